Context: an optimization exercise on an open-source flow, tuned for small area, a short achievable clock period and few clock cycles per item. The choices shown serve that exercise and are no tape-out recipe. At most, simulation tests tie the RTL to the original design; equivalence was not proved. Order is by start time. A run may have started before the one above it ended, and the first run may already hold edits. Not every run is shown, and edits may drop behaviour that the tests do not exercise. No functional check of the RTL was part of runs 1 and 7 to 9. Power figures rest on the tool's default switching activity, not on a simulated workload.

==> config.mk <==
export PLATFORM = sky130hd
export DESIGN_NAME = mdc_top
export DESIGN_NICKNAME = mdc_top
export VERILOG_FILES = /design/flow/design.v
export SDC_FILE = /design/flow/constraint.sdc
export NUM_CORES = 4
export LEC_CHECK = 0
export CAP_MARGIN = 20
export CORE_MARGIN = 2
export CORE_UTILIZATION = 40
export SLEW_MARGIN = 20
==> run.sh <==
#!/bin/bash
# synth_recipe.tcl (not shown) runs the flow's synth.tcl, then flattens the netlist and writes it again
# the make line also repeats each setting of config.mk as NAME=value (left out here)
make -C /OpenROAD-flow-scripts/flow DESIGN_CONFIG=/design/flow/config.mk WORK_HOME=/design/flow/orfs CLKGATE_MAP_FILE= SYNTH_SCRIPT=/design/flow/synth_recipe.tcl finish
==> constraint.sdc <==
create_clock -name core_clock -period 9.0 [get_ports {clk}]
set_input_delay 1.8000 -clock core_clock [delete_from_list [all_inputs] [get_ports {clk}]]
set_output_delay 1.8000 -clock core_clock [all_outputs]
set_load 0.01 [all_outputs]
==> design.v <==
`default_nettype none
package mdc_pkg;
    parameter int code_w = 15;   
    parameter int elem_w = 11;   
    parameter int det_w  = 23;   
    parameter int mat_n  = 4;    
    typedef logic [code_w-1:0] code_t;
    typedef logic signed [elem_w-1:0] elem_t;
    typedef logic signed [det_w-1:0] det_t;
endpackage
`default_nettype wire
`timescale 1ns/100ps
`default_nettype none
module element_decoder (
    input  wire mdc_pkg::code_t code,
    output mdc_pkg::elem_t      elem
);
    logic [3:0] syn;   
    always_comb begin
        syn = '0;
        for (int p = 1; p <= 15; p++) begin
            if (code[15 - p]) syn = syn ^ 4'(p);
        end
    end
    assign elem = {code[12] ^ (syn == 4'd3),
                   code[10] ^ (syn == 4'd5),
                   code[9]  ^ (syn == 4'd6),
                   code[8]  ^ (syn == 4'd7),
                   code[6]  ^ (syn == 4'd9),
                   code[5]  ^ (syn == 4'd10),
                   code[4]  ^ (syn == 4'd11),
                   code[3]  ^ (syn == 4'd12),
                   code[2]  ^ (syn == 4'd13),
                   code[1]  ^ (syn == 4'd14),
                   code[0]  ^ (syn == 4'd15)};
endmodule
`default_nettype wire
`timescale 1ns/100ps
`default_nettype none
module mdc_top (
    input  wire logic           clk,
    input  wire logic           rst_n,
    input  wire logic           in_valid,
    input  wire mdc_pkg::code_t in_data,
    output logic                in_credit,
    output logic                out_valid,
    output mdc_pkg::det_t       out_data,
    input  wire logic           out_credit
);
    function automatic logic yields(input logic [3:0] p);
        yields = (p[3:2] != 2'd0) && (p[1:0] != 2'd0);
    endfunction
    logic           iv_r;
    mdc_pkg::code_t cw_r;
    logic           oc_r;
    always_ff @(posedge clk or negedge rst_n) begin
        if (!rst_n) begin
            iv_r <= 1'b0;
            oc_r <= 1'b0;
        end else begin
            iv_r <= in_valid;
            oc_r <= out_credit;
        end
    end
    always_ff @(posedge clk) begin
        cw_r <= in_data;
    end
    mdc_pkg::elem_t elem;
    mdc_pkg::elem_t win [6];   
    logic [3:0]     rpos;      
    logic           pv;        
    element_decoder dec_i (
        .code (cw_r),
        .elem (elem)
    );
    always_ff @(posedge clk) begin
        if (iv_r) begin
            win[0] <= elem;
            for (int i = 1; i < 6; i++) win[i] <= win[i-1];
        end
    end
    always_ff @(posedge clk or negedge rst_n) begin
        if (!rst_n) begin
            rpos <= '0;
            pv   <= 1'b0;
        end else begin
            if (iv_r) rpos <= rpos + 4'd1;
            pv <= iv_r && yields(rpos);
        end
    end
    mdc_pkg::det_t det;
    assign det = win[5] * win[0] - win[4] * win[1];
    mdc_pkg::det_t o_data;
    logic          o_full;    
    mdc_pkg::det_t q_data;
    logic          q_full;
    logic [5:0]    cred;      
    logic          o_keep;
    logic          o_next;
    logic          cred_ok;
    assign o_keep  = o_full && !out_valid;
    assign o_next  = o_keep || q_full || pv;
    assign cred_ok = (cred + 6'(oc_r) > 6'(out_valid)) || out_credit;
    always_ff @(posedge clk) begin
        if (!o_keep) o_data <= q_full ? q_data : det;
        if (pv && (o_keep != q_full)) q_data <= det;
    end
    always_ff @(posedge clk or negedge rst_n) begin
        if (!rst_n) begin
            o_full    <= 1'b0;
            q_full    <= 1'b0;
            out_valid <= 1'b0;
            cred      <= '0;
        end else begin
            o_full    <= o_next;
            q_full    <= o_keep ? (q_full || pv) : (q_full && pv);
            out_valid <= o_next && cred_ok;
            cred      <= cred + 6'(oc_r) - 6'(out_valid);
        end
    end
    assign out_data = o_data;
    logic [2:0] owed;    
    logic [3:0] ment;    
    logic [5:0] spare;
    logic       ic_ok;
    logic [3:0] ment_n;
    logic [5:0] spare_n;
    assign ment_n  = in_credit ? ment + 4'd1 : ment;
    assign spare_n = spare - 6'(in_credit && yields(ment));
    assign ic_ok   = (owed + 3'(iv_r) > 3'(in_credit)) && (spare_n >= 6'(yields(ment_n)));
    always_ff @(posedge clk or negedge rst_n) begin
        if (!rst_n) begin
            in_credit <= 1'b0;
            owed      <= '0;
            ment      <= 4'd4;
            spare     <= 6'd2;
        end else begin
            in_credit <= ic_ok;
            owed      <= owed + 3'(iv_r) - 3'(in_credit);
            ment      <= ment_n;
            spare     <= spare_n + 6'(oc_r);
        end
    end
endmodule
`default_nettype wire
==> summary.md, run 1 <==
| Metric | Value |
|---|---|
| Outcome | `complete, no violations` |
| Post-route ant nets | `0` |
| Post-Syn Area | `0.01606 mm²` |
| Io pins | `44` |
| Mux contribution to synthesized area | `1.325%` |
| Setup violations, final | `0` |
| Post-DR wirelength/cell | `15.63 µm` |
| # Max-Cap Violations | `0` |
| Measured slew at the worst slew-check pin | `1.038 ns` |
| Final hold vios | `0` |
| Initial antenna violation count | `0` |
| Quantity of gates resized following cts | `0` |
| Cells after DPL | `1978` |
| Starting density of the core | `40.50%` |
| First drt pass iteration count | `4` |
| Fill count | `3727` |
| Post-synthesis adder-cell area fraction | `42.24%` |
| GRT overflow | `0` |
| Setup bufs post-CTS | `0` |
| CP endpoint kind | `register` |
| Die area | `0.04176 mm²` |
| Final Core Density | `44.27%` |
| # diodes | `0` |
| CTS Hold Bufs | `0` |
| Syn_area_per_cell | `10.98 µm²` |
| Largest net degree at the start of global routing | `74` |
| Synth area leader | `fa_1` |
| Overall Global Routing Usage | `16.47%` |
| Critical path launch point | `win[4][10]` |
| Area Overhead vs Synth | `9.305%` |
| Simple-Gate Fraction of Synth Area | `11.42%` |
| Xor/xnor share of the synthesized area | `5.104%` |
| EDFF count, synth | `112` |
| Synthesized flop and latch total | `157` |
| CP required | `9.19 ns` |
| Yosys warnings | `3` |
| Syn Nets | `1858` |
| Setup Crit Path Kind | `register to register` |
| Synth cell count leaders | `inv_1 (343), fa_1 (275), and2_1 (151)` |
| DP HPWL | `25400 µm` |
| CTS tree | `built` |
| Clk slew on worst S/H paths | `0.07 ns` |
| Ratio of final minimum period to clock period | `78.02%` |
| Fin cells | `2010` |
| Predominant post-synthesis flop cell | `edfxtp_1` |
| Clock sink total | `157` |
| Iter 0 DRT Violations | `420` |
| Nets | `1868` |
| Worst Skew | `0.01084 ns` |
| RSZ-0062 raised after global routing | `no` |
| CTS buffer count | `17` |
| Tightest Hold Check Type | `register to register` |
| Arr. time, crit path | `7.22 ns` |
| Main area contributors after synthesis | `fa_1 (34%), edfxtp_1 (21%), inv_1 (8.0%), ha_1 (7.9%), and2_1 (5.9%)` |
| Clock Path Buffers | `2` |
| Seq/Total Area, Yosys | `27.51%` |
| Row Count | `73` |
| RR Startpoint | `win[4][10]` |
| Crit Path Max Fanout | `12` |
| Die X | `204.3 µm` |
| Yosys top cell area share | `34.29%` |
| Largest family of logic cells by synthesized area | `adder cells` |
| Clk Latency, worst-skew pair | `0.44 ns` |
| Synth unique cells | `59` |
| Final slew viol count | `0` |
| Asr flop ratio synth | `19.11%` |
| Compound-Gate Fraction of Synth Area | `3.063%` |
| CTS H-tree lvls | `4` |
| Clock root cell | `clkbuf_16` |
| Setup TNS | `0 ns` |
| Gate Count Post-Synth | `1462` |
| Remaining DRCs | `0` |
| Fmax | `142.4 MHz` |
| Slew headroom | `30.83%` |
| Total number of vias | `9486` |
| Vias in the first global route | `10200` |
| Core area | `0.03964 mm²` |
| Hold_sp | `win[3][4]` |
| Vias per cell | `4.719` |
| Fraction of layout cells with a size suffix above 1 | `4.512%` |
| Die Ht | `204.3 µm` |
| First-pass GRT wire length | `53190 µm` |
| I/O Buffers | `43` |
| GPL Wtd Cong | `0.8143` |
| Clock period minus worst slack | `7.022 ns` |
| Count leader, synth | `inv_1` |
| Detailed Route WL | `31430 µm` |
| Startpoint Class | `register` |
## critical path, stage by stage (launching register included)
cell and delay [ns]:
edfxtp_1 0.55, nand2_1 0.17, inv_1 0.09, fa_1 0.88
inv_1 0.11, fa_1 0.50, inv_1 0.06, fa_1 0.49
inv_1 0.05, fa_1 0.54, fa_1 0.45, fa_1 0.49
inv_1 0.05, fa_1 0.47, inv_1 0.04, ha_1 0.34
nand2_1 0.12, or3_1 0.36, o22ai_1 0.28, o31ai_1 0.14
a21oi_2 0.26, o21ai_0 0.16, xnor2_1 0.15
## cell families after synthesis
family	count (synthesis)
XOR/XNOR	91
adder cells (fa/ha/maj)	377
multiplexers	19
flip-flops	157
buffers and inverters	399
AO/OA/AOI/OAI	69
AND/OR/NAND/NOR	350
## final timing paths
path / end / slack, ns / cells past startpoint
setup / recovery: q_data[20] / 1.98 / 22
hold / removal: win[4][4] / 0.42 / 0
setup reg to reg: q_data[20] / 1.98 / 22
hold reg to reg: win[4][4] / 0.42 / 0
max in group asynchronous: spare[1] / 6.94 / 2
min in group asynchronous: spare[0] / 1.74 / 2
## metrics by stage
stage | cell area [µm²] | hold WS [ns] | worst slack (ns)
CTS | 17550 | 0.4137 | 1.961
detailed placement | 16960 | 0.4045 | 1.980
floorplan | 16060 | 0.4003 | 2.489
global route | 17550 | 0.4231 | 1.644
global placement | 16960 | 0.4005 | 2.070
finish | 17550 | 0.4163 | 1.978
## placed cells by master (no fill, tap or decap), types with 3 or more instances in the layout
master / n
inv_1: 343
fa_1: 275
and2_1: 150
nand2_1: 114
edfxtp_1: 112
ha_1: 102
xnor2_1: 71
clkdlybuf4s50_1: 43
nor2_1: 28
dfrtp_1: 27
nor2b_1: 20
clkbuf_16: 20
mux2_2: 18
xor2_1: 17
dfxtp_1: 15
a21oi_1: 13
o21ai_0: 11
a21o_1: 8
nand2b_1: 7
nor3_1: 6
nand3_1: 5
a31oi_1: 5
o21a_1: 4
nand4_1: 4
or3_1: 3
inv_6: 3
inv_4: 3
buf_4: 3
## final cells by class
| cell class | count | area [µm²] | share of cell area [%] |
|---|---|---|---|
| Clock buffer | 23 | 521.8 | 2.973 |
| Clock inverter | 9 | 67.56 | 0.3850 |
| Inverter | 344 | 1291 | 7.358 |
| Multi-Input combinational cell | 906 | 10140 | 57.79 |
| Sequential cell | 157 | 4418 | 25.17 |
| Tap cell | 525 | 656.9 | 3.743 |
| Timing Repair Buffer | 46 | 452.9 | 2.581 |
## sequential cells by signal, indices dropped and copies added, names as in the netlist
name	flops
win	66
o_data	23
q_data	23
cw_r	15
cred	6
spare	6
ment	4
rpos	4
owed	3
in_credit	1
iv_r	1
o_full	1
oc_r	1
out_valid	1
pv	1
q_full	1
## per-layer routing
| layer | part of all wire, % | up-vias | track usage (%) |
|---|---|---|---|
| li1 | - | 4409 | - |
| met1 | 43 | 4923 | 21.62 |
| met2 | 52 | 128 | 28.86 |
| met3 | 2.9 | 26 | 2.360 |
| met4 | 1.3 | 0 | 3.701 |
| met5 | 0 | - | 0 |
Power of run 1 is left out: the tool's default activity adds up to more than one toggle a clock period on the data nets, which glitch-free logic cannot reach.
==> run 2, diff against run 1 <==
--- a/design.v
+++ b/design.v
@@ -39,2 +39,1492 @@
 `default_nettype none
+module minor_engine (
+    input  wire logic        clk,
+    input  wire logic        rst_n,
+    input  wire logic [10:0] w0,
+    input  wire logic [10:0] w3,
+    input  wire logic [10:0] w4,
+    input  wire logic        v_in,
+    output logic             v_out,
+    output logic      [22:0] det
+);
+    logic [10:0] a, b, c, d;
+    logic bone0;
+    logic btwo1;
+    logic bone2;
+    logic btwo3;
+    logic bone4;
+    logic btwo5;
+    logic bone6;
+    logic btwo7;
+    logic bone8;
+    logic btwo9;
+    logic bone10;
+    logic btwo11;
+    logic neg12;
+    logic pp13;
+    logic pp14;
+    logic pp15;
+    logic pp16;
+    logic pp17;
+    logic pp18;
+    logic pp19;
+    logic pp20;
+    logic pp21;
+    logic pp22;
+    logic pp23;
+    logic pp24;
+    logic neg25;
+    logic pp26;
+    logic pp27;
+    logic pp28;
+    logic pp29;
+    logic pp30;
+    logic pp31;
+    logic pp32;
+    logic pp33;
+    logic pp34;
+    logic pp35;
+    logic pp36;
+    logic pp37;
+    logic neg38;
+    logic pp39;
+    logic pp40;
+    logic pp41;
+    logic pp42;
+    logic pp43;
+    logic pp44;
+    logic pp45;
+    logic pp46;
+    logic pp47;
+    logic pp48;
+    logic pp49;
+    logic pp50;
+    logic neg51;
+    logic pp52;
+    logic pp53;
+    logic pp54;
+    logic pp55;
+    logic pp56;
+    logic pp57;
+    logic pp58;
+    logic pp59;
+    logic pp60;
+    logic pp61;
+    logic pp62;
+    logic pp63;
+    logic neg64;
+    logic pp65;
+    logic pp66;
+    logic pp67;
+    logic pp68;
+    logic pp69;
+    logic pp70;
+    logic pp71;
+    logic pp72;
+    logic pp73;
+    logic pp74;
+    logic pp75;
+    logic pp76;
+    logic neg77;
+    logic pp78;
+    logic pp79;
+    logic pp80;
+    logic pp81;
+    logic pp82;
+    logic pp83;
+    logic pp84;
+    logic pp85;
+    logic pp86;
+    logic pp87;
+    logic pp88;
+    logic pp89;
+    logic h90;
+    logic hk91;
+    logic h92;
+    logic hk93;
+    logic h94;
+    logic hk95;
+    logic h96;
+    logic hk97;
+    logic h98;
+    logic hk99;
+    logic h100;
+    logic hk101;
+    logic s102;
+    logic k103;
+    logic h104;
+    logic hk105;
+    logic s106;
+    logic k107;
+    logic h108;
+    logic hk109;
+    logic s110;
+    logic k111;
+    logic s112;
+    logic k113;
+    logic s114;
+    logic k115;
+    logic s116;
+    logic k117;
+    logic s118;
+    logic k119;
+    logic s120;
+    logic k121;
+    logic s122;
+    logic k123;
+    logic s124;
+    logic k125;
+    logic s126;
+    logic k127;
+    logic h128;
+    logic hk129;
+    logic s130;
+    logic k131;
+    logic h132;
+    logic hk133;
+    logic h134;
+    logic hk135;
+    logic h136;
+    logic hk137;
+    logic h138;
+    logic hk139;
+    logic h140;
+    logic hk141;
+    logic s142;
+    logic k143;
+    logic s144;
+    logic k145;
+    logic s146;
+    logic k147;
+    logic s148;
+    logic k149;
+    logic s150;
+    logic k151;
+    logic s152;
+    logic k153;
+    logic s154;
+    logic k155;
+    logic s156;
+    logic k157;
+    logic s158;
+    logic k159;
+    logic s160;
+    logic k161;
+    logic s162;
+    logic k163;
+    logic s164;
+    logic k165;
+    logic h166;
+    logic hk167;
+    logic h168;
+    logic hk169;
+    logic h170;
+    logic hk171;
+    logic h172;
+    logic hk173;
+    logic s174;
+    logic k175;
+    logic s176;
+    logic k177;
+    logic s178;
+    logic k179;
+    logic s180;
+    logic k181;
+    logic s182;
+    logic k183;
+    logic s184;
+    logic k185;
+    logic s186;
+    logic k187;
+    logic s188;
+    logic k189;
+    logic s190;
+    logic k191;
+    logic s192;
+    logic k193;
+    logic s194;
+    logic k195;
+    logic s196;
+    logic k197;
+    logic s198;
+    logic k199;
+    logic s200;
+    logic k201;
+    logic s202;
+    logic k203;
+    logic s204;
+    logic k205;
+    logic h206;
+    logic hk207;
+    logic h208;
+    logic hk209;
+    logic aone210;
+    logic atwo211;
+    logic aone212;
+    logic atwo213;
+    logic aone214;
+    logic atwo215;
+    logic aone216;
+    logic atwo217;
+    logic aone218;
+    logic atwo219;
+    logic aone220;
+    logic atwo221;
+    logic pp222;
+    logic pp223;
+    logic pp224;
+    logic pp225;
+    logic pp226;
+    logic pp227;
+    logic pp228;
+    logic pp229;
+    logic pp230;
+    logic pp231;
+    logic pp232;
+    logic pp233;
+    logic pp234;
+    logic pp235;
+    logic pp236;
+    logic pp237;
+    logic pp238;
+    logic pp239;
+    logic pp240;
+    logic pp241;
+    logic pp242;
+    logic pp243;
+    logic pp244;
+    logic pp245;
+    logic pp246;
+    logic pp247;
+    logic pp248;
+    logic pp249;
+    logic pp250;
+    logic pp251;
+    logic pp252;
+    logic pp253;
+    logic pp254;
+    logic pp255;
+    logic pp256;
+    logic pp257;
+    logic pp258;
+    logic pp259;
+    logic pp260;
+    logic pp261;
+    logic pp262;
+    logic pp263;
+    logic pp264;
+    logic pp265;
+    logic pp266;
+    logic pp267;
+    logic pp268;
+    logic pp269;
+    logic pp270;
+    logic pp271;
+    logic pp272;
+    logic pp273;
+    logic pp274;
+    logic pp275;
+    logic pp276;
+    logic pp277;
+    logic pp278;
+    logic pp279;
+    logic pp280;
+    logic pp281;
+    logic pp282;
+    logic pp283;
+    logic pp284;
+    logic pp285;
+    logic pp286;
+    logic pp287;
+    logic pp288;
+    logic pp289;
+    logic pp290;
+    logic pp291;
+    logic pp292;
+    logic pp293;
+    logic h294;
+    logic hk295;
+    logic h296;
+    logic hk297;
+    logic s298;
+    logic k299;
+    logic h300;
+    logic hk301;
+    logic s302;
+    logic k303;
+    logic h304;
+    logic hk305;
+    logic s306;
+    logic k307;
+    logic s308;
+    logic k309;
+    logic h310;
+    logic hk311;
+    logic s312;
+    logic k313;
+    logic s314;
+    logic k315;
+    logic h316;
+    logic hk317;
+    logic s318;
+    logic k319;
+    logic s320;
+    logic k321;
+    logic s322;
+    logic k323;
+    logic h324;
+    logic hk325;
+    logic s326;
+    logic k327;
+    logic h328;
+    logic hk329;
+    logic h330;
+    logic hk331;
+    logic h332;
+    logic hk333;
+    logic s334;
+    logic k335;
+    logic h336;
+    logic hk337;
+    logic s338;
+    logic k339;
+    logic h340;
+    logic hk341;
+    logic s342;
+    logic k343;
+    logic s344;
+    logic k345;
+    logic s346;
+    logic k347;
+    logic s348;
+    logic k349;
+    logic s350;
+    logic k351;
+    logic s352;
+    logic k353;
+    logic s354;
+    logic k355;
+    logic s356;
+    logic k357;
+    logic s358;
+    logic k359;
+    logic s360;
+    logic k361;
+    logic s362;
+    logic k363;
+    logic s364;
+    logic k365;
+    logic s366;
+    logic k367;
+    logic s368;
+    logic k369;
+    logic s370;
+    logic k371;
+    logic s372;
+    logic k373;
+    logic s374;
+    logic k375;
+    logic s376;
+    logic k377;
+    logic s378;
+    logic k379;
+    logic s380;
+    logic k381;
+    logic s382;
+    logic k383;
+    logic s384;
+    logic k385;
+    logic s386;
+    logic k387;
+    logic h388;
+    logic hk389;
+    logic s390;
+    logic k391;
+    logic h392;
+    logic hk393;
+    logic h394;
+    logic hk395;
+    logic h396;
+    logic hk397;
+    logic s398;
+    logic k399;
+    logic s400;
+    logic k401;
+    logic s402;
+    logic k403;
+    logic s404;
+    logic k405;
+    logic s406;
+    logic k407;
+    logic s408;
+    logic k409;
+    logic s410;
+    logic k411;
+    logic s412;
+    logic k413;
+    logic s414;
+    logic k415;
+    logic s416;
+    logic k417;
+    logic s418;
+    logic k419;
+    logic s420;
+    logic k421;
+    logic s422;
+    logic k423;
+    logic s424;
+    logic k425;
+    logic s426;
+    logic k427;
+    logic s428;
+    logic k429;
+    logic s430;
+    logic k431;
+    logic s432;
+    logic k433;
+    logic h434;
+    logic hk435;
+    logic h436;
+    logic hk437;
+    logic s438;
+    logic k439;
+    logic s440;
+    logic k441;
+    logic s442;
+    logic k443;
+    logic s444;
+    logic k445;
+    logic s446;
+    logic k447;
+    logic s448;
+    logic k449;
+    logic s450;
+    logic k451;
+    logic s452;
+    logic k453;
+    logic s454;
+    logic k455;
+    logic s456;
+    logic k457;
+    logic s458;
+    logic k459;
+    logic s460;
+    logic k461;
+    logic s462;
+    logic k463;
+    logic s464;
+    logic k465;
+    logic s466;
+    logic k467;
+    logic s468;
+    logic k469;
+    logic s470;
+    logic k471;
+    logic s472;
+    logic k473;
+    logic s474;
+    logic k475;
+    logic s476;
+    logic k477;
+    logic s478;
+    logic k479;
+    logic h480;
+    logic g481;
+    logic p482;
+    logic g483;
+    logic p484;
+    logic g485;
+    logic p486;
+    logic g487;
+    logic p488;
+    logic g489;
+    logic p490;
+    logic g491;
+    logic p492;
+    logic g493;
+    logic p494;
+    logic g495;
+    logic p496;
+    logic g497;
+    logic p498;
+    logic g499;
+    logic p500;
+    logic g501;
+    logic p502;
+    logic g503;
+    logic p504;
+    logic g505;
+    logic p506;
+    logic g507;
+    logic p508;
+    logic g509;
+    logic p510;
+    logic g511;
+    logic p512;
+    logic g513;
+    logic p514;
+    logic g515;
+    logic p516;
+    logic g517;
+    logic p518;
+    logic g519;
+    logic p520;
+    logic g521;
+    logic p522;
+    logic g523;
+    logic p524;
+    logic g525;
+    logic p526;
+    logic gg527;
+    logic pg528;
+    logic gg529;
+    logic pg530;
+    logic gg531;
+    logic pg532;
+    logic gg533;
+    logic pg534;
+    logic gg535;
+    logic pg536;
+    logic gg537;
+    logic pg538;
+    logic gg539;
+    logic pg540;
+    logic gg541;
+    logic pg542;
+    logic gg543;
+    logic pg544;
+    logic gg545;
+    logic pg546;
+    logic gg547;
+    logic pg548;
+    logic gg549;
+    logic pg550;
+    logic gg551;
+    logic pg552;
+    logic gg553;
+    logic pg554;
+    logic gg555;
+    logic pg556;
+    logic gg557;
+    logic pg558;
+    logic gg559;
+    logic pg560;
+    logic gg561;
+    logic pg562;
+    logic gg563;
+    logic pg564;
+    logic gg565;
+    logic pg566;
+    logic gg567;
+    logic pg568;
+    logic gg569;
+    logic pg570;
+    logic gg571;
+    logic pg572;
+    logic gg573;
+    logic pg574;
+    logic gg575;
+    logic pg576;
+    logic gg577;
+    logic pg578;
+    logic gg579;
+    logic pg580;
+    logic gg581;
+    logic pg582;
+    logic gg583;
+    logic pg584;
+    logic gg585;
+    logic pg586;
+    logic gg587;
+    logic pg588;
+    logic gg589;
+    logic pg590;
+    logic gg591;
+    logic pg592;
+    logic gg593;
+    logic pg594;
+    logic gg595;
+    logic pg596;
+    logic gg597;
+    logic pg598;
+    logic gg599;
+    logic pg600;
+    logic gg601;
+    logic pg602;
+    logic gg603;
+    logic pg604;
+    logic gg605;
+    logic pg606;
+    logic gg607;
+    logic pg608;
+    logic gg609;
+    logic pg610;
+    logic gg611;
+    logic pg612;
+    logic gg613;
+    logic pg614;
+    logic gg615;
+    logic pg616;
+    logic gg617;
+    logic pg618;
+    logic gg619;
+    logic pg620;
+    logic gg621;
+    logic pg622;
+    logic bc0;
+    logic bc1;
+    logic bc2;
+    logic bc3;
+    logic bc4;
+    logic bc5;
+    logic bc6;
+    logic bc7;
+    logic bc8;
+    logic bc9;
+    logic bc10;
+    logic bc11;
+    logic bc12;
+    logic bc13;
+    logic bc14;
+    logic bc15;
+    logic bc16;
+    logic bc17;
+    logic bc18;
+    logic bc19;
+    logic bc20;
+    logic bc21;
+    logic bc22;
+    logic bc23;
+    logic bc24;
+    logic bc25;
+    logic bc26;
+    logic bc27;
+    logic bc28;
+    logic bc29;
+    logic bc30;
+    logic bc31;
+    logic bc32;
+    logic bc33;
+    logic bc34;
+    logic bc35;
+    logic bc36;
+    logic bc37;
+    logic bc38;
+    logic bc39;
+    logic bc40;
+    logic bc41;
+    logic bc42;
+    logic bc43;
+    logic aone0;
+    logic atwo0;
+    logic aneg0;
+    logic aone1;
+    logic atwo1;
+    logic aneg1;
+    logic aone2;
+    logic atwo2;
+    logic aneg2;
+    logic aone3;
+    logic atwo3;
+    logic aneg3;
+    logic aone4;
+    logic atwo4;
+    logic aneg4;
+    logic aone5;
+    logic atwo5;
+    logic aneg5;
+    logic cs0;
+    logic cs1;
+    logic cs2;
+    logic cs3;
+    logic cs4;
+    logic cs5;
+    logic cs6;
+    logic cs7;
+    logic cs8;
+    logic cs9;
+    logic cs10;
+    logic cs11;
+    logic cs12;
+    logic cs13;
+    logic cs14;
+    logic cs15;
+    logic cs16;
+    logic cs17;
+    logic cs18;
+    logic cs19;
+    logic cs20;
+    logic cs21;
+    logic cs22;
+    logic cs23;
+    logic cs24;
+    logic cs25;
+    logic cs26;
+    logic cs27;
+    logic cs28;
+    logic cs29;
+    logic cs30;
+    logic cs31;
+    logic cs32;
+    logic cs33;
+    logic cs34;
+    logic cs35;
+    logic cs36;
+    logic cs37;
+    logic cs38;
+    logic cs39;
+    logic cs40;
+    logic cs41;
+    logic cs42;
+    logic cs43;
+    logic cs44;
+    logic cs45;
+    assign a = w4;
+    assign b = w3;
+    assign c = w0;
+    assign d = w0;
+    assign bone0 = b[0] ^ 1'b0;
+    assign btwo1 = (b[1] & ~b[0] & ~1'b0) | (~b[1] & b[0] & 1'b0);
+    assign bone2 = b[2] ^ b[1];
+    assign btwo3 = (b[3] & ~b[2] & ~b[1]) | (~b[3] & b[2] & b[1]);
+    assign bone4 = b[4] ^ b[3];
+    assign btwo5 = (b[5] & ~b[4] & ~b[3]) | (~b[5] & b[4] & b[3]);
+    assign bone6 = b[6] ^ b[5];
+    assign btwo7 = (b[7] & ~b[6] & ~b[5]) | (~b[7] & b[6] & b[5]);
+    assign bone8 = b[8] ^ b[7];
+    assign btwo9 = (b[9] & ~b[8] & ~b[7]) | (~b[9] & b[8] & b[7]);
+    assign bone10 = b[10] ^ b[9];
+    assign btwo11 = (b[10] & ~b[10] & ~b[9]) | (~b[10] & b[10] & b[9]);
+    assign neg12 = ~b[1];
+    assign pp13 = ((bone0 & c[0])) ^ neg12;
+    assign pp14 = ((bone0 & c[1]) | (btwo1 & c[0])) ^ neg12;
+    assign pp15 = ((bone0 & c[2]) | (btwo1 & c[1])) ^ neg12;
+    assign pp16 = ((bone0 & c[3]) | (btwo1 & c[2])) ^ neg12;
+    assign pp17 = ((bone0 & c[4]) | (btwo1 & c[3])) ^ neg12;
+    assign pp18 = ((bone0 & c[5]) | (btwo1 & c[4])) ^ neg12;
+    assign pp19 = ((bone0 & c[6]) | (btwo1 & c[5])) ^ neg12;
+    assign pp20 = ((bone0 & c[7]) | (btwo1 & c[6])) ^ neg12;
+    assign pp21 = ((bone0 & c[8]) | (btwo1 & c[7])) ^ neg12;
+    assign pp22 = ((bone0 & c[9]) | (btwo1 & c[8])) ^ neg12;
+    assign pp23 = ((bone0 & c[10]) | (btwo1 & c[9])) ^ neg12;
+    assign pp24 = ~(((bone0 & c[10]) | (btwo1 & c[10])) ^ neg12);
+    assign neg25 = ~b[3];
+    assign pp26 = ((bone2 & c[0])) ^ neg25;
+    assign pp27 = ((bone2 & c[1]) | (btwo3 & c[0])) ^ neg25;
+    assign pp28 = ((bone2 & c[2]) | (btwo3 & c[1])) ^ neg25;
+    assign pp29 = ((bone2 & c[3]) | (btwo3 & c[2])) ^ neg25;
+    assign pp30 = ((bone2 & c[4]) | (btwo3 & c[3])) ^ neg25;
+    assign pp31 = ((bone2 & c[5]) | (btwo3 & c[4])) ^ neg25;
+    assign pp32 = ((bone2 & c[6]) | (btwo3 & c[5])) ^ neg25;
+    assign pp33 = ((bone2 & c[7]) | (btwo3 & c[6])) ^ neg25;
+    assign pp34 = ((bone2 & c[8]) | (btwo3 & c[7])) ^ neg25;
+    assign pp35 = ((bone2 & c[9]) | (btwo3 & c[8])) ^ neg25;
+    assign pp36 = ((bone2 & c[10]) | (btwo3 & c[9])) ^ neg25;
+    assign pp37 = ~(((bone2 & c[10]) | (btwo3 & c[10])) ^ neg25);
+    assign neg38 = ~b[5];
+    assign pp39 = ((bone4 & c[0])) ^ neg38;
+    assign pp40 = ((bone4 & c[1]) | (btwo5 & c[0])) ^ neg38;
+    assign pp41 = ((bone4 & c[2]) | (btwo5 & c[1])) ^ neg38;
+    assign pp42 = ((bone4 & c[3]) | (btwo5 & c[2])) ^ neg38;
+    assign pp43 = ((bone4 & c[4]) | (btwo5 & c[3])) ^ neg38;
+    assign pp44 = ((bone4 & c[5]) | (btwo5 & c[4])) ^ neg38;
+    assign pp45 = ((bone4 & c[6]) | (btwo5 & c[5])) ^ neg38;
+    assign pp46 = ((bone4 & c[7]) | (btwo5 & c[6])) ^ neg38;
+    assign pp47 = ((bone4 & c[8]) | (btwo5 & c[7])) ^ neg38;
+    assign pp48 = ((bone4 & c[9]) | (btwo5 & c[8])) ^ neg38;
+    assign pp49 = ((bone4 & c[10]) | (btwo5 & c[9])) ^ neg38;
+    assign pp50 = ~(((bone4 & c[10]) | (btwo5 & c[10])) ^ neg38);
+    assign neg51 = ~b[7];
+    assign pp52 = ((bone6 & c[0])) ^ neg51;
+    assign pp53 = ((bone6 & c[1]) | (btwo7 & c[0])) ^ neg51;
+    assign pp54 = ((bone6 & c[2]) | (btwo7 & c[1])) ^ neg51;
+    assign pp55 = ((bone6 & c[3]) | (btwo7 & c[2])) ^ neg51;
+    assign pp56 = ((bone6 & c[4]) | (btwo7 & c[3])) ^ neg51;
+    assign pp57 = ((bone6 & c[5]) | (btwo7 & c[4])) ^ neg51;
+    assign pp58 = ((bone6 & c[6]) | (btwo7 & c[5])) ^ neg51;
+    assign pp59 = ((bone6 & c[7]) | (btwo7 & c[6])) ^ neg51;
+    assign pp60 = ((bone6 & c[8]) | (btwo7 & c[7])) ^ neg51;
+    assign pp61 = ((bone6 & c[9]) | (btwo7 & c[8])) ^ neg51;
+    assign pp62 = ((bone6 & c[10]) | (btwo7 & c[9])) ^ neg51;
+    assign pp63 = ~(((bone6 & c[10]) | (btwo7 & c[10])) ^ neg51);
+    assign neg64 = ~b[9];
+    assign pp65 = ((bone8 & c[0])) ^ neg64;
+    assign pp66 = ((bone8 & c[1]) | (btwo9 & c[0])) ^ neg64;
+    assign pp67 = ((bone8 & c[2]) | (btwo9 & c[1])) ^ neg64;
+    assign pp68 = ((bone8 & c[3]) | (btwo9 & c[2])) ^ neg64;
+    assign pp69 = ((bone8 & c[4]) | (btwo9 & c[3])) ^ neg64;
+    assign pp70 = ((bone8 & c[5]) | (btwo9 & c[4])) ^ neg64;
+    assign pp71 = ((bone8 & c[6]) | (btwo9 & c[5])) ^ neg64;
+    assign pp72 = ((bone8 & c[7]) | (btwo9 & c[6])) ^ neg64;
+    assign pp73 = ((bone8 & c[8]) | (btwo9 & c[7])) ^ neg64;
+    assign pp74 = ((bone8 & c[9]) | (btwo9 & c[8])) ^ neg64;
+    assign pp75 = ((bone8 & c[10]) | (btwo9 & c[9])) ^ neg64;
+    assign pp76 = ~(((bone8 & c[10]) | (btwo9 & c[10])) ^ neg64);
+    assign neg77 = ~b[10];
+    assign pp78 = ((bone10 & c[0])) ^ neg77;
+    assign pp79 = ((bone10 & c[1]) | (btwo11 & c[0])) ^ neg77;
+    assign pp80 = ((bone10 & c[2]) | (btwo11 & c[1])) ^ neg77;
+    assign pp81 = ((bone10 & c[3]) | (btwo11 & c[2])) ^ neg77;
+    assign pp82 = ((bone10 & c[4]) | (btwo11 & c[3])) ^ neg77;
+    assign pp83 = ((bone10 & c[5]) | (btwo11 & c[4])) ^ neg77;
+    assign pp84 = ((bone10 & c[6]) | (btwo11 & c[5])) ^ neg77;
+    assign pp85 = ((bone10 & c[7]) | (btwo11 & c[6])) ^ neg77;
+    assign pp86 = ((bone10 & c[8]) | (btwo11 & c[7])) ^ neg77;
+    assign pp87 = ((bone10 & c[9]) | (btwo11 & c[8])) ^ neg77;
+    assign pp88 = ((bone10 & c[10]) | (btwo11 & c[9])) ^ neg77;
+    assign pp89 = ~(((bone10 & c[10]) | (btwo11 & c[10])) ^ neg77);
+    assign h90 = pp23 ^ pp34;
+    assign hk91 = pp23 & pp34;
+    assign h92 = pp24 ^ pp35;
+    assign hk93 = pp24 & pp35;
+    assign h94 = pp36 ^ pp47;
+    assign hk95 = pp36 & pp47;
+    assign h96 = pp37 ^ pp48;
+    assign hk97 = pp37 & pp48;
+    assign h98 = pp19 ^ pp30;
+    assign hk99 = pp19 & pp30;
+    assign h100 = pp20 ^ pp31;
+    assign hk101 = pp20 & pp31;
+    assign s102 = pp21 ^ pp32 ^ pp43;
+    assign k103 = (pp21 & pp32) | (pp21 & pp43) | (pp32 & pp43);
+    assign h104 = pp54 ^ pp65;
+    assign hk105 = pp54 & pp65;
+    assign s106 = pp22 ^ pp33 ^ pp44;
+    assign k107 = (pp22 & pp33) | (pp22 & pp44) | (pp33 & pp44);
+    assign h108 = pp55 ^ pp66;
+    assign hk109 = pp55 & pp66;
+    assign s110 = h90 ^ pp45 ^ pp56;
+    assign k111 = (h90 & pp45) | (h90 & pp56) | (pp45 & pp56);
+    assign s112 = pp67 ^ pp78 ^ neg77;
+    assign k113 = (pp67 & pp78) | (pp67 & neg77) | (pp78 & neg77);
+    assign s114 = hk91 ^ h92 ^ pp46;
+    assign k115 = (hk91 & h92) | (hk91 & pp46) | (h92 & pp46);
+    assign s116 = pp57 ^ pp68 ^ pp79;
+    assign k117 = (pp57 & pp68) | (pp57 & pp79) | (pp68 & pp79);
+    assign s118 = hk93 ^ h94 ^ pp58;
+    assign k119 = (hk93 & h94) | (hk93 & pp58) | (h94 & pp58);
+    assign s120 = pp69 ^ pp80 ^ 1'b1;
+    assign k121 = (pp69 & pp80) | (pp69 & 1'b1) | (pp80 & 1'b1);
+    assign s122 = hk95 ^ h96 ^ pp59;
+    assign k123 = (hk95 & h96) | (hk95 & pp59) | (h96 & pp59);
+    assign s124 = pp70 ^ pp81 ^ 1'b1;
+    assign k125 = (pp70 & pp81) | (pp70 & 1'b1) | (pp81 & 1'b1);
+    assign s126 = hk97 ^ pp49 ^ pp60;
+    assign k127 = (hk97 & pp49) | (hk97 & pp60) | (pp49 & pp60);
+    assign h128 = pp71 ^ pp82;
+    assign hk129 = pp71 & pp82;
+    assign s130 = pp50 ^ pp61 ^ pp72;
+    assign k131 = (pp50 & pp61) | (pp50 & pp72) | (pp61 & pp72);
+    assign h132 = pp83 ^ 1'b1;
+    assign hk133 = pp83 & 1'b1;
+    assign h134 = pp62 ^ pp73;
+    assign hk135 = pp62 & pp73;
+    assign h136 = pp63 ^ pp74;
+    assign hk137 = pp63 & pp74;
+    assign h138 = pp17 ^ pp28;
+    assign hk139 = pp17 & pp28;
+    assign h140 = pp18 ^ pp29;
+    assign hk141 = pp18 & pp29;
+    assign s142 = h98 ^ pp41 ^ pp52;
+    assign k143 = (h98 & pp41) | (h98 & pp52) | (pp41 & pp52);
+    assign s144 = hk99 ^ h100 ^ pp42;
+    assign k145 = (hk99 & h100) | (hk99 & pp42) | (h100 & pp42);
+    assign s146 = hk101 ^ s102 ^ h104;
+    assign k147 = (hk101 & s102) | (hk101 & h104) | (s102 & h104);
+    assign s148 = k103 ^ hk105 ^ s106;
+    assign k149 = (k103 & hk105) | (k103 & s106) | (hk105 & s106);
+    assign s150 = k107 ^ hk109 ^ s110;
+    assign k151 = (k107 & hk109) | (k107 & s110) | (hk109 & s110);
+    assign s152 = k111 ^ k113 ^ s114;
+    assign k153 = (k111 & k113) | (k111 & s114) | (k113 & s114);
+    assign s154 = k115 ^ k117 ^ s118;
+    assign k155 = (k115 & k117) | (k115 & s118) | (k117 & s118);
+    assign s156 = k119 ^ k121 ^ s122;
+    assign k157 = (k119 & k121) | (k119 & s122) | (k121 & s122);
+    assign s158 = k123 ^ k125 ^ s126;
+    assign k159 = (k123 & k125) | (k123 & s126) | (k125 & s126);
+    assign s160 = k127 ^ hk129 ^ s130;
+    assign k161 = (k127 & hk129) | (k127 & s130) | (hk129 & s130);
+    assign s162 = k131 ^ hk133 ^ h134;
+    assign k163 = (k131 & hk133) | (k131 & h134) | (hk133 & h134);
+    assign s164 = hk135 ^ h136 ^ pp85;
+    assign k165 = (hk135 & h136) | (hk135 & pp85) | (h136 & pp85);
+    assign h166 = hk137 ^ pp75;
+    assign hk167 = hk137 & pp75;
+    assign h168 = pp76 ^ pp87;
+    assign hk169 = pp76 & pp87;
+    assign h170 = pp15 ^ pp26;
+    assign hk171 = pp15 & pp26;
+    assign h172 = pp16 ^ pp27;
+    assign hk173 = pp16 & pp27;
+    assign s174 = h138 ^ pp39 ^ neg38;
+    assign k175 = (h138 & pp39) | (h138 & neg38) | (pp39 & neg38);
+    assign s176 = hk139 ^ h140 ^ pp40;
+    assign k177 = (hk139 & h140) | (hk139 & pp40) | (h140 & pp40);
+    assign s178 = hk141 ^ s142 ^ neg51;
+    assign k179 = (hk141 & s142) | (hk141 & neg51) | (s142 & neg51);
+    assign s180 = k143 ^ s144 ^ pp53;
+    assign k181 = (k143 & s144) | (k143 & pp53) | (s144 & pp53);
+    assign s182 = k145 ^ s146 ^ neg64;
+    assign k183 = (k145 & s146) | (k145 & neg64) | (s146 & neg64);
+    assign s184 = k147 ^ s148 ^ h108;
+    assign k185 = (k147 & s148) | (k147 & h108) | (s148 & h108);
+    assign s186 = k149 ^ s150 ^ s112;
+    assign k187 = (k149 & s150) | (k149 & s112) | (s150 & s112);
+    assign s188 = k151 ^ s152 ^ s116;
+    assign k189 = (k151 & s152) | (k151 & s116) | (s152 & s116);
+    assign s190 = k153 ^ s154 ^ s120;
+    assign k191 = (k153 & s154) | (k153 & s120) | (s154 & s120);
+    assign s192 = k155 ^ s156 ^ s124;
+    assign k193 = (k155 & s156) | (k155 & s124) | (s156 & s124);
+    assign s194 = k157 ^ s158 ^ h128;
+    assign k195 = (k157 & s158) | (k157 & h128) | (s158 & h128);
+    assign s196 = k159 ^ s160 ^ h132;
+    assign k197 = (k159 & s160) | (k159 & h132) | (s160 & h132);
+    assign s198 = k161 ^ s162 ^ pp84;
+    assign k199 = (k161 & s162) | (k161 & pp84) | (s162 & pp84);
+    assign s200 = k163 ^ s164 ^ 1'b1;
+    assign k201 = (k163 & s164) | (k163 & 1'b1) | (s164 & 1'b1);
+    assign s202 = k165 ^ h166 ^ pp86;
+    assign k203 = (k165 & h166) | (k165 & pp86) | (h166 & pp86);
+    assign s204 = hk167 ^ h168 ^ 1'b1;
+    assign k205 = (hk167 & h168) | (hk167 & 1'b1) | (h168 & 1'b1);
+    assign h206 = hk169 ^ pp88;
+    assign hk207 = hk169 & pp88;
+    assign h208 = pp89 ^ 1'b1;
+    assign hk209 = pp89 & 1'b1;
+    assign aone210 = a[0] ^ 1'b0;
+    assign atwo211 = (a[1] & ~a[0] & ~1'b0) | (~a[1] & a[0] & 1'b0);
+    assign aone212 = a[2] ^ a[1];
+    assign atwo213 = (a[3] & ~a[2] & ~a[1]) | (~a[3] & a[2] & a[1]);
+    assign aone214 = a[4] ^ a[3];
+    assign atwo215 = (a[5] & ~a[4] & ~a[3]) | (~a[5] & a[4] & a[3]);
+    assign aone216 = a[6] ^ a[5];
+    assign atwo217 = (a[7] & ~a[6] & ~a[5]) | (~a[7] & a[6] & a[5]);
+    assign aone218 = a[8] ^ a[7];
+    assign atwo219 = (a[9] & ~a[8] & ~a[7]) | (~a[9] & a[8] & a[7]);
+    assign aone220 = a[10] ^ a[9];
+    assign atwo221 = (a[10] & ~a[10] & ~a[9]) | (~a[10] & a[10] & a[9]);
+    always_ff @(posedge clk) begin
+        bc0 <= pp13;
+        bc1 <= neg12;
+        bc2 <= pp14;
+        bc3 <= h170;
+        bc4 <= neg25;
+        bc5 <= hk171;
+        bc6 <= h172;
+        bc7 <= hk173;
+        bc8 <= s174;
+        bc9 <= k175;
+        bc10 <= s176;
+        bc11 <= k177;
+        bc12 <= s178;
+        bc13 <= k179;
+        bc14 <= s180;
+        bc15 <= k181;
+        bc16 <= s182;
+        bc17 <= k183;
+        bc18 <= s184;
+        bc19 <= k185;
+        bc20 <= s186;
+        bc21 <= k187;
+        bc22 <= s188;
+        bc23 <= k189;
+        bc24 <= s190;
+        bc25 <= k191;
+        bc26 <= s192;
+        bc27 <= k193;
+        bc28 <= s194;
+        bc29 <= k195;
+        bc30 <= s196;
+        bc31 <= k197;
+        bc32 <= s198;
+        bc33 <= k199;
+        bc34 <= s200;
+        bc35 <= k201;
+        bc36 <= s202;
+        bc37 <= k203;
+        bc38 <= s204;
+        bc39 <= k205;
+        bc40 <= h206;
+        bc41 <= hk207;
+        bc42 <= h208;
+        bc43 <= hk209;
+        aone0 <= aone210;
+        atwo0 <= atwo211;
+        aneg0 <= a[1];
+        aone1 <= aone212;
+        atwo1 <= atwo213;
+        aneg1 <= a[3];
+        aone2 <= aone214;
+        atwo2 <= atwo215;
+        aneg2 <= a[5];
+        aone3 <= aone216;
+        atwo3 <= atwo217;
+        aneg3 <= a[7];
+        aone4 <= aone218;
+        atwo4 <= atwo219;
+        aneg4 <= a[9];
+        aone5 <= aone220;
+        atwo5 <= atwo221;
+        aneg5 <= a[10];
+    end
+    assign pp222 = ((aone0 & d[0])) ^ aneg0;
+    assign pp223 = ((aone0 & d[1]) | (atwo0 & d[0])) ^ aneg0;
+    assign pp224 = ((aone0 & d[2]) | (atwo0 & d[1])) ^ aneg0;
+    assign pp225 = ((aone0 & d[3]) | (atwo0 & d[2])) ^ aneg0;
+    assign pp226 = ((aone0 & d[4]) | (atwo0 & d[3])) ^ aneg0;
+    assign pp227 = ((aone0 & d[5]) | (atwo0 & d[4])) ^ aneg0;
+    assign pp228 = ((aone0 & d[6]) | (atwo0 & d[5])) ^ aneg0;
+    assign pp229 = ((aone0 & d[7]) | (atwo0 & d[6])) ^ aneg0;
+    assign pp230 = ((aone0 & d[8]) | (atwo0 & d[7])) ^ aneg0;
+    assign pp231 = ((aone0 & d[9]) | (atwo0 & d[8])) ^ aneg0;
+    assign pp232 = ((aone0 & d[10]) | (atwo0 & d[9])) ^ aneg0;
+    assign pp233 = ~(((aone0 & d[10]) | (atwo0 & d[10])) ^ aneg0);
+    assign pp234 = ((aone1 & d[0])) ^ aneg1;
+    assign pp235 = ((aone1 & d[1]) | (atwo1 & d[0])) ^ aneg1;
+    assign pp236 = ((aone1 & d[2]) | (atwo1 & d[1])) ^ aneg1;
+    assign pp237 = ((aone1 & d[3]) | (atwo1 & d[2])) ^ aneg1;
+    assign pp238 = ((aone1 & d[4]) | (atwo1 & d[3])) ^ aneg1;
+    assign pp239 = ((aone1 & d[5]) | (atwo1 & d[4])) ^ aneg1;
+    assign pp240 = ((aone1 & d[6]) | (atwo1 & d[5])) ^ aneg1;
+    assign pp241 = ((aone1 & d[7]) | (atwo1 & d[6])) ^ aneg1;
+    assign pp242 = ((aone1 & d[8]) | (atwo1 & d[7])) ^ aneg1;
+    assign pp243 = ((aone1 & d[9]) | (atwo1 & d[8])) ^ aneg1;
+    assign pp244 = ((aone1 & d[10]) | (atwo1 & d[9])) ^ aneg1;
+    assign pp245 = ~(((aone1 & d[10]) | (atwo1 & d[10])) ^ aneg1);
+    assign pp246 = ((aone2 & d[0])) ^ aneg2;
+    assign pp247 = ((aone2 & d[1]) | (atwo2 & d[0])) ^ aneg2;
+    assign pp248 = ((aone2 & d[2]) | (atwo2 & d[1])) ^ aneg2;
+    assign pp249 = ((aone2 & d[3]) | (atwo2 & d[2])) ^ aneg2;
+    assign pp250 = ((aone2 & d[4]) | (atwo2 & d[3])) ^ aneg2;
+    assign pp251 = ((aone2 & d[5]) | (atwo2 & d[4])) ^ aneg2;
+    assign pp252 = ((aone2 & d[6]) | (atwo2 & d[5])) ^ aneg2;
+    assign pp253 = ((aone2 & d[7]) | (atwo2 & d[6])) ^ aneg2;
+    assign pp254 = ((aone2 & d[8]) | (atwo2 & d[7])) ^ aneg2;
+    assign pp255 = ((aone2 & d[9]) | (atwo2 & d[8])) ^ aneg2;
+    assign pp256 = ((aone2 & d[10]) | (atwo2 & d[9])) ^ aneg2;
+    assign pp257 = ~(((aone2 & d[10]) | (atwo2 & d[10])) ^ aneg2);
+    assign pp258 = ((aone3 & d[0])) ^ aneg3;
+    assign pp259 = ((aone3 & d[1]) | (atwo3 & d[0])) ^ aneg3;
+    assign pp260 = ((aone3 & d[2]) | (atwo3 & d[1])) ^ aneg3;
+    assign pp261 = ((aone3 & d[3]) | (atwo3 & d[2])) ^ aneg3;
+    assign pp262 = ((aone3 & d[4]) | (atwo3 & d[3])) ^ aneg3;
+    assign pp263 = ((aone3 & d[5]) | (atwo3 & d[4])) ^ aneg3;
+    assign pp264 = ((aone3 & d[6]) | (atwo3 & d[5])) ^ aneg3;
+    assign pp265 = ((aone3 & d[7]) | (atwo3 & d[6])) ^ aneg3;
+    assign pp266 = ((aone3 & d[8]) | (atwo3 & d[7])) ^ aneg3;
+    assign pp267 = ((aone3 & d[9]) | (atwo3 & d[8])) ^ aneg3;
+    assign pp268 = ((aone3 & d[10]) | (atwo3 & d[9])) ^ aneg3;
+    assign pp269 = ~(((aone3 & d[10]) | (atwo3 & d[10])) ^ aneg3);
+    assign pp270 = ((aone4 & d[0])) ^ aneg4;
+    assign pp271 = ((aone4 & d[1]) | (atwo4 & d[0])) ^ aneg4;
+    assign pp272 = ((aone4 & d[2]) | (atwo4 & d[1])) ^ aneg4;
+    assign pp273 = ((aone4 & d[3]) | (atwo4 & d[2])) ^ aneg4;
+    assign pp274 = ((aone4 & d[4]) | (atwo4 & d[3])) ^ aneg4;
+    assign pp275 = ((aone4 & d[5]) | (atwo4 & d[4])) ^ aneg4;
+    assign pp276 = ((aone4 & d[6]) | (atwo4 & d[5])) ^ aneg4;
+    assign pp277 = ((aone4 & d[7]) | (atwo4 & d[6])) ^ aneg4;
+    assign pp278 = ((aone4 & d[8]) | (atwo4 & d[7])) ^ aneg4;
+    assign pp279 = ((aone4 & d[9]) | (atwo4 & d[8])) ^ aneg4;
+    assign pp280 = ((aone4 & d[10]) | (atwo4 & d[9])) ^ aneg4;
+    assign pp281 = ~(((aone4 & d[10]) | (atwo4 & d[10])) ^ aneg4);
+    assign pp282 = ((aone5 & d[0])) ^ aneg5;
+    assign pp283 = ((aone5 & d[1]) | (atwo5 & d[0])) ^ aneg5;
+    assign pp284 = ((aone5 & d[2]) | (atwo5 & d[1])) ^ aneg5;
+    assign pp285 = ((aone5 & d[3]) | (atwo5 & d[2])) ^ aneg5;
+    assign pp286 = ((aone5 & d[4]) | (atwo5 & d[3])) ^ aneg5;
+    assign pp287 = ((aone5 & d[5]) | (atwo5 & d[4])) ^ aneg5;
+    assign pp288 = ((aone5 & d[6]) | (atwo5 & d[5])) ^ aneg5;
+    assign pp289 = ((aone5 & d[7]) | (atwo5 & d[6])) ^ aneg5;
+    assign pp290 = ((aone5 & d[8]) | (atwo5 & d[7])) ^ aneg5;
+    assign pp291 = ((aone5 & d[9]) | (atwo5 & d[8])) ^ aneg5;
+    assign pp292 = ((aone5 & d[10]) | (atwo5 & d[9])) ^ aneg5;
+    assign pp293 = ~(((aone5 & d[10]) | (atwo5 & d[10])) ^ aneg5);
+    assign h294 = bc11 ^ bc12;
+    assign hk295 = bc11 & bc12;
+    assign h296 = bc13 ^ bc14;
+    assign hk297 = bc13 & bc14;
+    assign s298 = bc15 ^ bc16 ^ pp230;
+    assign k299 = (bc15 & bc16) | (bc15 & pp230) | (bc16 & pp230);
+    assign h300 = pp240 ^ pp250;
+    assign hk301 = pp240 & pp250;
+    assign s302 = bc17 ^ bc18 ^ pp231;
+    assign k303 = (bc17 & bc18) | (bc17 & pp231) | (bc18 & pp231);
+    assign h304 = pp241 ^ pp251;
+    assign hk305 = pp241 & pp251;
+    assign s306 = bc19 ^ bc20 ^ pp232;
+    assign k307 = (bc19 & bc20) | (bc19 & pp232) | (bc20 & pp232);
+    assign s308 = pp242 ^ pp252 ^ pp262;
+    assign k309 = (pp242 & pp252) | (pp242 & pp262) | (pp252 & pp262);
+    assign h310 = pp272 ^ pp282;
+    assign hk311 = pp272 & pp282;
+    assign s312 = bc21 ^ bc22 ^ pp233;
+    assign k313 = (bc21 & bc22) | (bc21 & pp233) | (bc22 & pp233);
+    assign s314 = pp243 ^ pp253 ^ pp263;
+    assign k315 = (pp243 & pp253) | (pp243 & pp263) | (pp253 & pp263);
+    assign h316 = pp273 ^ pp283;
+    assign hk317 = pp273 & pp283;
+    assign s318 = bc23 ^ bc24 ^ pp244;
+    assign k319 = (bc23 & bc24) | (bc23 & pp244) | (bc24 & pp244);
+    assign s320 = pp254 ^ pp264 ^ pp274;
+    assign k321 = (pp254 & pp264) | (pp254 & pp274) | (pp264 & pp274);
+    assign s322 = bc25 ^ bc26 ^ pp245;
+    assign k323 = (bc25 & bc26) | (bc25 & pp245) | (bc26 & pp245);
+    assign h324 = pp255 ^ pp265;
+    assign hk325 = pp255 & pp265;
+    assign s326 = bc27 ^ bc28 ^ pp256;
+    assign k327 = (bc27 & bc28) | (bc27 & pp256) | (bc28 & pp256);
+    assign h328 = bc29 ^ bc30;
+    assign hk329 = bc29 & bc30;
+    assign h330 = bc3 ^ bc4;
+    assign hk331 = bc3 & bc4;
+    assign h332 = bc5 ^ bc6;
+    assign hk333 = bc5 & bc6;
+    assign s334 = bc7 ^ bc8 ^ pp226;
+    assign k335 = (bc7 & bc8) | (bc7 & pp226) | (bc8 & pp226);
+    assign h336 = pp236 ^ pp246;
+    assign hk337 = pp236 & pp246;
+    assign s338 = bc9 ^ bc10 ^ pp227;
+    assign k339 = (bc9 & bc10) | (bc9 & pp227) | (bc10 & pp227);
+    assign h340 = pp237 ^ pp247;
+    assign hk341 = pp237 & pp247;
+    assign s342 = h294 ^ pp228 ^ pp238;
+    assign k343 = (h294 & pp228) | (h294 & pp238) | (pp228 & pp238);
+    assign s344 = pp248 ^ pp258 ^ aneg3;
+    assign k345 = (pp248 & pp258) | (pp248 & aneg3) | (pp258 & aneg3);
+    assign s346 = hk295 ^ h296 ^ pp229;
+    assign k347 = (hk295 & h296) | (hk295 & pp229) | (h296 & pp229);
+    assign s348 = pp239 ^ pp249 ^ pp259;
+    assign k349 = (pp239 & pp249) | (pp239 & pp259) | (pp249 & pp259);
+    assign s350 = hk297 ^ s298 ^ h300;
+    assign k351 = (hk297 & s298) | (hk297 & h300) | (s298 & h300);
+    assign s352 = pp260 ^ pp270 ^ aneg4;
+    assign k353 = (pp260 & pp270) | (pp260 & aneg4) | (pp270 & aneg4);
+    assign s354 = k299 ^ hk301 ^ s302;
+    assign k355 = (k299 & hk301) | (k299 & s302) | (hk301 & s302);
+    assign s356 = h304 ^ pp261 ^ pp271;
+    assign k357 = (h304 & pp261) | (h304 & pp271) | (pp261 & pp271);
+    assign s358 = k303 ^ hk305 ^ s306;
+    assign k359 = (k303 & hk305) | (k303 & s306) | (hk305 & s306);
+    assign s360 = s308 ^ h310 ^ aneg5;
+    assign k361 = (s308 & h310) | (s308 & aneg5) | (h310 & aneg5);
+    assign s362 = k307 ^ k309 ^ hk311;
+    assign k363 = (k307 & k309) | (k307 & hk311) | (k309 & hk311);
+    assign s364 = s312 ^ s314 ^ h316;
+    assign k365 = (s312 & s314) | (s312 & h316) | (s314 & h316);
+    assign s366 = k313 ^ k315 ^ hk317;
+    assign k367 = (k313 & k315) | (k313 & hk317) | (k315 & hk317);
+    assign s368 = s318 ^ s320 ^ pp284;
+    assign k369 = (s318 & s320) | (s318 & pp284) | (s320 & pp284);
+    assign s370 = k319 ^ k321 ^ s322;
+    assign k371 = (k319 & k321) | (k319 & s322) | (k321 & s322);
+    assign s372 = h324 ^ pp275 ^ pp285;
+    assign k373 = (h324 & pp275) | (h324 & pp285) | (pp275 & pp285);
+    assign s374 = k323 ^ hk325 ^ s326;
+    assign k375 = (k323 & hk325) | (k323 & s326) | (hk325 & s326);
+    assign s376 = pp266 ^ pp276 ^ pp286;
+    assign k377 = (pp266 & pp276) | (pp266 & pp286) | (pp276 & pp286);
+    assign s378 = k327 ^ h328 ^ pp257;
+    assign k379 = (k327 & h328) | (k327 & pp257) | (h328 & pp257);
+    assign s380 = pp267 ^ pp277 ^ pp287;
+    assign k381 = (pp267 & pp277) | (pp267 & pp287) | (pp277 & pp287);
+    assign s382 = hk329 ^ bc31 ^ bc32;
+    assign k383 = (hk329 & bc31) | (hk329 & bc32) | (bc31 & bc32);
+    assign s384 = pp268 ^ pp278 ^ pp288;
+    assign k385 = (pp268 & pp278) | (pp268 & pp288) | (pp278 & pp288);
+    assign s386 = bc33 ^ bc34 ^ pp269;
+    assign k387 = (bc33 & bc34) | (bc33 & pp269) | (bc34 & pp269);
+    assign h388 = pp279 ^ pp289;
+    assign hk389 = pp279 & pp289;
+    assign s390 = bc35 ^ bc36 ^ pp280;
+    assign k391 = (bc35 & bc36) | (bc35 & pp280) | (bc36 & pp280);
+    assign h392 = bc37 ^ bc38;
+    assign hk393 = bc37 & bc38;
+    assign h394 = bc0 ^ bc1;
+    assign hk395 = bc0 & bc1;
+    assign h396 = h330 ^ pp224;
+    assign hk397 = h330 & pp224;
+    assign s398 = hk331 ^ h332 ^ pp225;
+    assign k399 = (hk331 & h332) | (hk331 & pp225) | (h332 & pp225);
+    assign s400 = hk333 ^ s334 ^ h336;
+    assign k401 = (hk333 & s334) | (hk333 & h336) | (s334 & h336);
+    assign s402 = k335 ^ hk337 ^ s338;
+    assign k403 = (k335 & hk337) | (k335 & s338) | (hk337 & s338);
+    assign s404 = k339 ^ hk341 ^ s342;
+    assign k405 = (k339 & hk341) | (k339 & s342) | (hk341 & s342);
+    assign s406 = k343 ^ k345 ^ s346;
+    assign k407 = (k343 & k345) | (k343 & s346) | (k345 & s346);
+    assign s408 = k347 ^ k349 ^ s350;
+    assign k409 = (k347 & k349) | (k347 & s350) | (k349 & s350);
+    assign s410 = k351 ^ k353 ^ s354;
+    assign k411 = (k351 & k353) | (k351 & s354) | (k353 & s354);
+    assign s412 = k355 ^ k357 ^ s358;
+    assign k413 = (k355 & k357) | (k355 & s358) | (k357 & s358);
+    assign s414 = k359 ^ k361 ^ s362;
+    assign k415 = (k359 & k361) | (k359 & s362) | (k361 & s362);
+    assign s416 = k363 ^ k365 ^ s366;
+    assign k417 = (k363 & k365) | (k363 & s366) | (k365 & s366);
+    assign s418 = k367 ^ k369 ^ s370;
+    assign k419 = (k367 & k369) | (k367 & s370) | (k369 & s370);
+    assign s420 = k371 ^ k373 ^ s374;
+    assign k421 = (k371 & k373) | (k371 & s374) | (k373 & s374);
+    assign s422 = k375 ^ k377 ^ s378;
+    assign k423 = (k375 & k377) | (k375 & s378) | (k377 & s378);
+    assign s424 = k379 ^ k381 ^ s382;
+    assign k425 = (k379 & k381) | (k379 & s382) | (k381 & s382);
+    assign s426 = k383 ^ k385 ^ s386;
+    assign k427 = (k383 & k385) | (k383 & s386) | (k385 & s386);
+    assign s428 = k387 ^ hk389 ^ s390;
+    assign k429 = (k387 & hk389) | (k387 & s390) | (hk389 & s390);
+    assign s430 = k391 ^ h392 ^ pp281;
+    assign k431 = (k391 & h392) | (k391 & pp281) | (h392 & pp281);
+    assign s432 = hk393 ^ bc39 ^ bc40;
+    assign k433 = (hk393 & bc39) | (hk393 & bc40) | (bc39 & bc40);
+    assign h434 = bc41 ^ bc42;
+    assign hk435 = bc41 & bc42;
+    assign h436 = h394 ^ pp222;
+    assign hk437 = h394 & pp222;
+    assign s438 = hk395 ^ bc2 ^ pp223;
+    assign k439 = (hk395 & bc2) | (hk395 & pp223) | (bc2 & pp223);
+    assign s440 = h396 ^ pp234 ^ aneg1;
+    assign k441 = (h396 & pp234) | (h396 & aneg1) | (pp234 & aneg1);
+    assign s442 = hk397 ^ s398 ^ pp235;
+    assign k443 = (hk397 & s398) | (hk397 & pp235) | (s398 & pp235);
+    assign s444 = k399 ^ s400 ^ aneg2;
+    assign k445 = (k399 & s400) | (k399 & aneg2) | (s400 & aneg2);
+    assign s446 = k401 ^ s402 ^ h340;
+    assign k447 = (k401 & s402) | (k401 & h340) | (s402 & h340);
+    assign s448 = k403 ^ s404 ^ s344;
+    assign k449 = (k403 & s404) | (k403 & s344) | (s404 & s344);
+    assign s450 = k405 ^ s406 ^ s348;
+    assign k451 = (k405 & s406) | (k405 & s348) | (s406 & s348);
+    assign s452 = k407 ^ s408 ^ s352;
+    assign k453 = (k407 & s408) | (k407 & s352) | (s408 & s352);
+    assign s454 = k409 ^ s410 ^ s356;
+    assign k455 = (k409 & s410) | (k409 & s356) | (s410 & s356);
+    assign s456 = k411 ^ s412 ^ s360;
+    assign k457 = (k411 & s412) | (k411 & s360) | (s412 & s360);
+    assign s458 = k413 ^ s414 ^ s364;
+    assign k459 = (k413 & s414) | (k413 & s364) | (s414 & s364);
+    assign s460 = k415 ^ s416 ^ s368;
+    assign k461 = (k415 & s416) | (k415 & s368) | (s416 & s368);
+    assign s462 = k417 ^ s418 ^ s372;
+    assign k463 = (k417 & s418) | (k417 & s372) | (s418 & s372);
+    assign s464 = k419 ^ s420 ^ s376;
+    assign k465 = (k419 & s420) | (k419 & s376) | (s420 & s376);
+    assign s466 = k421 ^ s422 ^ s380;
+    assign k467 = (k421 & s422) | (k421 & s380) | (s422 & s380);
+    assign s468 = k423 ^ s424 ^ s384;
+    assign k469 = (k423 & s424) | (k423 & s384) | (s424 & s384);
+    assign s470 = k425 ^ s426 ^ h388;
+    assign k471 = (k425 & s426) | (k425 & h388) | (s426 & h388);
+    assign s472 = k427 ^ s428 ^ pp290;
+    assign k473 = (k427 & s428) | (k427 & pp290) | (s428 & pp290);
+    assign s474 = k429 ^ s430 ^ pp291;
+    assign k475 = (k429 & s430) | (k429 & pp291) | (s430 & pp291);
+    assign s476 = k431 ^ s432 ^ pp292;
+    assign k477 = (k431 & s432) | (k431 & pp292) | (s432 & pp292);
+    assign s478 = k433 ^ h434 ^ pp293;
+    assign k479 = (k433 & h434) | (k433 & pp293) | (h434 & pp293);
+    assign h480 = hk435 ^ bc43;
+    always_ff @(posedge clk) begin
+        cs0 <= h436;
+        cs1 <= aneg0;
+        cs2 <= hk437;
+        cs3 <= s438;
+        cs4 <= k439;
+        cs5 <= s440;
+        cs6 <= k441;
+        cs7 <= s442;
+        cs8 <= k443;
+        cs9 <= s444;
+        cs10 <= k445;
+        cs11 <= s446;
+        cs12 <= k447;
+        cs13 <= s448;
+        cs14 <= k449;
+        cs15 <= s450;
+        cs16 <= k451;
+        cs17 <= s452;
+        cs18 <= k453;
+        cs19 <= s454;
+        cs20 <= k455;
+        cs21 <= s456;
+        cs22 <= k457;
+        cs23 <= s458;
+        cs24 <= k459;
+        cs25 <= s460;
+        cs26 <= k461;
+        cs27 <= s462;
+        cs28 <= k463;
+        cs29 <= s464;
+        cs30 <= k465;
+        cs31 <= s466;
+        cs32 <= k467;
+        cs33 <= s468;
+        cs34 <= k469;
+        cs35 <= s470;
+        cs36 <= k471;
+        cs37 <= s472;
+        cs38 <= k473;
+        cs39 <= s474;
+        cs40 <= k475;
+        cs41 <= s476;
+        cs42 <= k477;
+        cs43 <= s478;
+        cs44 <= k479;
+        cs45 <= h480;
+    end
+    assign g481 = cs0 & cs1;
+    assign p482 = cs0 ^ cs1;
+    assign g483 = cs2 & cs3;
+    assign p484 = cs2 ^ cs3;
+    assign g485 = cs4 & cs5;
+    assign p486 = cs4 ^ cs5;
+    assign g487 = cs6 & cs7;
+    assign p488 = cs6 ^ cs7;
+    assign g489 = cs8 & cs9;
+    assign p490 = cs8 ^ cs9;
+    assign g491 = cs10 & cs11;
+    assign p492 = cs10 ^ cs11;
+    assign g493 = cs12 & cs13;
+    assign p494 = cs12 ^ cs13;
+    assign g495 = cs14 & cs15;
+    assign p496 = cs14 ^ cs15;
+    assign g497 = cs16 & cs17;
+    assign p498 = cs16 ^ cs17;
+    assign g499 = cs18 & cs19;
+    assign p500 = cs18 ^ cs19;
+    assign g501 = cs20 & cs21;
+    assign p502 = cs20 ^ cs21;
+    assign g503 = cs22 & cs23;
+    assign p504 = cs22 ^ cs23;
+    assign g505 = cs24 & cs25;
+    assign p506 = cs24 ^ cs25;
+    assign g507 = cs26 & cs27;
+    assign p508 = cs26 ^ cs27;
+    assign g509 = cs28 & cs29;
+    assign p510 = cs28 ^ cs29;
+    assign g511 = cs30 & cs31;
+    assign p512 = cs30 ^ cs31;
+    assign g513 = cs32 & cs33;
+    assign p514 = cs32 ^ cs33;
+    assign g515 = cs34 & cs35;
+    assign p516 = cs34 ^ cs35;
+    assign g517 = cs36 & cs37;
+    assign p518 = cs36 ^ cs37;
+    assign g519 = cs38 & cs39;
+    assign p520 = cs38 ^ cs39;
+    assign g521 = cs40 & cs41;
+    assign p522 = cs40 ^ cs41;
+    assign g523 = cs42 & cs43;
+    assign p524 = cs42 ^ cs43;
+    assign g525 = cs44 & cs45;
+    assign p526 = cs44 ^ cs45;
+    assign gg527 = g483 | (p484 & g481);
+    assign pg528 = p484 & p482;
+    assign gg529 = g487 | (p488 & g485);
+    assign pg530 = p488 & p486;
+    assign gg531 = g491 | (p492 & g489);
+    assign pg532 = p492 & p490;
+    assign gg533 = g495 | (p496 & g493);
+    assign pg534 = p496 & p494;
+    assign gg535 = g499 | (p500 & g497);
+    assign pg536 = p500 & p498;
+    assign gg537 = g503 | (p504 & g501);
+    assign pg538 = p504 & p502;
+    assign gg539 = g507 | (p508 & g505);
+    assign pg540 = p508 & p506;
+    assign gg541 = g511 | (p512 & g509);
+    assign pg542 = p512 & p510;
+    assign gg543 = g515 | (p516 & g513);
+    assign pg544 = p516 & p514;
+    assign gg545 = g519 | (p520 & g517);
+    assign pg546 = p520 & p518;
+    assign gg547 = g523 | (p524 & g521);
+    assign pg548 = p524 & p522;
+    assign gg549 = g485 | (p486 & gg527);
+    assign pg550 = p486 & pg528;
+    assign gg551 = gg529 | (pg530 & gg527);
+    assign pg552 = pg530 & pg528;
+    assign gg553 = g493 | (p494 & gg531);
+    assign pg554 = p494 & pg532;
+    assign gg555 = gg533 | (pg534 & gg531);
+    assign pg556 = pg534 & pg532;
+    assign gg557 = g501 | (p502 & gg535);
+    assign pg558 = p502 & pg536;
+    assign gg559 = gg537 | (pg538 & gg535);
+    assign pg560 = pg538 & pg536;
+    assign gg561 = g509 | (p510 & gg539);
+    assign pg562 = p510 & pg540;
+    assign gg563 = gg541 | (pg542 & gg539);
+    assign pg564 = pg542 & pg540;
+    assign gg565 = g517 | (p518 & gg543);
+    assign pg566 = p518 & pg544;
+    assign gg567 = gg545 | (pg546 & gg543);
+    assign pg568 = pg546 & pg544;
+    assign gg569 = g525 | (p526 & gg547);
+    assign pg570 = p526 & pg548;
+    assign gg571 = g489 | (p490 & gg551);
+    assign pg572 = p490 & pg552;
+    assign gg573 = gg531 | (pg532 & gg551);
+    assign pg574 = pg532 & pg552;
+    assign gg575 = gg553 | (pg554 & gg551);
+    assign pg576 = pg554 & pg552;
+    assign gg577 = gg555 | (pg556 & gg551);
+    assign pg578 = pg556 & pg552;
+    assign gg579 = g505 | (p506 & gg559);
+    assign pg580 = p506 & pg560;
+    assign gg581 = gg539 | (pg540 & gg559);
+    assign pg582 = pg540 & pg560;
+    assign gg583 = gg561 | (pg562 & gg559);
+    assign pg584 = pg562 & pg560;
+    assign gg585 = gg563 | (pg564 & gg559);
+    assign pg586 = pg564 & pg560;
+    assign gg587 = g521 | (p522 & gg567);
+    assign pg588 = p522 & pg568;
+    assign gg589 = gg547 | (pg548 & gg567);
+    assign pg590 = pg548 & pg568;
+    assign gg591 = gg569 | (pg570 & gg567);
+    assign pg592 = pg570 & pg568;
+    assign gg593 = g497 | (p498 & gg577);
+    assign pg594 = p498 & pg578;
+    assign gg595 = gg535 | (pg536 & gg577);
+    assign pg596 = pg536 & pg578;
+    assign gg597 = gg557 | (pg558 & gg577);
+    assign pg598 = pg558 & pg578;
+    assign gg599 = gg559 | (pg560 & gg577);
+    assign pg600 = pg560 & pg578;
+    assign gg601 = gg579 | (pg580 & gg577);
+    assign pg602 = pg580 & pg578;
+    assign gg603 = gg581 | (pg582 & gg577);
+    assign pg604 = pg582 & pg578;
+    assign gg605 = gg583 | (pg584 & gg577);
+    assign pg606 = pg584 & pg578;
+    assign gg607 = gg585 | (pg586 & gg577);
+    assign pg608 = pg586 & pg578;
+    assign gg609 = g513 | (p514 & gg607);
+    assign pg610 = p514 & pg608;
+    assign gg611 = gg543 | (pg544 & gg607);
+    assign pg612 = pg544 & pg608;
+    assign gg613 = gg565 | (pg566 & gg607);
+    assign pg614 = pg566 & pg608;
+    assign gg615 = gg567 | (pg568 & gg607);
+    assign pg616 = pg568 & pg608;
+    assign gg617 = gg587 | (pg588 & gg607);
+    assign pg618 = pg588 & pg608;
+    assign gg619 = gg589 | (pg590 & gg607);
+    assign pg620 = pg590 & pg608;
+    assign gg621 = gg591 | (pg592 & gg607);
+    assign pg622 = pg592 & pg608;
+    assign det = {p526 ^ gg619, p524 ^ gg617, p522 ^ gg615, p520 ^ gg613, p518 ^ gg611, p516 ^ gg609, p514 ^ gg607, p512 ^ gg605, p510 ^ gg603, p508 ^ gg601, p506 ^ gg599, p504 ^ gg597, p502 ^ gg595, p500 ^ gg593, p498 ^ gg577, p496 ^ gg575, p494 ^ gg573, p492 ^ gg571, p490 ^ gg551, p488 ^ gg549, p486 ^ gg527, p484 ^ g481, p482};
+    always_ff @(posedge clk or negedge rst_n) begin
+        if (!rst_n) v_out <= 1'b0;
+        else        v_out <= v_in;
+    end
+endmodule
+`default_nettype wire
+`timescale 1ns/100ps
+`default_nettype none
 module mdc_top (
@@ -52,19 +1542,6 @@
     endfunction
-    logic           iv_r;
-    mdc_pkg::code_t cw_r;
-    logic           oc_r;
-    always_ff @(posedge clk or negedge rst_n) begin
-        if (!rst_n) begin
-            iv_r <= 1'b0;
-            oc_r <= 1'b0;
-        end else begin
-            iv_r <= in_valid;
-            oc_r <= out_credit;
-        end
-    end
-    always_ff @(posedge clk) begin
-        cw_r <= in_data;
-    end
+    logic           iv_r;      
+    logic           oc_r;      
     mdc_pkg::elem_t elem;
-    mdc_pkg::elem_t win [6];   
+    mdc_pkg::elem_t win [5];   
     logic [3:0]     rpos;      
@@ -72,3 +1549,3 @@
     element_decoder dec_i (
-        .code (cw_r),
+        .code (in_data),
         .elem (elem)
@@ -76,5 +1553,5 @@
     always_ff @(posedge clk) begin
-        if (iv_r) begin
+        if (in_valid) begin
             win[0] <= elem;
-            for (int i = 1; i < 6; i++) win[i] <= win[i-1];
+            for (int i = 1; i < 5; i++) win[i] <= win[i-1];
         end
@@ -83,2 +1560,4 @@
         if (!rst_n) begin
+            iv_r <= 1'b0;
+            oc_r <= 1'b0;
             rpos <= '0;
@@ -86,4 +1565,6 @@
         end else begin
-            if (iv_r) rpos <= rpos + 4'd1;
-            pv <= iv_r && yields(rpos);
+            iv_r <= in_valid;
+            oc_r <= out_credit;
+            if (in_valid) rpos <= rpos + 4'd1;
+            pv <= in_valid && yields(rpos);
         end
@@ -91,3 +1572,13 @@
     mdc_pkg::det_t det;
-    assign det = win[5] * win[0] - win[4] * win[1];
+    logic          dv;   
+    minor_engine eng_i (
+        .clk   (clk),
+        .rst_n (rst_n),
+        .w0    (win[0]),
+        .w3    (win[3]),
+        .w4    (win[4]),
+        .v_in  (pv),
+        .v_out (dv),
+        .det   (det)
+    );
     mdc_pkg::det_t o_data;
@@ -101,3 +1592,3 @@
     assign o_keep  = o_full && !out_valid;
-    assign o_next  = o_keep || q_full || pv;
+    assign o_next  = o_keep || q_full || dv;
     assign cred_ok = (cred + 6'(oc_r) > 6'(out_valid)) || out_credit;
@@ -105,3 +1596,3 @@
         if (!o_keep) o_data <= q_full ? q_data : det;
-        if (pv && (o_keep != q_full)) q_data <= det;
+        if (dv && (o_keep != q_full)) q_data <= det;
     end
@@ -115,3 +1606,3 @@
             o_full    <= o_next;
-            q_full    <= o_keep ? (q_full || pv) : (q_full && pv);
+            q_full    <= o_keep ? (q_full || dv) : (q_full && dv);
             out_valid <= o_next && cred_ok;
==> summary.md, run 2 <==
| Metric | Value |
|---|---|
| EDFF count, synth | `101` |
| GPL Wtd Cong | `0.8132` |
| Synth cell count leaders | `inv_1 (151), nand2_1 (148), fa_1 (111)` |
| Measured slew at the worst slew-check pin | `0.9964 ns` |
| CP endpoint kind | `register` |
| Met3 GRT Util | `2.211%` |
| First drt pass iteration count | `5` |
| Leakage | `6.855 nW` |
| CP required | `9.42 ns` |
| Die X | `195.2 µm` |
| Fraction of layout cells with a size suffix above 1 | `7.199%` |
| Worst VDD drop | `0.1240 mV` |
| Arr. time, crit path | `4.25 ns` |
| Setup TNS | `0 ns` |
| Final slew viol count | `0` |
| Asr flop ratio synth | `12.97%` |
| Clock sink total | `239` |
| RSZ-0062 raised after global routing | `no` |
| Combinational share of power | `51.5%` |
| CTS tree | `built` |
| Post-Syn Area | `0.01462 mm²` |
| Iter 0 DRT Violations | `710` |
| Pint | `3.876 mW` |
| Fmax | `260.7 MHz` |
| P_sw | `2.496 mW` |
| Clock root cell | `clkbuf_16` |
| Leading cell types in the layout, fill and taps excluded | `inv_1 (151), nand2_1 (148), fa_1 (111), dfxtp_1 (107), edfxtp_1 (101)` |
| Clock Path Buffers | `3` |
| Remaining DRCs | `0` |
| Starting density of the core | `40.32%` |
| Count leader, synth | `inv_1` |
| Initial antenna violation count | `0` |
| WHS | `0.3682 ns` |
| Biggest regs | `win: 55 flops, o_data: 23 flops, q_data: 23 flops` |
| Post-DR wirelength/cell | `15.30 µm` |
| Setup Crit Path Kind | `register to register` |
| I/O Buffers | `43` |
| Yosys warnings | `5` |
| Switching part of the total | `39.17%` |
| Total number of vias | `9323` |
| DP HPWL | `19950 µm` |
| Ratio of final minimum period to clock period | `42.62%` |
| Die Ht | `195.2 µm` |
| CTS Hold Bufs | `0` |
| Seq/Total Area, Yosys | `40.72%` |
| Overall Global Routing Usage | `15.27%` |
| Syn_area_per_cell | `10.73 µm²` |
| Vias in the first global route | `9531` |
| Max reg flops | `55` |
| Area Overhead vs Synth | `12.06%` |
| Fill count | `3386` |
| Nets | `1576` |
| Row Count | `70` |
| Seq pwr share | `30.6%` |
| Clk slew on worst S/H paths | `0.06 ns` |
| Gate Count Post-Synth | `1363` |
| Die area | `0.03810 mm²` |
| Startpoint Class | `register` |
| Synth area leader | `edfxtp_1` |
| Worst Skew | `0.01489 ns` |
| Io pins | `44` |
| Outcome | `complete, no violations` |
| Clock period minus worst slack | `3.836 ns` |
| Slew headroom | `33.57%` |
| Quantity of gates resized following cts | `0` |
| Setup bufs post-CTS | `0` |
| CTS H-tree lvls | `1` |
| Final hold vios | `0` |
| Detailed Route WL | `28420 µm` |
| Tightest Hold Check Type | `register to register` |
| Post-route ant nets | `0` |
| Most used routing layer | `met2` |
| Met2 usage | `25.79%` |
| Setup violations, final | `0` |
| Vias per cell | `5.020` |
| Largest net degree at the start of global routing | `63` |
| First-pass GRT wire length | `48140 µm` |
| M1 GR Usage | `20.45%` |
| Pwr/cell area | `388.9 mW/mm²` |
| Crit Path Max Fanout | `21` |
| Final Core Density | `45.19%` |
| Yosys top cell area share | `20.74%` |
| # Max-Cap Violations | `0` |
| Predominant post-synthesis flop cell | `dfxtp_1` |
| Synth unique cells | `67` |
| Clock power share | `17.9%` |
| Clk Latency, worst-skew pair | `0.54 ns` |
| GRT overflow | `0` |
| Syn Nets | `1572` |
| Largest Register | `win` |
| Main area contributors after synthesis | `edfxtp_1 (21%), fa_1 (15%), dfxtp_1 (15%), ha_1 (6.8%), xnor2_1 (5.5%)` |
| Commonest non-fill, non-tap cell in the layout | `inv_1` |
| Core area | `0.03626 mm²` |
| CTS buffer count | `28` |
| Synthesized flop and latch total | `239` |
| # diodes | `0` |
run 2: cell count changes after synthesis, moves of 21 or more:
| cell | before | now |
|---|---|---|
| a21oi_1 | 13 | 52 |
| a22oi_1 | 2 | 86 |
| and2_1 | 151 | 10 |
| dfxtp_1 | 15 | 107 |
| fa_1 | 275 | 111 |
| ha_1 | 102 | 79 |
| inv_1 | 343 | 151 |
| nand2_1 | 114 | 148 |
| o21ai_0 | 11 | 54 |
| xnor2_1 | 71 | 92 |
| xor2_1 | 17 | 58 |
run 2: final cells by class:
| class | instances | area [µm²] | area share (%) |
|---|---|---|---|
| repair buffers | 59 | 545.5 | 3.330 |
| clock buffers | 36 | 814.5 | 4.971 |
| flip-flops and latches | 239 | 5953 | 36.33 |
| inverters | 153 | 574.3 | 3.505 |
| well taps | 468 | 585.6 | 3.574 |
| clock inverters | 16 | 133.9 | 0.8171 |
| multi-input cells | 886 | 7777 | 47.47 |
run 2: stage by stage:
step | cell area (µm²) | setup WS (ns) | power (mW) | instances
2_1_floorplan | 14620 | 5.724 | 4.397 | 1363
3_3_place_gp | 15430 | 5.057 | 5.186 | 1805
3_5_place_dp | 15430 | 5.066 | 5.309 | 1805
4_1_cts | 16380 | 5.161 | 6.485 | 1857
5_1_grt | 16380 | 4.852 | 7.116 | 1857
6_report | 16380 | 5.164 | 6.372 | 1857
run 2: kinds of logic after synthesis:
family	after synthesis	share of synthesized area [%]
compound gates	253	11.54
simple gates	249	7.462
flops	239	40.72
buf+inv	238	6.110
fa+ha+maj	192	22.09
xor+xnor	151	9.096
mux	41	2.986
run 2: path summary, 6_finish.rpt:
path	from	end	slack (ns)	depth (start not counted)
setup / recovery	win[3][1]	eng_i.bc24	5.16	9
hold / removal	win[4][0]	eng_i.aone0	0.37	0
setup reg to reg	win[3][1]	eng_i.bc24	5.16	9
hold reg to reg	win[4][0]	eng_i.aone0	0.37	0
max in group asynchronous	rst_n	spare[1]	7.02	2
min in group asynchronous	rst_n	ment[0]	1.65	2
run 2: routing by layer:
layer	share of wire, %	routed length, µm
met4	1.8	510
met2	47	13330
met3	5.2	1469
met5	0	0
met1	46	13110
run 2: power by group through the flow:
stage	sequential (mW)	clock (mW)	combinational [mW]
after floorplan	1.92	0	2.48
after global placement	1.96	0	3.22
after detailed placement	1.97	0	3.34
after CTS	1.95	1.18	3.35
after global routing	2.00	1.22	3.90
final	1.95	1.14	3.28
run 2: worst max-delay path, stage by stage (launching register included):
cell	delay (ns)
edfxtp_1	0.68
nor2_1	0.87
o21ai_0	0.16
a21oi_1	0.19
ha_1	0.27
fa_1	0.51
inv_1	0.05
fa_1	0.47
inv_1	0.05
fa_1	0.45
Testbench counts for the RTL of run 2, summed over its fixed seeds: cycles 4,120, results 2,304.
==> run 3, diff against run 2 <==
==> design.v (replaced) <==
`default_nettype none
package mdc_pkg;
    parameter int code_w = 15;   
    parameter int elem_w = 11;   
    parameter int det_w  = 23;   
    parameter int mat_n  = 4;    
    typedef logic [code_w-1:0] code_t;
    typedef logic signed [elem_w-1:0] elem_t;
    typedef logic signed [det_w-1:0] det_t;
endpackage
`default_nettype wire
`timescale 1ns/100ps
`default_nettype none
module element_decoder (
    input  wire mdc_pkg::code_t code,
    output mdc_pkg::elem_t      elem
);
    logic [3:0] syn;   
    always_comb begin
        syn = '0;
        for (int p = 1; p <= 15; p++) begin
            if (code[15 - p]) syn = syn ^ 4'(p);
        end
    end
    assign elem = {code[12] ^ (syn == 4'd3),
                   code[10] ^ (syn == 4'd5),
                   code[9]  ^ (syn == 4'd6),
                   code[8]  ^ (syn == 4'd7),
                   code[6]  ^ (syn == 4'd9),
                   code[5]  ^ (syn == 4'd10),
                   code[4]  ^ (syn == 4'd11),
                   code[3]  ^ (syn == 4'd12),
                   code[2]  ^ (syn == 4'd13),
                   code[1]  ^ (syn == 4'd14),
                   code[0]  ^ (syn == 4'd15)};
endmodule
`default_nettype wire
`timescale 1ns/100ps
`default_nettype none
module minor_engine (
    input  wire logic        clk,
    input  wire logic        rst_n,
    input  wire logic        shift,   
    input  wire logic [10:0] w0,      
    input  wire logic [10:0] w2,      
    input  wire logic        v_in,
    output logic             v_out,
    output logic      [22:0] det
);
    logic [10:0] c, d;
    logic eone0;
    logic etwo1;
    logic eone2;
    logic etwo3;
    logic eone4;
    logic etwo5;
    logic eone6;
    logic etwo7;
    logic eone8;
    logic etwo9;
    logic eone10;
    logic etwo11;
    logic neg12;
    logic pp13;
    logic pp14;
    logic pp15;
    logic pp16;
    logic pp17;
    logic pp18;
    logic pp19;
    logic pp20;
    logic pp21;
    logic pp22;
    logic pp23;
    logic pp24;
    logic neg25;
    logic pp26;
    logic pp27;
    logic pp28;
    logic pp29;
    logic pp30;
    logic pp31;
    logic pp32;
    logic pp33;
    logic pp34;
    logic pp35;
    logic pp36;
    logic pp37;
    logic neg38;
    logic pp39;
    logic pp40;
    logic pp41;
    logic pp42;
    logic pp43;
    logic pp44;
    logic pp45;
    logic pp46;
    logic pp47;
    logic pp48;
    logic pp49;
    logic pp50;
    logic neg51;
    logic pp52;
    logic pp53;
    logic pp54;
    logic pp55;
    logic pp56;
    logic pp57;
    logic pp58;
    logic pp59;
    logic pp60;
    logic pp61;
    logic pp62;
    logic pp63;
    logic neg64;
    logic pp65;
    logic pp66;
    logic pp67;
    logic pp68;
    logic pp69;
    logic pp70;
    logic pp71;
    logic pp72;
    logic pp73;
    logic pp74;
    logic pp75;
    logic pp76;
    logic neg77;
    logic pp78;
    logic pp79;
    logic pp80;
    logic pp81;
    logic pp82;
    logic pp83;
    logic pp84;
    logic pp85;
    logic pp86;
    logic pp87;
    logic pp88;
    logic pp89;
    logic h90;
    logic hk91;
    logic h92;
    logic hk93;
    logic h94;
    logic hk95;
    logic h96;
    logic hk97;
    logic h98;
    logic hk99;
    logic h100;
    logic hk101;
    logic s102;
    logic k103;
    logic h104;
    logic hk105;
    logic s106;
    logic k107;
    logic h108;
    logic hk109;
    logic s110;
    logic k111;
    logic s112;
    logic k113;
    logic s114;
    logic k115;
    logic s116;
    logic k117;
    logic s118;
    logic k119;
    logic s120;
    logic k121;
    logic s122;
    logic k123;
    logic s124;
    logic k125;
    logic s126;
    logic k127;
    logic h128;
    logic hk129;
    logic s130;
    logic k131;
    logic h132;
    logic hk133;
    logic h134;
    logic hk135;
    logic h136;
    logic hk137;
    logic h138;
    logic hk139;
    logic h140;
    logic hk141;
    logic s142;
    logic k143;
    logic s144;
    logic k145;
    logic s146;
    logic k147;
    logic s148;
    logic k149;
    logic s150;
    logic k151;
    logic s152;
    logic k153;
    logic s154;
    logic k155;
    logic s156;
    logic k157;
    logic s158;
    logic k159;
    logic s160;
    logic k161;
    logic s162;
    logic k163;
    logic s164;
    logic k165;
    logic h166;
    logic hk167;
    logic h168;
    logic hk169;
    logic h170;
    logic hk171;
    logic h172;
    logic hk173;
    logic s174;
    logic k175;
    logic s176;
    logic k177;
    logic s178;
    logic k179;
    logic s180;
    logic k181;
    logic s182;
    logic k183;
    logic s184;
    logic k185;
    logic s186;
    logic k187;
    logic s188;
    logic k189;
    logic s190;
    logic k191;
    logic s192;
    logic k193;
    logic s194;
    logic k195;
    logic s196;
    logic k197;
    logic s198;
    logic k199;
    logic s200;
    logic k201;
    logic s202;
    logic k203;
    logic s204;
    logic k205;
    logic h206;
    logic hk207;
    logic h208;
    logic hk209;
    logic pp210;
    logic pp211;
    logic pp212;
    logic pp213;
    logic pp214;
    logic pp215;
    logic pp216;
    logic pp217;
    logic pp218;
    logic pp219;
    logic pp220;
    logic pp221;
    logic pp222;
    logic pp223;
    logic pp224;
    logic pp225;
    logic pp226;
    logic pp227;
    logic pp228;
    logic pp229;
    logic pp230;
    logic pp231;
    logic pp232;
    logic pp233;
    logic pp234;
    logic pp235;
    logic pp236;
    logic pp237;
    logic pp238;
    logic pp239;
    logic pp240;
    logic pp241;
    logic pp242;
    logic pp243;
    logic pp244;
    logic pp245;
    logic pp246;
    logic pp247;
    logic pp248;
    logic pp249;
    logic pp250;
    logic pp251;
    logic pp252;
    logic pp253;
    logic pp254;
    logic pp255;
    logic pp256;
    logic pp257;
    logic pp258;
    logic pp259;
    logic pp260;
    logic pp261;
    logic pp262;
    logic pp263;
    logic pp264;
    logic pp265;
    logic pp266;
    logic pp267;
    logic pp268;
    logic pp269;
    logic pp270;
    logic pp271;
    logic pp272;
    logic pp273;
    logic pp274;
    logic pp275;
    logic pp276;
    logic pp277;
    logic pp278;
    logic pp279;
    logic pp280;
    logic pp281;
    logic h282;
    logic hk283;
    logic h284;
    logic hk285;
    logic s286;
    logic k287;
    logic h288;
    logic hk289;
    logic s290;
    logic k291;
    logic h292;
    logic hk293;
    logic s294;
    logic k295;
    logic s296;
    logic k297;
    logic h298;
    logic hk299;
    logic s300;
    logic k301;
    logic s302;
    logic k303;
    logic h304;
    logic hk305;
    logic s306;
    logic k307;
    logic s308;
    logic k309;
    logic s310;
    logic k311;
    logic h312;
    logic hk313;
    logic s314;
    logic k315;
    logic h316;
    logic hk317;
    logic h318;
    logic hk319;
    logic h320;
    logic hk321;
    logic s322;
    logic k323;
    logic h324;
    logic hk325;
    logic s326;
    logic k327;
    logic h328;
    logic hk329;
    logic s330;
    logic k331;
    logic s332;
    logic k333;
    logic s334;
    logic k335;
    logic s336;
    logic k337;
    logic s338;
    logic k339;
    logic s340;
    logic k341;
    logic s342;
    logic k343;
    logic s344;
    logic k345;
    logic s346;
    logic k347;
    logic s348;
    logic k349;
    logic s350;
    logic k351;
    logic s352;
    logic k353;
    logic s354;
    logic k355;
    logic s356;
    logic k357;
    logic s358;
    logic k359;
    logic s360;
    logic k361;
    logic s362;
    logic k363;
    logic s364;
    logic k365;
    logic s366;
    logic k367;
    logic s368;
    logic k369;
    logic s370;
    logic k371;
    logic s372;
    logic k373;
    logic s374;
    logic k375;
    logic h376;
    logic hk377;
    logic s378;
    logic k379;
    logic h380;
    logic hk381;
    logic h382;
    logic hk383;
    logic h384;
    logic hk385;
    logic s386;
    logic k387;
    logic s388;
    logic k389;
    logic s390;
    logic k391;
    logic s392;
    logic k393;
    logic s394;
    logic k395;
    logic s396;
    logic k397;
    logic s398;
    logic k399;
    logic s400;
    logic k401;
    logic s402;
    logic k403;
    logic s404;
    logic k405;
    logic s406;
    logic k407;
    logic s408;
    logic k409;
    logic s410;
    logic k411;
    logic s412;
    logic k413;
    logic s414;
    logic k415;
    logic s416;
    logic k417;
    logic s418;
    logic k419;
    logic s420;
    logic k421;
    logic h422;
    logic hk423;
    logic h424;
    logic hk425;
    logic s426;
    logic k427;
    logic s428;
    logic k429;
    logic s430;
    logic k431;
    logic s432;
    logic k433;
    logic s434;
    logic k435;
    logic s436;
    logic k437;
    logic s438;
    logic k439;
    logic s440;
    logic k441;
    logic s442;
    logic k443;
    logic s444;
    logic k445;
    logic s446;
    logic k447;
    logic s448;
    logic k449;
    logic s450;
    logic k451;
    logic s452;
    logic k453;
    logic s454;
    logic k455;
    logic s456;
    logic k457;
    logic s458;
    logic k459;
    logic s460;
    logic k461;
    logic s462;
    logic k463;
    logic s464;
    logic k465;
    logic s466;
    logic k467;
    logic h468;
    logic g469;
    logic p470;
    logic g471;
    logic p472;
    logic g473;
    logic p474;
    logic g475;
    logic p476;
    logic g477;
    logic p478;
    logic g479;
    logic p480;
    logic g481;
    logic p482;
    logic g483;
    logic p484;
    logic g485;
    logic p486;
    logic g487;
    logic p488;
    logic g489;
    logic p490;
    logic g491;
    logic p492;
    logic g493;
    logic p494;
    logic g495;
    logic p496;
    logic g497;
    logic p498;
    logic g499;
    logic p500;
    logic g501;
    logic p502;
    logic g503;
    logic p504;
    logic g505;
    logic p506;
    logic g507;
    logic p508;
    logic g509;
    logic p510;
    logic g511;
    logic p512;
    logic g513;
    logic p514;
    logic gg515;
    logic pg516;
    logic gg517;
    logic pg518;
    logic gg519;
    logic pg520;
    logic gg521;
    logic pg522;
    logic gg523;
    logic pg524;
    logic gg525;
    logic pg526;
    logic gg527;
    logic pg528;
    logic gg529;
    logic pg530;
    logic gg531;
    logic pg532;
    logic gg533;
    logic pg534;
    logic gg535;
    logic pg536;
    logic gg537;
    logic pg538;
    logic gg539;
    logic pg540;
    logic gg541;
    logic pg542;
    logic gg543;
    logic pg544;
    logic gg545;
    logic pg546;
    logic gg547;
    logic pg548;
    logic gg549;
    logic pg550;
    logic gg551;
    logic pg552;
    logic gg553;
    logic pg554;
    logic gg555;
    logic pg556;
    logic gg557;
    logic pg558;
    logic gg559;
    logic pg560;
    logic gg561;
    logic pg562;
    logic gg563;
    logic pg564;
    logic gg565;
    logic pg566;
    logic gg567;
    logic pg568;
    logic gg569;
    logic pg570;
    logic gg571;
    logic pg572;
    logic gg573;
    logic pg574;
    logic gg575;
    logic pg576;
    logic gg577;
    logic pg578;
    logic gg579;
    logic pg580;
    logic gg581;
    logic pg582;
    logic gg583;
    logic pg584;
    logic gg585;
    logic pg586;
    logic gg587;
    logic pg588;
    logic gg589;
    logic pg590;
    logic gg591;
    logic pg592;
    logic gg593;
    logic pg594;
    logic gg595;
    logic pg596;
    logic gg597;
    logic pg598;
    logic gg599;
    logic pg600;
    logic gg601;
    logic pg602;
    logic gg603;
    logic pg604;
    logic gg605;
    logic pg606;
    logic gg607;
    logic pg608;
    logic gg609;
    logic pg610;
    logic bc0;
    logic bc1;
    logic bc2;
    logic bc3;
    logic bc4;
    logic bc5;
    logic bc6;
    logic bc7;
    logic bc8;
    logic bc9;
    logic bc10;
    logic bc11;
    logic bc12;
    logic bc13;
    logic bc14;
    logic bc15;
    logic bc16;
    logic bc17;
    logic bc18;
    logic bc19;
    logic bc20;
    logic bc21;
    logic bc22;
    logic bc23;
    logic bc24;
    logic bc25;
    logic bc26;
    logic bc27;
    logic bc28;
    logic bc29;
    logic bc30;
    logic bc31;
    logic bc32;
    logic bc33;
    logic bc34;
    logic bc35;
    logic bc36;
    logic bc37;
    logic bc38;
    logic bc39;
    logic bc40;
    logic bc41;
    logic bc42;
    logic bc43;
    logic aone0;
    logic atwo0;
    logic aneg0;
    logic aone1;
    logic atwo1;
    logic aneg1;
    logic aone2;
    logic atwo2;
    logic aneg2;
    logic aone3;
    logic atwo3;
    logic aneg3;
    logic aone4;
    logic atwo4;
    logic aneg4;
    logic aone5;
    logic atwo5;
    logic aneg5;
    logic cs0;
    logic cs1;
    logic cs2;
    logic cs3;
    logic cs4;
    logic cs5;
    logic cs6;
    logic cs7;
    logic cs8;
    logic cs9;
    logic cs10;
    logic cs11;
    logic cs12;
    logic cs13;
    logic cs14;
    logic cs15;
    logic cs16;
    logic cs17;
    logic cs18;
    logic cs19;
    logic cs20;
    logic cs21;
    logic cs22;
    logic cs23;
    logic cs24;
    logic cs25;
    logic cs26;
    logic cs27;
    logic cs28;
    logic cs29;
    logic cs30;
    logic cs31;
    logic cs32;
    logic cs33;
    logic cs34;
    logic cs35;
    logic cs36;
    logic cs37;
    logic cs38;
    logic cs39;
    logic cs40;
    logic cs41;
    logic cs42;
    logic cs43;
    logic cs44;
    logic cs45;
    logic bone0;
    logic aone0_w;
    logic btwo0;
    logic atwo0_w;
    logic bneg0;
    logic aneg0_w;
    logic bone1;
    logic aone1_w;
    logic btwo1;
    logic atwo1_w;
    logic bneg1;
    logic aneg1_w;
    logic bone2;
    logic aone2_w;
    logic btwo2;
    logic atwo2_w;
    logic bneg2;
    logic aneg2_w;
    logic bone3;
    logic aone3_w;
    logic btwo3;
    logic atwo3_w;
    logic bneg3;
    logic aneg3_w;
    logic bone4;
    logic aone4_w;
    logic btwo4;
    logic atwo4_w;
    logic bneg4;
    logic aneg4_w;
    logic bone5;
    logic aone5_w;
    logic btwo5;
    logic atwo5_w;
    logic bneg5;
    logic aneg5_w;
    assign c = w0;
    assign d = w0;
    assign eone0 = w2[0] ^ 1'b0;
    assign etwo1 = (w2[1] & ~w2[0] & ~1'b0) | (~w2[1] & w2[0] & 1'b0);
    assign eone2 = w2[2] ^ w2[1];
    assign etwo3 = (w2[3] & ~w2[2] & ~w2[1]) | (~w2[3] & w2[2] & w2[1]);
    assign eone4 = w2[4] ^ w2[3];
    assign etwo5 = (w2[5] & ~w2[4] & ~w2[3]) | (~w2[5] & w2[4] & w2[3]);
    assign eone6 = w2[6] ^ w2[5];
    assign etwo7 = (w2[7] & ~w2[6] & ~w2[5]) | (~w2[7] & w2[6] & w2[5]);
    assign eone8 = w2[8] ^ w2[7];
    assign etwo9 = (w2[9] & ~w2[8] & ~w2[7]) | (~w2[9] & w2[8] & w2[7]);
    assign eone10 = w2[10] ^ w2[9];
    assign etwo11 = (w2[10] & ~w2[10] & ~w2[9]) | (~w2[10] & w2[10] & w2[9]);
    assign neg12 = ~bneg0;
    assign pp13 = ((bone0 & c[0])) ^ neg12;
    assign pp14 = ((bone0 & c[1]) | (btwo0 & c[0])) ^ neg12;
    assign pp15 = ((bone0 & c[2]) | (btwo0 & c[1])) ^ neg12;
    assign pp16 = ((bone0 & c[3]) | (btwo0 & c[2])) ^ neg12;
    assign pp17 = ((bone0 & c[4]) | (btwo0 & c[3])) ^ neg12;
    assign pp18 = ((bone0 & c[5]) | (btwo0 & c[4])) ^ neg12;
    assign pp19 = ((bone0 & c[6]) | (btwo0 & c[5])) ^ neg12;
    assign pp20 = ((bone0 & c[7]) | (btwo0 & c[6])) ^ neg12;
    assign pp21 = ((bone0 & c[8]) | (btwo0 & c[7])) ^ neg12;
    assign pp22 = ((bone0 & c[9]) | (btwo0 & c[8])) ^ neg12;
    assign pp23 = ((bone0 & c[10]) | (btwo0 & c[9])) ^ neg12;
    assign pp24 = ~(((bone0 & c[10]) | (btwo0 & c[10])) ^ neg12);
    assign neg25 = ~bneg1;
    assign pp26 = ((bone1 & c[0])) ^ neg25;
    assign pp27 = ((bone1 & c[1]) | (btwo1 & c[0])) ^ neg25;
    assign pp28 = ((bone1 & c[2]) | (btwo1 & c[1])) ^ neg25;
    assign pp29 = ((bone1 & c[3]) | (btwo1 & c[2])) ^ neg25;
    assign pp30 = ((bone1 & c[4]) | (btwo1 & c[3])) ^ neg25;
    assign pp31 = ((bone1 & c[5]) | (btwo1 & c[4])) ^ neg25;
    assign pp32 = ((bone1 & c[6]) | (btwo1 & c[5])) ^ neg25;
    assign pp33 = ((bone1 & c[7]) | (btwo1 & c[6])) ^ neg25;
    assign pp34 = ((bone1 & c[8]) | (btwo1 & c[7])) ^ neg25;
    assign pp35 = ((bone1 & c[9]) | (btwo1 & c[8])) ^ neg25;
    assign pp36 = ((bone1 & c[10]) | (btwo1 & c[9])) ^ neg25;
    assign pp37 = ~(((bone1 & c[10]) | (btwo1 & c[10])) ^ neg25);
    assign neg38 = ~bneg2;
    assign pp39 = ((bone2 & c[0])) ^ neg38;
    assign pp40 = ((bone2 & c[1]) | (btwo2 & c[0])) ^ neg38;
    assign pp41 = ((bone2 & c[2]) | (btwo2 & c[1])) ^ neg38;
    assign pp42 = ((bone2 & c[3]) | (btwo2 & c[2])) ^ neg38;
    assign pp43 = ((bone2 & c[4]) | (btwo2 & c[3])) ^ neg38;
    assign pp44 = ((bone2 & c[5]) | (btwo2 & c[4])) ^ neg38;
    assign pp45 = ((bone2 & c[6]) | (btwo2 & c[5])) ^ neg38;
    assign pp46 = ((bone2 & c[7]) | (btwo2 & c[6])) ^ neg38;
    assign pp47 = ((bone2 & c[8]) | (btwo2 & c[7])) ^ neg38;
    assign pp48 = ((bone2 & c[9]) | (btwo2 & c[8])) ^ neg38;
    assign pp49 = ((bone2 & c[10]) | (btwo2 & c[9])) ^ neg38;
    assign pp50 = ~(((bone2 & c[10]) | (btwo2 & c[10])) ^ neg38);
    assign neg51 = ~bneg3;
    assign pp52 = ((bone3 & c[0])) ^ neg51;
    assign pp53 = ((bone3 & c[1]) | (btwo3 & c[0])) ^ neg51;
    assign pp54 = ((bone3 & c[2]) | (btwo3 & c[1])) ^ neg51;
    assign pp55 = ((bone3 & c[3]) | (btwo3 & c[2])) ^ neg51;
    assign pp56 = ((bone3 & c[4]) | (btwo3 & c[3])) ^ neg51;
    assign pp57 = ((bone3 & c[5]) | (btwo3 & c[4])) ^ neg51;
    assign pp58 = ((bone3 & c[6]) | (btwo3 & c[5])) ^ neg51;
    assign pp59 = ((bone3 & c[7]) | (btwo3 & c[6])) ^ neg51;
    assign pp60 = ((bone3 & c[8]) | (btwo3 & c[7])) ^ neg51;
    assign pp61 = ((bone3 & c[9]) | (btwo3 & c[8])) ^ neg51;
    assign pp62 = ((bone3 & c[10]) | (btwo3 & c[9])) ^ neg51;
    assign pp63 = ~(((bone3 & c[10]) | (btwo3 & c[10])) ^ neg51);
    assign neg64 = ~bneg4;
    assign pp65 = ((bone4 & c[0])) ^ neg64;
    assign pp66 = ((bone4 & c[1]) | (btwo4 & c[0])) ^ neg64;
    assign pp67 = ((bone4 & c[2]) | (btwo4 & c[1])) ^ neg64;
    assign pp68 = ((bone4 & c[3]) | (btwo4 & c[2])) ^ neg64;
    assign pp69 = ((bone4 & c[4]) | (btwo4 & c[3])) ^ neg64;
    assign pp70 = ((bone4 & c[5]) | (btwo4 & c[4])) ^ neg64;
    assign pp71 = ((bone4 & c[6]) | (btwo4 & c[5])) ^ neg64;
    assign pp72 = ((bone4 & c[7]) | (btwo4 & c[6])) ^ neg64;
    assign pp73 = ((bone4 & c[8]) | (btwo4 & c[7])) ^ neg64;
    assign pp74 = ((bone4 & c[9]) | (btwo4 & c[8])) ^ neg64;
    assign pp75 = ((bone4 & c[10]) | (btwo4 & c[9])) ^ neg64;
    assign pp76 = ~(((bone4 & c[10]) | (btwo4 & c[10])) ^ neg64);
    assign neg77 = ~bneg5;
    assign pp78 = ((bone5 & c[0])) ^ neg77;
    assign pp79 = ((bone5 & c[1]) | (btwo5 & c[0])) ^ neg77;
    assign pp80 = ((bone5 & c[2]) | (btwo5 & c[1])) ^ neg77;
    assign pp81 = ((bone5 & c[3]) | (btwo5 & c[2])) ^ neg77;
    assign pp82 = ((bone5 & c[4]) | (btwo5 & c[3])) ^ neg77;
    assign pp83 = ((bone5 & c[5]) | (btwo5 & c[4])) ^ neg77;
    assign pp84 = ((bone5 & c[6]) | (btwo5 & c[5])) ^ neg77;
    assign pp85 = ((bone5 & c[7]) | (btwo5 & c[6])) ^ neg77;
    assign pp86 = ((bone5 & c[8]) | (btwo5 & c[7])) ^ neg77;
    assign pp87 = ((bone5 & c[9]) | (btwo5 & c[8])) ^ neg77;
    assign pp88 = ((bone5 & c[10]) | (btwo5 & c[9])) ^ neg77;
    assign pp89 = ~(((bone5 & c[10]) | (btwo5 & c[10])) ^ neg77);
    assign h90 = pp23 ^ pp34;
    assign hk91 = pp23 & pp34;
    assign h92 = pp24 ^ pp35;
    assign hk93 = pp24 & pp35;
    assign h94 = pp36 ^ pp47;
    assign hk95 = pp36 & pp47;
    assign h96 = pp37 ^ pp48;
    assign hk97 = pp37 & pp48;
    assign h98 = pp19 ^ pp30;
    assign hk99 = pp19 & pp30;
    assign h100 = pp20 ^ pp31;
    assign hk101 = pp20 & pp31;
    assign s102 = pp21 ^ pp32 ^ pp43;
    assign k103 = (pp21 & pp32) | (pp21 & pp43) | (pp32 & pp43);
    assign h104 = pp54 ^ pp65;
    assign hk105 = pp54 & pp65;
    assign s106 = pp22 ^ pp33 ^ pp44;
    assign k107 = (pp22 & pp33) | (pp22 & pp44) | (pp33 & pp44);
    assign h108 = pp55 ^ pp66;
    assign hk109 = pp55 & pp66;
    assign s110 = h90 ^ pp45 ^ pp56;
    assign k111 = (h90 & pp45) | (h90 & pp56) | (pp45 & pp56);
    assign s112 = pp67 ^ pp78 ^ neg77;
    assign k113 = (pp67 & pp78) | (pp67 & neg77) | (pp78 & neg77);
    assign s114 = hk91 ^ h92 ^ pp46;
    assign k115 = (hk91 & h92) | (hk91 & pp46) | (h92 & pp46);
    assign s116 = pp57 ^ pp68 ^ pp79;
    assign k117 = (pp57 & pp68) | (pp57 & pp79) | (pp68 & pp79);
    assign s118 = hk93 ^ h94 ^ pp58;
    assign k119 = (hk93 & h94) | (hk93 & pp58) | (h94 & pp58);
    assign s120 = pp69 ^ pp80 ^ 1'b1;
    assign k121 = (pp69 & pp80) | (pp69 & 1'b1) | (pp80 & 1'b1);
    assign s122 = hk95 ^ h96 ^ pp59;
    assign k123 = (hk95 & h96) | (hk95 & pp59) | (h96 & pp59);
    assign s124 = pp70 ^ pp81 ^ 1'b1;
    assign k125 = (pp70 & pp81) | (pp70 & 1'b1) | (pp81 & 1'b1);
    assign s126 = hk97 ^ pp49 ^ pp60;
    assign k127 = (hk97 & pp49) | (hk97 & pp60) | (pp49 & pp60);
    assign h128 = pp71 ^ pp82;
    assign hk129 = pp71 & pp82;
    assign s130 = pp50 ^ pp61 ^ pp72;
    assign k131 = (pp50 & pp61) | (pp50 & pp72) | (pp61 & pp72);
    assign h132 = pp83 ^ 1'b1;
    assign hk133 = pp83 & 1'b1;
    assign h134 = pp62 ^ pp73;
    assign hk135 = pp62 & pp73;
    assign h136 = pp63 ^ pp74;
    assign hk137 = pp63 & pp74;
    assign h138 = pp17 ^ pp28;
    assign hk139 = pp17 & pp28;
    assign h140 = pp18 ^ pp29;
    assign hk141 = pp18 & pp29;
    assign s142 = h98 ^ pp41 ^ pp52;
    assign k143 = (h98 & pp41) | (h98 & pp52) | (pp41 & pp52);
    assign s144 = hk99 ^ h100 ^ pp42;
    assign k145 = (hk99 & h100) | (hk99 & pp42) | (h100 & pp42);
    assign s146 = hk101 ^ s102 ^ h104;
    assign k147 = (hk101 & s102) | (hk101 & h104) | (s102 & h104);
    assign s148 = k103 ^ hk105 ^ s106;
    assign k149 = (k103 & hk105) | (k103 & s106) | (hk105 & s106);
    assign s150 = k107 ^ hk109 ^ s110;
    assign k151 = (k107 & hk109) | (k107 & s110) | (hk109 & s110);
    assign s152 = k111 ^ k113 ^ s114;
    assign k153 = (k111 & k113) | (k111 & s114) | (k113 & s114);
    assign s154 = k115 ^ k117 ^ s118;
    assign k155 = (k115 & k117) | (k115 & s118) | (k117 & s118);
    assign s156 = k119 ^ k121 ^ s122;
    assign k157 = (k119 & k121) | (k119 & s122) | (k121 & s122);
    assign s158 = k123 ^ k125 ^ s126;
    assign k159 = (k123 & k125) | (k123 & s126) | (k125 & s126);
    assign s160 = k127 ^ hk129 ^ s130;
    assign k161 = (k127 & hk129) | (k127 & s130) | (hk129 & s130);
    assign s162 = k131 ^ hk133 ^ h134;
    assign k163 = (k131 & hk133) | (k131 & h134) | (hk133 & h134);
    assign s164 = hk135 ^ h136 ^ pp85;
    assign k165 = (hk135 & h136) | (hk135 & pp85) | (h136 & pp85);
    assign h166 = hk137 ^ pp75;
    assign hk167 = hk137 & pp75;
    assign h168 = pp76 ^ pp87;
    assign hk169 = pp76 & pp87;
    assign h170 = pp15 ^ pp26;
    assign hk171 = pp15 & pp26;
    assign h172 = pp16 ^ pp27;
    assign hk173 = pp16 & pp27;
    assign s174 = h138 ^ pp39 ^ neg38;
    assign k175 = (h138 & pp39) | (h138 & neg38) | (pp39 & neg38);
    assign s176 = hk139 ^ h140 ^ pp40;
    assign k177 = (hk139 & h140) | (hk139 & pp40) | (h140 & pp40);
    assign s178 = hk141 ^ s142 ^ neg51;
    assign k179 = (hk141 & s142) | (hk141 & neg51) | (s142 & neg51);
    assign s180 = k143 ^ s144 ^ pp53;
    assign k181 = (k143 & s144) | (k143 & pp53) | (s144 & pp53);
    assign s182 = k145 ^ s146 ^ neg64;
    assign k183 = (k145 & s146) | (k145 & neg64) | (s146 & neg64);
    assign s184 = k147 ^ s148 ^ h108;
    assign k185 = (k147 & s148) | (k147 & h108) | (s148 & h108);
    assign s186 = k149 ^ s150 ^ s112;
    assign k187 = (k149 & s150) | (k149 & s112) | (s150 & s112);
    assign s188 = k151 ^ s152 ^ s116;
    assign k189 = (k151 & s152) | (k151 & s116) | (s152 & s116);
    assign s190 = k153 ^ s154 ^ s120;
    assign k191 = (k153 & s154) | (k153 & s120) | (s154 & s120);
    assign s192 = k155 ^ s156 ^ s124;
    assign k193 = (k155 & s156) | (k155 & s124) | (s156 & s124);
    assign s194 = k157 ^ s158 ^ h128;
    assign k195 = (k157 & s158) | (k157 & h128) | (s158 & h128);
    assign s196 = k159 ^ s160 ^ h132;
    assign k197 = (k159 & s160) | (k159 & h132) | (s160 & h132);
    assign s198 = k161 ^ s162 ^ pp84;
    assign k199 = (k161 & s162) | (k161 & pp84) | (s162 & pp84);
    assign s200 = k163 ^ s164 ^ 1'b1;
    assign k201 = (k163 & s164) | (k163 & 1'b1) | (s164 & 1'b1);
    assign s202 = k165 ^ h166 ^ pp86;
    assign k203 = (k165 & h166) | (k165 & pp86) | (h166 & pp86);
    assign s204 = hk167 ^ h168 ^ 1'b1;
    assign k205 = (hk167 & h168) | (hk167 & 1'b1) | (h168 & 1'b1);
    assign h206 = hk169 ^ pp88;
    assign hk207 = hk169 & pp88;
    assign h208 = pp89 ^ 1'b1;
    assign hk209 = pp89 & 1'b1;
    always_ff @(posedge clk) begin
        if (shift) begin
            bone0 <= eone0;
            aone0_w <= bone0;
            btwo0 <= etwo1;
            atwo0_w <= btwo0;
            bneg0 <= w2[1];
            aneg0_w <= bneg0;
            bone1 <= eone2;
            aone1_w <= bone1;
            btwo1 <= etwo3;
            atwo1_w <= btwo1;
            bneg1 <= w2[3];
            aneg1_w <= bneg1;
            bone2 <= eone4;
            aone2_w <= bone2;
            btwo2 <= etwo5;
            atwo2_w <= btwo2;
            bneg2 <= w2[5];
            aneg2_w <= bneg2;
            bone3 <= eone6;
            aone3_w <= bone3;
            btwo3 <= etwo7;
            atwo3_w <= btwo3;
            bneg3 <= w2[7];
            aneg3_w <= bneg3;
            bone4 <= eone8;
            aone4_w <= bone4;
            btwo4 <= etwo9;
            atwo4_w <= btwo4;
            bneg4 <= w2[9];
            aneg4_w <= bneg4;
            bone5 <= eone10;
            aone5_w <= bone5;
            btwo5 <= etwo11;
            atwo5_w <= btwo5;
            bneg5 <= w2[10];
            aneg5_w <= bneg5;
        end
    end
    always_ff @(posedge clk) begin
        bc0 <= pp13;
        bc1 <= neg12;
        bc2 <= pp14;
        bc3 <= h170;
        bc4 <= neg25;
        bc5 <= hk171;
        bc6 <= h172;
        bc7 <= hk173;
        bc8 <= s174;
        bc9 <= k175;
        bc10 <= s176;
        bc11 <= k177;
        bc12 <= s178;
        bc13 <= k179;
        bc14 <= s180;
        bc15 <= k181;
        bc16 <= s182;
        bc17 <= k183;
        bc18 <= s184;
        bc19 <= k185;
        bc20 <= s186;
        bc21 <= k187;
        bc22 <= s188;
        bc23 <= k189;
        bc24 <= s190;
        bc25 <= k191;
        bc26 <= s192;
        bc27 <= k193;
        bc28 <= s194;
        bc29 <= k195;
        bc30 <= s196;
        bc31 <= k197;
        bc32 <= s198;
        bc33 <= k199;
        bc34 <= s200;
        bc35 <= k201;
        bc36 <= s202;
        bc37 <= k203;
        bc38 <= s204;
        bc39 <= k205;
        bc40 <= h206;
        bc41 <= hk207;
        bc42 <= h208;
        bc43 <= hk209;
        aone0 <= aone0_w;
        atwo0 <= atwo0_w;
        aneg0 <= aneg0_w;
        aone1 <= aone1_w;
        atwo1 <= atwo1_w;
        aneg1 <= aneg1_w;
        aone2 <= aone2_w;
        atwo2 <= atwo2_w;
        aneg2 <= aneg2_w;
        aone3 <= aone3_w;
        atwo3 <= atwo3_w;
        aneg3 <= aneg3_w;
        aone4 <= aone4_w;
        atwo4 <= atwo4_w;
        aneg4 <= aneg4_w;
        aone5 <= aone5_w;
        atwo5 <= atwo5_w;
        aneg5 <= aneg5_w;
    end
    assign pp210 = ((aone0 & d[0])) ^ aneg0;
    assign pp211 = ((aone0 & d[1]) | (atwo0 & d[0])) ^ aneg0;
    assign pp212 = ((aone0 & d[2]) | (atwo0 & d[1])) ^ aneg0;
    assign pp213 = ((aone0 & d[3]) | (atwo0 & d[2])) ^ aneg0;
    assign pp214 = ((aone0 & d[4]) | (atwo0 & d[3])) ^ aneg0;
    assign pp215 = ((aone0 & d[5]) | (atwo0 & d[4])) ^ aneg0;
    assign pp216 = ((aone0 & d[6]) | (atwo0 & d[5])) ^ aneg0;
    assign pp217 = ((aone0 & d[7]) | (atwo0 & d[6])) ^ aneg0;
    assign pp218 = ((aone0 & d[8]) | (atwo0 & d[7])) ^ aneg0;
    assign pp219 = ((aone0 & d[9]) | (atwo0 & d[8])) ^ aneg0;
    assign pp220 = ((aone0 & d[10]) | (atwo0 & d[9])) ^ aneg0;
    assign pp221 = ~(((aone0 & d[10]) | (atwo0 & d[10])) ^ aneg0);
    assign pp222 = ((aone1 & d[0])) ^ aneg1;
    assign pp223 = ((aone1 & d[1]) | (atwo1 & d[0])) ^ aneg1;
    assign pp224 = ((aone1 & d[2]) | (atwo1 & d[1])) ^ aneg1;
    assign pp225 = ((aone1 & d[3]) | (atwo1 & d[2])) ^ aneg1;
    assign pp226 = ((aone1 & d[4]) | (atwo1 & d[3])) ^ aneg1;
    assign pp227 = ((aone1 & d[5]) | (atwo1 & d[4])) ^ aneg1;
    assign pp228 = ((aone1 & d[6]) | (atwo1 & d[5])) ^ aneg1;
    assign pp229 = ((aone1 & d[7]) | (atwo1 & d[6])) ^ aneg1;
    assign pp230 = ((aone1 & d[8]) | (atwo1 & d[7])) ^ aneg1;
    assign pp231 = ((aone1 & d[9]) | (atwo1 & d[8])) ^ aneg1;
    assign pp232 = ((aone1 & d[10]) | (atwo1 & d[9])) ^ aneg1;
    assign pp233 = ~(((aone1 & d[10]) | (atwo1 & d[10])) ^ aneg1);
    assign pp234 = ((aone2 & d[0])) ^ aneg2;
    assign pp235 = ((aone2 & d[1]) | (atwo2 & d[0])) ^ aneg2;
    assign pp236 = ((aone2 & d[2]) | (atwo2 & d[1])) ^ aneg2;
    assign pp237 = ((aone2 & d[3]) | (atwo2 & d[2])) ^ aneg2;
    assign pp238 = ((aone2 & d[4]) | (atwo2 & d[3])) ^ aneg2;
    assign pp239 = ((aone2 & d[5]) | (atwo2 & d[4])) ^ aneg2;
    assign pp240 = ((aone2 & d[6]) | (atwo2 & d[5])) ^ aneg2;
    assign pp241 = ((aone2 & d[7]) | (atwo2 & d[6])) ^ aneg2;
    assign pp242 = ((aone2 & d[8]) | (atwo2 & d[7])) ^ aneg2;
    assign pp243 = ((aone2 & d[9]) | (atwo2 & d[8])) ^ aneg2;
    assign pp244 = ((aone2 & d[10]) | (atwo2 & d[9])) ^ aneg2;
    assign pp245 = ~(((aone2 & d[10]) | (atwo2 & d[10])) ^ aneg2);
    assign pp246 = ((aone3 & d[0])) ^ aneg3;
    assign pp247 = ((aone3 & d[1]) | (atwo3 & d[0])) ^ aneg3;
    assign pp248 = ((aone3 & d[2]) | (atwo3 & d[1])) ^ aneg3;
    assign pp249 = ((aone3 & d[3]) | (atwo3 & d[2])) ^ aneg3;
    assign pp250 = ((aone3 & d[4]) | (atwo3 & d[3])) ^ aneg3;
    assign pp251 = ((aone3 & d[5]) | (atwo3 & d[4])) ^ aneg3;
    assign pp252 = ((aone3 & d[6]) | (atwo3 & d[5])) ^ aneg3;
    assign pp253 = ((aone3 & d[7]) | (atwo3 & d[6])) ^ aneg3;
    assign pp254 = ((aone3 & d[8]) | (atwo3 & d[7])) ^ aneg3;
    assign pp255 = ((aone3 & d[9]) | (atwo3 & d[8])) ^ aneg3;
    assign pp256 = ((aone3 & d[10]) | (atwo3 & d[9])) ^ aneg3;
    assign pp257 = ~(((aone3 & d[10]) | (atwo3 & d[10])) ^ aneg3);
    assign pp258 = ((aone4 & d[0])) ^ aneg4;
    assign pp259 = ((aone4 & d[1]) | (atwo4 & d[0])) ^ aneg4;
    assign pp260 = ((aone4 & d[2]) | (atwo4 & d[1])) ^ aneg4;
    assign pp261 = ((aone4 & d[3]) | (atwo4 & d[2])) ^ aneg4;
    assign pp262 = ((aone4 & d[4]) | (atwo4 & d[3])) ^ aneg4;
    assign pp263 = ((aone4 & d[5]) | (atwo4 & d[4])) ^ aneg4;
    assign pp264 = ((aone4 & d[6]) | (atwo4 & d[5])) ^ aneg4;
    assign pp265 = ((aone4 & d[7]) | (atwo4 & d[6])) ^ aneg4;
    assign pp266 = ((aone4 & d[8]) | (atwo4 & d[7])) ^ aneg4;
    assign pp267 = ((aone4 & d[9]) | (atwo4 & d[8])) ^ aneg4;
    assign pp268 = ((aone4 & d[10]) | (atwo4 & d[9])) ^ aneg4;
    assign pp269 = ~(((aone4 & d[10]) | (atwo4 & d[10])) ^ aneg4);
    assign pp270 = ((aone5 & d[0])) ^ aneg5;
    assign pp271 = ((aone5 & d[1]) | (atwo5 & d[0])) ^ aneg5;
    assign pp272 = ((aone5 & d[2]) | (atwo5 & d[1])) ^ aneg5;
    assign pp273 = ((aone5 & d[3]) | (atwo5 & d[2])) ^ aneg5;
    assign pp274 = ((aone5 & d[4]) | (atwo5 & d[3])) ^ aneg5;
    assign pp275 = ((aone5 & d[5]) | (atwo5 & d[4])) ^ aneg5;
    assign pp276 = ((aone5 & d[6]) | (atwo5 & d[5])) ^ aneg5;
    assign pp277 = ((aone5 & d[7]) | (atwo5 & d[6])) ^ aneg5;
    assign pp278 = ((aone5 & d[8]) | (atwo5 & d[7])) ^ aneg5;
    assign pp279 = ((aone5 & d[9]) | (atwo5 & d[8])) ^ aneg5;
    assign pp280 = ((aone5 & d[10]) | (atwo5 & d[9])) ^ aneg5;
    assign pp281 = ~(((aone5 & d[10]) | (atwo5 & d[10])) ^ aneg5);
    assign h282 = bc11 ^ bc12;
    assign hk283 = bc11 & bc12;
    assign h284 = bc13 ^ bc14;
    assign hk285 = bc13 & bc14;
    assign s286 = bc15 ^ bc16 ^ pp218;
    assign k287 = (bc15 & bc16) | (bc15 & pp218) | (bc16 & pp218);
    assign h288 = pp228 ^ pp238;
    assign hk289 = pp228 & pp238;
    assign s290 = bc17 ^ bc18 ^ pp219;
    assign k291 = (bc17 & bc18) | (bc17 & pp219) | (bc18 & pp219);
    assign h292 = pp229 ^ pp239;
    assign hk293 = pp229 & pp239;
    assign s294 = bc19 ^ bc20 ^ pp220;
    assign k295 = (bc19 & bc20) | (bc19 & pp220) | (bc20 & pp220);
    assign s296 = pp230 ^ pp240 ^ pp250;
    assign k297 = (pp230 & pp240) | (pp230 & pp250) | (pp240 & pp250);
    assign h298 = pp260 ^ pp270;
    assign hk299 = pp260 & pp270;
    assign s300 = bc21 ^ bc22 ^ pp221;
    assign k301 = (bc21 & bc22) | (bc21 & pp221) | (bc22 & pp221);
    assign s302 = pp231 ^ pp241 ^ pp251;
    assign k303 = (pp231 & pp241) | (pp231 & pp251) | (pp241 & pp251);
    assign h304 = pp261 ^ pp271;
    assign hk305 = pp261 & pp271;
    assign s306 = bc23 ^ bc24 ^ pp232;
    assign k307 = (bc23 & bc24) | (bc23 & pp232) | (bc24 & pp232);
    assign s308 = pp242 ^ pp252 ^ pp262;
    assign k309 = (pp242 & pp252) | (pp242 & pp262) | (pp252 & pp262);
    assign s310 = bc25 ^ bc26 ^ pp233;
    assign k311 = (bc25 & bc26) | (bc25 & pp233) | (bc26 & pp233);
    assign h312 = pp243 ^ pp253;
    assign hk313 = pp243 & pp253;
    assign s314 = bc27 ^ bc28 ^ pp244;
    assign k315 = (bc27 & bc28) | (bc27 & pp244) | (bc28 & pp244);
    assign h316 = bc29 ^ bc30;
    assign hk317 = bc29 & bc30;
    assign h318 = bc3 ^ bc4;
    assign hk319 = bc3 & bc4;
    assign h320 = bc5 ^ bc6;
    assign hk321 = bc5 & bc6;
    assign s322 = bc7 ^ bc8 ^ pp214;
    assign k323 = (bc7 & bc8) | (bc7 & pp214) | (bc8 & pp214);
    assign h324 = pp224 ^ pp234;
    assign hk325 = pp224 & pp234;
    assign s326 = bc9 ^ bc10 ^ pp215;
    assign k327 = (bc9 & bc10) | (bc9 & pp215) | (bc10 & pp215);
    assign h328 = pp225 ^ pp235;
    assign hk329 = pp225 & pp235;
    assign s330 = h282 ^ pp216 ^ pp226;
    assign k331 = (h282 & pp216) | (h282 & pp226) | (pp216 & pp226);
    assign s332 = pp236 ^ pp246 ^ aneg3;
    assign k333 = (pp236 & pp246) | (pp236 & aneg3) | (pp246 & aneg3);
    assign s334 = hk283 ^ h284 ^ pp217;
    assign k335 = (hk283 & h284) | (hk283 & pp217) | (h284 & pp217);
    assign s336 = pp227 ^ pp237 ^ pp247;
    assign k337 = (pp227 & pp237) | (pp227 & pp247) | (pp237 & pp247);
    assign s338 = hk285 ^ s286 ^ h288;
    assign k339 = (hk285 & s286) | (hk285 & h288) | (s286 & h288);
    assign s340 = pp248 ^ pp258 ^ aneg4;
    assign k341 = (pp248 & pp258) | (pp248 & aneg4) | (pp258 & aneg4);
    assign s342 = k287 ^ hk289 ^ s290;
    assign k343 = (k287 & hk289) | (k287 & s290) | (hk289 & s290);
    assign s344 = h292 ^ pp249 ^ pp259;
    assign k345 = (h292 & pp249) | (h292 & pp259) | (pp249 & pp259);
    assign s346 = k291 ^ hk293 ^ s294;
    assign k347 = (k291 & hk293) | (k291 & s294) | (hk293 & s294);
    assign s348 = s296 ^ h298 ^ aneg5;
    assign k349 = (s296 & h298) | (s296 & aneg5) | (h298 & aneg5);
    assign s350 = k295 ^ k297 ^ hk299;
    assign k351 = (k295 & k297) | (k295 & hk299) | (k297 & hk299);
    assign s352 = s300 ^ s302 ^ h304;
    assign k353 = (s300 & s302) | (s300 & h304) | (s302 & h304);
    assign s354 = k301 ^ k303 ^ hk305;
    assign k355 = (k301 & k303) | (k301 & hk305) | (k303 & hk305);
    assign s356 = s306 ^ s308 ^ pp272;
    assign k357 = (s306 & s308) | (s306 & pp272) | (s308 & pp272);
    assign s358 = k307 ^ k309 ^ s310;
    assign k359 = (k307 & k309) | (k307 & s310) | (k309 & s310);
    assign s360 = h312 ^ pp263 ^ pp273;
    assign k361 = (h312 & pp263) | (h312 & pp273) | (pp263 & pp273);
    assign s362 = k311 ^ hk313 ^ s314;
    assign k363 = (k311 & hk313) | (k311 & s314) | (hk313 & s314);
    assign s364 = pp254 ^ pp264 ^ pp274;
    assign k365 = (pp254 & pp264) | (pp254 & pp274) | (pp264 & pp274);
    assign s366 = k315 ^ h316 ^ pp245;
    assign k367 = (k315 & h316) | (k315 & pp245) | (h316 & pp245);
    assign s368 = pp255 ^ pp265 ^ pp275;
    assign k369 = (pp255 & pp265) | (pp255 & pp275) | (pp265 & pp275);
    assign s370 = hk317 ^ bc31 ^ bc32;
    assign k371 = (hk317 & bc31) | (hk317 & bc32) | (bc31 & bc32);
    assign s372 = pp256 ^ pp266 ^ pp276;
    assign k373 = (pp256 & pp266) | (pp256 & pp276) | (pp266 & pp276);
    assign s374 = bc33 ^ bc34 ^ pp257;
    assign k375 = (bc33 & bc34) | (bc33 & pp257) | (bc34 & pp257);
    assign h376 = pp267 ^ pp277;
    assign hk377 = pp267 & pp277;
    assign s378 = bc35 ^ bc36 ^ pp268;
    assign k379 = (bc35 & bc36) | (bc35 & pp268) | (bc36 & pp268);
    assign h380 = bc37 ^ bc38;
    assign hk381 = bc37 & bc38;
    assign h382 = bc0 ^ bc1;
    assign hk383 = bc0 & bc1;
    assign h384 = h318 ^ pp212;
    assign hk385 = h318 & pp212;
    assign s386 = hk319 ^ h320 ^ pp213;
    assign k387 = (hk319 & h320) | (hk319 & pp213) | (h320 & pp213);
    assign s388 = hk321 ^ s322 ^ h324;
    assign k389 = (hk321 & s322) | (hk321 & h324) | (s322 & h324);
    assign s390 = k323 ^ hk325 ^ s326;
    assign k391 = (k323 & hk325) | (k323 & s326) | (hk325 & s326);
    assign s392 = k327 ^ hk329 ^ s330;
    assign k393 = (k327 & hk329) | (k327 & s330) | (hk329 & s330);
    assign s394 = k331 ^ k333 ^ s334;
    assign k395 = (k331 & k333) | (k331 & s334) | (k333 & s334);
    assign s396 = k335 ^ k337 ^ s338;
    assign k397 = (k335 & k337) | (k335 & s338) | (k337 & s338);
    assign s398 = k339 ^ k341 ^ s342;
    assign k399 = (k339 & k341) | (k339 & s342) | (k341 & s342);
    assign s400 = k343 ^ k345 ^ s346;
    assign k401 = (k343 & k345) | (k343 & s346) | (k345 & s346);
    assign s402 = k347 ^ k349 ^ s350;
    assign k403 = (k347 & k349) | (k347 & s350) | (k349 & s350);
    assign s404 = k351 ^ k353 ^ s354;
    assign k405 = (k351 & k353) | (k351 & s354) | (k353 & s354);
    assign s406 = k355 ^ k357 ^ s358;
    assign k407 = (k355 & k357) | (k355 & s358) | (k357 & s358);
    assign s408 = k359 ^ k361 ^ s362;
    assign k409 = (k359 & k361) | (k359 & s362) | (k361 & s362);
    assign s410 = k363 ^ k365 ^ s366;
    assign k411 = (k363 & k365) | (k363 & s366) | (k365 & s366);
    assign s412 = k367 ^ k369 ^ s370;
    assign k413 = (k367 & k369) | (k367 & s370) | (k369 & s370);
    assign s414 = k371 ^ k373 ^ s374;
    assign k415 = (k371 & k373) | (k371 & s374) | (k373 & s374);
    assign s416 = k375 ^ hk377 ^ s378;
    assign k417 = (k375 & hk377) | (k375 & s378) | (hk377 & s378);
    assign s418 = k379 ^ h380 ^ pp269;
    assign k419 = (k379 & h380) | (k379 & pp269) | (h380 & pp269);
    assign s420 = hk381 ^ bc39 ^ bc40;
    assign k421 = (hk381 & bc39) | (hk381 & bc40) | (bc39 & bc40);
    assign h422 = bc41 ^ bc42;
    assign hk423 = bc41 & bc42;
    assign h424 = h382 ^ pp210;
    assign hk425 = h382 & pp210;
    assign s426 = hk383 ^ bc2 ^ pp211;
    assign k427 = (hk383 & bc2) | (hk383 & pp211) | (bc2 & pp211);
    assign s428 = h384 ^ pp222 ^ aneg1;
    assign k429 = (h384 & pp222) | (h384 & aneg1) | (pp222 & aneg1);
    assign s430 = hk385 ^ s386 ^ pp223;
    assign k431 = (hk385 & s386) | (hk385 & pp223) | (s386 & pp223);
    assign s432 = k387 ^ s388 ^ aneg2;
    assign k433 = (k387 & s388) | (k387 & aneg2) | (s388 & aneg2);
    assign s434 = k389 ^ s390 ^ h328;
    assign k435 = (k389 & s390) | (k389 & h328) | (s390 & h328);
    assign s436 = k391 ^ s392 ^ s332;
    assign k437 = (k391 & s392) | (k391 & s332) | (s392 & s332);
    assign s438 = k393 ^ s394 ^ s336;
    assign k439 = (k393 & s394) | (k393 & s336) | (s394 & s336);
    assign s440 = k395 ^ s396 ^ s340;
    assign k441 = (k395 & s396) | (k395 & s340) | (s396 & s340);
    assign s442 = k397 ^ s398 ^ s344;
    assign k443 = (k397 & s398) | (k397 & s344) | (s398 & s344);
    assign s444 = k399 ^ s400 ^ s348;
    assign k445 = (k399 & s400) | (k399 & s348) | (s400 & s348);
    assign s446 = k401 ^ s402 ^ s352;
    assign k447 = (k401 & s402) | (k401 & s352) | (s402 & s352);
    assign s448 = k403 ^ s404 ^ s356;
    assign k449 = (k403 & s404) | (k403 & s356) | (s404 & s356);
    assign s450 = k405 ^ s406 ^ s360;
    assign k451 = (k405 & s406) | (k405 & s360) | (s406 & s360);
    assign s452 = k407 ^ s408 ^ s364;
    assign k453 = (k407 & s408) | (k407 & s364) | (s408 & s364);
    assign s454 = k409 ^ s410 ^ s368;
    assign k455 = (k409 & s410) | (k409 & s368) | (s410 & s368);
    assign s456 = k411 ^ s412 ^ s372;
    assign k457 = (k411 & s412) | (k411 & s372) | (s412 & s372);
    assign s458 = k413 ^ s414 ^ h376;
    assign k459 = (k413 & s414) | (k413 & h376) | (s414 & h376);
    assign s460 = k415 ^ s416 ^ pp278;
    assign k461 = (k415 & s416) | (k415 & pp278) | (s416 & pp278);
    assign s462 = k417 ^ s418 ^ pp279;
    assign k463 = (k417 & s418) | (k417 & pp279) | (s418 & pp279);
    assign s464 = k419 ^ s420 ^ pp280;
    assign k465 = (k419 & s420) | (k419 & pp280) | (s420 & pp280);
    assign s466 = k421 ^ h422 ^ pp281;
    assign k467 = (k421 & h422) | (k421 & pp281) | (h422 & pp281);
    assign h468 = hk423 ^ bc43;
    always_ff @(posedge clk) begin
        cs0 <= h424;
        cs1 <= aneg0;
        cs2 <= hk425;
        cs3 <= s426;
        cs4 <= k427;
        cs5 <= s428;
        cs6 <= k429;
        cs7 <= s430;
        cs8 <= k431;
        cs9 <= s432;
        cs10 <= k433;
        cs11 <= s434;
        cs12 <= k435;
        cs13 <= s436;
        cs14 <= k437;
        cs15 <= s438;
        cs16 <= k439;
        cs17 <= s440;
        cs18 <= k441;
        cs19 <= s442;
        cs20 <= k443;
        cs21 <= s444;
        cs22 <= k445;
        cs23 <= s446;
        cs24 <= k447;
        cs25 <= s448;
        cs26 <= k449;
        cs27 <= s450;
        cs28 <= k451;
        cs29 <= s452;
        cs30 <= k453;
        cs31 <= s454;
        cs32 <= k455;
        cs33 <= s456;
        cs34 <= k457;
        cs35 <= s458;
        cs36 <= k459;
        cs37 <= s460;
        cs38 <= k461;
        cs39 <= s462;
        cs40 <= k463;
        cs41 <= s464;
        cs42 <= k465;
        cs43 <= s466;
        cs44 <= k467;
        cs45 <= h468;
    end
    assign g469 = cs0 & cs1;
    assign p470 = cs0 ^ cs1;
    assign g471 = cs2 & cs3;
    assign p472 = cs2 ^ cs3;
    assign g473 = cs4 & cs5;
    assign p474 = cs4 ^ cs5;
    assign g475 = cs6 & cs7;
    assign p476 = cs6 ^ cs7;
    assign g477 = cs8 & cs9;
    assign p478 = cs8 ^ cs9;
    assign g479 = cs10 & cs11;
    assign p480 = cs10 ^ cs11;
    assign g481 = cs12 & cs13;
    assign p482 = cs12 ^ cs13;
    assign g483 = cs14 & cs15;
    assign p484 = cs14 ^ cs15;
    assign g485 = cs16 & cs17;
    assign p486 = cs16 ^ cs17;
    assign g487 = cs18 & cs19;
    assign p488 = cs18 ^ cs19;
    assign g489 = cs20 & cs21;
    assign p490 = cs20 ^ cs21;
    assign g491 = cs22 & cs23;
    assign p492 = cs22 ^ cs23;
    assign g493 = cs24 & cs25;
    assign p494 = cs24 ^ cs25;
    assign g495 = cs26 & cs27;
    assign p496 = cs26 ^ cs27;
    assign g497 = cs28 & cs29;
    assign p498 = cs28 ^ cs29;
    assign g499 = cs30 & cs31;
    assign p500 = cs30 ^ cs31;
    assign g501 = cs32 & cs33;
    assign p502 = cs32 ^ cs33;
    assign g503 = cs34 & cs35;
    assign p504 = cs34 ^ cs35;
    assign g505 = cs36 & cs37;
    assign p506 = cs36 ^ cs37;
    assign g507 = cs38 & cs39;
    assign p508 = cs38 ^ cs39;
    assign g509 = cs40 & cs41;
    assign p510 = cs40 ^ cs41;
    assign g511 = cs42 & cs43;
    assign p512 = cs42 ^ cs43;
    assign g513 = cs44 & cs45;
    assign p514 = cs44 ^ cs45;
    assign gg515 = g471 | (p472 & g469);
    assign pg516 = p472 & p470;
    assign gg517 = g475 | (p476 & g473);
    assign pg518 = p476 & p474;
    assign gg519 = g479 | (p480 & g477);
    assign pg520 = p480 & p478;
    assign gg521 = g483 | (p484 & g481);
    assign pg522 = p484 & p482;
    assign gg523 = g487 | (p488 & g485);
    assign pg524 = p488 & p486;
    assign gg525 = g491 | (p492 & g489);
    assign pg526 = p492 & p490;
    assign gg527 = g495 | (p496 & g493);
    assign pg528 = p496 & p494;
    assign gg529 = g499 | (p500 & g497);
    assign pg530 = p500 & p498;
    assign gg531 = g503 | (p504 & g501);
    assign pg532 = p504 & p502;
    assign gg533 = g507 | (p508 & g505);
    assign pg534 = p508 & p506;
    assign gg535 = g511 | (p512 & g509);
    assign pg536 = p512 & p510;
    assign gg537 = g473 | (p474 & gg515);
    assign pg538 = p474 & pg516;
    assign gg539 = gg517 | (pg518 & gg515);
    assign pg540 = pg518 & pg516;
    assign gg541 = g481 | (p482 & gg519);
    assign pg542 = p482 & pg520;
    assign gg543 = gg521 | (pg522 & gg519);
    assign pg544 = pg522 & pg520;
    assign gg545 = g489 | (p490 & gg523);
    assign pg546 = p490 & pg524;
    assign gg547 = gg525 | (pg526 & gg523);
    assign pg548 = pg526 & pg524;
    assign gg549 = g497 | (p498 & gg527);
    assign pg550 = p498 & pg528;
    assign gg551 = gg529 | (pg530 & gg527);
    assign pg552 = pg530 & pg528;
    assign gg553 = g505 | (p506 & gg531);
    assign pg554 = p506 & pg532;
    assign gg555 = gg533 | (pg534 & gg531);
    assign pg556 = pg534 & pg532;
    assign gg557 = g513 | (p514 & gg535);
    assign pg558 = p514 & pg536;
    assign gg559 = g477 | (p478 & gg539);
    assign pg560 = p478 & pg540;
    assign gg561 = gg519 | (pg520 & gg539);
    assign pg562 = pg520 & pg540;
    assign gg563 = gg541 | (pg542 & gg539);
    assign pg564 = pg542 & pg540;
    assign gg565 = gg543 | (pg544 & gg539);
    assign pg566 = pg544 & pg540;
    assign gg567 = g493 | (p494 & gg547);
    assign pg568 = p494 & pg548;
    assign gg569 = gg527 | (pg528 & gg547);
    assign pg570 = pg528 & pg548;
    assign gg571 = gg549 | (pg550 & gg547);
    assign pg572 = pg550 & pg548;
    assign gg573 = gg551 | (pg552 & gg547);
    assign pg574 = pg552 & pg548;
    assign gg575 = g509 | (p510 & gg555);
    assign pg576 = p510 & pg556;
    assign gg577 = gg535 | (pg536 & gg555);
    assign pg578 = pg536 & pg556;
    assign gg579 = gg557 | (pg558 & gg555);
    assign pg580 = pg558 & pg556;
    assign gg581 = g485 | (p486 & gg565);
    assign pg582 = p486 & pg566;
    assign gg583 = gg523 | (pg524 & gg565);
    assign pg584 = pg524 & pg566;
    assign gg585 = gg545 | (pg546 & gg565);
    assign pg586 = pg546 & pg566;
    assign gg587 = gg547 | (pg548 & gg565);
    assign pg588 = pg548 & pg566;
    assign gg589 = gg567 | (pg568 & gg565);
    assign pg590 = pg568 & pg566;
    assign gg591 = gg569 | (pg570 & gg565);
    assign pg592 = pg570 & pg566;
    assign gg593 = gg571 | (pg572 & gg565);
    assign pg594 = pg572 & pg566;
    assign gg595 = gg573 | (pg574 & gg565);
    assign pg596 = pg574 & pg566;
    assign gg597 = g501 | (p502 & gg595);
    assign pg598 = p502 & pg596;
    assign gg599 = gg531 | (pg532 & gg595);
    assign pg600 = pg532 & pg596;
    assign gg601 = gg553 | (pg554 & gg595);
    assign pg602 = pg554 & pg596;
    assign gg603 = gg555 | (pg556 & gg595);
    assign pg604 = pg556 & pg596;
    assign gg605 = gg575 | (pg576 & gg595);
    assign pg606 = pg576 & pg596;
    assign gg607 = gg577 | (pg578 & gg595);
    assign pg608 = pg578 & pg596;
    assign gg609 = gg579 | (pg580 & gg595);
    assign pg610 = pg580 & pg596;
    assign det = {p514 ^ gg607, p512 ^ gg605, p510 ^ gg603, p508 ^ gg601, p506 ^ gg599, p504 ^ gg597, p502 ^ gg595, p500 ^ gg593, p498 ^ gg591, p496 ^ gg589, p494 ^ gg587, p492 ^ gg585, p490 ^ gg583, p488 ^ gg581, p486 ^ gg565, p484 ^ gg563, p482 ^ gg561, p480 ^ gg559, p478 ^ gg539, p476 ^ gg537, p474 ^ gg515, p472 ^ g469, p470};
    always_ff @(posedge clk or negedge rst_n) begin
        if (!rst_n) v_out <= 1'b0;
        else        v_out <= v_in;
    end
endmodule
`default_nettype wire
`timescale 1ns/100ps
`default_nettype none
module mdc_top (
    input  wire logic           clk,
    input  wire logic           rst_n,
    input  wire logic           in_valid,
    input  wire mdc_pkg::code_t in_data,
    output logic                in_credit,
    output logic                out_valid,
    output mdc_pkg::det_t       out_data,
    input  wire logic           out_credit
);
    function automatic logic yields(input logic [3:0] p);
        yields = (p[3:2] != 2'd0) && (p[1:0] != 2'd0);
    endfunction
    logic           iv_r;      
    logic           oc_r;      
    mdc_pkg::elem_t elem;
    mdc_pkg::elem_t win [3];   
    logic [3:0]     rpos;      
    logic           pv;        
    element_decoder dec_i (
        .code (in_data),
        .elem (elem)
    );
    always_ff @(posedge clk) begin
        if (in_valid) begin
            win[0] <= elem;
            for (int i = 1; i < 3; i++) win[i] <= win[i-1];
        end
    end
    always_ff @(posedge clk or negedge rst_n) begin
        if (!rst_n) begin
            iv_r <= 1'b0;
            oc_r <= 1'b0;
            rpos <= '0;
            pv   <= 1'b0;
        end else begin
            iv_r <= in_valid;
            oc_r <= out_credit;
            if (in_valid) rpos <= rpos + 4'd1;
            pv <= in_valid && yields(rpos);
        end
    end
    mdc_pkg::det_t det;
    logic          dv;   
    minor_engine eng_i (
        .clk   (clk),
        .rst_n (rst_n),
        .shift (in_valid),
        .w0    (win[0]),
        .w2    (win[2]),
        .v_in  (pv),
        .v_out (dv),
        .det   (det)
    );
    mdc_pkg::det_t o_data;
    logic          o_full;    
    mdc_pkg::det_t q_data;
    logic          q_full;
    logic [5:0]    cred;      
    logic          o_keep;
    logic          o_next;
    logic          cred_ok;
    assign o_keep  = o_full && !out_valid;
    assign o_next  = o_keep || q_full || dv;
    assign cred_ok = (cred + 6'(oc_r) > 6'(out_valid)) || out_credit;
    always_ff @(posedge clk) begin
        if (!o_keep) o_data <= q_full ? q_data : det;
        if (dv && (o_keep != q_full)) q_data <= det;
    end
    always_ff @(posedge clk or negedge rst_n) begin
        if (!rst_n) begin
            o_full    <= 1'b0;
            q_full    <= 1'b0;
            out_valid <= 1'b0;
            cred      <= '0;
        end else begin
            o_full    <= o_next;
            q_full    <= o_keep ? (q_full || dv) : (q_full && dv);
            out_valid <= o_next && cred_ok;
            cred      <= cred + 6'(oc_r) - 6'(out_valid);
        end
    end
    assign out_data = o_data;
    logic [2:0] owed;    
    logic [3:0] ment;    
    logic [5:0] spare;
    logic       ic_ok;
    logic [3:0] ment_n;
    logic [5:0] spare_n;
    assign ment_n  = in_credit ? ment + 4'd1 : ment;
    assign spare_n = spare - 6'(in_credit && yields(ment));
    assign ic_ok   = (owed + 3'(iv_r) > 3'(in_credit)) && (spare_n >= 6'(yields(ment_n)));
    always_ff @(posedge clk or negedge rst_n) begin
        if (!rst_n) begin
            in_credit <= 1'b0;
            owed      <= '0;
            ment      <= 4'd4;
            spare     <= 6'd2;
        end else begin
            in_credit <= ic_ok;
            owed      <= owed + 3'(iv_r) - 3'(in_credit);
            ment      <= ment_n;
            spare     <= spare_n + 6'(oc_r);
        end
    end
endmodule
`default_nettype wire
==> flow/run.sh (new file) <==
#!/bin/bash
set -euo pipefail
export BUFFER_PORTS_ARGS="-buffer_cell sky130_fd_sc_hd__buf_2"
bash standard.sh > standard_make.log 2>&1
==> standard.sh (new file) <==
#!/bin/bash
# synth_recipe.tcl (not shown) runs the flow's synth.tcl, then flattens the netlist and writes it again
# the make line also repeats each setting of config.mk as NAME=value (left out here)
make -C /OpenROAD-flow-scripts/flow DESIGN_CONFIG=/design/flow/config.mk WORK_HOME=/design/flow/orfs CLKGATE_MAP_FILE= SYNTH_SCRIPT=/design/flow/synth_recipe.tcl "${@:-finish}"
removed: run.sh
==> summary.md, run 3 <==
| Metric | Value |
|---|---|
| Outcome | `complete, no violations` |
| Sequential cell area | `0.006314 mm²` |
| Clock sink total | `251` |
| Row Count | `69` |
| Area Overhead vs Synth | `11.11%` |
| Clk Latency, worst-skew pair | `0.54 ns` |
| CTS tree | `built` |
| Iter 0 DRT Violations | `303` |
| Yosys top cell area share | `23.52%` |
| CTS Hold Bufs | `0` |
| Initial antenna violation count | `0` |
| Predominant post-synthesis flop cell | `edfxtp_1` |
| Die area | `0.03760 mm²` |
| Vias in the first global route | `8670` |
| Setup TNS | `0 ns` |
| Die Ht | `193.9 µm` |
| CP required | `9.41 ns` |
| GPL Wtd Cong | `0.7792` |
| Seq/Total Area, Yosys | `43.76%` |
| Clock period minus worst slack | `3.231 ns` |
| Detailed Route WL | `26520 µm` |
| Largest Register | `win` |
| First drt pass iteration count | `5` |
| Fmax | `309.5 MHz` |
| Fraction of layout cells with a size suffix above 1 | `10.70%` |
| Main area contributors after synthesis | `edfxtp_1 (24%), fa_1 (15%), dfxtp_1 (15%), xnor2_1 (7.4%), ha_1 (6.9%)` |
| Synth unique cells | `55` |
| Synth area leader | `edfxtp_1` |
| Largest net degree at the start of global routing | `75` |
| I/O Buffers | `43` |
| Count leader, synth | `inv_1` |
| GRT overflow | `0` |
| Max reg flops | `33` |
| Arr. time, crit path | `3.64 ns` |
| DP HPWL | `18450 µm` |
| Simple-Gate Fraction of Synth Area | `4.987%` |
| Quantity of gates resized following cts | `0` |
| Overall Global Routing Usage | `14.35%` |
| Largest family of logic cells by synthesized area | `adder cells` |
| # Max-Cap Violations | `0` |
| Crit Path Max Fanout | `12` |
| Syn Nets | `1426` |
| Measured slew at the worst slew-check pin | `1.035 ns` |
| Nets | `1448` |
| First-pass GRT wire length | `44570 µm` |
| Yosys warnings | `5` |
| Leading cell types in the layout, fill and taps excluded | `inv_1 (148), xnor2_1 (122), edfxtp_1 (113), fa_1 (111), dfxtp_1 (107)` |
| Core area | `0.03557 mm²` |
| Post-route ant nets | `0` |
| Synth cell count leaders | `inv_1 (148), xnor2_1 (122), edfxtp_1 (113)` |
| Final slew viol count | `0` |
| Setup Crit Path Kind | `register to register` |
| Syn_area_per_cell | `11.85 µm²` |
| Clk slew on worst S/H paths | `0.06 ns` |
| Post-Syn Area | `0.01443 mm²` |
| Total number of vias | `8332` |
| Compound-Gate Fraction of Synth Area | `8.508%` |
| Vias per cell | `4.836` |
| Setup bufs post-CTS | `0` |
| Clock root cell | `clkbuf_16` |
| Setup violations, final | `0` |
| Final hold vios | `0` |
| Multi-input logic area | `0.007310 mm²` |
| # diodes | `0` |
| CTS buffer count | `29` |
| Slew headroom | `31.02%` |
| RSZ-0062 raised after global routing | `no` |
| Post-DR wirelength/cell | `15.39 µm` |
| Starting density of the core | `40.56%` |
| CP endpoint kind | `register` |
| Remaining DRCs | `0` |
| Commonest non-fill, non-tap cell in the layout | `inv_1` |
| Tightest Hold Check Type | `register to register` |
| Post-synthesis adder-cell area fraction | `22.25%` |
| Synthesized flop and latch total | `251` |
| Startpoint Class | `register` |
| Biggest regs | `win: 33 flops, o_data: 23 flops, q_data: 23 flops` |
| EDFF count, synth | `113` |
| CTS H-tree lvls | `1` |
| Die X | `193.9 µm` |
| Mux contribution to synthesized area | `1.232%` |
| Fill count | `3295` |
| Io pins | `44` |
| Worst Skew | `0.009905 ns` |
| Xor/xnor share of the synthesized area | `13.69%` |
| Gate Count Post-Synth | `1217` |
| Ratio of final minimum period to clock period | `35.90%` |
| Asr flop ratio synth | `12.35%` |
| Clock Path Buffers | `3` |
## run 3: cell types whose count changed in the layout (fill, tap and decap cells not counted), sizes merged, moves of 9 or more
cell,change
a21oi,-33
a221oi,-9
a22oi,+14
buf,+38
clkdlybuf4s50,-42
edfxtp,+12
inv,-10
mux2i,-18
nand2,-74
nor2,-13
o21ai,-30
xnor2,+33
xor2,+29
## run 3: kinds of logic (layout without fill, tap and decap cells)
family                     count (synthesis)  after routing
AOI/OAI and AO/OA                        179            179
xor gates and xnor gates                 215            215
adders and majority gates                190            190
buffers and inverters                    214            259
DFF                                      251            251
muxes                                     16             16
and+or+nand+nor                          152            152
## run 3: stage by stage
stage	utilization (%)	hold WS (ns)	cells	setup WS, ns	cell area, µm²
6_report	45.06	0.3393	1723	5.769	16030
5_1_grt	45.06	0.3497	1723	5.567	16030
4_1_cts	45.06	0.3405	1723	5.769	16030
3_5_place_dp	42.37	0.3269	1669	5.400	15070
3_3_place_gp	42.37	0.3283	1669	5.433	15070
2_1_floorplan	-	0.3233	1217	5.746	14430
## run 3: layout make-up
| cell class | instances | share of cell area, % |
|---|---|---|
| multi-input cells | 752 | 45.60 |
| flip-flops and latches | 251 | 39.39 |
| clock buffers | 40 | 5.417 |
| well taps | 461 | 3.598 |
| inverters | 150 | 3.513 |
| repair buffers | 55 | 1.920 |
| clock inverters | 14 | 0.5620 |
## run 3: worst paths after layout
| kind | from | endpoint | slack [ns] | cells past startpoint |
|---|---|---|---|---|
| max | eng_i.aone1 | eng_i.cs29 | 5.77 | 8 |
| min | eng_i.aone3_w | eng_i.aone3 | 0.34 | 0 |
| max reg2reg | eng_i.aone1 | eng_i.cs29 | 5.77 | 8 |
| min reg2reg | eng_i.aone3_w | eng_i.aone3 | 0.34 | 0 |
| max in group asynchronous | rst_n | ment[1] | 7.24 | 1 |
| min in group asynchronous | rst_n | owed[0] | 1.30 | 1 |
## run 3: layer usage
metal | global-route usage [%] | routed length, µm
met5 | 0 | 0
met3 | 2.157 | 1058
met2 | 24.13 | 12280
met4 | 4.012 | 549
met1 | 19.36 | 12630
## run 3: critical path, stage by stage, from the launching register on
cell and delay [ns]:
dfxtp_1 0.63, o21ai_0 0.21, xor2_1 0.19, fa_1 0.49
fa_1 0.56, inv_1 0.06, fa_1 0.48, inv_1 0.05
fa_1 0.44
Testbench counts for the RTL of run 3, summed over its fixed seeds: cycles 4,120, results 2,304.
Power of run 3 is not shown: the default activity estimate is doubtful for this run.
==> run 4, diff against run 3 <==
==> flow/run.sh (replaced) <==
#!/bin/bash
set -euo pipefail
export BUFFER_PORTS_ARGS="-buffer_cell sky130_fd_sc_hd__buf_2"
export SETUP_SLACK_MARGIN=6.1
bash standard.sh > standard_make.log 2>&1
==> summary.md, run 4 <==
| Metric | Value |
|---|---|
| Largest net degree at the start of global routing | `75` |
| Critical path's largest stage delay | `0.51 ns` |
| Worst path slowest cell | `fa_2` |
| RSZ-0062 raised after global routing | `yes` |
| Register-to-register setup slack | `5.90 ns` |
| Worst Skew | `0.01773 ns` |
| Outcome | `complete, no violations` |
| Setup TNS | `0 ns` |
| I/O Buffers | `43` |
| Vias in the first global route | `8922` |
| Startpoint Class | `register` |
| Final slew viol count | `0` |
| CTS H-tree lvls | `1` |
| Detailed Route WL | `29510 µm` |
| Most used routing layer | `met2` |
| Total number of vias | `8756` |
| Gate Count Post-Synth | `1217` |
| Clk slew on worst S/H paths | `0.06 ns` |
| Die Ht | `193.9 µm` |
| First drt pass iteration count | `5` |
| Slew headroom | `35.96%` |
| Critical Path End | `eng_i.cs29` |
| Fill count | `3176` |
| CTS buffer count | `28` |
| Post-DR wirelength/cell | `16.57 µm` |
| Asr flop ratio synth | `12.35%` |
| Overall Global Routing Usage | `15.49%` |
| Synth cell count leaders | `inv_1 (148), xnor2_1 (122), edfxtp_1 (113)` |
| Setup violations, final | `0` |
| Setup Crit Path Kind | `register to register` |
| Crit Path Max Fanout | `8` |
| Synth unique cells | `55` |
| Nets | `1507` |
| Arr. time, crit path | `3.57 ns` |
| Fraction of layout cells with a size suffix above 1 | `21.67%` |
| Synth area leader | `edfxtp_1` |
| DP HPWL | `18900 µm` |
| M1 GR Usage | `20.93%` |
| Worst path bufs/invs | `3` |
| Reg2reg end | `eng_i.cs29` |
| Area Overhead vs Synth | `19.06%` |
| Yosys warnings | `5` |
| Ratio of final minimum period to clock period | `34.45%` |
| Synthesized flop and latch total | `251` |
| Critical path launch point | `win[0][10]` |
| Post-Syn Area | `0.01443 mm²` |
| Met3 GRT Util | `2.279%` |
| Yosys top cell area share | `23.52%` |
| Cell Chain, Critical Path | `buf_12 > a22oi_2 > xnor2_2 > fa_1 > fa_1 > inv_1 > fa_1 > inv_2 > fa_2` |
| Vias per cell | `4.916` |
| Die area | `0.03760 mm²` |
| Syn_area_per_cell | `11.85 µm²` |
| Largest Register | `win` |
| Die X | `193.9 µm` |
| Clk Latency, worst-skew pair | `0.54 ns` |
| Post-route ant nets | `0` |
| Main area contributors after synthesis | `edfxtp_1 (24%), fa_1 (15%), dfxtp_1 (15%), xnor2_1 (7.4%), ha_1 (6.9%)` |
| CTS tree | `built` |
| Fmax | `322.6 MHz` |
| Clock Path Buffers | `3` |
| WHS | `0.3397 ns` |
| Seq/Total Area, Yosys | `43.76%` |
| Iter 0 DRT Violations | `376` |
| Count leader, synth | `inv_1` |
| Predominant post-synthesis flop cell | `edfxtp_1` |
| Tightest Hold Check Type | `register to register` |
| # diodes | `0` |
| Clock sink total | `251` |
| R2R depth | `9` |
| Starting density of the core | `40.56%` |
| Io pins | `44` |
| CP endpoint kind | `register` |
| GPL Wtd Cong | `0.7612` |
| GRT overflow | `0` |
| Delay-heaviest family, CP | `adder cells` |
| First-pass GRT wire length | `47430 µm` |
| Final hold vios | `0` |
| Syn Nets | `1426` |
| # Max-Cap Violations | `0` |
| CP required | `9.47 ns` |
| RR Startpoint | `win[0][10]` |
| Max reg flops | `33` |
| Clock period minus worst slack | `3.100 ns` |
| Commonest non-fill, non-tap cell in the layout | `inv_1` |
| Clock root cell | `clkbuf_16` |
| Met2 usage | `25.74%` |
| Measured slew at the worst slew-check pin | `0.9606 ns` |
| Initial antenna violation count | `0` |
| Core area | `0.03557 mm²` |
| Remaining DRCs | `0` |
| Row Count | `69` |
| Crit path depth | `9` |
| Leading cell types in the layout, fill and taps excluded | `inv_1 (138), xnor2_1 (115), edfxtp_1 (113), dfxtp_1 (92), fa_1 (91)` |
| Biggest regs | `win: 33 flops, o_data: 23 flops, q_data: 23 flops` |
| EDFF count, synth | `113` |
| CTS Hold Bufs | `0` |
| CP most frequent cell | `fa_1` |
## run 4: how the worst min path moves through the flow
stage	from	end	slack, ns	cells past startpoint
final	eng_i.atwo0_w	eng_i.atwo0	0.34	0
after global routing	eng_i.aone5_w	eng_i.aone5	0.35	0
after CTS	eng_i.atwo3_w	eng_i.atwo3	0.34	0
after detailed placement	eng_i.atwo0_w	eng_i.atwo0	0.33	0
after global placement	eng_i.aone3_w	eng_i.aone3	0.33	0
after floorplan	eng_i.aneg0_w	eng_i.aneg0	0.32	0
## run 4: metal layers
metal,vias to the layer above,part of all wire (%)
met5,-,0
met4,0,2.8
met3,56,4.6
met2,205,47
met1,4288,46
li1,4207,-
## run 4: cells by family after synthesis
logic type	Yosys count	share of synthesized area, %
xor+xnor	215	13.69
buf+inv	214	5.568
fa+ha+maj	190	22.25
simple gates	152	4.987
flops	251	43.76
mux	16	1.232
compound gates	179	8.508
## run 4: stage by stage
stage	util [%]	setup WS [ns]	instances	cell area, µm²
floorplan	-	5.748	1217	14710
finish	48.29	5.900	1781	17180
CTS	47.51	5.929	1770	16900
global route	48.29	5.829	1781	17180
global placement	42.86	5.464	1670	15240
detailed placement	42.86	5.445	1670	15240
## run 4: layout make-up
type                       count  area, µm²  share of cell area [%]
multi-input combinational    752       7716                   44.92
sequential                   251       6336                   36.89
timing repair buffer         115       1044                   6.075
clock buffer                  39      824.5                   4.800
tap                          461      576.8                   3.358
inverter                     150      570.5                   3.322
clock inverter                13      108.9                  0.6337
## run 4: repair_timing
action	4_1_cts	5_1_grt
gates cloned	6	1
pin swaps	14	31
gates resized for setup	65	46
setup endpoints to repair	39	78
setup buffers	42	10
Power of run 4 is not shown: the default activity estimate is doubtful for this run.
==> run 5, diff against run 4 <==
==> flow/run.sh (replaced) <==
#!/bin/bash
set -euo pipefail
export BUFFER_PORTS_ARGS="-buffer_cell sky130_fd_sc_hd__buf_2"
export CTS_ARGS="-sink_clustering_enable -repair_clock_nets -dont_use_dummy_load -buf_list sky130_fd_sc_hd__clkbuf_8"
bash standard.sh > standard_make.log 2>&1
==> summary.md, run 5 <==
| Metric | Value |
|---|---|
| Outcome | `complete, no violations` |
| Biggest regs | `win: 33 flops, o_data: 23 flops, q_data: 23 flops` |
| Die area | `0.03760 mm²` |
| Yosys warnings | `5` |
| Worst Skew | `0.04605 ns` |
| Die X | `193.9 µm` |
| Final slew viol count | `0` |
| Crit Path Max Fanout | `12` |
| Main area contributors after synthesis | `edfxtp_1 (24%), fa_1 (15%), dfxtp_1 (15%), xnor2_1 (7.4%), ha_1 (6.9%)` |
| Post-Place Cell Area | `0.01507 mm²` |
| Clk slew on worst S/H paths | `0.06 ns` |
| Starting density of the core | `40.56%` |
| EDFF count, synth | `113` |
| First-pass GRT wire length | `44510 µm` |
| Iter 0 DRT Violations | `376` |
| Synth cell count leaders | `inv_1 (148), xnor2_1 (122), edfxtp_1 (113)` |
| Synth area leader | `edfxtp_1` |
| Clk Latency, worst-skew pair | `0.55 ns` |
| Setup violations, final | `0` |
| CTS buffer count | `44` |
| Leading cell types in the layout, fill and taps excluded | `inv_1 (148), xnor2_1 (122), edfxtp_1 (113), fa_1 (111), dfxtp_1 (107)` |
| Count leader, synth | `inv_1` |
| Max reg flops | `33` |
| Fmax | `305.6 MHz` |
| Synth unique cells | `55` |
| Post-Syn Area | `0.01443 mm²` |
| Total number of vias | `8376` |
| Clock sink total | `251` |
| Clock root cell | `clkbuf_8` |
| Row Count | `69` |
| Core area | `0.03557 mm²` |
| Synthesized flop and latch total | `251` |
| Measured slew at the worst slew-check pin | `1.033 ns` |
| Final hold vios | `0` |
| Yosys top cell area share | `23.52%` |
| RSZ-0062 raised after global routing | `no` |
| Syn_area_per_cell | `11.85 µm²` |
| DP HPWL | `18450 µm` |
| Vias in the first global route | `8742` |
| CTS tree | `built` |
| Predominant post-synthesis flop cell | `edfxtp_1` |
| Vias per cell | `4.890` |
| Arr. time, crit path | `3.66 ns` |
| Detailed Route WL | `26550 µm` |
| CTS Hold Bufs | `0` |
| Clock Path Buffers | `3` |
| Ratio of final minimum period to clock period | `36.35%` |
| Asr flop ratio synth | `12.35%` |
| Tightest Hold Check Type | `register to register` |
| Critical path's largest stage delay | `0.63 ns` |
| Setup Crit Path Kind | `register to register` |
| WHS | `0.3310 ns` |
| Setup TNS | `0 ns` |
| GRT overflow | `0` |
| Pre-CTS setup slack | `5.400 ns` |
| Post-route ant nets | `0` |
| Slew headroom | `31.16%` |
| Io pins | `44` |
| Syn Nets | `1426` |
| Setup bufs post-CTS | `0` |
| Largest net degree at the start of global routing | `75` |
| Fraction of layout cells with a size suffix above 1 | `10.30%` |
| Clock period minus worst slack | `3.272 ns` |
| Largest Register | `win` |
| Quantity of gates resized following cts | `0` |
| CP most frequent cell | `fa_1` |
| Remaining DRCs | `0` |
| # Max-Cap Violations | `0` |
| CP endpoint kind | `register` |
| Overall Global Routing Usage | `14.46%` |
| Final instance area | `0.01568 mm²` |
| Worst path slowest cell | `dfxtp_1` |
| CTS H-tree lvls | `2` |
| # diodes | `0` |
| Startpoint Class | `register` |
| I/O Buffers | `43` |
| Seq/Total Area, Yosys | `43.76%` |
| Setup ws final | `5.728 ns` |
| Area Overhead vs Synth | `8.664%` |
| Post-DR wirelength/cell | `15.50 µm` |
| Cell Chain, Critical Path | `o21ai_0 > xor2_1 > fa_1 > fa_1 > inv_1 > fa_1 > inv_1 > fa_1` |
| GPL Wtd Cong | `0.7792` |
| Die Ht | `193.9 µm` |
| Commonest non-fill, non-tap cell in the layout | `inv_1` |
| Initial antenna violation count | `0` |
| Gate Count Post-Synth | `1217` |
| Nets | `1463` |
| CP required | `9.39 ns` |
| First drt pass iteration count | `5` |
run 5: changes by cell type in the layout (fill, tap and decap cells not counted), sizes merged, moves of 2 or more:
cell / previous run / this run
clkbuf: 40 / 44
buf: 109 / 55
clkinv: 11 / 0
bufbuf: 5 / 0
clkinvlp: 2 / 0
run 5: critical path, delay by kind of cell, from the launching register on:
| family | cells | cell delay (ns) |
|---|---|---|
| buffers and inverters | 2 | 0.11 |
| flip-flops | 1 | 0.63 |
| adder cells (fa/ha/maj) | 4 | 1.97 |
| XOR/XNOR | 1 | 0.20 |
| AO/OA/AOI/OAI | 1 | 0.22 |
run 5: final timing paths:
path | from | endpoint | cells past startpoint | slack [ns]
worst max-delay path | eng_i.aone1 | eng_i.cs29 | 8 | 5.73
worst min-delay path | eng_i.aone1_w | eng_i.aone1 | 0 | 0.33
worst max register to register | eng_i.aone1 | eng_i.cs29 | 8 | 5.73
worst min register to register | eng_i.aone1_w | eng_i.aone1 | 0 | 0.33
max in group asynchronous | rst_n | spare[5] | 1 | 7.24
min in group asynchronous | rst_n | rpos[1] | 1 | 1.29
run 5: kinds of logic (layout without fill, tap and decap cells):
group / count (synthesis) / in the layout / share of synthesized area, %
flops: 251 / 251 / 43.76
xor+xnor: 215 / 215 / 13.69
buf+inv: 214 / 249 / 5.568
fa+ha+maj: 190 / 190 / 22.25
compound gates: 179 / 179 / 8.508
simple gates: 152 / 152 / 4.987
mux: 16 / 16 / 1.232
run 5: per-layer routing:
layer	GRT usage [%]	wire [µm]	vias up
li1	-	-	4079
met1	19.16	12500	4093
met2	23.93	12250	155
met3	2.592	1147	49
met4	5.079	656	0
met5	0	0	-
run 5: through the flow:
step	std cells	util, %
floorplan	1217	-
global placement	1669	42.37
detailed placement	1669	42.37
CTS	1713	44.07
global route	1713	44.07
finish	1713	44.07
run 5: final cells by class:
| type | count | area [µm²] |
|---|---|---|
| fillers | 3327 | 19890 |
| multi-input cells | 752 | 7310 |
| flip-flops and latches | 251 | 6314 |
| clock buffers | 44 | 605.6 |
| well taps | 461 | 576.8 |
| inverters | 150 | 563.0 |
| repair buffers | 55 | 307.8 |
Power of run 5 is not shown: the default activity estimate is doubtful for this run.
==> run 6, diff against run 5 <==
==> flow/run.sh (replaced) <==
#!/bin/bash
set -euo pipefail
export BUFFER_PORTS_ARGS="-buffer_cell sky130_fd_sc_hd__buf_2"
bash standard.sh > standard_make.log 2>&1
--- a/config.mk
+++ b/config.mk
@@ -10,2 +10,3 @@
 export CORE_UTILIZATION = 40
+export CTS_BUF_LIST = sky130_fd_sc_hd__clkbuf_8
 export SLEW_MARGIN = 20
==> summary.md, run 6 <==
| Metric | Value |
|---|---|
| Clock Path Buffers | `3` |
| Leading cell types in the layout, fill and taps excluded | `inv_1 (163), xnor2_1 (122), edfxtp_1 (113), fa_1 (111), dfxtp_1 (107)` |
| DP HPWL | `18450 µm` |
| Tightest Hold Check Type | `register to register` |
| Commonest non-fill, non-tap cell in the layout | `inv_1` |
| Syn Nets | `1426` |
| # diodes | `0` |
| Die area | `0.03760 mm²` |
| # Max-Cap Violations | `0` |
| GPL Wtd Cong | `0.7792` |
| Starting density of the core | `40.56%` |
| First-pass GRT wire length | `45010 µm` |
| Pre-CTS setup slack | `5.400 ns` |
| Final slew viol count | `0` |
| Detailed Route WL | `26820 µm` |
| Outcome | `complete, no violations` |
| CTS H-tree lvls | `2` |
| Die X | `193.9 µm` |
| Synth cell count leaders | `inv_1 (148), xnor2_1 (122), edfxtp_1 (113)` |
| Ratio of final minimum period to clock period | `35.84%` |
| Setup violations, final | `0` |
| Remaining DRCs | `0` |
| CP required | `9.43 ns` |
| Area Overhead vs Synth | `11.32%` |
| Row Count | `69` |
| RSZ-0062 raised after global routing | `no` |
| Startpoint Class | `register` |
| Fraction of layout cells with a size suffix above 1 | `11.63%` |
| Vias per cell | `4.842` |
| Synth unique cells | `55` |
| First drt pass iteration count | `5` |
| CP endpoint kind | `register` |
| Io pins | `44` |
| Seq/Total Area, Yosys | `43.76%` |
| Setup ws final | `5.775 ns` |
| Clock root cell | `clkbuf_8` |
| CTS tree | `built` |
| I/O Buffers | `43` |
| Arr. time, crit path | `3.66 ns` |
| Fmax | `310.0 MHz` |
| Biggest regs | `win: 33 flops, o_data: 23 flops, q_data: 23 flops` |
| Synth area leader | `edfxtp_1` |
| Count leader, synth | `inv_1` |
| Vias in the first global route | `8829` |
| Gate Count Post-Synth | `1217` |
| Setup bufs post-CTS | `0` |
| Slew headroom | `31.33%` |
| Predominant post-synthesis flop cell | `edfxtp_1` |
| Quantity of gates resized following cts | `0` |
| Asr flop ratio synth | `12.35%` |
| Measured slew at the worst slew-check pin | `1.030 ns` |
| Core area | `0.03557 mm²` |
| Syn_area_per_cell | `11.85 µm²` |
| Clock period minus worst slack | `3.226 ns` |
| Overall Global Routing Usage | `14.65%` |
| Largest net degree at the start of global routing | `75` |
| CTS Hold Bufs | `0` |
| Initial antenna violation count | `0` |
| Worst Skew | `0.02378 ns` |
| Setup Crit Path Kind | `register to register` |
| CTS buffer count | `44` |
| Largest Register | `win` |
| Clk Latency, worst-skew pair | `0.56 ns` |
| Total number of vias | `8478` |
| Yosys top cell area share | `23.52%` |
| Clock sink total | `251` |
| Nets | `1463` |
| Crit Path Max Fanout | `12` |
| Post-route ant nets | `0` |
| Iter 0 DRT Violations | `372` |
| Main area contributors after synthesis | `edfxtp_1 (24%), fa_1 (15%), dfxtp_1 (15%), xnor2_1 (7.4%), ha_1 (6.9%)` |
| GRT overflow | `0` |
| Clk slew on worst S/H paths | `0.06 ns` |
| Post-Syn Area | `0.01443 mm²` |
| Final hold vios | `0` |
| Post-DR wirelength/cell | `15.32 µm` |
| EDFF count, synth | `113` |
| Final Core Density | `45.15%` |
| Max reg flops | `33` |
| Yosys warnings | `5` |
| Setup TNS | `0 ns` |
| Die Ht | `193.9 µm` |
| Synthesized flop and latch total | `251` |
run 6: routing by layer:
layer  track usage [%]  part of all wire, %
met5                 0                    0
met3             2.679                  4.4
met2             24.22                   46
met4             5.443                  2.5
met1             19.29                   47
run 6: path summary, 6_finish.rpt:
kind                                    end          start  slack, ns  cells after the start
min in group asynchronous           rpos[1]          rst_n       1.28                      1
max in group asynchronous          spare[5]          rst_n       7.27                      1
worst min-delay path            eng_i.aone2  eng_i.aone2_w       0.34                      0
worst max register to register   eng_i.cs29    eng_i.aone1       5.77                      8
worst max-delay path             eng_i.cs29    eng_i.aone1       5.77                      8
worst min register to register  eng_i.aone2  eng_i.aone2_w       0.34                      0
run 6: worst max-delay path: stages, from the launching register on:
cell and delay [ns]:
dfxtp_1 0.63, o21ai_0 0.21, xor2_1 0.19, fa_1 0.49
fa_1 0.56, inv_1 0.06, fa_1 0.47, inv_1 0.05
fa_1 0.44
run 6: final cells by class:
type / count / area [µm²]
Clock buffer: 56 / 770.7
Clock inverter: 26 / 217.7
Fill cell: 3304 / 19510
Inverter: 150 / 563.0
Multi-Input combinational cell: 752 / 7310
Sequential cell: 251 / 6314
Tap cell: 461 / 576.8
Timing Repair Buffer: 55 / 307.8
run 6: cells by family (layout without fill, tap and decap cells):
logic type,after synthesis,after routing,synth area share (%)
compound gates,179,179,8.508
mux,16,16,1.232
fa+ha+maj,190,190,22.25
buf+inv,214,287,5.568
xor+xnor,215,215,13.69
simple gates,152,152,4.987
flops,251,251,43.76
run 6: through the flow:
stage / hold WS, ns / instances / area [µm²]
after floorplan: 0.3233 / 1217 / 14430
after CTS: 0.3400 / 1751 / 16060
after global placement: 0.3283 / 1669 / 15070
after detailed placement: 0.3269 / 1669 / 15070
after global routing: 0.3487 / 1751 / 16060
final: 0.3375 / 1751 / 16060
Power of run 6 is not shown: the default activity estimate is doubtful for this run.
==> run 7, diff against run 6 <==
==> design.v (replaced) <==
`default_nettype none
package mdc_pkg;
    parameter int code_w = 15;   
    parameter int elem_w = 11;   
    parameter int det_w  = 23;   
    parameter int mat_n  = 4;    
    typedef logic [code_w-1:0] code_t;
    typedef logic signed [elem_w-1:0] elem_t;
    typedef logic signed [det_w-1:0] det_t;
endpackage
`default_nettype wire
`timescale 1ns/100ps
`default_nettype none
module element_decoder (
    input  wire mdc_pkg::code_t code,
    output mdc_pkg::elem_t      elem
);
    logic [3:0] syn;   
    always_comb begin
        syn = '0;
        for (int p = 1; p <= 15; p++) begin
            if (code[15 - p]) syn = syn ^ 4'(p);
        end
    end
    assign elem = {code[12] ^ (syn == 4'd3),
                   code[10] ^ (syn == 4'd5),
                   code[9]  ^ (syn == 4'd6),
                   code[8]  ^ (syn == 4'd7),
                   code[6]  ^ (syn == 4'd9),
                   code[5]  ^ (syn == 4'd10),
                   code[4]  ^ (syn == 4'd11),
                   code[3]  ^ (syn == 4'd12),
                   code[2]  ^ (syn == 4'd13),
                   code[1]  ^ (syn == 4'd14),
                   code[0]  ^ (syn == 4'd15)};
endmodule
`default_nettype wire
`timescale 1ns/100ps
`default_nettype none
module minor_engine (
    input  wire logic        clk,
    input  wire logic        rst_n,
    input  wire logic        shift,   
    input  wire logic [10:0] w0,      
    input  wire logic [10:0] w2,      
    input  wire logic        v_in,
    output logic             v_out,
    output logic      [22:0] det
);
    logic [10:0] c, d;
    logic eone0;
    logic etwo1;
    logic eone2;
    logic etwo3;
    logic eone4;
    logic etwo5;
    logic eone6;
    logic etwo7;
    logic eone8;
    logic etwo9;
    logic eone10;
    logic etwo11;
    logic pp12;
    logic pp13;
    logic pp14;
    logic pp15;
    logic pp16;
    logic pp17;
    logic pp18;
    logic pp19;
    logic pp20;
    logic pp21;
    logic pp22;
    logic pp23;
    logic pp24;
    logic pp25;
    logic pp26;
    logic pp27;
    logic pp28;
    logic pp29;
    logic pp30;
    logic pp31;
    logic pp32;
    logic pp33;
    logic pp34;
    logic pp35;
    logic pp36;
    logic pp37;
    logic pp38;
    logic pp39;
    logic pp40;
    logic pp41;
    logic pp42;
    logic pp43;
    logic pp44;
    logic pp45;
    logic pp46;
    logic pp47;
    logic pp48;
    logic pp49;
    logic pp50;
    logic pp51;
    logic pp52;
    logic pp53;
    logic pp54;
    logic pp55;
    logic pp56;
    logic pp57;
    logic pp58;
    logic pp59;
    logic pp60;
    logic pp61;
    logic pp62;
    logic pp63;
    logic pp64;
    logic pp65;
    logic pp66;
    logic pp67;
    logic pp68;
    logic pp69;
    logic pp70;
    logic pp71;
    logic pp72;
    logic pp73;
    logic pp74;
    logic pp75;
    logic pp76;
    logic pp77;
    logic pp78;
    logic pp79;
    logic pp80;
    logic pp81;
    logic pp82;
    logic pp83;
    logic h84;
    logic hk85;
    logic h86;
    logic hk87;
    logic h88;
    logic hk89;
    logic h90;
    logic hk91;
    logic h92;
    logic hk93;
    logic h94;
    logic hk95;
    logic s96;
    logic k97;
    logic h98;
    logic hk99;
    logic s100;
    logic k101;
    logic h102;
    logic hk103;
    logic s104;
    logic k105;
    logic s106;
    logic k107;
    logic s108;
    logic k109;
    logic s110;
    logic k111;
    logic s112;
    logic k113;
    logic s114;
    logic k115;
    logic s116;
    logic k117;
    logic s118;
    logic k119;
    logic s120;
    logic k121;
    logic h122;
    logic hk123;
    logic s124;
    logic k125;
    logic h126;
    logic hk127;
    logic h128;
    logic hk129;
    logic h130;
    logic hk131;
    logic h132;
    logic hk133;
    logic h134;
    logic hk135;
    logic s136;
    logic k137;
    logic s138;
    logic k139;
    logic s140;
    logic k141;
    logic s142;
    logic k143;
    logic s144;
    logic k145;
    logic s146;
    logic k147;
    logic s148;
    logic k149;
    logic s150;
    logic k151;
    logic s152;
    logic k153;
    logic s154;
    logic k155;
    logic s156;
    logic k157;
    logic s158;
    logic k159;
    logic h160;
    logic hk161;
    logic h162;
    logic hk163;
    logic h164;
    logic hk165;
    logic h166;
    logic hk167;
    logic s168;
    logic k169;
    logic s170;
    logic k171;
    logic s172;
    logic k173;
    logic s174;
    logic k175;
    logic s176;
    logic k177;
    logic s178;
    logic k179;
    logic s180;
    logic k181;
    logic s182;
    logic k183;
    logic s184;
    logic k185;
    logic s186;
    logic k187;
    logic s188;
    logic k189;
    logic s190;
    logic k191;
    logic s192;
    logic k193;
    logic s194;
    logic k195;
    logic s196;
    logic k197;
    logic s198;
    logic k199;
    logic h200;
    logic hk201;
    logic h202;
    logic hk203;
    logic pp204;
    logic pp205;
    logic pp206;
    logic pp207;
    logic pp208;
    logic pp209;
    logic pp210;
    logic pp211;
    logic pp212;
    logic pp213;
    logic pp214;
    logic pp215;
    logic pp216;
    logic pp217;
    logic pp218;
    logic pp219;
    logic pp220;
    logic pp221;
    logic pp222;
    logic pp223;
    logic pp224;
    logic pp225;
    logic pp226;
    logic pp227;
    logic pp228;
    logic pp229;
    logic pp230;
    logic pp231;
    logic pp232;
    logic pp233;
    logic pp234;
    logic pp235;
    logic pp236;
    logic pp237;
    logic pp238;
    logic pp239;
    logic pp240;
    logic pp241;
    logic pp242;
    logic pp243;
    logic pp244;
    logic pp245;
    logic pp246;
    logic pp247;
    logic pp248;
    logic pp249;
    logic pp250;
    logic pp251;
    logic pp252;
    logic pp253;
    logic pp254;
    logic pp255;
    logic pp256;
    logic pp257;
    logic pp258;
    logic pp259;
    logic pp260;
    logic pp261;
    logic pp262;
    logic pp263;
    logic pp264;
    logic pp265;
    logic pp266;
    logic pp267;
    logic pp268;
    logic pp269;
    logic pp270;
    logic pp271;
    logic pp272;
    logic pp273;
    logic pp274;
    logic pp275;
    logic h276;
    logic hk277;
    logic h278;
    logic hk279;
    logic s280;
    logic k281;
    logic h282;
    logic hk283;
    logic s284;
    logic k285;
    logic h286;
    logic hk287;
    logic s288;
    logic k289;
    logic s290;
    logic k291;
    logic h292;
    logic hk293;
    logic s294;
    logic k295;
    logic s296;
    logic k297;
    logic h298;
    logic hk299;
    logic s300;
    logic k301;
    logic s302;
    logic k303;
    logic s304;
    logic k305;
    logic h306;
    logic hk307;
    logic s308;
    logic k309;
    logic h310;
    logic hk311;
    logic h312;
    logic hk313;
    logic h314;
    logic hk315;
    logic s316;
    logic k317;
    logic h318;
    logic hk319;
    logic s320;
    logic k321;
    logic h322;
    logic hk323;
    logic s324;
    logic k325;
    logic s326;
    logic k327;
    logic s328;
    logic k329;
    logic s330;
    logic k331;
    logic s332;
    logic k333;
    logic s334;
    logic k335;
    logic s336;
    logic k337;
    logic s338;
    logic k339;
    logic s340;
    logic k341;
    logic s342;
    logic k343;
    logic s344;
    logic k345;
    logic s346;
    logic k347;
    logic s348;
    logic k349;
    logic s350;
    logic k351;
    logic s352;
    logic k353;
    logic s354;
    logic k355;
    logic s356;
    logic k357;
    logic s358;
    logic k359;
    logic s360;
    logic k361;
    logic s362;
    logic k363;
    logic s364;
    logic k365;
    logic s366;
    logic k367;
    logic s368;
    logic k369;
    logic h370;
    logic hk371;
    logic s372;
    logic k373;
    logic h374;
    logic hk375;
    logic h376;
    logic hk377;
    logic h378;
    logic hk379;
    logic s380;
    logic k381;
    logic s382;
    logic k383;
    logic s384;
    logic k385;
    logic s386;
    logic k387;
    logic s388;
    logic k389;
    logic s390;
    logic k391;
    logic s392;
    logic k393;
    logic s394;
    logic k395;
    logic s396;
    logic k397;
    logic s398;
    logic k399;
    logic s400;
    logic k401;
    logic s402;
    logic k403;
    logic s404;
    logic k405;
    logic s406;
    logic k407;
    logic s408;
    logic k409;
    logic s410;
    logic k411;
    logic s412;
    logic k413;
    logic s414;
    logic k415;
    logic h416;
    logic hk417;
    logic h418;
    logic hk419;
    logic s420;
    logic k421;
    logic s422;
    logic k423;
    logic s424;
    logic k425;
    logic s426;
    logic k427;
    logic s428;
    logic k429;
    logic s430;
    logic k431;
    logic s432;
    logic k433;
    logic s434;
    logic k435;
    logic s436;
    logic k437;
    logic s438;
    logic k439;
    logic s440;
    logic k441;
    logic s442;
    logic k443;
    logic s444;
    logic k445;
    logic s446;
    logic k447;
    logic s448;
    logic k449;
    logic s450;
    logic k451;
    logic s452;
    logic k453;
    logic s454;
    logic k455;
    logic s456;
    logic k457;
    logic s458;
    logic k459;
    logic s460;
    logic k461;
    logic h462;
    logic g463;
    logic p464;
    logic g465;
    logic p466;
    logic g467;
    logic p468;
    logic g469;
    logic p470;
    logic g471;
    logic p472;
    logic g473;
    logic p474;
    logic g475;
    logic p476;
    logic g477;
    logic p478;
    logic g479;
    logic p480;
    logic g481;
    logic p482;
    logic g483;
    logic p484;
    logic g485;
    logic p486;
    logic g487;
    logic p488;
    logic g489;
    logic p490;
    logic g491;
    logic p492;
    logic g493;
    logic p494;
    logic g495;
    logic p496;
    logic g497;
    logic p498;
    logic g499;
    logic p500;
    logic g501;
    logic p502;
    logic g503;
    logic p504;
    logic g505;
    logic p506;
    logic g507;
    logic p508;
    logic gg509;
    logic pg510;
    logic gg511;
    logic pg512;
    logic gg513;
    logic pg514;
    logic gg515;
    logic pg516;
    logic gg517;
    logic pg518;
    logic gg519;
    logic pg520;
    logic gg521;
    logic pg522;
    logic gg523;
    logic pg524;
    logic gg525;
    logic pg526;
    logic gg527;
    logic pg528;
    logic gg529;
    logic pg530;
    logic gg531;
    logic pg532;
    logic gg533;
    logic pg534;
    logic gg535;
    logic pg536;
    logic gg537;
    logic pg538;
    logic gg539;
    logic pg540;
    logic gg541;
    logic pg542;
    logic gg543;
    logic pg544;
    logic gg545;
    logic pg546;
    logic gg547;
    logic pg548;
    logic gg549;
    logic pg550;
    logic gg551;
    logic pg552;
    logic gg553;
    logic pg554;
    logic gg555;
    logic pg556;
    logic gg557;
    logic pg558;
    logic gg559;
    logic pg560;
    logic gg561;
    logic pg562;
    logic gg563;
    logic pg564;
    logic gg565;
    logic pg566;
    logic gg567;
    logic pg568;
    logic gg569;
    logic pg570;
    logic gg571;
    logic pg572;
    logic gg573;
    logic pg574;
    logic gg575;
    logic pg576;
    logic gg577;
    logic pg578;
    logic gg579;
    logic pg580;
    logic gg581;
    logic pg582;
    logic gg583;
    logic pg584;
    logic gg585;
    logic pg586;
    logic gg587;
    logic pg588;
    logic gg589;
    logic pg590;
    logic gg591;
    logic pg592;
    logic gg593;
    logic pg594;
    logic gg595;
    logic pg596;
    logic gg597;
    logic pg598;
    logic gg599;
    logic pg600;
    logic gg601;
    logic pg602;
    logic gg603;
    logic pg604;
    logic bc0;
    logic bc1;
    logic bc2;
    logic bc3;
    logic bc4;
    logic bc5;
    logic bc6;
    logic bc7;
    logic bc8;
    logic bc9;
    logic bc10;
    logic bc11;
    logic bc12;
    logic bc13;
    logic bc14;
    logic bc15;
    logic bc16;
    logic bc17;
    logic bc18;
    logic bc19;
    logic bc20;
    logic bc21;
    logic bc22;
    logic bc23;
    logic bc24;
    logic bc25;
    logic bc26;
    logic bc27;
    logic bc28;
    logic bc29;
    logic bc30;
    logic bc31;
    logic bc32;
    logic bc33;
    logic bc34;
    logic bc35;
    logic bc36;
    logic bc37;
    logic bc38;
    logic bc39;
    logic bc40;
    logic bc41;
    logic bc42;
    logic bc43;
    logic aone0;
    logic atwo0;
    logic aneg0;
    logic aone1;
    logic atwo1;
    logic aneg1;
    logic aone2;
    logic atwo2;
    logic aneg2;
    logic aone3;
    logic atwo3;
    logic aneg3;
    logic aone4;
    logic atwo4;
    logic aneg4;
    logic aone5;
    logic atwo5;
    logic aneg5;
    logic cs0;
    logic cs1;
    logic cs2;
    logic cs3;
    logic cs4;
    logic cs5;
    logic cs6;
    logic cs7;
    logic cs8;
    logic cs9;
    logic cs10;
    logic cs11;
    logic cs12;
    logic cs13;
    logic cs14;
    logic cs15;
    logic cs16;
    logic cs17;
    logic cs18;
    logic cs19;
    logic cs20;
    logic cs21;
    logic cs22;
    logic cs23;
    logic cs24;
    logic cs25;
    logic cs26;
    logic cs27;
    logic cs28;
    logic cs29;
    logic cs30;
    logic cs31;
    logic cs32;
    logic cs33;
    logic cs34;
    logic cs35;
    logic cs36;
    logic cs37;
    logic cs38;
    logic cs39;
    logic cs40;
    logic cs41;
    logic cs42;
    logic cs43;
    logic cs44;
    logic cs45;
    logic bone0;
    logic aone0_w;
    logic btwo0;
    logic atwo0_w;
    logic bnneg0;
    logic aneg0_w;
    logic bone1;
    logic aone1_w;
    logic btwo1;
    logic atwo1_w;
    logic bnneg1;
    logic aneg1_w;
    logic bone2;
    logic aone2_w;
    logic btwo2;
    logic atwo2_w;
    logic bnneg2;
    logic aneg2_w;
    logic bone3;
    logic aone3_w;
    logic btwo3;
    logic atwo3_w;
    logic bnneg3;
    logic aneg3_w;
    logic bone4;
    logic aone4_w;
    logic btwo4;
    logic atwo4_w;
    logic bnneg4;
    logic aneg4_w;
    logic bone5;
    logic aone5_w;
    logic btwo5;
    logic atwo5_w;
    logic bnneg5;
    logic aneg5_w;
    assign c = w0;
    assign d = w0;
    assign eone0 = w2[0] ^ 1'b0;
    assign etwo1 = (w2[1] & ~w2[0] & ~1'b0) | (~w2[1] & w2[0] & 1'b0);
    assign eone2 = w2[2] ^ w2[1];
    assign etwo3 = (w2[3] & ~w2[2] & ~w2[1]) | (~w2[3] & w2[2] & w2[1]);
    assign eone4 = w2[4] ^ w2[3];
    assign etwo5 = (w2[5] & ~w2[4] & ~w2[3]) | (~w2[5] & w2[4] & w2[3]);
    assign eone6 = w2[6] ^ w2[5];
    assign etwo7 = (w2[7] & ~w2[6] & ~w2[5]) | (~w2[7] & w2[6] & w2[5]);
    assign eone8 = w2[8] ^ w2[7];
    assign etwo9 = (w2[9] & ~w2[8] & ~w2[7]) | (~w2[9] & w2[8] & w2[7]);
    assign eone10 = w2[10] ^ w2[9];
    assign etwo11 = (w2[10] & ~w2[10] & ~w2[9]) | (~w2[10] & w2[10] & w2[9]);
    assign pp12 = ((bone0 & c[0])) ^ bnneg0;
    assign pp13 = ((bone0 & c[1]) | (btwo0 & c[0])) ^ bnneg0;
    assign pp14 = ((bone0 & c[2]) | (btwo0 & c[1])) ^ bnneg0;
    assign pp15 = ((bone0 & c[3]) | (btwo0 & c[2])) ^ bnneg0;
    assign pp16 = ((bone0 & c[4]) | (btwo0 & c[3])) ^ bnneg0;
    assign pp17 = ((bone0 & c[5]) | (btwo0 & c[4])) ^ bnneg0;
    assign pp18 = ((bone0 & c[6]) | (btwo0 & c[5])) ^ bnneg0;
    assign pp19 = ((bone0 & c[7]) | (btwo0 & c[6])) ^ bnneg0;
    assign pp20 = ((bone0 & c[8]) | (btwo0 & c[7])) ^ bnneg0;
    assign pp21 = ((bone0 & c[9]) | (btwo0 & c[8])) ^ bnneg0;
    assign pp22 = ((bone0 & c[10]) | (btwo0 & c[9])) ^ bnneg0;
    assign pp23 = ~(((bone0 & c[10]) | (btwo0 & c[10])) ^ bnneg0);
    assign pp24 = ((bone1 & c[0])) ^ bnneg1;
    assign pp25 = ((bone1 & c[1]) | (btwo1 & c[0])) ^ bnneg1;
    assign pp26 = ((bone1 & c[2]) | (btwo1 & c[1])) ^ bnneg1;
    assign pp27 = ((bone1 & c[3]) | (btwo1 & c[2])) ^ bnneg1;
    assign pp28 = ((bone1 & c[4]) | (btwo1 & c[3])) ^ bnneg1;
    assign pp29 = ((bone1 & c[5]) | (btwo1 & c[4])) ^ bnneg1;
    assign pp30 = ((bone1 & c[6]) | (btwo1 & c[5])) ^ bnneg1;
    assign pp31 = ((bone1 & c[7]) | (btwo1 & c[6])) ^ bnneg1;
    assign pp32 = ((bone1 & c[8]) | (btwo1 & c[7])) ^ bnneg1;
    assign pp33 = ((bone1 & c[9]) | (btwo1 & c[8])) ^ bnneg1;
    assign pp34 = ((bone1 & c[10]) | (btwo1 & c[9])) ^ bnneg1;
    assign pp35 = ~(((bone1 & c[10]) | (btwo1 & c[10])) ^ bnneg1);
    assign pp36 = ((bone2 & c[0])) ^ bnneg2;
    assign pp37 = ((bone2 & c[1]) | (btwo2 & c[0])) ^ bnneg2;
    assign pp38 = ((bone2 & c[2]) | (btwo2 & c[1])) ^ bnneg2;
    assign pp39 = ((bone2 & c[3]) | (btwo2 & c[2])) ^ bnneg2;
    assign pp40 = ((bone2 & c[4]) | (btwo2 & c[3])) ^ bnneg2;
    assign pp41 = ((bone2 & c[5]) | (btwo2 & c[4])) ^ bnneg2;
    assign pp42 = ((bone2 & c[6]) | (btwo2 & c[5])) ^ bnneg2;
    assign pp43 = ((bone2 & c[7]) | (btwo2 & c[6])) ^ bnneg2;
    assign pp44 = ((bone2 & c[8]) | (btwo2 & c[7])) ^ bnneg2;
    assign pp45 = ((bone2 & c[9]) | (btwo2 & c[8])) ^ bnneg2;
    assign pp46 = ((bone2 & c[10]) | (btwo2 & c[9])) ^ bnneg2;
    assign pp47 = ~(((bone2 & c[10]) | (btwo2 & c[10])) ^ bnneg2);
    assign pp48 = ((bone3 & c[0])) ^ bnneg3;
    assign pp49 = ((bone3 & c[1]) | (btwo3 & c[0])) ^ bnneg3;
    assign pp50 = ((bone3 & c[2]) | (btwo3 & c[1])) ^ bnneg3;
    assign pp51 = ((bone3 & c[3]) | (btwo3 & c[2])) ^ bnneg3;
    assign pp52 = ((bone3 & c[4]) | (btwo3 & c[3])) ^ bnneg3;
    assign pp53 = ((bone3 & c[5]) | (btwo3 & c[4])) ^ bnneg3;
    assign pp54 = ((bone3 & c[6]) | (btwo3 & c[5])) ^ bnneg3;
    assign pp55 = ((bone3 & c[7]) | (btwo3 & c[6])) ^ bnneg3;
    assign pp56 = ((bone3 & c[8]) | (btwo3 & c[7])) ^ bnneg3;
    assign pp57 = ((bone3 & c[9]) | (btwo3 & c[8])) ^ bnneg3;
    assign pp58 = ((bone3 & c[10]) | (btwo3 & c[9])) ^ bnneg3;
    assign pp59 = ~(((bone3 & c[10]) | (btwo3 & c[10])) ^ bnneg3);
    assign pp60 = ((bone4 & c[0])) ^ bnneg4;
    assign pp61 = ((bone4 & c[1]) | (btwo4 & c[0])) ^ bnneg4;
    assign pp62 = ((bone4 & c[2]) | (btwo4 & c[1])) ^ bnneg4;
    assign pp63 = ((bone4 & c[3]) | (btwo4 & c[2])) ^ bnneg4;
    assign pp64 = ((bone4 & c[4]) | (btwo4 & c[3])) ^ bnneg4;
    assign pp65 = ((bone4 & c[5]) | (btwo4 & c[4])) ^ bnneg4;
    assign pp66 = ((bone4 & c[6]) | (btwo4 & c[5])) ^ bnneg4;
    assign pp67 = ((bone4 & c[7]) | (btwo4 & c[6])) ^ bnneg4;
    assign pp68 = ((bone4 & c[8]) | (btwo4 & c[7])) ^ bnneg4;
    assign pp69 = ((bone4 & c[9]) | (btwo4 & c[8])) ^ bnneg4;
    assign pp70 = ((bone4 & c[10]) | (btwo4 & c[9])) ^ bnneg4;
    assign pp71 = ~(((bone4 & c[10]) | (btwo4 & c[10])) ^ bnneg4);
    assign pp72 = ((bone5 & c[0])) ^ bnneg5;
    assign pp73 = ((bone5 & c[1]) | (btwo5 & c[0])) ^ bnneg5;
    assign pp74 = ((bone5 & c[2]) | (btwo5 & c[1])) ^ bnneg5;
    assign pp75 = ((bone5 & c[3]) | (btwo5 & c[2])) ^ bnneg5;
    assign pp76 = ((bone5 & c[4]) | (btwo5 & c[3])) ^ bnneg5;
    assign pp77 = ((bone5 & c[5]) | (btwo5 & c[4])) ^ bnneg5;
    assign pp78 = ((bone5 & c[6]) | (btwo5 & c[5])) ^ bnneg5;
    assign pp79 = ((bone5 & c[7]) | (btwo5 & c[6])) ^ bnneg5;
    assign pp80 = ((bone5 & c[8]) | (btwo5 & c[7])) ^ bnneg5;
    assign pp81 = ((bone5 & c[9]) | (btwo5 & c[8])) ^ bnneg5;
    assign pp82 = ((bone5 & c[10]) | (btwo5 & c[9])) ^ bnneg5;
    assign pp83 = ~(((bone5 & c[10]) | (btwo5 & c[10])) ^ bnneg5);
    assign h84 = pp22 ^ pp32;
    assign hk85 = pp22 & pp32;
    assign h86 = pp23 ^ pp33;
    assign hk87 = pp23 & pp33;
    assign h88 = pp34 ^ pp44;
    assign hk89 = pp34 & pp44;
    assign h90 = pp35 ^ pp45;
    assign hk91 = pp35 & pp45;
    assign h92 = pp18 ^ pp28;
    assign hk93 = pp18 & pp28;
    assign h94 = pp19 ^ pp29;
    assign hk95 = pp19 & pp29;
    assign s96 = pp20 ^ pp30 ^ pp40;
    assign k97 = (pp20 & pp30) | (pp20 & pp40) | (pp30 & pp40);
    assign h98 = pp50 ^ pp60;
    assign hk99 = pp50 & pp60;
    assign s100 = pp21 ^ pp31 ^ pp41;
    assign k101 = (pp21 & pp31) | (pp21 & pp41) | (pp31 & pp41);
    assign h102 = pp51 ^ pp61;
    assign hk103 = pp51 & pp61;
    assign s104 = h84 ^ pp42 ^ pp52;
    assign k105 = (h84 & pp42) | (h84 & pp52) | (pp42 & pp52);
    assign s106 = pp62 ^ pp72 ^ bnneg5;
    assign k107 = (pp62 & pp72) | (pp62 & bnneg5) | (pp72 & bnneg5);
    assign s108 = hk85 ^ h86 ^ pp43;
    assign k109 = (hk85 & h86) | (hk85 & pp43) | (h86 & pp43);
    assign s110 = pp53 ^ pp63 ^ pp73;
    assign k111 = (pp53 & pp63) | (pp53 & pp73) | (pp63 & pp73);
    assign s112 = hk87 ^ h88 ^ pp54;
    assign k113 = (hk87 & h88) | (hk87 & pp54) | (h88 & pp54);
    assign s114 = pp64 ^ pp74 ^ 1'b1;
    assign k115 = (pp64 & pp74) | (pp64 & 1'b1) | (pp74 & 1'b1);
    assign s116 = hk89 ^ h90 ^ pp55;
    assign k117 = (hk89 & h90) | (hk89 & pp55) | (h90 & pp55);
    assign s118 = pp65 ^ pp75 ^ 1'b1;
    assign k119 = (pp65 & pp75) | (pp65 & 1'b1) | (pp75 & 1'b1);
    assign s120 = hk91 ^ pp46 ^ pp56;
    assign k121 = (hk91 & pp46) | (hk91 & pp56) | (pp46 & pp56);
    assign h122 = pp66 ^ pp76;
    assign hk123 = pp66 & pp76;
    assign s124 = pp47 ^ pp57 ^ pp67;
    assign k125 = (pp47 & pp57) | (pp47 & pp67) | (pp57 & pp67);
    assign h126 = pp77 ^ 1'b1;
    assign hk127 = pp77 & 1'b1;
    assign h128 = pp58 ^ pp68;
    assign hk129 = pp58 & pp68;
    assign h130 = pp59 ^ pp69;
    assign hk131 = pp59 & pp69;
    assign h132 = pp16 ^ pp26;
    assign hk133 = pp16 & pp26;
    assign h134 = pp17 ^ pp27;
    assign hk135 = pp17 & pp27;
    assign s136 = h92 ^ pp38 ^ pp48;
    assign k137 = (h92 & pp38) | (h92 & pp48) | (pp38 & pp48);
    assign s138 = hk93 ^ h94 ^ pp39;
    assign k139 = (hk93 & h94) | (hk93 & pp39) | (h94 & pp39);
    assign s140 = hk95 ^ s96 ^ h98;
    assign k141 = (hk95 & s96) | (hk95 & h98) | (s96 & h98);
    assign s142 = k97 ^ hk99 ^ s100;
    assign k143 = (k97 & hk99) | (k97 & s100) | (hk99 & s100);
    assign s144 = k101 ^ hk103 ^ s104;
    assign k145 = (k101 & hk103) | (k101 & s104) | (hk103 & s104);
    assign s146 = k105 ^ k107 ^ s108;
    assign k147 = (k105 & k107) | (k105 & s108) | (k107 & s108);
    assign s148 = k109 ^ k111 ^ s112;
    assign k149 = (k109 & k111) | (k109 & s112) | (k111 & s112);
    assign s150 = k113 ^ k115 ^ s116;
    assign k151 = (k113 & k115) | (k113 & s116) | (k115 & s116);
    assign s152 = k117 ^ k119 ^ s120;
    assign k153 = (k117 & k119) | (k117 & s120) | (k119 & s120);
    assign s154 = k121 ^ hk123 ^ s124;
    assign k155 = (k121 & hk123) | (k121 & s124) | (hk123 & s124);
    assign s156 = k125 ^ hk127 ^ h128;
    assign k157 = (k125 & hk127) | (k125 & h128) | (hk127 & h128);
    assign s158 = hk129 ^ h130 ^ pp79;
    assign k159 = (hk129 & h130) | (hk129 & pp79) | (h130 & pp79);
    assign h160 = hk131 ^ pp70;
    assign hk161 = hk131 & pp70;
    assign h162 = pp71 ^ pp81;
    assign hk163 = pp71 & pp81;
    assign h164 = pp14 ^ pp24;
    assign hk165 = pp14 & pp24;
    assign h166 = pp15 ^ pp25;
    assign hk167 = pp15 & pp25;
    assign s168 = h132 ^ pp36 ^ bnneg2;
    assign k169 = (h132 & pp36) | (h132 & bnneg2) | (pp36 & bnneg2);
    assign s170 = hk133 ^ h134 ^ pp37;
    assign k171 = (hk133 & h134) | (hk133 & pp37) | (h134 & pp37);
    assign s172 = hk135 ^ s136 ^ bnneg3;
    assign k173 = (hk135 & s136) | (hk135 & bnneg3) | (s136 & bnneg3);
    assign s174 = k137 ^ s138 ^ pp49;
    assign k175 = (k137 & s138) | (k137 & pp49) | (s138 & pp49);
    assign s176 = k139 ^ s140 ^ bnneg4;
    assign k177 = (k139 & s140) | (k139 & bnneg4) | (s140 & bnneg4);
    assign s178 = k141 ^ s142 ^ h102;
    assign k179 = (k141 & s142) | (k141 & h102) | (s142 & h102);
    assign s180 = k143 ^ s144 ^ s106;
    assign k181 = (k143 & s144) | (k143 & s106) | (s144 & s106);
    assign s182 = k145 ^ s146 ^ s110;
    assign k183 = (k145 & s146) | (k145 & s110) | (s146 & s110);
    assign s184 = k147 ^ s148 ^ s114;
    assign k185 = (k147 & s148) | (k147 & s114) | (s148 & s114);
    assign s186 = k149 ^ s150 ^ s118;
    assign k187 = (k149 & s150) | (k149 & s118) | (s150 & s118);
    assign s188 = k151 ^ s152 ^ h122;
    assign k189 = (k151 & s152) | (k151 & h122) | (s152 & h122);
    assign s190 = k153 ^ s154 ^ h126;
    assign k191 = (k153 & s154) | (k153 & h126) | (s154 & h126);
    assign s192 = k155 ^ s156 ^ pp78;
    assign k193 = (k155 & s156) | (k155 & pp78) | (s156 & pp78);
    assign s194 = k157 ^ s158 ^ 1'b1;
    assign k195 = (k157 & s158) | (k157 & 1'b1) | (s158 & 1'b1);
    assign s196 = k159 ^ h160 ^ pp80;
    assign k197 = (k159 & h160) | (k159 & pp80) | (h160 & pp80);
    assign s198 = hk161 ^ h162 ^ 1'b1;
    assign k199 = (hk161 & h162) | (hk161 & 1'b1) | (h162 & 1'b1);
    assign h200 = hk163 ^ pp82;
    assign hk201 = hk163 & pp82;
    assign h202 = pp83 ^ 1'b1;
    assign hk203 = pp83 & 1'b1;
    always_ff @(posedge clk) begin
        if (shift) begin
            bone0 <= eone0;
            aone0_w <= bone0;
            btwo0 <= etwo1;
            atwo0_w <= btwo0;
            bnneg0 <= ~w2[1];
            aneg0_w <= ~bnneg0;
            bone1 <= eone2;
            aone1_w <= bone1;
            btwo1 <= etwo3;
            atwo1_w <= btwo1;
            bnneg1 <= ~w2[3];
            aneg1_w <= ~bnneg1;
            bone2 <= eone4;
            aone2_w <= bone2;
            btwo2 <= etwo5;
            atwo2_w <= btwo2;
            bnneg2 <= ~w2[5];
            aneg2_w <= ~bnneg2;
            bone3 <= eone6;
            aone3_w <= bone3;
            btwo3 <= etwo7;
            atwo3_w <= btwo3;
            bnneg3 <= ~w2[7];
            aneg3_w <= ~bnneg3;
            bone4 <= eone8;
            aone4_w <= bone4;
            btwo4 <= etwo9;
            atwo4_w <= btwo4;
            bnneg4 <= ~w2[9];
            aneg4_w <= ~bnneg4;
            bone5 <= eone10;
            aone5_w <= bone5;
            btwo5 <= etwo11;
            atwo5_w <= btwo5;
            bnneg5 <= ~w2[10];
            aneg5_w <= ~bnneg5;
        end
    end
    always_ff @(posedge clk) begin
        bc0 <= pp12;
        bc1 <= bnneg0;
        bc2 <= pp13;
        bc3 <= h164;
        bc4 <= bnneg1;
        bc5 <= hk165;
        bc6 <= h166;
        bc7 <= hk167;
        bc8 <= s168;
        bc9 <= k169;
        bc10 <= s170;
        bc11 <= k171;
        bc12 <= s172;
        bc13 <= k173;
        bc14 <= s174;
        bc15 <= k175;
        bc16 <= s176;
        bc17 <= k177;
        bc18 <= s178;
        bc19 <= k179;
        bc20 <= s180;
        bc21 <= k181;
        bc22 <= s182;
        bc23 <= k183;
        bc24 <= s184;
        bc25 <= k185;
        bc26 <= s186;
        bc27 <= k187;
        bc28 <= s188;
        bc29 <= k189;
        bc30 <= s190;
        bc31 <= k191;
        bc32 <= s192;
        bc33 <= k193;
        bc34 <= s194;
        bc35 <= k195;
        bc36 <= s196;
        bc37 <= k197;
        bc38 <= s198;
        bc39 <= k199;
        bc40 <= h200;
        bc41 <= hk201;
        bc42 <= h202;
        bc43 <= hk203;
        aone0 <= aone0_w;
        atwo0 <= atwo0_w;
        aneg0 <= aneg0_w;
        aone1 <= aone1_w;
        atwo1 <= atwo1_w;
        aneg1 <= aneg1_w;
        aone2 <= aone2_w;
        atwo2 <= atwo2_w;
        aneg2 <= aneg2_w;
        aone3 <= aone3_w;
        atwo3 <= atwo3_w;
        aneg3 <= aneg3_w;
        aone4 <= aone4_w;
        atwo4 <= atwo4_w;
        aneg4 <= aneg4_w;
        aone5 <= aone5_w;
        atwo5 <= atwo5_w;
        aneg5 <= aneg5_w;
    end
    assign pp204 = ((aone0 & d[0])) ^ aneg0;
    assign pp205 = ((aone0 & d[1]) | (atwo0 & d[0])) ^ aneg0;
    assign pp206 = ((aone0 & d[2]) | (atwo0 & d[1])) ^ aneg0;
    assign pp207 = ((aone0 & d[3]) | (atwo0 & d[2])) ^ aneg0;
    assign pp208 = ((aone0 & d[4]) | (atwo0 & d[3])) ^ aneg0;
    assign pp209 = ((aone0 & d[5]) | (atwo0 & d[4])) ^ aneg0;
    assign pp210 = ((aone0 & d[6]) | (atwo0 & d[5])) ^ aneg0;
    assign pp211 = ((aone0 & d[7]) | (atwo0 & d[6])) ^ aneg0;
    assign pp212 = ((aone0 & d[8]) | (atwo0 & d[7])) ^ aneg0;
    assign pp213 = ((aone0 & d[9]) | (atwo0 & d[8])) ^ aneg0;
    assign pp214 = ((aone0 & d[10]) | (atwo0 & d[9])) ^ aneg0;
    assign pp215 = ~(((aone0 & d[10]) | (atwo0 & d[10])) ^ aneg0);
    assign pp216 = ((aone1 & d[0])) ^ aneg1;
    assign pp217 = ((aone1 & d[1]) | (atwo1 & d[0])) ^ aneg1;
    assign pp218 = ((aone1 & d[2]) | (atwo1 & d[1])) ^ aneg1;
    assign pp219 = ((aone1 & d[3]) | (atwo1 & d[2])) ^ aneg1;
    assign pp220 = ((aone1 & d[4]) | (atwo1 & d[3])) ^ aneg1;
    assign pp221 = ((aone1 & d[5]) | (atwo1 & d[4])) ^ aneg1;
    assign pp222 = ((aone1 & d[6]) | (atwo1 & d[5])) ^ aneg1;
    assign pp223 = ((aone1 & d[7]) | (atwo1 & d[6])) ^ aneg1;
    assign pp224 = ((aone1 & d[8]) | (atwo1 & d[7])) ^ aneg1;
    assign pp225 = ((aone1 & d[9]) | (atwo1 & d[8])) ^ aneg1;
    assign pp226 = ((aone1 & d[10]) | (atwo1 & d[9])) ^ aneg1;
    assign pp227 = ~(((aone1 & d[10]) | (atwo1 & d[10])) ^ aneg1);
    assign pp228 = ((aone2 & d[0])) ^ aneg2;
    assign pp229 = ((aone2 & d[1]) | (atwo2 & d[0])) ^ aneg2;
    assign pp230 = ((aone2 & d[2]) | (atwo2 & d[1])) ^ aneg2;
    assign pp231 = ((aone2 & d[3]) | (atwo2 & d[2])) ^ aneg2;
    assign pp232 = ((aone2 & d[4]) | (atwo2 & d[3])) ^ aneg2;
    assign pp233 = ((aone2 & d[5]) | (atwo2 & d[4])) ^ aneg2;
    assign pp234 = ((aone2 & d[6]) | (atwo2 & d[5])) ^ aneg2;
    assign pp235 = ((aone2 & d[7]) | (atwo2 & d[6])) ^ aneg2;
    assign pp236 = ((aone2 & d[8]) | (atwo2 & d[7])) ^ aneg2;
    assign pp237 = ((aone2 & d[9]) | (atwo2 & d[8])) ^ aneg2;
    assign pp238 = ((aone2 & d[10]) | (atwo2 & d[9])) ^ aneg2;
    assign pp239 = ~(((aone2 & d[10]) | (atwo2 & d[10])) ^ aneg2);
    assign pp240 = ((aone3 & d[0])) ^ aneg3;
    assign pp241 = ((aone3 & d[1]) | (atwo3 & d[0])) ^ aneg3;
    assign pp242 = ((aone3 & d[2]) | (atwo3 & d[1])) ^ aneg3;
    assign pp243 = ((aone3 & d[3]) | (atwo3 & d[2])) ^ aneg3;
    assign pp244 = ((aone3 & d[4]) | (atwo3 & d[3])) ^ aneg3;
    assign pp245 = ((aone3 & d[5]) | (atwo3 & d[4])) ^ aneg3;
    assign pp246 = ((aone3 & d[6]) | (atwo3 & d[5])) ^ aneg3;
    assign pp247 = ((aone3 & d[7]) | (atwo3 & d[6])) ^ aneg3;
    assign pp248 = ((aone3 & d[8]) | (atwo3 & d[7])) ^ aneg3;
    assign pp249 = ((aone3 & d[9]) | (atwo3 & d[8])) ^ aneg3;
    assign pp250 = ((aone3 & d[10]) | (atwo3 & d[9])) ^ aneg3;
    assign pp251 = ~(((aone3 & d[10]) | (atwo3 & d[10])) ^ aneg3);
    assign pp252 = ((aone4 & d[0])) ^ aneg4;
    assign pp253 = ((aone4 & d[1]) | (atwo4 & d[0])) ^ aneg4;
    assign pp254 = ((aone4 & d[2]) | (atwo4 & d[1])) ^ aneg4;
    assign pp255 = ((aone4 & d[3]) | (atwo4 & d[2])) ^ aneg4;
    assign pp256 = ((aone4 & d[4]) | (atwo4 & d[3])) ^ aneg4;
    assign pp257 = ((aone4 & d[5]) | (atwo4 & d[4])) ^ aneg4;
    assign pp258 = ((aone4 & d[6]) | (atwo4 & d[5])) ^ aneg4;
    assign pp259 = ((aone4 & d[7]) | (atwo4 & d[6])) ^ aneg4;
    assign pp260 = ((aone4 & d[8]) | (atwo4 & d[7])) ^ aneg4;
    assign pp261 = ((aone4 & d[9]) | (atwo4 & d[8])) ^ aneg4;
    assign pp262 = ((aone4 & d[10]) | (atwo4 & d[9])) ^ aneg4;
    assign pp263 = ~(((aone4 & d[10]) | (atwo4 & d[10])) ^ aneg4);
    assign pp264 = ((aone5 & d[0])) ^ aneg5;
    assign pp265 = ((aone5 & d[1]) | (atwo5 & d[0])) ^ aneg5;
    assign pp266 = ((aone5 & d[2]) | (atwo5 & d[1])) ^ aneg5;
    assign pp267 = ((aone5 & d[3]) | (atwo5 & d[2])) ^ aneg5;
    assign pp268 = ((aone5 & d[4]) | (atwo5 & d[3])) ^ aneg5;
    assign pp269 = ((aone5 & d[5]) | (atwo5 & d[4])) ^ aneg5;
    assign pp270 = ((aone5 & d[6]) | (atwo5 & d[5])) ^ aneg5;
    assign pp271 = ((aone5 & d[7]) | (atwo5 & d[6])) ^ aneg5;
    assign pp272 = ((aone5 & d[8]) | (atwo5 & d[7])) ^ aneg5;
    assign pp273 = ((aone5 & d[9]) | (atwo5 & d[8])) ^ aneg5;
    assign pp274 = ((aone5 & d[10]) | (atwo5 & d[9])) ^ aneg5;
    assign pp275 = ~(((aone5 & d[10]) | (atwo5 & d[10])) ^ aneg5);
    assign h276 = bc11 ^ bc12;
    assign hk277 = bc11 & bc12;
    assign h278 = bc13 ^ bc14;
    assign hk279 = bc13 & bc14;
    assign s280 = bc15 ^ bc16 ^ pp212;
    assign k281 = (bc15 & bc16) | (bc15 & pp212) | (bc16 & pp212);
    assign h282 = pp222 ^ pp232;
    assign hk283 = pp222 & pp232;
    assign s284 = bc17 ^ bc18 ^ pp213;
    assign k285 = (bc17 & bc18) | (bc17 & pp213) | (bc18 & pp213);
    assign h286 = pp223 ^ pp233;
    assign hk287 = pp223 & pp233;
    assign s288 = bc19 ^ bc20 ^ pp214;
    assign k289 = (bc19 & bc20) | (bc19 & pp214) | (bc20 & pp214);
    assign s290 = pp224 ^ pp234 ^ pp244;
    assign k291 = (pp224 & pp234) | (pp224 & pp244) | (pp234 & pp244);
    assign h292 = pp254 ^ pp264;
    assign hk293 = pp254 & pp264;
    assign s294 = bc21 ^ bc22 ^ pp215;
    assign k295 = (bc21 & bc22) | (bc21 & pp215) | (bc22 & pp215);
    assign s296 = pp225 ^ pp235 ^ pp245;
    assign k297 = (pp225 & pp235) | (pp225 & pp245) | (pp235 & pp245);
    assign h298 = pp255 ^ pp265;
    assign hk299 = pp255 & pp265;
    assign s300 = bc23 ^ bc24 ^ pp226;
    assign k301 = (bc23 & bc24) | (bc23 & pp226) | (bc24 & pp226);
    assign s302 = pp236 ^ pp246 ^ pp256;
    assign k303 = (pp236 & pp246) | (pp236 & pp256) | (pp246 & pp256);
    assign s304 = bc25 ^ bc26 ^ pp227;
    assign k305 = (bc25 & bc26) | (bc25 & pp227) | (bc26 & pp227);
    assign h306 = pp237 ^ pp247;
    assign hk307 = pp237 & pp247;
    assign s308 = bc27 ^ bc28 ^ pp238;
    assign k309 = (bc27 & bc28) | (bc27 & pp238) | (bc28 & pp238);
    assign h310 = bc29 ^ bc30;
    assign hk311 = bc29 & bc30;
    assign h312 = bc3 ^ bc4;
    assign hk313 = bc3 & bc4;
    assign h314 = bc5 ^ bc6;
    assign hk315 = bc5 & bc6;
    assign s316 = bc7 ^ bc8 ^ pp208;
    assign k317 = (bc7 & bc8) | (bc7 & pp208) | (bc8 & pp208);
    assign h318 = pp218 ^ pp228;
    assign hk319 = pp218 & pp228;
    assign s320 = bc9 ^ bc10 ^ pp209;
    assign k321 = (bc9 & bc10) | (bc9 & pp209) | (bc10 & pp209);
    assign h322 = pp219 ^ pp229;
    assign hk323 = pp219 & pp229;
    assign s324 = h276 ^ pp210 ^ pp220;
    assign k325 = (h276 & pp210) | (h276 & pp220) | (pp210 & pp220);
    assign s326 = pp230 ^ pp240 ^ aneg3;
    assign k327 = (pp230 & pp240) | (pp230 & aneg3) | (pp240 & aneg3);
    assign s328 = hk277 ^ h278 ^ pp211;
    assign k329 = (hk277 & h278) | (hk277 & pp211) | (h278 & pp211);
    assign s330 = pp221 ^ pp231 ^ pp241;
    assign k331 = (pp221 & pp231) | (pp221 & pp241) | (pp231 & pp241);
    assign s332 = hk279 ^ s280 ^ h282;
    assign k333 = (hk279 & s280) | (hk279 & h282) | (s280 & h282);
    assign s334 = pp242 ^ pp252 ^ aneg4;
    assign k335 = (pp242 & pp252) | (pp242 & aneg4) | (pp252 & aneg4);
    assign s336 = k281 ^ hk283 ^ s284;
    assign k337 = (k281 & hk283) | (k281 & s284) | (hk283 & s284);
    assign s338 = h286 ^ pp243 ^ pp253;
    assign k339 = (h286 & pp243) | (h286 & pp253) | (pp243 & pp253);
    assign s340 = k285 ^ hk287 ^ s288;
    assign k341 = (k285 & hk287) | (k285 & s288) | (hk287 & s288);
    assign s342 = s290 ^ h292 ^ aneg5;
    assign k343 = (s290 & h292) | (s290 & aneg5) | (h292 & aneg5);
    assign s344 = k289 ^ k291 ^ hk293;
    assign k345 = (k289 & k291) | (k289 & hk293) | (k291 & hk293);
    assign s346 = s294 ^ s296 ^ h298;
    assign k347 = (s294 & s296) | (s294 & h298) | (s296 & h298);
    assign s348 = k295 ^ k297 ^ hk299;
    assign k349 = (k295 & k297) | (k295 & hk299) | (k297 & hk299);
    assign s350 = s300 ^ s302 ^ pp266;
    assign k351 = (s300 & s302) | (s300 & pp266) | (s302 & pp266);
    assign s352 = k301 ^ k303 ^ s304;
    assign k353 = (k301 & k303) | (k301 & s304) | (k303 & s304);
    assign s354 = h306 ^ pp257 ^ pp267;
    assign k355 = (h306 & pp257) | (h306 & pp267) | (pp257 & pp267);
    assign s356 = k305 ^ hk307 ^ s308;
    assign k357 = (k305 & hk307) | (k305 & s308) | (hk307 & s308);
    assign s358 = pp248 ^ pp258 ^ pp268;
    assign k359 = (pp248 & pp258) | (pp248 & pp268) | (pp258 & pp268);
    assign s360 = k309 ^ h310 ^ pp239;
    assign k361 = (k309 & h310) | (k309 & pp239) | (h310 & pp239);
    assign s362 = pp249 ^ pp259 ^ pp269;
    assign k363 = (pp249 & pp259) | (pp249 & pp269) | (pp259 & pp269);
    assign s364 = hk311 ^ bc31 ^ bc32;
    assign k365 = (hk311 & bc31) | (hk311 & bc32) | (bc31 & bc32);
    assign s366 = pp250 ^ pp260 ^ pp270;
    assign k367 = (pp250 & pp260) | (pp250 & pp270) | (pp260 & pp270);
    assign s368 = bc33 ^ bc34 ^ pp251;
    assign k369 = (bc33 & bc34) | (bc33 & pp251) | (bc34 & pp251);
    assign h370 = pp261 ^ pp271;
    assign hk371 = pp261 & pp271;
    assign s372 = bc35 ^ bc36 ^ pp262;
    assign k373 = (bc35 & bc36) | (bc35 & pp262) | (bc36 & pp262);
    assign h374 = bc37 ^ bc38;
    assign hk375 = bc37 & bc38;
    assign h376 = bc0 ^ bc1;
    assign hk377 = bc0 & bc1;
    assign h378 = h312 ^ pp206;
    assign hk379 = h312 & pp206;
    assign s380 = hk313 ^ h314 ^ pp207;
    assign k381 = (hk313 & h314) | (hk313 & pp207) | (h314 & pp207);
    assign s382 = hk315 ^ s316 ^ h318;
    assign k383 = (hk315 & s316) | (hk315 & h318) | (s316 & h318);
    assign s384 = k317 ^ hk319 ^ s320;
    assign k385 = (k317 & hk319) | (k317 & s320) | (hk319 & s320);
    assign s386 = k321 ^ hk323 ^ s324;
    assign k387 = (k321 & hk323) | (k321 & s324) | (hk323 & s324);
    assign s388 = k325 ^ k327 ^ s328;
    assign k389 = (k325 & k327) | (k325 & s328) | (k327 & s328);
    assign s390 = k329 ^ k331 ^ s332;
    assign k391 = (k329 & k331) | (k329 & s332) | (k331 & s332);
    assign s392 = k333 ^ k335 ^ s336;
    assign k393 = (k333 & k335) | (k333 & s336) | (k335 & s336);
    assign s394 = k337 ^ k339 ^ s340;
    assign k395 = (k337 & k339) | (k337 & s340) | (k339 & s340);
    assign s396 = k341 ^ k343 ^ s344;
    assign k397 = (k341 & k343) | (k341 & s344) | (k343 & s344);
    assign s398 = k345 ^ k347 ^ s348;
    assign k399 = (k345 & k347) | (k345 & s348) | (k347 & s348);
    assign s400 = k349 ^ k351 ^ s352;
    assign k401 = (k349 & k351) | (k349 & s352) | (k351 & s352);
    assign s402 = k353 ^ k355 ^ s356;
    assign k403 = (k353 & k355) | (k353 & s356) | (k355 & s356);
    assign s404 = k357 ^ k359 ^ s360;
    assign k405 = (k357 & k359) | (k357 & s360) | (k359 & s360);
    assign s406 = k361 ^ k363 ^ s364;
    assign k407 = (k361 & k363) | (k361 & s364) | (k363 & s364);
    assign s408 = k365 ^ k367 ^ s368;
    assign k409 = (k365 & k367) | (k365 & s368) | (k367 & s368);
    assign s410 = k369 ^ hk371 ^ s372;
    assign k411 = (k369 & hk371) | (k369 & s372) | (hk371 & s372);
    assign s412 = k373 ^ h374 ^ pp263;
    assign k413 = (k373 & h374) | (k373 & pp263) | (h374 & pp263);
    assign s414 = hk375 ^ bc39 ^ bc40;
    assign k415 = (hk375 & bc39) | (hk375 & bc40) | (bc39 & bc40);
    assign h416 = bc41 ^ bc42;
    assign hk417 = bc41 & bc42;
    assign h418 = h376 ^ pp204;
    assign hk419 = h376 & pp204;
    assign s420 = hk377 ^ bc2 ^ pp205;
    assign k421 = (hk377 & bc2) | (hk377 & pp205) | (bc2 & pp205);
    assign s422 = h378 ^ pp216 ^ aneg1;
    assign k423 = (h378 & pp216) | (h378 & aneg1) | (pp216 & aneg1);
    assign s424 = hk379 ^ s380 ^ pp217;
    assign k425 = (hk379 & s380) | (hk379 & pp217) | (s380 & pp217);
    assign s426 = k381 ^ s382 ^ aneg2;
    assign k427 = (k381 & s382) | (k381 & aneg2) | (s382 & aneg2);
    assign s428 = k383 ^ s384 ^ h322;
    assign k429 = (k383 & s384) | (k383 & h322) | (s384 & h322);
    assign s430 = k385 ^ s386 ^ s326;
    assign k431 = (k385 & s386) | (k385 & s326) | (s386 & s326);
    assign s432 = k387 ^ s388 ^ s330;
    assign k433 = (k387 & s388) | (k387 & s330) | (s388 & s330);
    assign s434 = k389 ^ s390 ^ s334;
    assign k435 = (k389 & s390) | (k389 & s334) | (s390 & s334);
    assign s436 = k391 ^ s392 ^ s338;
    assign k437 = (k391 & s392) | (k391 & s338) | (s392 & s338);
    assign s438 = k393 ^ s394 ^ s342;
    assign k439 = (k393 & s394) | (k393 & s342) | (s394 & s342);
    assign s440 = k395 ^ s396 ^ s346;
    assign k441 = (k395 & s396) | (k395 & s346) | (s396 & s346);
    assign s442 = k397 ^ s398 ^ s350;
    assign k443 = (k397 & s398) | (k397 & s350) | (s398 & s350);
    assign s444 = k399 ^ s400 ^ s354;
    assign k445 = (k399 & s400) | (k399 & s354) | (s400 & s354);
    assign s446 = k401 ^ s402 ^ s358;
    assign k447 = (k401 & s402) | (k401 & s358) | (s402 & s358);
    assign s448 = k403 ^ s404 ^ s362;
    assign k449 = (k403 & s404) | (k403 & s362) | (s404 & s362);
    assign s450 = k405 ^ s406 ^ s366;
    assign k451 = (k405 & s406) | (k405 & s366) | (s406 & s366);
    assign s452 = k407 ^ s408 ^ h370;
    assign k453 = (k407 & s408) | (k407 & h370) | (s408 & h370);
    assign s454 = k409 ^ s410 ^ pp272;
    assign k455 = (k409 & s410) | (k409 & pp272) | (s410 & pp272);
    assign s456 = k411 ^ s412 ^ pp273;
    assign k457 = (k411 & s412) | (k411 & pp273) | (s412 & pp273);
    assign s458 = k413 ^ s414 ^ pp274;
    assign k459 = (k413 & s414) | (k413 & pp274) | (s414 & pp274);
    assign s460 = k415 ^ h416 ^ pp275;
    assign k461 = (k415 & h416) | (k415 & pp275) | (h416 & pp275);
    assign h462 = hk417 ^ bc43;
    always_ff @(posedge clk) begin
        cs0 <= h418;
        cs1 <= aneg0;
        cs2 <= hk419;
        cs3 <= s420;
        cs4 <= k421;
        cs5 <= s422;
        cs6 <= k423;
        cs7 <= s424;
        cs8 <= k425;
        cs9 <= s426;
        cs10 <= k427;
        cs11 <= s428;
        cs12 <= k429;
        cs13 <= s430;
        cs14 <= k431;
        cs15 <= s432;
        cs16 <= k433;
        cs17 <= s434;
        cs18 <= k435;
        cs19 <= s436;
        cs20 <= k437;
        cs21 <= s438;
        cs22 <= k439;
        cs23 <= s440;
        cs24 <= k441;
        cs25 <= s442;
        cs26 <= k443;
        cs27 <= s444;
        cs28 <= k445;
        cs29 <= s446;
        cs30 <= k447;
        cs31 <= s448;
        cs32 <= k449;
        cs33 <= s450;
        cs34 <= k451;
        cs35 <= s452;
        cs36 <= k453;
        cs37 <= s454;
        cs38 <= k455;
        cs39 <= s456;
        cs40 <= k457;
        cs41 <= s458;
        cs42 <= k459;
        cs43 <= s460;
        cs44 <= k461;
        cs45 <= h462;
    end
    assign g463 = cs0 & cs1;
    assign p464 = cs0 ^ cs1;
    assign g465 = cs2 & cs3;
    assign p466 = cs2 ^ cs3;
    assign g467 = cs4 & cs5;
    assign p468 = cs4 ^ cs5;
    assign g469 = cs6 & cs7;
    assign p470 = cs6 ^ cs7;
    assign g471 = cs8 & cs9;
    assign p472 = cs8 ^ cs9;
    assign g473 = cs10 & cs11;
    assign p474 = cs10 ^ cs11;
    assign g475 = cs12 & cs13;
    assign p476 = cs12 ^ cs13;
    assign g477 = cs14 & cs15;
    assign p478 = cs14 ^ cs15;
    assign g479 = cs16 & cs17;
    assign p480 = cs16 ^ cs17;
    assign g481 = cs18 & cs19;
    assign p482 = cs18 ^ cs19;
    assign g483 = cs20 & cs21;
    assign p484 = cs20 ^ cs21;
    assign g485 = cs22 & cs23;
    assign p486 = cs22 ^ cs23;
    assign g487 = cs24 & cs25;
    assign p488 = cs24 ^ cs25;
    assign g489 = cs26 & cs27;
    assign p490 = cs26 ^ cs27;
    assign g491 = cs28 & cs29;
    assign p492 = cs28 ^ cs29;
    assign g493 = cs30 & cs31;
    assign p494 = cs30 ^ cs31;
    assign g495 = cs32 & cs33;
    assign p496 = cs32 ^ cs33;
    assign g497 = cs34 & cs35;
    assign p498 = cs34 ^ cs35;
    assign g499 = cs36 & cs37;
    assign p500 = cs36 ^ cs37;
    assign g501 = cs38 & cs39;
    assign p502 = cs38 ^ cs39;
    assign g503 = cs40 & cs41;
    assign p504 = cs40 ^ cs41;
    assign g505 = cs42 & cs43;
    assign p506 = cs42 ^ cs43;
    assign g507 = cs44 & cs45;
    assign p508 = cs44 ^ cs45;
    assign gg509 = g465 | (p466 & g463);
    assign pg510 = p466 & p464;
    assign gg511 = g469 | (p470 & g467);
    assign pg512 = p470 & p468;
    assign gg513 = g473 | (p474 & g471);
    assign pg514 = p474 & p472;
    assign gg515 = g477 | (p478 & g475);
    assign pg516 = p478 & p476;
    assign gg517 = g481 | (p482 & g479);
    assign pg518 = p482 & p480;
    assign gg519 = g485 | (p486 & g483);
    assign pg520 = p486 & p484;
    assign gg521 = g489 | (p490 & g487);
    assign pg522 = p490 & p488;
    assign gg523 = g493 | (p494 & g491);
    assign pg524 = p494 & p492;
    assign gg525 = g497 | (p498 & g495);
    assign pg526 = p498 & p496;
    assign gg527 = g501 | (p502 & g499);
    assign pg528 = p502 & p500;
    assign gg529 = g505 | (p506 & g503);
    assign pg530 = p506 & p504;
    assign gg531 = g467 | (p468 & gg509);
    assign pg532 = p468 & pg510;
    assign gg533 = gg511 | (pg512 & gg509);
    assign pg534 = pg512 & pg510;
    assign gg535 = g475 | (p476 & gg513);
    assign pg536 = p476 & pg514;
    assign gg537 = gg515 | (pg516 & gg513);
    assign pg538 = pg516 & pg514;
    assign gg539 = g483 | (p484 & gg517);
    assign pg540 = p484 & pg518;
    assign gg541 = gg519 | (pg520 & gg517);
    assign pg542 = pg520 & pg518;
    assign gg543 = g491 | (p492 & gg521);
    assign pg544 = p492 & pg522;
    assign gg545 = gg523 | (pg524 & gg521);
    assign pg546 = pg524 & pg522;
    assign gg547 = g499 | (p500 & gg525);
    assign pg548 = p500 & pg526;
    assign gg549 = gg527 | (pg528 & gg525);
    assign pg550 = pg528 & pg526;
    assign gg551 = g507 | (p508 & gg529);
    assign pg552 = p508 & pg530;
    assign gg553 = g471 | (p472 & gg533);
    assign pg554 = p472 & pg534;
    assign gg555 = gg513 | (pg514 & gg533);
    assign pg556 = pg514 & pg534;
    assign gg557 = gg535 | (pg536 & gg533);
    assign pg558 = pg536 & pg534;
    assign gg559 = gg537 | (pg538 & gg533);
    assign pg560 = pg538 & pg534;
    assign gg561 = g487 | (p488 & gg541);
    assign pg562 = p488 & pg542;
    assign gg563 = gg521 | (pg522 & gg541);
    assign pg564 = pg522 & pg542;
    assign gg565 = gg543 | (pg544 & gg541);
    assign pg566 = pg544 & pg542;
    assign gg567 = gg545 | (pg546 & gg541);
    assign pg568 = pg546 & pg542;
    assign gg569 = g503 | (p504 & gg549);
    assign pg570 = p504 & pg550;
    assign gg571 = gg529 | (pg530 & gg549);
    assign pg572 = pg530 & pg550;
    assign gg573 = gg551 | (pg552 & gg549);
    assign pg574 = pg552 & pg550;
    assign gg575 = g479 | (p480 & gg559);
    assign pg576 = p480 & pg560;
    assign gg577 = gg517 | (pg518 & gg559);
    assign pg578 = pg518 & pg560;
    assign gg579 = gg539 | (pg540 & gg559);
    assign pg580 = pg540 & pg560;
    assign gg581 = gg541 | (pg542 & gg559);
    assign pg582 = pg542 & pg560;
    assign gg583 = gg561 | (pg562 & gg559);
    assign pg584 = pg562 & pg560;
    assign gg585 = gg563 | (pg564 & gg559);
    assign pg586 = pg564 & pg560;
    assign gg587 = gg565 | (pg566 & gg559);
    assign pg588 = pg566 & pg560;
    assign gg589 = gg567 | (pg568 & gg559);
    assign pg590 = pg568 & pg560;
    assign gg591 = g495 | (p496 & gg589);
    assign pg592 = p496 & pg590;
    assign gg593 = gg525 | (pg526 & gg589);
    assign pg594 = pg526 & pg590;
    assign gg595 = gg547 | (pg548 & gg589);
    assign pg596 = pg548 & pg590;
    assign gg597 = gg549 | (pg550 & gg589);
    assign pg598 = pg550 & pg590;
    assign gg599 = gg569 | (pg570 & gg589);
    assign pg600 = pg570 & pg590;
    assign gg601 = gg571 | (pg572 & gg589);
    assign pg602 = pg572 & pg590;
    assign gg603 = gg573 | (pg574 & gg589);
    assign pg604 = pg574 & pg590;
    assign det = {p508 ^ gg601, p506 ^ gg599, p504 ^ gg597, p502 ^ gg595, p500 ^ gg593, p498 ^ gg591, p496 ^ gg589, p494 ^ gg587, p492 ^ gg585, p490 ^ gg583, p488 ^ gg581, p486 ^ gg579, p484 ^ gg577, p482 ^ gg575, p480 ^ gg559, p478 ^ gg557, p476 ^ gg555, p474 ^ gg553, p472 ^ gg533, p470 ^ gg531, p468 ^ gg509, p466 ^ g463, p464};
    always_ff @(posedge clk or negedge rst_n) begin
        if (!rst_n) v_out <= 1'b0;
        else        v_out <= v_in;
    end
endmodule
`default_nettype wire
`timescale 1ns/100ps
`default_nettype none
module mdc_top (
    input  wire logic           clk,
    input  wire logic           rst_n,
    input  wire logic           in_valid,
    input  wire mdc_pkg::code_t in_data,
    output logic                in_credit,
    output logic                out_valid,
    output mdc_pkg::det_t       out_data,
    input  wire logic           out_credit
);
    function automatic logic yields(input logic [3:0] p);
        yields = (p[3:2] != 2'd0) && (p[1:0] != 2'd0);
    endfunction
    logic           iv_r;      
    logic           oc_r;      
    mdc_pkg::elem_t elem;
    mdc_pkg::elem_t win [3];   
    logic [3:0]     rpos;      
    logic           pv;        
    element_decoder dec_i (
        .code (in_data),
        .elem (elem)
    );
    always_ff @(posedge clk) begin
        if (in_valid) begin
            win[0] <= elem;
            for (int i = 1; i < 3; i++) win[i] <= win[i-1];
        end
    end
    always_ff @(posedge clk or negedge rst_n) begin
        if (!rst_n) begin
            iv_r <= 1'b0;
            oc_r <= 1'b0;
            rpos <= '0;
            pv   <= 1'b0;
        end else begin
            iv_r <= in_valid;
            oc_r <= out_credit;
            if (in_valid) rpos <= rpos + 4'd1;
            pv <= in_valid && yields(rpos);
        end
    end
    mdc_pkg::det_t det;
    logic          dv;   
    minor_engine eng_i (
        .clk   (clk),
        .rst_n (rst_n),
        .shift (in_valid),
        .w0    (win[0]),
        .w2    (win[2]),
        .v_in  (pv),
        .v_out (dv),
        .det   (det)
    );
    mdc_pkg::det_t o_data;
    logic          o_full;    
    mdc_pkg::det_t q_data;
    logic          q_full;
    logic [5:0]    cred;      
    logic          o_keep;
    logic          o_next;
    logic          cred_ok;
    assign o_keep  = o_full && !out_valid;
    assign o_next  = o_keep || q_full || dv;
    assign cred_ok = (cred + 6'(oc_r) > 6'(out_valid)) || out_credit;
    always_ff @(posedge clk) begin
        if (!o_keep) o_data <= q_full ? q_data : det;
        if (dv && (o_keep != q_full)) q_data <= det;
    end
    always_ff @(posedge clk or negedge rst_n) begin
        if (!rst_n) begin
            o_full    <= 1'b0;
            q_full    <= 1'b0;
            out_valid <= 1'b0;
            cred      <= '0;
        end else begin
            o_full    <= o_next;
            q_full    <= o_keep ? (q_full || dv) : (q_full && dv);
            out_valid <= o_next && cred_ok;
            cred      <= cred + 6'(oc_r) - 6'(out_valid);
        end
    end
    assign out_data = o_data;
    logic [2:0] owed;    
    logic [3:0] ment;    
    logic [5:0] spare;
    logic       ic_ok;
    logic [3:0] ment_n;
    logic [5:0] spare_n;
    assign ment_n  = in_credit ? ment + 4'd1 : ment;
    assign spare_n = spare - 6'(in_credit && yields(ment));
    assign ic_ok   = (owed + 3'(iv_r) > 3'(in_credit)) && (spare_n >= 6'(yields(ment_n)));
    always_ff @(posedge clk or negedge rst_n) begin
        if (!rst_n) begin
            in_credit <= 1'b0;
            owed      <= '0;
            ment      <= 4'd4;
            spare     <= 6'd2;
        end else begin
            in_credit <= ic_ok;
            owed      <= owed + 3'(iv_r) - 3'(in_credit);
            ment      <= ment_n;
            spare     <= spare_n + 6'(oc_r);
        end
    end
endmodule
`default_nettype wire
==> summary.md, run 7 <==
| Metric | Value |
|---|---|
| RSZ-0062 raised after global routing | `no` |
| Clk Latency, worst-skew pair | `0.56 ns` |
| Yosys top cell area share | `23.61%` |
| Synth cell count leaders | `xnor2_1 (159), inv_1 (158), edfxtp_1 (113)` |
| Setup ws final | `5.320 ns` |
| Clock Path Buffers | `3` |
| Crit Path Max Fanout | `23` |
| Synth unique cells | `50` |
| Overall Global Routing Usage | `14.81%` |
| Remaining DRCs | `0` |
| Multi-input logic area | `0.007224 mm²` |
| Largest Register | `win` |
| WHS | `0.3347 ns` |
| Measured slew at the worst slew-check pin | `1.012 ns` |
| DP HPWL | `18610 µm` |
| Row Count | `69` |
| Slew headroom | `32.51%` |
| Clk slew on worst S/H paths | `0.06 ns` |
| Leading cell types in the layout, fill and taps excluded | `inv_1 (174), xnor2_1 (159), edfxtp_1 (113), fa_1 (111), dfxtp_1 (107)` |
| Biggest regs | `win: 33 flops, o_data: 23 flops, q_data: 23 flops` |
| Seq/Total Area, Yosys | `43.92%` |
| Largest net degree at the start of global routing | `75` |
| CTS tree | `built` |
| Ratio of final minimum period to clock period | `40.89%` |
| Most used routing layer | `met2` |
| # Max-Cap Violations | `0` |
| Tightest Hold Check Type | `register to register` |
| CTS Hold Bufs | `0` |
| Synthesized flop and latch total | `251` |
| Worst Skew | `0.02582 ns` |
| Sequential cell area | `0.006314 mm²` |
| Initial antenna violation count | `0` |
| Die X | `193.6 µm` |
| CTS H-tree lvls | `2` |
| Iter 0 DRT Violations | `306` |
| GRT overflow | `0` |
| I/O Buffers | `43` |
| Max reg flops | `33` |
| Setup bufs post-CTS | `0` |
| Main area contributors after synthesis | `edfxtp_1 (24%), fa_1 (15%), dfxtp_1 (15%), xnor2_1 (9.7%), ha_1 (6.9%)` |
| Starting density of the core | `40.51%` |
| Core area | `0.03548 mm²` |
| Pre-CTS setup slack | `5.339 ns` |
| Startpoint Class | `register` |
| CP endpoint kind | `register` |
| M1 GR Usage | `20.01%` |
| Final instance area | `0.01592 mm²` |
| Setup Crit Path Kind | `register to register` |
| Syn Nets | `1429` |
| CTS buffer count | `43` |
| EDFF count, synth | `113` |
| Fill count | `3263` |
| Total number of vias | `8350` |
| Final hold vios | `0` |
| Outcome | `complete, no violations` |
| GPL Wtd Cong | `0.7856` |
| Clock period minus worst slack | `3.680 ns` |
| Die Ht | `193.6 µm` |
| Count leader, synth | `xnor2_1` |
| Nets | `1465` |
| Setup violations, final | `0` |
| Predominant post-synthesis flop cell | `edfxtp_1` |
| Post-Syn Area | `0.01438 mm²` |
| # diodes | `0` |
| CP required | `9.42 ns` |
| Clock root cell | `clkbuf_8` |
| Final slew viol count | `0` |
| Detailed Route WL | `26620 µm` |
| Met2 usage | `24.25%` |
| Gate Count Post-Synth | `1220` |
| Die area | `0.03747 mm²` |
| Met3 GRT Util | `2.720%` |
| Asr flop ratio synth | `12.35%` |
| First drt pass iteration count | `5` |
| Quantity of gates resized following cts | `0` |
| Yosys warnings | `5` |
| Post-Place Cell Area | `0.01501 mm²` |
| Setup TNS | `0 ns` |
| Fraction of layout cells with a size suffix above 1 | `10.47%` |
| Commonest non-fill, non-tap cell in the layout | `inv_1` |
| Clock sink total | `251` |
| Post-route ant nets | `0` |
| Vias per cell | `4.771` |
| Syn_area_per_cell | `11.78 µm²` |
| Fmax | `271.8 MHz` |
| Vias in the first global route | `8933` |
| Post-DR wirelength/cell | `15.21 µm` |
| Synth area leader | `edfxtp_1` |
| Io pins | `44` |
| First-pass GRT wire length | `45600 µm` |
| Arr. time, crit path | `4.10 ns` |
| Area Overhead vs Synth | `10.75%` |
## run 7: cell count changes after synthesis, sizes merged, moves of 4 or more
cell | previous run | this run
nor2 | 26 | 17
and3 | 1 | 6
buf | 30 | 25
nand2b | 7 | 3
mux2 | 14 | 18
or3 | 1 | 6
xnor2 | 126 | 159
inv | 150 | 159
nand2 | 74 | 70
nand3b | 6 | 1
xor2 | 87 | 54
## run 7: critical path, stage by stage (launching register included)
cell	delay (ns)
edfxtp_1	0.99
a22oi_1	0.19
xor2_1	0.22
fa_1	0.57
inv_1	0.06
fa_1	0.50
inv_1	0.05
fa_1	0.47
inv_1	0.05
fa_1	0.44
## run 7: kinds of logic (layout without fill, tap and decap cells)
kind of cell	after synthesis	after routing	share of synthesized area (%)
fa+ha+maj	190	190	22.33
mux	21	21	1.619
buf+inv	223	292	5.823
compound gates	176	176	8.478
simple gates	146	146	4.848
flops	251	251	43.92
xor+xnor	213	213	12.98
## run 7: metrics by stage
stage | std cells | util [%]
floorplan | 1220 | -
global placement | 1672 | 42.30
detailed placement | 1672 | 42.30
CTS | 1750 | 44.87
global route | 1750 | 44.87
finish | 1750 | 44.87
## run 7: final cells by class
type                            count  share of cell area [%]
Clock buffer                       50                   4.323
Clock inverter                     28                   1.399
Inverter                          161                   3.796
Multi-Input combinational cell    746                   45.38
Sequential cell                   251                   39.66
Tap cell                          461                   3.623
Timing Repair Buffer               53                   1.823
## run 7: final timing paths
kind / from / endpoint / slack [ns] / depth (start not counted)
min: eng_i.aone0_w / eng_i.aone0 / 0.33 / 0
min in group asynchronous: rst_n / ment[1] / 1.30 / 1
max: win[0][8] / eng_i.cs17 / 5.32 / 9
min reg2reg: eng_i.aone0_w / eng_i.aone0 / 0.33 / 0
max reg2reg: win[0][8] / eng_i.cs17 / 5.32 / 9
max in group asynchronous: rst_n / cred[3] / 7.24 / 1
## run 7: metal layers
layer / part of all wire [%] / vias up
met5: 0 / -
met2: 46 / 175
met3: 4.2 / 48
li1: - / 4125
met4: 2.1 / 0
met1: 48 / 4002
Power of run 7 is not shown: the default activity estimate is doubtful for this run.
==> run 8, diff against run 7 <==
--- a/config.mk
+++ b/config.mk
@@ -11,2 +11,2 @@
 export CTS_BUF_LIST = sky130_fd_sc_hd__clkbuf_8
-export SLEW_MARGIN = 20
+export SLEW_MARGIN = 80
==> summary.md, run 8 <==
| Metric | Value |
|---|---|
| Outcome | `complete, no violations` |
| Startpoint Class | `register` |
| Quantity of gates resized following cts | `0` |
| Core area | `0.03548 mm²` |
| Total number of vias | `8682` |
| GRT overflow | `0` |
| RR Startpoint | `win[0][5]` |
| RSZ-0062 raised after global routing | `no` |
| Biggest regs | `win: 33 flops, o_data: 23 flops, q_data: 23 flops` |
| Starting density of the core | `40.51%` |
| Fraction of layout cells with a size suffix above 1 | `18.76%` |
| CP endpoint kind | `register` |
| Count leader, synth | `xnor2_1` |
| Predominant post-synthesis flop cell | `edfxtp_1` |
| Fill count | `3189` |
| Synth cell count leaders | `xnor2_1 (159), inv_1 (158), edfxtp_1 (113)` |
| CTS buffer count | `43` |
| Clock period minus worst slack | `3.477 ns` |
| Commonest non-fill, non-tap cell in the layout | `inv_1` |
| Setup violations, final | `0` |
| Post-DR wirelength/cell | `14.98 µm` |
| Worst Skew | `0.02245 ns` |
| Vias in the first global route | `9206` |
| Die X | `193.6 µm` |
| Tightest Hold Check Type | `register to register` |
| Measured slew at the worst slew-check pin | `0.2956 ns` |
| Clock sink total | `251` |
| Post-Place Cell Area | `0.01567 mm²` |
| GPL Wtd Cong | `0.7856` |
| Clock root cell | `clkbuf_8` |
| Fmax | `287.6 MHz` |
| Arr. time, crit path | `3.90 ns` |
| Setup bufs post-CTS | `0` |
| Cells after DPL | `1737` |
| # diodes | `0` |
| Yosys warnings | `5` |
| CTS H-tree lvls | `2` |
| Asr flop ratio synth | `12.35%` |
| Iter 0 DRT Violations | `447` |
| Io pins | `44` |
| Final slew viol count | `0` |
| Row Count | `69` |
| Setup Crit Path Kind | `register to register` |
| Ratio of final minimum period to clock period | `38.63%` |
| Crit Path Max Fanout | `5` |
| Synth area leader | `edfxtp_1` |
| Vias per cell | `4.770` |
| Overall Global Routing Usage | `15.00%` |
| Remaining DRCs | `0` |
| Main area contributors after synthesis | `edfxtp_1 (24%), fa_1 (15%), dfxtp_1 (15%), xnor2_1 (9.7%), ha_1 (6.9%)` |
| Synthesized flop and latch total | `251` |
| Slew headroom | `80.20%` |
| Final hold vios | `0` |
| Clk Latency, worst-skew pair | `0.56 ns` |
| Gate Count Post-Synth | `1220` |
| WHS | `0.3377 ns` |
| CTS Hold Bufs | `0` |
| Critical path launch point | `win[0][5]` |
| Clk slew on worst S/H paths | `0.07 ns` |
| First drt pass iteration count | `4` |
| Post-route ant nets | `0` |
| Seq/Total Area, Yosys | `43.92%` |
| Die area | `0.03747 mm²` |
| # Max-Cap Violations | `0` |
| Max reg flops | `33` |
| Leading cell types in the layout, fill and taps excluded | `inv_1 (172), xnor2_1 (143), edfxtp_1 (113), fa_1 (111), a22oi_1 (100)` |
| Syn Nets | `1429` |
| Clock Path Buffers | `3` |
| Syn_area_per_cell | `11.78 µm²` |
| Post-Syn Area | `0.01438 mm²` |
| Synth unique cells | `50` |
| Yosys top cell area share | `23.61%` |
| Hold_sp | `eng_i.aone5_w` |
| First-pass GRT wire length | `46290 µm` |
| CTS tree | `built` |
| Setup TNS | `0 ns` |
| Die Ht | `193.6 µm` |
| EDFF count, synth | `113` |
| Fin cells | `1820` |
| Largest net degree at the start of global routing | `32` |
| Initial antenna violation count | `0` |
| Nets | `1534` |
| I/O Buffers | `43` |
| Detailed Route WL | `27260 µm` |
| Final instance area | `0.01680 mm²` |
| DP HPWL | `20050 µm` |
| CP required | `9.43 ns` |
| Largest Register | `win` |
| Area Overhead vs Synth | `16.85%` |
run 8: cell count changes in the layout (fill, tap and decap cells not counted), moves of 7 or more:
cell             change
buf_2               +34
buf_4                -8
buf_6                +9
clkdlybuf4s18_2     +16
clkinv_2             +7
dfxtp_1             -17
dfxtp_2             +10
dfxtp_4              +7
xnor2_1             -16
xnor2_2             +12
run 8: metal layers:
metal	part of all wire (%)	global-route usage [%]
met5	0	0
met4	2.3	5.174
met3	3.8	2.493
met2	47	24.85
met1	47	19.97
run 8: cell families after synthesis:
group | share of synthesized area, %
muxes | 1.619
DFF | 43.92
and+or+nand+nor | 4.848
buffers and inverters | 5.823
AOI/OAI and AO/OA | 8.478
xor gates and xnor gates | 12.98
adders and majority gates | 22.33
run 8: final timing paths:
kind                               endpoint  slack [ns]  depth (start not counted)
worst max-delay path             eng_i.cs25        5.52                         10
worst min-delay path            eng_i.aone5        0.34                          0
worst max register to register   eng_i.cs25        5.52                         10
worst min register to register  eng_i.aone5        0.34                          0
max in group asynchronous          spare[1]        7.57                          2
min in group asynchronous           rpos[0]        1.03                          1
run 8: cell type report:
type / count / area (µm²) / area share, %
well taps: 461 / 576.8 / 3.434
flip-flops and latches: 251 / 6354 / 37.82
repair buffers: 122 / 848.3 / 5.050
clock buffers: 51 / 701.9 / 4.179
multi-input cells: 746 / 7505 / 44.68
inverters: 161 / 609.3 / 3.628
clock inverters: 28 / 202.7 / 1.207
run 8: worst max-delay path: stages, from the launching register on:
cell and delay, ns:
edfxtp_1 0.43, buf_2 0.19, clkdlybuf4s18_2 0.27, buf_2 0.18
a22oi_1 0.20, xor2_1 0.19, fa_1 0.45, fa_1 0.44
fa_1 0.51, inv_1 0.05, fa_1 0.43
run 8: stage by stage:
step           setup slack, ns  util, %
5_1_grt                  5.387    47.34
6_report                 5.523    47.34
3_5_place_dp             5.442    44.17
3_3_place_gp             5.401    42.30
4_1_cts                  5.509    46.72
2_1_floorplan            5.642        -
Power of run 8 is not shown: the default activity estimate is doubtful for this run.
==> run 9, diff against run 8 <==
--- a/config.mk
+++ b/config.mk
@@ -11,2 +11,2 @@
 export CTS_BUF_LIST = sky130_fd_sc_hd__clkbuf_8
-export SLEW_MARGIN = 80
+export SLEW_MARGIN = 60
==> summary.md, run 9 <==
| Metric | Value |
|---|---|
| Clock root cell | `clkbuf_8` |
| RR Startpoint | `eng_i.cs1` |
| Remaining DRCs | `0` |
| Setup violations, final | `0` |
| Commonest non-fill, non-tap cell in the layout | `inv_1` |
| Starting density of the core | `40.51%` |
| Synth area leader | `edfxtp_1` |
| GRT overflow | `0` |
| Tightest Hold Check Type | `register to register` |
| Met3 GRT Util | `2.371%` |
| Syn Nets | `1429` |
| Fraction of layout cells with a size suffix above 1 | `11.96%` |
| GPL Wtd Cong | `0.7856` |
| I/O Buffers | `43` |
| Most used routing layer | `met2` |
| CP required | `9.29 ns` |
| CTS H-tree lvls | `2` |
| R2R depth | `10` |
| Core area | `0.03548 mm²` |
| Critical path launch point | `eng_i.cs1` |
| Initial antenna violation count | `0` |
| Post-DR wirelength/cell | `15.16 µm` |
| Setup bufs post-CTS | `0` |
| Worst Skew | `0.02138 ns` |
| Asr flop ratio synth | `12.35%` |
| Synth cell count leaders | `xnor2_1 (159), inv_1 (158), edfxtp_1 (113)` |
| Seq/Total Area, Yosys | `43.92%` |
| Detailed Route WL | `26760 µm` |
| Setup Crit Path Kind | `register to register` |
| Met2 usage | `24.62%` |
| Total number of vias | `8439` |
| Die Ht | `193.6 µm` |
| Quantity of gates resized following cts | `0` |
| Crit Path Max Fanout | `6` |
| Yosys top cell area share | `23.61%` |
| Predominant post-synthesis flop cell | `edfxtp_1` |
| CTS Hold Bufs | `0` |
| Fin cells | `1765` |
| Row Count | `69` |
| Fill count | `3263` |
| Count leader, synth | `xnor2_1` |
| Clock period minus worst slack | `3.461 ns` |
| Biggest regs | `win: 33 flops, o_data: 23 flops, q_data: 23 flops` |
| Fmax | `289.0 MHz` |
| # diodes | `0` |
| Die area | `0.03747 mm²` |
| Area Overhead vs Synth | `11.39%` |
| Hold_sp | `eng_i.aone5_w` |
| Yosys warnings | `5` |
| Final slew viol count | `0` |
| Nets | `1479` |
| Synthesized flop and latch total | `251` |
| Io pins | `44` |
| First drt pass iteration count | `5` |
| Post-Syn Area | `0.01438 mm²` |
| Measured slew at the worst slew-check pin | `0.5748 ns` |
| Setup ws final | `5.539 ns` |
| Outcome | `complete, no violations` |
| Pre-CTS setup slack | `5.331 ns` |
| M1 GR Usage | `19.78%` |
| Max reg flops | `33` |
| Arr. time, crit path | `3.75 ns` |
| Vias per cell | `4.781` |
| Ratio of final minimum period to clock period | `38.45%` |
| Syn_area_per_cell | `11.78 µm²` |
| CTS tree | `built` |
| Setup TNS | `0 ns` |
| Clock Path Buffers | `3` |
| Final hold vios | `0` |
| Largest Register | `win` |
| CTS buffer count | `44` |
| Cells after DPL | `1684` |
| Final Core Density | `45.13%` |
| Synth unique cells | `50` |
| Overall Global Routing Usage | `14.83%` |
| RSZ-0062 raised after global routing | `no` |
| First-pass GRT wire length | `46120 µm` |
| Iter 0 DRT Violations | `404` |
| Clk Latency, worst-skew pair | `0.55 ns` |
| DP HPWL | `19040 µm` |
| Slew headroom | `61.68%` |
| Main area contributors after synthesis | `edfxtp_1 (24%), fa_1 (15%), dfxtp_1 (15%), xnor2_1 (9.7%), ha_1 (6.9%)` |
| CP endpoint kind | `register` |
| Die X | `193.6 µm` |
| Hold depth | `0` |
| Vias in the first global route | `9086` |
| Clk slew on worst S/H paths | `0.06 ns` |
| Post-route ant nets | `0` |
| Startpoint Class | `register` |
| EDFF count, synth | `113` |
| Leading cell types in the layout, fill and taps excluded | `inv_1 (179), xnor2_1 (159), edfxtp_1 (113), fa_1 (111), dfxtp_1 (101)` |
| Largest net degree at the start of global routing | `75` |
| Clock sink total | `251` |
| # Max-Cap Violations | `0` |
| Gate Count Post-Synth | `1220` |
## run 9: changes by cell type in the layout (fill, tap and decap cells not counted), sizes merged, moves of 5 or more
cell           previous run  this run
clkdlybuf4s15             6         0
buf                      97        66
inv                     175       182
clkdlybuf4s18            16         0
clkbuf                   54        49
clkinv                   10         5
## run 9: logic make-up (layout without fill, tap and decap cells)
kind of cell | after synthesis | count (layout) | share of synthesized area (%)
and+or+nand+nor | 146 | 146 | 4.848
muxes | 21 | 21 | 1.619
adders and majority gates | 190 | 190 | 22.33
AOI/OAI and AO/OA | 176 | 176 | 8.478
xor gates and xnor gates | 213 | 213 | 12.98
DFF | 251 | 251 | 43.92
buffers and inverters | 223 | 307 | 5.823
## run 9: final timing paths
kind,slack [ns],to
max,5.54,o_data[17]
min,0.34,eng_i.aone5
max reg2reg,5.54,o_data[17]
min reg2reg,0.34,eng_i.aone5
max in group asynchronous,7.49,spare[1]
min in group asynchronous,1.19,ment[3]
## run 9: per-stage QoR
| step | hold slack [ns] | instance area (µm²) |
|---|---|---|
| floorplan | 0.3233 | 14380 |
| global placement | 0.3252 | 15010 |
| detailed placement | 0.3268 | 15120 |
| CTS | 0.3412 | 15980 |
| global route | 0.3510 | 16010 |
| finish | 0.3401 | 16010 |
## run 9: final cells by class
cell class	instances	area [µm²]	share of cell area, %
multi-input combinational	746	7227	45.13
timing repair buffer	66	417.9	2.610
inverter	161	605.6	3.782
tap	461	576.8	3.602
sequential	251	6321	39.47
clock inverter	31	190.2	1.188
clock buffer	49	674.4	4.212
## run 9: layer usage
layer,part of all wire [%],vias to the layer above,routed length (µm)
met2,47,205,12450
met5,0,-,0
li1,-,4156,-
met1,46,4034,12400
met4,2.1,0,553
met3,5.1,44,1356
## run 9: worst max-delay path: stages (launching register included)
cell and delay, ns:
dfxtp_1 0.30, ha_1 0.21, fa_1 0.45, a21o_1 0.22
a31oi_1 0.26, a21oi_1 0.20, o21ai_1 0.38, o21ai_0 0.26
fa_1 0.48, xor2_1 0.17, mux2_2 0.27
Power of run 9 is not shown: the default activity estimate is doubtful for this run.
==> run 10, diff against run 9 <==
==> design.v: back to that of run 3 <==
==> flow/run.sh (replaced) <==
#!/bin/bash
set -euo pipefail
export BUFFER_PORTS_ARGS="-buffer_cell sky130_fd_sc_hd__buf_2"
export SETUP_SLACK_MARGIN=5.8
bash standard.sh > standard_make.log 2>&1
--- a/config.mk
+++ b/config.mk
@@ -11,2 +11,2 @@
 export CTS_BUF_LIST = sky130_fd_sc_hd__clkbuf_8
-export SLEW_MARGIN = 60
+export SLEW_MARGIN = 20
==> summary.md, run 10 <==
| Metric | Value |
|---|---|
| Fraction of layout cells with a size suffix above 1 | `13.13%` |
| Fill count | `3277` |
| Die X | `193.9 µm` |
| Delay-heaviest family, CP | `adder cells` |
| Post-DR wirelength/cell | `15.37 µm` |
| Clock Path Buffers | `3` |
| Synth unique cells | `55` |
| Multi-input logic area | `0.007335 mm²` |
| Clock sink total | `251` |
| Post-route ant nets | `0` |
| CTS H-tree lvls | `2` |
| Worst Skew | `0.01624 ns` |
| Clk slew on worst S/H paths | `0.06 ns` |
| CTS buffer count | `45` |
| Gate Count Post-Synth | `1217` |
| Post-Syn Area | `0.01443 mm²` |
| Initial antenna violation count | `0` |
| Startpoint Class | `register` |
| Biggest regs | `win: 33 flops, o_data: 23 flops, q_data: 23 flops` |
| Nets | `1468` |
| DP HPWL | `18590 µm` |
| Total number of vias | `8496` |
| Setup Crit Path Kind | `register to register` |
| Overall Global Routing Usage | `14.56%` |
| Post-Place Cell Area | `0.01507 mm²` |
| Cell Chain, Critical Path | `buf_12 > a22oi_2 > xor2_1 > fa_1 > inv_1 > fa_1 > inv_1 > fa_1 > inv_1 > fa_1` |
| Setup violations, final | `0` |
| Pre-CTS setup slack | `5.413 ns` |
| RSZ-0062 raised after global routing | `yes` |
| Clock period minus worst slack | `3.130 ns` |
| Crit Path Max Fanout | `12` |
| Row Count | `69` |
| Count leader, synth | `inv_1` |
| CP most frequent cell | `fa_1` |
| Leading cell types in the layout, fill and taps excluded | `inv_1 (163), xnor2_1 (122), edfxtp_1 (113), fa_1 (111), dfxtp_1 (99)` |
| Iter 0 DRT Violations | `390` |
| Fmax | `319.5 MHz` |
| Clock root cell | `clkbuf_8` |
| Die area | `0.03760 mm²` |
| Ratio of final minimum period to clock period | `34.78%` |
| Asr flop ratio synth | `12.35%` |
| Largest net degree at the start of global routing | `75` |
| EDFF count, synth | `113` |
| Worst path slowest cell | `fa_1` |
| Measured slew at the worst slew-check pin | `1.014 ns` |
| Register-to-register setup slack | `5.87 ns` |
| Vias in the first global route | `8842` |
| Critical path launch point | `win[0][8]` |
| Outcome | `complete, no violations` |
| Slew headroom | `32.40%` |
| Critical Path End | `eng_i.cs17` |
| GPL Wtd Cong | `0.7579` |
| Final instance area | `0.01620 mm²` |
| Commonest non-fill, non-tap cell in the layout | `inv_1` |
| Yosys top cell area share | `23.52%` |
| GRT overflow | `0` |
| Crit path depth | `10` |
| Die Ht | `193.9 µm` |
| Critical path's largest stage delay | `0.54 ns` |
| Final hold vios | `0` |
| RR Startpoint | `win[0][8]` |
| Vias per cell | `4.838` |
| Main area contributors after synthesis | `edfxtp_1 (24%), fa_1 (15%), dfxtp_1 (15%), xnor2_1 (7.4%), ha_1 (6.9%)` |
| Final slew viol count | `0` |
| Starting density of the core | `40.56%` |
| Setup TNS | `0 ns` |
| CTS tree | `built` |
| Yosys warnings | `5` |
| R2R depth | `10` |
| Largest Register | `win` |
| Final Core Density | `45.54%` |
| First-pass GRT wire length | `44870 µm` |
| Worst path bufs/invs | `4` |
| Arr. time, crit path | `3.56 ns` |
| Area Overhead vs Synth | `12.27%` |
| Sequential cell area | `0.006324 mm²` |
| CP endpoint kind | `register` |
| Synth area leader | `edfxtp_1` |
| Predominant post-synthesis flop cell | `edfxtp_1` |
| I/O Buffers | `43` |
| Max reg flops | `33` |
| First drt pass iteration count | `5` |
| Clk Latency, worst-skew pair | `0.56 ns` |
| Synth cell count leaders | `inv_1 (148), xnor2_1 (122), edfxtp_1 (113)` |
| Synthesized flop and latch total | `251` |
| # Max-Cap Violations | `0` |
| Core area | `0.03557 mm²` |
| Seq/Total Area, Yosys | `43.76%` |
| Syn Nets | `1426` |
| Syn_area_per_cell | `11.85 µm²` |
| # diodes | `0` |
| Io pins | `44` |
| Setup ws final | `5.870 ns` |
| CP required | `9.43 ns` |
| Detailed Route WL | `26990 µm` |
| Tightest Hold Check Type | `register to register` |
| Reg2reg end | `eng_i.cs17` |
| Remaining DRCs | `0` |
## run 10: cell types whose count changed after synthesis, moves of 4 or more
cell / delta
xnor2_1: -37
xor2_1: +30
inv_1: -10
nor2_1: +9
buf_1: +5
nand3b_1: +5
nor3_1: -5
and3_1: -4
mux2_2: -4
nand2_1: +4
or3_1: -4
## run 10: repair_timing
item | in CTS | in global routing
gates resized for setup | 3 | 23
hold buffers | 0 | 0
cloned | 0 | 2
setup buffers | 0 | 2
setup endpoints to repair | 3 | 15
hold endpoints to repair | 0 | 0
## run 10: kinds of logic after synthesis
kind of cell,synth area share [%]
flops,43.76
buf+inv,5.568
xor+xnor,13.69
compound gates,8.508
mux,1.232
fa+ha+maj,22.25
simple gates,4.987
## run 10: layout make-up
type	count	area share [%]
multi-input combinational	752	45.28
sequential	251	39.04
clock buffer	53	4.504
clock inverter	30	1.506
tap	461	3.561
timing repair buffer	59	2.603
inverter	150	3.499
## run 10: worst min path at each step
stage	from	endpoint	slack, ns	cells past startpoint
finish	eng_i.atwo4_w	eng_i.atwo4	0.33	0
global route	eng_i.aone2_w	eng_i.aone2	0.35	0
CTS	eng_i.atwo4_w	eng_i.atwo4	0.33	0
detailed placement	eng_i.aone2_w	eng_i.aone2	0.33	0
global placement	eng_i.atwo2_w	eng_i.atwo2	0.33	0
floorplan	eng_i.aneg0_w	eng_i.aneg0	0.32	0
## run 10: per-stage QoR
stage	std cells	hold slack [ns]
after floorplan	1217	0.3233
after global placement	1669	0.3276
after detailed placement	1669	0.3278
after CTS	1752	0.3294
after global routing	1756	0.3453
final	1756	0.3346
## run 10: routing by layer
layer / GRT usage, % / up-vias / share of wire (%)
met5: 0 / - / 0
met4: 5.079 / 0 / 2.0
met3: 2.766 / 47 / 3.9
met2: 24.22 / 156 / 47
met1: 19.08 / 4158 / 47
li1: - / 4135 / -
Testbench counts for the RTL of run 10, summed over its fixed seeds: cycles 4,120, results 2,304.
Power of run 10 is not shown: the default activity estimate is doubtful for this run.
==> run 11, diff against run 10 <==
==> flow/run.sh (replaced) <==
#!/bin/bash
set -euo pipefail
export BUFFER_PORTS_ARGS="-buffer_cell sky130_fd_sc_hd__buf_2"
bash standard.sh > standard_make.log 2>&1
--- a/config.mk
+++ b/config.mk
@@ -10,3 +10,5 @@
 export CORE_UTILIZATION = 40
-export CTS_BUF_LIST = sky130_fd_sc_hd__clkbuf_8
+export CTS_BUF_LIST = sky130_fd_sc_hd__clkbuf_16
+export CTS_CLUSTER_DIAMETER = 90
+export CTS_CLUSTER_SIZE = 24
 export SLEW_MARGIN = 20
==> summary.md, run 11 <==
| Metric | Value |
|---|---|
| Ratio of final minimum period to clock period | `35.97%` |
| CTS Hold Bufs | `0` |
| Synth area leader | `edfxtp_1` |
| Worst path slowest cell | `dfxtp_1` |
| Die Ht | `193.9 µm` |
| Syn Nets | `1426` |
| Post-route ant nets | `0` |
| Remaining DRCs | `0` |
| Yosys top cell area share | `23.52%` |
| Xor/xnor share of the synthesized area | `13.69%` |
| Synthesized flop and latch total | `251` |
| Overall Global Routing Usage | `14.17%` |
| Detailed Route WL | `26170 µm` |
| Tightest Hold Check Type | `register to register` |
| Count leader, synth | `inv_1` |
| Cell Chain, Critical Path | `o21ai_0 > xor2_1 > fa_1 > fa_1 > inv_1 > fa_1 > inv_1 > fa_1` |
| RSZ-0062 raised after global routing | `no` |
| CP required | `9.38 ns` |
| Setup violations, final | `0` |
| CTS tree | `built` |
| Gate Count Post-Synth | `1217` |
| CTS buffer count | `15` |
| Quantity of gates resized following cts | `0` |
| Io pins | `44` |
| Area Overhead vs Synth | `7.485%` |
| Total number of vias | `8236` |
| EDFF count, synth | `113` |
| Core area | `0.03557 mm²` |
| Mux contribution to synthesized area | `1.232%` |
| Compound-Gate Fraction of Synth Area | `8.508%` |
| Main area contributors after synthesis | `edfxtp_1 (24%), fa_1 (15%), dfxtp_1 (15%), xnor2_1 (7.4%), ha_1 (6.9%)` |
| Starting density of the core | `40.56%` |
| Startpoint Class | `register` |
| Largest net degree at the start of global routing | `75` |
| DP HPWL | `18450 µm` |
| Clk Latency, worst-skew pair | `0.50 ns` |
| Crit Path Max Fanout | `12` |
| Clk slew on worst S/H paths | `0.09 ns` |
| Asr flop ratio synth | `12.35%` |
| GPL Wtd Cong | `0.7792` |
| Final slew viol count | `0` |
| Die area | `0.03760 mm²` |
| Predominant post-synthesis flop cell | `edfxtp_1` |
| # Max-Cap Violations | `0` |
| Yosys warnings | `5` |
| First drt pass iteration count | `5` |
| Die X | `193.9 µm` |
| Vias per cell | `4.862` |
| Post-synthesis adder-cell area fraction | `22.25%` |
| Nets | `1434` |
| Post-Syn Area | `0.01443 mm²` |
| Iter 0 DRT Violations | `367` |
| I/O Buffers | `43` |
| Synth unique cells | `55` |
| Clock sink total | `251` |
| Post-DR wirelength/cell | `15.45 µm` |
| Fmax | `308.9 MHz` |
| GRT overflow | `0` |
| Syn_area_per_cell | `11.85 µm²` |
| Leading cell types in the layout, fill and taps excluded | `inv_1 (151), xnor2_1 (122), edfxtp_1 (113), fa_1 (111), dfxtp_1 (107)` |
| Seq/Total Area, Yosys | `43.76%` |
| Setup TNS | `0 ns` |
| Largest family of logic cells by synthesized area | `adder cells` |
| Row Count | `69` |
| Commonest non-fill, non-tap cell in the layout | `inv_1` |
| Initial antenna violation count | `0` |
| Max reg flops | `33` |
| CTS H-tree lvls | `1` |
| Largest Register | `win` |
| Worst Skew | `0.02132 ns` |
| Clock root cell | `clkbuf_16` |
| Slew headroom | `31.85%` |
| Synth cell count leaders | `inv_1 (148), xnor2_1 (122), edfxtp_1 (113)` |
| Setup Crit Path Kind | `register to register` |
| Pre-CTS setup slack | `5.400 ns` |
| Fraction of layout cells with a size suffix above 1 | `8.597%` |
| Worst path bufs/invs | `2` |
| Delay-heaviest family, CP | `adder cells` |
| Biggest regs | `win: 33 flops, o_data: 23 flops, q_data: 23 flops` |
| # diodes | `0` |
| Simple-Gate Fraction of Synth Area | `4.987%` |
| CP endpoint kind | `register` |
| Outcome | `complete, no violations` |
| First-pass GRT wire length | `44030 µm` |
| Setup ws final | `5.763 ns` |
| Measured slew at the worst slew-check pin | `1.022 ns` |
| Clock Path Buffers | `3` |
| CP most frequent cell | `fa_1` |
| Arr. time, crit path | `3.62 ns` |
| Critical path's largest stage delay | `0.65 ns` |
| Vias in the first global route | `8509` |
| Final hold vios | `0` |
| Clock period minus worst slack | `3.237 ns` |
| Setup bufs post-CTS | `0` |
run 11: cell count changes in the layout (fill, tap and decap cells not counted), moves of 4 or more:
cell       change
clkbuf_8      -53
a22oi_1        +5
a22oi_2        -5
dfxtp_1        +8
clkbuf_16     +13
inv_1         -12
bufinv_16      -4
clkinv_2       -5
dfxtp_2        -8
run 11: cell type report:
type | instances | area (µm²)
repair buffers | 55 | 307.8
inverters | 150 | 563.0
flip-flops and latches | 251 | 6314
multi-input cells | 752 | 7310
clock buffers | 15 | 375.4
well taps | 461 | 576.8
clock inverters | 10 | 60.06
fillers | 3331 | 20060
run 11: logic make-up (layout without fill, tap and decap cells):
logic type / Yosys count / in the layout
XOR/XNOR: 215 / 215
adder cells (fa/ha/maj): 190 / 190
flip-flops: 251 / 251
multiplexers: 16 / 16
AND/OR/NAND/NOR: 152 / 152
AO/OA/AOI/OAI: 179 / 179
buffers and inverters: 214 / 230
run 11: path summary, 6_finish.rpt:
kind                                     from          end  slack (ns)  depth (start not counted)
worst min register to register  eng_i.aneg4_w  eng_i.aneg4        0.35                          0
worst max register to register    eng_i.aone1   eng_i.cs29        5.76                          8
max in group asynchronous               rst_n           pv        7.19                          1
worst max-delay path              eng_i.aone1   eng_i.cs29        5.76                          8
worst min-delay path            eng_i.aneg4_w  eng_i.aneg4        0.35                          0
min in group asynchronous               rst_n         oc_r        1.35                          1
run 11: metal layers:
layer  up-vias  track usage, %  share of wire [%]
li1       4032               -                  -
met1      4049           19.25                 48
met2       126           23.89                 46
met3        29           2.105                3.5
met4         0           3.563                2.2
met5         -               0                  0
run 11: stage by stage:
| step | instances | area (µm²) | utilization, % | hold slack, ns |
|---|---|---|---|---|
| 2_1_floorplan | 1217 | 14430 | - | 0.3233 |
| 3_3_place_gp | 1669 | 15070 | 42.37 | 0.3283 |
| 3_5_place_dp | 1669 | 15070 | 42.37 | 0.3269 |
| 4_1_cts | 1694 | 15510 | 43.59 | 0.3405 |
| 5_1_grt | 1694 | 15510 | 43.59 | 0.3584 |
| 6_report | 1694 | 15510 | 43.59 | 0.3467 |
Power of run 11 is not shown: the default activity estimate is doubtful for this run.
==> run 12, diff against run 11 <==
==> flow/run.sh (replaced) <==
#!/bin/bash
set -euo pipefail
export BUFFER_PORTS_ARGS="-buffer_cell sky130_fd_sc_hd__buf_2"
export SETUP_SLACK_MARGIN=6.0
bash standard.sh > standard_make.log 2>&1
==> summary.md, run 12 <==
| Metric | Value |
|---|---|
| Biggest regs | `win: 33 flops, o_data: 23 flops, q_data: 23 flops` |
| Multi-input logic area | `0.007543 mm²` |
| Total number of vias | `8621` |
| Area Overhead vs Synth | `14.52%` |
| Final hold vios | `0` |
| Initial antenna violation count | `1` |
| GRT overflow | `0` |
| Fill count | `3249` |
| Row Count | `69` |
| Post-route ant nets | `0` |
| Detailed Route WL | `29020 µm` |
| Startpoint Class | `register` |
| CTS H-tree lvls | `1` |
| Core area | `0.03557 mm²` |
| Fraction of layout cells with a size suffix above 1 | `17.01%` |
| # diodes | `0` |
| CP endpoint kind | `register` |
| Setup violations, final | `0` |
| Ratio of final minimum period to clock period | `34.06%` |
| CTS tree | `built` |
| RR Startpoint | `win[0][8]` |
| Yosys top cell area share | `23.52%` |
| Fmax | `326.3 MHz` |
| # Max-Cap Violations | `0` |
| WHS | `0.3454 ns` |
| Setup Crit Path Kind | `register to register` |
| Synth area leader | `edfxtp_1` |
| Crit Path Max Fanout | `8` |
| Synth unique cells | `55` |
| Outcome | `complete, no violations` |
| Post-DR wirelength/cell | `16.54 µm` |
| Asr flop ratio synth | `12.35%` |
| Worst Skew | `0.02062 ns` |
| Clk slew on worst S/H paths | `0.09 ns` |
| Measured slew at the worst slew-check pin | `0.9701 ns` |
| Remaining DRCs | `0` |
| Slew headroom | `35.33%` |
| Overall Global Routing Usage | `14.92%` |
| Die X | `193.9 µm` |
| I/O Buffers | `43` |
| Sequential cell area | `0.006335 mm²` |
| Clock Path Buffers | `3` |
| Gate Count Post-Synth | `1217` |
| Largest Register | `win` |
| Critical path launch point | `win[0][8]` |
| Starting density of the core | `40.56%` |
| Clk Latency, worst-skew pair | `0.50 ns` |
| First-pass GRT wire length | `46440 µm` |
| RSZ-0062 raised after global routing | `yes` |
| Leading cell types in the layout, fill and taps excluded | `inv_1 (147), xnor2_1 (116), edfxtp_1 (113), fa_1 (104), dfxtp_1 (93)` |
| Yosys warnings | `5` |
| Setup TNS | `0 ns` |
| GPL Wtd Cong | `0.7862` |
| Clock root cell | `clkbuf_16` |
| Synth cell count leaders | `inv_1 (148), xnor2_1 (122), edfxtp_1 (113)` |
| Seq/Total Area, Yosys | `43.76%` |
| Post-Syn Area | `0.01443 mm²` |
| Register-to-register setup slack | `5.93 ns` |
| Tightest Hold Check Type | `register to register` |
| Count leader, synth | `inv_1` |
| Vias in the first global route | `8809` |
| Max reg flops | `33` |
| Nets | `1493` |
| First drt pass iteration count | `4` |
| DP HPWL | `18770 µm` |
| CTS buffer count | `15` |
| EDFF count, synth | `113` |
| Die area | `0.03760 mm²` |
| Largest net degree at the start of global routing | `75` |
| Syn Nets | `1426` |
| Io pins | `44` |
| CTS Hold Bufs | `0` |
| Clock sink total | `251` |
| Arr. time, crit path | `3.51 ns` |
| Syn_area_per_cell | `11.85 µm²` |
| Iter 0 DRT Violations | `407` |
| Commonest non-fill, non-tap cell in the layout | `inv_1` |
| Main area contributors after synthesis | `edfxtp_1 (24%), fa_1 (15%), dfxtp_1 (15%), xnor2_1 (7.4%), ha_1 (6.9%)` |
| Synthesized flop and latch total | `251` |
| Die Ht | `193.9 µm` |
| Final slew viol count | `0` |
| Hold_sp | `eng_i.aone0_w` |
| Vias per cell | `4.915` |
| CP required | `9.44 ns` |
| Clock period minus worst slack | `3.065 ns` |
| Predominant post-synthesis flop cell | `edfxtp_1` |
==> run 12: cell counts after synthesis <==
No cell type changed its count.
==> run 12: kinds of logic (layout without fill, tap and decap cells) <==
| family | count (synthesis) | count (layout) | synth area share, % |
|---|---|---|---|
| and+or+nand+nor | 152 | 152 | 4.987 |
| adders and majority gates | 190 | 190 | 22.25 |
| xor gates and xnor gates | 215 | 215 | 13.69 |
| DFF | 251 | 251 | 43.76 |
| muxes | 16 | 16 | 1.232 |
| buffers and inverters | 214 | 290 | 5.568 |
| AOI/OAI and AO/OA | 179 | 179 | 8.508 |
==> run 12: layout make-up <==
type,count,area share [%]
clock buffers,15,2.272
clock inverters,11,0.4393
inverters,150,3.454
multi-input cells,752,45.66
flip-flops and latches,251,38.34
well taps,461,3.491
repair buffers,114,6.339
==> run 12: per-layer routing <==
layer / GRT usage (%) / wire, µm
met1: 20.63 / 13820
met2: 25.04 / 13550
met3: 1.705 / 1166
met4: 3.928 / 473
met5: 0 / 0
==> run 12: path summary, 6_finish.rpt <==
check	cells after the start	end
worst min-delay path	0	eng_i.aone0
worst max register to register	10	eng_i.cs17
worst max-delay path	10	eng_i.cs17
worst min register to register	0	eng_i.aone0
max in group asynchronous	1	in_credit
min in group asynchronous	1	spare[4]
==> run 12: critical path: stages (launching register included) <==
cell and delay, ns:
edfxtp_1 0.43, buf_12 0.17, a22oi_2 0.16, xor2_1 0.10, fa_1 0.52, inv_1 0.05, fa_1 0.48, inv_1 0.05
fa_1 0.50, inv_2 0.04, fa_2 0.52
==> run 12: metrics by stage <==
stage	setup slack [ns]	std cells	utilization (%)	cell area, µm²
detailed placement	5.399	1669	42.63	15160
CTS	5.944	1721	45.11	16050
floorplan	5.748	1217	-	14560
finish	5.935	1754	46.45	16520
global route	5.805	1754	46.45	16520
global placement	5.449	1669	42.63	15160
==> run 12: timing repair <==
action,in CTS,in global routing
setup buffers,23,27
pin swaps,23,15
endpoints found under the setup margin,30,62
cloned,3,6
resized for setup,45,32
Power of run 12 is not shown: the default activity estimate is doubtful for this run.
==> run 13, diff against run 12 <==
==> flow/run.sh (replaced) <==
#!/bin/bash
set -euo pipefail
export BUFFER_PORTS_ARGS="-buffer_cell sky130_fd_sc_hd__buf_2"
export SETUP_SLACK_MARGIN=5.8
bash standard.sh > standard_make.log 2>&1
==> summary.md, run 13 <==
| Metric | Value |
|---|---|
| Largest net degree at the start of global routing | `75` |
| Critical path's largest stage delay | `0.50 ns` |
| DR WL met2 | `12490 µm` |
| Vias in the first global route | `8491` |
| Tightest Hold Check Type | `register to register` |
| Die X | `193.9 µm` |
| Leading cell types in the layout, fill and taps excluded | `inv_1 (151), xnor2_1 (122), edfxtp_1 (113), fa_1 (110), dfxtp_1 (98)` |
| WHS | `0.3484 ns` |
| Fraction of layout cells with a size suffix above 1 | `10.55%` |
| Synth area leader | `edfxtp_1` |
| Io pins | `44` |
| Final slew viol count | `0` |
| Ratio of final minimum period to clock period | `34.80%` |
| Count leader, synth | `inv_1` |
| Initial antenna violation count | `0` |
| Worst path slowest cell | `fa_1` |
| Gate Count Post-Synth | `1217` |
| Clock sink total | `251` |
| Max reg flops | `33` |
| Clock Path Buffers | `3` |
| Detailed Route WL | `26720 µm` |
| Fill count | `3306` |
| Measured slew at the worst slew-check pin | `0.9944 ns` |
| Largest Register | `win` |
| Area Overhead vs Synth | `8.994%` |
| Critical path launch point | `win[0][9]` |
| Clock root cell | `clkbuf_16` |
| Remaining DRCs | `0` |
| EDFF count, synth | `113` |
| Main area contributors after synthesis | `edfxtp_1 (24%), fa_1 (15%), dfxtp_1 (15%), xnor2_1 (7.4%), ha_1 (6.9%)` |
| # diodes | `0` |
| First-pass GRT wire length | `43930 µm` |
| Crit Path Max Fanout | `23` |
| Slew headroom | `33.71%` |
| Seq/Total Area, Yosys | `43.76%` |
| Commonest non-fill, non-tap cell in the layout | `inv_1` |
| GPL Wtd Cong | `0.7579` |
| Yosys warnings | `5` |
| Max layer used | `met4` |
| WL met1 | `12690 µm` |
| CP required | `9.36 ns` |
| Fin cells | `1703` |
| Post-route ant nets | `0` |
| Pre-CTS setup slack | `5.413 ns` |
| Starting density of the core | `40.56%` |
| CP most frequent cell | `fa_1` |
| Syn_area_per_cell | `11.85 µm²` |
| Total number of vias | `8282` |
| Synth unique cells | `55` |
| Setup ws final | `5.868 ns` |
| Asr flop ratio synth | `12.35%` |
| Predominant post-synthesis flop cell | `edfxtp_1` |
| Setup TNS | `0 ns` |
| Vias per cell | `4.863` |
| Biggest regs | `win: 33 flops, o_data: 23 flops, q_data: 23 flops` |
| Overall Global Routing Usage | `14.15%` |
| Arr. time, crit path | `3.50 ns` |
| Outcome | `complete, no violations` |
| Startpoint Class | `register` |
| Iter 0 DRT Violations | `443` |
| I/O Buffers | `43` |
| Cell Chain, Critical Path | `buf_8 > a22oi_1 > xnor2_1 > fa_2 > fa_1 > inv_1 > fa_1 > inv_1 > fa_1` |
| CTS buffer count | `15` |
| Syn Nets | `1426` |
| Clk slew on worst S/H paths | `0.09 ns` |
| Clk Latency, worst-skew pair | `0.49 ns` |
| RSZ-0062 raised after global routing | `yes` |
| CP endpoint kind | `register` |
| Synth cell count leaders | `inv_1 (148), xnor2_1 (122), edfxtp_1 (113)` |
| Synthesized flop and latch total | `251` |
| Yosys top cell area share | `23.52%` |
| First drt pass iteration count | `5` |
| Core area | `0.03557 mm²` |
| Clock period minus worst slack | `3.132 ns` |
| Fmax | `319.3 MHz` |
| Setup Crit Path Kind | `register to register` |
| Setup violations, final | `0` |
| Post-Syn Area | `0.01443 mm²` |
| Hold_sp | `eng_i.aone2_w` |
| # Max-Cap Violations | `0` |
| Row Count | `69` |
| Worst path bufs/invs | `3` |
| Worst Skew | `0.01490 ns` |
| CTS H-tree lvls | `1` |
| Nets | `1443` |
| Cells after DPL | `1669` |
| RR Startpoint | `win[0][9]` |
| DP HPWL | `18590 µm` |
| Final hold vios | `0` |
| GRT overflow | `0` |
| Die area | `0.03760 mm²` |
| Met3 Wirelength | `1075 µm` |
| Delay-heaviest family, CP | `adder cells` |
| Die Ht | `193.9 µm` |
| Post-DR wirelength/cell | `15.69 µm` |
| CTS tree | `built` |
==> run 13: layer usage <==
| layer | up-vias | track usage [%] |
|---|---|---|
| li1 | 4053 | - |
| met1 | 4055 | 19.48 |
| met2 | 134 | 23.90 |
| met3 | 40 | 1.844 |
| met4 | 0 | 3.283 |
| met5 | - | 0 |
==> run 13: logic make-up after synthesis <==
family,synth area share [%]
multiplexers,1.232
flip-flops,43.76
adder cells (fa/ha/maj),22.25
AND/OR/NAND/NOR,4.987
AO/OA/AOI/OAI,8.508
buffers and inverters,5.568
XOR/XNOR,13.69
==> run 13: final timing paths <==
check,endpoint,slack (ns),cells after the start
worst max-delay path,eng_i.cs19,5.87,9
worst min-delay path,eng_i.aone2,0.35,0
worst max register to register,eng_i.cs19,5.87,9
worst min register to register,eng_i.aone2,0.35,0
max in group asynchronous,q_full,7.21,1
min in group asynchronous,owed[0],1.34,1
==> run 13: per-stage QoR <==
stage	utilization (%)	cell area (µm²)
after global routing	44.21	15720
after detailed placement	42.37	15070
after global placement	42.37	15070
after floorplan	-	14430
final	44.21	15720
after CTS	43.63	15520
==> run 13: worst reg2reg max path, cell delays in order, from the launching register on <==
cell	delay, ns
edfxtp_1	0.41
buf_8	0.19
a22oi_1	0.23
xnor2_1	0.19
fa_2	0.48
fa_1	0.50
inv_1	0.05
fa_1	0.47
inv_1	0.05
fa_1	0.44
==> run 13: final cells by class <==
type	instances	area [µm²]	area share (%)
Multi-Input combinational cell	752	7337	46.66
Sequential cell	251	6325	40.22
Tap cell	461	576.8	3.668
Inverter	150	566.8	3.605
Timing Repair Buffer	64	480.5	3.056
Clock buffer	15	375.4	2.387
Clock inverter	10	62.56	0.3979
==> run 13: timing repair <==
action | in CTS | in global routing
hold buffers | 0 | 0
pin swaps | 0 | 2
setup endpoints to repair | 3 | 15
setup buffers | 0 | 6
resized for setup | 3 | 26
gates cloned | 0 | 3
Power of run 13 is not shown: the default activity estimate is doubtful for this run.
==> run 14, diff against run 13 <==
--- a/config.mk
+++ b/config.mk
@@ -9,3 +9,3 @@
 export CORE_MARGIN = 2
-export CORE_UTILIZATION = 40
+export CORE_UTILIZATION = 65
 export CTS_BUF_LIST = sky130_fd_sc_hd__clkbuf_16
@@ -14 +14,2 @@
 export SLEW_MARGIN = 20
+export TNS_END_PERCENT = 20
==> summary.md, run 14 <==
| Metric | Value |
|---|---|
| Clock root cell | `clkbuf_16` |
| Vias in the first global route | `8763` |
| CP required | `9.37 ns` |
| Post-route ant nets | `0` |
| Starting density of the core | `66.10%` |
| Worst hold endpoint | `eng_i.aone2` |
| Fraction of layout cells with a size suffix above 1 | `10.87%` |
| Overall Global Routing Usage | `23.12%` |
| Largest family of logic cells by synthesized area | `adder cells` |
| Final instance area | `0.01544 mm²` |
| Fill count | `1554` |
| Vias per cell | `5.550` |
| Compound-Gate Fraction of Synth Area | `8.508%` |
| Fin cells | `1522` |
| Row Count | `54` |
| CP endpoint kind | `register` |
| CTS H-tree lvls | `1` |
| Final slew viol count | `0` |
| RSZ-0062 raised after global routing | `yes` |
| Largest net degree at the start of global routing | `75` |
| Post-DR wirelength/cell | `17.24 µm` |
| Clk Latency, worst-skew pair | `0.49 ns` |
| Fmax | `315.8 MHz` |
| Setup violations, final | `0` |
| Simple-Gate Fraction of Synth Area | `4.987%` |
| Remaining DRCs | `0` |
| Worst Skew | `0.02203 ns` |
| Yosys warnings | `5` |
| Ratio of final minimum period to clock period | `35.19%` |
| Syn_area_per_cell | `11.85 µm²` |
| Startpoint Class | `register` |
| Cell Chain, Critical Path | `a22oi_2 > xnor2_2 > fa_1 > inv_1 > fa_2 > fa_1 > inv_1 > fa_1` |
| R2R depth | `8` |
| Hold depth | `0` |
| Area Overhead vs Synth | `7.060%` |
| GPL Wtd Cong | `0.8552` |
| Die Ht | `153.0 µm` |
| Register-to-register setup slack | `5.83 ns` |
| Post-Place Cell Area | `0.01483 mm²` |
| Sequential cell area | `0.006327 mm²` |
| # diodes | `0` |
| Post-synthesis adder-cell area fraction | `22.25%` |
| Synth cell count leaders | `inv_1 (148), xnor2_1 (122), edfxtp_1 (113)` |
| Commonest non-fill, non-tap cell in the layout | `inv_1` |
| Post-Syn Area | `0.01443 mm²` |
| Die X | `153.0 µm` |
| Critical path's largest stage delay | `0.59 ns` |
| Slew headroom | `40.94%` |
| RR Startpoint | `win[0][10]` |
| Tightest Hold Check Type | `register to register` |
| Iter 0 DRT Violations | `555` |
| EDFF count, synth | `113` |
| Count leader, synth | `inv_1` |
| Initial antenna violation count | `0` |
| Max reg flops | `33` |
| Syn Nets | `1426` |
| Multi-input logic area | `0.007363 mm²` |
| Predominant post-synthesis flop cell | `edfxtp_1` |
| CTS buffer count | `14` |
| Crit Path Max Fanout | `7` |
| Outcome | `complete, no violations` |
| Measured slew at the worst slew-check pin | `0.8859 ns` |
| Asr flop ratio synth | `12.35%` |
| Detailed Route WL | `26240 µm` |
| Io pins | `44` |
| Main area contributors after synthesis | `edfxtp_1 (24%), fa_1 (15%), dfxtp_1 (15%), xnor2_1 (7.4%), ha_1 (6.9%)` |
| Delay-heaviest family, CP | `adder cells` |
| CTS tree | `built` |
| I/O Buffers | `43` |
| Total number of vias | `8447` |
| Yosys top cell area share | `23.52%` |
| Clock sink total | `251` |
| Synth area leader | `edfxtp_1` |
| Hold_sp | `eng_i.aone2_w` |
| Setup TNS | `0 ns` |
| Nets | `1443` |
| Die area | `0.02340 mm²` |
| Setup Crit Path Kind | `register to register` |
| First drt pass iteration count | `6` |
| First-pass GRT wire length | `44100 µm` |
| Clk slew on worst S/H paths | `0.10 ns` |
| Clock Path Buffers | `3` |
| Leading cell types in the layout, fill and taps excluded | `inv_1 (154), xnor2_1 (121), edfxtp_1 (113), fa_1 (110), dfxtp_1 (96)` |
| Final hold vios | `0` |
| Arr. time, crit path | `3.54 ns` |
| Gate Count Post-Synth | `1217` |
| Core area | `0.02182 mm²` |
| CP most frequent cell | `fa_1` |
| Largest Register | `win` |
| Synth unique cells | `55` |
| Seq/Total Area, Yosys | `43.76%` |
| Reg2reg end | `eng_i.cs27` |
| Mux contribution to synthesized area | `1.232%` |
| Worst path bufs/invs | `2` |
| Worst path slowest cell | `edfxtp_1` |
| GRT overflow | `0` |
| Biggest regs | `win: 33 flops, o_data: 23 flops, q_data: 23 flops` |
| Clock period minus worst slack | `3.167 ns` |
| DP HPWL | `17900 µm` |
| CTS Hold Bufs | `0` |
| Xor/xnor share of the synthesized area | `13.69%` |
| Synthesized flop and latch total | `251` |
| # Max-Cap Violations | `0` |
| Cells after DPL | `1486` |
[run 14: cell types whose count changed in the layout (fill, tap and decap cells not counted), moves of 3 or more]
cell,delta
buf_6,+3
buf_4,+4
inv_1,+3
buf_12,-3
[run 14: timing repair]
| item | CTS | global route |
|---|---|---|
| resized for setup | 5 | 24 |
| setup buffers | 9 | 3 |
| cloned | 0 | 0 |
| setup endpoints to repair | 31 | 18 |
| pin swaps | 0 | 4 |
[run 14: per-stage QoR]
stage	utilization (%)	hold slack (ns)	setup WS, ns
floorplan	-	0.3233	5.746
global placement	67.94	0.3241	5.444
detailed placement	67.94	0.3269	5.363
CTS	70.28	0.3479	5.817
global route	70.77	0.3564	5.728
finish	70.77	0.3483	5.833
[run 14: cell type report]
cell class	instances	share of cell area (%)
clock buffers	16	2.592
clock inverters	8	0.2430
inverters	150	3.670
multi-input cells	752	47.68
flip-flops and latches	251	40.97
well taps	280	2.268
repair buffers	65	2.584
[run 14: kinds of logic (layout without fill, tap and decap cells)]
kind of cell	count (synthesis)	count (layout)
XOR/XNOR	215	215
buffers and inverters	214	239
flip-flops	251	251
adder cells (fa/ha/maj)	190	190
AND/OR/NAND/NOR	152	152
AO/OA/AOI/OAI	179	179
multiplexers	16	16
[run 14: how the worst max path moves through the flow]
stage | startpoint | endpoint | slack, ns | depth (start not counted)
global route | win[0][10] | eng_i.cs27 | 5.73 | 8
CTS | win[0][8] | eng_i.cs25 | 5.82 | 8
finish | win[0][10] | eng_i.cs27 | 5.83 | 8
global placement | win[0][8] | eng_i.cs17 | 5.44 | 9
floorplan | in_data[2] | win[0][6] | 5.75 | 6
detailed placement | win[0][8] | eng_i.cs17 | 5.36 | 9
[run 14: worst register-to-register path: stages (launching register included)]
cell and delay (ns):
edfxtp_1 0.59, a22oi_2 0.36, xnor2_2 0.11, fa_1 0.55, inv_1 0.06, fa_2 0.39
fa_1 0.51, inv_1 0.06, fa_1 0.43
[run 14: per-layer routing]
| layer | vias to the layer above | routed length (µm) | GRT usage, % |
|---|---|---|---|
| met5 | - | 0 | 0 |
| met4 | 0 | 508 | 6.041 |
| met3 | 38 | 1269 | 2.920 |
| met2 | 208 | 12140 | 37.52 |
| met1 | 4148 | 12320 | 33.54 |
| li1 | 4053 | - | - |
Power of run 14 is not shown: the default activity estimate is doubtful for this run.
==> run 15, diff against run 14 <==
==> flow/run.sh (replaced) <==
#!/bin/bash
set -euo pipefail
export BUFFER_PORTS_ARGS="-buffer_cell sky130_fd_sc_hd__buf_2"
export SETUP_SLACK_MARGIN=5.9
bash standard.sh > standard_make.log 2>&1
==> summary.md, run 15 <==
| Metric | Value |
|---|---|
| Fill count | `1612` |
| Measured slew at the worst slew-check pin | `1.047 ns` |
| EDFF count, synth | `113` |
| Main area contributors after synthesis | `edfxtp_1 (24%), fa_1 (15%), dfxtp_1 (15%), xnor2_1 (7.4%), ha_1 (6.9%)` |
| Gate Count Post-Synth | `1217` |
| Met3 GRT Util | `2.722%` |
| CTS H-tree lvls | `1` |
| Multi-input logic area | `0.007360 mm²` |
| CP required | `9.36 ns` |
| Max reg flops | `33` |
| Total number of vias | `8556` |
| Largest net degree at the start of global routing | `75` |
| Post-route ant nets | `0` |
| Seq/Total Area, Yosys | `43.76%` |
| Setup TNS | `0 ns` |
| Most used routing layer | `met2` |
| Final slew viol count | `0` |
| Post-DR wirelength/cell | `17.61 µm` |
| Synth area leader | `edfxtp_1` |
| GPL Wtd Cong | `0.8460` |
| Crit Path Max Fanout | `6` |
| I/O Buffers | `43` |
| Setup violations, final | `0` |
| Starting density of the core | `66.10%` |
| Clock root cell | `clkbuf_16` |
| DP HPWL | `18360 µm` |
| M1 GR Usage | `33.85%` |
| Predominant post-synthesis flop cell | `edfxtp_1` |
| CTS tree | `built` |
| Core area | `0.02182 mm²` |
| CTS Hold Bufs | `0` |
| Arr. time, crit path | `3.51 ns` |
| Clock Path Buffers | `3` |
| Post-Syn Area | `0.01443 mm²` |
| Pre-CTS setup slack | `5.369 ns` |
| Delay-heaviest family, CP | `adder cells` |
| Area Overhead vs Synth | `7.832%` |
| # diodes | `0` |
| Largest Register | `win` |
| Remaining DRCs | `0` |
| Leading cell types in the layout, fill and taps excluded | `inv_1 (151), xnor2_1 (121), edfxtp_1 (113), fa_1 (109), dfxtp_1 (97)` |
| Detailed Route WL | `26910 µm` |
| CP endpoint kind | `register` |
| Outcome | `complete, no violations` |
| Yosys warnings | `5` |
| Clk slew on worst S/H paths | `0.09 ns` |
| Die area | `0.02340 mm²` |
| Commonest non-fill, non-tap cell in the layout | `inv_1` |
| Tightest Hold Check Type | `register to register` |
| Worst Skew | `0.01575 ns` |
| Clk Latency, worst-skew pair | `0.48 ns` |
| Synthesized flop and latch total | `251` |
| Slew headroom | `30.19%` |
| Die Ht | `153.0 µm` |
| Fmax | `318.2 MHz` |
| Synth cell count leaders | `inv_1 (148), xnor2_1 (122), edfxtp_1 (113)` |
| First-pass GRT wire length | `44540 µm` |
| Iter 0 DRT Violations | `545` |
| WHS | `0.3453 ns` |
| Nets | `1449` |
| Ratio of final minimum period to clock period | `34.92%` |
| Startpoint Class | `register` |
| GRT overflow | `0` |
| Biggest regs | `win: 33 flops, o_data: 23 flops, q_data: 23 flops` |
| Die X | `153.0 µm` |
| Sequential cell area | `0.006326 mm²` |
| Initial antenna violation count | `0` |
| Cells after DPL | `1487` |
| Setup ws final | `5.857 ns` |
| First drt pass iteration count | `5` |
| Worst path slowest cell | `edfxtp_1` |
| Syn_area_per_cell | `11.85 µm²` |
| Row Count | `54` |
| CTS buffer count | `15` |
| Io pins | `44` |
| Clock period minus worst slack | `3.143 ns` |
| Fraction of layout cells with a size suffix above 1 | `11.38%` |
| Fin cells | `1528` |
| Count leader, synth | `inv_1` |
| Clock sink total | `251` |
| Vias in the first global route | `8870` |
| Met2 usage | `38.10%` |
| Worst path bufs/invs | `3` |
| RSZ-0062 raised after global routing | `yes` |
| Synth unique cells | `55` |
| Cell Chain, Critical Path | `a22oi_2 > xor2_2 > fa_1 > inv_1 > fa_1 > inv_1 > fa_1 > inv_2 > fa_1` |
| Vias per cell | `5.599` |
| # Max-Cap Violations | `0` |
| CP most frequent cell | `fa_1` |
| Overall Global Routing Usage | `23.41%` |
| Syn Nets | `1426` |
| Setup Crit Path Kind | `register to register` |
| Yosys top cell area share | `23.52%` |
| Final hold vios | `0` |
| Asr flop ratio synth | `12.35%` |
| Critical path's largest stage delay | `0.56 ns` |
-- run 15: cell counts after synthesis --
Identical to the previous run, type by type.
-- run 15: stage by stage --
stage / instance area [µm²] / utilization (%)
finish: 15560 / 71.28
global route: 15560 / 71.28
global placement: 14830 / 67.97
CTS: 15440 / 70.73
floorplan: 14430 / -
detailed placement: 14830 / 67.97
-- run 15: worst paths after layout --
path,cells after the start,startpoint,slack (ns),endpoint
worst max-delay path,9,win[0][8],5.86,eng_i.cs17
worst min-delay path,0,eng_i.aone4_w,0.35,eng_i.aone4
worst max register to register,9,win[0][8],5.86,eng_i.cs17
worst min register to register,0,eng_i.aone4_w,0.35,eng_i.aone4
max in group asynchronous,1,rst_n,7.16,spare[4]
min in group asynchronous,1,rst_n,1.37,iv_r
-- run 15: logic make-up (layout without fill, tap and decap cells) --
logic type | after synthesis | count (layout) | synth area share [%]
AOI/OAI and AO/OA | 179 | 179 | 8.508
xor gates and xnor gates | 215 | 215 | 13.69
and+or+nand+nor | 152 | 152 | 4.987
DFF | 251 | 251 | 43.76
buffers and inverters | 214 | 245 | 5.568
adders and majority gates | 190 | 190 | 22.25
muxes | 16 | 16 | 1.232
-- run 15: cell type report --
type / instances / area share (%)
Sequential cell: 251 / 40.67
Timing Repair Buffer: 70 / 3.056
Clock inverter: 8 / 0.3619
Inverter: 150 / 3.619
Clock buffer: 17 / 2.735
Tap cell: 280 / 2.252
Multi-Input combinational cell: 752 / 47.31
-- run 15: metal layers --
| metal | routed length, µm | up-vias |
|---|---|---|
| met5 | 0 | - |
| met4 | 548 | 0 |
| met3 | 1118 | 46 |
| met2 | 12550 | 197 |
| met1 | 12700 | 4238 |
| li1 | - | 4075 |
-- run 15: repair_timing --
item | 4_1_cts | 5_1_grt
setup buffers | 11 | 4
gates cloned | 0 | 1
setup endpoints to repair | 33 | 27
gates resized for setup | 13 | 16
pin swaps | 2 | 6
Power of run 15 is not shown: the default activity estimate is doubtful for this run.
==> run 16, diff against run 15 <==
==> flow/run.sh (replaced) <==
#!/bin/bash
set -euo pipefail
export BUFFER_PORTS_ARGS="-buffer_cell sky130_fd_sc_hd__buf_2"
export SETUP_SLACK_MARGIN=5.8
bash standard.sh > standard_make.log 2>&1
--- a/config.mk
+++ b/config.mk
@@ -14,2 +14 @@
 export SLEW_MARGIN = 20
-export TNS_END_PERCENT = 20
==> summary.md, run 16 <==
| Metric | Value |
|---|---|
| Outcome | `complete, no violations` |
| CTS buffer count | `14` |
| Multi-input logic area | `0.007357 mm²` |
| Leading cell types in the layout, fill and taps excluded | `inv_1 (154), xnor2_1 (122), edfxtp_1 (113), fa_1 (110), dfxtp_1 (98)` |
| Yosys warnings | `5` |
| Asr flop ratio synth | `12.35%` |
| Seq/Total Area, Yosys | `43.76%` |
| Area Overhead vs Synth | `6.860%` |
| CP required | `9.35 ns` |
| Starting density of the core | `66.10%` |
| Vias in the first global route | `8649` |
| Final slew viol count | `0` |
| Synth cell count leaders | `inv_1 (148), xnor2_1 (122), edfxtp_1 (113)` |
| Gate Count Post-Synth | `1217` |
| Die X | `153.0 µm` |
| Clock Path Buffers | `3` |
| Detailed Route WL | `25910 µm` |
| CTS H-tree lvls | `1` |
| Fill count | `1567` |
| Synth unique cells | `55` |
| Syn_area_per_cell | `11.85 µm²` |
| Row Count | `54` |
| Slew headroom | `40.18%` |
| Worst Skew | `0.01627 ns` |
| Clock root cell | `clkbuf_16` |
| Synth area leader | `edfxtp_1` |
| Die Ht | `153.0 µm` |
| Final hold vios | `0` |
| Post-Syn Area | `0.01443 mm²` |
| EDFF count, synth | `113` |
| Core area | `0.02182 mm²` |
| Max reg flops | `33` |
| Total number of vias | `8371` |
| Count leader, synth | `inv_1` |
| Clk slew on worst S/H paths | `0.10 ns` |
| I/O Buffers | `43` |
| Overall Global Routing Usage | `22.81%` |
| Setup violations, final | `0` |
| Commonest non-fill, non-tap cell in the layout | `inv_1` |
| Post-DR wirelength/cell | `17.04 µm` |
| # Max-Cap Violations | `0` |
| Io pins | `44` |
| Predominant post-synthesis flop cell | `edfxtp_1` |
| DP HPWL | `18080 µm` |
| Vias per cell | `5.507` |
| Tightest Hold Check Type | `register to register` |
| Main area contributors after synthesis | `edfxtp_1 (24%), fa_1 (15%), dfxtp_1 (15%), xnor2_1 (7.4%), ha_1 (6.9%)` |
| CP endpoint kind | `register` |
| CTS tree | `built` |
| Sequential cell area | `0.006325 mm²` |
| Synthesized flop and latch total | `251` |
| Clock period minus worst slack | `3.121 ns` |
| Syn Nets | `1426` |
| Setup TNS | `0 ns` |
| Crit Path Max Fanout | `7` |
| First-pass GRT wire length | `43470 µm` |
| Arr. time, crit path | `3.47 ns` |
| Ratio of final minimum period to clock period | `34.67%` |
| RSZ-0062 raised after global routing | `yes` |
| Yosys top cell area share | `23.52%` |
| First drt pass iteration count | `5` |
| GPL Wtd Cong | `0.8451` |
| Initial antenna violation count | `0` |
| Biggest regs | `win: 33 flops, o_data: 23 flops, q_data: 23 flops` |
| Startpoint Class | `register` |
| Clk Latency, worst-skew pair | `0.49 ns` |
| # diodes | `0` |
| Fraction of layout cells with a size suffix above 1 | `10.56%` |
| Clock sink total | `251` |
| Largest Register | `win` |
| Remaining DRCs | `0` |
| Setup Crit Path Kind | `register to register` |
| Largest net degree at the start of global routing | `75` |
| Measured slew at the worst slew-check pin | `0.8973 ns` |
| Fmax | `320.4 MHz` |
| Iter 0 DRT Violations | `487` |
| Register-to-register setup slack | `5.88 ns` |
| GRT overflow | `0` |
| Post-route ant nets | `0` |
| Die area | `0.02340 mm²` |
| Nets | `1441` |
==> run 16: cell types whose count changed in the layout (fill, tap and decap cells not counted), sizes merged <==
cell,change
buf,-6
clkbuf,-3
clkinv,-3
clkinvlp,+1
inv,+3
==> run 16: final cells by class <==
cell class                      instances  area share, %
Clock buffer                           15          2.435
Inverter                              150          3.677
Tap cell                              280          2.273
Multi-Input combinational cell        752          47.72
Clock inverter                          9         0.2678
Sequential cell                       251          41.03
Timing Repair Buffer                   63          2.597
==> run 16: worst max-delay path, stage by stage, from the launching register on <==
cell,delay (ns)
edfxtp_1,0.58
buf_6,0.21
a22oi_2,0.20
xnor2_1,0.16
ha_1,0.28
fa_1,0.51
inv_1,0.05
fa_1,0.47
inv_1,0.05
fa_1,0.46
==> run 16: cell families after synthesis <==
logic type / count (synthesis) / synth area share [%]
xor+xnor: 215 / 13.69
flops: 251 / 43.76
simple gates: 152 / 4.987
buf+inv: 214 / 5.568
fa+ha+maj: 190 / 22.25
mux: 16 / 1.232
compound gates: 179 / 8.508
==> run 16: what timing repair did <==
action / CTS / global route
cloned: 0 / 0
setup buffers: 9 / 0
pin swaps: 0 / 1
setup endpoints to repair: 31 / 14
gates resized for setup: 6 / 21
hold buffers: 0 / 0
==> run 16: worst paths after layout <==
kind,to,depth (start not counted),start
max in group asynchronous,cred[5],1,rst_n
worst max-delay path,eng_i.bc24,9,win[0][10]
min in group asynchronous,owed[0],1,rst_n
worst min-delay path,eng_i.aneg2,0,eng_i.aneg2_w
worst min register to register,eng_i.aneg2,0,eng_i.aneg2_w
worst max register to register,eng_i.bc24,9,win[0][10]
==> run 16: per-layer routing <==
| layer | part of all wire, % | track usage [%] | vias up |
|---|---|---|---|
| met5 | 0 | 0 | - |
| met4 | 1.9 | 6.658 | 0 |
| met3 | 4.4 | 2.325 | 35 |
| met2 | 47 | 37.03 | 205 |
| met1 | 47 | 33.16 | 4070 |
| li1 | - | - | 4061 |
==> run 16: metrics by stage <==
stage	util, %	worst slack [ns]	instance area (µm²)	hold WS [ns]	std cells
floorplan	-	5.747	14430	0.3233	1217
global placement	67.97	5.431	14830	0.3236	1487
detailed placement	67.97	5.375	14830	0.3269	1487
CTS	70.28	5.802	15340	0.3449	1520
global route	70.64	5.774	15420	0.3572	1520
finish	70.64	5.879	15420	0.3392	1520
Power of run 16 is not shown: the default activity estimate is doubtful for this run.
==> run 17, diff against run 16 <==
--- a/config.mk
+++ b/config.mk
@@ -7,2 +7,3 @@
 export LEC_CHECK = 0
+export ABC_AREA = 1
 export CAP_MARGIN = 20
==> summary.md, run 17 <==
| Metric | Value |
|---|---|
| Clock Path Buffers | `3` |
| GPL Wtd Cong | `0.8797` |
| Total power | `5.583 mW` |
| Leading cell types in the layout, fill and taps excluded | `nand2_1 (259), inv_1 (226), xor2_1 (160), edfxtp_1 (113), fa_1 (105)` |
| Outcome | `complete, no violations` |
| Met2 usage | `43.03%` |
| Yosys warnings | `5` |
| Io pins | `44` |
| Post-route ant nets | `0` |
| Critical path's largest stage delay | `0.54 ns` |
| GRT overflow | `0` |
| M1 GR Usage | `35.04%` |
| Final slew viol count | `0` |
| First drt pass iteration count | `5` |
| Max reg flops | `33` |
| Clock period minus worst slack | `3.302 ns` |
| Area Overhead vs Synth | `9.579%` |
| Ratio of final minimum period to clock period | `36.69%` |
| # diodes | `0` |
| Setup violations, final | `0` |
| Setup TNS | `0 ns` |
| Synth cell count leaders | `nand2_1 (259), inv_1 (231), xor2_1 (162)` |
| Overall Global Routing Usage | `25.98%` |
| Syn Nets | `1678` |
| CP required | `9.44 ns` |
| Final instance area | `0.01632 mm²` |
| Largest Register | `win` |
| Commonest non-fill, non-tap cell in the layout | `nand2_1` |
| Post-Place Cell Area | `0.01536 mm²` |
| Row Count | `55` |
| Synth unique cells | `38` |
| Clk slew on worst S/H paths | `0.09 ns` |
| Vias in the first global route | `9865` |
| Count leader, synth | `nand2_1` |
| Clock root cell | `clkbuf_16` |
| Core area | `0.02257 mm²` |
| Asr flop ratio synth | `12.35%` |
| Arr. time, crit path | `3.74 ns` |
| Remaining DRCs | `0` |
| Pre-CTS setup slack | `5.152 ns` |
| Most used routing layer | `met2` |
| Yosys top cell area share | `22.79%` |
| Nets | `1754` |
| Largest net degree at the start of global routing | `75` |
| Fmax | `302.8 MHz` |
| CTS tree | `built` |
| Total number of vias | `9961` |
| Synthesized flop and latch total | `251` |
| # Max-Cap Violations | `0` |
| Pwr/cell area | `342.2 mW/mm²` |
| Setup Crit Path Kind | `register to register` |
| Detailed Route WL | `30510 µm` |
| Seq/Total Area, Yosys | `42.40%` |
| Synth area leader | `edfxtp_1` |
| RSZ-0062 raised after global routing | `yes` |
| Final Core Density | `72.29%` |
| Measured slew at the worst slew-check pin | `0.9205 ns` |
| DP HPWL | `21420 µm` |
| Critical path launch point | `win[0][9]` |
| Clk Latency, worst-skew pair | `0.50 ns` |
| CTS buffer count | `14` |
| Startpoint Class | `register` |
| Predominant post-synthesis flop cell | `edfxtp_1` |
| EDFF count, synth | `113` |
| Gate Count Post-Synth | `1469` |
| Worst VDD drop | `0.1808 mV` |
| CP endpoint kind | `register` |
| Die X | `155.4 µm` |
| CP most frequent cell | `fa_1` |
| Reg2reg end | `eng_i.cs29` |
| Final hold vios | `0` |
| R2R depth | `10` |
| Die area | `0.02414 mm²` |
| Die Ht | `155.4 µm` |
| Slew headroom | `38.63%` |
| Met3 GRT Util | `4.457%` |
| Post-DR wirelength/cell | `16.61 µm` |
| Tightest Hold Check Type | `register to register` |
| Leakage | `7.638 nW` |
| Crit Path Max Fanout | `6` |
| Critical Path End | `eng_i.cs29` |
| Setup ws final | `5.698 ns` |
| Cell Chain, Critical Path | `clkinvlp_4 > buf_6 > o22ai_4 > xor2_2 > fa_1 > fa_1 > inv_2 > fa_1 > inv_2 > fa_2` |
| Starting density of the core | `65.97%` |
| RR Startpoint | `win[0][9]` |
| Worst path slowest cell | `fa_1` |
| CTS Hold Bufs | `0` |
| Register-to-register setup slack | `5.70 ns` |
| Fraction of layout cells with a size suffix above 1 | `12.82%` |
| I/O Buffers | `43` |
| Syn_area_per_cell | `10.14 µm²` |
| Biggest regs | `win: 33 flops, o_data: 23 flops, q_data: 23 flops` |
| CTS H-tree lvls | `1` |
| Initial antenna violation count | `0` |
| Vias per cell | `5.422` |
| Clock sink total | `251` |
| Main area contributors after synthesis | `edfxtp_1 (23%), fa_1 (15%), dfxtp_1 (14%), xor2_1 (9.5%), ha_1 (6.6%)` |
| First-pass GRT wire length | `49590 µm` |
| Worst Skew | `0.01040 ns` |
| Iter 0 DRT Violations | `784` |
| Post-Syn Area | `0.01489 mm²` |
## run 17: cell type report
type | instances | area, µm²
multi-input combinational | 914 | 7525
sequential | 251 | 6317
fill | 1729 | 6255
inverter | 268 | 1062
timing repair buffer | 89 | 590.6
clock buffer | 15 | 375.4
tap | 285 | 356.6
timing repair inverter | 7 | 47.55
clock inverter | 8 | 42.54
## run 17: power by group
| part | total, mW | internal [mW] | switching [mW] |
|---|---|---|---|
| registers | 1.94 | 1.77 | 0.174 |
| clock network | 0.668 | 0.307 | 0.361 |
| logic | 2.97 | 1.22 | 1.76 |
## run 17: kinds of logic after synthesis
group	after synthesis	synth area share, %
flip-flops	251	42.40
AO/OA/AOI/OAI	146	5.949
multiplexers	8	0.6050
XOR/XNOR	179	10.53
buffers and inverters	304	7.722
AND/OR/NAND/NOR	391	11.23
adder cells (fa/ha/maj)	190	21.56
## run 17: critical path: cells and delay by family, from the launching register on
kind	cells	cell delay, ns
AOI/OAI and AO/OA	1	0.12
xor gates and xnor gates	1	0.17
adders and majority gates	4	2.00
buffers and inverters	4	0.55
DFF	1	0.41
## run 17: layer usage
layer / wire, µm / vias to the layer above
met2: 13720 / 328
met3: 2056 / 92
met5: 0 / -
met1: 13480 / 4721
met4: 1259 / 0
li1: - / 4820
## run 17: worst min-delay path by stage
stage | startpoint | end | cells after the start
after floorplan | eng_i.aneg0_w | eng_i.aneg0 | 0
after global placement | eng_i.aone4_w | eng_i.aone4 | 0
after detailed placement | eng_i.atwo1_w | eng_i.atwo1 | 0
after CTS | eng_i.atwo1_w | eng_i.atwo1 | 0
after global routing | eng_i.aone4_w | eng_i.aone4 | 0
final | eng_i.aone0_w | eng_i.aone0 | 0
## run 17: through the flow
step / hold slack, ns / std cells
2_1_floorplan: 0.3233 / 1469
6_report: 0.3466 / 1837
4_1_cts: 0.3479 / 1820
3_3_place_gp: 0.3232 / 1767
3_5_place_dp: 0.3269 / 1767
5_1_grt: 0.3551 / 1837
## run 17: repair_timing
action                     CTS  global route
setup buffers               24            16
setup endpoints to repair   41            29
resized for setup           22            39
pin swaps                    2            13
gates cloned                 6             1
==> run 18, diff against run 17 <==
--- a/config.mk
+++ b/config.mk
@@ -7,3 +7,2 @@
 export LEC_CHECK = 0
-export ABC_AREA = 1
 export CAP_MARGIN = 20
@@ -11,5 +10,5 @@
 export CORE_UTILIZATION = 65
-export CTS_BUF_LIST = sky130_fd_sc_hd__clkbuf_16
-export CTS_CLUSTER_DIAMETER = 90
-export CTS_CLUSTER_SIZE = 24
+export CTS_BUF_LIST = sky130_fd_sc_hd__clkbuf_8
+export CTS_CLUSTER_DIAMETER = 60
+export CTS_CLUSTER_SIZE = 14
 export SLEW_MARGIN = 20
==> summary.md, run 18 <==
| Metric | Value |
|---|---|
| Initial antenna violation count | `0` |
| RR Startpoint | `win[0][9]` |
| Post-route ant nets | `0` |
| Worst Skew | `0.02667 ns` |
| RSZ-0062 raised after global routing | `yes` |
| I/O Buffers | `43` |
| Fill count | `1549` |
| Synth unique cells | `55` |
| Post-Place Cell Area | `0.01483 mm²` |
| Max reg flops | `33` |
| Slew headroom | `40.26%` |
| Clock Path Buffers | `3` |
| Startpoint Class | `register` |
| First-pass GRT wire length | `43380 µm` |
| CP endpoint kind | `register` |
| Clk slew on worst S/H paths | `0.09 ns` |
| Die area | `0.02340 mm²` |
| Hold depth | `0` |
| Synthesized flop and latch total | `251` |
| Setup Crit Path Kind | `register to register` |
| Vias in the first global route | `8739` |
| Leading cell types in the layout, fill and taps excluded | `inv_1 (157), xnor2_1 (122), edfxtp_1 (113), fa_1 (110), dfxtp_1 (96)` |
| Max layer used | `met4` |
| Crit Path Max Fanout | `7` |
| Yosys warnings | `5` |
| Die Ht | `153.0 µm` |
| Final Core Density | `71.36%` |
| CP required | `9.43 ns` |
| Iter 0 DRT Violations | `494` |
| Clk Latency, worst-skew pair | `0.55 ns` |
| Post-Syn Area | `0.01443 mm²` |
| Remaining DRCs | `0` |
| Synth area leader | `edfxtp_1` |
| CTS tree | `built` |
| Critical Path End | `eng_i.cs25` |
| Seq/Total Area, Yosys | `43.76%` |
| Overall Global Routing Usage | `22.65%` |
| Predominant post-synthesis flop cell | `edfxtp_1` |
| DR WL met2 | `11930 µm` |
| GRT overflow | `0` |
| First drt pass iteration count | `5` |
| Met3 Wirelength | `1193 µm` |
| Tightest Hold Check Type | `register to register` |
| # diodes | `0` |
| R2R depth | `8` |
| WL met1 | `12540 µm` |
| Asr flop ratio synth | `12.35%` |
| Biggest regs | `win: 33 flops, o_data: 23 flops, q_data: 23 flops` |
| Setup TNS | `0 ns` |
| Final instance area | `0.01557 mm²` |
| Gate Count Post-Synth | `1217` |
| Final hold vios | `0` |
| Measured slew at the worst slew-check pin | `0.8962 ns` |
| Area Overhead vs Synth | `7.953%` |
| CTS Hold Bufs | `0` |
| Setup violations, final | `0` |
| Fraction of layout cells with a size suffix above 1 | `12.15%` |
| Starting density of the core | `66.10%` |
| Row Count | `54` |
| Commonest non-fill, non-tap cell in the layout | `inv_1` |
| Detailed Route WL | `26250 µm` |
| CTS buffer count | `24` |
| Fmax | `320.0 MHz` |
| CTS H-tree lvls | `1` |
| Critical path launch point | `win[0][9]` |
| Largest Register | `win` |
| DP HPWL | `18080 µm` |
| Post-DR wirelength/cell | `16.97 µm` |
| EDFF count, synth | `113` |
| Clock period minus worst slack | `3.125 ns` |
| Total number of vias | `8516` |
| # Max-Cap Violations | `0` |
| Syn Nets | `1426` |
| GPL Wtd Cong | `0.8451` |
| Clock root cell | `clkbuf_8` |
| Register-to-register setup slack | `5.88 ns` |
| Clock sink total | `251` |
| Largest net degree at the start of global routing | `75` |
| Synth cell count leaders | `inv_1 (148), xnor2_1 (122), edfxtp_1 (113)` |
| Main area contributors after synthesis | `edfxtp_1 (24%), fa_1 (15%), dfxtp_1 (15%), xnor2_1 (7.4%), ha_1 (6.9%)` |
| Outcome | `complete, no violations` |
| Count leader, synth | `inv_1` |
| Io pins | `44` |
| Arr. time, crit path | `3.55 ns` |
| Ratio of final minimum period to clock period | `34.72%` |
| Core area | `0.02182 mm²` |
| Syn_area_per_cell | `11.85 µm²` |
| Reg2reg end | `eng_i.cs25` |
| Yosys top cell area share | `23.52%` |
| Nets | `1458` |
| Final slew viol count | `0` |
| Die X | `153.0 µm` |
| Vias per cell | `5.505` |
-- run 18: cell count changes in the layout (fill, tap and decap cells not counted), moves of 16 or more --
cell and delta:
xor2_1 -77, nand3_1 -46, clkinvlp_4 -16, inv_1 -69
clkbuf_8 +28, a22oi_1 +94, o22ai_1 -90, nand2_1 -185
xnor2_1 +105, inv_2 -17, buf_4 -20
-- run 18: cell type report --
| cell class | count | area, µm² | share of cell area (%) |
|---|---|---|---|
| clock inverters | 16 | 132.6 | 0.8516 |
| multi-input cells | 752 | 7351 | 47.20 |
| well taps | 280 | 350.3 | 2.250 |
| clock buffers | 28 | 385.4 | 2.474 |
| flip-flops and latches | 251 | 6327 | 40.63 |
| repair buffers | 70 | 464.2 | 2.981 |
| inverters | 150 | 563.0 | 3.615 |
-- run 18: routing by layer --
layer | GRT usage (%) | vias up
li1 | - | 4101
met1 | 32.78 | 4166
met2 | 36.90 | 202
met3 | 2.608 | 47
met4 | 6.173 | 0
met5 | 0 | -
-- run 18: worst min path at each step --
stage                  start     endpoint  slack (ns)
2_1_floorplan  eng_i.aneg0_w  eng_i.aneg0        0.32
3_3_place_gp   eng_i.aneg1_w  eng_i.aneg1        0.32
3_5_place_dp   eng_i.aone3_w  eng_i.aone3        0.33
4_1_cts        eng_i.atwo2_w  eng_i.atwo2        0.33
5_1_grt        eng_i.atwo2_w  eng_i.atwo2        0.34
6_report       eng_i.atwo2_w  eng_i.atwo2        0.33
-- run 18: cell families after synthesis --
kind of cell	after synthesis	synth area share [%]
compound gates	179	8.508
xor+xnor	215	13.69
fa+ha+maj	190	22.25
buf+inv	214	5.568
flops	251	43.76
mux	16	1.232
simple gates	152	4.987
-- run 18: critical path, cell delays in order, from the launching register on --
cell and delay, ns:
edfxtp_1 0.57, buf_4 0.22, a22oi_2 0.17, xor2_1 0.19
fa_1 0.46, fa_1 0.44, fa_1 0.51, inv_1 0.05
fa_1 0.43
-- run 18: per-stage QoR --
stage / std cells / hold WS, ns / worst slack, ns
2_1_floorplan: 1217 / 0.3233 / 5.747
4_1_cts: 1538 / 0.3263 / 5.801
3_5_place_dp: 1487 / 0.3269 / 5.375
3_3_place_gp: 1487 / 0.3236 / 5.431
6_report: 1547 / 0.3261 / 5.875
5_1_grt: 1547 / 0.3442 / 5.787
-- run 18: repair_timing --
item                                    CTS  global route
pin swaps                                 0             5
gates cloned                              0             1
endpoints found under the setup margin   29            14
setup buffers                             7             8
resized for setup                         2            25
Power of run 18 is not shown: the default activity estimate is doubtful for this run.
==> run 19, diff against run 18 <==
--- a/config.mk
+++ b/config.mk
@@ -10,5 +10,5 @@
 export CORE_UTILIZATION = 65
-export CTS_BUF_LIST = sky130_fd_sc_hd__clkbuf_8
-export CTS_CLUSTER_DIAMETER = 60
-export CTS_CLUSTER_SIZE = 14
+export CTS_BUF_LIST = sky130_fd_sc_hd__clkbuf_16
+export CTS_CLUSTER_DIAMETER = 110
+export CTS_CLUSTER_SIZE = 30
 export SLEW_MARGIN = 20
==> summary.md, run 19 <==
| Metric | Value |
|---|---|
| Clock sink total | `251` |
| Syn_area_per_cell | `11.85 µm²` |
| Fraction of layout cells with a size suffix above 1 | `10.25%` |
| Row Count | `54` |
| Nets | `1442` |
| Final slew viol count | `0` |
| Clock root cell | `clkbuf_16` |
| First drt pass iteration count | `5` |
| Leading cell types in the layout, fill and taps excluded | `inv_1 (153), xnor2_1 (122), edfxtp_1 (113), fa_1 (111)` |
| Clock Path Buffers | `3` |
| R2R depth | `10` |
| Starting density of the core | `66.10%` |
| Critical path launch point | `win[0][7]` |
| Detailed Route WL | `25610 µm` |
| Cells after DPL | `1487` |
| Remaining DRCs | `0` |
| Clk slew on worst S/H paths | `0.11 ns` |
| Vias in the first global route | `8548` |
| EDFF count, synth | `113` |
| CTS buffer count | `12` |
| Largest net degree at the start of global routing | `75` |
| Arr. time, crit path | `3.47 ns` |
| Synth unique cells | `55` |
| Ratio of final minimum period to clock period | `34.42%` |
| Iter 0 DRT Violations | `520` |
| RR Startpoint | `win[0][7]` |
| Fin cells | `1519` |
| Fmax | `322.8 MHz` |
| CTS tree | `built` |
| GRT overflow | `0` |
| Predominant post-synthesis flop cell | `edfxtp_1` |
| Yosys warnings | `5` |
| I/O Buffers | `43` |
| Post-Place Cell Area | `0.01483 mm²` |
| Hold_sp | `eng_i.atwo3_w` |
| Post-DR wirelength/cell | `16.86 µm` |
| Asr flop ratio synth | `12.35%` |
| Tightest Hold Check Type | `register to register` |
| Setup TNS | `0 ns` |
| Die X | `153.0 µm` |
| Seq/Total Area, Yosys | `43.76%` |
| Die Ht | `153.0 µm` |
| Setup violations, final | `0` |
| Crit Path Max Fanout | `23` |
| Initial antenna violation count | `0` |
| Final hold vios | `0` |
| Gate Count Post-Synth | `1217` |
| Post-route ant nets | `0` |
| Syn Nets | `1426` |
| Core area | `0.02182 mm²` |
| # diodes | `0` |
| Vias per cell | `5.506` |
| Die area | `0.02340 mm²` |
| GPL Wtd Cong | `0.8451` |
| CP required | `9.37 ns` |
| Measured slew at the worst slew-check pin | `0.9008 ns` |
| Hold depth | `0` |
| Synthesized flop and latch total | `251` |
| Area Overhead vs Synth | `6.401%` |
| WHS | `0.3506 ns` |
| Max reg flops | `33` |
| Synth area leader | `edfxtp_1` |
| First-pass GRT wire length | `42770 µm` |
| Clk Latency, worst-skew pair | `0.48 ns` |
| DP HPWL | `18080 µm` |
| Post-Syn Area | `0.01443 mm²` |
| Setup Crit Path Kind | `register to register` |
| Synth cell count leaders | `inv_1 (148), xnor2_1 (122), edfxtp_1 (113)` |
| Main area contributors after synthesis | `edfxtp_1 (24%), fa_1 (15%), dfxtp_1 (15%), xnor2_1 (7.4%), ha_1 (6.9%)` |
| CTS Hold Bufs | `0` |
| Outcome | `complete, no violations` |
| Worst Skew | `0.02451 ns` |
| Commonest non-fill, non-tap cell in the layout | `inv_1` |
| Startpoint Class | `register` |
| # Max-Cap Violations | `0` |
| RSZ-0062 raised after global routing | `yes` |
| CTS H-tree lvls | `1` |
| Slew headroom | `39.95%` |
| Overall Global Routing Usage | `22.41%` |
| Io pins | `44` |
| CP endpoint kind | `register` |
| Count leader, synth | `inv_1` |
| Yosys top cell area share | `23.52%` |
| Total number of vias | `8364` |
| Biggest regs | `win: 33 flops, o_data: 23 flops, q_data: 23 flops` |
| Final instance area | `0.01535 mm²` |
| Clock period minus worst slack | `3.098 ns` |
| Largest Register | `win` |
run 19: cell counts after synthesis:
Identical to the previous run, type by type.
run 19: repair_timing:
| item | 4_1_cts | 5_1_grt |
|---|---|---|
| setup endpoints to repair | 29 | 11 |
| pin swaps | 0 | 0 |
| setup buffers | 9 | 3 |
| gates resized for setup | 6 | 15 |
| gates cloned | 0 | 0 |
run 19: area by class of cell:
type                    instances  area, µm²
inverters                     150      566.8
flip-flops and latches        251       6327
repair buffers                 66      406.6
fillers                      1587       6474
well taps                     280      350.3
clock inverters                 7      42.54
clock buffers                  13      325.3
multi-input cells             752       7331
run 19: through the flow:
step | utilization [%] | setup slack (ns)
6_report | 70.34 | 5.902
4_1_cts | 70.00 | 5.828
5_1_grt | 70.34 | 5.765
3_5_place_dp | 67.97 | 5.375
3_3_place_gp | 67.97 | 5.431
2_1_floorplan | - | 5.747
run 19: metal layers:
metal	track usage, %	share of wire, %	vias to the layer above
met2	36.49	46	201
met4	6.129	1.7	0
li1	-	-	4061
met5	0	0	-
met1	32.69	47	4071
met3	2.240	4.5	31
run 19: cells by family after synthesis:
family / Yosys count / synth area share [%]
AOI/OAI and AO/OA: 179 / 8.508
xor gates and xnor gates: 215 / 13.69
adders and majority gates: 190 / 22.25
buffers and inverters: 214 / 5.568
DFF: 251 / 43.76
muxes: 16 / 1.232
and+or+nand+nor: 152 / 4.987
run 19: path summary, 6_finish.rpt:
path,to,slack [ns]
hold / removal,eng_i.atwo3,0.35
min in group asynchronous,ment[0],1.35
max in group asynchronous,pv,7.19
setup reg to reg,eng_i.cs17,5.90
hold reg to reg,eng_i.atwo3,0.35
setup / recovery,eng_i.cs17,5.90
run 19: critical path, cell delays in order, from the launching register on:
cell,delay (ns)
edfxtp_1,0.41
buf_6,0.20
a22oi_2,0.17
xor2_1,0.11
fa_1,0.55
inv_1,0.05
fa_1,0.49
inv_1,0.05
fa_1,0.47
inv_1,0.05
fa_1,0.43
Power of run 19 is not shown: the default activity estimate is doubtful for this run.
==> run 20, diff against run 19 <==
==> flow/run.sh (replaced) <==
#!/bin/bash
set -euo pipefail
export BUFFER_PORTS_ARGS="-buffer_cell sky130_fd_sc_hd__buf_2"
export SETUP_SLACK_MARGIN=5.9
bash standard.sh > standard_make.log 2>&1
==> summary.md, run 20 <==
| Metric | Value |
|---|---|
| Outcome | `complete, no violations` |
| Slew headroom | `29.32%` |
| Vias in the first global route | `8821` |
| Startpoint Class | `register` |
| Gate Count Post-Synth | `1217` |
| Setup Crit Path Kind | `register to register` |
| Nets | `1464` |
| Max reg flops | `33` |
| Overall Global Routing Usage | `23.31%` |
| Setup violations, final | `0` |
| Seq/Total Area, Yosys | `43.76%` |
| Post-DR wirelength/cell | `17.60 µm` |
| Reg2reg end | `eng_i.cs29` |
| Post-Syn Area | `0.01443 mm²` |
| Die Ht | `153.0 µm` |
| Yosys warnings | `5` |
| Arr. time, crit path | `3.44 ns` |
| Post-route ant nets | `0` |
| Worst Skew | `0.02711 ns` |
| I/O Buffers | `43` |
| Io pins | `44` |
| CP required | `9.38 ns` |
| Ratio of final minimum period to clock period | `34.08%` |
| # diodes | `0` |
| Fmax | `326.1 MHz` |
| RR Startpoint | `win[0][10]` |
| Iter 0 DRT Violations | `634` |
| Tightest Hold Check Type | `register to register` |
| Remaining DRCs | `0` |
| Clk slew on worst S/H paths | `0.12 ns` |
| EDFF count, synth | `113` |
| Initial antenna violation count | `0` |
| Commonest non-fill, non-tap cell in the layout | `inv_1` |
| Die X | `153.0 µm` |
| Syn Nets | `1426` |
| Synthesized flop and latch total | `251` |
| Critical Path End | `eng_i.cs29` |
| Clock Path Buffers | `3` |
| Synth area leader | `edfxtp_1` |
| Biggest regs | `win: 33 flops, o_data: 23 flops, q_data: 23 flops` |
| Synth cell count leaders | `inv_1 (148), xnor2_1 (122), edfxtp_1 (113)` |
| Row Count | `54` |
| Predominant post-synthesis flop cell | `edfxtp_1` |
| Fraction of layout cells with a size suffix above 1 | `13.40%` |
| Vias per cell | `5.565` |
| Clock sink total | `251` |
| Detailed Route WL | `27120 µm` |
| Asr flop ratio synth | `12.35%` |
| Final Core Density | `71.96%` |
| CTS buffer count | `12` |
| Count leader, synth | `inv_1` |
| Measured slew at the worst slew-check pin | `1.060 ns` |
| Register-to-register setup slack | `5.93 ns` |
| Syn_area_per_cell | `11.85 µm²` |
| Final hold vios | `0` |
| Final slew viol count | `0` |
| CTS H-tree lvls | `1` |
| Setup TNS | `0 ns` |
| Leading cell types in the layout, fill and taps excluded | `inv_1 (152), xnor2_1 (118), edfxtp_1 (113), fa_1 (109), dfxtp_1 (94)` |
| R2R depth | `9` |
| Crit Path Max Fanout | `6` |
| Clock root cell | `clkbuf_16` |
| # Max-Cap Violations | `0` |
| Core area | `0.02182 mm²` |
| DP HPWL | `18410 µm` |
| Synth unique cells | `55` |
| CTS tree | `built` |
| Largest net degree at the start of global routing | `75` |
| Total number of vias | `8576` |
| Starting density of the core | `66.10%` |
| First-pass GRT wire length | `44730 µm` |
| RSZ-0062 raised after global routing | `yes` |
| Clock period minus worst slack | `3.067 ns` |
| First drt pass iteration count | `5` |
| GPL Wtd Cong | `0.8648` |
| Critical path launch point | `win[0][10]` |
| Yosys top cell area share | `23.52%` |
| Area Overhead vs Synth | `8.855%` |
| Main area contributors after synthesis | `edfxtp_1 (24%), fa_1 (15%), dfxtp_1 (15%), xnor2_1 (7.4%), ha_1 (6.9%)` |
| GRT overflow | `0` |
| CTS Hold Bufs | `0` |
| CP endpoint kind | `register` |
| Hold depth | `0` |
| Clk Latency, worst-skew pair | `0.49 ns` |
| Die area | `0.02340 mm²` |
| Largest Register | `win` |
run 20: changes by cell type in the layout (fill, tap and decap cells not counted), moves of 3 or more:
cell and change:
a22oi_2 +9, buf_12 +3, xnor2_1 -4, a22oi_1 -9, o21ai_0 -3, buf_4 +16
run 20: stage by stage:
stage	hold slack (ns)	cell area [µm²]	setup slack, ns	std cells
final	0.3464	15700	5.933	1541
after global routing	0.3511	15700	5.821	1541
after CTS	0.3483	15380	5.885	1519
after detailed placement	0.3269	14870	5.411	1487
after global placement	0.3243	14870	5.440	1487
after floorplan	0.3233	14460	5.747	1217
run 20: cell families (layout without fill, tap and decap cells):
family | after synthesis | count (layout) | share of synthesized area [%]
buffers and inverters | 214 | 258 | 5.568
DFF | 251 | 251 | 43.76
xor gates and xnor gates | 215 | 215 | 13.69
and+or+nand+nor | 152 | 152 | 4.987
adders and majority gates | 190 | 190 | 22.25
muxes | 16 | 16 | 1.232
AOI/OAI and AO/OA | 179 | 179 | 8.508
run 20: worst min-delay path by stage:
stage / slack (ns) / from / end
floorplan: 0.32 / eng_i.aneg0_w / eng_i.aneg0
global placement: 0.32 / eng_i.atwo0_w / eng_i.atwo0
detailed placement: 0.33 / eng_i.aneg2_w / eng_i.aneg2
CTS: 0.35 / eng_i.aneg5_w / eng_i.aneg5
global route: 0.35 / eng_i.atwo4_w / eng_i.atwo4
finish: 0.35 / eng_i.aneg5_w / eng_i.aneg5
run 20: critical path, stage by stage, from the launching register on:
cell	delay, ns
edfxtp_1	0.44
buf_6	0.17
a22oi_2	0.22
xnor2_2	0.15
fa_1	0.45
fa_1	0.49
inv_1	0.05
fa_1	0.49
inv_1	0.06
fa_1	0.44
run 20: repair_timing:
action,4_1_cts,5_1_grt
setup buffers,12,21
pin swaps,1,13
endpoints found under the setup margin,34,22
resized for setup,16,35
gates cloned,0,1
run 20: layer usage:
layer | GRT usage [%] | wire (µm) | part of all wire [%] | up-vias
met3 | 2.552 | 1492 | 5.5 | 38
met1 | 33.46 | 12380 | 46 | 4199
met4 | 4.850 | 435 | 1.6 | 0
met5 | 0 | 0 | 0 | -
li1 | - | - | - | 4099
met2 | 39.10 | 12810 | 47 | 240
run 20: final cells by class:
cell class,instances,area [µm²]
Multi-Input combinational cell,752,7447
Sequential cell,251,6330
Fill cell,1586,6120
Timing Repair Buffer,88,638.1
Inverter,150,570.5
Tap cell,280,350.3
Clock buffer,13,325.3
Clock inverter,7,42.54
Power of run 20 is not shown: the default activity estimate is doubtful for this run.

-- re-timing with driven ports --
No port has a modelled driver above. Below, the same layouts with a new extraction and two added sets of constraints.
Step 1 (the two cells are an assumption about what drives the block):
set clk [get_ports {clk}]
set_driving_cell -lib_cell sky130_fd_sc_hd__clkbuf_16 $clk
set_driving_cell -lib_cell sky130_fd_sc_hd__buf_2 [delete_from_list [all_inputs] $clk]
Step 2 moves the port delays by t, midway between the first and last clock arrival at a register: inputs arrive t later, outputs are due t later. That takes back most of the time a late clock gives input paths.
a / b / c = ideal / step 1 / step 2; a / b = the first two.
run	t, ns	setup WS [ns]	worst register clock-pin slew, ns
run 1	0.491	1.978 / 1.978 / 1.978	0.07 / 0.07
run 2	0.589	5.164 / 5.164 / 5.053	0.07 / 0.07
run 3	0.583	5.769 / 5.769 / 5.406	0.06 / 0.06
run 4	0.581	5.900 / 5.900 / 5.436	0.06 / 0.06
run 5	0.574	5.728 / 5.728 / 5.410	0.06 / 0.06
run 6	0.596	5.775 / 5.775 / 5.402	0.06 / 0.06
run 7	0.594	5.320 / 5.320 / 5.320	0.07 / 0.07
run 8	0.595	5.523 / 5.523 / 5.405	0.07 / 0.07
run 9	0.585	5.539 / 5.539 / 5.308	0.06 / 0.06
run 10	0.597	5.870 / 5.870 / 5.398	0.07 / 0.07
run 11	0.532	5.763 / 5.763 / 5.407	0.10 / 0.10
run 12	0.537	5.935 / 5.935 / 5.482	0.10 / 0.10
run 13	0.536	5.868 / 5.868 / 5.406	0.10 / 0.10
run 14	0.525	5.833 / 5.833 / 5.507	0.10 / 0.10
run 15	0.524	5.857 / 5.857 / 5.454	0.10 / 0.10
run 16	0.525	5.879 / 5.879 / 5.481	0.10 / 0.10
run 17	0.540	5.698 / 5.698 / 5.643	0.09 / 0.09
run 18	0.574	5.875 / 5.875 / 5.459	0.09 / 0.09
run 19	0.517	5.902 / 5.902 / 5.503	0.11 / 0.11
run 20	0.529	5.933 / 5.933 / 5.494	0.12 / 0.12
After both steps setup and hold are still met in every run listed. For run 10, which loses most, drivers alone change the setup slack by 0.000 ns; drivers and shift together by -0.472 ns.
